Context: an optimization exercise on an open-source flow, tuned for small area, a short achievable clock period and few clock cycles. The choices shown serve that exercise and are no tape-out recipe. At most, simulation tests tie the RTL to the original design; equivalence was not proved. The runs stand in the order in which they began. Some may have run side by side, so a run need not build on the results above it, and the first need not be the original design. Some runs may be left out. An edit can pass the tests and still lose a function that they never use. For runs 4 to 9, 11 and 12, only the layout was checked, not whether the RTL still works.

File: flow/config.mk
export PLATFORM = sky130hd
export DESIGN_NAME = raster_top
export DESIGN_NICKNAME = raster_top
export VERILOG_FILES = /design/flow/design.v
export SDC_FILE = /design/flow/constraint.sdc
export NUM_CORES = 8
export LEC_CHECK = 0
export ABC_AREA = 1
export ABC_CLOCK_PERIOD_IN_PS = 40000
export CAP_MARGIN = 20
export CELL_PAD_IN_SITES_DETAIL_PLACEMENT = 1
export CELL_PAD_IN_SITES_GLOBAL_PLACEMENT = 2
export CORE_MARGIN = 2
export CORE_UTILIZATION = 35
export GPL_ROUTABILITY_DRIVEN = 1
export SLEW_MARGIN = 20
File: flow/constraint.sdc
create_clock -name core_clock -period 220.0 [get_ports {clk_i}]
set_input_delay 44.0000 -clock core_clock [delete_from_list [all_inputs] [get_ports {clk_i}]]
set_output_delay 44.0000 -clock core_clock [all_outputs]
set_load 0.01 [all_outputs]
File: flow/design.v
package raster_pkg;
    typedef logic signed [32-1:0] fix_t;
    typedef logic [$clog2(320 > 240 ? 320 : 240)-1:0] coord_t;
    typedef logic [$clog2(8 + 1)-1:0] count_t;
    typedef logic [6-1:0] addr_t;
    localparam fix_t FIX_ONE = fix_t'(1) <<< 16;
    localparam addr_t REG_CTRL     = 6'h00;
    localparam addr_t REG_STATUS   = 6'h04;
    localparam addr_t REG_V0X      = 6'h08;
    localparam addr_t REG_V0Y      = 6'h0C;
    localparam addr_t REG_V1X      = 6'h10;
    localparam addr_t REG_V1Y      = 6'h14;
    localparam addr_t REG_V2X      = 6'h18;
    localparam addr_t REG_V2Y      = 6'h1C;
    localparam addr_t REG_FRAG_POS = 6'h20;
    localparam addr_t REG_FRAG_L0  = 6'h24;
    localparam addr_t REG_FRAG_L1  = 6'h28;
    localparam addr_t REG_FRAG_L2  = 6'h2C;
    localparam addr_t REG_FRAG_POP = 6'h30;
endpackage
`timescale 1ns/1ps
module raster_top (
    input  logic                clk_i,
    input  logic                nrst_i,
    input  raster_pkg::addr_t   s_awaddr_i,
    input  logic                s_awvalid_i,
    output logic                s_awready_o,
    input  logic [31:0]         s_wdata_i,
    input  logic                s_wvalid_i,
    output logic                s_wready_o,
    output logic                s_bvalid_o,
    input  logic                s_bready_i,
    input  raster_pkg::addr_t   s_araddr_i,
    input  logic                s_arvalid_i,
    output logic                s_arready_o,
    output logic [31:0]         s_rdata_o,
    output logic                s_rvalid_o,
    input  logic                s_rready_i
);
    function automatic logic [47:0] rca48(input logic [47:0] a, input logic [47:0] b, input logic ci);
        logic c;
        c = ci;
        for (int i = 0; i < 48; i++) begin
            rca48[i] = a[i] ^ b[i] ^ c;
            c = (a[i] & b[i]) | (a[i] & c) | (b[i] & c);
        end
    endfunction
    function automatic logic [32:0] rca33(input logic [32:0] a, input logic [32:0] b, input logic ci);
        logic c;
        c = ci;
        for (int i = 0; i < 33; i++) begin
            rca33[i] = a[i] ^ b[i] ^ c;
            c = (a[i] & b[i]) | (a[i] & c) | (b[i] & c);
        end
    endfunction
    function automatic logic [31:0] rca32(input logic [31:0] a, input logic [31:0] b, input logic ci);
        logic c;
        c = ci;
        for (int i = 0; i < 32; i++) begin
            rca32[i] = a[i] ^ b[i] ^ c;
            c = (a[i] & b[i]) | (a[i] & c) | (b[i] & c);
        end
    endfunction
    function automatic logic [16:0] rca17(input logic [16:0] a, input logic [16:0] b, input logic ci);
        logic c;
        c = ci;
        for (int i = 0; i < 17; i++) begin
            rca17[i] = a[i] ^ b[i] ^ c;
            c = (a[i] & b[i]) | (a[i] & c) | (b[i] & c);
        end
    endfunction
    function automatic logic slt16(input logic [15:0] a, input logic [15:0] b);
        logic [16:0] d;
        d = rca17({a[15], a}, ~{b[15], b}, 1'b1);
        slt16 = d[16];
    endfunction
    localparam logic [31:0] ONE = 32'h0001_0000;
    logic [31:0] vx0, vy0, vx1, vy1, vx2, vy2;
    logic        bvalid_q, rvalid_q, rpend_q;
    logic [1:0]  rpaddr_q;
    logic [31:0] rdata_q;
    logic        start_q, pop_q;
    logic        busy_q, culled_q, fast_q;
    logic        walk_q, tval_q, krdy_q, tdrdy_q;
    logic [3:0]  cnt_q, skip_q;
    logic        headv_q, cv_q;
    logic [8:0]  sx_q, sy_q, hx_q, hy_q, cx_q, cy_q;
    logic [31:0] hl0_q, hl1_q;
    logic [47:0] t0_q, t1_q, ct0_q, ct1_q, k1_q, k3_q, td0_q, td1_q;
    localparam logic [4:0] Q_IDLE = 5'd0,  Q_DET1 = 5'd1,  Q_DET2 = 5'd2,  Q_CCHK = 5'd3,
                           Q_S1   = 5'd4,  Q_S2   = 5'd5,  Q_S3   = 5'd6,  Q_SCHK = 5'd7,
                           Q_E0A  = 5'd8,  Q_E0B  = 5'd9,  Q_E1A  = 5'd10, Q_E1B  = 5'd11,
                           Q_WAITR = 5'd12, Q_T0P = 5'd13, Q_T1P  = 5'd14, Q_K1P  = 5'd15,
                           Q_K3P  = 5'd16, Q_D0A  = 5'd17, Q_D0B  = 5'd18, Q_TD0P = 5'd19,
                           Q_D1A  = 5'd20, Q_D1B  = 5'd21, Q_TD1P = 5'd22, Q_DONE = 5'd23;
    logic [4:0]  seq_q;
    logic        rc_q;           
    logic        first_q;        
    logic [1:0]  chunk_q;
    logic [47:0] acc_q;
    localparam logic [1:0] D_IDLE = 2'd0, D_ITER = 2'd1, D_NEG = 2'd2, D_RDY = 2'd3;
    logic [1:0]  dst_q;
    logic [31:0] dd_q, rr_q, r_q;
    logic [5:0]  dcnt_q;
    logic        dsign_q;
    logic [15:0] ix0, ix1, ix2, iy0, iy1, iy2;
    logic [15:0] ixmin, ixmax, iymin, iymax;
    logic        lx01, lx02, lx12, ly01, ly02, ly12;
    logic [8:0]  bx0, bx1, by0, by1;
    logic [16:0] xspan, yspan;
    logic        fast_c, inrange;
    assign ix0 = vx0[31:16]; assign ix1 = vx1[31:16]; assign ix2 = vx2[31:16];
    assign iy0 = vy0[31:16]; assign iy1 = vy1[31:16]; assign iy2 = vy2[31:16];
    assign lx01 = slt16(ix0, ix1); assign lx02 = slt16(ix0, ix2); assign lx12 = slt16(ix1, ix2);
    assign ly01 = slt16(iy0, iy1); assign ly02 = slt16(iy0, iy2); assign ly12 = slt16(iy1, iy2);
    assign ixmin = lx01 ? (lx02 ? ix0 : ix2) : (lx12 ? ix1 : ix2);
    assign ixmax = lx01 ? (lx12 ? ix2 : ix1) : (lx02 ? ix2 : ix0);
    assign iymin = ly01 ? (ly02 ? iy0 : iy2) : (ly12 ? iy1 : iy2);
    assign iymax = ly01 ? (ly12 ? iy2 : iy1) : (ly02 ? iy2 : iy0);
    function automatic logic [8:0] clampi(input logic [15:0] v, input logic [8:0] lm1);
        if (v[15]) clampi = 9'd0;
        else if (v > {7'd0, lm1}) clampi = lm1;
        else clampi = v[8:0];
    endfunction
    assign bx0 = clampi(ixmin, 9'd319);
    assign bx1 = clampi(ixmax, 9'd319);
    assign by0 = clampi(iymin, 9'd239);
    assign by1 = clampi(iymax, 9'd239);
    assign xspan = rca17({ixmax[15], ixmax}, ~{ixmin[15], ixmin}, 1'b1);
    assign yspan = rca17({iymax[15], iymax}, ~{iymin[15], iymin}, 1'b1);
    assign fast_c = (xspan < 17'd64) && (yspan < 17'd64) && !ixmax[15] && !iymax[15]
                    && (ixmin[15] || ixmin < 16'd320) && (iymin[15] || iymin < 16'd240);
    assign inrange = (vx0[31] == vx0[30]) && (vy0[31] == vy0[30]) && (vx1[31] == vx1[30])
                     && (vy1[31] == vy1[30]) && (vx2[31] == vx2[30]) && (vy2[31] == vy2[30]);
    logic        prod;           
    logic [3:0]  asel, bsel;
    logic [2:0]  vsel;
    logic [31:0] opa, opb;
    logic [47:0] opv;
    always_comb begin
        prod = 1'b1;
        asel = 4'd0; bsel = 4'd0; vsel = 3'd0;
        case (seq_q)
            Q_DET1: begin asel = 4'd0; bsel = 4'd0; vsel = 3'd0; end   
            Q_DET2: begin asel = 4'd1; bsel = 4'd1; vsel = 3'd3; end   
            Q_S1:   begin asel = 4'd3; bsel = 4'd4; vsel = 3'd0; end   
            Q_S2:   begin asel = 4'd4; bsel = 4'd5; vsel = 3'd4; end   
            Q_S3:   begin asel = 4'd1; bsel = 4'd6; vsel = 3'd4; end   
            Q_E0A:  begin asel = 4'd0; bsel = 4'd2; vsel = 3'd0; end   
            Q_E0B:  begin asel = 4'd1; bsel = 4'd3; vsel = 3'd1; end   
            Q_E1A:  begin asel = 4'd2; bsel = 4'd2; vsel = 3'd0; end   
            Q_E1B:  begin asel = 4'd3; bsel = 4'd3; vsel = 3'd2; end   
            Q_T0P:  begin asel = 4'd5; bsel = 4'd7; vsel = 3'd0; end   
            Q_T1P:  begin asel = 4'd6; bsel = 4'd7; vsel = 3'd0; end   
            Q_K1P:  begin asel = 4'd0; bsel = 4'd7; vsel = 3'd0; end   
            Q_K3P:  begin asel = 4'd2; bsel = 4'd7; vsel = 3'd0; end   
            Q_D0A:  begin asel = 4'd1; bsel = 4'd9; vsel = 3'd0; end   
            Q_D0B:  begin asel = 4'd0; bsel = 4'd8; vsel = 3'd3; end   
            Q_TD0P: begin asel = 4'd7; bsel = 4'd7; vsel = 3'd0; end   
            Q_D1A:  begin asel = 4'd3; bsel = 4'd9; vsel = 3'd0; end   
            Q_D1B:  begin asel = 4'd2; bsel = 4'd8; vsel = 3'd4; end   
            Q_TD1P: begin asel = 4'd8; bsel = 4'd7; vsel = 3'd0; end   
            default: prod = 1'b0;
        endcase
    end
    logic [31:0] ap, aq;
    always_comb begin
        ap = vy1; aq = vy2;
        case (asel)
            4'd0: begin ap = vy1; aq = vy2; end    
            4'd1: begin ap = vx2; aq = vx1; end    
            4'd2: begin ap = vy2; aq = vy0; end    
            4'd3: begin ap = vx0; aq = vx2; end    
            4'd4: begin ap = vx1; aq = vx0; end    
            default: ;
        endcase
    end
    logic [31:0] adiff;
    assign adiff = rca32(ap, ~aq, 1'b1);
    always_comb begin
        case (asel)
            4'd5: opa = t0_q[47:16];
            4'd6: opa = t1_q[47:16];
            4'd7: opa = td0_q[31:0];
            4'd8: opa = td1_q[31:0];
            default: opa = adiff;
        endcase
    end
    logic [31:0] bp, bq;
    logic        bsub;
    always_comb begin
        bp = vx0; bq = vx2; bsub = 1'b1;
        case (bsel)
            4'd0: begin bp = vx0; bq = vx2; bsub = 1'b1; end
            4'd1: begin bp = vy0; bq = vy2; bsub = 1'b1; end
            4'd2: begin bp = {7'd0, sx_q, 16'd0}; bq = vx2; bsub = 1'b1; end
            4'd3: begin bp = {7'd0, sy_q, 16'd0}; bq = vy2; bsub = 1'b1; end
            4'd4: begin bp = vy0; bq = vy2; bsub = 1'b0; end
            4'd5: begin bp = vy1; bq = vy0; bsub = 1'b0; end
            4'd6: begin bp = vy2; bq = vy1; bsub = 1'b0; end
            default: ;
        endcase
    end
    logic [31:0] bsum;
    logic [9:0]  bwd;
    assign bsum = rca32(bp, bsub ? ~bq : bq, bsub);
    assign bwd = {1'b0, bx0} - {1'b0, bx1};
    always_comb begin
        case (bsel)
            4'd7: opb = r_q;
            4'd8: opb = {{22{bwd[9]}}, bwd};
            4'd9: opb = 32'd1;
            default: opb = bsum;
        endcase
    end
    always_comb begin
        case (vsel)
            3'd1: opv = t0_q;
            3'd2: opv = t1_q;
            3'd3: opv = td0_q;
            3'd4: opv = td1_q;
            default: opv = 48'd0;
        endcase
    end
    logic        nz1, nz2, nz3;
    logic [1:0]  hib, cur;
    logic [8:0]  win;
    logic        last;
    assign nz1 = !((opb[15:7] == 9'h000) || (opb[15:7] == 9'h1FF));
    assign nz2 = !((opb[23:15] == 9'h000) || (opb[23:15] == 9'h1FF));
    assign nz3 = !((opb[31:23] == 9'h000) || (opb[31:23] == 9'h1FF));
    assign hib = nz3 ? 2'd3 : nz2 ? 2'd2 : nz1 ? 2'd1 : 2'd0;
    assign cur = first_q ? hib : chunk_q;
    always_comb begin
        case (cur)
            2'd0: win = {opb[7:0], 1'b0};
            2'd1: win = opb[15:7];
            2'd2: win = opb[23:15];
            default: win = opb[31:23];
        endcase
    end
    assign last = (cur == 2'd0);
    function automatic logic [48:0] brow(input logic [31:0] a, input logic [2:0] w);
        logic one, two, neg;
        logic [33:0] mag;
        one = w[0] ^ w[1];
        two = (w[2] & !w[1] & !w[0]) | (!w[2] & w[1] & w[0]);
        neg = w[2] & !(w[1] & w[0]);
        mag = one ? {{2{a[31]}}, a} : two ? {a[31], a, 1'b0} : 34'd0;
        mag = mag ^ {34{neg}};
        brow = {neg, {14{mag[33]}}, mag};
    endfunction
    logic [48:0] br0, br1, br2, br3;
    logic [3:0]  negs;
    logic [47:0] rows0;
    assign br0 = brow(opa, win[2:0]);
    assign br1 = brow(opa, win[4:2]);
    assign br2 = brow(opa, win[6:4]);
    assign br3 = brow(opa, win[8:6]);
    assign negs = {br3[48], br2[48], br1[48], br0[48]};
    assign rows0 = br0[47:0];
    logic [47:0] ash, vadd;
    assign ash = first_q ? {40'd0, 1'b0, negs[3], 6'd0} : {acc_q[39:0], 1'b0, negs[3], 6'd0};
    assign vadd = last ? opv : 48'd0;
    logic [47:0] r1, r2, r3;
    assign r1 = {br1[45:0], 1'b0, negs[0]};
    assign r2 = {br2[43:0], 1'b0, negs[1], 2'd0};
    assign r3 = {br3[41:0], 1'b0, negs[2], 4'd0};
    logic [47:0] s1a, c1a, s1b, c1b, s2, c2, s3, c3, acc_n;
    always_comb begin
        s1a = rows0 ^ r1 ^ r2;
        c1a = ((rows0 & r1) | (rows0 & r2) | (r1 & r2)) << 1;
        s1b = r3 ^ ash ^ vadd;
        c1b = ((r3 & ash) | (r3 & vadd) | (ash & vadd)) << 1;
        s2 = s1a ^ c1a ^ s1b;
        c2 = ((s1a & c1a) | (s1a & s1b) | (c1a & s1b)) << 1;
        s3 = s2 ^ c2 ^ c1b;
        c3 = ((s2 & c2) | (s2 & c1b) | (c2 & c1b)) << 1;
    end
    assign acc_n = rca48(s3, c3, 1'b0);
    logic pdone;                 
    assign pdone = prod && last;
    logic [47:0] acc_tr;         
    assign acc_tr = {acc_n[47:16], 16'd0};
    logic [31:0] det;
    assign det = acc_q[47:16];
    logic [32:0] dx, dy, ddiff;
    always_comb begin
        dx = 33'd0; dy = {1'b0, r_q};
        if (seq_q == Q_CCHK) begin dx = 33'd0; dy = {det[31], det}; end
        else if (dst_q == D_ITER) begin dx = {1'b0, rr_q}; dy = {1'b0, dd_q}; end
    end
    assign ddiff = rca33(dx, ~dy, 1'b1);
    logic [31:0] adet;
    assign adet = det[31] ? ddiff[31:0] : det;
    logic [4:0]  dp;
    logic [15:0] h16; logic [7:0] h8; logic [3:0] h4; logic [1:0] h2;
    assign dp[4] = |adet[31:16]; assign h16 = dp[4] ? adet[31:16] : adet[15:0];
    assign dp[3] = |h16[15:8];   assign h8 = dp[3] ? h16[15:8] : h16[7:0];
    assign dp[2] = |h8[7:4];     assign h4 = dp[2] ? h8[7:4] : h8[3:0];
    assign dp[1] = |h4[3:2];     assign h2 = dp[1] ? h4[3:2] : h4[1:0];
    assign dp[0] = h2[1];
    logic amb, cull_fast;
    assign amb = (det == 32'h0000_0000) || (det == 32'hFFFF_FFFF) || (det == 32'hFFFF_FFFE)
                 || (det == 32'hFFFF_FFFD) || (det == 32'h8000_0000) || (det == 32'h7FFF_FFFF)
                 || (det == 32'h7FFF_FFFE) || (det == 32'h7FFF_FFFD);
    assign cull_fast = !ddiff[31];
    logic [31:0] l0, l1, l2;
    logic        cov, at_xend, at_end, evalp, move_ok, isnew, stall, adv;
    logic [3:0]  cnt_e, cnt_n, skip_d;
    logic        hv_e, cv_e, cap_h, cap_c, rewind;
    logic [4:0]  rel, rel_n;
    assign l0 = t0_q[47:16];
    assign l1 = t1_q[47:16];
    assign l2 = rca32(ONE, ~rca32(l0, l1, 1'b0), 1'b1);
    assign cov = !l0[31] && !l1[31] && !l2[31];
    assign at_xend = (sx_q == bx1);
    assign at_end = at_xend && (sy_q == by1);
    assign evalp = walk_q && tval_q && (krdy_q || !fast_q);
    assign move_ok = at_end || !fast_q || !at_xend || tdrdy_q;
    assign cnt_e = cnt_q - {3'd0, pop_q};
    assign hv_e = pop_q ? cv_q : headv_q;
    assign cv_e = pop_q ? 1'b0 : cv_q;
    assign isnew = cov && (skip_q == 4'd0);
    assign stall = (isnew && cnt_e == 4'd8) || !move_ok;
    assign adv = evalp && !stall;
    assign rel = {1'b0, cnt_e} - {1'b0, skip_q};
    assign cap_h = adv && cov && (rel == 5'd0) && !hv_e;
    assign cap_c = adv && cov && (rel == 5'd1) && !cv_e;
    assign cnt_n = cnt_e + {3'd0, adv && isnew};
    assign skip_d = skip_q - {3'd0, adv && cov && (skip_q != 4'd0)};
    assign rel_n = {1'b0, cnt_n} - {1'b0, skip_d};
    assign rewind = pop_q && cv_q && !cap_c && !rel_n[4] && (rel_n >= 5'd2);
    logic [47:0] t0_step, t1_step;
    assign t0_step = rca48(t0_q, at_xend ? td0_q : k1_q, 1'b0);
    assign t1_step = rca48(t1_q, at_xend ? td1_q : k3_q, 1'b0);
    logic wr, rd, head_wait;
    logic [31:0] rmux, fmux;
    logic [3:0]  ra;
    assign s_awready_o = !bvalid_q;
    assign s_wready_o = !bvalid_q;
    assign s_arready_o = !rvalid_q && !rpend_q;
    assign s_bvalid_o = bvalid_q;
    assign s_rvalid_o = rvalid_q;
    assign s_rdata_o = rdata_q;
    assign wr = s_awvalid_i && s_wvalid_i && !bvalid_q;
    assign rd = s_arvalid_i && !rvalid_q && !rpend_q;
    assign head_wait = (cnt_q != 4'd0) && !headv_q;
    logic [31:0] hl2;
    assign hl2 = rca32(ONE, ~rca32(hl0_q, hl1_q, 1'b0), 1'b1);
    always_comb begin
        case (rpaddr_q)
            2'd0: fmux = {(cnt_q != 4'd0), 6'd0, hy_q, 7'd0, hx_q};
            2'd1: fmux = hl0_q;
            2'd2: fmux = hl1_q;
            default: fmux = hl2;
        endcase
    end
    assign ra = s_araddr_i[5:2];
    always_comb begin
        case (ra)
            4'd1: rmux = {20'd0, cnt_q, 6'd0, culled_q, busy_q};
            4'd2: rmux = vx0;
            4'd3: rmux = vy0;
            4'd4: rmux = vx1;
            4'd5: rmux = vy1;
            4'd6: rmux = vx2;
            4'd7: rmux = vy2;
            4'd8: rmux = {(cnt_q != 4'd0), 6'd0, hy_q, 7'd0, hx_q};
            4'd9: rmux = hl0_q;
            4'd10: rmux = hl1_q;
            4'd11: rmux = hl2;
            default: rmux = 32'd0;
        endcase
    end
    always_ff @(posedge clk_i or negedge nrst_i) begin
        if (!nrst_i) begin
            bvalid_q <= 1'b0;
            rvalid_q <= 1'b0;
            rpend_q <= 1'b0;
            start_q <= 1'b0;
            pop_q <= 1'b0;
        end else begin
            if (wr) bvalid_q <= 1'b1;
            else if (s_bready_i) bvalid_q <= 1'b0;
            start_q <= wr && (s_awaddr_i[5:2] == 4'd0) && s_wdata_i[0];
            pop_q <= wr && (s_awaddr_i[5:2] == 4'd12) && (cnt_q != 4'd0);
            if (rd) begin
                if (s_araddr_i[5:4] == 2'b10 && head_wait) rpend_q <= 1'b1;
                else rvalid_q <= 1'b1;
            end else if (rpend_q) begin
                if (!head_wait) begin
                    rpend_q <= 1'b0;
                    rvalid_q <= 1'b1;
                end
            end else if (s_rready_i) rvalid_q <= 1'b0;
        end
    end
    always_ff @(posedge clk_i) begin
        if (rd) begin
            rdata_q <= rmux;
            rpaddr_q <= s_araddr_i[3:2];
        end else if (rpend_q && !head_wait) rdata_q <= fmux;
        if (wr) begin
            case (s_awaddr_i[5:2])
                4'd2: vx0 <= s_wdata_i;
                4'd3: vy0 <= s_wdata_i;
                4'd4: vx1 <= s_wdata_i;
                4'd5: vy1 <= s_wdata_i;
                4'd6: vx2 <= s_wdata_i;
                4'd7: vy2 <= s_wdata_i;
                default: ;
            endcase
        end
    end
    logic go;
    assign go = start_q && !busy_q;
    always_ff @(posedge clk_i or negedge nrst_i) begin
        if (!nrst_i) begin
            busy_q <= 1'b0;
            culled_q <= 1'b0;
            fast_q <= 1'b0;
            walk_q <= 1'b0;
            tval_q <= 1'b0;
            krdy_q <= 1'b0;
            tdrdy_q <= 1'b0;
            cnt_q <= 4'd0;
            skip_q <= 4'd0;
            headv_q <= 1'b0;
            cv_q <= 1'b0;
            seq_q <= Q_IDLE;
            rc_q <= 1'b0;
            first_q <= 1'b1;
            chunk_q <= 2'd0;
            dst_q <= D_IDLE;
        end else if (go) begin
            busy_q <= 1'b1;
            culled_q <= 1'b0;
            fast_q <= fast_c;
            walk_q <= 1'b0;
            tval_q <= 1'b0;
            krdy_q <= 1'b0;
            tdrdy_q <= 1'b0;
            cnt_q <= 4'd0;
            skip_q <= 4'd0;
            headv_q <= 1'b0;
            cv_q <= 1'b0;
            seq_q <= Q_DET1;
            rc_q <= 1'b0;
            first_q <= 1'b1;
            dst_q <= D_IDLE;
        end else begin
            if (prod) begin
                if (last) first_q <= 1'b1;
                else begin
                    first_q <= 1'b0;
                    chunk_q <= cur - 2'd1;
                end
            end
            case (seq_q)
                Q_DET2: if (pdone) seq_q <= Q_CCHK;
                Q_CCHK: begin
                    if (!inrange || amb) seq_q <= Q_S1;
                    else if (cull_fast) begin
                        seq_q <= Q_IDLE;
                        culled_q <= 1'b1;
                        busy_q <= 1'b0;
                    end else begin
                        seq_q <= Q_E0A;
                        walk_q <= 1'b1;
                    end
                end
                Q_S3: if (pdone) seq_q <= Q_SCHK;
                Q_SCHK: begin
                    if (!acc_q[47]) begin
                        seq_q <= Q_IDLE;
                        culled_q <= 1'b1;
                        busy_q <= 1'b0;
                    end else begin
                        seq_q <= Q_E0A;
                        walk_q <= 1'b1;
                    end
                end
                Q_E1B: if (pdone) seq_q <= (dst_q == D_RDY || rc_q) ? Q_T0P : Q_WAITR;
                Q_WAITR: if (dst_q == D_RDY) seq_q <= Q_T0P;
                Q_T1P: if (pdone) begin
                    tval_q <= 1'b1;
                    seq_q <= (rc_q || !fast_q) ? Q_DONE : Q_K1P;
                end
                Q_K3P: if (pdone) begin
                    krdy_q <= 1'b1;
                    seq_q <= Q_D0A;
                end
                Q_TD1P: if (pdone) begin
                    tdrdy_q <= 1'b1;
                    seq_q <= Q_DONE;
                end
                Q_DONE: if (walk_q && !tval_q && !rewind) begin
                    seq_q <= Q_E0A;
                    rc_q <= 1'b1;
                end
                Q_IDLE: ;
                default: if (pdone) seq_q <= seq_q + 5'd1;
            endcase
            if (rewind && rc_q && seq_q != Q_IDLE) begin
                seq_q <= Q_DONE;
                first_q <= 1'b1;
            end
            case (dst_q)
                D_IDLE: if (seq_q == Q_CCHK) dst_q <= (det == 32'd0) ? D_RDY : D_ITER;
                D_ITER: if (dcnt_q == 6'd1) dst_q <= D_NEG;
                D_NEG: dst_q <= D_RDY;
                default: ;
            endcase
            cnt_q <= cnt_n;
            if (pop_q && cv_q) headv_q <= 1'b1;
            else if (cap_h) headv_q <= 1'b1;
            else if (pop_q) headv_q <= 1'b0;
            if (cap_c) cv_q <= 1'b1;
            else if (pop_q) cv_q <= 1'b0;
            if (rewind) begin
                skip_q <= cnt_n;
                walk_q <= 1'b1;
                tval_q <= 1'b1;
            end else begin
                skip_q <= skip_d;
                if (adv) begin
                    if (at_end) begin
                        walk_q <= 1'b0;
                        if (skip_d == 4'd0) busy_q <= 1'b0;
                    end else if (!fast_q) tval_q <= 1'b0;
                end
            end
        end
    end
    always_ff @(posedge clk_i) begin
        if (go) begin
            sx_q <= bx0;
            sy_q <= by0;
        end else begin
            if (prod) acc_q <= acc_n;
            if (rewind) begin
                t0_q <= ct0_q;
                t1_q <= ct1_q;
                sx_q <= cx_q;
                sy_q <= cy_q;
            end else begin
                if (pdone) begin
                    case (seq_q)
                        Q_E0A: t0_q <= acc_tr;
                        Q_E0B: t0_q <= acc_n;
                        Q_T0P: t0_q <= acc_n;
                        Q_E1A: t1_q <= acc_tr;
                        Q_E1B: t1_q <= acc_n;
                        Q_T1P: t1_q <= acc_n;
                        default: ;
                    endcase
                end
                if (adv && !at_end) begin
                    if (fast_q) begin
                        t0_q <= t0_step;
                        t1_q <= t1_step;
                    end
                    if (at_xend) begin
                        sx_q <= bx0;
                        sy_q <= sy_q + 9'd1;
                    end else sx_q <= sx_q + 9'd1;
                end
            end
            if (pdone) begin
                case (seq_q)
                    Q_DET1: td0_q <= acc_tr;
                    Q_D0A, Q_D0B, Q_TD0P: td0_q <= acc_n;
                    Q_S1, Q_S2: td1_q <= acc_tr;
                    Q_D1A, Q_D1B, Q_TD1P: td1_q <= acc_n;
                    Q_K1P: k1_q <= acc_n;
                    Q_K3P: k3_q <= acc_n;
                    default: ;
                endcase
            end
            if (pop_q && cv_q) begin
                hx_q <= cx_q; hy_q <= cy_q;
                hl0_q <= ct0_q[47:16]; hl1_q <= ct1_q[47:16];
            end else if (cap_h) begin
                hx_q <= sx_q; hy_q <= sy_q;
                hl0_q <= l0; hl1_q <= l1;
            end
            if (cap_c) begin
                cx_q <= sx_q; cy_q <= sy_q;
                ct0_q <= t0_q; ct1_q <= t1_q;
            end
            if (seq_q == Q_CCHK) begin
                dd_q <= adet;
                rr_q <= 32'd1 << dp;
                dcnt_q <= 6'd33 - {1'b0, dp};
                dsign_q <= det[31];
                r_q <= 32'd0;
            end else if (dst_q == D_ITER) begin
                rr_q <= (ddiff[32] ? rr_q : ddiff[31:0]) << 1;
                r_q <= {r_q[30:0], !ddiff[32]};
                dcnt_q <= dcnt_q - 6'd1;
            end else if (dst_q == D_NEG) begin
                if (dsign_q) r_q <= ddiff[31:0];
            end
        end
    end
endmodule
File: flow/run.sh
#!/bin/bash
# synth_recipe.tcl (not shown) runs the flow's synth.tcl, then flattens the netlist and writes it again
# the make line also repeats each setting of config.mk as NAME=value (left out here)
make -C /OpenROAD-flow-scripts/flow DESIGN_CONFIG=/design/flow/config.mk WORK_HOME=/design/flow/orfs CLKGATE_MAP_FILE= SYNTH_SCRIPT=/design/flow/synth_recipe.tcl finish
==> results of run 1 <==
## flip-flops by register name, summed over array words and instances (netlist names), 32 cells and up
register and flops:
vy0 32, t1_q 48, hl0_q 32, td0_q 48, vx2 32, t0_q 48
k3_q 48, acc_q 48, ct0_q 48, ct1_q 48, vy2 32, vx1 32
hl1_q 32, td1_q 48, rdata_q 32, rr_q 32, vx0 32, k1_q 48
r_q 32, vy1 32, dd_q 32
## worst register-to-register path: cells and delay by family (launching register included)
family                     cells  cell delay, ns
adders and majority gates     78           31.70
AOI/OAI and AO/OA             11            2.65
and+or+nand+nor               13            1.94
muxes                          1            0.15
buffers and inverters         24            3.87
xor gates and xnor gates       6            1.17
DFF                            1            0.53
## routing by layer
metal	share of wire	vias to the layer above
li1	-	25800
met1	0.44	30400
met2	0.45	2041
met3	0.061	525
met4	0.044	34
met5	0.00065	-
## layout make-up
class                      instances  area (um^2)
clock buffer                     138         2950
fill                           22000       117000
multi-input combinational       4893        34200
tap                             2526         3160
antenna                           12         30.0
timing repair buffer             250         2100
sequential                       912        27200
inverter                        1246         4680
clock inverter                    75          729
## per-stage QoR
| stage | util | setup WS (ns) | cells | cell area [um^2] |
|---|---|---|---|---|
| floorplan | - | 172.22 | 7476 | 67700 |
| global placement | 0.371 | 172.37 | 9825 | 71300 |
| detailed placement | 0.371 | 172.34 | 9827 | 71400 |
| CTS | 0.390 | 173.17 | 10000 | 75000 |
| global route | 0.390 | 173.18 | 10000 | 75000 |
| finish | 0.390 | 173.09 | 10100 | 75100 |
## kinds of logic after synthesis
kind of cell,after synthesis
XOR/XNOR,203
adder cells (fa/ha/maj),584
flip-flops,912
multiplexers,5
buffers and inverters,1671
AO/OA/AOI/OAI,2218
AND/OR/NAND/NOR,1883
## how the worst max path moves through the flow
stage | start | end | slack, ns | depth (start not counted)
floorplan | s_awaddr_i[5] | vx2[0] | 172.22 | 3
global placement | s_araddr_i[4] | rdata_q[31] | 172.37 | 11
detailed placement | s_araddr_i[4] | rdata_q[31] | 172.34 | 11
CTS | s_araddr_i[4] | rdata_q[31] | 173.17 | 11
global route | s_araddr_i[3] | rdata_q[29] | 173.18 | 10
finish | s_araddr_i[3] | rdata_q[29] | 173.09 | 10
## cell usage in the layout, fill, tap and decap left out, drive strengths merged, types with 75 or more instances in the layout
cell	n
nand2	1187
a21oi	234
o221ai	75
buf	168
o211ai	117
xor2	138
fa	468
clkdlybuf4s50	82
inv	1244
ha	116
o21ai	980
nand3	194
edfxtp	879
nor2	357
a221oi	93
clkbuf	138
o22ai	472
==> reports/qor.csv, run 1 <==
stage,metric,value,unit
timing,Worst-Margin Slew,1.31,ns
timing,Final Max Tran Viols,0,
critical_path,Top Family by Delay on Critical Path,buffers and inverters,
place,GP Congestion,0.933,
synthesis,"Cell Area, Synth",67700,um^2
timing,f_max,21.3,MHz
critical_path,CP Capture Type,flop,
global_route,largest net degree at the start of global routing,190,
clock_tree,CTS H-tree lvls,3,
drt,"antenna viol nets, final",0,
clock_tree,TritonCTS Buffers,114,
critical_path,CP cell instances,clkdlybuf4s50_1 > inv_1 > or2_2 > nor2_1 > buf_4 > clkinv_1 > buf_4 > o2111ai_1 > nand2_1 > o21ai_1,
clock_tree,"Gates resized, CTS repair",0,
floorplan,num ports,88,
critical_path,WP buf/inv,5,
critical_path,reg2reg start,seq_q[0],
critical_path,FF-to-FF path depth,133,
synthesis,gate count of the mapped netlist,7476,
min_path,HP Class,reg2reg,
critical_path,Setup crit start kind,primary input,
synthesis,Simple-Gate Fraction of Synth Area,0.116,
synthesis,top-count cell post-synth,inv_1,
critical_path,WP data required,220.44,ns
drt,Post-route DRC,0,
critical_path,CP max stage cell,o21ai_1,
critical_path,FF-to-FF End,t0_q[47],
timing,"Setup violations, final",0,
clock_tree,post-CTS setup buffers,0,
floorplan,core area,192000,um^2
global_route,first-pass GRT wire length,466000,um
global_route,met1 Usage GRT,0.459,
synthesis,Synth top area share,0.390,
synthesis,largest family of logic cells by synthesized area,compound AO/OA/AOI/OAI gates,
floorplan,height of the die,444,um
timing,Min Hold Slack,0.492,ns
critical_path,crit path kind,in2reg,
clock_tree,Clock Path Buffers,3,
place,placed wire-length estimate,247000,um
timing,Relative slew margins,0.121,
synthesis,Synth Warn #,1,
timing,unrepaired setup endpoints after global routing,false,
synthesis,Post-synth EDFFs,879,
synthesis,Post-synth ARST share,0.0362,
min_path,Hold Crit Depth,2,
synthesis,"flops & latches, synth",912,
clock_tree,CTS tree,built,
global_route,Total GRT Usage,0.331,
drt,first-iteration detailed-routing DRC count,5695,
clock_tree,CTS Sinks,912,
critical_path,flop2flop setup slack,177.65,ns
global_route,GR met2 Demand/Resource,0.521,
drt,Total Wirelength,329000,um
synthesis,Yosys cell types,71,
synthesis,post-synthesis mux area share,0.000758,
synthesis,commonest cells in the netlist,"inv_1 (1208), nand2_1 (1161), edfxtp_1 (879)",
critical_path,critical path arrival,47.35,ns
floorplan,starting density of the core,0.352,
floorplan,die area,197000,um^2
synthesis,Synth area leader,edfxtp_1,
drt,Avg WL per Cell,32.8,um
global_route,vias in the first global route,59700,
timing,final hold vios,0,
finish,share of cells above drive strength 1,0.0656,
floorplan,Die Span X,444,um
min_path,hold path startpoint,chunk_q[0],
critical_path,crit-path max FO,15,
clock_tree,Worst-path clk slew,0.06,ns
synthesis,sequential-to-total area share from yosys stat,0.402,
flow_run,MaxCap Viol Count,0,
timing,Period minus WS final,46.91,ns
synthesis,Syn Nets,8111,
place,IO buf count,83,
finish,Area Growth Syn to Fin,10.9,%
synthesis,compound-cell area share of the yosys netlist,0.198,
global_route,grt met3 use,0.0518,
synthesis,Post-synth top flop,edfxtp_1,
clock_tree,Clock Latency Late Sink,0.81,ns
clock_tree,clock root buffer master,clkbuf_16,
synthesis,"Avg Cell Area, Syn",9.05,um^2
drt,Via density,5.84,
timing,Setup TNS,0,ns
floorplan,Rows,161,
timing,Final period util,0.213,
global_route,GR Overflow Total,0,
synthesis,most area-consuming cells after synthesis,"edfxtp_1 (39%), fa_1 (14%), inv_1 (6.7%)",
min_path,hold path endpoint,chunk_q[0],
critical_path,Crit path top cell by count,buf_4,
timing,final setup skew,0.0443,ns
synthesis,adder-cell share of the synthesized area,0.160,
synthesis,post-synthesis xor/xnor area fraction,0.0264,
clock_tree,CTS Hold Bufs,0,
status,status,"complete, no violations",
drt,Detailed Routing Iterations Pass 1,6,
drt,DR vias,58700,
global_route,initial antenna violation count,40,
global_route,GR peak layer,met2,
critical_path,Max stage delay on crit path,0.66,ns
finish,Final nets,8052,
Testbench counts, summed over its fixed seeds: cycles 33,204.
Power of run 1 is not shown: the default activity estimate is doubtful for this run.
==> run 2: changes to the inputs <==
--- a/flow/design.v
+++ b/flow/design.v
@@ -79,14 +79,14 @@
     logic        bvalid_q, rvalid_q, rpend_q;
     logic [1:0]  rpaddr_q;
     logic [31:0] rdata_q;
-    logic        start_q, pop_q;
-    logic        busy_q, culled_q, fast_q;
+    logic        start_q, pop_q, vwr_q;
+    logic        busy_q, culled_q, fast_q, fresh_q, cdone_q, cullr_q;
     logic        walk_q, tval_q, krdy_q, tdrdy_q;
     logic [3:0]  cnt_q, skip_q;
-    logic        headv_q, cv_q;
-    logic [8:0]  sx_q, sy_q, hx_q, hy_q, cx_q, cy_q;
-    logic [31:0] hl0_q, hl1_q;
-    logic [47:0] t0_q, t1_q, ct0_q, ct1_q, k1_q, k3_q, td0_q, td1_q;
+    logic        headv_q;
+    logic [3:0]  pcnt_q;
+    logic [8:0]  sx_q, sy_q, hx_q, hy_q;
+    logic [47:0] t0_q, t1_q, ht0_q, ht1_q, k1_q, k3_q, td0_q, td1_q;
     localparam logic [4:0] Q_IDLE = 5'd0,  Q_DET1 = 5'd1,  Q_DET2 = 5'd2,  Q_CCHK = 5'd3,
                            Q_S1   = 5'd4,  Q_S2   = 5'd5,  Q_S3   = 5'd6,  Q_SCHK = 5'd7,
                            Q_E0A  = 5'd8,  Q_E0B  = 5'd9,  Q_E1A  = 5'd10, Q_E1B  = 5'd11,
@@ -100,7 +100,7 @@
     logic [47:0] acc_q;
     localparam logic [1:0] D_IDLE = 2'd0, D_ITER = 2'd1, D_NEG = 2'd2, D_RDY = 2'd3;
     logic [1:0]  dst_q;
-    logic [31:0] dd_q, rr_q, r_q;
+    logic [31:0] r_q;       
     logic [5:0]  dcnt_q;
     logic        dsign_q;
     logic [15:0] ix0, ix1, ix2, iy0, iy1, iy2;
@@ -142,20 +142,20 @@
         asel = 4'd0; bsel = 4'd0; vsel = 3'd0;
         case (seq_q)
             Q_DET1: begin asel = 4'd0; bsel = 4'd0; vsel = 3'd0; end   
-            Q_DET2: begin asel = 4'd1; bsel = 4'd1; vsel = 3'd3; end   
+            Q_DET2: begin asel = 4'd1; bsel = 4'd1; vsel = 3'd4; end   
             Q_S1:   begin asel = 4'd3; bsel = 4'd4; vsel = 3'd0; end   
             Q_S2:   begin asel = 4'd4; bsel = 4'd5; vsel = 3'd4; end   
             Q_S3:   begin asel = 4'd1; bsel = 4'd6; vsel = 3'd4; end   
             Q_E0A:  begin asel = 4'd0; bsel = 4'd2; vsel = 3'd0; end   
-            Q_E0B:  begin asel = 4'd1; bsel = 4'd3; vsel = 3'd1; end   
+            Q_E0B:  begin asel = 4'd1; bsel = 4'd3; vsel = 3'd4; end   
             Q_E1A:  begin asel = 4'd2; bsel = 4'd2; vsel = 3'd0; end   
-            Q_E1B:  begin asel = 4'd3; bsel = 4'd3; vsel = 3'd2; end   
+            Q_E1B:  begin asel = 4'd3; bsel = 4'd3; vsel = 3'd4; end   
             Q_T0P:  begin asel = 4'd5; bsel = 4'd7; vsel = 3'd0; end   
             Q_T1P:  begin asel = 4'd6; bsel = 4'd7; vsel = 3'd0; end   
             Q_K1P:  begin asel = 4'd0; bsel = 4'd7; vsel = 3'd0; end   
             Q_K3P:  begin asel = 4'd2; bsel = 4'd7; vsel = 3'd0; end   
             Q_D0A:  begin asel = 4'd1; bsel = 4'd9; vsel = 3'd0; end   
-            Q_D0B:  begin asel = 4'd0; bsel = 4'd8; vsel = 3'd3; end   
+            Q_D0B:  begin asel = 4'd0; bsel = 4'd8; vsel = 3'd4; end   
             Q_TD0P: begin asel = 4'd7; bsel = 4'd7; vsel = 3'd0; end   
             Q_D1A:  begin asel = 4'd3; bsel = 4'd9; vsel = 3'd0; end   
             Q_D1B:  begin asel = 4'd2; bsel = 4'd8; vsel = 3'd4; end   
@@ -214,13 +214,7 @@
         endcase
     end
     always_comb begin
-        case (vsel)
-            3'd1: opv = t0_q;
-            3'd2: opv = t1_q;
-            3'd3: opv = td0_q;
-            3'd4: opv = td1_q;
-            default: opv = 48'd0;
-        endcase
+        opv = (vsel != 3'd0) ? td1_q : 48'd0;
     end
     logic        nz1, nz2, nz3;
     logic [1:0]  hib, cur;
@@ -240,32 +234,30 @@
         endcase
     end
     assign last = (cur == 2'd0);
-    function automatic logic [48:0] brow(input logic [31:0] a, input logic [2:0] w);
+    function automatic logic [34:0] brow(input logic [31:0] a, input logic [2:0] w);
         logic one, two, neg;
         logic [33:0] mag;
         one = w[0] ^ w[1];
         two = (w[2] & !w[1] & !w[0]) | (!w[2] & w[1] & w[0]);
         neg = w[2] & !(w[1] & w[0]);
         mag = one ? {{2{a[31]}}, a} : two ? {a[31], a, 1'b0} : 34'd0;
-        mag = mag ^ {34{neg}};
-        brow = {neg, {14{mag[33]}}, mag};
+        brow = {neg, mag ^ {34{neg}}};
     endfunction
-    logic [48:0] br0, br1, br2, br3;
+    logic [34:0] br0, br1, br2, br3;
     logic [3:0]  negs;
-    logic [47:0] rows0;
+    logic [47:0] rows0, r1, r2, r3;
     assign br0 = brow(opa, win[2:0]);
     assign br1 = brow(opa, win[4:2]);
     assign br2 = brow(opa, win[6:4]);
     assign br3 = brow(opa, win[8:6]);
-    assign negs = {br3[48], br2[48], br1[48], br0[48]};
-    assign rows0 = br0[47:0];
+    assign negs = {br3[34], br2[34], br1[34], br0[34]};
+    assign rows0 = {br0[33] ? 15'h7FAB : 15'h7FAC, br0[32:0]};
+    assign r1 = {12'd0, !br1[33], br1[32:0], 1'b0, negs[0]};
+    assign r2 = {10'd0, !br2[33], br2[32:0], 1'b0, negs[1], 2'd0};
+    assign r3 = {8'd0, !br3[33], br3[32:0], 1'b0, negs[2], 4'd0};
     logic [47:0] ash, vadd;
     assign ash = first_q ? {40'd0, 1'b0, negs[3], 6'd0} : {acc_q[39:0], 1'b0, negs[3], 6'd0};
     assign vadd = last ? opv : 48'd0;
-    logic [47:0] r1, r2, r3;
-    assign r1 = {br1[45:0], 1'b0, negs[0]};
-    assign r2 = {br2[43:0], 1'b0, negs[1], 2'd0};
-    assign r3 = {br3[41:0], 1'b0, negs[2], 4'd0};
     logic [47:0] s1a, c1a, s1b, c1b, s2, c2, s3, c3, acc_n;
     always_comb begin
         s1a = rows0 ^ r1 ^ r2;
@@ -288,7 +280,7 @@
     always_comb begin
         dx = 33'd0; dy = {1'b0, r_q};
         if (seq_q == Q_CCHK) begin dx = 33'd0; dy = {det[31], det}; end
-        else if (dst_q == D_ITER) begin dx = {1'b0, rr_q}; dy = {1'b0, dd_q}; end
+        else if (dst_q == D_ITER) begin dx = {1'b0, k3_q[31:0]}; dy = {1'b0, k1_q[31:0]}; end
     end
     assign ddiff = rca33(dx, ~dy, 1'b1);
     logic [31:0] adet;
@@ -306,53 +298,56 @@
                  || (det == 32'h7FFF_FFFE) || (det == 32'h7FFF_FFFD);
     assign cull_fast = !ddiff[31];
     logic [31:0] l0, l1, l2;
-    logic        cov, at_xend, at_end, evalp, move_ok, isnew, stall, adv;
+    logic        cov, at_xend, at_end, evalp, move_ok, isnew, full, proc, park, adv, inc;
     logic [3:0]  cnt_e, cnt_n, skip_d;
-    logic        hv_e, cv_e, cap_h, cap_c, rewind;
+    logic        hv_e, cap_h, rewind;
     logic [4:0]  rel, rel_n;
     assign l0 = t0_q[47:16];
     assign l1 = t1_q[47:16];
-    assign l2 = rca32(ONE, ~rca32(l0, l1, 1'b0), 1'b1);
-    assign cov = !l0[31] && !l1[31] && !l2[31];
+    assign l2 = rca32(l0, l1, 1'b0);
+    assign cov = !l0[31] && !l1[31] && (l2[31] ? ((l2[30:17] != 14'd0) || (l2[16] && (l2[15:0] != 16'd0)))
+                                               : ((l2[30:17] == 14'd0) && (!l2[16] || (l2[15:0] == 16'd0))));
     assign at_xend = (sx_q == bx1);
     assign at_end = at_xend && (sy_q == by1);
     assign evalp = walk_q && tval_q && (krdy_q || !fast_q);
     assign move_ok = at_end || !fast_q || !at_xend || tdrdy_q;
     assign cnt_e = cnt_q - {3'd0, pop_q};
-    assign hv_e = pop_q ? cv_q : headv_q;
-    assign cv_e = pop_q ? 1'b0 : cv_q;
+    assign hv_e = headv_q && !pop_q;
     assign isnew = cov && (skip_q == 4'd0);
-    assign stall = (isnew && cnt_e == 4'd8) || !move_ok;
-    assign adv = evalp && !stall;
+    assign full = isnew && (cnt_e == 4'd8);
     assign rel = {1'b0, cnt_e} - {1'b0, skip_q};
-    assign cap_h = adv && cov && (rel == 5'd0) && !hv_e;
-    assign cap_c = adv && cov && (rel == 5'd1) && !cv_e;
-    assign cnt_n = cnt_e + {3'd0, adv && isnew};
-    assign skip_d = skip_q - {3'd0, adv && cov && (skip_q != 4'd0)};
+    assign proc = evalp && !full;
+    assign park = cov && (rel == 5'd1) && hv_e && (pcnt_q != 4'd15);
+    assign adv = proc && !park && move_ok;
+    assign inc = proc && isnew;
+    assign cap_h = proc && cov && (rel == 5'd0) && !hv_e;
+    assign cnt_n = cnt_e + {3'd0, inc};
+    assign skip_d = skip_q + {3'd0, inc} - {3'd0, adv && cov};
     assign rel_n = {1'b0, cnt_n} - {1'b0, skip_d};
-    assign rewind = pop_q && cv_q && !cap_c && !rel_n[4] && (rel_n >= 5'd2);
+    assign rewind = pop_q && headv_q && !cap_h && !rel_n[4] && (rel_n != 5'd0);
     logic [47:0] t0_step, t1_step;
     assign t0_step = rca48(t0_q, at_xend ? td0_q : k1_q, 1'b0);
     assign t1_step = rca48(t1_q, at_xend ? td1_q : k3_q, 1'b0);
     logic wr, rd, head_wait;
     logic [31:0] rmux, fmux;
     logic [3:0]  ra;
-    assign s_awready_o = !bvalid_q;
-    assign s_wready_o = !bvalid_q;
-    assign s_arready_o = !rvalid_q && !rpend_q;
+    logic awrdy_q, ardy_q;
+    assign s_awready_o = awrdy_q;
+    assign s_wready_o = awrdy_q;
+    assign s_arready_o = ardy_q;
     assign s_bvalid_o = bvalid_q;
     assign s_rvalid_o = rvalid_q;
     assign s_rdata_o = rdata_q;
-    assign wr = s_awvalid_i && s_wvalid_i && !bvalid_q;
-    assign rd = s_arvalid_i && !rvalid_q && !rpend_q;
+    assign wr = s_awvalid_i && s_wvalid_i && awrdy_q;
+    assign rd = s_arvalid_i && ardy_q;
     assign head_wait = (cnt_q != 4'd0) && !headv_q;
     logic [31:0] hl2;
-    assign hl2 = rca32(ONE, ~rca32(hl0_q, hl1_q, 1'b0), 1'b1);
+    assign hl2 = rca32(~ht0_q[47:16], ~ht1_q[47:16], 1'b1) + 32'h0001_0001;
     always_comb begin
         case (rpaddr_q)
             2'd0: fmux = {(cnt_q != 4'd0), 6'd0, hy_q, 7'd0, hx_q};
-            2'd1: fmux = hl0_q;
-            2'd2: fmux = hl1_q;
+            2'd1: fmux = ht0_q[47:16];
+            2'd2: fmux = ht1_q[47:16];
             default: fmux = hl2;
         endcase
     end
@@ -367,8 +362,8 @@
             4'd6: rmux = vx2;
             4'd7: rmux = vy2;
             4'd8: rmux = {(cnt_q != 4'd0), 6'd0, hy_q, 7'd0, hx_q};
-            4'd9: rmux = hl0_q;
-            4'd10: rmux = hl1_q;
+            4'd9: rmux = ht0_q[47:16];
+            4'd10: rmux = ht1_q[47:16];
             4'd11: rmux = hl2;
             default: rmux = 32'd0;
         endcase
@@ -376,16 +371,26 @@
     always_ff @(posedge clk_i or negedge nrst_i) begin
         if (!nrst_i) begin
             bvalid_q <= 1'b0;
+            awrdy_q <= 1'b1;
             rvalid_q <= 1'b0;
+            ardy_q <= 1'b1;
             rpend_q <= 1'b0;
             start_q <= 1'b0;
             pop_q <= 1'b0;
+            vwr_q <= 1'b0;
         end else begin
-            if (wr) bvalid_q <= 1'b1;
-            else if (s_bready_i) bvalid_q <= 1'b0;
+            if (wr) begin
+                bvalid_q <= 1'b1;
+                awrdy_q <= 1'b0;
+            end else if (bvalid_q && s_bready_i) begin
+                bvalid_q <= 1'b0;
+                awrdy_q <= 1'b1;
+            end
             start_q <= wr && (s_awaddr_i[5:2] == 4'd0) && s_wdata_i[0];
             pop_q <= wr && (s_awaddr_i[5:2] == 4'd12) && (cnt_q != 4'd0);
+            vwr_q <= wr && !s_awaddr_i[5] && (s_awaddr_i[4] || s_awaddr_i[3]);
             if (rd) begin
+                ardy_q <= 1'b0;
                 if (s_araddr_i[5:4] == 2'b10 && head_wait) rpend_q <= 1'b1;
                 else rvalid_q <= 1'b1;
             end else if (rpend_q) begin
@@ -393,11 +398,14 @@
                     rpend_q <= 1'b0;
                     rvalid_q <= 1'b1;
                 end
-            end else if (s_rready_i) rvalid_q <= 1'b0;
+            end else if (rvalid_q && s_rready_i) begin
+                rvalid_q <= 1'b0;
+                ardy_q <= 1'b1;
+            end
         end
     end
     always_ff @(posedge clk_i) begin
-        if (rd) begin
+        if (ardy_q) begin
             rdata_q <= rmux;
             rpaddr_q <= s_araddr_i[3:2];
         end else if (rpend_q && !head_wait) rdata_q <= fmux;
@@ -413,13 +421,19 @@
             endcase
         end
     end
-    logic go;
+    logic go, restart, cull_now, cull_ev;
     assign go = start_q && !busy_q;
+    assign restart = vwr_q || (go && !fresh_q);
+    assign cull_ev = ((seq_q == Q_CCHK) && inrange && !amb) || (seq_q == Q_SCHK);
+    assign cull_now = (seq_q == Q_CCHK) ? cull_fast : !acc_q[47];
     always_ff @(posedge clk_i or negedge nrst_i) begin
         if (!nrst_i) begin
             busy_q <= 1'b0;
             culled_q <= 1'b0;
             fast_q <= 1'b0;
+            fresh_q <= 1'b0;
+            cdone_q <= 1'b0;
+            cullr_q <= 1'b0;
             walk_q <= 1'b0;
             tval_q <= 1'b0;
             krdy_q <= 1'b0;
@@ -427,28 +441,12 @@
             cnt_q <= 4'd0;
             skip_q <= 4'd0;
             headv_q <= 1'b0;
-            cv_q <= 1'b0;
+            pcnt_q <= 4'd0;
             seq_q <= Q_IDLE;
             rc_q <= 1'b0;
             first_q <= 1'b1;
             chunk_q <= 2'd0;
             dst_q <= D_IDLE;
-        end else if (go) begin
-            busy_q <= 1'b1;
-            culled_q <= 1'b0;
-            fast_q <= fast_c;
-            walk_q <= 1'b0;
-            tval_q <= 1'b0;
-            krdy_q <= 1'b0;
-            tdrdy_q <= 1'b0;
-            cnt_q <= 4'd0;
-            skip_q <= 4'd0;
-            headv_q <= 1'b0;
-            cv_q <= 1'b0;
-            seq_q <= Q_DET1;
-            rc_q <= 1'b0;
-            first_q <= 1'b1;
-            dst_q <= D_IDLE;
         end else begin
             if (prod) begin
                 if (last) first_q <= 1'b1;
@@ -461,26 +459,10 @@
                 Q_DET2: if (pdone) seq_q <= Q_CCHK;
                 Q_CCHK: begin
                     if (!inrange || amb) seq_q <= Q_S1;
-                    else if (cull_fast) begin
-                        seq_q <= Q_IDLE;
-                        culled_q <= 1'b1;
-                        busy_q <= 1'b0;
-                    end else begin
-                        seq_q <= Q_E0A;
-                        walk_q <= 1'b1;
-                    end
+                    else seq_q <= cull_fast ? Q_IDLE : Q_E0A;
                 end
                 Q_S3: if (pdone) seq_q <= Q_SCHK;
-                Q_SCHK: begin
-                    if (!acc_q[47]) begin
-                        seq_q <= Q_IDLE;
-                        culled_q <= 1'b1;
-                        busy_q <= 1'b0;
-                    end else begin
-                        seq_q <= Q_E0A;
-                        walk_q <= 1'b1;
-                    end
-                end
+                Q_SCHK: seq_q <= cull_now ? Q_IDLE : Q_E0A;
                 Q_E1B: if (pdone) seq_q <= (dst_q == D_RDY || rc_q) ? Q_T0P : Q_WAITR;
                 Q_WAITR: if (dst_q == D_RDY) seq_q <= Q_T0P;
                 Q_T1P: if (pdone) begin
@@ -506,6 +488,10 @@
                 seq_q <= Q_DONE;
                 first_q <= 1'b1;
             end
+            if (cull_ev) begin
+                cdone_q <= 1'b1;
+                cullr_q <= cull_now;
+            end
             case (dst_q)
                 D_IDLE: if (seq_q == Q_CCHK) dst_q <= (det == 32'd0) ? D_RDY : D_ITER;
                 D_ITER: if (dcnt_q == 6'd1) dst_q <= D_NEG;
@@ -513,13 +499,13 @@
                 default: ;
             endcase
             cnt_q <= cnt_n;
-            if (pop_q && cv_q) headv_q <= 1'b1;
-            else if (cap_h) headv_q <= 1'b1;
+            if (cap_h) headv_q <= 1'b1;
             else if (pop_q) headv_q <= 1'b0;
-            if (cap_c) cv_q <= 1'b1;
-            else if (pop_q) cv_q <= 1'b0;
+            if (evalp && park) begin
+                if (pcnt_q != 4'd15) pcnt_q <= pcnt_q + 4'd1;
+            end else pcnt_q <= 4'd0;
             if (rewind) begin
-                skip_q <= cnt_n;
+                skip_q <= cnt_n + 4'd1;
                 walk_q <= 1'b1;
                 tval_q <= 1'b1;
             end else begin
@@ -531,28 +517,57 @@
                     end else if (!fast_q) tval_q <= 1'b0;
                 end
             end
+            if (busy_q && cull_ev && cull_now) begin
+                busy_q <= 1'b0;
+                culled_q <= 1'b1;
+                walk_q <= 1'b0;
+            end
+            if (restart) begin
+                seq_q <= Q_DET1;
+                rc_q <= 1'b0;
+                first_q <= 1'b1;
+                dst_q <= D_IDLE;
+                tval_q <= 1'b0;
+                krdy_q <= 1'b0;
+                tdrdy_q <= 1'b0;
+                cdone_q <= 1'b0;
+                fast_q <= fast_c;
+                fresh_q <= 1'b1;
+                walk_q <= 1'b0;
+            end
+            if (go) begin
+                fresh_q <= 1'b0;
+                cnt_q <= 4'd0;
+                skip_q <= 4'd0;
+                headv_q <= 1'b0;
+                if (fresh_q && ((cdone_q && cullr_q) || (cull_ev && cull_now))) begin
+                    busy_q <= 1'b0;
+                    culled_q <= 1'b1;
+                    walk_q <= 1'b0;
+                end else begin
+                    busy_q <= 1'b1;
+                    culled_q <= 1'b0;
+                    walk_q <= 1'b1;
+                end
+            end
         end
     end
     always_ff @(posedge clk_i) begin
-        if (go) begin
+        if (restart) begin
             sx_q <= bx0;
             sy_q <= by0;
         end else begin
             if (prod) acc_q <= acc_n;
             if (rewind) begin
-                t0_q <= ct0_q;
-                t1_q <= ct1_q;
-                sx_q <= cx_q;
-                sy_q <= cy_q;
+                t0_q <= ht0_q;
+                t1_q <= ht1_q;
+                sx_q <= hx_q;
+                sy_q <= hy_q;
             end else begin
                 if (pdone) begin
                     case (seq_q)
-                        Q_E0A: t0_q <= acc_tr;
-                        Q_E0B: t0_q <= acc_n;
-                        Q_T0P: t0_q <= acc_n;
-                        Q_E1A: t1_q <= acc_tr;
-                        Q_E1B: t1_q <= acc_n;
-                        Q_T1P: t1_q <= acc_n;
+                        Q_E0B, Q_T0P: t0_q <= acc_n;
+                        Q_E1B, Q_T1P: t1_q <= acc_n;
                         default: ;
                     endcase
                 end
@@ -569,34 +584,26 @@
             end
             if (pdone) begin
                 case (seq_q)
-                    Q_DET1: td0_q <= acc_tr;
-                    Q_D0A, Q_D0B, Q_TD0P: td0_q <= acc_n;
-                    Q_S1, Q_S2: td1_q <= acc_tr;
-                    Q_D1A, Q_D1B, Q_TD1P: td1_q <= acc_n;
+                    Q_DET1, Q_S1, Q_S2, Q_E0A, Q_E1A: td1_q <= acc_tr;
+                    Q_D0A, Q_D1A, Q_D1B, Q_TD1P: td1_q <= acc_n;
+                    Q_D0B, Q_TD0P: td0_q <= acc_n;
                     Q_K1P: k1_q <= acc_n;
                     Q_K3P: k3_q <= acc_n;
                     default: ;
                 endcase
             end
-            if (pop_q && cv_q) begin
-                hx_q <= cx_q; hy_q <= cy_q;
-                hl0_q <= ct0_q[47:16]; hl1_q <= ct1_q[47:16];
-            end else if (cap_h) begin
+            if (cap_h) begin
                 hx_q <= sx_q; hy_q <= sy_q;
-                hl0_q <= l0; hl1_q <= l1;
-            end
-            if (cap_c) begin
-                cx_q <= sx_q; cy_q <= sy_q;
-                ct0_q <= t0_q; ct1_q <= t1_q;
+                ht0_q <= t0_q; ht1_q <= t1_q;
             end
             if (seq_q == Q_CCHK) begin
-                dd_q <= adet;
-                rr_q <= 32'd1 << dp;
+                k1_q[31:0] <= adet;
+                k3_q[31:0] <= 32'd1 << dp;
                 dcnt_q <= 6'd33 - {1'b0, dp};
                 dsign_q <= det[31];
                 r_q <= 32'd0;
             end else if (dst_q == D_ITER) begin
-                rr_q <= (ddiff[32] ? rr_q : ddiff[31:0]) << 1;
+                k3_q[31:0] <= (ddiff[32] ? k3_q[31:0] : ddiff[31:0]) << 1;
                 r_q <= {r_q[30:0], !ddiff[32]};
                 dcnt_q <= dcnt_q - 6'd1;
             end else if (dst_q == D_NEG) begin
==> run 2 against run 1 <==
- first-iteration DRC count rose by 36%
- fmax shrank 1.5%
- area after synthesis fell by 7.3%
==> reports/qor.csv, run 2 <==
stage,metric,value,unit
place,IO buf count,83,
timing,Min Hold Slack,0.462,ns
synthesis,Syn Nets,8064,
synthesis,sequential-to-total area share from yosys stat,0.368,
synthesis,"Cell Area, Synth",62700,um^2
critical_path,critical path arrival,48.09,ns
timing,Period minus WS final,47.64,ns
clock_tree,CTS Sinks,775,
floorplan,core area,178000,um^2
synthesis,Yosys cell types,69,
finish,Final nets,8076,
drt,Avg WL per Cell,35.2,um
finish,Area Growth Syn to Fin,12.0,%
global_route,vias in the first global route,58400,
global_route,met1 Usage GRT,0.548,
synthesis,Synth area leader,edfxtp_1,
timing,f_max,21.0,MHz
synthesis,Post-synth top flop,edfxtp_1,
synthesis,Synth top area share,0.351,
clock_tree,Worst-path clk slew,0.06,ns
global_route,initial antenna violation count,41,
drt,first-iteration detailed-routing DRC count,7740,
timing,Relative slew margins,0.114,
synthesis,largest family of logic cells by synthesized area,simple AND/OR/NAND/NOR gates,
timing,Setup TNS,0,ns
drt,"antenna viol nets, final",0,
finish,register area,23100,um^2
global_route,Total GRT Usage,0.380,
synthesis,top-count cell post-synth,nand2_1,
floorplan,starting density of the core,0.352,
synthesis,Simple-Gate Fraction of Synth Area,0.174,
min_path,hold path startpoint,pcnt_q[0],
global_route,GR met2 Demand/Resource,0.540,
drt,DR vias,59800,
synthesis,post-synthesis xor/xnor area fraction,0.0270,
synthesis,"flops & latches, synth",775,
drt,Total Wirelength,349000,um
drt,Detailed Routing Iterations Pass 1,6,
global_route,GR peak layer,met1,
floorplan,Rows,155,
finish,footprint of the multi-input gates,33700,um^2
timing,"Setup violations, final",0,
finish,"commonest non-fill, non-tap cell in the layout",nand2_1,
critical_path,reg2reg start,seq_q[0],
synthesis,gate count of the mapped netlist,7465,
synthesis,Synth Warn #,1,
synthesis,"Avg Cell Area, Syn",8.40,um^2
global_route,first-pass GRT wire length,481000,um
critical_path,crit path kind,in2reg,
timing,unrepaired setup endpoints after global routing,false,
critical_path,crit-path max FO,18,
finish,fillers,21000,
floorplan,num ports,88,
critical_path,WP data required,220.45,ns
clock_tree,"Gates resized, CTS repair",0,
place,GP Congestion,1.02,
min_path,HP Class,reg2reg,
timing,final hold vios,0,
clock_tree,CTS H-tree lvls,3,
synthesis,most area-consuming cells after synthesis,"edfxtp_1 (35%), fa_1 (14%), nand2_1 (11%)",
synthesis,commonest cells in the netlist,"nand2_1 (1799), inv_1 (1209), edfxtp_1 (733)",
clock_tree,post-CTS setup buffers,0,
floorplan,Die Span X,427,um
drt,Via density,6.03,
critical_path,CP Capture Type,flop,
finish,most frequent cells in the layout,"nand2_1 (1791), inv_1 (1204), edfxtp_1 (733)",
global_route,grt met3 use,0.107,
synthesis,compound-cell area share of the yosys netlist,0.163,
global_route,largest net degree at the start of global routing,65,
clock_tree,Clock Path Buffers,3,
finish,share of cells above drive strength 1,0.0692,
floorplan,die area,183000,um^2
finish,Post-Layout Cell Count,9927,
timing,Final Max Tran Viols,0,
drt,Post-route DRC,0,
synthesis,post-synthesis mux area share,0.00417,
floorplan,height of the die,427,um
clock_tree,CTS Hold Bufs,0,
synthesis,adder-cell share of the synthesized area,0.163,
clock_tree,clock root buffer master,clkbuf_16,
flow_run,MaxCap Viol Count,0,
synthesis,Post-synth EDFFs,733,
timing,final setup skew,0.0656,ns
clock_tree,TritonCTS Buffers,100,
critical_path,Setup crit start kind,primary input,
status,status,"complete, no violations",
clock_tree,Clock Latency Late Sink,0.81,ns
place,Post-Place Cells,9728,
synthesis,Post-synth ARST share,0.0542,
timing,Worst-Margin Slew,1.32,ns
place,placed wire-length estimate,263000,um
clock_tree,CTS tree,built,
critical_path,CP startpoint,s_araddr_i[4],
timing,Final period util,0.217,
global_route,GR Overflow Total,0,
run 2: changes by cell type in the layout (fill, tap and decap cells not counted), sizes merged, moves of 34 or more:
cell    delta
nand2    +638
edfxtp   -146
o221ai    +41
nand3    +124
a31oi     -36
o22ai    -121
a221oi    -34
buf       +35
o311ai    -62
o21ai    -317
a21oi     -75
run 2: logic make-up (layout without fill, tap and decap cells):
family | after synthesis | in the layout
adder cells (fa/ha/maj) | 548 | 548
AO/OA/AOI/OAI | 1645 | 1645
buffers and inverters | 1629 | 1727
XOR/XNOR | 193 | 193
other | 0 | 9
multiplexers | 26 | 26
AND/OR/NAND/NOR | 2649 | 2649
flip-flops | 775 | 775
run 2: through the flow:
step                 util  setup slack (ns)  area [um^2]
detailed placement  0.374            171.66        66700
global placement    0.374            171.65        66700
floorplan               -            172.20        62700
CTS                 0.394            172.47        70200
global route        0.394            172.42        70200
finish              0.394            172.36        70200
run 2: final cells by class:
class | instances | area share
well taps | 2355 | 0.0420
inverters | 1252 | 0.0670
clock buffers | 113 | 0.0371
repair buffers | 287 | 0.0336
multi-input cells | 5061 | 0.480
flip-flops and latches | 775 | 0.328
clock inverters | 75 | 0.0120
diodes | 9 | 0.000321
run 2: routing by layer:
layer,up-vias,part of all wire
li1,25200,-
met3,477,0.11
met1,31100,0.44
met5,-,0.00023
met2,3119,0.41
met4,14,0.039
run 2: path summary, 6_finish.rpt:
check / to / slack (ns) / depth (start not counted)
setup / recovery: rdata_q[6] / 172.36 / 10
hold / removal: pcnt_q[0] / 0.46 / 1
setup reg to reg: t1_q[47] / 176.57 / 138
hold reg to reg: pcnt_q[0] / 0.46 / 1
max in group asynchronous: pcnt_q[2] / 175.98 / 2
min in group asynchronous: bvalid_q / 43.41 / 2
run 2: critical path, cell delays in order:
cell and delay, ns:
clkdlybuf4s50_1 0.42, inv_1 0.09, ha_1 0.28, inv_1 0.14, nor2_1 0.12, buf_4 0.29
clkinv_1 0.75, o2111ai_1 0.97, nor4_2 0.24, o21ai_0 0.75
Testbench counts for the RTL of run 2, summed over its fixed seeds: cycles 33,572.
Power of run 2 is left out: the tool's default activity adds up to more than one toggle a clock period on the data nets, which glitch-free logic cannot reach.
==> run 3: changes to the inputs <==
--- a/flow/design.v
+++ b/flow/design.v
@@ -77,7 +77,7 @@
     localparam logic [31:0] ONE = 32'h0001_0000;
     logic [31:0] vx0, vy0, vx1, vy1, vx2, vy2;
     logic        bvalid_q, rvalid_q, rpend_q;
-    logic [1:0]  rpaddr_q;
+    logic [3:0]  rpaddr_q;
     logic [31:0] rdata_q;
     logic        start_q, pop_q, vwr_q;
     logic        busy_q, culled_q, fast_q, fresh_q, cdone_q, cullr_q;
@@ -86,7 +86,8 @@
     logic        headv_q;
     logic [3:0]  pcnt_q;
     logic [8:0]  sx_q, sy_q, hx_q, hy_q;
-    logic [47:0] t0_q, t1_q, ht0_q, ht1_q, k1_q, k3_q, td0_q, td1_q;
+    logic [47:0] t0_q, t1_q, k1_q, k3_q, td0_q, td1_q;
+    logic [31:0] hl0_q, hl1_q;
     localparam logic [4:0] Q_IDLE = 5'd0,  Q_DET1 = 5'd1,  Q_DET2 = 5'd2,  Q_CCHK = 5'd3,
                            Q_S1   = 5'd4,  Q_S2   = 5'd5,  Q_S3   = 5'd6,  Q_SCHK = 5'd7,
                            Q_E0A  = 5'd8,  Q_E0B  = 5'd9,  Q_E1A  = 5'd10, Q_E1B  = 5'd11,
@@ -342,32 +343,38 @@
     assign rd = s_arvalid_i && ardy_q;
     assign head_wait = (cnt_q != 4'd0) && !headv_q;
     logic [31:0] hl2;
-    assign hl2 = rca32(~ht0_q[47:16], ~ht1_q[47:16], 1'b1) + 32'h0001_0001;
+    assign hl2 = rca32(~hl0_q, ~hl1_q, 1'b1) + 32'h0001_0001;
+    logic [31:0] pos;
+    assign pos = {(cnt_q != 4'd0), 6'd0, hy_q, 7'd0, hx_q};
     always_comb begin
         case (rpaddr_q)
-            2'd0: fmux = {(cnt_q != 4'd0), 6'd0, hy_q, 7'd0, hx_q};
-            2'd1: fmux = ht0_q[47:16];
-            2'd2: fmux = ht1_q[47:16];
+            4'd2: fmux = vx0;
+            4'd3: fmux = vy0;
+            4'd4: fmux = vx1;
+            4'd5: fmux = vy1;
+            4'd6: fmux = vx2;
+            4'd7: fmux = vy2;
+            4'd8: fmux = pos;
+            4'd9: fmux = hl0_q;
+            4'd10: fmux = hl1_q;
             default: fmux = hl2;
         endcase
     end
     assign ra = s_araddr_i[5:2];
     always_comb begin
-        case (ra)
-            4'd1: rmux = {20'd0, cnt_q, 6'd0, culled_q, busy_q};
-            4'd2: rmux = vx0;
-            4'd3: rmux = vy0;
-            4'd4: rmux = vx1;
-            4'd5: rmux = vy1;
-            4'd6: rmux = vx2;
-            4'd7: rmux = vy2;
-            4'd8: rmux = {(cnt_q != 4'd0), 6'd0, hy_q, 7'd0, hx_q};
-            4'd9: rmux = ht0_q[47:16];
-            4'd10: rmux = ht1_q[47:16];
-            4'd11: rmux = hl2;
-            default: rmux = 32'd0;
-        endcase
+        if (ra[3]) begin
+            if (ra[2]) rmux = 32'd0;
+            else case (ra[1:0])
+                2'd0: rmux = pos;
+                2'd1: rmux = hl0_q;
+                2'd2: rmux = hl1_q;
+                default: rmux = hl2;
+            endcase
+        end else rmux = (ra[2:0] == 3'd1) ? {20'd0, cnt_q, 6'd0, culled_q, busy_q} : 32'd0;
     end
+    logic pwait, rslow;
+    assign pwait = (rpaddr_q[3:2] == 2'b10) && head_wait;
+    assign rslow = (!ra[3] && (ra[2] || ra[1])) || (ra[3:2] == 2'b10 && head_wait);
     always_ff @(posedge clk_i or negedge nrst_i) begin
         if (!nrst_i) begin
             bvalid_q <= 1'b0;
@@ -391,10 +398,10 @@
             vwr_q <= wr && !s_awaddr_i[5] && (s_awaddr_i[4] || s_awaddr_i[3]);
             if (rd) begin
                 ardy_q <= 1'b0;
-                if (s_araddr_i[5:4] == 2'b10 && head_wait) rpend_q <= 1'b1;
+                if (rslow) rpend_q <= 1'b1;
                 else rvalid_q <= 1'b1;
             end else if (rpend_q) begin
-                if (!head_wait) begin
+                if (!pwait) begin
                     rpend_q <= 1'b0;
                     rvalid_q <= 1'b1;
                 end
@@ -407,8 +414,8 @@
     always_ff @(posedge clk_i) begin
         if (ardy_q) begin
             rdata_q <= rmux;
-            rpaddr_q <= s_araddr_i[3:2];
-        end else if (rpend_q && !head_wait) rdata_q <= fmux;
+            rpaddr_q <= ra;
+        end else if (rpend_q && !pwait) rdata_q <= fmux;
         if (wr) begin
             case (s_awaddr_i[5:2])
                 4'd2: vx0 <= s_wdata_i;
@@ -467,7 +474,7 @@
                 Q_WAITR: if (dst_q == D_RDY) seq_q <= Q_T0P;
                 Q_T1P: if (pdone) begin
                     tval_q <= 1'b1;
-                    seq_q <= (rc_q || !fast_q) ? Q_DONE : Q_K1P;
+                    seq_q <= !fast_q ? Q_DONE : rc_q ? Q_D1A : Q_K1P;
                 end
                 Q_K3P: if (pdone) begin
                     krdy_q <= 1'b1;
@@ -480,6 +487,7 @@
                 Q_DONE: if (walk_q && !tval_q && !rewind) begin
                     seq_q <= Q_E0A;
                     rc_q <= 1'b1;
+                    if (fast_q) tdrdy_q <= 1'b0;
                 end
                 Q_IDLE: ;
                 default: if (pdone) seq_q <= seq_q + 5'd1;
@@ -507,7 +515,7 @@
             if (rewind) begin
                 skip_q <= cnt_n + 4'd1;
                 walk_q <= 1'b1;
-                tval_q <= 1'b1;
+                tval_q <= 1'b0;        
             end else begin
                 skip_q <= skip_d;
                 if (adv) begin
@@ -559,8 +567,6 @@
         end else begin
             if (prod) acc_q <= acc_n;
             if (rewind) begin
-                t0_q <= ht0_q;
-                t1_q <= ht1_q;
                 sx_q <= hx_q;
                 sy_q <= hy_q;
             end else begin
@@ -594,7 +600,7 @@
             end
             if (cap_h) begin
                 hx_q <= sx_q; hy_q <= sy_q;
-                ht0_q <= t0_q; ht1_q <= t1_q;
+                hl0_q <= l0; hl1_q <= l1;
             end
             if (seq_q == Q_CCHK) begin
                 k1_q[31:0] <= adet;
==> run 3 against run 2 <==
- synthesized cell count shrank 3.3%
- design area shrank 3.6%
- via count shrank 6.8%
- register-to-register slack lost 1.2 ns
- clock-buffer cell count grew 5
- die area shrank 3.0%
- critical endpoint is now rdata_q[1]
- critical path type unchanged
- first-iteration DRC count shrank 25%
- sequential share of layout area shrank 0.087 points
- routed wire length shrank 9.2%
- clock skew shrank 0.027 ns
- non-clock buffer count shrank 38
==> reports/qor.csv, run 3 <==
stage,metric,value,unit
status,status,"complete, no violations",
finish,most frequent cells in the layout,"nand2_1 (1660), inv_1 (1075), o21ai_0 (738)",
drt,DR vias,55700,
critical_path,crit path kind,in2reg,
clock_tree,Clock Path Buffers,3,
min_path,Hold Crit Depth,1,
critical_path,Top Family by Delay on Critical Path,buffers and inverters,
flow_run,MaxCap Viol Count,0,
timing,final setup skew,0.0391,ns
clock_tree,post-CTS setup buffers,0,
drt,Post-route DRC,0,
critical_path,critical path arrival,47.27,ns
floorplan,num ports,88,
synthesis,sequential-to-total area share from yosys stat,0.364,
synthesis,commonest cells in the netlist,"nand2_1 (1664), inv_1 (1076), o21ai_0 (744)",
place,Post-Place Cells,9410,
synthesis,Synth area leader,edfxtp_1,
synthesis,gate count of the mapped netlist,7220,
place,IO buf count,83,
clock_tree,Worst-path clk slew,0.05,ns
synthesis,Synth top area share,0.347,
finish,Final Cell Area,67700,um^2
critical_path,flop2flop setup slack,175.36,ns
floorplan,starting density of the core,0.353,
floorplan,height of the die,421,um
synthesis,top-count cell post-synth,nand2_1,
synthesis,"Cell Area, Synth",60800,um^2
timing,unrepaired setup endpoints after global routing,false,
finish,Final nets,7798,
finish,"commonest non-fill, non-tap cell in the layout",nand2_1,
synthesis,"flops & latches, synth",745,
clock_tree,CTS Sinks,745,
critical_path,Setup crit start kind,primary input,
floorplan,Die Span X,421,um
clock_tree,CTS Hold Bufs,0,
synthesis,most area-consuming cells after synthesis,"edfxtp_1 (35%), fa_1 (15%), nand2_1 (10%)",
critical_path,CP Capture Type,flop,
drt,Total Wirelength,317000,um
finish,Layout Utilization,0.393,
clock_tree,CTS tree,built,
place,GP Congestion,0.963,
min_path,HP Class,reg2reg,
synthesis,"Avg Cell Area, Syn",8.42,um^2
drt,met3 wire length,19900,um
critical_path,WP data required,220.51,ns
drt,Via density,5.80,
critical_path,CP cell instances,clkdlybuf4s50_1 > buf_4 > nor2_1 > clkinv_1 > o21ai_0 > o221ai_1 > a31oi_1,
synthesis,Post-synth EDFFs,703,
floorplan,Rows,152,
finish,Area Growth Syn to Fin,11.3,%
critical_path,FF-to-FF path depth,143,
critical_path,WP buf/inv,3,
timing,final hold vios,0,
timing,Final Max Tran Viols,0,
clock_tree,Clock Latency Late Sink,0.78,ns
global_route,vias in the first global route,56200,
timing,Final period util,0.213,
timing,Period minus WS final,46.75,ns
timing,Setup TNS,0,ns
drt,met2 routed wirelength,144000,um
clock_tree,CTS H-tree lvls,3,
min_path,hold path startpoint,pcnt_q[0],
drt,first-iteration detailed-routing DRC count,5801,
global_route,largest net degree at the start of global routing,97,
synthesis,Yosys cell types,70,
timing,Relative slew margins,0.136,
clock_tree,"Gates resized, CTS repair",0,
critical_path,Max stage delay on crit path,0.87,ns
finish,fillers,20200,
clock_tree,TritonCTS Buffers,96,
global_route,Total GRT Usage,0.357,
finish,share of cells above drive strength 1,0.0641,
synthesis,Post-synth top flop,edfxtp_1,
drt,"antenna viol nets, final",0,
floorplan,die area,177000,um^2
global_route,initial antenna violation count,33,
min_path,hold path endpoint,pcnt_q[0],
place,placed wire-length estimate,243000,um
timing,f_max,21.4,MHz
synthesis,Post-synth ARST share,0.0564,
clock_tree,clock root buffer master,clkbuf_16,
drt,Avg WL per Cell,33.0,um
critical_path,crit-path max FO,27,
global_route,GR Overflow Total,0,
drt,highest metal used,met5,
timing,"Setup violations, final",0,
drt,M1 WL,129000,um
critical_path,reg2reg start,seq_q[0],
synthesis,Synth Warn #,1,
finish,Post-Layout Cell Count,9609,
place,placed inst area,64400,um^2
global_route,first-pass GRT wire length,443000,um
floorplan,core area,172000,um^2
critical_path,CP max stage cell,nor2_1,
synthesis,Syn Nets,7816,
timing,Worst-Margin Slew,1.29,ns
critical_path,FF-to-FF End,t1_q[47],
drt,Detailed Routing Iterations Pass 1,9,
[run 3: cell count changes in the layout (fill, tap and decap cells not counted), moves of 27 or more]
cell       change
a21oi_1       +51
buf_4         -40
edfxtp_1      -30
inv_1        -129
nand2_1      -131
nand3_1       -72
nor2_1        +61
o2111ai_1     -27
o21ai_0      +139
o221ai_1      -39
o22ai_1       -61
[run 3: worst max-delay path by stage]
stage             startpoint  depth (start not counted)         end
3_5_place_dp   s_araddr_i[3]                          7  rdata_q[1]
5_1_grt        s_araddr_i[3]                          7  rdata_q[1]
6_report       s_araddr_i[3]                          7  rdata_q[1]
2_1_floorplan    s_awvalid_i                          2      vy1[0]
4_1_cts        s_araddr_i[3]                          7  rdata_q[1]
3_3_place_gp   s_araddr_i[3]                          7  rdata_q[1]
[run 3: cells by family after synthesis]
kind of cell               after synthesis  share of synthesized area
buffers and inverters                 1505                     0.0966
adders and majority gates              545                      0.168
and+or+nand+nor                       2491                      0.170
AOI/OAI and AO/OA                     1746                      0.174
xor gates and xnor gates               182                     0.0262
DFF                                    745                      0.364
muxes                                    6                   0.000988
[run 3: layout make-up]
cell class	instances	area, um^2	share of cell area
sequential	745	22200	0.328
clock inverter	64	633	0.00936
multi-input combinational	4970	33100	0.489
clock buffer	118	2490	0.0369
timing repair buffer	249	2120	0.0313
antenna	13	32.5	0.000481
tap	2310	2890	0.0427
inverter	1140	4280	0.0632
[run 3: layer usage]
layer	track usage	vias up
li1	-	24400
met2	0.564	2191
met5	0	-
met1	0.455	28500
met4	0.235	24
met3	0.0542	606
[run 3: worst reg2reg max path: cells and delay by family, from the launching register on]
kind | cells | cell delay, ns
AO/OA/AOI/OAI | 13 | 2.80
XOR/XNOR | 6 | 1.67
adder cells (fa/ha/maj) | 79 | 32.80
buffers and inverters | 28 | 4.70
flip-flops | 1 | 0.52
AND/OR/NAND/NOR | 17 | 2.05
[run 3: through the flow]
stage / setup WS (ns) / hold slack (ns)
floorplan: 172.20 / 0.428
global placement: 172.54 / 0.457
detailed placement: 172.63 / 0.457
CTS: 173.43 / 0.464
global route: 173.26 / 0.475
finish: 173.25 / 0.460
Testbench counts for the RTL of run 3, summed over its fixed seeds: cycles 33,572.
Power of run 3 is left out for the same reason.
==> run 4: changes to the inputs <==
--- a/flow/design.v
+++ b/flow/design.v
@@ -565,7 +565,7 @@
             sx_q <= bx0;
             sy_q <= by0;
         end else begin
-            if (prod) acc_q <= acc_n;
+            acc_q <= acc_n;         
             if (rewind) begin
                 sx_q <= hx_q;
                 sy_q <= hy_q;
==> flow/flow/run.sh (new file) <==
#!/bin/bash
# Own flow: the standard layout with faster port buffers, and the timing
# repair asked to improve every path whose slack is under a larger margin.
set -o pipefail
export BUFFER_PORTS_ARGS="-buffer_cell sky130_fd_sc_hd__buf_2"
export SETUP_SLACK_MARGIN=174.6
bash standard.sh > standard.log 2>&1
==> flow/standard.sh (new file) <==
#!/bin/bash
# synth_recipe.tcl (not shown) runs the flow's synth.tcl, then flattens the netlist and writes it again
# the make line also repeats each setting of config.mk as NAME=value (left out here)
make -C /OpenROAD-flow-scripts/flow DESIGN_CONFIG=/design/flow/config.mk WORK_HOME=/design/flow/orfs CLKGATE_MAP_FILE= SYNTH_SCRIPT=/design/flow/synth_recipe.tcl "${@:-finish}"
removed: flow/run.sh
==> run 4 against run 3 <==
- register-to-register slack improved by 2.3 ns
- critical path depth down 6
- routed wire length grew 0.99%
- hold slack worse by 0.0034 ns
- clock-buffer cell count rose by 1
- synthesized cell count decreased by 1.1%
- fmax grew 2.8%
- die area down 0.22%
- utilization is 0.070 points higher
- setup slack improved by 1.3 ns
- first-iteration DRC count down 5.0%
- global-route usage is 0.31 points higher
- critical path type is now reg2out
- largest cell class unchanged
==> reports/qor.csv, run 4 <==
stage,metric,value,unit
status,status,"complete, no violations",
floorplan,die area,177000,um^2
synthesis,"flops & latches, synth",745,
finish,Area Growth Syn to Fin,11.6,%
timing,final hold vios,0,
clock_tree,Clock Path Buffers,3,
global_route,vias in the first global route,56100,
drt,DR vias,55900,
drt,Total Wirelength,320000,um
critical_path,Setup crit start kind,flop,
timing,Worst-Margin Slew,1.23,ns
global_route,Total GRT Usage,0.360,
drt,Post-route DRC,0,
clock_tree,CTS Sinks,745,
critical_path,CP max stage cell,dfstp_4,
global_route,GR met2 Demand/Resource,0.559,
drt,Detailed Routing Iterations Pass 1,5,
place,placed wire-length estimate,246000,um
synthesis,sequential-to-total area share from yosys stat,0.365,
synthesis,commonest cells in the netlist,"nand2_1 (1636), inv_1 (1091), edfxtp_1 (703)",
flow_run,MaxCap Viol Count,0,
min_path,HP Class,reg2reg,
place,GP Congestion,0.975,
timing,Period minus WS final,45.47,ns
synthesis,"Avg Cell Area, Syn",8.50,um^2
clock_tree,Clock Latency Late Sink,0.77,ns
place,IO buf count,83,
clock_tree,CTS Hold Bufs,0,
synthesis,Post-synth ARST share,0.0564,
clock_tree,TritonCTS Buffers,98,
finish,"commonest non-fill, non-tap cell in the layout",nand2_1,
critical_path,WP data required,176.00,ns
timing,Setup TNS,0,ns
global_route,initial antenna violation count,38,
synthesis,gate count of the mapped netlist,7142,
synthesis,Yosys cell types,74,
critical_path,reg2reg start,seq_q[0],
finish,Final nets,7748,
critical_path,Max stage delay on crit path,0.62,ns
drt,Avg WL per Cell,33.5,um
timing,Final period util,0.207,
critical_path,FF-to-FF path depth,132,
drt,"antenna viol nets, final",0,
global_route,grt met3 use,0.0554,
drt,Via density,5.85,
place,placed inst area,64100,um^2
synthesis,Post-synth top flop,edfxtp_1,
critical_path,crit-path max FO,2,
drt,first-iteration detailed-routing DRC count,5513,
synthesis,Synth Warn #,1,
floorplan,Die Span X,420,um
finish,fillers,20200,
timing,f_max,22.0,MHz
global_route,GR Overflow Total,0,
min_path,Hold Crit Depth,1,
critical_path,critical path arrival,1.47,ns
clock_tree,CTS H-tree lvls,3,
critical_path,CP cell instances,buf_6,
synthesis,"Cell Area, Synth",60700,um^2
synthesis,most area-consuming cells after synthesis,"edfxtp_1 (35%), fa_1 (15%), nand2_1 (10%)",
finish,share of cells above drive strength 1,0.0799,
clock_tree,Worst-path clk slew,0.06,ns
critical_path,Levels on crit path,1,
clock_tree,clock root buffer master,clkbuf_16,
synthesis,Post-synth EDFFs,703,
clock_tree,CTS tree,built,
global_route,GR peak layer,met2,
timing,final setup skew,0.0412,ns
critical_path,CP Capture Type,output pin,
floorplan,num ports,88,
min_path,hold path startpoint,pcnt_q[0],
critical_path,WP buf/inv,1,
critical_path,crit path kind,reg2out,
floorplan,starting density of the core,0.353,
timing,"Setup violations, final",0,
finish,most frequent cells in the layout,"nand2_1 (1628), inv_1 (1086), edfxtp_1 (703)",
synthesis,Syn Nets,7738,
global_route,largest net degree at the start of global routing,97,
global_route,first-pass GRT wire length,445000,um
floorplan,core area,172000,um^2
global_route,met1 Usage GRT,0.472,
floorplan,Rows,152,
timing,Relative slew margins,0.178,
timing,Final Max Tran Viols,0,
critical_path,CP startpoint,ardy_q,
synthesis,Synth top area share,0.348,
critical_path,Top Family by Delay on Critical Path,flip-flops,
synthesis,Synth area leader,edfxtp_1,
timing,unrepaired setup endpoints after global routing,true,
finish,Final Cell Area,67700,um^2
floorplan,height of the die,420,um
synthesis,top-count cell post-synth,nand2_1,
[run 4: changes by cell type in the layout (fill, tap and decap cells not counted), sizes merged, moves of 24 or more]
cell / delta
o221ai: +24
nand3: -45
o22ai: +87
nand2: -34
clkdlybuf4s50: -82
o211ai: +41
a22oi: -26
o21ai: -159
buf: +102
[run 4: path summary, 6_finish.rpt]
path	end	slack [ns]
max in group asynchronous	chunk_q[0]	175.65
setup reg to reg	t1_q[47]	177.65
hold / removal	pcnt_q[0]	0.46
min in group asynchronous	bvalid_q	43.18
setup / recovery	s_arready_o	174.53
hold reg to reg	pcnt_q[0]	0.46
[run 4: per-layer routing]
metal	vias to the layer above	part of all wire
li1	24200	-
met3	627	0.067
met4	20	0.072
met5	-	0.00039
met1	28700	0.41
met2	2451	0.45
[run 4: cell families after synthesis]
logic type / synth area share
AO/OA/AOI/OAI: 0.172
XOR/XNOR: 0.0315
adder cells (fa/ha/maj): 0.168
buffers and inverters: 0.0963
flip-flops: 0.365
multiplexers: 0.000351
AND/OR/NAND/NOR: 0.167
[run 4: stage by stage]
stage	setup slack, ns	utilization	instances	hold WS, ns
finish	174.53	0.394	9557	0.456
global route	174.48	0.394	9545	0.485
CTS	174.47	0.393	9538	0.466
detailed placement	173.12	0.373	9351	0.459
global placement	173.19	0.373	9351	0.457
floorplan	174.22	-	7142	0.424
[run 4: layout make-up]
class,instances,area (um^2),area share
Multi-Input combinational cell,4898,33100,0.489
Inverter,1140,4290,0.0633
Antenna cell,15,37.5,0.000554
Tap cell,2310,2890,0.0427
Clock buffer,119,2610,0.0386
Timing Repair Buffer,269,1880,0.0278
Clock inverter,61,753,0.0111
Sequential cell,745,22200,0.327
[run 4: timing repair]
action | 4_1_cts | 5_1_grt
gates resized for setup | 12 | 4
pin swaps | 1 | 1
endpoints found under the setup margin | 33 | 12
cloned | 1 | 0
endpoints found under the hold margin | 0 | 0
setup buffers | 6 | 2
[run 4: worst reg2reg max path: cells and delay by family (launching register included)]
family | cells | cell delay [ns]
buffers and inverters | 21 | 3.08
AO/OA/AOI/OAI | 7 | 1.46
XOR/XNOR | 7 | 1.32
AND/OR/NAND/NOR | 19 | 3.24
flip-flops | 1 | 0.48
adder cells (fa/ha/maj) | 78 | 32.48
Power of run 4 is left out for the same reason.
==> run 5: changes to the inputs <==
--- a/flow/design.v
+++ b/flow/design.v
@@ -326,21 +326,23 @@
     assign skip_d = skip_q + {3'd0, inc} - {3'd0, adv && cov};
     assign rel_n = {1'b0, cnt_n} - {1'b0, skip_d};
     assign rewind = pop_q && headv_q && !cap_h && !rel_n[4] && (rel_n != 5'd0);
+    logic        tstep;
     logic [47:0] t0_step, t1_step;
-    assign t0_step = rca48(t0_q, at_xend ? td0_q : k1_q, 1'b0);
-    assign t1_step = rca48(t1_q, at_xend ? td1_q : k3_q, 1'b0);
+    assign tstep = adv && !at_end && fast_q;
+    assign t0_step = rca48(t0_q, !tstep ? 48'd0 : at_xend ? td0_q : k1_q, 1'b0);
+    assign t1_step = rca48(t1_q, !tstep ? 48'd0 : at_xend ? td1_q : k3_q, 1'b0);
     logic wr, rd, head_wait;
     logic [31:0] rmux, fmux;
     logic [3:0]  ra;
-    logic awrdy_q, ardy_q;
-    assign s_awready_o = awrdy_q;
-    assign s_wready_o = awrdy_q;
-    assign s_arready_o = ardy_q;
+    logic arbsy_q;
+    assign s_awready_o = !bvalid_q;
+    assign s_wready_o = !bvalid_q;
+    assign s_arready_o = !arbsy_q;
     assign s_bvalid_o = bvalid_q;
     assign s_rvalid_o = rvalid_q;
     assign s_rdata_o = rdata_q;
-    assign wr = s_awvalid_i && s_wvalid_i && awrdy_q;
-    assign rd = s_arvalid_i && ardy_q;
+    assign wr = s_awvalid_i && s_wvalid_i && !bvalid_q;
+    assign rd = s_arvalid_i && !arbsy_q;
     assign head_wait = (cnt_q != 4'd0) && !headv_q;
     logic [31:0] hl2;
     assign hl2 = rca32(~hl0_q, ~hl1_q, 1'b1) + 32'h0001_0001;
@@ -378,26 +380,20 @@
     always_ff @(posedge clk_i or negedge nrst_i) begin
         if (!nrst_i) begin
             bvalid_q <= 1'b0;
-            awrdy_q <= 1'b1;
             rvalid_q <= 1'b0;
-            ardy_q <= 1'b1;
+            arbsy_q <= 1'b0;
             rpend_q <= 1'b0;
             start_q <= 1'b0;
             pop_q <= 1'b0;
             vwr_q <= 1'b0;
         end else begin
-            if (wr) begin
-                bvalid_q <= 1'b1;
-                awrdy_q <= 1'b0;
-            end else if (bvalid_q && s_bready_i) begin
-                bvalid_q <= 1'b0;
-                awrdy_q <= 1'b1;
-            end
+            if (wr) bvalid_q <= 1'b1;
+            else if (s_bready_i) bvalid_q <= 1'b0;
             start_q <= wr && (s_awaddr_i[5:2] == 4'd0) && s_wdata_i[0];
             pop_q <= wr && (s_awaddr_i[5:2] == 4'd12) && (cnt_q != 4'd0);
             vwr_q <= wr && !s_awaddr_i[5] && (s_awaddr_i[4] || s_awaddr_i[3]);
             if (rd) begin
-                ardy_q <= 1'b0;
+                arbsy_q <= 1'b1;
                 if (rslow) rpend_q <= 1'b1;
                 else rvalid_q <= 1'b1;
             end else if (rpend_q) begin
@@ -407,12 +403,12 @@
                 end
             end else if (rvalid_q && s_rready_i) begin
                 rvalid_q <= 1'b0;
-                ardy_q <= 1'b1;
+                arbsy_q <= 1'b0;
             end
         end
     end
     always_ff @(posedge clk_i) begin
-        if (ardy_q) begin
+        if (!arbsy_q) begin
             rdata_q <= rmux;
             rpaddr_q <= ra;
         end else if (rpend_q && !pwait) rdata_q <= fmux;
@@ -561,6 +557,10 @@
         end
     end
     always_ff @(posedge clk_i) begin
+        t0_q <= (pdone && (seq_q == Q_E0B || seq_q == Q_T0P)) ? acc_n : t0_step;
+        t1_q <= (pdone && (seq_q == Q_E1B || seq_q == Q_T1P)) ? acc_n : t1_step;
+    end
+    always_ff @(posedge clk_i) begin
         if (restart) begin
             sx_q <= bx0;
             sy_q <= by0;
@@ -570,18 +570,7 @@
                 sx_q <= hx_q;
                 sy_q <= hy_q;
             end else begin
-                if (pdone) begin
-                    case (seq_q)
-                        Q_E0B, Q_T0P: t0_q <= acc_n;
-                        Q_E1B, Q_T1P: t1_q <= acc_n;
-                        default: ;
-                    endcase
-                end
                 if (adv && !at_end) begin
-                    if (fast_q) begin
-                        t0_q <= t0_step;
-                        t1_q <= t1_step;
-                    end
                     if (at_xend) begin
                         sx_q <= bx0;
                         sy_q <= sy_q + 9'd1;
==> flow/flow/run.sh (replaced) <==
#!/bin/bash
# Own flow: the standard layout (standard.sh, unchanged synthesis) with
# two changes: port buffers are buf_2 instead of the default delay buffer,
# and the timing repair steps improve every path whose slack is below the
# margin, so the paths from the inputs and to the outputs get sized too.
set -o pipefail
export BUFFER_PORTS_ARGS="-buffer_cell sky130_fd_sc_hd__buf_2"
export SETUP_SLACK_MARGIN=174.8
bash standard.sh > standard.log 2>&1
==> run 5 against run 4 <==
- routed wire length is 3.7% lower
- critical endpoint unchanged
- clock skew grew 0.0066 ns
- area after synthesis decreased by 2.7%
- utilization is 0.16 points lower
- sequential share of layout area down 0.49 points
- still clean on timing, DRC and antenna
- highest routed layer unchanged
==> reports/qor.csv, run 5 <==
stage,metric,value,unit
finish,footprint of the multi-input gates,32500,um^2
global_route,Total GRT Usage,0.354,
floorplan,die area,172000,um^2
flow_run,MaxCap Viol Count,0,
floorplan,Die Span X,415,um
global_route,GR met2 Demand/Resource,0.573,
finish,share of cells above drive strength 1,0.0938,
synthesis,Synth top area share,0.309,
synthesis,"Avg Cell Area, Syn",8.62,um^2
global_route,largest net degree at the start of global routing,96,
synthesis,"flops & latches, synth",744,
synthesis,top-count cell post-synth,nand2_1,
synthesis,Synth area leader,edfxtp_1,
place,GP Congestion,0.960,
global_route,initial antenna violation count,34,
finish,register area,21200,um^2
timing,unrepaired setup endpoints after global routing,true,
floorplan,height of the die,415,um
synthesis,Post-synth EDFFs,607,
finish,most frequent cells in the layout,"nand2_1 (1256), inv_1 (1033), edfxtp_1 (607)",
timing,final setup skew,0.0478,ns
timing,Period minus WS final,45.47,ns
finish,fillers,19500,
place,placed wire-length estimate,237000,um
critical_path,CP max stage cell,dfrtp_2,
floorplan,core area,167000,um^2
critical_path,Setup crit start kind,flop,
critical_path,crit-path max FO,2,
clock_tree,CTS tree,built,
timing,Worst-Margin Slew,1.30,ns
critical_path,crit path kind,reg2out,
min_path,HP Class,reg2reg,
finish,Final nets,7455,
timing,Final Max Tran Viols,0,
min_path,Hold Crit Depth,1,
synthesis,commonest cells in the netlist,"nand2_1 (1263), inv_1 (1046), edfxtp_1 (607)",
synthesis,most area-consuming cells after synthesis,"edfxtp_1 (31%), fa_1 (15%), nand2_1 (8.0%)",
clock_tree,CTS H-tree lvls,3,
critical_path,critical path arrival,1.47,ns
drt,Avg WL per Cell,33.7,um
global_route,GR peak layer,met2,
synthesis,Post-synth top flop,edfxtp_1,
clock_tree,Worst-path clk slew,0.06,ns
synthesis,Synth Warn #,1,
synthesis,Syn Nets,7447,
synthesis,gate count of the mapped netlist,6849,
clock_tree,CTS Hold Bufs,0,
critical_path,CP cell instances,buf_12 > clkinvlp_4 > buf_6,
global_route,grt met3 use,0.0568,
place,IO buf count,83,
global_route,vias in the first global route,54500,
clock_tree,TritonCTS Buffers,97,
global_route,met1 Usage GRT,0.447,
drt,Via density,5.86,
floorplan,starting density of the core,0.353,
synthesis,"Cell Area, Synth",59000,um^2
drt,"antenna viol nets, final",0,
drt,Post-route DRC,0,
timing,"Setup violations, final",0,
finish,"commonest non-fill, non-tap cell in the layout",nand2_1,
status,status,"complete, no violations",
critical_path,WP data required,176.00,ns
synthesis,Post-synth ARST share,0.0551,
timing,Final period util,0.207,
global_route,GR Overflow Total,0,
timing,final hold vios,0,
timing,f_max,22.0,MHz
finish,Area Growth Syn to Fin,11.3,%
drt,Detailed Routing Iterations Pass 1,6,
clock_tree,Clock Latency Late Sink,0.78,ns
drt,first-iteration detailed-routing DRC count,5110,
timing,Relative slew margins,0.127,
critical_path,Max stage delay on crit path,0.42,ns
critical_path,CP Capture Type,output pin,
global_route,first-pass GRT wire length,431000,um
synthesis,sequential-to-total area share from yosys stat,0.359,
clock_tree,CTS Sinks,744,
timing,Setup TNS,0,ns
floorplan,num ports,88,
clock_tree,Clock Path Buffers,3,
critical_path,FF-to-FF path depth,135,
clock_tree,clock root buffer master,clkbuf_16,
drt,Total Wirelength,309000,um
floorplan,Rows,150,
drt,DR vias,53600,
synthesis,Yosys cell types,80,
[run 5: cell types whose count changed in the layout (fill, tap and decap cells not counted), moves of 27 or more]
cell	previous run	this run
a21oi_1	192	225
a21oi_2	1	41
dfxtp_1	0	96
edfxtp_1	703	607
inv_1	1086	1033
inv_2	38	65
nand2_1	1628	1256
nand3_1	194	249
nor2_1	359	329
o21ai_1	46	152
o221ai_1	100	68
o22ai_1	376	303
xor2_1	125	163
[run 5: area by class of cell]
type | instances | share of cell area
multi-input cells | 4637 | 0.494
flip-flops and latches | 744 | 0.322
inverters | 1122 | 0.0645
well taps | 2204 | 0.0420
clock buffers | 116 | 0.0385
repair buffers | 254 | 0.0283
clock inverters | 65 | 0.00924
diodes | 9 | 0.000343
repair inverters | 1 | 0.000114
[run 5: worst max-delay path, delay by kind of cell, from the launching register on]
| family | cells | cell delay, ns |
|---|---|---|
| flip-flops | 1 | 0.42 |
| buffers and inverters | 3 | 0.31 |
[run 5: path summary, 6_finish.rpt]
| kind | start | endpoint | slack, ns |
|---|---|---|---|
| worst max register to register | seq_q[0] | k3_q[47] | 177.58 |
| worst min-delay path | pcnt_q[0] | pcnt_q[0] | 0.46 |
| worst min register to register | pcnt_q[0] | pcnt_q[0] | 0.46 |
| worst max-delay path | arbsy_q | s_arready_o | 174.53 |
| min in group asynchronous | nrst_i | dst_q[1] | 43.42 |
| max in group asynchronous | nrst_i | arbsy_q | 175.92 |
[run 5: logic make-up (layout without fill, tap and decap cells)]
| kind of cell | after synthesis | in the layout | synth area share |
|---|---|---|---|
| AO/OA/AOI/OAI | 1776 | 1776 | 0.186 |
| XOR/XNOR | 232 | 232 | 0.0346 |
| adder cells (fa/ha/maj) | 547 | 547 | 0.173 |
| buffers and inverters | 1468 | 1558 | 0.0982 |
| flip-flops | 744 | 744 | 0.359 |
| multiplexers | 2 | 2 | 0.000360 |
| other | 0 | 9 | 0 |
| AND/OR/NAND/NOR | 2080 | 2080 | 0.149 |
[run 5: what timing repair did]
item                       CTS  global route
hold endpoints to repair     0             0
setup endpoints to repair   63            51
gates resized for setup     23            13
gates cloned                 2             0
pin swaps                    0             0
setup buffers               13             4
[run 5: per-layer routing]
| layer | vias up | share of wire |
|---|---|---|
| met1 | 27700 | 0.41 |
| met5 | - | 0.00044 |
| met3 | 562 | 0.060 |
| met2 | 2015 | 0.46 |
| li1 | 23300 | - |
| met4 | 22 | 0.070 |
[run 5: metrics by stage]
| step | hold WS [ns] | setup slack, ns | instance area [um^2] | utilization | std cells |
|---|---|---|---|---|---|
| 3_3_place_gp | 0.457 | 173.20 | 62100 | 0.371 | 8941 |
| 6_report | 0.455 | 174.53 | 65700 | 0.392 | 9152 |
| 3_5_place_dp | 0.463 | 173.16 | 62100 | 0.371 | 8941 |
| 5_1_grt | 0.488 | 174.46 | 65700 | 0.392 | 9146 |
| 2_1_floorplan | 0.421 | 174.22 | 59200 | - | 6849 |
| 4_1_cts | 0.470 | 174.46 | 65500 | 0.391 | 9137 |
Power of run 5 is left out for the same reason.
==> run 6: changes to the inputs <==
--- a/flow/config.mk
+++ b/flow/config.mk
@@ -11,6 +11,6 @@
 export CELL_PAD_IN_SITES_DETAIL_PLACEMENT = 1
 export CELL_PAD_IN_SITES_GLOBAL_PLACEMENT = 2
 export CORE_MARGIN = 2
-export CORE_UTILIZATION = 35
+export CORE_UTILIZATION = 55
 export GPL_ROUTABILITY_DRIVEN = 1
 export SLEW_MARGIN = 20
==> run 6 against run 5 <==
- routed wire length fell by 7.1%
- global-route usage increased by 16 points
- synthesized cell count is the same
- utilization rose by 21 points
- critical path depth did not move
- die area fell by 36%
- sequential share of layout area increased by 0.58 points
- final cell count decreased by 8.9%
- setup slack better by 0.0010 ns
- non-clock buffer count is 1 higher
- clock skew grew 0.0042 ns
- hold slack improved by 0.031 ns
==> reports/qor.csv, run 6 <==
stage,metric,value,unit
status,status,"complete, no violations",
clock_tree,TritonCTS Buffers,86,
critical_path,WP data required,176.00,ns
timing,unrepaired setup endpoints after global routing,true,
floorplan,starting density of the core,0.553,
synthesis,Yosys cell types,80,
floorplan,die area,110000,um^2
global_route,vias in the first global route,58900,
timing,Relative slew margins,0.122,
drt,M1 WL,92600,um
drt,met2 routed wirelength,122000,um
drt,DR vias,57900,
place,pre-CTS WS,173.42,ns
synthesis,Post-synth EDFFs,607,
place,GP Congestion,1.08,
global_route,first-pass GRT wire length,412000,um
drt,Total Wirelength,287000,um
clock_tree,CTS H-tree lvls,3,
timing,f_max,22.0,MHz
critical_path,reg2reg start,seq_q[0],
critical_path,flop2flop setup slack,177.72,ns
finish,Area Growth Syn to Fin,9.32,%
synthesis,Post-synth top flop,edfxtp_1,
global_route,largest net degree at the start of global routing,96,
clock_tree,clock root buffer master,clkbuf_16,
timing,Period minus WS final,45.47,ns
synthesis,Syn Nets,7447,
synthesis,most area-consuming cells after synthesis,"edfxtp_1 (31%), fa_1 (15%), nand2_1 (8.0%)",
clock_tree,Clock Path Buffers,3,
timing,Setup TNS,0,ns
synthesis,top-count cell post-synth,nand2_1,
timing,Final period util,0.207,
critical_path,CP startpoint,arbsy_q,
timing,final hold vios,0,
drt,met3 wire length,38200,um
critical_path,CP max stage cell,dfrtp_2,
min_path,HP Class,reg2reg,
clock_tree,CTS tree,built,
synthesis,Synth top area share,0.309,
drt,Post-route DRC,0,
global_route,initial antenna violation count,37,
timing,Final Max Tran Viols,0,
synthesis,sequential-to-total area share from yosys stat,0.359,
floorplan,Rows,120,
synthesis,"Avg Cell Area, Syn",8.62,um^2
drt,"antenna viol nets, final",0,
critical_path,Setup crit start kind,flop,
synthesis,commonest cells in the netlist,"nand2_1 (1263), inv_1 (1046), edfxtp_1 (607)",
finish,Final nets,7446,
drt,Avg WL per Cell,34.4,um
timing,Worst-Margin Slew,1.30,ns
place,IO buf count,83,
clock_tree,CTS Sinks,744,
synthesis,Synth area leader,edfxtp_1,
min_path,hold path startpoint,pcnt_q[0],
synthesis,gate count of the mapped netlist,6849,
drt,Detailed Routing Iterations Pass 1,8,
synthesis,"Cell Area, Synth",59000,um^2
finish,share of cells above drive strength 1,0.0936,
floorplan,core area,107000,um^2
critical_path,critical path arrival,1.47,ns
floorplan,num ports,88,
place,placed wire-length estimate,208000,um
flow_run,MaxCap Viol Count,0,
critical_path,crit path kind,reg2out,
floorplan,height of the die,332,um
floorplan,Die Span X,332,um
critical_path,crit-path max FO,2,
drt,first-iteration detailed-routing DRC count,8677,
synthesis,"flops & latches, synth",744,
timing,final setup skew,0.0519,ns
critical_path,CP Capture Type,output pin,
clock_tree,CTS Hold Bufs,0,
drt,highest metal used,met5,
drt,Via density,6.94,
synthesis,Synth Warn #,1,
finish,"commonest non-fill, non-tap cell in the layout",nand2_1,
timing,final setup margin,174.53,ns
critical_path,CP cell instances,buf_12 > clkinvlp_4 > buf_6,
clock_tree,Clock Latency Late Sink,0.76,ns
synthesis,Post-synth ARST share,0.0551,
clock_tree,Worst-path clk slew,0.06,ns
global_route,GR Overflow Total,0,
global_route,Total GRT Usage,0.516,
finish,most frequent cells in the layout,"nand2_1 (1257), inv_1 (1034), edfxtp_1 (607)",
timing,"Setup violations, final",0,
critical_path,Max stage delay on crit path,0.43,ns
==> run 6: cell types whose count changed in the layout (fill, tap and decap cells not counted), moves of 4 or more <==
cell / before / now
buf_4: 163 / 167
clkinv_1: 38 / 23
clkbuf_16: 98 / 87
bufinv_16: 7 / 14
clkbuf_1: 17 / 11
buf_12: 5 / 1
clkbuf_8: 1 / 6
diode_2: 9 / 17
==> run 6: final cells by class <==
| type | instances | area [um^2] |
|---|---|---|
| diodes | 17 | 42.5 |
| clock buffers | 104 | 2300 |
| clock inverters | 57 | 773 |
| fillers | 12500 | 42200 |
| inverters | 1122 | 4230 |
| multi-input cells | 4637 | 32400 |
| flip-flops and latches | 744 | 21200 |
| well taps | 1403 | 1760 |
| repair buffers | 255 | 1800 |
| repair inverters | 2 | 12.5 |
==> run 6: final timing paths <==
| path | end | depth (start not counted) |
|---|---|---|
| worst min register to register | pcnt_q[0] | 1 |
| worst max register to register | t1_q[47] | 134 |
| max in group asynchronous | arbsy_q | 2 |
| min in group asynchronous | start_q | 2 |
| worst min-delay path | pcnt_q[0] | 1 |
| worst max-delay path | s_arready_o | 3 |
==> run 6: per-stage QoR <==
stage / instances / hold slack (ns) / util / area [um^2]
2_1_floorplan: 6849 / 0.421 / - / 59200
3_3_place_gp: 8138 / 0.446 / 0.572 / 61000
3_5_place_dp: 8139 / 0.458 / 0.572 / 61000
4_1_cts: 8313 / 0.479 / 0.602 / 64300
5_1_grt: 8331 / 0.513 / 0.604 / 64500
6_report: 8341 / 0.486 / 0.604 / 64500
==> run 6: cell families (layout without fill, tap and decap cells) <==
logic type,Yosys count,count (layout),synth area share
AOI/OAI and AO/OA,1776,1776,0.186
xor gates and xnor gates,232,232,0.0346
adders and majority gates,547,547,0.173
buffers and inverters,1468,1540,0.0982
DFF,744,744,0.359
and+or+nand+nor,2080,2080,0.149
other,0,17,0
muxes,2,2,0.000360
==> run 6: timing repair <==
item,CTS,global route
endpoints found under the setup margin,69,54
setup buffers,10,9
pin swaps,0,1
cloned,3,0
resized for setup,17,10
==> run 6: worst max-delay path, delay by kind of cell (launching register included) <==
| kind | cells | cell delay [ns] |
|---|---|---|
| buffers and inverters | 3 | 0.31 |
| DFF | 1 | 0.43 |
==> run 6: routing by layer <==
metal / track usage / vias up
li1: - / 23300
met1: 0.582 / 28500
met2: 0.758 / 4538
met3: 0.188 / 1513
met4: 0.484 / 30
met5: 0 / -
Power of run 6 is left out for the same reason.
==> run 7: changes to the inputs <==
--- a/flow/design.v
+++ b/flow/design.v
@@ -86,7 +86,9 @@
     logic        headv_q;
     logic [3:0]  pcnt_q;
     logic [8:0]  sx_q, sy_q, hx_q, hy_q;
-    logic [47:0] t0_q, t1_q, k1_q, k3_q, td0_q, td1_q;
+    logic [47:0] t0_q, t1_q, td1_q;
+    logic [37:0] k1_q, k3_q;
+    logic [42:0] td0_q;
     logic [31:0] hl0_q, hl1_q;
     localparam logic [4:0] Q_IDLE = 5'd0,  Q_DET1 = 5'd1,  Q_DET2 = 5'd2,  Q_CCHK = 5'd3,
                            Q_S1   = 5'd4,  Q_S2   = 5'd5,  Q_S3   = 5'd6,  Q_SCHK = 5'd7,
@@ -129,7 +131,7 @@
     assign by1 = clampi(iymax, 9'd239);
     assign xspan = rca17({ixmax[15], ixmax}, ~{ixmin[15], ixmin}, 1'b1);
     assign yspan = rca17({iymax[15], iymax}, ~{iymin[15], iymin}, 1'b1);
-    assign fast_c = (xspan < 17'd64) && (yspan < 17'd64) && !ixmax[15] && !iymax[15]
+    assign fast_c = (xspan < 17'd32) && (yspan < 17'd32) && !ixmax[15] && !iymax[15]
                     && (ixmin[15] || ixmin < 16'd320) && (iymin[15] || iymin < 16'd240);
     assign inrange = (vx0[31] == vx0[30]) && (vy0[31] == vy0[30]) && (vx1[31] == vx1[30])
                      && (vy1[31] == vy1[30]) && (vx2[31] == vx2[30]) && (vy2[31] == vy2[30]);
@@ -329,20 +331,20 @@
     logic        tstep;
     logic [47:0] t0_step, t1_step;
     assign tstep = adv && !at_end && fast_q;
-    assign t0_step = rca48(t0_q, !tstep ? 48'd0 : at_xend ? td0_q : k1_q, 1'b0);
-    assign t1_step = rca48(t1_q, !tstep ? 48'd0 : at_xend ? td1_q : k3_q, 1'b0);
+    assign t0_step = rca48(t0_q, !tstep ? 48'd0 : at_xend ? {{5{td0_q[42]}}, td0_q} : {{10{k1_q[37]}}, k1_q}, 1'b0);
+    assign t1_step = rca48(t1_q, !tstep ? 48'd0 : at_xend ? td1_q : {{10{k3_q[37]}}, k3_q}, 1'b0);
     logic wr, rd, head_wait;
     logic [31:0] rmux, fmux;
     logic [3:0]  ra;
-    logic arbsy_q;
-    assign s_awready_o = !bvalid_q;
-    assign s_wready_o = !bvalid_q;
-    assign s_arready_o = !arbsy_q;
+    logic arbsy_q, awrdy_q, arrdy_q;
+    assign s_awready_o = awrdy_q;
+    assign s_wready_o = awrdy_q;
+    assign s_arready_o = arrdy_q;
     assign s_bvalid_o = bvalid_q;
     assign s_rvalid_o = rvalid_q;
     assign s_rdata_o = rdata_q;
-    assign wr = s_awvalid_i && s_wvalid_i && !bvalid_q;
-    assign rd = s_arvalid_i && !arbsy_q;
+    assign wr = s_awvalid_i && s_wvalid_i && awrdy_q;
+    assign rd = s_arvalid_i && arrdy_q;
     assign head_wait = (cnt_q != 4'd0) && !headv_q;
     logic [31:0] hl2;
     assign hl2 = rca32(~hl0_q, ~hl1_q, 1'b1) + 32'h0001_0001;
@@ -382,6 +384,8 @@
             bvalid_q <= 1'b0;
             rvalid_q <= 1'b0;
             arbsy_q <= 1'b0;
+            awrdy_q <= 1'b0;
+            arrdy_q <= 1'b0;
             rpend_q <= 1'b0;
             start_q <= 1'b0;
             pop_q <= 1'b0;
@@ -389,6 +393,8 @@
         end else begin
             if (wr) bvalid_q <= 1'b1;
             else if (s_bready_i) bvalid_q <= 1'b0;
+            awrdy_q <= !(wr || (bvalid_q && !s_bready_i));
+            arrdy_q <= !(rd || (arbsy_q && !(!rpend_q && rvalid_q && s_rready_i)));
             start_q <= wr && (s_awaddr_i[5:2] == 4'd0) && s_wdata_i[0];
             pop_q <= wr && (s_awaddr_i[5:2] == 4'd12) && (cnt_q != 4'd0);
             vwr_q <= wr && !s_awaddr_i[5] && (s_awaddr_i[4] || s_awaddr_i[3]);
@@ -463,6 +469,7 @@
                 Q_CCHK: begin
                     if (!inrange || amb) seq_q <= Q_S1;
                     else seq_q <= cull_fast ? Q_IDLE : Q_E0A;
+                    if (adet[31:16] == 16'd0) fast_q <= 1'b0;
                 end
                 Q_S3: if (pdone) seq_q <= Q_SCHK;
                 Q_SCHK: seq_q <= cull_now ? Q_IDLE : Q_E0A;
@@ -581,9 +588,9 @@
                 case (seq_q)
                     Q_DET1, Q_S1, Q_S2, Q_E0A, Q_E1A: td1_q <= acc_tr;
                     Q_D0A, Q_D1A, Q_D1B, Q_TD1P: td1_q <= acc_n;
-                    Q_D0B, Q_TD0P: td0_q <= acc_n;
-                    Q_K1P: k1_q <= acc_n;
-                    Q_K3P: k3_q <= acc_n;
+                    Q_D0B, Q_TD0P: td0_q <= acc_n[42:0];
+                    Q_K1P: k1_q <= acc_n[37:0];
+                    Q_K3P: k3_q <= acc_n[37:0];
                     default: ;
                 endcase
             end
--- a/flow/config.mk
+++ b/flow/config.mk
@@ -11,6 +11,6 @@
 export CELL_PAD_IN_SITES_DETAIL_PLACEMENT = 1
 export CELL_PAD_IN_SITES_GLOBAL_PLACEMENT = 2
 export CORE_MARGIN = 2
-export CORE_UTILIZATION = 55
+export CORE_UTILIZATION = 35
 export GPL_ROUTABILITY_DRIVEN = 1
 export SLEW_MARGIN = 20
==> run 7 against run 6 <==
- critical path depth up 6
- non-clock buffer count decreased by 3
- area after synthesis down 2.1%
- die area is 53% higher
- clock-buffer cell count is 14 higher
- critical path type is now in2reg
- critical endpoint is now rdata_q[21]
==> reports/qor.csv, run 7 <==
stage,metric,value,unit
synthesis,most area-consuming cells after synthesis,"edfxtp_1 (30%), fa_1 (16%), nand2_1 (7.5%)",
critical_path,CP Capture Type,flop,
clock_tree,clock root buffer master,clkbuf_16,
timing,Final period util,0.206,
drt,Post-route DRC,0,
global_route,initial antenna violation count,30,
timing,Worst-Margin Slew,1.21,ns
drt,Total Wirelength,308000,um
finish,most frequent cells in the layout,"nand2_1 (1146), inv_1 (1097), o21ai_0 (694)",
critical_path,Setup crit start kind,primary input,
floorplan,core area,164000,um^2
clock_tree,TritonCTS Buffers,92,
clock_tree,CTS tree,built,
critical_path,Max stage delay on crit path,0.44,ns
synthesis,Yosys cell types,78,
clock_tree,CTS Sinks,721,
critical_path,CP max stage cell,o21ai_2,
critical_path,critical path arrival,45.79,ns
synthesis,gate count of the mapped netlist,6791,
floorplan,die area,168000,um^2
synthesis,Post-synth EDFFs,582,
timing,Final Max Tran Viols,0,
clock_tree,Clock Latency Late Sink,0.77,ns
synthesis,"flops & latches, synth",721,
synthesis,Synth top area share,0.302,
critical_path,Crit path top cell by count,buf_12,
synthesis,"Avg Cell Area, Syn",8.51,um^2
synthesis,Synth Warn #,1,
timing,final setup skew,0.0468,ns
finish,share of cells above drive strength 1,0.0848,
global_route,first-pass GRT wire length,430000,um
critical_path,crit path kind,in2reg,
synthesis,top-count cell post-synth,nand2_1,
synthesis,Post-synth ARST share,0.0596,
timing,final hold vios,0,
floorplan,starting density of the core,0.352,
drt,Via density,5.86,
finish,Post-Layout Cell Count,9079,
place,placed inst area,61000,um^2
synthesis,Synth area leader,edfxtp_1,
drt,Avg WL per Cell,34.0,um
global_route,Total GRT Usage,0.363,
global_route,vias in the first global route,54300,
drt,"antenna viol nets, final",0,
clock_tree,Clock Path Buffers,3,
critical_path,Top Family by Delay on Critical Path,buffers and inverters,
finish,Area Growth Syn to Fin,11.7,%
timing,unrepaired setup endpoints after global routing,true,
critical_path,WP buf/inv,5,
place,Post-Place Cells,8885,
synthesis,"Cell Area, Synth",57800,um^2
flow_run,MaxCap Viol Count,0,
critical_path,crit-path max FO,36,
timing,Relative slew margins,0.184,
synthesis,commonest cells in the netlist,"nand2_1 (1152), inv_1 (1109), o21ai_0 (707)",
critical_path,flop2flop setup slack,177.78,ns
synthesis,Post-synth top flop,edfxtp_1,
drt,Detailed Routing Iterations Pass 1,6,
synthesis,sequential-to-total area share from yosys stat,0.354,
place,placed wire-length estimate,238000,um
global_route,GR Overflow Total,0,
clock_tree,Worst-path clk slew,0.06,ns
global_route,largest net degree at the start of global routing,96,
finish,Final nets,7402,
finish,Layout Utilization,0.393,
drt,DR vias,53200,
finish,Final Cell Area,64600,um^2
synthesis,Syn Nets,7391,
clock_tree,CTS H-tree lvls,3,
floorplan,Die Span X,410,um
floorplan,Rows,149,
place,IO buf count,83,
drt,first-iteration detailed-routing DRC count,4827,
min_path,HP Class,reg2reg,
place,GP Congestion,0.964,
finish,"commonest non-fill, non-tap cell in the layout",nand2_1,
floorplan,height of the die,410,um
critical_path,WP data required,220.47,ns
timing,Setup TNS,0,ns
critical_path,CP cell instances,buf_2 > buf_6 > nor2_2 > buf_12 > clkinvlp_4 > buf_12 > o22ai_1 > a211oi_1 > o21ai_2,
timing,Period minus WS final,45.32,ns
floorplan,num ports,88,
status,status,"complete, no violations",
timing,f_max,22.1,MHz
timing,"Setup violations, final",0,
[run 7: repair_timing]
item,CTS,global route
gates resized for setup,40,7
endpoints found under the hold margin,0,0
pin swaps,2,2
setup endpoints to repair,79,80
gates cloned,0,0
setup buffers,10,0
hold buffers,0,0
[run 7: final timing paths]
kind,endpoint,start,cells past startpoint
max reg2reg,t1_q[47],seq_q[2],138
max,rdata_q[21],s_araddr_i[3],9
min,pcnt_q[0],pcnt_q[0],1
max in group asynchronous,rc_q,nrst_i,2
min reg2reg,pcnt_q[0],pcnt_q[0],1
min in group asynchronous,rvalid_q,nrst_i,2
[run 7: cell families (layout without fill, tap and decap cells)]
kind of cell / count (synthesis) / in the layout / synth area share
AO/OA/AOI/OAI: 1837 / 1837 / 0.191
buffers and inverters: 1496 / 1584 / 0.0998
AND/OR/NAND/NOR: 1965 / 1965 / 0.144
adder cells (fa/ha/maj): 549 / 549 / 0.178
other: 0 / 11 / 0
flip-flops: 721 / 721 / 0.354
XOR/XNOR: 221 / 221 / 0.0335
multiplexers: 2 / 2 / 0.000368
[run 7: per-stage QoR]
step,setup WS (ns),hold slack [ns]
CTS,174.65,0.473
finish,174.68,0.470
floorplan,174.23,0.433
global route,174.67,0.514
detailed placement,172.89,0.465
global placement,172.86,0.456
[run 7: layout make-up]
type | count | area, um^2
well taps | 2189 | 2740
inverters | 1161 | 4380
flip-flops and latches | 721 | 20500
diodes | 11 | 27.5
fillers | 19400 | 99900
clock buffers | 118 | 2460
repair buffers | 252 | 1800
multi-input cells | 4574 | 32000
clock inverters | 53 | 736
[run 7: routing by layer]
| metal | vias to the layer above | GRT usage | wire [um] |
|---|---|---|---|
| li1 | 23100 | - | - |
| met1 | 27400 | 0.439 | 120000 |
| met2 | 1981 | 0.600 | 146000 |
| met3 | 705 | 0.0670 | 19700 |
| met4 | 34 | 0.218 | 21500 |
| met5 | - | 0 | 238 |
Power of run 7 is left out for the same reason.
==> run 8: changes to the inputs <==
--- a/flow/design.v
+++ b/flow/design.v
@@ -84,7 +84,10 @@
     logic        walk_q, tval_q, krdy_q, tdrdy_q;
     logic [3:0]  cnt_q, skip_q;
     logic        headv_q;
-    logic [3:0]  pcnt_q;
+    logic [5:0]  pcnt_q;
+    logic        cpv_q;           
+    logic [8:0]  cx_q, cy_q;
+    logic [2:0]  rp_q;            
     logic [8:0]  sx_q, sy_q, hx_q, hy_q;
     logic [47:0] t0_q, t1_q, td1_q;
     logic [37:0] k1_q, k3_q;
@@ -320,14 +323,35 @@
     assign full = isnew && (cnt_e == 4'd8);
     assign rel = {1'b0, cnt_e} - {1'b0, skip_q};
     assign proc = evalp && !full;
-    assign park = cov && (rel == 5'd1) && hv_e && (pcnt_q != 4'd15);
+    assign park = cov && (rel == 5'd1) && hv_e && (pcnt_q != 6'd63);
     assign adv = proc && !park && move_ok;
     assign inc = proc && isnew;
     assign cap_h = proc && cov && (rel == 5'd0) && !hv_e;
     assign cnt_n = cnt_e + {3'd0, inc};
     assign skip_d = skip_q + {3'd0, inc} - {3'd0, adv && cov};
     assign rel_n = {1'b0, cnt_n} - {1'b0, skip_d};
-    assign rewind = pop_q && headv_q && !cap_h && !rel_n[4] && (rel_n != 5'd0);
+    logic [2:0]  rp_e, wslot;
+    logic [3:0]  wsum;
+    logic        qwr, rw_fast, rw_slow;
+    logic [17:0] qrd;
+    assign rp_e = (pop_q && !fast_q) ? ((rp_q == 3'd6) ? 3'd0 : rp_q + 3'd1) : rp_q;
+    assign wsum = {1'b0, rp_e} + {1'b0, rel[2:0]} - 4'd1;
+    assign wslot = (wsum >= 4'd7) ? wsum[2:0] - 3'd7 : wsum[2:0];
+    assign qwr = !fast_q && inc && (rel != 5'd0);
+    always_comb begin
+        case (rp_q)
+            3'd0: qrd = {cx_q, cy_q};
+            3'd1: qrd = k1_q[17:0];
+            3'd2: qrd = k1_q[35:18];
+            3'd3: qrd = k3_q[17:0];
+            3'd4: qrd = k3_q[35:18];
+            3'd5: qrd = td0_q[17:0];
+            default: qrd = td0_q[35:18];
+        endcase
+    end
+    assign rw_fast = fast_q && pop_q && headv_q && !cap_h && !rel_n[4] && (rel_n != 5'd0);
+    assign rw_slow = !fast_q && pop_q && !cap_h && (cnt_n != 4'd0);
+    assign rewind = rw_fast || rw_slow;
     logic        tstep;
     logic [47:0] t0_step, t1_step;
     assign tstep = adv && !at_end && fast_q;
@@ -450,7 +474,9 @@
             cnt_q <= 4'd0;
             skip_q <= 4'd0;
             headv_q <= 1'b0;
-            pcnt_q <= 4'd0;
+            pcnt_q <= 6'd0;
+            cpv_q <= 1'b0;
+            rp_q <= 3'd0;
             seq_q <= Q_IDLE;
             rc_q <= 1'b0;
             first_q <= 1'b1;
@@ -513,10 +539,13 @@
             if (cap_h) headv_q <= 1'b1;
             else if (pop_q) headv_q <= 1'b0;
             if (evalp && park) begin
-                if (pcnt_q != 4'd15) pcnt_q <= pcnt_q + 4'd1;
-            end else pcnt_q <= 4'd0;
+                if (pcnt_q != 6'd63) pcnt_q <= pcnt_q + 6'd1;
+            end else pcnt_q <= 6'd0;
+            if (fast_q && adv && cov && rel == 5'd1 && hv_e) cpv_q <= 1'b1;
+            rp_q <= rp_e;
             if (rewind) begin
-                skip_q <= cnt_n + 4'd1;
+                skip_q <= (rw_slow || cpv_q) ? cnt_n : cnt_n + 4'd1;
+                cpv_q <= 1'b0;
                 walk_q <= 1'b1;
                 tval_q <= 1'b0;        
             end else begin
@@ -550,6 +579,8 @@
                 fresh_q <= 1'b0;
                 cnt_q <= 4'd0;
                 skip_q <= 4'd0;
+                cpv_q <= 1'b0;
+                rp_q <= 3'd0;
                 headv_q <= 1'b0;
                 if (fresh_q && ((cdone_q && cullr_q) || (cull_ev && cull_now))) begin
                     busy_q <= 1'b0;
@@ -564,6 +595,7 @@
         end
     end
     always_ff @(posedge clk_i) begin
+        acc_q <= acc_n;         
         t0_q <= (pdone && (seq_q == Q_E0B || seq_q == Q_T0P)) ? acc_n : t0_step;
         t1_q <= (pdone && (seq_q == Q_E1B || seq_q == Q_T1P)) ? acc_n : t1_step;
     end
@@ -572,10 +604,13 @@
             sx_q <= bx0;
             sy_q <= by0;
         end else begin
-            acc_q <= acc_n;         
+            if ((fast_q && adv && cov && rel == 5'd1 && hv_e) || (qwr && wslot == 3'd0)) begin
+                cx_q <= sx_q;
+                cy_q <= sy_q;
+            end
             if (rewind) begin
-                sx_q <= hx_q;
-                sy_q <= hy_q;
+                sx_q <= rw_slow ? qrd[17:9] : cpv_q ? cx_q : hx_q;
+                sy_q <= rw_slow ? qrd[8:0] : cpv_q ? cy_q : hy_q;
             end else begin
                 if (adv && !at_end) begin
                     if (at_xend) begin
@@ -594,6 +629,17 @@
                     default: ;
                 endcase
             end
+            if (qwr) begin
+                case (wslot)
+                    3'd1: k1_q[17:0] <= {sx_q, sy_q};
+                    3'd2: k1_q[35:18] <= {sx_q, sy_q};
+                    3'd3: k3_q[17:0] <= {sx_q, sy_q};
+                    3'd4: k3_q[35:18] <= {sx_q, sy_q};
+                    3'd5: td0_q[17:0] <= {sx_q, sy_q};
+                    3'd6: td0_q[35:18] <= {sx_q, sy_q};
+                    default: ;
+                endcase
+            end
             if (cap_h) begin
                 hx_q <= sx_q; hy_q <= sy_q;
                 hl0_q <= l0; hl1_q <= l1;
==> run 8 against run 7 <==
- design area increased by 6.3%
- setup slack improved by 0.011 ns
- non-clock buffer count increased by 26
- utilization decreased by 0.18 points
- via count increased by 14%
- die area increased by 6.6%
- global-route usage increased by 3.2 points
- sequential share of layout area decreased by 1.6 points
==> reports/qor.csv, run 8 <==
stage,metric,value,unit
synthesis,"Cell Area, Synth",61600,um^2
synthesis,Post-synth EDFFs,552,
synthesis,top-count cell post-synth,nand2_1,
floorplan,starting density of the core,0.351,
floorplan,height of the die,424,um
floorplan,core area,176000,um^2
finish,Post-Layout Cell Count,9935,
drt,Detailed Routing Iterations Pass 1,6,
drt,first-iteration detailed-routing DRC count,6883,
timing,final setup margin,174.69,ns
global_route,first-pass GRT wire length,496000,um
clock_tree,CTS Sinks,745,
critical_path,crit-path max FO,1,
critical_path,reg2reg start,seq_q[4],
timing,Final Max Tran Viols,0,
critical_path,Setup crit start kind,flop,
place,pre-CTS WS,172.81,ns
synthesis,"Avg Cell Area, Syn",8.20,um^2
finish,"commonest non-fill, non-tap cell in the layout",nand2_1,
critical_path,flop2flop setup slack,177.47,ns
synthesis,Post-synth top flop,edfxtp_1,
finish,most frequent cells in the layout,"nand2_1 (1368), inv_1 (1104), o21ai_0 (883)",
critical_path,crit path kind,reg2out,
synthesis,commonest cells in the netlist,"nand2_1 (1378), inv_1 (1111), o21ai_0 (890)",
critical_path,Max stage delay on crit path,0.39,ns
clock_tree,TritonCTS Buffers,97,
timing,"Setup violations, final",0,
timing,Relative slew margins,0.0834,
clock_tree,CTS H-tree lvls,3,
critical_path,CP cell instances,buf_2,
timing,unrepaired setup endpoints after global routing,true,
timing,final setup skew,0.0489,ns
min_path,hold path startpoint,pcnt_q[0],
synthesis,"flops & latches, synth",745,
place,placed wire-length estimate,278000,um
global_route,vias in the first global route,59900,
floorplan,num ports,88,
min_path,hold path endpoint,pcnt_q[0],
floorplan,Die Span X,424,um
floorplan,die area,180000,um^2
timing,f_max,22.1,MHz
clock_tree,Worst-path clk slew,0.06,ns
min_path,Hold Crit Depth,1,
timing,Period minus WS final,45.31,ns
timing,Min Hold Slack,0.474,ns
critical_path,Top Family by Delay on Critical Path,flip-flops,
drt,Total Wirelength,359000,um
status,status,"complete, no violations",
critical_path,WP data required,176.00,ns
synthesis,Synth area leader,edfxtp_1,
timing,Worst-Margin Slew,1.37,ns
critical_path,CP Capture Type,output pin,
critical_path,critical path arrival,1.31,ns
synthesis,Yosys cell types,74,
critical_path,CP max stage cell,edfxtp_1,
synthesis,sequential-to-total area share from yosys stat,0.336,
finish,footprint of the multi-input gates,35300,um^2
finish,share of cells above drive strength 1,0.0834,
synthesis,Post-synth ARST share,0.0658,
critical_path,WP buf/inv,1,
drt,Post-route DRC,0,
critical_path,FF-to-FF End,t0_q[47],
timing,Final period util,0.206,
global_route,largest net degree at the start of global routing,96,
clock_tree,Clock Path Buffers,3,
global_route,GR Overflow Total,0,
clock_tree,CTS tree,built,
min_path,HP Class,reg2reg,
place,IO buf count,83,
place,Post-Place Cells,9723,
place,GP Congestion,1.02,
synthesis,Synth Warn #,1,
timing,Setup TNS,0,ns
drt,Via density,6.12,
drt,Avg WL per Cell,36.2,um
synthesis,gate count of the mapped netlist,7520,
finish,Final nets,8101,
finish,register area,20700,um^2
clock_tree,clock root buffer master,clkbuf_16,
global_route,Total GRT Usage,0.394,
timing,final hold vios,0,
synthesis,Syn Nets,8128,
global_route,initial antenna violation count,34,
finish,Area Growth Syn to Fin,11.3,%
synthesis,most area-consuming cells after synthesis,"edfxtp_1 (27%), fa_1 (15%), nand2_1 (8.4%)",
floorplan,Rows,154,
finish,fillers,20800,
critical_path,FF-to-FF path depth,136,
clock_tree,Clock Latency Late Sink,0.80,ns
flow_run,MaxCap Viol Count,0,
drt,"antenna viol nets, final",0,
synthesis,Synth top area share,0.269,
drt,DR vias,60800,
[run 8: cell count changes in the layout (fill, tap and decap cells not counted), sizes merged, moves of 25 or more]
cell / previous run / this run
nand2: 1185 / 1390
o21ai: 755 / 943
o211ai: 103 / 166
nand3: 227 / 280
dfxtp: 96 / 144
nor2: 387 / 427
o22ai: 359 / 322
edfxtp: 582 / 552
a221oi: 81 / 110
buf: 252 / 277
[run 8: layout make-up]
type | count | share of cell area
multi-input cells | 5205 | 0.515
flip-flops and latches | 745 | 0.301
inverters | 1166 | 0.0640
well taps | 2340 | 0.0427
clock buffers | 121 | 0.0382
repair buffers | 278 | 0.0284
clock inverters | 62 | 0.0100
diodes | 18 | 0.000656
[run 8: how the worst max path moves through the flow]
stage                     slack (ns)       endpoint  cells past startpoint           from
after detailed placement      172.81     rdata_q[1]                      7  s_araddr_i[3]
after global placement        172.81     rdata_q[1]                      7  s_araddr_i[3]
after CTS                     174.63  s_rdata_o[16]                      1    rdata_q[16]
after global routing          174.64  s_rdata_o[16]                      1    rdata_q[16]
final                         174.69  s_rdata_o[16]                      1    rdata_q[16]
after floorplan               174.23         vx0[0]                      2    s_awvalid_i
[run 8: through the flow]
stage / util / cell area [um^2]
global placement: 0.370 / 65000
detailed placement: 0.370 / 65000
finish: 0.391 / 68600
floorplan: - / 61800
CTS: 0.390 / 68500
global route: 0.391 / 68600
[run 8: timing repair]
action | in CTS | in global routing
pin swaps | 1 | 1
gates resized for setup | 24 | 5
cloned | 0 | 0
hold buffers | 0 | 0
setup buffers | 7 | 2
endpoints found under the setup margin | 65 | 42
[run 8: logic make-up (layout without fill, tap and decap cells)]
group                      Yosys count  count (layout)  synth area share
and+or+nand+nor                   2285            2285             0.154
AOI/OAI and AO/OA                 2124            2124             0.210
buffers and inverters             1570            1627            0.0980
DFF                                745             745             0.336
adders and majority gates          557             557             0.168
xor gates and xnor gates           237             237            0.0337
muxes                                2               2          0.000345
other                                0              18                 0
[run 8: per-layer routing]
| metal | vias up | part of all wire | GRT usage |
|---|---|---|---|
| li1 | 25700 | - | - |
| met1 | 31500 | 0.40 | 0.515 |
| met2 | 2937 | 0.43 | 0.593 |
| met3 | 676 | 0.081 | 0.0726 |
| met4 | 28 | 0.083 | 0.269 |
| met5 | - | 0.00046 | 0 |
Power of run 8 is left out for the same reason.
==> run 9: changes to the inputs <==
--- a/flow/design.v
+++ b/flow/design.v
@@ -84,10 +84,7 @@
     logic        walk_q, tval_q, krdy_q, tdrdy_q;
     logic [3:0]  cnt_q, skip_q;
     logic        headv_q;
-    logic [5:0]  pcnt_q;
-    logic        cpv_q;           
-    logic [8:0]  cx_q, cy_q;
-    logic [2:0]  rp_q;            
+    logic [3:0]  pcnt_q;
     logic [8:0]  sx_q, sy_q, hx_q, hy_q;
     logic [47:0] t0_q, t1_q, td1_q;
     logic [37:0] k1_q, k3_q;
@@ -323,35 +320,14 @@
     assign full = isnew && (cnt_e == 4'd8);
     assign rel = {1'b0, cnt_e} - {1'b0, skip_q};
     assign proc = evalp && !full;
-    assign park = cov && (rel == 5'd1) && hv_e && (pcnt_q != 6'd63);
+    assign park = cov && (rel == 5'd1) && hv_e && (pcnt_q != 4'd15);
     assign adv = proc && !park && move_ok;
     assign inc = proc && isnew;
     assign cap_h = proc && cov && (rel == 5'd0) && !hv_e;
     assign cnt_n = cnt_e + {3'd0, inc};
     assign skip_d = skip_q + {3'd0, inc} - {3'd0, adv && cov};
     assign rel_n = {1'b0, cnt_n} - {1'b0, skip_d};
-    logic [2:0]  rp_e, wslot;
-    logic [3:0]  wsum;
-    logic        qwr, rw_fast, rw_slow;
-    logic [17:0] qrd;
-    assign rp_e = (pop_q && !fast_q) ? ((rp_q == 3'd6) ? 3'd0 : rp_q + 3'd1) : rp_q;
-    assign wsum = {1'b0, rp_e} + {1'b0, rel[2:0]} - 4'd1;
-    assign wslot = (wsum >= 4'd7) ? wsum[2:0] - 3'd7 : wsum[2:0];
-    assign qwr = !fast_q && inc && (rel != 5'd0);
-    always_comb begin
-        case (rp_q)
-            3'd0: qrd = {cx_q, cy_q};
-            3'd1: qrd = k1_q[17:0];
-            3'd2: qrd = k1_q[35:18];
-            3'd3: qrd = k3_q[17:0];
-            3'd4: qrd = k3_q[35:18];
-            3'd5: qrd = td0_q[17:0];
-            default: qrd = td0_q[35:18];
-        endcase
-    end
-    assign rw_fast = fast_q && pop_q && headv_q && !cap_h && !rel_n[4] && (rel_n != 5'd0);
-    assign rw_slow = !fast_q && pop_q && !cap_h && (cnt_n != 4'd0);
-    assign rewind = rw_fast || rw_slow;
+    assign rewind = pop_q && headv_q && !cap_h && !rel_n[4] && (rel_n != 5'd0);
     logic        tstep;
     logic [47:0] t0_step, t1_step;
     assign tstep = adv && !at_end && fast_q;
@@ -474,9 +450,7 @@
             cnt_q <= 4'd0;
             skip_q <= 4'd0;
             headv_q <= 1'b0;
-            pcnt_q <= 6'd0;
-            cpv_q <= 1'b0;
-            rp_q <= 3'd0;
+            pcnt_q <= 4'd0;
             seq_q <= Q_IDLE;
             rc_q <= 1'b0;
             first_q <= 1'b1;
@@ -539,13 +513,10 @@
             if (cap_h) headv_q <= 1'b1;
             else if (pop_q) headv_q <= 1'b0;
             if (evalp && park) begin
-                if (pcnt_q != 6'd63) pcnt_q <= pcnt_q + 6'd1;
-            end else pcnt_q <= 6'd0;
-            if (fast_q && adv && cov && rel == 5'd1 && hv_e) cpv_q <= 1'b1;
-            rp_q <= rp_e;
+                if (pcnt_q != 4'd15) pcnt_q <= pcnt_q + 4'd1;
+            end else pcnt_q <= 4'd0;
             if (rewind) begin
-                skip_q <= (rw_slow || cpv_q) ? cnt_n : cnt_n + 4'd1;
-                cpv_q <= 1'b0;
+                skip_q <= cnt_n + 4'd1;
                 walk_q <= 1'b1;
                 tval_q <= 1'b0;        
             end else begin
@@ -579,8 +550,6 @@
                 fresh_q <= 1'b0;
                 cnt_q <= 4'd0;
                 skip_q <= 4'd0;
-                cpv_q <= 1'b0;
-                rp_q <= 3'd0;
                 headv_q <= 1'b0;
                 if (fresh_q && ((cdone_q && cullr_q) || (cull_ev && cull_now))) begin
                     busy_q <= 1'b0;
@@ -604,13 +573,9 @@
             sx_q <= bx0;
             sy_q <= by0;
         end else begin
-            if ((fast_q && adv && cov && rel == 5'd1 && hv_e) || (qwr && wslot == 3'd0)) begin
-                cx_q <= sx_q;
-                cy_q <= sy_q;
-            end
             if (rewind) begin
-                sx_q <= rw_slow ? qrd[17:9] : cpv_q ? cx_q : hx_q;
-                sy_q <= rw_slow ? qrd[8:0] : cpv_q ? cy_q : hy_q;
+                sx_q <= hx_q;
+                sy_q <= hy_q;
             end else begin
                 if (adv && !at_end) begin
                     if (at_xend) begin
@@ -629,17 +594,6 @@
                     default: ;
                 endcase
             end
-            if (qwr) begin
-                case (wslot)
-                    3'd1: k1_q[17:0] <= {sx_q, sy_q};
-                    3'd2: k1_q[35:18] <= {sx_q, sy_q};
-                    3'd3: k3_q[17:0] <= {sx_q, sy_q};
-                    3'd4: k3_q[35:18] <= {sx_q, sy_q};
-                    3'd5: td0_q[17:0] <= {sx_q, sy_q};
-                    3'd6: td0_q[35:18] <= {sx_q, sy_q};
-                    default: ;
-                endcase
-            end
             if (cap_h) begin
                 hx_q <= sx_q; hy_q <= sy_q;
                 hl0_q <= l0; hl1_q <= l1;
--- a/flow/config.mk
+++ b/flow/config.mk
@@ -12,5 +12,7 @@
 export CELL_PAD_IN_SITES_GLOBAL_PLACEMENT = 2
 export CORE_MARGIN = 2
 export CORE_UTILIZATION = 35
+export CTS_CLUSTER_DIAMETER = 150
+export CTS_CLUSTER_SIZE = 24
 export GPL_ROUTABILITY_DRIVEN = 1
 export SLEW_MARGIN = 20
==> run 9 against run 8 <==
- largest cell class unchanged
- critical path depth did not move
- via count fell by 13%
- non-clock buffer count down 40
- setup slack got worse by 0.14 ns
- final cell count shrank 9.2%
==> reports/qor.csv, run 9 <==
stage,metric,value,unit
status,status,"complete, no violations",
clock_tree,Worst-path clk slew,0.11,ns
synthesis,Post-synth top flop,edfxtp_1,
synthesis,"flops & latches, synth",721,
place,GP Congestion,0.991,
synthesis,most area-consuming cells after synthesis,"edfxtp_1 (28%), fa_1 (16%), nand2_1 (8.0%)",
finish,Area Growth Syn to Fin,7.81,%
synthesis,Syn Nets,7481,
floorplan,Die Span X,410,um
place,Post-Place Cells,8940,
place,placed wire-length estimate,239000,um
synthesis,Post-synth ARST share,0.0596,
timing,final setup skew,0.0481,ns
critical_path,Setup crit start kind,flop,
min_path,HP Class,reg2reg,
synthesis,largest family of logic cells by synthesized area,compound AO/OA/AOI/OAI gates,
synthesis,top-count cell post-synth,nand2_1,
synthesis,commonest cells in the netlist,"nand2_1 (1225), inv_1 (1089), o21ai_0 (682)",
critical_path,CP Capture Type,output pin,
min_path,hold path endpoint,hy_q[8],
drt,Via density,5.89,
synthesis,Synth area leader,edfxtp_1,
timing,Final Max Tran Viols,0,
min_path,hold path startpoint,sy_q[8],
critical_path,critical path arrival,1.45,ns
drt,Total Wirelength,307000,um
critical_path,Top Family by Delay on Critical Path,flip-flops,
clock_tree,Clock Path Buffers,3,
global_route,initial antenna violation count,18,
global_route,first-pass GRT wire length,427000,um
timing,"Setup violations, final",0,
critical_path,flop2flop setup slack,176.99,ns
floorplan,core area,164000,um^2
finish,Final Cell Area,62300,um^2
drt,first-iteration detailed-routing DRC count,5223,
clock_tree,Clock Latency Late Sink,0.71,ns
global_route,largest net degree at the start of global routing,96,
clock_tree,CTS tree,built,
critical_path,WP buf/inv,1,
critical_path,CP max stage cell,edfxtp_1,
finish,Final nets,7400,
floorplan,num ports,88,
drt,Post-route DRC,0,
drt,DR vias,53100,
synthesis,"Avg Cell Area, Syn",8.40,um^2
clock_tree,CTS H-tree lvls,2,
timing,Worst-Margin Slew,1.32,ns
finish,Post-Layout Cell Count,9021,
place,IO buf count,83,
synthesis,compound-cell area share of the yosys netlist,0.188,
floorplan,starting density of the core,0.352,
critical_path,Max stage delay on crit path,0.56,ns
synthesis,Yosys cell types,80,
drt,Avg WL per Cell,34.0,um
synthesis,"Cell Area, Synth",57800,um^2
synthesis,Post-synth EDFFs,534,
timing,f_max,22.0,MHz
critical_path,crit-path max FO,1,
synthesis,gate count of the mapped netlist,6881,
drt,"antenna viol nets, final",0,
clock_tree,clock root buffer master,clkbuf_16,
finish,"commonest non-fill, non-tap cell in the layout",nand2_1,
timing,Relative slew margins,0.118,
critical_path,reg2reg start,seq_q[4],
min_path,Hold Crit Depth,0,
timing,Period minus WS final,45.45,ns
synthesis,sequential-to-total area share from yosys stat,0.346,
drt,Detailed Routing Iterations Pass 1,6,
critical_path,CP cell instances,buf_2,
synthesis,Synth Warn #,1,
flow_run,MaxCap Viol Count,0,
critical_path,FF-to-FF path depth,130,
global_route,Total GRT Usage,0.359,
finish,Layout Utilization,0.379,
synthesis,Simple-Gate Fraction of Synth Area,0.154,
timing,final hold vios,0,
synthesis,post-synthesis mux area share,0.000195,
floorplan,die area,168000,um^2
timing,unrepaired setup endpoints after global routing,true,
clock_tree,TritonCTS Buffers,37,
floorplan,height of the die,410,um
place,placed inst area,60900,um^2
critical_path,WP data required,176.00,ns
critical_path,crit path kind,reg2out,
timing,Final period util,0.207,
critical_path,FF-to-FF End,td1_q[47],
finish,share of cells above drive strength 1,0.0677,
synthesis,adder-cell share of the synthesized area,0.177,
synthesis,post-synthesis xor/xnor area fraction,0.0348,
synthesis,Synth top area share,0.277,
clock_tree,CTS Sinks,721,
global_route,GR Overflow Total,0,
floorplan,Rows,149,
global_route,vias in the first global route,53500,
finish,most frequent cells in the layout,"nand2_1 (1217), inv_1 (1083), o21ai_0 (669)",
timing,Setup TNS,0,ns
run 9: cell count changes after synthesis, sizes merged, moves of 26 or more:
cell    change
clkbuf     -58
nor2       -26
o21ai     -190
a221oi     -49
nand2     -140
a21oi      -64
o211ai     -69
run 9: kinds of logic (layout without fill, tap and decap cells):
| group | Yosys count | in the layout |
|---|---|---|
| adders and majority gates | 549 | 549 |
| buffers and inverters | 1494 | 1441 |
| and+or+nand+nor | 2109 | 2109 |
| AOI/OAI and AO/OA | 1778 | 1778 |
| muxes | 1 | 1 |
| DFF | 721 | 721 |
| xor gates and xnor gates | 229 | 229 |
| other | 0 | 4 |
run 9: worst max-delay path by stage:
stage | from | end | slack, ns | depth (start not counted)
final | rdata_q[5] | s_rdata_o[5] | 174.55 | 1
after CTS | rdata_q[6] | s_rdata_o[6] | 174.55 | 1
after detailed placement | s_araddr_i[2] | rdata_q[10] | 173.22 | 8
after global routing | rdata_q[5] | s_rdata_o[5] | 174.55 | 1
after global placement | s_araddr_i[3] | rdata_q[13] | 173.22 | 5
after floorplan | s_awaddr_i[2] | vy0[0] | 174.29 | 2
run 9: routing by layer:
layer  track usage  wire length [um]  vias up
met4         0.210             21600        8
met5             0                68        -
met2         0.582            141000     1997
li1              -                 -    23100
met3        0.0425             18500      487
met1         0.462            125000    27500
run 9: cell type report:
type | count | area, um^2
fillers | 19600 | 102000
multi-input cells | 4666 | 32500
flip-flops and latches | 721 | 20000
inverters | 1136 | 4280
well taps | 2189 | 2740
repair buffers | 238 | 1630
clock buffers | 58 | 1070
clock inverters | 9 | 114
diodes | 4 | 10.0
run 9: timing repair:
| item | in CTS | in global routing |
|---|---|---|
| cloned | 0 | 1 |
| setup buffers | 6 | 2 |
| hold buffers | 0 | 0 |
| pin swaps | 2 | 1 |
| endpoints found under the setup margin | 71 | 56 |
| resized for setup | 32 | 12 |
run 9: metrics by stage:
step                hold WS [ns]  setup WS [ns]
floorplan                  0.423         174.29
global placement           0.433         173.22
detailed placement         0.448         173.22
CTS                        0.476         174.55
global route               0.481         174.55
finish                     0.474         174.55
Power of run 9 is left out for the same reason.
==> run 10: changes to the inputs <==
--- a/flow/design.v
+++ b/flow/design.v
@@ -84,7 +84,12 @@
     logic        walk_q, tval_q, krdy_q, tdrdy_q;
     logic [3:0]  cnt_q, skip_q;
     logic        headv_q;
-    logic [3:0]  pcnt_q;
+    logic [5:0]  pcnt_q;
+    logic        cpv_q;           
+    logic [8:0]  cx_q, cy_q;
+    logic [17:0] pp_q;            
+    logic        ppv_q;
+    logic [2:0]  qrp_q, nq_q;     
     logic [8:0]  sx_q, sy_q, hx_q, hy_q;
     logic [47:0] t0_q, t1_q, td1_q;
     logic [37:0] k1_q, k3_q;
@@ -95,7 +100,8 @@
                            Q_E0A  = 5'd8,  Q_E0B  = 5'd9,  Q_E1A  = 5'd10, Q_E1B  = 5'd11,
                            Q_WAITR = 5'd12, Q_T0P = 5'd13, Q_T1P  = 5'd14, Q_K1P  = 5'd15,
                            Q_K3P  = 5'd16, Q_D0A  = 5'd17, Q_D0B  = 5'd18, Q_TD0P = 5'd19,
-                           Q_D1A  = 5'd20, Q_D1B  = 5'd21, Q_TD1P = 5'd22, Q_DONE = 5'd23;
+                           Q_D1A  = 5'd20, Q_D1B  = 5'd21, Q_TD1P = 5'd22, Q_DONE = 5'd23,
+                           Q_POS  = 5'd24;
     logic [4:0]  seq_q;
     logic        rc_q;           
     logic        first_q;        
@@ -163,6 +169,7 @@
             Q_D1A:  begin asel = 4'd3; bsel = 4'd9; vsel = 3'd0; end   
             Q_D1B:  begin asel = 4'd2; bsel = 4'd8; vsel = 3'd4; end   
             Q_TD1P: begin asel = 4'd8; bsel = 4'd7; vsel = 3'd0; end   
+            Q_POS:  begin asel = 4'd9; bsel = wslot[0] ? 4'd10 : 4'd9; vsel = 3'd0; end   
             default: prod = 1'b0;
         endcase
     end
@@ -186,6 +193,7 @@
             4'd6: opa = t1_q[47:16];
             4'd7: opa = td0_q[31:0];
             4'd8: opa = td1_q[31:0];
+            4'd9: opa = {14'd0, pp_q};
             default: opa = adiff;
         endcase
     end
@@ -213,6 +221,7 @@
             4'd7: opb = r_q;
             4'd8: opb = {{22{bwd[9]}}, bwd};
             4'd9: opb = 32'd1;
+            4'd10: opb = 32'h0004_0000;
             default: opb = bsum;
         endcase
     end
@@ -320,14 +329,37 @@
     assign full = isnew && (cnt_e == 4'd8);
     assign rel = {1'b0, cnt_e} - {1'b0, skip_q};
     assign proc = evalp && !full;
-    assign park = cov && (rel == 5'd1) && hv_e && (pcnt_q != 4'd15);
+    assign park = cov && (rel == 5'd1) && hv_e && (pcnt_q != 6'd63);
     assign adv = proc && !park && move_ok;
     assign inc = proc && isnew;
     assign cap_h = proc && cov && (rel == 5'd0) && !hv_e;
     assign cnt_n = cnt_e + {3'd0, inc};
     assign skip_d = skip_q + {3'd0, inc} - {3'd0, adv && cov};
     assign rel_n = {1'b0, cnt_n} - {1'b0, skip_d};
-    assign rewind = pop_q && headv_q && !cap_h && !rel_n[4] && (rel_n != 5'd0);
+    logic        push, at_c, rw_fast, rw_slow, qtake, pcancel;
+    logic [2:0]  wslot, qnext;
+    logic [3:0]  wsum;
+    logic [17:0] qold;
+    assign push = !fast_q && inc && (rel != 5'd0) && (rel != 5'd1);
+    assign at_c = proc && cov && (rel == 5'd1);
+    assign wsum = {1'b0, qrp_q} + {1'b0, nq_q};
+    assign wslot = (wsum >= 4'd6) ? wsum[2:0] - 3'd6 : wsum[2:0];
+    assign qnext = (qrp_q == 3'd5) ? 3'd0 : qrp_q + 3'd1;
+    always_comb begin
+        case (qrp_q)
+            3'd0: qold = k1_q[17:0];
+            3'd1: qold = k1_q[35:18];
+            3'd2: qold = k3_q[17:0];
+            3'd3: qold = k3_q[35:18];
+            3'd4: qold = td0_q[17:0];
+            default: qold = td0_q[35:18];
+        endcase
+    end
+    assign qtake = pop_q && !fast_q && (nq_q != 3'd0);                
+    assign pcancel = pop_q && !fast_q && (nq_q == 3'd0) && ppv_q;      
+    assign rw_fast = fast_q && pop_q && headv_q && !cap_h && !rel_n[4] && (rel_n != 5'd0);
+    assign rw_slow = !fast_q && pop_q && !cap_h && (cnt_n != 4'd0);
+    assign rewind = rw_fast || rw_slow;
     logic        tstep;
     logic [47:0] t0_step, t1_step;
     assign tstep = adv && !at_end && fast_q;
@@ -450,7 +482,11 @@
             cnt_q <= 4'd0;
             skip_q <= 4'd0;
             headv_q <= 1'b0;
-            pcnt_q <= 4'd0;
+            pcnt_q <= 6'd0;
+            cpv_q <= 1'b0;
+            ppv_q <= 1'b0;
+            qrp_q <= 3'd0;
+            nq_q <= 3'd0;
             seq_q <= Q_IDLE;
             rc_q <= 1'b0;
             first_q <= 1'b1;
@@ -487,7 +523,9 @@
                     tdrdy_q <= 1'b1;
                     seq_q <= Q_DONE;
                 end
-                Q_DONE: if (walk_q && !tval_q && !rewind) begin
+                Q_POS: if (pdone) seq_q <= Q_DONE;
+                Q_DONE: if (ppv_q && !pcancel) seq_q <= Q_POS;
+                else if (walk_q && !tval_q && !rewind) begin
                     seq_q <= Q_E0A;
                     rc_q <= 1'b1;
                     if (fast_q) tdrdy_q <= 1'b0;
@@ -495,7 +533,7 @@
                 Q_IDLE: ;
                 default: if (pdone) seq_q <= seq_q + 5'd1;
             endcase
-            if (rewind && rc_q && seq_q != Q_IDLE) begin
+            if ((rewind && rc_q && seq_q != Q_IDLE && seq_q != Q_POS) || (pcancel && seq_q == Q_POS)) begin
                 seq_q <= Q_DONE;
                 first_q <= 1'b1;
             end
@@ -513,10 +551,17 @@
             if (cap_h) headv_q <= 1'b1;
             else if (pop_q) headv_q <= 1'b0;
             if (evalp && park) begin
-                if (pcnt_q != 4'd15) pcnt_q <= pcnt_q + 4'd1;
-            end else pcnt_q <= 4'd0;
+                if (pcnt_q != 6'd63) pcnt_q <= pcnt_q + 6'd1;
+            end else pcnt_q <= 6'd0;
+            if (at_c) cpv_q <= 1'b1;
+            else if (pop_q) cpv_q <= qtake || pcancel;
+            if (push) ppv_q <= 1'b1;
+            else if (pcancel || (seq_q == Q_POS && pdone)) ppv_q <= 1'b0;
+            if (qtake) qrp_q <= qnext;
+            if (qtake && !(seq_q == Q_POS && pdone)) nq_q <= nq_q - 3'd1;
+            else if (!qtake && seq_q == Q_POS && pdone) nq_q <= nq_q + 3'd1;
             if (rewind) begin
-                skip_q <= cnt_n + 4'd1;
+                skip_q <= cpv_q ? cnt_n : cnt_n + 4'd1;
                 walk_q <= 1'b1;
                 tval_q <= 1'b0;        
             end else begin
@@ -550,6 +595,10 @@
                 fresh_q <= 1'b0;
                 cnt_q <= 4'd0;
                 skip_q <= 4'd0;
+                cpv_q <= 1'b0;
+                ppv_q <= 1'b0;
+                qrp_q <= 3'd0;
+                nq_q <= 3'd0;
                 headv_q <= 1'b0;
                 if (fresh_q && ((cdone_q && cullr_q) || (cull_ev && cull_now))) begin
                     busy_q <= 1'b0;
@@ -573,9 +622,30 @@
             sx_q <= bx0;
             sy_q <= by0;
         end else begin
+            if (at_c) begin
+                cx_q <= sx_q;
+                cy_q <= sy_q;
+            end else if (qtake) begin
+                cx_q <= qold[17:9];
+                cy_q <= qold[8:0];
+            end else if (pcancel) begin
+                cx_q <= pp_q[17:9];
+                cy_q <= pp_q[8:0];
+            end
+            if (push) pp_q <= {sx_q, sy_q};
+            if (seq_q == Q_POS && pdone) begin
+                case (wslot)
+                    3'd0: k1_q[17:0] <= acc_n[17:0];
+                    3'd1: k1_q[35:18] <= acc_n[35:18];
+                    3'd2: k3_q[17:0] <= acc_n[17:0];
+                    3'd3: k3_q[35:18] <= acc_n[35:18];
+                    3'd4: td0_q[17:0] <= acc_n[17:0];
+                    default: td0_q[35:18] <= acc_n[35:18];
+                endcase
+            end
             if (rewind) begin
-                sx_q <= hx_q;
-                sy_q <= hy_q;
+                sx_q <= cpv_q ? cx_q : hx_q;
+                sy_q <= cpv_q ? cy_q : hy_q;
             end else begin
                 if (adv && !at_end) begin
                     if (at_xend) begin
--- a/flow/config.mk
+++ b/flow/config.mk
@@ -12,7 +12,5 @@
 export CELL_PAD_IN_SITES_GLOBAL_PLACEMENT = 2
 export CORE_MARGIN = 2
 export CORE_UTILIZATION = 35
-export CTS_CLUSTER_DIAMETER = 150
-export CTS_CLUSTER_SIZE = 24
 export GPL_ROUTABILITY_DRIVEN = 1
 export SLEW_MARGIN = 20
==> run 10 against run 9 <==
- first-iteration DRC count rose by 20%
- utilization rose by 1.3 points
- setup slack got worse by 0.15 ns
- critical path depth did not move
- global-route usage rose by 1.8 points
- area after synthesis rose by 5.7%
- design area rose by 9.3%
- flip-flop and latch count rose by 46
- synthesized cell count rose by 5.7%
- critical endpoint is now s_rdata_o[30]
- largest cell class unchanged
==> reports/qor.csv, run 10 <==
stage,metric,value,unit
synthesis,Synth Warn #,1,
drt,first-iteration detailed-routing DRC count,6252,
timing,final setup skew,0.0389,ns
timing,Worst-Margin Slew,1.26,ns
synthesis,"Cell Area, Synth",61100,um^2
critical_path,CP cell instances,buf_2,
flow_run,MaxCap Viol Count,0,
place,GP Congestion,0.989,
timing,f_max,21.9,MHz
synthesis,top-count cell post-synth,nand2_1,
timing,"Setup violations, final",0,
timing,Final Max Tran Viols,0,
drt,DR vias,57900,
timing,final hold vios,0,
timing,Setup TNS,0,ns
drt,Avg WL per Cell,35.2,um
finish,"commonest non-fill, non-tap cell in the layout",nand2_1,
clock_tree,Clock Latency Late Sink,0.78,ns
status,status,"complete, no violations",
global_route,GR Overflow Total,0,
floorplan,die area,178000,um^2
finish,Final nets,7878,
clock_tree,Worst-path clk slew,0.06,ns
floorplan,Die Span X,422,um
drt,Detailed Routing Iterations Pass 1,6,
critical_path,Max stage delay on crit path,0.61,ns
global_route,largest net degree at the start of global routing,96,
synthesis,most area-consuming cells after synthesis,"edfxtp_1 (28%), fa_1 (15%), nand2_1 (7.7%)",
critical_path,Setup crit start kind,flop,
synthesis,commonest cells in the netlist,"nand2_1 (1250), inv_1 (1098), o21ai_0 (715)",
global_route,Total GRT Usage,0.377,
critical_path,crit-path max FO,1,
finish,fillers,20500,
drt,"antenna viol nets, final",0,
drt,Total Wirelength,341000,um
synthesis,Post-synth EDFFs,570,
timing,Period minus WS final,45.59,ns
clock_tree,CTS Sinks,767,
min_path,HP Class,reg2reg,
critical_path,critical path arrival,1.59,ns
drt,Via density,5.97,
clock_tree,CTS tree,built,
synthesis,Yosys cell types,76,
finish,Area Growth Syn to Fin,11.5,%
synthesis,gate count of the mapped netlist,7274,
synthesis,Synth top area share,0.280,
timing,unrepaired setup endpoints after global routing,true,
critical_path,WP buf/inv,1,
critical_path,WP data required,176.00,ns
clock_tree,clock root buffer master,clkbuf_16,
synthesis,Synth area leader,edfxtp_1,
clock_tree,TritonCTS Buffers,99,
finish,most frequent cells in the layout,"nand2_1 (1247), inv_1 (1087), o21ai_0 (705)",
timing,Relative slew margins,0.159,
global_route,vias in the first global route,57700,
critical_path,CP Capture Type,output pin,
clock_tree,CTS Hold Bufs,0,
clock_tree,CTS H-tree lvls,3,
global_route,initial antenna violation count,39,
critical_path,CP max stage cell,edfxtp_1,
synthesis,Post-synth ARST share,0.0691,
timing,Final period util,0.207,
place,placed wire-length estimate,267000,um
synthesis,Syn Nets,7876,
synthesis,sequential-to-total area share from yosys stat,0.349,
synthesis,Post-synth top flop,edfxtp_1,
synthesis,"Avg Cell Area, Syn",8.40,um^2
floorplan,num ports,88,
finish,share of cells above drive strength 1,0.0799,
critical_path,crit path kind,reg2out,
synthesis,"flops & latches, synth",767,
clock_tree,Clock Path Buffers,3,
global_route,first-pass GRT wire length,472000,um
drt,Post-route DRC,0,
critical_path,Top Family by Delay on Critical Path,flip-flops,
floorplan,Rows,153,
floorplan,height of the die,422,um
floorplan,core area,174000,um^2
floorplan,starting density of the core,0.352,
place,IO buf count,83,
==> run 10: cell count changes after synthesis, sizes merged, moves of 29 or more <==
cell and change:
o21ai +122, nor2 +91, a22oi +81, nand3 -59, a221oi +54, o22ai -46
clkbuf +45, edfxtp +36, a211oi +29
==> run 10: what timing repair did <==
action                     4_1_cts  5_1_grt
setup endpoints to repair       68       50
pin swaps                        0        2
setup buffers                    9        4
gates cloned                     1        0
resized for setup               27        7
==> run 10: path summary, 6_finish.rpt <==
kind,cells past startpoint,slack [ns],end,startpoint
setup / recovery,1,174.41,s_rdata_o[30],rdata_q[30]
hold / removal,1,0.46,pcnt_q[0],pcnt_q[0]
setup reg to reg,141,177.08,t0_q[47],seq_q[0]
hold reg to reg,1,0.46,pcnt_q[0],pcnt_q[0]
max in group asynchronous,1,176.04,arbsy_q,nrst_i
min in group asynchronous,1,43.35,seq_q[4],nrst_i
==> run 10: cell families (layout without fill, tap and decap cells) <==
group / after synthesis / after routing / synth area share
and+or+nand+nor: 2151 / 2151 / 0.146
AOI/OAI and AO/OA: 2040 / 2040 / 0.206
buffers and inverters: 1525 / 1611 / 0.0959
DFF: 767 / 767 / 0.349
adders and majority gates: 552 / 552 / 0.169
xor gates and xnor gates: 233 / 233 / 0.0335
muxes: 6 / 6 / 0.00100
other: 0 / 8 / 0
==> run 10: layout make-up <==
class                           count  area [um^2]  area share
Inverter                         1140         4310      0.0633
Tap cell                         2325         2910      0.0427
Multi-Input combinational cell   4982        34300       0.503
Timing Repair Buffer              285         1980      0.0291
Clock inverter                     59          604     0.00887
Antenna cell                        8         20.0    0.000294
Sequential cell                   767        21300       0.313
Timing Repair inverter              1         7.51    0.000110
Clock buffer                      126         2660      0.0391
==> run 10: per-layer routing <==
| layer | global-route usage | wire length (um) | share of wire |
|---|---|---|---|
| met5 | 0 | 269 | 0.00079 |
| met4 | 0.248 | 27600 | 0.081 |
| met3 | 0.0609 | 21800 | 0.064 |
| met1 | 0.480 | 138000 | 0.40 |
| met2 | 0.592 | 153000 | 0.45 |
==> run 10: metrics by stage <==
step | setup WS [ns] | util | cells | area, um^2 | hold slack, ns
final | 174.41 | 0.392 | 9693 | 68100 | 0.464
after global routing | 174.42 | 0.392 | 9685 | 68100 | 0.491
after floorplan | 174.29 | - | 7274 | 61200 | 0.433
after CTS | 174.37 | 0.392 | 9680 | 68000 | 0.463
after global placement | 173.03 | 0.372 | 9485 | 64600 | 0.448
after detailed placement | 173.05 | 0.372 | 9485 | 64600 | 0.455
Testbench counts for the RTL of run 10, summed over its fixed seeds: cycles 33,684.
Power of run 10 is left out for the same reason.
==> run 11: changes to the inputs <==
==> flow/design.v: back to that of run 9 <==
--- a/flow/config.mk
+++ b/flow/config.mk
@@ -12,5 +12,7 @@
 export CELL_PAD_IN_SITES_GLOBAL_PLACEMENT = 2
 export CORE_MARGIN = 2
 export CORE_UTILIZATION = 35
+export CTS_CLUSTER_DIAMETER = 150
+export CTS_CLUSTER_SIZE = 16
 export GPL_ROUTABILITY_DRIVEN = 1
 export SLEW_MARGIN = 20
==> run 11 against run 10 <==
- still clean on timing, DRC and antenna
- final cell count shrank 6.7%
- flip-flop and latch count shrank 46
- fmax grew 0.14%
- area after synthesis shrank 5.4%
- routed wire length shrank 9.9%
- non-clock buffer count shrank 48
- synthesized cell count shrank 5.4%
- critical path depth is the same
- sequential share of layout area grew 0.62 points
- first-iteration DRC count shrank 15%
- highest routed layer unchanged
==> reports/qor.csv, run 11 <==
stage,metric,value,unit
place,GP Congestion,0.991,
drt,Detailed Routing Iterations Pass 1,5,
synthesis,Syn Nets,7481,
finish,fillers,19600,
critical_path,WP buf/inv,1,
global_route,Total GRT Usage,0.360,
timing,f_max,22.0,MHz
global_route,GR peak layer,met2,
critical_path,WP data required,176.00,ns
place,IO buf count,83,
timing,final setup skew,0.0782,ns
clock_tree,CTS Sinks,721,
synthesis,sequential-to-total area share from yosys stat,0.346,
critical_path,CP Capture Type,output pin,
critical_path,Setup crit start kind,flop,
timing,Setup TNS,0,ns
clock_tree,clock root buffer master,clkbuf_16,
finish,most frequent cells in the layout,"nand2_1 (1217), inv_1 (1083), o21ai_0 (669)",
synthesis,"Avg Cell Area, Syn",8.40,um^2
finish,share of cells above drive strength 1,0.0686,
drt,Total Wirelength,307000,um
floorplan,core area,164000,um^2
synthesis,commonest cells in the netlist,"nand2_1 (1225), inv_1 (1089), o21ai_0 (682)",
synthesis,Post-synth EDFFs,534,
critical_path,crit path kind,reg2out,
global_route,grt met3 use,0.0500,
finish,Final nets,7413,
timing,Period minus WS final,45.53,ns
finish,register area,20000,um^2
timing,Relative slew margins,0.0977,
drt,Via density,5.88,
drt,"antenna viol nets, final",0,
floorplan,starting density of the core,0.352,
place,placed wire-length estimate,239000,um
global_route,largest net degree at the start of global routing,96,
critical_path,critical path arrival,1.53,ns
floorplan,height of the die,410,um
finish,Layout Utilization,0.381,
clock_tree,CTS Hold Bufs,0,
synthesis,most area-consuming cells after synthesis,"edfxtp_1 (28%), fa_1 (16%), nand2_1 (8.0%)",
synthesis,Post-synth ARST share,0.0596,
global_route,met1 Usage GRT,0.460,
synthesis,"flops & latches, synth",721,
synthesis,Yosys cell types,80,
flow_run,MaxCap Viol Count,0,
global_route,GR Overflow Total,0,
min_path,HP Class,reg2reg,
finish,Final Cell Area,62600,um^2
synthesis,"Cell Area, Synth",57800,um^2
global_route,GR met2 Demand/Resource,0.580,
synthesis,Synth top area share,0.277,
floorplan,num ports,88,
critical_path,CP cell instances,buf_2,
timing,final hold vios,0,
finish,Area Growth Syn to Fin,8.31,%
floorplan,Die Span X,410,um
synthesis,gate count of the mapped netlist,6881,
finish,footprint of the multi-input gates,32500,um^2
finish,"commonest non-fill, non-tap cell in the layout",nand2_1,
drt,Avg WL per Cell,34.0,um
timing,unrepaired setup endpoints after global routing,true,
clock_tree,Clock Path Buffers,3,
global_route,initial antenna violation count,22,
synthesis,Synth area leader,edfxtp_1,
floorplan,die area,168000,um^2
synthesis,Synth Warn #,1,
drt,Post-route DRC,0,
timing,Final period util,0.207,
timing,Worst-Margin Slew,1.35,ns
global_route,first-pass GRT wire length,429000,um
critical_path,Top Family by Delay on Critical Path,flip-flops,
clock_tree,TritonCTS Buffers,51,
floorplan,Rows,149,
clock_tree,CTS tree,built,
clock_tree,Worst-path clk slew,0.09,ns
drt,first-iteration detailed-routing DRC count,5283,
place,placed inst area,60900,um^2
drt,DR vias,53100,
status,status,"complete, no violations",
critical_path,CP max stage cell,edfxtp_1,
critical_path,Max stage delay on crit path,0.56,ns
clock_tree,CTS H-tree lvls,2,
timing,Final Max Tran Viols,0,
critical_path,crit-path max FO,1,
synthesis,Post-synth top flop,edfxtp_1,
synthesis,top-count cell post-synth,nand2_1,
clock_tree,Clock Latency Late Sink,0.75,ns
timing,"Setup violations, final",0,
global_route,vias in the first global route,53800,
-- run 11: path summary, 6_finish.rpt --
| kind | start | to | slack [ns] | cells after the start |
|---|---|---|---|---|
| worst max-delay path | rdata_q[5] | s_rdata_o[5] | 174.47 | 1 |
| worst min-delay path | sy_q[8] | hy_q[8] | 0.47 | 0 |
| worst max register to register | seq_q[4] | td1_q[47] | 176.89 | 130 |
| worst min register to register | sy_q[8] | hy_q[8] | 0.47 | 0 |
| max in group asynchronous | nrst_i | awrdy_q | 176.05 | 2 |
| min in group asynchronous | nrst_i | dst_q[0] | 43.38 | 2 |
-- run 11: cells by family after synthesis --
family | Yosys count | share of synthesized area
AO/OA/AOI/OAI | 1778 | 0.188
XOR/XNOR | 229 | 0.0348
adder cells (fa/ha/maj) | 549 | 0.177
buffers and inverters | 1494 | 0.100
flip-flops | 721 | 0.346
multiplexers | 1 | 0.000195
AND/OR/NAND/NOR | 2109 | 0.154
-- run 11: through the flow --
stage          instances  worst slack, ns  hold WS, ns
6_report            9040           174.47        0.472
3_5_place_dp        8940           173.22        0.448
4_1_cts             9033           174.49        0.471
3_3_place_gp        8935           173.22        0.433
5_1_grt             9037           174.49        0.475
2_1_floorplan       6881           174.29        0.423
-- run 11: area by class of cell --
class | count | area share
diodes | 3 | 0.000120
clock buffers | 83 | 0.0223
repair buffers | 237 | 0.0260
clock inverters | 5 | 0.00134
well taps | 2189 | 0.0437
multi-input cells | 4666 | 0.519
inverters | 1136 | 0.0684
flip-flops and latches | 721 | 0.319
-- run 11: timing repair --
action / in CTS / in global routing
cloned: 0 / 1
resized for setup: 32 / 13
setup buffers: 5 / 2
setup endpoints to repair: 70 / 54
pin swaps: 1 / 1
-- run 11: metal layers --
layer	vias to the layer above	part of all wire	wire length, um
met1	27400	0.40	124000
li1	23200	-	-
met4	14	0.072	22200
met3	533	0.065	20000
met5	-	0.00036	110
met2	2059	0.46	141000
-- run 11: worst reg2reg max path, delay by kind of cell, from the launching register on --
| family | cells | cell delay [ns] |
|---|---|---|
| simple gates | 10 | 1.95 |
| buf+inv | 28 | 4.66 |
| fa+ha+maj | 79 | 31.84 |
| compound gates | 7 | 2.36 |
| xor+xnor | 6 | 1.30 |
| flops | 1 | 0.71 |
Power of run 11 is left out for the same reason.
==> run 12: changes to the inputs <==
--- a/flow/config.mk
+++ b/flow/config.mk
@@ -12,7 +12,7 @@
 export CELL_PAD_IN_SITES_GLOBAL_PLACEMENT = 2
 export CORE_MARGIN = 2
 export CORE_UTILIZATION = 35
-export CTS_CLUSTER_DIAMETER = 150
-export CTS_CLUSTER_SIZE = 16
+export CTS_CLUSTER_DIAMETER = 100
+export CTS_CLUSTER_SIZE = 20
 export GPL_ROUTABILITY_DRIVEN = 1
 export SLEW_MARGIN = 20
==> run 12 against run 11 <==
- still clean on timing, DRC and antenna
- clock skew shrank 0.022 ns
- via count is essentially flat
- setup slack gained 0.017 ns
- design area grew 0.35%
- routed wire length is essentially flat
- flip-flop and latch count is the same
- global-route usage is essentially flat
- die area is the same
- sequential share of layout area shrank 0.11 points
- first-iteration DRC count grew 2.8%
- hold slack is essentially flat
- area after synthesis is the same
- largest cell class unchanged
- highest routed layer unchanged
==> reports/qor.csv, run 12 <==
stage,metric,value,unit
drt,DR vias,53200,
place,GP Congestion,0.991,
synthesis,"flops & latches, synth",721,
critical_path,Setup crit start kind,flop,
timing,Setup TNS,0,ns
global_route,vias in the first global route,53700,
synthesis,Synth top area share,0.277,
global_route,Total GRT Usage,0.360,
synthesis,Yosys cell types,80,
critical_path,Levels on crit path,1,
critical_path,WP buf/inv,1,
floorplan,Die Span X,410,um
synthesis,top-count cell post-synth,nand2_1,
critical_path,crit path to,s_rdata_o[6],
synthesis,sequential-to-total area share from yosys stat,0.346,
critical_path,Top Family by Delay on Critical Path,flip-flops,
critical_path,crit-path max FO,1,
global_route,first-pass GRT wire length,428000,um
floorplan,die area,168000,um^2
timing,"Setup violations, final",0,
critical_path,crit path kind,reg2out,
critical_path,WP data required,176.00,ns
floorplan,num ports,88,
global_route,initial antenna violation count,22,
synthesis,Post-synth EDFFs,534,
critical_path,FF-to-FF End,td1_q[47],
synthesis,Post-synth top flop,edfxtp_1,
status,status,"complete, no violations",
clock_tree,CTS Sinks,721,
drt,Detailed Routing Iterations Pass 1,6,
drt,first-iteration detailed-routing DRC count,5431,
clock_tree,Clock Path Buffers,3,
synthesis,"Avg Cell Area, Syn",8.40,um^2
timing,Final period util,0.207,
clock_tree,Worst-path clk slew,0.10,ns
finish,share of cells above drive strength 1,0.0720,
synthesis,gate count of the mapped netlist,6881,
synthesis,Syn Nets,7481,
min_path,HP Class,reg2reg,
clock_tree,clock root buffer master,clkbuf_16,
clock_tree,Clock Latency Late Sink,0.77,ns
critical_path,CP max stage cell,edfxtp_1,
synthesis,Post-synth ARST share,0.0596,
critical_path,CP startpoint,rdata_q[6],
timing,Worst-Margin Slew,1.33,ns
critical_path,CP cell instances,buf_2,
global_route,largest net degree at the start of global routing,96,
timing,Relative slew margins,0.114,
synthesis,"Cell Area, Synth",57800,um^2
floorplan,height of the die,410,um
timing,Final Max Tran Viols,0,
critical_path,flop2flop setup slack,176.99,ns
critical_path,critical path arrival,1.51,ns
drt,"antenna viol nets, final",0,
floorplan,Rows,149,
drt,Via density,5.88,
clock_tree,CTS H-tree lvls,2,
drt,Total Wirelength,307000,um
place,IO buf count,83,
finish,"commonest non-fill, non-tap cell in the layout",nand2_1,
synthesis,Synth area leader,edfxtp_1,
synthesis,commonest cells in the netlist,"nand2_1 (1225), inv_1 (1089), o21ai_0 (682)",
synthesis,most area-consuming cells after synthesis,"edfxtp_1 (28%), fa_1 (16%), nand2_1 (8.0%)",
global_route,GR Overflow Total,0,
critical_path,Max stage delay on crit path,0.56,ns
finish,Area Growth Syn to Fin,8.69,%
timing,unrepaired setup endpoints after global routing,true,
drt,Post-route DRC,0,
timing,f_max,22.0,MHz
synthesis,Synth Warn #,1,
timing,final hold vios,0,
floorplan,starting density of the core,0.352,
finish,Final nets,7414,
floorplan,core area,164000,um^2
drt,Avg WL per Cell,33.9,um
finish,most frequent cells in the layout,"nand2_1 (1217), inv_1 (1083), o21ai_0 (669)",
timing,Period minus WS final,45.51,ns
critical_path,FF-to-FF path depth,130,
clock_tree,CTS tree,built,
clock_tree,TritonCTS Buffers,51,
critical_path,reg2reg start,seq_q[4],
flow_run,MaxCap Viol Count,0,
place,placed wire-length estimate,239000,um
critical_path,CP Capture Type,output pin,
timing,final setup skew,0.0567,ns
run 12: how the worst min path moves through the flow:
stage / startpoint / endpoint / slack, ns / cells after the start
2_1_floorplan: acc_q[47] / dsign_q / 0.42 / 0
3_3_place_gp: sy_q[8] / hy_q[8] / 0.43 / 0
3_5_place_dp: sy_q[8] / hy_q[8] / 0.45 / 0
4_1_cts: sy_q[8] / hy_q[8] / 0.47 / 0
5_1_grt: sy_q[8] / hy_q[8] / 0.48 / 0
6_report: sy_q[8] / hy_q[8] / 0.47 / 0
run 12: timing repair:
item	CTS	global route
endpoints found under the hold margin	0	0
endpoints found under the setup margin	71	52
pin swaps	1	2
hold buffers	0	0
cloned	0	1
gates resized for setup	30	12
setup buffers	6	2
run 12: per-layer routing:
| metal | up-vias | track usage | wire (um) |
|---|---|---|---|
| met5 | - | 0 | 65 |
| met3 | 524 | 0.0504 | 19600 |
| met2 | 2052 | 0.579 | 141000 |
| met4 | 10 | 0.215 | 21900 |
| met1 | 27400 | 0.460 | 124000 |
| li1 | 23200 | - | - |
run 12: logic make-up after synthesis:
logic type,count (synthesis),share of synthesized area
flip-flops,721,0.346
AO/OA/AOI/OAI,1778,0.188
buffers and inverters,1494,0.100
multiplexers,1,0.000195
adder cells (fa/ha/maj),549,0.177
XOR/XNOR,229,0.0348
AND/OR/NAND/NOR,2109,0.154
run 12: final cells by class:
| type | instances | area (um^2) |
|---|---|---|
| Timing Repair Buffer | 238 | 1630 |
| Sequential cell | 721 | 20000 |
| Multi-Input combinational cell | 4666 | 32500 |
| Clock inverter | 30 | 335 |
| Fill cell | 19600 | 102000 |
| Inverter | 1136 | 4280 |
| Clock buffer | 66 | 1350 |
| Antenna cell | 7 | 17.5 |
| Tap cell | 2189 | 2740 |
run 12: through the flow:
stage | instances | cell area (um^2) | util | hold WS, ns | setup slack, ns
after floorplan | 6881 | 57900 | - | 0.423 | 174.29
after global placement | 8935 | 60800 | 0.370 | 0.433 | 173.22
after detailed placement | 8940 | 60900 | 0.370 | 0.448 | 173.22
after CTS | 9042 | 62700 | 0.382 | 0.473 | 174.49
after global routing | 9046 | 62800 | 0.382 | 0.478 | 174.49
final | 9053 | 62800 | 0.382 | 0.472 | 174.49
Power of run 12 is left out for the same reason.
==> run 13: changes to the inputs <==
==> flow/design.v: back to that of run 10 <==
--- a/flow/config.mk
+++ b/flow/config.mk
@@ -7,12 +7,12 @@
 export LEC_CHECK = 0
 export ABC_AREA = 1
 export ABC_CLOCK_PERIOD_IN_PS = 40000
-export CAP_MARGIN = 20
+export CAP_MARGIN = 0
 export CELL_PAD_IN_SITES_DETAIL_PLACEMENT = 1
 export CELL_PAD_IN_SITES_GLOBAL_PLACEMENT = 2
 export CORE_MARGIN = 2
 export CORE_UTILIZATION = 35
-export CTS_CLUSTER_DIAMETER = 100
-export CTS_CLUSTER_SIZE = 20
+export CTS_CLUSTER_DIAMETER = 150
+export CTS_CLUSTER_SIZE = 16
 export GPL_ROUTABILITY_DRIVEN = 1
-export SLEW_MARGIN = 20
+export SLEW_MARGIN = 0
==> run 13 against run 12 <==
- clock skew down 0.013 ns
- clock-buffer cell count up 28
- setup slack worse by 0.12 ns
- final cell count up 6.1%
- first-iteration DRC count up 12%
- critical path depth unchanged
- non-clock buffer count up 43
==> reports/qor.csv, run 13 <==
stage,metric,value,unit
status,status,"complete, no violations",
critical_path,crit path kind,reg2out,
global_route,GR Overflow Total,0,
global_route,vias in the first global route,57100,
critical_path,crit path to,s_rdata_o[19],
timing,final hold vios,0,
finish,Area Growth Syn to Fin,8.66,%
drt,Total Wirelength,340000,um
drt,Avg WL per Cell,35.4,um
synthesis,Post-synth EDFFs,570,
drt,DR vias,57400,
critical_path,Setup crit start kind,flop,
critical_path,Top Family by Delay on Critical Path,flip-flops,
floorplan,core area,174000,um^2
timing,final setup skew,0.0438,ns
critical_path,CP startpoint,rdata_q[19],
timing,unrepaired setup endpoints after global routing,true,
finish,most frequent cells in the layout,"nand2_1 (1247), inv_1 (1087), o21ai_0 (709)",
finish,fillers,20500,
timing,Setup TNS,0,ns
synthesis,Synth top area share,0.280,
flow_run,MaxCap Viol Count,0,
finish,Final nets,7829,
synthesis,Synth area leader,edfxtp_1,
critical_path,FF-to-FF End,t0_q[47],
critical_path,critical path arrival,1.63,ns
clock_tree,Clock Latency Late Sink,0.80,ns
critical_path,FF-to-FF path depth,141,
place,placed inst area,64600,um^2
floorplan,num ports,88,
global_route,first-pass GRT wire length,471000,um
clock_tree,CTS H-tree lvls,2,
min_path,HP Class,reg2reg,
drt,"antenna viol nets, final",0,
drt,Detailed Routing Iterations Pass 1,6,
synthesis,Syn Nets,7876,
clock_tree,CTS tree,built,
timing,Worst-Margin Slew,1.22,ns
synthesis,most area-consuming cells after synthesis,"edfxtp_1 (28%), fa_1 (15%), nand2_1 (7.7%)",
critical_path,WP data required,176.00,ns
critical_path,WP buf/inv,1,
timing,Period minus WS final,45.63,ns
synthesis,Yosys cell types,76,
floorplan,height of the die,422,um
place,pre-CTS WS,173.06,ns
critical_path,CP Capture Type,output pin,
timing,Relative slew margins,0.177,
finish,register area,21300,um^2
floorplan,Rows,153,
floorplan,Die Span X,422,um
timing,final setup margin,174.37,ns
synthesis,top-count cell post-synth,nand2_1,
floorplan,starting density of the core,0.352,
drt,first-iteration detailed-routing DRC count,6082,
timing,f_max,21.9,MHz
place,GP Congestion,0.989,
place,placed wire-length estimate,267000,um
synthesis,Synth Warn #,1,
clock_tree,Worst-path clk slew,0.10,ns
timing,Final period util,0.207,
finish,Layout Utilization,0.382,
critical_path,Levels on crit path,1,
synthesis,gate count of the mapped netlist,7274,
drt,Via density,5.97,
drt,Post-route DRC,0,
synthesis,"Cell Area, Synth",61100,um^2
synthesis,sequential-to-total area share from yosys stat,0.349,
clock_tree,clock root buffer master,clkbuf_16,
floorplan,die area,178000,um^2
finish,share of cells above drive strength 1,0.0682,
clock_tree,CTS Sinks,767,
global_route,Total GRT Usage,0.376,
global_route,initial antenna violation count,37,
timing,Final Max Tran Viols,0,
critical_path,flop2flop setup slack,176.91,ns
finish,footprint of the multi-input gates,34300,um^2
critical_path,CP cell instances,buf_2,
synthesis,"flops & latches, synth",767,
finish,Final Cell Area,66400,um^2
timing,"Setup violations, final",0,
clock_tree,Clock Path Buffers,3,
synthesis,Post-synth top flop,edfxtp_1,
global_route,largest net degree at the start of global routing,96,
synthesis,"Avg Cell Area, Syn",8.40,um^2
finish,"commonest non-fill, non-tap cell in the layout",nand2_1,
place,IO buf count,83,
critical_path,crit-path max FO,1,
synthesis,commonest cells in the netlist,"nand2_1 (1250), inv_1 (1098), o21ai_0 (715)",
critical_path,CP max stage cell,edfxtp_1,
clock_tree,TritonCTS Buffers,54,
critical_path,reg2reg start,seq_q[0],
critical_path,Max stage delay on crit path,0.64,ns
synthesis,Post-synth ARST share,0.0691,
==> run 13: changes by cell type after synthesis, sizes merged, moves of 45 or more <==
cell    delta
o21ai    +122
clkbuf    +45
nor2      +91
nand3     -59
o22ai     -46
a22oi     +81
a221oi    +54
==> run 13: cell type report <==
class,count,share of cell area
multi-input combinational,4982,0.517
sequential,767,0.321
inverter,1140,0.0650
tap,2325,0.0438
timing repair buffer,281,0.0292
clock buffer,94,0.0226
clock inverter,7,0.00122
antenna,7,0.000264
timing repair inverter,1,0.000113
==> run 13: metrics by stage <==
step	hold slack, ns	cells
floorplan	0.433	7274
detailed placement	0.463	9485
global placement	0.448	9485
global route	0.511	9597
finish	0.476	9604
CTS	0.477	9595
==> run 13: worst min-delay path by stage <==
stage               from        end  slack, ns  depth (start not counted)
3_5_place_dp   pcnt_q[0]  pcnt_q[0]       0.46                          1
6_report       pcnt_q[0]  pcnt_q[0]       0.48                          1
2_1_floorplan  pcnt_q[0]  pcnt_q[0]       0.43                          1
4_1_cts        pcnt_q[0]  pcnt_q[0]       0.48                          1
3_3_place_gp   pcnt_q[0]  pcnt_q[0]       0.45                          1
5_1_grt        pcnt_q[0]  pcnt_q[0]       0.51                          1
==> run 13: cell families (layout without fill, tap and decap cells) <==
| kind of cell | Yosys count | in the layout | synth area share |
|---|---|---|---|
| simple gates | 2151 | 2151 | 0.146 |
| compound gates | 2040 | 2040 | 0.206 |
| buf+inv | 1525 | 1523 | 0.0959 |
| flops | 767 | 767 | 0.349 |
| fa+ha+maj | 552 | 552 | 0.169 |
| xor+xnor | 233 | 233 | 0.0335 |
| mux | 6 | 6 | 0.00100 |
| other cells | 0 | 7 | 0 |
==> run 13: layer usage <==
layer  global-route usage  vias up  share of wire
met5                    0        -        0.00057
met2                0.598     2246           0.46
li1                     -    24800              -
met4                0.230       32          0.073
met3               0.0578      582          0.062
met1                0.482    29700           0.41
==> run 13: what timing repair did <==
action,CTS,global route
pin swaps,1,4
hold buffers,0,0
gates resized for setup,30,8
endpoints found under the hold margin,0,0
cloned,1,0
setup endpoints to repair,68,48
setup buffers,8,2
Testbench counts for the RTL of run 13, summed over its fixed seeds: cycles 33,684.
Power of run 13 is left out for the same reason.
==> run 14: changes to the inputs <==
--- a/flow/config.mk
+++ b/flow/config.mk
@@ -7,7 +7,7 @@
 export LEC_CHECK = 0
 export ABC_AREA = 1
 export ABC_CLOCK_PERIOD_IN_PS = 40000
-export CAP_MARGIN = 0
+export CAP_MARGIN = 20
 export CELL_PAD_IN_SITES_DETAIL_PLACEMENT = 1
 export CELL_PAD_IN_SITES_GLOBAL_PLACEMENT = 2
 export CORE_MARGIN = 2
@@ -15,4 +15,4 @@
 export CTS_CLUSTER_DIAMETER = 150
 export CTS_CLUSTER_SIZE = 16
 export GPL_ROUTABILITY_DRIVEN = 1
-export SLEW_MARGIN = 0
+export SLEW_MARGIN = 20
==> run 14 against run 13 <==
- via count grew 0.34%
- non-clock buffer count grew 3
- highest routed layer unchanged
- critical endpoint is now s_rdata_o[30]
- fmax hardly changed
- flip-flop and latch count unchanged
- synthesized cell count stayed put
- design area hardly changed
- still clean
- global-route usage about the same
- area after synthesis unchanged
- setup slack better by 0.020 ns
==> reports/qor.csv, run 14 <==
stage,metric,value,unit
critical_path,reg2reg start,seq_q[0],
timing,"Setup violations, final",0,
timing,Final period util,0.207,
critical_path,Top Family by Delay on Critical Path,flip-flops,
timing,f_max,21.9,MHz
floorplan,Rows,153,
drt,Total Wirelength,340000,um
finish,Final nets,7832,
synthesis,Post-synth top flop,edfxtp_1,
clock_tree,clock root buffer master,clkbuf_16,
drt,highest metal used,met5,
finish,most frequent cells in the layout,"nand2_1 (1247), inv_1 (1087), o21ai_0 (706)",
global_route,initial antenna violation count,43,
clock_tree,CTS Hold Bufs,0,
min_path,HP Class,reg2reg,
floorplan,core area,174000,um^2
critical_path,WP buf/inv,1,
drt,met2 routed wirelength,154000,um
clock_tree,Clock Latency Late Sink,0.79,ns
synthesis,"Cell Area, Synth",61100,um^2
global_route,Total GRT Usage,0.376,
synthesis,"flops & latches, synth",767,
synthesis,Yosys cell types,76,
drt,Post-route DRC,0,
drt,Via density,5.99,
global_route,first-pass GRT wire length,471000,um
critical_path,Setup crit start kind,flop,
drt,DR vias,57500,
global_route,GR Overflow Total,0,
critical_path,flop2flop setup slack,177.12,ns
synthesis,most area-consuming cells after synthesis,"edfxtp_1 (28%), fa_1 (15%), nand2_1 (7.7%)",
timing,Worst-Margin Slew,1.31,ns
synthesis,Post-synth ARST share,0.0691,
drt,Avg WL per Cell,35.4,um
clock_tree,CTS Sinks,767,
timing,final setup skew,0.0663,ns
synthesis,Synth Warn #,1,
clock_tree,Worst-path clk slew,0.09,ns
critical_path,CP max stage cell,edfxtp_1,
timing,Setup TNS,0,ns
min_path,hold path startpoint,pcnt_q[0],
finish,share of cells above drive strength 1,0.0683,
critical_path,WP data required,176.00,ns
clock_tree,TritonCTS Buffers,54,
critical_path,CP startpoint,rdata_q[30],
global_route,largest net degree at the start of global routing,96,
floorplan,Die Span X,422,um
synthesis,Synth top area share,0.280,
timing,Period minus WS final,45.61,ns
floorplan,height of the die,422,um
critical_path,CP cell instances,buf_2,
floorplan,starting density of the core,0.352,
timing,Final Max Tran Viols,0,
place,GP Congestion,0.989,
clock_tree,CTS H-tree lvls,2,
finish,Area Growth Syn to Fin,8.73,%
timing,Relative slew margins,0.129,
finish,"commonest non-fill, non-tap cell in the layout",nand2_1,
synthesis,Syn Nets,7876,
synthesis,gate count of the mapped netlist,7274,
critical_path,critical path arrival,1.61,ns
status,status,"complete, no violations",
synthesis,Post-synth EDFFs,570,
floorplan,num ports,88,
drt,"antenna viol nets, final",0,
synthesis,Synth area leader,edfxtp_1,
critical_path,CP Capture Type,output pin,
place,placed wire-length estimate,267000,um
drt,M1 WL,137000,um
critical_path,Max stage delay on crit path,0.62,ns
finish,fillers,20600,
drt,first-iteration detailed-routing DRC count,5980,
flow_run,MaxCap Viol Count,0,
critical_path,crit-path max FO,1,
critical_path,crit path kind,reg2out,
place,IO buf count,83,
drt,Detailed Routing Iterations Pass 1,6,
timing,unrepaired setup endpoints after global routing,true,
floorplan,die area,178000,um^2
timing,final hold vios,0,
clock_tree,CTS tree,built,
clock_tree,Clock Path Buffers,3,
synthesis,sequential-to-total area share from yosys stat,0.349,
global_route,vias in the first global route,57100,
drt,met3 wire length,22100,um
synthesis,commonest cells in the netlist,"nand2_1 (1250), inv_1 (1098), o21ai_0 (715)",
synthesis,top-count cell post-synth,nand2_1,
synthesis,"Avg Cell Area, Syn",8.40,um^2
[run 14: cell count changes in the layout (fill, tap and decap cells not counted), sizes merged]
cell / delta
buf: +3
clkbuf: +2
diode: +4
inv: -1
[run 14: per-stage QoR]
stage,util,hold slack (ns),instances,area [um^2],setup WS [ns]
final,0.383,0.469,9612,66400,174.39
after CTS,0.382,0.468,9597,66300,174.37
after global routing,0.382,0.496,9601,66400,174.41
after detailed placement,0.372,0.455,9485,64600,173.05
after floorplan,-,0.433,7274,61200,174.29
after global placement,0.372,0.448,9485,64600,173.03
[run 14: cells by family (layout without fill, tap and decap cells)]
group | after synthesis | in the layout | share of synthesized area
adder cells (fa/ha/maj) | 552 | 552 | 0.169
multiplexers | 6 | 6 | 0.00100
AO/OA/AOI/OAI | 2040 | 2040 | 0.206
flip-flops | 767 | 767 | 0.349
XOR/XNOR | 233 | 233 | 0.0335
buffers and inverters | 1525 | 1527 | 0.0959
other | 0 | 11 | 0
AND/OR/NAND/NOR | 2151 | 2151 | 0.146
[run 14: timing repair]
action                     4_1_cts  5_1_grt
pin swaps                        1        1
setup buffers                    9        3
gates cloned                     1        0
setup endpoints to repair       68       51
resized for setup               29        6
[run 14: layout make-up]
cell class                 instances  area [um^2]  share of cell area
multi-input combinational       4982        34300               0.516
sequential                       767        21300               0.321
inverter                        1140         4310              0.0649
tap                             2325         2910              0.0438
timing repair buffer             284         1980              0.0298
clock buffer                      96         1520              0.0229
clock inverter                     6         77.6             0.00117
antenna                           11         27.5            0.000414
timing repair inverter             1         7.51            0.000113
[run 14: final timing paths]
kind	endpoint	depth (start not counted)
max in group asynchronous	arbsy_q	1
setup reg to reg	t0_q[47]	141
min in group asynchronous	seq_q[0]	1
setup / recovery	s_rdata_o[30]	1
hold reg to reg	pcnt_q[0]	1
hold / removal	pcnt_q[0]	1
[run 14: metal layers]
metal / up-vias / track usage
li1: 24800 / -
met1: 29900 / 0.479
met2: 2218 / 0.596
met3: 651 / 0.0592
met4: 38 / 0.237
met5: - / 0
Power of run 14 is left out for the same reason.
==> run 15: changes to the inputs <==
--- a/flow/config.mk
+++ b/flow/config.mk
@@ -13,6 +13,6 @@
 export CORE_MARGIN = 2
 export CORE_UTILIZATION = 35
 export CTS_CLUSTER_DIAMETER = 150
-export CTS_CLUSTER_SIZE = 16
+export CTS_CLUSTER_SIZE = 20
 export GPL_ROUTABILITY_DRIVEN = 1
 export SLEW_MARGIN = 20
==> run 15 against run 14 <==
- routed wire length shrank 0.24%
- critical path depth unchanged
- still clean on timing, DRC and antenna
- register-to-register slack got worse by 0.10 ns
- largest cell class unchanged
==> reports/qor.csv, run 15 <==
stage,metric,value,unit
synthesis,"flops & latches, synth",767,
synthesis,Post-synth EDFFs,570,
min_path,HP Class,reg2reg,
synthesis,"Avg Cell Area, Syn",8.40,um^2
place,IO buf count,83,
synthesis,top-count cell post-synth,nand2_1,
timing,Final period util,0.207,
timing,final setup skew,0.0634,ns
status,status,"complete, no violations",
flow_run,MaxCap Viol Count,0,
floorplan,Die Span X,422,um
clock_tree,TritonCTS Buffers,46,
timing,unrepaired setup endpoints after global routing,true,
timing,Relative slew margins,0.155,
drt,"antenna viol nets, final",0,
clock_tree,clock root buffer master,clkbuf_16,
critical_path,WP data required,176.00,ns
place,GP Congestion,0.989,
floorplan,core area,174000,um^2
critical_path,CP Capture Type,output pin,
timing,Period minus WS final,45.57,ns
drt,M1 WL,136000,um
critical_path,Max stage delay on crit path,0.61,ns
finish,"commonest non-fill, non-tap cell in the layout",nand2_1,
finish,Area Growth Syn to Fin,8.40,%
critical_path,Setup crit start kind,flop,
synthesis,Post-synth top flop,edfxtp_1,
floorplan,starting density of the core,0.352,
critical_path,crit path to,s_rdata_o[30],
synthesis,gate count of the mapped netlist,7274,
synthesis,Synth top area share,0.280,
global_route,largest net degree at the start of global routing,96,
critical_path,Top Family by Delay on Critical Path,flip-flops,
synthesis,Post-synth ARST share,0.0691,
timing,Final Max Tran Viols,0,
floorplan,height of the die,422,um
critical_path,crit-path max FO,1,
clock_tree,Worst-path clk slew,0.09,ns
synthesis,most area-consuming cells after synthesis,"edfxtp_1 (28%), fa_1 (15%), nand2_1 (7.7%)",
critical_path,FF-to-FF path depth,139,
synthesis,Synth Warn #,1,
place,placed wire-length estimate,267000,um
drt,Total Wirelength,339000,um
clock_tree,CTS Hold Bufs,0,
critical_path,CP cell instances,buf_2,
synthesis,Synth area leader,edfxtp_1,
clock_tree,CTS Sinks,767,
timing,f_max,21.9,MHz
global_route,GR Overflow Total,0,
critical_path,FF-to-FF End,t0_q[47],
global_route,vias in the first global route,57100,
synthesis,commonest cells in the netlist,"nand2_1 (1250), inv_1 (1098), o21ai_0 (715)",
drt,Post-route DRC,0,
critical_path,reg2reg start,seq_q[0],
clock_tree,CTS tree,built,
drt,first-iteration detailed-routing DRC count,5985,
finish,register area,21300,um^2
critical_path,CP max stage cell,edfxtp_1,
drt,Via density,5.99,
global_route,Total GRT Usage,0.375,
synthesis,sequential-to-total area share from yosys stat,0.349,
synthesis,"Cell Area, Synth",61100,um^2
finish,fillers,20600,
clock_tree,Clock Latency Late Sink,0.77,ns
clock_tree,Clock Path Buffers,3,
critical_path,flop2flop setup slack,177.02,ns
finish,footprint of the multi-input gates,34300,um^2
drt,Detailed Routing Iterations Pass 1,6,
finish,most frequent cells in the layout,"nand2_1 (1247), inv_1 (1087), o21ai_0 (704)",
timing,Worst-Margin Slew,1.26,ns
drt,Avg WL per Cell,35.4,um
drt,DR vias,57400,
critical_path,Levels on crit path,1,
floorplan,Rows,153,
critical_path,critical path arrival,1.57,ns
global_route,first-pass GRT wire length,470000,um
floorplan,num ports,88,
drt,met2 routed wirelength,154000,um
drt,met3 wire length,22900,um
drt,highest metal used,met5,
finish,Final nets,7825,
synthesis,Syn Nets,7876,
timing,Min Hold Slack,0.471,ns
timing,final hold vios,0,
global_route,initial antenna violation count,43,
clock_tree,CTS H-tree lvls,2,
critical_path,WP buf/inv,1,
synthesis,Yosys cell types,76,
critical_path,crit path kind,reg2out,
timing,"Setup violations, final",0,
critical_path,CP startpoint,rdata_q[30],
floorplan,die area,178000,um^2
finish,share of cells above drive strength 1,0.0680,
timing,Setup TNS,0,ns
## run 15: what timing repair did
item	CTS	global route
endpoints found under the setup margin	68	50
pin swaps	1	2
setup buffers	9	4
resized for setup	29	6
cloned	1	0
## run 15: through the flow
step,utilization,worst slack (ns),instance area [um^2],std cells
global route,0.381,174.43,66200,9587
floorplan,-,174.29,61200,7274
finish,0.381,174.43,66200,9593
detailed placement,0.372,173.05,64600,9485
global placement,0.372,173.03,64600,9485
CTS,0.381,174.39,66100,9581
## run 15: worst min path at each step
stage	startpoint	end	cells past startpoint
5_1_grt	pcnt_q[0]	pcnt_q[0]	1
2_1_floorplan	pcnt_q[0]	pcnt_q[0]	1
4_1_cts	pcnt_q[0]	pcnt_q[0]	1
3_3_place_gp	pcnt_q[0]	pcnt_q[0]	1
6_report	pcnt_q[0]	pcnt_q[0]	1
3_5_place_dp	pcnt_q[0]	pcnt_q[0]	1
## run 15: logic make-up (layout without fill, tap and decap cells)
family                     Yosys count  after routing  share of synthesized area
other                                0              7                          0
and+or+nand+nor                   2151           2151                      0.146
adders and majority gates          552            552                      0.169
muxes                                6              6                    0.00100
AOI/OAI and AO/OA                 2040           2040                      0.206
DFF                                767            767                      0.349
buffers and inverters             1525           1512                     0.0959
xor gates and xnor gates           233            233                     0.0335
## run 15: layout make-up
cell class | count | area share
Multi-Input combinational cell | 4982 | 0.518
Sequential cell | 767 | 0.322
Inverter | 1140 | 0.0651
Tap cell | 2325 | 0.0439
Timing Repair Buffer | 285 | 0.0300
Clock buffer | 76 | 0.0194
Clock inverter | 10 | 0.00153
Antenna cell | 7 | 0.000264
Timing Repair inverter | 1 | 0.000113
## run 15: per-layer routing
layer | GRT usage | vias up
met3 | 0.0606 | 598
met2 | 0.595 | 2159
met1 | 0.478 | 29900
li1 | - | 24800
met4 | 0.235 | 44
met5 | 0 | -
Power of run 15 is left out for the same reason.
==> run 16: changes to the inputs <==
--- a/flow/config.mk
+++ b/flow/config.mk
@@ -13,6 +13,7 @@
 export CORE_MARGIN = 2
 export CORE_UTILIZATION = 35
 export CTS_CLUSTER_DIAMETER = 150
-export CTS_CLUSTER_SIZE = 20
+export CTS_CLUSTER_SIZE = 16
 export GPL_ROUTABILITY_DRIVEN = 1
+export GPL_TIMING_DRIVEN = 0
 export SLEW_MARGIN = 20
==> run 16 against run 15 <==
- highest routed layer unchanged
- still clean on timing, DRC and antenna
- non-clock buffer count is 232 higher
- first-iteration DRC count is 28% higher
- clock skew hardly changed
- final cell count is 2.6% higher
- utilization is 0.52 points higher
- hold slack better by 0.012 ns
- area after synthesis stayed put
- design area is 1.4% higher
- critical endpoint unchanged
- via count is 6.6% higher
- global-route usage is 4.5 points higher
- flip-flop and latch count stayed put
- synthesized cell count stayed put
==> reports/qor.csv, run 16 <==
stage,metric,value,unit
timing,Period minus WS final,45.54,ns
synthesis,most area-consuming cells after synthesis,"edfxtp_1 (28%), fa_1 (15%), nand2_1 (7.7%)",
synthesis,top-count cell post-synth,nand2_1,
finish,share of cells above drive strength 1,0.0541,
critical_path,Levels on crit path,1,
clock_tree,CTS Hold Bufs,0,
floorplan,starting density of the core,0.352,
timing,Relative slew margins,0.115,
timing,unrepaired setup endpoints after global routing,true,
global_route,Total GRT Usage,0.420,
drt,first-iteration detailed-routing DRC count,7657,
timing,final setup skew,0.0630,ns
global_route,largest net degree at the start of global routing,47,
place,placed wire-length estimate,316000,um
clock_tree,Clock Latency Late Sink,0.78,ns
timing,final hold vios,0,
floorplan,Die Span X,422,um
min_path,hold path startpoint,pcnt_q[0],
timing,"Setup violations, final",0,
synthesis,Post-synth ARST share,0.0691,
drt,DR vias,61200,
synthesis,Synth top area share,0.280,
clock_tree,CTS tree,built,
clock_tree,CTS Sinks,767,
clock_tree,Worst-path clk slew,0.09,ns
status,status,"complete, no violations",
clock_tree,clock root buffer master,clkbuf_16,
floorplan,die area,178000,um^2
finish,Final nets,8065,
finish,most frequent cells in the layout,"nand2_1 (1248), inv_1 (1097), o21ai_0 (688)",
synthesis,"Cell Area, Synth",61100,um^2
global_route,initial antenna violation count,44,
drt,Detailed Routing Iterations Pass 1,8,
drt,Avg WL per Cell,39.0,um
timing,Worst-Margin Slew,1.31,ns
drt,Via density,6.22,
timing,f_max,22.0,MHz
critical_path,reg2reg start,seq_q[0],
critical_path,crit path kind,reg2out,
critical_path,Max stage delay on crit path,0.58,ns
floorplan,Rows,153,
finish,fillers,20700,
synthesis,commonest cells in the netlist,"nand2_1 (1250), inv_1 (1098), o21ai_0 (715)",
synthesis,Post-synth top flop,edfxtp_1,
drt,Total Wirelength,384000,um
place,GP Congestion,1.06,
critical_path,CP cell instances,buf_6,
synthesis,sequential-to-total area share from yosys stat,0.349,
floorplan,height of the die,422,um
synthesis,Synth Warn #,1,
critical_path,Setup crit start kind,flop,
floorplan,core area,174000,um^2
critical_path,CP startpoint,rdata_q[30],
synthesis,"flops & latches, synth",767,
critical_path,FF-to-FF path depth,137,
min_path,Hold Crit Depth,1,
critical_path,flop2flop setup slack,176.84,ns
drt,"antenna viol nets, final",0,
synthesis,Post-synth EDFFs,570,
timing,Setup TNS,0,ns
finish,Area Growth Syn to Fin,9.86,%
finish,footprint of the multi-input gates,34200,um^2
synthesis,Yosys cell types,76,
drt,Post-route DRC,0,
timing,Final period util,0.207,
critical_path,crit path to,s_rdata_o[30],
finish,"commonest non-fill, non-tap cell in the layout",nand2_1,
place,IO buf count,83,
synthesis,gate count of the mapped netlist,7274,
critical_path,WP data required,176.00,ns
synthesis,Syn Nets,7876,
clock_tree,Clock Path Buffers,3,
critical_path,WP buf/inv,1,
clock_tree,TritonCTS Buffers,55,
flow_run,MaxCap Viol Count,0,
critical_path,CP Capture Type,output pin,
global_route,first-pass GRT wire length,517000,um
synthesis,"Avg Cell Area, Syn",8.40,um^2
floorplan,num ports,88,
min_path,HP Class,reg2reg,
critical_path,CP max stage cell,edfxtp_1,
critical_path,crit-path max FO,1,
finish,register area,21300,um^2
global_route,vias in the first global route,60200,
clock_tree,CTS H-tree lvls,2,
critical_path,critical path arrival,1.54,ns
synthesis,Synth area leader,edfxtp_1,
critical_path,Top Family by Delay on Critical Path,flip-flops,
global_route,GR Overflow Total,0,
timing,Final Max Tran Viols,0,
critical_path,FF-to-FF End,t0_q[47],
## run 16: cell types whose count changed in the layout (fill, tap and decap cells not counted), sizes merged
cell / previous run / this run
clkinv: 19 / 13
clkinvlp: 3 / 0
diode: 7 / 12
clkbuf: 77 / 396
inv: 1129 / 1131
buf: 284 / 221
## run 16: layout make-up
type / count / area share
antenna: 12 / 0.000447
buffer: 385 / 0.0241
clock buffer: 100 / 0.0241
clock inverter: 4 / 0.000801
inverter: 1140 / 0.0639
multi-input combinational: 4982 / 0.509
sequential: 767 / 0.318
tap: 2325 / 0.0433
timing repair buffer: 132 / 0.0167
## run 16: worst min-delay path by stage
stage | to | slack (ns)
final | pcnt_q[0] | 0.48
after floorplan | pcnt_q[0] | 0.43
after global placement | pcnt_q[0] | 0.45
after CTS | pcnt_q[0] | 0.48
after global routing | pcnt_q[0] | 0.50
after detailed placement | pcnt_q[0] | 0.47
## run 16: cell families (layout without fill, tap and decap cells)
| logic type | count (synthesis) | in the layout | share of synthesized area |
|---|---|---|---|
| AND/OR/NAND/NOR | 2151 | 2151 | 0.146 |
| AO/OA/AOI/OAI | 2040 | 2040 | 0.206 |
| buffers and inverters | 1525 | 1761 | 0.0959 |
| flip-flops | 767 | 767 | 0.349 |
| adder cells (fa/ha/maj) | 552 | 552 | 0.169 |
| XOR/XNOR | 233 | 233 | 0.0335 |
| multiplexers | 6 | 6 | 0.00100 |
| other | 0 | 12 | 0 |
## run 16: metrics by stage
stage / std cells / utilization / worst slack [ns] / hold WS [ns] / instance area [um^2]
6_report: 9847 / 0.387 / 174.46 / 0.483 / 67100
3_5_place_dp: 9724 / 0.376 / 173.21 / 0.465 / 65300
5_1_grt: 9835 / 0.386 / 174.47 / 0.503 / 67100
2_1_floorplan: 7274 / - / 174.29 / 0.433 / 61200
3_3_place_gp: 9682 / 0.372 / 172.43 / 0.448 / 64500
4_1_cts: 9833 / 0.386 / 174.42 / 0.484 / 67100
## run 16: metal layers
metal / vias to the layer above / GRT usage / part of all wire
met4: 38 / 0.318 / 0.095
met2: 3551 / 0.652 / 0.44
met3: 1095 / 0.0810 / 0.083
met1: 31200 / 0.518 / 0.38
li1: 25300 / - / -
met5: - / 0 / 0.00063
## run 16: repair_timing
action                     in CTS  in global routing
gates resized for setup        26                  9
setup endpoints to repair      77                 63
pin swaps                       3                  2
setup buffers                   5                  1
Power of run 16 is left out for the same reason.
==> run 17: changes to the inputs <==
--- a/flow/flow/run.sh
+++ b/flow/flow/run.sh
@@ -5,5 +5,5 @@
 # margin, so the paths from the inputs and to the outputs get sized too.
 set -o pipefail
 export BUFFER_PORTS_ARGS="-buffer_cell sky130_fd_sc_hd__buf_2"
-export SETUP_SLACK_MARGIN=174.8
+export SETUP_SLACK_MARGIN=175.2
 bash standard.sh > standard.log 2>&1
--- a/flow/config.mk
+++ b/flow/config.mk
@@ -15,5 +15,4 @@
 export CTS_CLUSTER_DIAMETER = 150
 export CTS_CLUSTER_SIZE = 16
 export GPL_ROUTABILITY_DRIVEN = 1
-export GPL_TIMING_DRIVEN = 0
 export SLEW_MARGIN = 20
==> run 17 against run 16 <==
- first-iteration DRC count fell by 20%
- largest cell class unchanged
- final cell count fell by 2.3%
- critical path type unchanged
- via count fell by 5.7%
- flip-flop and latch count did not move
- register-to-register slack improved by 0.20 ns
- die area did not move
==> reports/qor.csv, run 17 <==
stage,metric,value,unit
status,status,"complete, no violations",
finish,Final nets,7841,
timing,Setup TNS,0,ns
global_route,Total GRT Usage,0.377,
timing,Final Max Tran Viols,0,
global_route,GR met2 Demand/Resource,0.598,
timing,f_max,22.1,MHz
drt,first-iteration detailed-routing DRC count,6099,
critical_path,WP data required,176.00,ns
flow_run,MaxCap Viol Count,0,
drt,Post-route DRC,0,
critical_path,critical path arrival,1.31,ns
floorplan,die area,178000,um^2
finish,Layout Utilization,0.385,
synthesis,Synth Warn #,1,
synthesis,"Cell Area, Synth",61100,um^2
clock_tree,Clock Path Buffers,3,
critical_path,Top Family by Delay on Critical Path,flip-flops,
timing,Worst-Margin Slew,1.21,ns
clock_tree,CTS H-tree lvls,2,
critical_path,CP max stage cell,dfrtp_2,
synthesis,most area-consuming cells after synthesis,"edfxtp_1 (28%), fa_1 (15%), nand2_1 (7.7%)",
global_route,met1 Usage GRT,0.477,
timing,"Setup violations, final",0,
synthesis,"Avg Cell Area, Syn",8.40,um^2
timing,unrepaired setup endpoints after global routing,true,
drt,Via density,6.00,
synthesis,Synth area leader,edfxtp_1,
synthesis,Yosys cell types,76,
finish,most frequent cells in the layout,"nand2_1 (1244), inv_1 (1084), o21ai_0 (690)",
global_route,largest net degree at the start of global routing,96,
clock_tree,CTS Hold Bufs,0,
drt,Total Wirelength,342000,um
timing,Final period util,0.206,
critical_path,crit-path max FO,3,
place,placed wire-length estimate,266000,um
clock_tree,clock root buffer master,clkbuf_16,
synthesis,top-count cell post-synth,nand2_1,
global_route,grt met3 use,0.0677,
critical_path,crit path kind,reg2out,
floorplan,num ports,88,
floorplan,core area,174000,um^2
synthesis,Post-synth EDFFs,570,
timing,Relative slew margins,0.193,
global_route,first-pass GRT wire length,473000,um
finish,share of cells above drive strength 1,0.0752,
synthesis,Syn Nets,7876,
finish,footprint of the multi-input gates,34500,um^2
drt,"antenna viol nets, final",0,
place,IO buf count,83,
synthesis,Post-synth ARST share,0.0691,
global_route,GR Overflow Total,0,
clock_tree,Clock Latency Late Sink,0.77,ns
timing,final setup skew,0.0572,ns
critical_path,WP buf/inv,1,
synthesis,Synth top area share,0.280,
min_path,HP Class,reg2reg,
floorplan,height of the die,422,um
finish,"commonest non-fill, non-tap cell in the layout",nand2_1,
synthesis,sequential-to-total area share from yosys stat,0.349,
critical_path,CP cell instances,buf_6,
drt,DR vias,57700,
synthesis,commonest cells in the netlist,"nand2_1 (1250), inv_1 (1098), o21ai_0 (715)",
critical_path,Max stage delay on crit path,0.44,ns
critical_path,Setup crit start kind,flop,
floorplan,starting density of the core,0.352,
place,GP Congestion,0.990,
drt,Avg WL per Cell,35.6,um
finish,fillers,20600,
clock_tree,CTS Sinks,767,
timing,Period minus WS final,45.31,ns
clock_tree,Worst-path clk slew,0.08,ns
global_route,initial antenna violation count,36,
synthesis,gate count of the mapped netlist,7274,
global_route,vias in the first global route,57700,
clock_tree,CTS tree,built,
synthesis,Post-synth top flop,edfxtp_1,
timing,final hold vios,0,
finish,register area,21300,um^2
finish,Area Growth Syn to Fin,9.44,%
floorplan,Rows,153,
floorplan,Die Span X,422,um
drt,Detailed Routing Iterations Pass 1,6,
critical_path,CP Capture Type,output pin,
synthesis,"flops & latches, synth",767,
clock_tree,TritonCTS Buffers,54,
global_route,GR peak layer,met2,
-- run 17: cell count changes in the layout (fill, tap and decap cells not counted), moves of 14 or more --
cell / change
buf_1: -24
clkbuf_1: -282
buf_2: -52
buf_6: -15
o21ai_1: -14
buf_4: +170
-- run 17: cells by family after synthesis --
| group | synth area share |
|---|---|
| XOR/XNOR | 0.0335 |
| buffers and inverters | 0.0959 |
| flip-flops | 0.349 |
| AND/OR/NAND/NOR | 0.146 |
| AO/OA/AOI/OAI | 0.206 |
| multiplexers | 0.00100 |
| adder cells (fa/ha/maj) | 0.169 |
-- run 17: final cells by class --
type	instances	share of cell area
diodes	15	0.000561
clock buffers	95	0.0228
clock inverters	5	0.000505
inverters	1140	0.0652
multi-input cells	4983	0.517
flip-flops and latches	767	0.319
well taps	2325	0.0435
repair buffers	292	0.0318
repair inverters	1	0.000131
-- run 17: per-layer routing --
| layer | wire (um) | share of wire |
|---|---|---|
| met1 | 136000 | 0.40 |
| met2 | 156000 | 0.45 |
| met3 | 24900 | 0.073 |
| met4 | 25200 | 0.074 |
| met5 | 259 | 0.00076 |
-- run 17: what timing repair did --
item,in CTS,in global routing
gates resized for setup,37,17
setup endpoints to repair,233,143
gates cloned,2,1
pin swaps,4,4
setup buffers,12,14
-- run 17: worst paths after layout --
check	from	to	slack (ns)	cells past startpoint
setup / recovery	awrdy_q	s_awready_o	174.69	1
hold / removal	pcnt_q[0]	pcnt_q[0]	0.47	1
hold reg to reg	pcnt_q[0]	pcnt_q[0]	0.47	1
setup reg to reg	seq_q[0]	t0_q[47]	177.04	139
min in group asynchronous	nrst_i	seq_q[4]	43.35	1
max in group asynchronous	nrst_i	awrdy_q	175.99	1
-- run 17: per-stage QoR --
step                setup slack, ns  hold slack, ns  area (um^2)  cells
CTS                          174.65           0.475        66600   9590
detailed placement           173.42           0.464        64700   9476
floorplan                    174.29           0.433        61600   7274
finish                       174.69           0.471        66900   9623
global placement             173.39           0.450        64700   9475
global route                 174.66           0.522        66800   9609
Power of run 17 is left out for the same reason.
==> run 18: changes to the inputs <==
--- a/flow/flow/run.sh
+++ b/flow/flow/run.sh
@@ -5,5 +5,6 @@
 # margin, so the paths from the inputs and to the outputs get sized too.
 set -o pipefail
 export BUFFER_PORTS_ARGS="-buffer_cell sky130_fd_sc_hd__buf_2"
-export SETUP_SLACK_MARGIN=175.2
+export SETUP_SLACK_MARGIN=175.0
+export MATCH_CELL_FOOTPRINT=0
 bash standard.sh > standard.log 2>&1
==> run 18 against run 17 <==
- register-to-register slack lost 0.44 ns
- area after synthesis unchanged
- die area did not move
- global-route usage is 0.18 points lower
- sequential share of layout area is 0.14 points higher
- utilization shrank 0.17 points
- non-clock buffer count is 18 lower
- highest routed layer unchanged
==> reports/qor.csv, run 18 <==
stage,metric,value,unit
timing,f_max,22.1,MHz
synthesis,Post-synth ARST share,0.0691,
clock_tree,CTS H-tree lvls,2,
floorplan,num ports,88,
clock_tree,Clock Latency Late Sink,0.77,ns
synthesis,Yosys cell types,76,
finish,"commonest non-fill, non-tap cell in the layout",nand2_1,
drt,DR vias,57500,
global_route,first-pass GRT wire length,470000,um
critical_path,Max stage delay on crit path,0.43,ns
clock_tree,Worst-path clk slew,0.08,ns
global_route,Total GRT Usage,0.375,
critical_path,Setup crit start kind,flop,
floorplan,Die Span X,422,um
critical_path,CP max stage cell,dfrtp_1,
synthesis,Synth Warn #,1,
clock_tree,CTS Hold Bufs,0,
place,placed wire-length estimate,266000,um
drt,Total Wirelength,340000,um
floorplan,core area,174000,um^2
critical_path,FF-to-FF path depth,147,
clock_tree,CTS tree,built,
critical_path,CP cell instances,buf_2,
timing,Relative slew margins,0.166,
synthesis,"flops & latches, synth",767,
timing,Min Hold Slack,0.479,ns
critical_path,Top Family by Delay on Critical Path,flip-flops,
floorplan,height of the die,422,um
min_path,Hold Crit Depth,1,
floorplan,starting density of the core,0.352,
synthesis,Synth area leader,edfxtp_1,
synthesis,sequential-to-total area share from yosys stat,0.349,
drt,Post-route DRC,0,
critical_path,crit path kind,reg2out,
critical_path,CP Capture Type,output pin,
drt,Avg WL per Cell,35.4,um
timing,"Setup violations, final",0,
synthesis,most area-consuming cells after synthesis,"edfxtp_1 (28%), fa_1 (15%), nand2_1 (7.7%)",
synthesis,Syn Nets,7876,
place,GP Congestion,0.980,
finish,share of cells above drive strength 1,0.0701,
place,IO buf count,83,
min_path,HP Class,reg2reg,
floorplan,die area,178000,um^2
finish,fillers,20600,
global_route,vias in the first global route,57600,
global_route,initial antenna violation count,34,
critical_path,FF-to-FF End,t0_q[47],
timing,unrepaired setup endpoints after global routing,true,
floorplan,Rows,153,
global_route,largest net degree at the start of global routing,96,
synthesis,top-count cell post-synth,nand2_1,
critical_path,WP data required,176.00,ns
synthesis,Synth top area share,0.280,
clock_tree,clock root buffer master,clkbuf_16,
timing,Setup TNS,0,ns
global_route,GR Overflow Total,0,
timing,Worst-Margin Slew,1.25,ns
critical_path,reg2reg start,seq_q[0],
critical_path,flop2flop setup slack,176.60,ns
synthesis,"Cell Area, Synth",61100,um^2
synthesis,Post-synth top flop,edfxtp_1,
finish,most frequent cells in the layout,"nand2_1 (1245), inv_1 (1086), o21ai_0 (697)",
critical_path,WP buf/inv,1,
drt,"antenna viol nets, final",0,
drt,first-iteration detailed-routing DRC count,5790,
timing,final setup margin,174.65,ns
place,pre-CTS WS,173.27,ns
critical_path,crit-path max FO,3,
timing,Period minus WS final,45.35,ns
timing,Final Max Tran Viols,0,
timing,Final period util,0.206,
synthesis,Post-synth EDFFs,570,
timing,final hold vios,0,
flow_run,MaxCap Viol Count,0,
min_path,hold path startpoint,pcnt_q[0],
clock_tree,Clock Path Buffers,3,
clock_tree,TritonCTS Buffers,54,
synthesis,commonest cells in the netlist,"nand2_1 (1250), inv_1 (1098), o21ai_0 (715)",
drt,Detailed Routing Iterations Pass 1,6,
status,status,"complete, no violations",
drt,Via density,5.98,
finish,Final nets,7821,
synthesis,"Avg Cell Area, Syn",8.40,um^2
clock_tree,CTS Sinks,767,
critical_path,critical path arrival,1.35,ns
min_path,hold path endpoint,pcnt_q[0],
timing,final setup skew,0.0506,ns
finish,Layout Utilization,0.383,
finish,Area Growth Syn to Fin,8.96,%
synthesis,gate count of the mapped netlist,7274,
run 18: cell types whose count changed in the layout (fill, tap and decap cells not counted), sizes merged:
cell / previous run / this run
clkinv: 18 / 16
clkinvlp: 0 / 1
diode: 15 / 16
clkbuf: 96 / 97
bufinv: 0 / 1
inv: 1128 / 1127
nor2: 493 / 492
buf: 290 / 273
run 18: area by class of cell:
cell class,count,area (um^2),share of cell area
antenna,16,40.0,0.000601
timing repair buffer,274,1930,0.0290
clock buffer,97,1530,0.0230
tap,2325,2910,0.0437
multi-input combinational,4982,34400,0.517
inverter,1140,4330,0.0651
clock inverter,5,77.6,0.00117
sequential,767,21300,0.320
run 18: how the worst max path moves through the flow:
stage	startpoint	endpoint	slack [ns]	depth (start not counted)
after floorplan	s_awaddr_i[2]	vy0[0]	174.29	2
after detailed placement	s_araddr_i[3]	rdata_q[28]	173.27	6
after global routing	awrdy_q	s_wready_o	174.63	1
final	awrdy_q	s_wready_o	174.65	1
after global placement	s_araddr_i[3]	rdata_q[28]	173.25	6
after CTS	awrdy_q	s_wready_o	174.60	1
run 18: per-layer routing:
| metal | share of wire | vias up | global-route usage | wire, um |
|---|---|---|---|---|
| met1 | 0.40 | 29600 | 0.474 | 136000 |
| met5 | 0.00057 | - | 0 | 193 |
| met3 | 0.066 | 663 | 0.0574 | 22400 |
| li1 | - | 24800 | - | - |
| met2 | 0.46 | 2395 | 0.602 | 155000 |
| met4 | 0.077 | 30 | 0.236 | 26200 |
run 18: cell families (layout without fill, tap and decap cells):
kind of cell    after synthesis  count (layout)  synth area share
simple gates               2151            2151             0.146
buf+inv                    1525            1516            0.0959
fa+ha+maj                   552             552             0.169
xor+xnor                    233             233            0.0335
flops                       767             767             0.349
mux                           6               6           0.00100
compound gates             2040            2040             0.206
other cells                   0              16                 0
run 18: metrics by stage:
stage / std cells / instance area, um^2
detailed placement: 9480 / 64600
CTS: 9589 / 66500
global route: 9591 / 66500
floorplan: 7274 / 61400
global placement: 9479 / 64600
finish: 9606 / 66600
run 18: repair_timing:
item | in CTS | in global routing
resized for setup | 31 | 10
endpoints found under the setup margin | 67 | 133
setup buffers | 6 | 1
endpoints found under the hold margin | 0 | 0
gates cloned | 1 | 0
pin swaps | 4 | 3
Power of run 18 is left out for the same reason.
==> run 19: changes to the inputs <==
--- a/flow/flow/run.sh
+++ b/flow/flow/run.sh
@@ -5,6 +5,6 @@
 # margin, so the paths from the inputs and to the outputs get sized too.
 set -o pipefail
 export BUFFER_PORTS_ARGS="-buffer_cell sky130_fd_sc_hd__buf_2"
-export SETUP_SLACK_MARGIN=175.0
+export SETUP_SLACK_MARGIN=174.6
 export MATCH_CELL_FOOTPRINT=0
 bash standard.sh > standard.log 2>&1
==> run 19 against run 18 <==
- sequential share of layout area rose by 0.15 points
- non-clock buffer count fell by 10
- flip-flop and latch count did not move
- register-to-register slack improved by 0.10 ns
- synthesized cell count did not move
- design area fell by 0.46%
- clock-buffer cell count did not move
- die area did not move
- utilization fell by 0.18 points
- critical path depth did not move
==> reports/qor.csv, run 19 <==
stage,metric,value,unit
status,status,"complete, no violations",
drt,Detailed Routing Iterations Pass 1,6,
synthesis,adder-cell share of the synthesized area,0.169,
critical_path,CP max stage cell,edfxtp_1,
synthesis,top-count cell post-synth,nand2_1,
timing,unrepaired setup endpoints after global routing,true,
critical_path,Max stage delay on crit path,0.62,ns
clock_tree,CTS H-tree lvls,2,
timing,"Setup violations, final",0,
clock_tree,CTS tree,built,
synthesis,post-synthesis mux area share,0.00100,
finish,Area Growth Syn to Fin,8.46,%
finish,fillers,20500,
timing,f_max,21.9,MHz
min_path,hold path endpoint,pcnt_q[0],
synthesis,"Avg Cell Area, Syn",8.40,um^2
drt,DR vias,57700,
critical_path,Top Family by Delay on Critical Path,flip-flops,
synthesis,commonest cells in the netlist,"nand2_1 (1250), inv_1 (1098), o21ai_0 (715)",
finish,"commonest non-fill, non-tap cell in the layout",nand2_1,
global_route,GR Overflow Total,0,
critical_path,reg2reg start,seq_q[0],
floorplan,core area,174000,um^2
floorplan,Die Span X,422,um
critical_path,CP Capture Type,output pin,
critical_path,WP buf/inv,1,
finish,footprint of the multi-input gates,34300,um^2
timing,Worst-Margin Slew,1.32,ns
synthesis,gate count of the mapped netlist,7274,
critical_path,WP data required,176.00,ns
global_route,initial antenna violation count,44,
synthesis,most area-consuming cells after synthesis,"edfxtp_1 (28%), fa_1 (15%), nand2_1 (7.7%)",
clock_tree,CTS Hold Bufs,0,
synthesis,Yosys cell types,76,
synthesis,Post-synth ARST share,0.0691,
synthesis,"flops & latches, synth",767,
finish,Layout Utilization,0.382,
synthesis,sequential-to-total area share from yosys stat,0.349,
timing,Relative slew margins,0.0953,
critical_path,Setup crit start kind,flop,
finish,register area,21300,um^2
synthesis,Synth top area share,0.280,
drt,first-iteration detailed-routing DRC count,6052,
drt,Via density,6.02,
place,placed wire-length estimate,268000,um
global_route,Total GRT Usage,0.378,
timing,Period minus WS final,45.60,ns
drt,Post-route DRC,0,
critical_path,flop2flop setup slack,176.70,ns
min_path,HP Class,reg2reg,
timing,final hold vios,0,
critical_path,FF-to-FF End,t0_q[47],
critical_path,CP cell instances,buf_2,
critical_path,FF-to-FF path depth,144,
drt,Avg WL per Cell,35.7,um
drt,Total Wirelength,342000,um
clock_tree,CTS Sinks,767,
clock_tree,Clock Latency Late Sink,0.76,ns
min_path,hold path startpoint,pcnt_q[0],
synthesis,Synth area leader,edfxtp_1,
floorplan,Rows,153,
place,GP Congestion,1.00,
synthesis,Post-synth top flop,edfxtp_1,
floorplan,die area,178000,um^2
finish,most frequent cells in the layout,"nand2_1 (1246), inv_1 (1089), o21ai_0 (708)",
synthesis,"Cell Area, Synth",61100,um^2
clock_tree,Clock Path Buffers,3,
floorplan,num ports,88,
flow_run,MaxCap Viol Count,0,
place,IO buf count,83,
critical_path,critical path arrival,1.60,ns
global_route,first-pass GRT wire length,474000,um
synthesis,Syn Nets,7876,
synthesis,Simple-Gate Fraction of Synth Area,0.146,
synthesis,compound-cell area share of the yosys netlist,0.206,
timing,Final period util,0.207,
timing,Final Max Tran Viols,0,
floorplan,height of the die,422,um
global_route,largest net degree at the start of global routing,96,
global_route,vias in the first global route,57600,
synthesis,largest family of logic cells by synthesized area,compound AO/OA/AOI/OAI gates,
synthesis,Post-synth EDFFs,570,
timing,Min Hold Slack,0.469,ns
drt,"antenna viol nets, final",0,
timing,final setup skew,0.0420,ns
clock_tree,TritonCTS Buffers,54,
finish,share of cells above drive strength 1,0.0646,
critical_path,crit-path max FO,1,
finish,Final nets,7812,
clock_tree,clock root buffer master,clkbuf_16,
synthesis,post-synthesis xor/xnor area fraction,0.0335,
timing,Setup TNS,0,ns
synthesis,Synth Warn #,1,
clock_tree,Worst-path clk slew,0.08,ns
floorplan,starting density of the core,0.352,
critical_path,crit path kind,reg2out,
min_path,Hold Crit Depth,1,
[run 19: changes by cell type in the layout (fill, tap and decap cells not counted), sizes merged]
cell / previous run / this run
buf: 273 / 263
inv: 1127 / 1129
nor2: 492 / 493
bufbuf: 1 / 0
bufinv: 1 / 0
diode: 16 / 10
clkbuf: 97 / 98
clkinv: 16 / 15
[run 19: through the flow]
| step | cells | instance area, um^2 | setup slack (ns) |
|---|---|---|---|
| 6_report | 9591 | 66300 | 174.41 |
| 5_1_grt | 9581 | 66200 | 174.40 |
| 3_5_place_dp | 9474 | 64500 | 172.56 |
| 4_1_cts | 9579 | 66200 | 174.32 |
| 2_1_floorplan | 7274 | 61200 | 174.29 |
| 3_3_place_gp | 9472 | 64400 | 172.61 |
[run 19: kinds of logic after synthesis]
group / after synthesis
flops: 767
xor+xnor: 233
fa+ha+maj: 552
mux: 6
compound gates: 2040
simple gates: 2151
buf+inv: 1525
[run 19: how the worst max path moves through the flow]
stage,to,cells past startpoint,slack (ns),start
2_1_floorplan,vy0[0],2,174.29,s_awaddr_i[2]
3_3_place_gp,rdata_q[26],7,172.61,s_araddr_i[5]
3_5_place_dp,rdata_q[26],7,172.56,s_araddr_i[5]
4_1_cts,s_rdata_o[19],1,174.32,rdata_q[19]
5_1_grt,s_rdata_o[19],1,174.40,rdata_q[19]
6_report,s_rdata_o[18],1,174.41,rdata_q[18]
[run 19: timing repair]
action                     in CTS  in global routing
setup buffers                   2                  1
pin swaps                       1                  1
setup endpoints to repair      35                 16
gates cloned                    1                  0
resized for setup              26                  4
[run 19: per-layer routing]
metal  vias up  part of all wire  routed length [um]  global-route usage
met1     29900              0.40              137000               0.479
met5         -           0.00067                 231                   0
li1      24700                 -                   -                   -
met2      2367              0.46              156000               0.603
met4        36             0.074               25500               0.232
met3       638             0.069               23500              0.0633
[run 19: layout make-up]
type	count	share of cell area
well taps	2325	0.0439
flip-flops and latches	767	0.322
inverters	1140	0.0650
multi-input cells	4983	0.517
clock buffers	97	0.0230
clock inverters	5	0.000774
repair buffers	264	0.0278
diodes	10	0.000378
Power of run 19 is left out for the same reason.
==> run 20: changes to the inputs <==
--- a/flow/flow/run.sh
+++ b/flow/flow/run.sh
@@ -6,5 +6,4 @@
 set -o pipefail
 export BUFFER_PORTS_ARGS="-buffer_cell sky130_fd_sc_hd__buf_2"
 export SETUP_SLACK_MARGIN=174.6
-export MATCH_CELL_FOOTPRINT=0
 bash standard.sh > standard.log 2>&1
==> run 20 against run 19 <==
- fmax is the same
- die area stayed put
- via count is the same
- critical path depth stayed put
- flip-flop and latch count stayed put
- utilization unchanged
- global-route usage unchanged
- largest cell class unchanged
==> reports/qor.csv, run 20 <==
stage,metric,value,unit
clock_tree,CTS Sinks,767,
synthesis,top-count cell post-synth,nand2_1,
critical_path,CP max stage cell,edfxtp_1,
critical_path,flop2flop setup slack,176.70,ns
clock_tree,clock root buffer master,clkbuf_16,
timing,final setup skew,0.0420,ns
finish,Final nets,7812,
floorplan,starting density of the core,0.352,
critical_path,FF-to-FF path depth,144,
finish,Layout Utilization,0.382,
synthesis,"Avg Cell Area, Syn",8.40,um^2
floorplan,Rows,153,
critical_path,WP buf/inv,1,
synthesis,most area-consuming cells after synthesis,"edfxtp_1 (28%), fa_1 (15%), nand2_1 (7.7%)",
clock_tree,Clock Latency Late Sink,0.76,ns
critical_path,reg2reg start,seq_q[0],
critical_path,Max stage delay on crit path,0.62,ns
drt,Post-route DRC,0,
drt,DR vias,57700,
finish,share of cells above drive strength 1,0.0646,
clock_tree,CTS H-tree lvls,2,
place,GP Congestion,1.00,
global_route,initial antenna violation count,44,
synthesis,Post-synth ARST share,0.0691,
clock_tree,Worst-path clk slew,0.08,ns
drt,first-iteration detailed-routing DRC count,6052,
finish,"commonest non-fill, non-tap cell in the layout",nand2_1,
status,status,"complete, no violations",
floorplan,num ports,88,
floorplan,height of the die,422,um
drt,"antenna viol nets, final",0,
drt,Avg WL per Cell,35.7,um
flow_run,MaxCap Viol Count,0,
timing,Final Max Tran Viols,0,
global_route,vias in the first global route,57600,
global_route,first-pass GRT wire length,474000,um
critical_path,Top Family by Delay on Critical Path,flip-flops,
timing,Min Hold Slack,0.469,ns
synthesis,Synth Warn #,1,
timing,unrepaired setup endpoints after global routing,true,
floorplan,die area,178000,um^2
critical_path,crit-path max FO,1,
timing,Setup TNS,0,ns
timing,Worst-Margin Slew,1.32,ns
clock_tree,CTS Hold Bufs,0,
min_path,hold path endpoint,pcnt_q[0],
floorplan,core area,174000,um^2
critical_path,critical path arrival,1.60,ns
synthesis,commonest cells in the netlist,"nand2_1 (1250), inv_1 (1098), o21ai_0 (715)",
synthesis,Synth top area share,0.280,
drt,Total Wirelength,342000,um
synthesis,Syn Nets,7876,
clock_tree,Clock Path Buffers,3,
synthesis,Synth area leader,edfxtp_1,
critical_path,FF-to-FF End,t0_q[47],
global_route,largest net degree at the start of global routing,96,
critical_path,WP data required,176.00,ns
synthesis,Post-synth EDFFs,570,
critical_path,crit path kind,reg2out,
min_path,hold path startpoint,pcnt_q[0],
synthesis,Yosys cell types,76,
global_route,GR Overflow Total,0,
timing,Relative slew margins,0.0953,
synthesis,"flops & latches, synth",767,
floorplan,Die Span X,422,um
critical_path,CP cell instances,buf_2,
finish,Area Growth Syn to Fin,8.46,%
critical_path,CP Capture Type,output pin,
synthesis,sequential-to-total area share from yosys stat,0.349,
min_path,Hold Crit Depth,1,
synthesis,"Cell Area, Synth",61100,um^2
timing,"Setup violations, final",0,
timing,final hold vios,0,
place,placed wire-length estimate,268000,um
clock_tree,CTS tree,built,
min_path,HP Class,reg2reg,
timing,f_max,21.9,MHz
clock_tree,TritonCTS Buffers,54,
global_route,Total GRT Usage,0.378,
drt,Detailed Routing Iterations Pass 1,6,
finish,most frequent cells in the layout,"nand2_1 (1246), inv_1 (1089), o21ai_0 (708)",
place,IO buf count,83,
synthesis,gate count of the mapped netlist,7274,
timing,Final period util,0.207,
synthesis,Post-synth top flop,edfxtp_1,
drt,Via density,6.02,
critical_path,Setup crit start kind,flop,
timing,Period minus WS final,45.60,ns
run 20: timing repair:
action / CTS / global route
setup endpoints to repair: 35 / 16
hold endpoints to repair: 0 / 0
cloned: 1 / 0
pin swaps: 1 / 1
setup buffers: 2 / 1
resized for setup: 26 / 4
run 20: worst max path at each step:
stage                     to          start  cells past startpoint  slack, ns
2_1_floorplan         vy0[0]  s_awaddr_i[2]                      2     174.29
3_3_place_gp     rdata_q[26]  s_araddr_i[5]                      7     172.61
3_5_place_dp     rdata_q[26]  s_araddr_i[5]                      7     172.56
4_1_cts        s_rdata_o[19]    rdata_q[19]                      1     174.32
5_1_grt        s_rdata_o[19]    rdata_q[19]                      1     174.40
6_report       s_rdata_o[18]    rdata_q[18]                      1     174.41
run 20: per-stage QoR:
step | cells | setup WS, ns | instance area (um^2)
6_report | 9591 | 174.41 | 66300
2_1_floorplan | 7274 | 174.29 | 61200
3_3_place_gp | 9472 | 172.61 | 64400
4_1_cts | 9579 | 174.32 | 66200
3_5_place_dp | 9474 | 172.56 | 64500
5_1_grt | 9581 | 174.40 | 66200
run 20: worst register-to-register path, delay by kind of cell (launching register included):
family / cells / cell delay [ns]
AOI/OAI and AO/OA: 7 / 1.67
and+or+nand+nor: 15 / 2.33
adders and majority gates: 79 / 31.42
DFF: 1 / 0.49
buffers and inverters: 36 / 5.74
xor gates and xnor gates: 7 / 1.56
run 20: cell families after synthesis:
| kind of cell | synth area share |
|---|---|
| AOI/OAI and AO/OA | 0.206 |
| xor gates and xnor gates | 0.0335 |
| adders and majority gates | 0.169 |
| buffers and inverters | 0.0959 |
| DFF | 0.349 |
| muxes | 0.00100 |
| and+or+nand+nor | 0.146 |
run 20: final cells by class:
| class | instances | area [um^2] |
|---|---|---|
| Inverter | 1140 | 4310 |
| Sequential cell | 767 | 21300 |
| Clock inverter | 5 | 51.3 |
| Antenna cell | 10 | 25.0 |
| Multi-Input combinational cell | 4983 | 34300 |
| Clock buffer | 97 | 1520 |
| Tap cell | 2325 | 2910 |
| Timing Repair Buffer | 264 | 1840 |
| Fill cell | 20500 | 107000 |
run 20: metal layers:
metal,GRT usage,share of wire,up-vias
met2,0.603,0.46,2367
met3,0.0633,0.069,638
met4,0.232,0.074,36
li1,-,-,24700
met1,0.479,0.40,29900
met5,0,0.00067,-
Power of run 20 is left out for the same reason.
==> run 21: changes to the inputs <==
--- a/flow/design.v
+++ b/flow/design.v
@@ -107,7 +107,7 @@
     logic        first_q;        
     logic [1:0]  chunk_q;
     logic [47:0] acc_q;
-    localparam logic [1:0] D_IDLE = 2'd0, D_ITER = 2'd1, D_NEG = 2'd2, D_RDY = 2'd3;
+    localparam logic [1:0] D_IDLE = 2'd0, D_ITER = 2'd1, D_RDY = 2'd3;
     logic [1:0]  dst_q;
     logic [31:0] r_q;       
     logic [5:0]  dcnt_q;
@@ -246,22 +246,24 @@
         endcase
     end
     assign last = (cur == 2'd0);
-    function automatic logic [34:0] brow(input logic [31:0] a, input logic [2:0] w);
+    function automatic logic [34:0] brow(input logic [31:0] a, input logic [2:0] w, input logic flip);
         logic one, two, neg;
         logic [33:0] mag;
         one = w[0] ^ w[1];
         two = (w[2] & !w[1] & !w[0]) | (!w[2] & w[1] & w[0]);
-        neg = w[2] & !(w[1] & w[0]);
+        neg = (w[2] & !(w[1] & w[0])) ^ flip;
         mag = one ? {{2{a[31]}}, a} : two ? {a[31], a, 1'b0} : 34'd0;
         brow = {neg, mag ^ {34{neg}}};
     endfunction
+    logic rflip;
+    assign rflip = (bsel == 4'd7) && dsign_q && (r_q != 32'h8000_0000);
     logic [34:0] br0, br1, br2, br3;
     logic [3:0]  negs;
     logic [47:0] rows0, r1, r2, r3;
-    assign br0 = brow(opa, win[2:0]);
-    assign br1 = brow(opa, win[4:2]);
-    assign br2 = brow(opa, win[6:4]);
-    assign br3 = brow(opa, win[8:6]);
+    assign br0 = brow(opa, win[2:0], rflip);
+    assign br1 = brow(opa, win[4:2], rflip);
+    assign br2 = brow(opa, win[6:4], rflip);
+    assign br3 = brow(opa, win[8:6], rflip);
     assign negs = {br3[34], br2[34], br1[34], br0[34]};
     assign rows0 = {br0[33] ? 15'h7FAB : 15'h7FAC, br0[32:0]};
     assign r1 = {12'd0, !br1[33], br1[32:0], 1'b0, negs[0]};
@@ -290,9 +292,8 @@
     assign det = acc_q[47:16];
     logic [32:0] dx, dy, ddiff;
     always_comb begin
-        dx = 33'd0; dy = {1'b0, r_q};
+        dx = {1'b0, k3_q[31:0]}; dy = {1'b0, k1_q[31:0]};
         if (seq_q == Q_CCHK) begin dx = 33'd0; dy = {det[31], det}; end
-        else if (dst_q == D_ITER) begin dx = {1'b0, k3_q[31:0]}; dy = {1'b0, k1_q[31:0]}; end
     end
     assign ddiff = rca33(dx, ~dy, 1'b1);
     logic [31:0] adet;
@@ -304,6 +305,8 @@
     assign dp[2] = |h8[7:4];     assign h4 = dp[2] ? h8[7:4] : h8[3:0];
     assign dp[1] = |h4[3:2];     assign h2 = dp[1] ? h4[3:2] : h4[1:0];
     assign dp[0] = h2[1];
+    logic        dpw2;
+    assign dpw2 = (adet == (32'd1 << dp));
     logic amb, cull_fast;
     assign amb = (det == 32'h0000_0000) || (det == 32'hFFFF_FFFF) || (det == 32'hFFFF_FFFE)
                  || (det == 32'hFFFF_FFFD) || (det == 32'h8000_0000) || (det == 32'h7FFF_FFFF)
@@ -462,7 +465,8 @@
             endcase
         end
     end
-    logic go, restart, cull_now, cull_ev;
+    logic go, restart, cull_now, cull_ev, rrdy;
+    assign rrdy = (dst_q == D_RDY) || (dst_q == D_ITER && dcnt_q == 6'd1);
     assign go = start_q && !busy_q;
     assign restart = vwr_q || (go && !fresh_q);
     assign cull_ev = ((seq_q == Q_CCHK) && inrange && !amb) || (seq_q == Q_SCHK);
@@ -509,8 +513,8 @@
                 end
                 Q_S3: if (pdone) seq_q <= Q_SCHK;
                 Q_SCHK: seq_q <= cull_now ? Q_IDLE : Q_E0A;
-                Q_E1B: if (pdone) seq_q <= (dst_q == D_RDY || rc_q) ? Q_T0P : Q_WAITR;
-                Q_WAITR: if (dst_q == D_RDY) seq_q <= Q_T0P;
+                Q_E1B: if (pdone) seq_q <= (rrdy || rc_q) ? Q_T0P : Q_WAITR;
+                Q_WAITR: if (rrdy) seq_q <= Q_T0P;
                 Q_T1P: if (pdone) begin
                     tval_q <= 1'b1;
                     seq_q <= !fast_q ? Q_DONE : rc_q ? Q_D1A : Q_K1P;
@@ -543,8 +547,7 @@
             end
             case (dst_q)
                 D_IDLE: if (seq_q == Q_CCHK) dst_q <= (det == 32'd0) ? D_RDY : D_ITER;
-                D_ITER: if (dcnt_q == 6'd1) dst_q <= D_NEG;
-                D_NEG: dst_q <= D_RDY;
+                D_ITER: if (dcnt_q == 6'd1) dst_q <= D_RDY;
                 default: ;
             endcase
             cnt_q <= cnt_n;
@@ -670,16 +673,14 @@
             end
             if (seq_q == Q_CCHK) begin
                 k1_q[31:0] <= adet;
-                k3_q[31:0] <= 32'd1 << dp;
-                dcnt_q <= 6'd33 - {1'b0, dp};
+                k3_q[31:0] <= dpw2 ? 32'd0 : 32'd2 << dp;
+                dcnt_q <= 6'd32 - {1'b0, dp};
                 dsign_q <= det[31];
-                r_q <= 32'd0;
+                r_q <= {31'd0, dpw2};
             end else if (dst_q == D_ITER) begin
                 k3_q[31:0] <= (ddiff[32] ? k3_q[31:0] : ddiff[31:0]) << 1;
                 r_q <= {r_q[30:0], !ddiff[32]};
                 dcnt_q <= dcnt_q - 6'd1;
-            end else if (dst_q == D_NEG) begin
-                if (dsign_q) r_q <= ddiff[31:0];
             end
         end
     end
==> run 21 against run 20 <==
- critical endpoint is now s_rdata_o[26]
- via count is 0.43% higher
- design area is 0.61% higher
- flip-flop and latch count stayed put
- largest cell class unchanged
==> reports/qor.csv, run 21 <==
stage,metric,value,unit
drt,Total Wirelength,334000,um
timing,Relative slew margins,0.179,
synthesis,top-count cell post-synth,nand2_1,
drt,"antenna viol nets, final",0,
timing,final hold vios,0,
finish,most frequent cells in the layout,"nand2_1 (1268), inv_1 (1101), o21ai_0 (846)",
clock_tree,TritonCTS Buffers,54,
synthesis,Syn Nets,8011,
place,GP Congestion,0.963,
synthesis,most area-consuming cells after synthesis,"edfxtp_1 (28%), fa_1 (15%), nand2_1 (7.8%)",
drt,met2 routed wirelength,149000,um
critical_path,FF-to-FF path depth,139,
drt,Via density,5.96,
critical_path,Levels on crit path,1,
synthesis,Yosys cell types,72,
global_route,first-pass GRT wire length,468000,um
critical_path,CP cell instances,buf_2,
finish,Post-Layout Cell Count,9732,
synthesis,sequential-to-total area share from yosys stat,0.347,
timing,Min Hold Slack,0.466,ns
critical_path,Top Family by Delay on Critical Path,flip-flops,
critical_path,WP data required,176.00,ns
global_route,Total GRT Usage,0.368,
floorplan,Die Span X,423,um
critical_path,crit-path max FO,1,
clock_tree,CTS tree,built,
critical_path,crit path kind,reg2out,
synthesis,"Avg Cell Area, Syn",8.30,um^2
timing,Setup TNS,0,ns
timing,f_max,22.0,MHz
timing,"Setup violations, final",0,
drt,Avg WL per Cell,34.3,um
drt,met3 wire length,22700,um
drt,DR vias,58000,
synthesis,Post-synth ARST share,0.0691,
timing,Final period util,0.207,
drt,Detailed Routing Iterations Pass 1,6,
synthesis,gate count of the mapped netlist,7412,
timing,final setup skew,0.0396,ns
timing,Final Max Tran Viols,0,
critical_path,CP Capture Type,output pin,
critical_path,critical path arrival,1.52,ns
finish,fillers,20700,
finish,Final nets,7960,
floorplan,core area,174000,um^2
clock_tree,clock root buffer master,clkbuf_16,
global_route,vias in the first global route,58400,
clock_tree,Clock Path Buffers,3,
synthesis,Synth area leader,edfxtp_1,
clock_tree,CTS H-tree lvls,2,
finish,Area Growth Syn to Fin,8.40,%
timing,Period minus WS final,45.52,ns
place,IO buf count,83,
synthesis,"flops & latches, synth",767,
place,placed wire-length estimate,263000,um
synthesis,Synth top area share,0.278,
drt,Post-route DRC,0,
critical_path,WP buf/inv,1,
finish,share of cells above drive strength 1,0.0687,
synthesis,"Cell Area, Synth",61500,um^2
synthesis,commonest cells in the netlist,"nand2_1 (1279), inv_1 (1110), o21ai_0 (855)",
place,Post-Place Cells,9621,
synthesis,Post-synth EDFFs,570,
min_path,HP Class,reg2reg,
finish,"commonest non-fill, non-tap cell in the layout",nand2_1,
floorplan,starting density of the core,0.353,
flow_run,MaxCap Viol Count,0,
critical_path,CP max stage cell,edfxtp_1,
drt,first-iteration detailed-routing DRC count,6061,
critical_path,Setup crit start kind,flop,
timing,unrepaired setup endpoints after global routing,true,
min_path,Hold Crit Depth,1,
synthesis,Synth Warn #,1,
floorplan,Rows,153,
floorplan,num ports,88,
floorplan,height of the die,423,um
global_route,GR Overflow Total,0,
status,status,"complete, no violations",
clock_tree,CTS Sinks,767,
timing,Worst-Margin Slew,1.22,ns
clock_tree,Clock Latency Late Sink,0.76,ns
floorplan,die area,179000,um^2
global_route,initial antenna violation count,12,
global_route,largest net degree at the start of global routing,96,
critical_path,Max stage delay on crit path,0.57,ns
drt,highest metal used,met5,
drt,M1 WL,136000,um
synthesis,Post-synth top flop,edfxtp_1,
clock_tree,Worst-path clk slew,0.08,ns
-- run 21: timing repair --
item / in CTS / in global routing
setup endpoints to repair: 36 / 10
hold buffers: 0 / 0
gates resized for setup: 26 / 4
setup buffers: 5 / 2
pin swaps: 1 / 0
cloned: 1 / 0
hold endpoints to repair: 0 / 0
-- run 21: metrics by stage --
stage	worst slack (ns)	cell area, um^2	utilization
after floorplan	174.30	61600	-
after global placement	172.36	64900	0.373
after detailed placement	172.32	64900	0.373
after CTS	174.43	66600	0.382
after global routing	174.41	66700	0.383
final	174.48	66700	0.383
-- run 21: final timing paths --
path                                 end         from  slack [ns]
max                        s_rdata_o[26]  rdata_q[26]      174.48
min                            pcnt_q[0]    pcnt_q[0]        0.47
max reg2reg                     t0_q[47]     seq_q[0]      176.50
min reg2reg                    pcnt_q[0]    pcnt_q[0]        0.47
max in group asynchronous       bvalid_q       nrst_i      175.89
min in group asynchronous       seq_q[3]       nrst_i       43.10
-- run 21: area by class of cell --
class | count | area, um^2 | area share
timing repair inverter | 1 | 7.51 | 0.000113
multi-input combinational | 5106 | 34600 | 0.519
inverter | 1169 | 4430 | 0.0665
timing repair buffer | 262 | 1780 | 0.0267
tap | 2325 | 2910 | 0.0436
antenna | 2 | 5.00 | 0.0000751
clock inverter | 5 | 80.1 | 0.00120
sequential | 767 | 21300 | 0.320
clock buffer | 95 | 1510 | 0.0226
-- run 21: metal layers --
metal | vias up | global-route usage
met3 | 594 | 0.0529
met5 | - | 0
met2 | 2499 | 0.576
li1 | 25100 | -
met4 | 8 | 0.232
met1 | 29800 | 0.477
-- run 21: kinds of logic (layout without fill, tap and decap cells) --
kind of cell | after synthesis | in the layout | share of synthesized area
simple gates | 2282 | 2282 | 0.155
compound gates | 2026 | 2026 | 0.198
buf+inv | 1539 | 1532 | 0.0968
flops | 767 | 767 | 0.347
fa+ha+maj | 548 | 548 | 0.167
xor+xnor | 248 | 248 | 0.0359
mux | 2 | 2 | 0.000366
other cells | 0 | 2 | 0
Testbench counts for the RTL of run 21, summed over its fixed seeds: cycles 33,452.
Power of run 21 is left out for the same reason.
==> run 22: changes to the inputs <==
--- a/flow/design.v
+++ b/flow/design.v
@@ -77,7 +77,7 @@
     localparam logic [31:0] ONE = 32'h0001_0000;
     logic [31:0] vx0, vy0, vx1, vy1, vx2, vy2;
     logic        bvalid_q, rvalid_q, rpend_q;
-    logic [3:0]  rpaddr_q;
+    logic [2:0]  rpaddr_q;
     logic [31:0] rdata_q;
     logic        start_q, pop_q, vwr_q;
     logic        busy_q, culled_q, fast_q, fresh_q, cdone_q, cullr_q;
@@ -368,7 +368,7 @@
     assign tstep = adv && !at_end && fast_q;
     assign t0_step = rca48(t0_q, !tstep ? 48'd0 : at_xend ? {{5{td0_q[42]}}, td0_q} : {{10{k1_q[37]}}, k1_q}, 1'b0);
     assign t1_step = rca48(t1_q, !tstep ? 48'd0 : at_xend ? td1_q : {{10{k3_q[37]}}, k3_q}, 1'b0);
-    logic wr, rd, head_wait;
+    logic wr, rd;
     logic [31:0] rmux, fmux;
     logic [3:0]  ra;
     logic arbsy_q, awrdy_q, arrdy_q;
@@ -380,23 +380,18 @@
     assign s_rdata_o = rdata_q;
     assign wr = s_awvalid_i && s_wvalid_i && awrdy_q;
     assign rd = s_arvalid_i && arrdy_q;
-    assign head_wait = (cnt_q != 4'd0) && !headv_q;
     logic [31:0] hl2;
     assign hl2 = rca32(~hl0_q, ~hl1_q, 1'b1) + 32'h0001_0001;
     logic [31:0] pos;
     assign pos = {(cnt_q != 4'd0), 6'd0, hy_q, 7'd0, hx_q};
     always_comb begin
         case (rpaddr_q)
-            4'd2: fmux = vx0;
-            4'd3: fmux = vy0;
-            4'd4: fmux = vx1;
-            4'd5: fmux = vy1;
-            4'd6: fmux = vx2;
-            4'd7: fmux = vy2;
-            4'd8: fmux = pos;
-            4'd9: fmux = hl0_q;
-            4'd10: fmux = hl1_q;
-            default: fmux = hl2;
+            3'd2: fmux = vx0;
+            3'd3: fmux = vy0;
+            3'd4: fmux = vx1;
+            3'd5: fmux = vy1;
+            3'd6: fmux = vx2;
+            default: fmux = vy2;
         endcase
     end
     assign ra = s_araddr_i[5:2];
@@ -411,9 +406,9 @@
             endcase
         end else rmux = (ra[2:0] == 3'd1) ? {20'd0, cnt_q, 6'd0, culled_q, busy_q} : 32'd0;
     end
-    logic pwait, rslow;
-    assign pwait = (rpaddr_q[3:2] == 2'b10) && head_wait;
-    assign rslow = (!ra[3] && (ra[2] || ra[1])) || (ra[3:2] == 2'b10 && head_wait);
+    logic rslow, hw_d;
+    assign rslow = !ra[3] && (ra[2] || ra[1]);
+    assign hw_d = (cnt_n != 4'd0) && !(cap_h || (headv_q && !pop_q));
     always_ff @(posedge clk_i or negedge nrst_i) begin
         if (!nrst_i) begin
             bvalid_q <= 1'b0;
@@ -429,7 +424,7 @@
             if (wr) bvalid_q <= 1'b1;
             else if (s_bready_i) bvalid_q <= 1'b0;
             awrdy_q <= !(wr || (bvalid_q && !s_bready_i));
-            arrdy_q <= !(rd || (arbsy_q && !(!rpend_q && rvalid_q && s_rready_i)));
+            arrdy_q <= !(rd || hw_d || (arbsy_q && !(!rpend_q && rvalid_q && s_rready_i)));
             start_q <= wr && (s_awaddr_i[5:2] == 4'd0) && s_wdata_i[0];
             pop_q <= wr && (s_awaddr_i[5:2] == 4'd12) && (cnt_q != 4'd0);
             vwr_q <= wr && !s_awaddr_i[5] && (s_awaddr_i[4] || s_awaddr_i[3]);
@@ -438,10 +433,8 @@
                 if (rslow) rpend_q <= 1'b1;
                 else rvalid_q <= 1'b1;
             end else if (rpend_q) begin
-                if (!pwait) begin
-                    rpend_q <= 1'b0;
-                    rvalid_q <= 1'b1;
-                end
+                rpend_q <= 1'b0;
+                rvalid_q <= 1'b1;
             end else if (rvalid_q && s_rready_i) begin
                 rvalid_q <= 1'b0;
                 arbsy_q <= 1'b0;
@@ -451,8 +444,8 @@
     always_ff @(posedge clk_i) begin
         if (!arbsy_q) begin
             rdata_q <= rmux;
-            rpaddr_q <= ra;
-        end else if (rpend_q && !pwait) rdata_q <= fmux;
+            rpaddr_q <= ra[2:0];
+        end else if (rpend_q) rdata_q <= fmux;
         if (wr) begin
             case (s_awaddr_i[5:2])
                 4'd2: vx0 <= s_wdata_i;
==> run 22 against run 21 <==
- die area is 0.91% lower
- design area is 1.4% lower
- via count is 4.0% lower
- final cell count is 1.5% lower
- critical path type unchanged
- register-to-register slack better by 0.30 ns
- still clean on timing, DRC and antenna
==> reports/qor.csv, run 22 <==
stage,metric,value,unit
finish,register area,21300,um^2
synthesis,"Avg Cell Area, Syn",8.35,um^2
synthesis,Yosys cell types,81,
clock_tree,Worst-path clk slew,0.08,ns
critical_path,Top Family by Delay on Critical Path,flip-flops,
critical_path,crit path kind,reg2out,
floorplan,starting density of the core,0.351,
timing,Period minus WS final,45.48,ns
synthesis,Post-synth ARST share,0.0692,
clock_tree,CTS Sinks,766,
synthesis,"flops & latches, synth",766,
timing,final setup skew,0.0538,ns
clock_tree,Clock Latency Late Sink,0.78,ns
critical_path,Setup crit start kind,flop,
clock_tree,TritonCTS Buffers,53,
global_route,initial antenna violation count,13,
status,status,"complete, no violations",
critical_path,crit-path max FO,1,
drt,Detailed Routing Iterations Pass 1,6,
synthesis,Post-synth top flop,edfxtp_1,
critical_path,WP data required,176.00,ns
place,IO buf count,83,
global_route,first-pass GRT wire length,438000,um
synthesis,"Cell Area, Synth",60900,um^2
critical_path,WP buf/inv,1,
place,placed wire-length estimate,240000,um
timing,Final period util,0.207,
synthesis,commonest cells in the netlist,"nand2_1 (1277), inv_1 (1092), o21ai_0 (736)",
finish,fillers,20600,
global_route,vias in the first global route,56000,
synthesis,most area-consuming cells after synthesis,"edfxtp_1 (28%), fa_1 (15%), nand2_1 (7.9%)",
flow_run,MaxCap Viol Count,0,
finish,"commonest non-fill, non-tap cell in the layout",nand2_1,
drt,met3 wire length,17700,um
synthesis,sequential-to-total area share from yosys stat,0.349,
clock_tree,CTS tree,built,
floorplan,die area,177000,um^2
global_route,largest net degree at the start of global routing,96,
drt,highest metal used,met5,
drt,DR vias,55700,
clock_tree,clock root buffer master,clkbuf_16,
finish,footprint of the multi-input gates,34100,um^2
timing,"Setup violations, final",0,
drt,Avg WL per Cell,32.5,um
drt,M1 WL,132000,um
timing,final hold vios,0,
clock_tree,post-CTS setup buffers,0,
critical_path,flop2flop setup slack,176.80,ns
synthesis,Synth top area share,0.280,
finish,Area Growth Syn to Fin,7.92,%
finish,most frequent cells in the layout,"nand2_1 (1272), inv_1 (1083), o21ai_0 (733)",
finish,share of cells above drive strength 1,0.0648,
critical_path,CP Capture Type,output pin,
drt,met2 routed wirelength,141000,um
synthesis,top-count cell post-synth,nand2_1,
global_route,Total GRT Usage,0.344,
place,GP Congestion,0.949,
drt,Via density,5.81,
global_route,GR Overflow Total,0,
clock_tree,Clock Path Buffers,3,
floorplan,core area,173000,um^2
floorplan,num ports,88,
timing,Worst-Margin Slew,1.28,ns
timing,unrepaired setup endpoints after global routing,true,
synthesis,Post-synth EDFFs,569,
min_path,HP Class,reg2reg,
clock_tree,CTS Hold Bufs,0,
synthesis,Synth Warn #,1,
critical_path,Max stage delay on crit path,0.53,ns
synthesis,Syn Nets,7898,
floorplan,height of the die,421,um
drt,Post-route DRC,0,
floorplan,Rows,153,
timing,Final Max Tran Viols,0,
finish,Final nets,7805,
timing,f_max,22.0,MHz
critical_path,CP max stage cell,edfxtp_1,
critical_path,critical path arrival,1.48,ns
drt,"antenna viol nets, final",0,
place,placed inst area,64200,um^2
drt,first-iteration detailed-routing DRC count,5415,
timing,Setup TNS,0,ns
synthesis,Synth area leader,edfxtp_1,
synthesis,gate count of the mapped netlist,7299,
finish,Final Cell Area,65800,um^2
drt,Total Wirelength,311000,um
critical_path,CP cell instances,buf_2,
timing,Relative slew margins,0.149,
clock_tree,CTS H-tree lvls,2,
floorplan,Die Span X,421,um
[run 22: through the flow]
stage / setup WS, ns / hold slack [ns] / utilization / instances
after floorplan: 174.23 / 0.432 / - / 7299
after global placement: 173.50 / 0.448 / 0.370 / 9476
after detailed placement: 173.50 / 0.475 / 0.370 / 9476
after CTS: 174.45 / 0.486 / 0.379 / 9575
after global routing: 174.51 / 0.509 / 0.379 / 9576
final: 174.52 / 0.476 / 0.379 / 9582
[run 22: worst paths after layout]
kind | depth (start not counted) | end | startpoint
worst min register to register | 1 | pcnt_q[0] | pcnt_q[0]
worst min-delay path | 1 | pcnt_q[0] | pcnt_q[0]
max in group asynchronous | 2 | chunk_q[1] | nrst_i
min in group asynchronous | 1 | seq_q[2] | nrst_i
worst max register to register | 141 | t0_q[47] | seq_q[0]
worst max-delay path | 1 | s_rdata_o[5] | rdata_q[5]
[run 22: cell families after synthesis]
logic type,count (synthesis),share of synthesized area
simple gates,2276,0.157
xor+xnor,228,0.0333
fa+ha+maj,548,0.168
compound gates,1955,0.195
mux,2,0.000349
flops,766,0.349
buf+inv,1524,0.0965
[run 22: worst register-to-register path: cells and delay by family, from the launching register on]
kind | cells | cell delay (ns)
AND/OR/NAND/NOR | 13 | 2.34
AO/OA/AOI/OAI | 10 | 2.49
XOR/XNOR | 6 | 1.84
buffers and inverters | 32 | 4.46
adder cells (fa/ha/maj) | 80 | 31.59
flip-flops | 1 | 0.44
[run 22: what timing repair did]
item                                    4_1_cts  5_1_grt
endpoints found under the setup margin       20       11
gates resized for setup                       3        3
endpoints found under the hold margin         0        0
cloned                                        0        0
[run 22: area by class of cell]
| cell class | count | area share |
|---|---|---|
| multi-input cells | 5009 | 0.518 |
| flip-flops and latches | 766 | 0.324 |
| inverters | 1135 | 0.0652 |
| well taps | 2325 | 0.0442 |
| repair buffers | 241 | 0.0250 |
| clock buffers | 96 | 0.0226 |
| clock inverters | 3 | 0.00101 |
| diodes | 7 | 0.000266 |
[run 22: layer usage]
metal | vias to the layer above | track usage
met1 | 28500 | 0.460
met5 | - | 0
met3 | 516 | 0.0401
met4 | 4 | 0.180
met2 | 2035 | 0.548
li1 | 24600 | -
Testbench counts for the RTL of run 22, summed over its fixed seeds: cycles 33,452.
Power of run 22 is left out for the same reason.
==> run 23: changes to the inputs <==
--- a/flow/config.mk
+++ b/flow/config.mk
@@ -11,7 +11,7 @@
 export CELL_PAD_IN_SITES_DETAIL_PLACEMENT = 1
 export CELL_PAD_IN_SITES_GLOBAL_PLACEMENT = 2
 export CORE_MARGIN = 2
-export CORE_UTILIZATION = 35
+export CORE_UTILIZATION = 45
 export CTS_CLUSTER_DIAMETER = 150
 export CTS_CLUSTER_SIZE = 16
 export GPL_ROUTABILITY_DRIVEN = 1
==> run 23 against run 22 <==
- still clean on timing, DRC and antenna
- design area shrank 1.1%
- routed wire length down 7.8%
- area after synthesis did not move
- fmax barely moved
==> reports/qor.csv, run 23 <==
stage,metric,value,unit
status,status,"complete, no violations",
critical_path,crit-path max FO,39,
clock_tree,Worst-path clk slew,0.09,ns
place,IO buf count,83,
synthesis,Simple-Gate Fraction of Synth Area,0.157,
drt,Avg WL per Cell,31.8,um
place,GP Congestion,1.01,
clock_tree,CTS tree,built,
critical_path,WP buf/inv,4,
synthesis,commonest cells in the netlist,"nand2_1 (1277), inv_1 (1092), o21ai_0 (736)",
clock_tree,TritonCTS Buffers,53,
flow_run,MaxCap Viol Count,0,
place,placed wire-length estimate,222000,um
critical_path,critical path arrival,45.87,ns
clock_tree,Clock Path Buffers,3,
critical_path,CP max stage cell,o32ai_1,
timing,final hold vios,0,
finish,most frequent cells in the layout,"nand2_1 (1272), inv_1 (1085), o21ai_0 (736)",
synthesis,Post-synth ARST share,0.0692,
global_route,largest net degree at the start of global routing,97,
global_route,GR Overflow Total,0,
drt,Detailed Routing Iterations Pass 1,7,
synthesis,top-count cell post-synth,nand2_1,
drt,first-iteration detailed-routing DRC count,6901,
min_path,HP Class,reg2reg,
synthesis,gate count of the mapped netlist,7299,
drt,Post-route DRC,0,
clock_tree,clock root buffer master,clkbuf_16,
min_path,hold path startpoint,pcnt_q[0],
timing,Setup TNS,0,ns
timing,Worst-Margin Slew,1.16,ns
synthesis,largest family of logic cells by synthesized area,compound AO/OA/AOI/OAI gates,
synthesis,"Cell Area, Synth",60900,um^2
synthesis,Synth Warn #,1,
synthesis,most area-consuming cells after synthesis,"edfxtp_1 (28%), fa_1 (15%), nand2_1 (7.9%)",
finish,footprint of the multi-input gates,34100,um^2
global_route,vias in the first global route,56100,
clock_tree,CTS H-tree lvls,2,
clock_tree,CTS Hold Bufs,0,
critical_path,Setup crit start kind,primary input,
synthesis,"Avg Cell Area, Syn",8.35,um^2
critical_path,WP data required,220.42,ns
floorplan,core area,135000,um^2
floorplan,Die Span X,372,um
drt,"antenna viol nets, final",0,
timing,"Setup violations, final",0,
timing,final setup skew,0.0591,ns
finish,"commonest non-fill, non-tap cell in the layout",nand2_1,
synthesis,post-synthesis xor/xnor area fraction,0.0333,
critical_path,CP Capture Type,flop,
timing,Period minus WS final,45.45,ns
critical_path,Top Family by Delay on Critical Path,compound AO/OA/AOI/OAI gates,
synthesis,adder-cell share of the synthesized area,0.168,
synthesis,Syn Nets,7898,
finish,fillers,16100,
drt,Via density,6.32,
global_route,initial antenna violation count,26,
floorplan,starting density of the core,0.452,
timing,Relative slew margins,0.221,
drt,DR vias,57100,
synthesis,Post-synth top flop,edfxtp_1,
synthesis,Synth top area share,0.280,
synthesis,Synth area leader,edfxtp_1,
critical_path,CP cell instances,buf_2 > buf_6 > nor2_1 > buf_4 > inv_1 > nand2_1 > o32ai_1,
drt,Total Wirelength,287000,um
critical_path,reg2reg start,seq_q[2],
floorplan,height of the die,372,um
finish,share of cells above drive strength 1,0.0633,
floorplan,die area,138000,um^2
synthesis,post-synthesis mux area share,0.000349,
clock_tree,Clock Latency Late Sink,0.75,ns
timing,unrepaired setup endpoints after global routing,true,
critical_path,crit path kind,in2reg,
timing,Final Max Tran Viols,0,
global_route,first-pass GRT wire length,411000,um
synthesis,Post-synth EDFFs,569,
clock_tree,CTS Sinks,766,
floorplan,num ports,88,
finish,Final nets,7790,
timing,Final period util,0.207,
critical_path,CP startpoint,s_araddr_i[3],
floorplan,Rows,135,
synthesis,Yosys cell types,81,
timing,f_max,22.0,MHz
synthesis,"flops & latches, synth",766,
finish,register area,21300,um^2
global_route,Total GRT Usage,0.412,
critical_path,Max stage delay on crit path,0.83,ns
synthesis,compound-cell area share of the yosys netlist,0.195,
finish,Area Growth Syn to Fin,6.72,%
synthesis,sequential-to-total area share from yosys stat,0.349,
[run 23: cell counts after synthesis]
No cell type changed its count.
[run 23: final timing paths]
kind,endpoint,slack [ns],depth (start not counted)
setup reg to reg,t1_q[47],176.84,138
hold reg to reg,pcnt_q[0],0.47,1
hold / removal,pcnt_q[0],0.47,1
min in group asynchronous,seq_q[3],43.38,1
setup / recovery,rdata_q[14],174.55,7
max in group asynchronous,chunk_q[0],175.98,1
[run 23: timing repair]
action                                  CTS  global route
gates resized for setup                   5             5
setup buffers                             0             3
pin swaps                                 0             1
endpoints found under the setup margin   24            10
[run 23: per-stage QoR]
step                      area, um^2  instances  setup WS [ns]  hold slack [ns]  utilization
final                          65000       9030         174.55            0.473        0.482
after global routing           65000       9022         174.59            0.507        0.482
after CTS                      64900       9014         174.58            0.476        0.481
after detailed placement       63300       8914         173.33            0.464        0.469
after global placement         63300       8913         173.36            0.447        0.469
after floorplan                61100       7299         174.23            0.432            -
[run 23: logic make-up (layout without fill, tap and decap cells)]
kind of cell,count (synthesis),after routing
muxes,2,2
and+or+nand+nor,2276,2276
AOI/OAI and AO/OA,1955,1955
other,0,13
DFF,766,766
buffers and inverters,1524,1461
adders and majority gates,548,548
xor gates and xnor gates,228,228
[run 23: final cells by class]
cell class,count,area share
clock buffers,97,0.0231
inverters,1135,0.0660
clock inverters,3,0.00102
well taps,1781,0.0343
flip-flops and latches,766,0.327
diodes,13,0.000500
repair buffers,226,0.0238
multi-input cells,5009,0.524
[run 23: layer usage]
metal | GRT usage | up-vias | wire length [um]
li1 | - | 24600 | -
met1 | 0.558 | 28900 | 117000
met2 | 0.620 | 2950 | 125000
met3 | 0.0786 | 632 | 26100
met4 | 0.229 | 16 | 18900
met5 | 0 | - | 135
[run 23: worst register-to-register path: cells and delay by family, from the launching register on]
kind | cells | cell delay (ns)
compound gates | 9 | 1.92
xor+xnor | 6 | 1.50
fa+ha+maj | 78 | 31.50
buf+inv | 30 | 4.66
flops | 1 | 0.55
simple gates | 15 | 2.96
Power of run 23 is left out for the same reason.
==> run 24: changes to the inputs <==
--- a/flow/flow/run.sh
+++ b/flow/flow/run.sh
@@ -4,6 +4,6 @@
 # and the timing repair steps improve every path whose slack is below the
 # margin, so the paths from the inputs and to the outputs get sized too.
 set -o pipefail
-export BUFFER_PORTS_ARGS="-buffer_cell sky130_fd_sc_hd__buf_2"
+export BUFFER_PORTS_ARGS="-buffer_cell sky130_fd_sc_hd__buf_4"
 export SETUP_SLACK_MARGIN=174.6
 bash standard.sh > standard.log 2>&1
--- a/flow/config.mk
+++ b/flow/config.mk
@@ -11,7 +11,7 @@
 export CELL_PAD_IN_SITES_DETAIL_PLACEMENT = 1
 export CELL_PAD_IN_SITES_GLOBAL_PLACEMENT = 2
 export CORE_MARGIN = 2
-export CORE_UTILIZATION = 45
+export CORE_UTILIZATION = 35
 export CTS_CLUSTER_DIAMETER = 150
 export CTS_CLUSTER_SIZE = 16
 export GPL_ROUTABILITY_DRIVEN = 1
==> run 24 against run 23 <==
- setup slack gained 0.0090 ns
- via count down 2.8%
- critical path type is now reg2out
- routed wire length increased by 8.1%
- hold slack gained 0.0022 ns
- design area increased by 1.5%
==> reports/qor.csv, run 24 <==
stage,metric,value,unit
status,status,"complete, no violations",
clock_tree,CTS Sinks,766,
timing,"Setup violations, final",0,
place,IO buf count,83,
floorplan,die area,177000,um^2
synthesis,top-count cell post-synth,nand2_1,
timing,Worst-Margin Slew,1.18,ns
synthesis,gate count of the mapped netlist,7299,
timing,final setup skew,0.0461,ns
floorplan,height of the die,421,um
global_route,GR Overflow Total,0,
timing,f_max,22.0,MHz
timing,Final period util,0.207,
clock_tree,CTS tree,built,
finish,"commonest non-fill, non-tap cell in the layout",nand2_1,
synthesis,Post-synth EDFFs,569,
synthesis,Post-synth ARST share,0.0692,
critical_path,Max stage delay on crit path,0.53,ns
critical_path,flop2flop setup slack,176.91,ns
finish,Layout Utilization,0.381,
drt,Post-route DRC,0,
drt,DR vias,55400,
critical_path,Setup crit start kind,flop,
drt,Total Wirelength,310000,um
clock_tree,Worst-path clk slew,0.08,ns
drt,first-iteration detailed-routing DRC count,5222,
synthesis,Syn Nets,7898,
timing,Period minus WS final,45.44,ns
timing,Setup TNS,0,ns
synthesis,adder-cell share of the synthesized area,0.168,
synthesis,largest family of logic cells by synthesized area,compound AO/OA/AOI/OAI gates,
drt,"antenna viol nets, final",0,
place,placed wire-length estimate,241000,um
clock_tree,Clock Latency Late Sink,0.75,ns
synthesis,sequential-to-total area share from yosys stat,0.349,
synthesis,"flops & latches, synth",766,
flow_run,MaxCap Viol Count,0,
finish,most frequent cells in the layout,"nand2_1 (1272), inv_1 (1083), o21ai_0 (734)",
clock_tree,TritonCTS Buffers,53,
global_route,vias in the first global route,55700,
floorplan,num ports,88,
clock_tree,clock root buffer master,clkbuf_16,
synthesis,Simple-Gate Fraction of Synth Area,0.157,
critical_path,critical path arrival,1.44,ns
timing,unrepaired setup endpoints after global routing,true,
critical_path,CP max stage cell,edfxtp_1,
global_route,initial antenna violation count,11,
synthesis,commonest cells in the netlist,"nand2_1 (1277), inv_1 (1092), o21ai_0 (736)",
floorplan,Die Span X,421,um
global_route,largest net degree at the start of global routing,96,
critical_path,WP buf/inv,1,
floorplan,Rows,153,
critical_path,Top Family by Delay on Critical Path,flip-flops,
critical_path,CP Capture Type,output pin,
drt,Avg WL per Cell,32.4,um
global_route,Total GRT Usage,0.344,
finish,share of cells above drive strength 1,0.0652,
synthesis,"Avg Cell Area, Syn",8.35,um^2
place,GP Congestion,0.970,
synthesis,Synth top area share,0.280,
synthesis,most area-consuming cells after synthesis,"edfxtp_1 (28%), fa_1 (15%), nand2_1 (7.9%)",
drt,Detailed Routing Iterations Pass 1,6,
critical_path,WP data required,176.00,ns
floorplan,core area,173000,um^2
synthesis,post-synthesis mux area share,0.000349,
floorplan,starting density of the core,0.351,
synthesis,post-synthesis xor/xnor area fraction,0.0333,
synthesis,Yosys cell types,81,
synthesis,Post-synth top flop,edfxtp_1,
min_path,HP Class,reg2reg,
synthesis,"Cell Area, Synth",60900,um^2
timing,Final Max Tran Viols,0,
timing,Relative slew margins,0.213,
finish,Area Growth Syn to Fin,8.32,%
clock_tree,Clock Path Buffers,3,
critical_path,crit-path max FO,1,
clock_tree,CTS H-tree lvls,2,
finish,Final nets,7806,
synthesis,Synth area leader,edfxtp_1,
synthesis,compound-cell area share of the yosys netlist,0.195,
critical_path,crit path kind,reg2out,
timing,final hold vios,0,
critical_path,CP cell instances,buf_6,
drt,Via density,5.79,
synthesis,Synth Warn #,1,
global_route,first-pass GRT wire length,438000,um
run 24: cell counts after synthesis:
Identical to the previous run, type by type.
run 24: final timing paths:
path,start,end,depth (start not counted)
min in group asynchronous,nrst_i,seq_q[3],1
max reg2reg,seq_q[2],t0_q[47],136
min,pcnt_q[0],pcnt_q[0],1
max,rdata_q[2],s_rdata_o[2],1
min reg2reg,pcnt_q[0],pcnt_q[0],1
max in group asynchronous,nrst_i,chunk_q[0],2
run 24: through the flow:
stage               instance area, um^2  hold WS [ns]  setup WS [ns]  instances
floorplan                         61100         0.432         174.23       7299
global placement                  64400         0.457         173.57       9475
detailed placement                64400         0.466         173.59       9477
CTS                               66000         0.477         174.51       9577
global route                      66000         0.505         174.54       9577
finish                            66000         0.475         174.56       9579
run 24: cells by family after synthesis:
logic type / Yosys count
AO/OA/AOI/OAI: 1955
flip-flops: 766
multiplexers: 2
buffers and inverters: 1524
XOR/XNOR: 228
AND/OR/NAND/NOR: 2276
adder cells (fa/ha/maj): 548
run 24: metal layers:
layer  wire length (um)  GRT usage  share of wire  vias up
met5                 37          0        0.00012        -
met4              17600      0.165          0.057        8
met3              16700     0.0426          0.054      472
met2             142000      0.551           0.46     1859
met1             133000      0.460           0.43    28500
li1                   -          -              -    24600
run 24: what timing repair did:
action                                  CTS  global route
setup buffers                             0             0
endpoints found under the setup margin   14             3
resized for setup                        11             0
hold buffers                              0             0
run 24: cell type report:
cell class	count	area, um^2
Sequential cell	766	21300
Timing Repair Buffer	242	1860
Clock inverter	3	66.3
Antenna cell	2	5.00
Tap cell	2325	2910
Inverter	1135	4290
Fill cell	20700	107000
Multi-Input combinational cell	5009	34100
Clock buffer	97	1500
Power of run 24 is left out for the same reason.
==> run 25: changes to the inputs <==
--- a/flow/flow/run.sh
+++ b/flow/flow/run.sh
@@ -4,6 +4,6 @@
 # and the timing repair steps improve every path whose slack is below the
 # margin, so the paths from the inputs and to the outputs get sized too.
 set -o pipefail
-export BUFFER_PORTS_ARGS="-buffer_cell sky130_fd_sc_hd__buf_4"
+export BUFFER_PORTS_ARGS="-buffer_cell sky130_fd_sc_hd__buf_2"
 export SETUP_SLACK_MARGIN=174.6
 bash standard.sh > standard.log 2>&1
--- a/flow/config.mk
+++ b/flow/config.mk
@@ -13,6 +13,6 @@
 export CORE_MARGIN = 2
 export CORE_UTILIZATION = 35
 export CTS_CLUSTER_DIAMETER = 150
-export CTS_CLUSTER_SIZE = 16
+export CTS_CLUSTER_SIZE = 20
 export GPL_ROUTABILITY_DRIVEN = 1
 export SLEW_MARGIN = 20
==> run 25 against run 24 <==
- critical path depth stayed put
- design area down 0.72%
- setup slack lost 0.012 ns
- sequential share of layout area increased by 0.24 points
- die area did not move
- area after synthesis unchanged
- utilization down 0.28 points
- routed wire length hardly changed
- global-route usage fell by 0.12 points
- non-clock buffer count decreased by 1
- critical endpoint is now s_rdata_o[5]
==> reports/qor.csv, run 25 <==
stage,metric,value,unit
drt,Total Wirelength,310000,um
synthesis,sequential-to-total area share from yosys stat,0.349,
synthesis,Syn Nets,7898,
synthesis,most area-consuming cells after synthesis,"edfxtp_1 (28%), fa_1 (15%), nand2_1 (7.9%)",
synthesis,Synth area leader,edfxtp_1,
synthesis,Synth Warn #,1,
timing,Period minus WS final,45.45,ns
clock_tree,clock root buffer master,clkbuf_16,
finish,Final nets,7796,
synthesis,"Cell Area, Synth",60900,um^2
synthesis,commonest cells in the netlist,"nand2_1 (1277), inv_1 (1092), o21ai_0 (736)",
critical_path,WP buf/inv,1,
drt,first-iteration detailed-routing DRC count,5495,
floorplan,num ports,88,
timing,final hold vios,0,
drt,Avg WL per Cell,32.5,um
floorplan,height of the die,421,um
synthesis,Post-synth top flop,edfxtp_1,
critical_path,WP data required,176.00,ns
finish,"commonest non-fill, non-tap cell in the layout",nand2_1,
min_path,HP Class,reg2reg,
critical_path,crit-path max FO,1,
synthesis,top-count cell post-synth,nand2_1,
clock_tree,Worst-path clk slew,0.09,ns
synthesis,Yosys cell types,81,
synthesis,Post-synth EDFFs,569,
timing,final setup skew,0.0581,ns
drt,"antenna viol nets, final",0,
clock_tree,TritonCTS Buffers,44,
timing,"Setup violations, final",0,
global_route,Total GRT Usage,0.342,
critical_path,Setup crit start kind,flop,
global_route,first-pass GRT wire length,436000,um
floorplan,core area,173000,um^2
floorplan,Die Span X,421,um
timing,Setup TNS,0,ns
clock_tree,CTS H-tree lvls,2,
synthesis,"flops & latches, synth",766,
critical_path,crit path kind,reg2out,
critical_path,CP Capture Type,output pin,
synthesis,gate count of the mapped netlist,7299,
finish,Area Growth Syn to Fin,7.53,%
place,placed wire-length estimate,240000,um
drt,Detailed Routing Iterations Pass 1,6,
place,IO buf count,83,
global_route,vias in the first global route,55800,
place,GP Congestion,0.949,
timing,Final Max Tran Viols,0,
critical_path,Max stage delay on crit path,0.55,ns
finish,share of cells above drive strength 1,0.0643,
synthesis,Post-synth ARST share,0.0692,
global_route,GR Overflow Total,0,
timing,unrepaired setup endpoints after global routing,true,
drt,Post-route DRC,0,
timing,Final period util,0.207,
floorplan,Rows,153,
clock_tree,Clock Path Buffers,3,
floorplan,die area,177000,um^2
drt,Via density,5.81,
timing,Worst-Margin Slew,1.26,ns
synthesis,"Avg Cell Area, Syn",8.35,um^2
critical_path,Top Family by Delay on Critical Path,flip-flops,
clock_tree,Clock Latency Late Sink,0.72,ns
synthesis,Synth top area share,0.280,
global_route,initial antenna violation count,20,
clock_tree,CTS Sinks,766,
drt,DR vias,55500,
clock_tree,CTS tree,built,
timing,f_max,22.0,MHz
critical_path,critical path arrival,1.45,ns
timing,Min Hold Slack,0.477,ns
floorplan,starting density of the core,0.351,
critical_path,CP max stage cell,edfxtp_1,
status,status,"complete, no violations",
timing,Relative slew margins,0.156,
global_route,largest net degree at the start of global routing,96,
critical_path,CP cell instances,buf_2,
finish,most frequent cells in the layout,"nand2_1 (1272), inv_1 (1083), o21ai_0 (733)",
flow_run,MaxCap Viol Count,0,
run 25: changes by cell type in the layout (fill, tap and decap cells not counted), moves of 2 or more:
cell,change
buf_2,+81
buf_4,-75
clkbuf_1,-12
buf_6,-8
clkbuf_16,-8
clkinvlp_4,+2
run 25: final cells by class:
type                    count  area [um^2]
fillers                 20600       108000
multi-input cells        5009        34100
flip-flops and latches    766        21300
inverters                1135         4290
well taps                2325         2910
repair buffers            241         1640
clock buffers              76         1240
clock inverters             5         85.1
diodes                      3         7.51
run 25: worst paths after layout:
check	depth (start not counted)	slack [ns]	startpoint	end
max	1	174.55	rdata_q[5]	s_rdata_o[5]
min	1	0.48	pcnt_q[0]	pcnt_q[0]
max reg2reg	141	176.62	seq_q[0]	t0_q[47]
min reg2reg	1	0.48	pcnt_q[0]	pcnt_q[0]
max in group asynchronous	2	175.81	nrst_i	chunk_q[0]
min in group asynchronous	1	43.17	nrst_i	seq_q[2]
run 25: what timing repair did:
action / CTS / global route
setup endpoints to repair: 13 / 10
hold buffers: 0 / 0
setup buffers: 0 / 0
resized for setup: 3 / 2
run 25: cell families (layout without fill, tap and decap cells):
group / after synthesis / in the layout / share of synthesized area
compound gates: 1955 / 1955 / 0.195
flops: 766 / 766 / 0.349
other cells: 0 / 3 / 0
simple gates: 2276 / 2276 / 0.157
mux: 2 / 2 / 0.000349
xor+xnor: 228 / 228 / 0.0333
buf+inv: 1524 / 1457 / 0.0965
fa+ha+maj: 548 / 548 / 0.168
run 25: metrics by stage:
step	instance area, um^2	utilization	setup WS [ns]	std cells
after floorplan	61100	-	174.23	7299
after global placement	64200	0.370	173.50	9476
after detailed placement	64200	0.370	173.50	9476
after CTS	65500	0.378	174.54	9557
after global routing	65500	0.378	174.57	9558
final	65500	0.378	174.55	9560
run 25: per-layer routing:
metal	wire length, um	vias up	track usage
met1	133000	28500	0.459
met4	19300	16	0.176
met2	141000	1940	0.545
met3	16600	520	0.0395
li1	-	24600	-
met5	100	-	0
run 25: worst register-to-register path, delay by kind of cell, from the launching register on:
| kind | cells | cell delay, ns |
|---|---|---|
| DFF | 1 | 0.44 |
| AOI/OAI and AO/OA | 10 | 2.49 |
| and+or+nand+nor | 13 | 2.38 |
| xor gates and xnor gates | 6 | 1.85 |
| adders and majority gates | 80 | 31.63 |
| buffers and inverters | 32 | 4.55 |
Power of run 25 is left out for the same reason.
==> run 26: changes to the inputs <==
--- a/flow/config.mk
+++ b/flow/config.mk
@@ -15,4 +15,5 @@
 export CTS_CLUSTER_DIAMETER = 150
 export CTS_CLUSTER_SIZE = 20
 export GPL_ROUTABILITY_DRIVEN = 1
+export PLACE_DENSITY = 0.75
 export SLEW_MARGIN = 20
==> run 26 against run 25 <==
- global-route usage fell by 2.1 points
- sequential share of layout area about the same
- first-iteration DRC count increased by 10%
- non-clock buffer count shrank 12
- die area unchanged
- final cell count about the same
- critical path type is now in2reg
==> reports/qor.csv, run 26 <==
stage,metric,value,unit
timing,final setup skew,0.0520,ns
critical_path,Max stage delay on crit path,0.72,ns
floorplan,num ports,88,
finish,most frequent cells in the layout,"nand2_1 (1272), inv_1 (1085), o21ai_0 (734)",
floorplan,height of the die,421,um
critical_path,crit path kind,in2reg,
status,status,"complete, no violations",
finish,Area Growth Syn to Fin,7.38,%
synthesis,gate count of the mapped netlist,7299,
place,GP Congestion,0.948,
synthesis,Post-synth EDFFs,569,
drt,Via density,5.85,
clock_tree,Clock Path Buffers,3,
clock_tree,TritonCTS Buffers,44,
floorplan,die area,177000,um^2
synthesis,"Cell Area, Synth",60900,um^2
timing,unrepaired setup endpoints after global routing,false,
drt,Avg WL per Cell,30.4,um
floorplan,Die Span X,421,um
synthesis,Syn Nets,7898,
critical_path,Top Family by Delay on Critical Path,buffers and inverters,
global_route,first-pass GRT wire length,416000,um
finish,fillers,20700,
synthesis,most area-consuming cells after synthesis,"edfxtp_1 (28%), fa_1 (15%), nand2_1 (7.9%)",
synthesis,commonest cells in the netlist,"nand2_1 (1277), inv_1 (1092), o21ai_0 (736)",
floorplan,starting density of the core,0.351,
synthesis,Post-synth ARST share,0.0692,
drt,"antenna viol nets, final",0,
drt,first-iteration detailed-routing DRC count,6071,
synthesis,Post-synth top flop,edfxtp_1,
critical_path,WP data required,220.40,ns
synthesis,top-count cell post-synth,nand2_1,
critical_path,FF-to-FF path depth,133,
clock_tree,CTS tree,built,
timing,Period minus WS final,45.38,ns
global_route,initial antenna violation count,17,
place,placed wire-length estimate,225000,um
min_path,HP Class,reg2reg,
finish,share of cells above drive strength 1,0.0629,
timing,Min Hold Slack,0.475,ns
synthesis,Synth Warn #,1,
flow_run,MaxCap Viol Count,0,
finish,Final nets,7784,
drt,DR vias,55900,
critical_path,WP buf/inv,4,
timing,Final period util,0.206,
timing,Final Max Tran Viols,0,
timing,final hold vios,0,
clock_tree,post-CTS setup buffers,0,
global_route,largest net degree at the start of global routing,96,
critical_path,Levels on crit path,7,
critical_path,CP Capture Type,flop,
critical_path,CP max stage cell,o32ai_1,
timing,"Setup violations, final",0,
clock_tree,CTS Sinks,766,
synthesis,"flops & latches, synth",766,
timing,Worst-Margin Slew,1.22,ns
critical_path,CP cell instances,buf_2 > buf_6 > nor2_2 > buf_4 > inv_1 > nand2_1 > o32ai_1,
drt,Post-route DRC,0,
clock_tree,Worst-path clk slew,0.10,ns
global_route,vias in the first global route,56200,
synthesis,Yosys cell types,81,
min_path,Hold Crit Depth,1,
finish,"commonest non-fill, non-tap cell in the layout",nand2_1,
critical_path,Setup crit start kind,primary input,
global_route,GR Overflow Total,0,
drt,Detailed Routing Iterations Pass 1,8,
synthesis,Synth area leader,edfxtp_1,
clock_tree,Clock Latency Late Sink,0.72,ns
timing,Setup TNS,0,ns
global_route,Total GRT Usage,0.321,
timing,f_max,22.0,MHz
drt,Total Wirelength,291000,um
critical_path,critical path arrival,45.77,ns
floorplan,Rows,153,
floorplan,core area,173000,um^2
place,IO buf count,83,
clock_tree,CTS H-tree lvls,2,
timing,Relative slew margins,0.175,
clock_tree,clock root buffer master,clkbuf_16,
synthesis,"Avg Cell Area, Syn",8.35,um^2
synthesis,sequential-to-total area share from yosys stat,0.349,
critical_path,crit-path max FO,39,
synthesis,Synth top area share,0.280,
==> run 26: routing by layer <==
layer | vias to the layer above | global-route usage | routed length, um
met3 | 548 | 0.0513 | 20800
met2 | 2284 | 0.518 | 134000
met1 | 28500 | 0.423 | 120000
met5 | - | 0 | 151
met4 | 24 | 0.147 | 15700
li1 | 24600 | - | -
==> run 26: what timing repair did <==
item,in CTS,in global routing
resized for setup,7,2
hold endpoints to repair,0,0
setup endpoints to repair,19,2
cloned,0,0
hold buffers,0,0
==> run 26: through the flow <==
stage                     setup slack, ns  utilization  instance area, um^2  cells
after floorplan                    174.23            -                61100   7299
after global placement             173.12        0.369                64000   9463
after detailed placement           173.05        0.369                64100   9464
after CTS                          174.61        0.377                65400   9546
after global routing               174.60        0.377                65400   9549
final                              174.63        0.377                65400   9556
==> run 26: layout make-up <==
class | instances | area, um^2 | share of cell area
sequential | 766 | 21300 | 0.325
timing repair buffer | 229 | 1520 | 0.0233
tap | 2325 | 2910 | 0.0445
clock buffer | 77 | 1250 | 0.0190
multi-input combinational | 5009 | 34100 | 0.521
clock inverter | 5 | 61.3 | 0.000937
inverter | 1135 | 4290 | 0.0655
antenna | 10 | 25.0 | 0.000382
==> run 26: path summary, 6_finish.rpt <==
path                                     from          end  slack [ns]
worst max-delay path            s_araddr_i[3]  rdata_q[13]      174.63
worst min-delay path                pcnt_q[0]    pcnt_q[0]        0.47
worst max register to register       seq_q[2]    td1_q[47]      178.00
worst min register to register      pcnt_q[0]    pcnt_q[0]        0.47
max in group asynchronous              nrst_i   chunk_q[0]      175.98
min in group asynchronous              nrst_i      nq_q[0]       43.37
==> run 26: cell families (layout without fill, tap and decap cells) <==
logic type | Yosys count | count (layout) | synth area share
and+or+nand+nor | 2276 | 2276 | 0.157
AOI/OAI and AO/OA | 1955 | 1955 | 0.195
buffers and inverters | 1524 | 1446 | 0.0965
DFF | 766 | 766 | 0.349
adders and majority gates | 548 | 548 | 0.168
xor gates and xnor gates | 228 | 228 | 0.0333
muxes | 2 | 2 | 0.000349
other | 0 | 10 | 0
Power of run 26 is left out for the same reason.
==> run 27: changes to the inputs <==
--- a/flow/config.mk
+++ b/flow/config.mk
@@ -14,6 +14,5 @@
 export CORE_UTILIZATION = 35
 export CTS_CLUSTER_DIAMETER = 150
 export CTS_CLUSTER_SIZE = 20
-export GPL_ROUTABILITY_DRIVEN = 1
-export PLACE_DENSITY = 0.75
+export GPL_ROUTABILITY_DRIVEN = 0
 export SLEW_MARGIN = 20
==> run 27 against run 26 <==
- die area unchanged
- non-clock buffer count increased by 18
- via count shrank 0.47%
- largest cell class unchanged
==> reports/qor.csv, run 27 <==
stage,metric,value,unit
status,status,"complete, no violations",
critical_path,CP Capture Type,output pin,
drt,Avg WL per Cell,32.5,um
synthesis,"flops & latches, synth",766,
critical_path,FF-to-FF path depth,143,
finish,share of cells above drive strength 1,0.0655,
drt,Via density,5.81,
clock_tree,clock root buffer master,clkbuf_16,
clock_tree,CTS tree,built,
finish,Final Cell Area,65600,um^2
timing,final setup skew,0.0495,ns
synthesis,Synth top area share,0.280,
critical_path,Max stage delay on crit path,0.53,ns
drt,first-iteration detailed-routing DRC count,5376,
floorplan,num ports,88,
critical_path,WP buf/inv,1,
critical_path,crit-path max FO,1,
synthesis,Post-synth ARST share,0.0692,
synthesis,Syn Nets,7898,
drt,"antenna viol nets, final",0,
drt,Detailed Routing Iterations Pass 1,9,
global_route,GR Overflow Total,0,
floorplan,Die Span X,421,um
clock_tree,CTS Sinks,766,
flow_run,MaxCap Viol Count,0,
synthesis,Post-synth top flop,edfxtp_1,
drt,DR vias,55600,
floorplan,starting density of the core,0.351,
synthesis,top-count cell post-synth,nand2_1,
place,placed wire-length estimate,241000,um
critical_path,CP cell instances,buf_2,
timing,Final Max Tran Viols,0,
global_route,first-pass GRT wire length,439000,um
clock_tree,CTS Hold Bufs,0,
synthesis,sequential-to-total area share from yosys stat,0.349,
clock_tree,Clock Path Buffers,3,
clock_tree,CTS H-tree lvls,2,
clock_tree,TritonCTS Buffers,44,
finish,Area Growth Syn to Fin,7.70,%
synthesis,"Cell Area, Synth",60900,um^2
critical_path,CP max stage cell,edfxtp_1,
synthesis,"Avg Cell Area, Syn",8.35,um^2
min_path,Hold Crit Depth,1,
finish,Final nets,7802,
clock_tree,Worst-path clk slew,0.10,ns
timing,"Setup violations, final",0,
clock_tree,Clock Latency Late Sink,0.71,ns
synthesis,commonest cells in the netlist,"nand2_1 (1277), inv_1 (1092), o21ai_0 (736)",
timing,unrepaired setup endpoints after global routing,true,
critical_path,critical path arrival,1.39,ns
global_route,Total GRT Usage,0.344,
synthesis,Yosys cell types,81,
drt,Total Wirelength,311000,um
place,placed inst area,64200,um^2
floorplan,height of the die,421,um
floorplan,die area,177000,um^2
floorplan,core area,173000,um^2
global_route,largest net degree at the start of global routing,97,
clock_tree,post-CTS setup buffers,0,
drt,Post-route DRC,0,
critical_path,Setup crit start kind,flop,
finish,"commonest non-fill, non-tap cell in the layout",nand2_1,
synthesis,Post-synth EDFFs,569,
timing,final hold vios,0,
global_route,initial antenna violation count,13,
timing,Period minus WS final,45.39,ns
synthesis,most area-consuming cells after synthesis,"edfxtp_1 (28%), fa_1 (15%), nand2_1 (7.9%)",
timing,Final period util,0.206,
place,IO buf count,83,
critical_path,crit path kind,reg2out,
min_path,HP Class,reg2reg,
floorplan,Rows,153,
critical_path,Top Family by Delay on Critical Path,flip-flops,
timing,f_max,22.0,MHz
critical_path,Levels on crit path,1,
synthesis,Synth area leader,edfxtp_1,
global_route,vias in the first global route,55700,
critical_path,WP data required,176.00,ns
timing,Setup TNS,0,ns
synthesis,gate count of the mapped netlist,7299,
synthesis,Synth Warn #,1,
timing,Relative slew margins,0.127,
finish,most frequent cells in the layout,"nand2_1 (1272), inv_1 (1083), o21ai_0 (735)",
timing,Worst-Margin Slew,1.31,ns
run 27: final cells by class:
class	count	area, um^2
fill	20500	108000
inverter	1135	4290
clock buffer	77	1250
clock inverter	5	105
sequential	766	21300
tap	2325	2910
timing repair buffer	247	1690
multi-input combinational	5009	34100
antenna	6	15.0
run 27: path summary, 6_finish.rpt:
| kind | slack [ns] | startpoint | end |
|---|---|---|---|
| min reg2reg | 0.47 | pcnt_q[0] | pcnt_q[0] |
| max reg2reg | 177.30 | seq_q[2] | t0_q[47] |
| min | 0.47 | pcnt_q[0] | pcnt_q[0] |
| max | 174.61 | rdata_q[2] | s_rdata_o[2] |
| min in group asynchronous | 43.11 | nrst_i | seq_q[1] |
| max in group asynchronous | 175.80 | nrst_i | chunk_q[0] |
run 27: stage by stage:
stage	hold WS [ns]	util	std cells	setup WS (ns)
3_5_place_dp	0.460	0.370	9482	173.45
6_report	0.468	0.378	9570	174.61
3_3_place_gp	0.452	0.370	9480	173.45
5_1_grt	0.519	0.378	9565	174.58
4_1_cts	0.474	0.378	9564	174.56
2_1_floorplan	0.432	-	7299	174.23
run 27: repair_timing:
item / CTS / global route
pin swaps: 0 / 0
endpoints found under the setup margin: 21 / 6
resized for setup: 5 / 1
run 27: metal layers:
metal,track usage,up-vias,part of all wire
met3,0.0326,445,0.049
met2,0.548,1877,0.46
met4,0.176,2,0.060
li1,-,24600,-
met1,0.467,28700,0.43
met5,0,-,0.000042
run 27: cells by family after synthesis:
| family | count (synthesis) | synth area share |
|---|---|---|
| xor+xnor | 228 | 0.0333 |
| buf+inv | 1524 | 0.0965 |
| simple gates | 2276 | 0.157 |
| fa+ha+maj | 548 | 0.168 |
| mux | 2 | 0.000349 |
| flops | 766 | 0.349 |
| compound gates | 1955 | 0.195 |
Power of run 27 is left out for the same reason.
==> run 28: changes to the inputs <==
--- a/flow/config.mk
+++ b/flow/config.mk
@@ -8,11 +8,11 @@
 export ABC_AREA = 1
 export ABC_CLOCK_PERIOD_IN_PS = 40000
 export CAP_MARGIN = 20
-export CELL_PAD_IN_SITES_DETAIL_PLACEMENT = 1
-export CELL_PAD_IN_SITES_GLOBAL_PLACEMENT = 2
+export CELL_PAD_IN_SITES_DETAIL_PLACEMENT = 0
+export CELL_PAD_IN_SITES_GLOBAL_PLACEMENT = 0
 export CORE_MARGIN = 2
 export CORE_UTILIZATION = 35
 export CTS_CLUSTER_DIAMETER = 150
 export CTS_CLUSTER_SIZE = 20
-export GPL_ROUTABILITY_DRIVEN = 0
+export GPL_ROUTABILITY_DRIVEN = 1
 export SLEW_MARGIN = 20
==> run 28 against run 27 <==
- critical path depth is 4 higher
- fmax barely moved
- non-clock buffer count fell by 18
- synthesized cell count unchanged
- die area is the same
- first-iteration DRC count grew 47%
- via count rose by 1.7%
- hold slack got worse by 0.0018 ns
- register-to-register slack better by 0.58 ns
==> reports/qor.csv, run 28 <==
stage,metric,value,unit
finish,fillers,17800,
clock_tree,Clock Path Buffers,3,
global_route,largest net degree at the start of global routing,96,
synthesis,gate count of the mapped netlist,7299,
clock_tree,CTS Sinks,766,
synthesis,Syn Nets,7898,
global_route,vias in the first global route,52700,
synthesis,"Cell Area, Synth",60900,um^2
finish,Area Growth Syn to Fin,7.23,%
drt,Via density,5.93,
finish,Final nets,7785,
timing,"Setup violations, final",0,
critical_path,flop2flop setup slack,177.88,ns
critical_path,CP Capture Type,flop,
synthesis,"flops & latches, synth",766,
synthesis,Synth top area share,0.280,
timing,Period minus WS final,45.38,ns
timing,f_max,22.0,MHz
clock_tree,TritonCTS Buffers,44,
critical_path,CP startpoint,s_araddr_i[2],
min_path,Hold Crit Depth,1,
clock_tree,Clock Latency Late Sink,0.73,ns
clock_tree,Worst-path clk slew,0.08,ns
floorplan,height of the die,421,um
critical_path,FF-to-FF End,t1_q[47],
flow_run,MaxCap Viol Count,0,
synthesis,post-synthesis mux area share,0.000349,
global_route,GR Overflow Total,0,
synthesis,largest family of logic cells by synthesized area,compound AO/OA/AOI/OAI gates,
finish,"commonest non-fill, non-tap cell in the layout",nand2_1,
finish,Post-Layout Cell Count,9547,
critical_path,crit path kind,in2reg,
timing,final hold vios,0,
synthesis,top-count cell post-synth,nand2_1,
timing,Worst-Margin Slew,1.21,ns
place,IO buf count,83,
critical_path,FF-to-FF path depth,136,
synthesis,Synth area leader,edfxtp_1,
critical_path,WP data required,220.44,ns
timing,unrepaired setup endpoints after global routing,true,
place,placed wire-length estimate,207000,um
synthesis,Post-synth top flop,edfxtp_1,
critical_path,critical path arrival,45.82,ns
drt,Detailed Routing Iterations Pass 1,10,
finish,most frequent cells in the layout,"nand2_1 (1271), inv_1 (1086), o21ai_0 (735)",
floorplan,starting density of the core,0.351,
global_route,initial antenna violation count,23,
floorplan,num ports,88,
min_path,HP Class,reg2reg,
timing,Relative slew margins,0.192,
drt,first-iteration detailed-routing DRC count,7886,
timing,Final Max Tran Viols,0,
clock_tree,CTS H-tree lvls,2,
synthesis,adder-cell share of the synthesized area,0.168,
drt,"antenna viol nets, final",0,
critical_path,reg2reg start,seq_q[2],
synthesis,most area-consuming cells after synthesis,"edfxtp_1 (28%), fa_1 (15%), nand2_1 (7.9%)",
timing,Setup TNS,0,ns
status,status,"complete, no violations",
critical_path,crit path to,rdata_q[25],
synthesis,Simple-Gate Fraction of Synth Area,0.157,
critical_path,Setup crit start kind,primary input,
floorplan,Die Span X,421,um
synthesis,Post-synth ARST share,0.0692,
synthesis,compound-cell area share of the yosys netlist,0.195,
synthesis,sequential-to-total area share from yosys stat,0.349,
synthesis,Synth Warn #,1,
floorplan,Rows,153,
floorplan,core area,173000,um^2
drt,DR vias,56600,
place,Post-Place Cells,9460,
global_route,first-pass GRT wire length,386000,um
global_route,Total GRT Usage,0.296,
synthesis,post-synthesis xor/xnor area fraction,0.0333,
synthesis,Yosys cell types,81,
synthesis,Post-synth EDFFs,569,
critical_path,crit-path max FO,26,
synthesis,"Avg Cell Area, Syn",8.35,um^2
finish,share of cells above drive strength 1,0.0620,
place,GP Congestion,1.07,
drt,Post-route DRC,0,
drt,Total Wirelength,271000,um
clock_tree,clock root buffer master,clkbuf_16,
floorplan,die area,177000,um^2
drt,Avg WL per Cell,28.4,um
timing,Final period util,0.206,
timing,final setup skew,0.0485,ns
clock_tree,CTS tree,built,
synthesis,commonest cells in the netlist,"nand2_1 (1277), inv_1 (1092), o21ai_0 (736)",
-- run 28: repair_timing --
item	CTS	global route
cloned	1	0
hold buffers	0	0
endpoints found under the setup margin	17	8
setup buffers	0	3
gates resized for setup	1	1
pin swaps	1	1
-- run 28: through the flow --
| step | instance area [um^2] | setup slack [ns] | utilization | hold slack, ns |
|---|---|---|---|---|
| floorplan | 61100 | 174.23 | - | 0.432 |
| global placement | 64000 | 173.40 | 0.369 | 0.449 |
| detailed placement | 64000 | 173.72 | 0.369 | 0.462 |
| CTS | 65300 | 174.61 | 0.376 | 0.473 |
| global route | 65300 | 174.52 | 0.377 | 0.499 |
| finish | 65300 | 174.62 | 0.377 | 0.466 |
-- run 28: per-layer routing --
| layer | up-vias | share of wire | GRT usage |
|---|---|---|---|
| li1 | 24600 | - | - |
| met1 | 27600 | 0.39 | 0.395 |
| met3 | 707 | 0.11 | 0.0697 |
| met4 | 20 | 0.070 | 0.169 |
| met2 | 3682 | 0.43 | 0.439 |
| met5 | - | 0.00049 | 0 |
-- run 28: cell families after synthesis --
family,Yosys count
multiplexers,2
buffers and inverters,1524
adder cells (fa/ha/maj),548
flip-flops,766
AO/OA/AOI/OAI,1955
XOR/XNOR,228
AND/OR/NAND/NOR,2276
-- run 28: critical path, cell delays in order --
cell and delay, ns:
buf_2 0.26, nand2_2 0.40, clkinv_2 0.43, a221o_1 0.40
a32o_1 0.30
-- run 28: worst min-delay path by stage --
| stage | from | endpoint | slack (ns) |
|---|---|---|---|
| 6_report | pcnt_q[0] | pcnt_q[0] | 0.47 |
| 5_1_grt | pcnt_q[0] | pcnt_q[0] | 0.50 |
| 4_1_cts | pcnt_q[0] | pcnt_q[0] | 0.47 |
| 3_5_place_dp | pcnt_q[0] | pcnt_q[0] | 0.46 |
| 3_3_place_gp | pcnt_q[0] | pcnt_q[0] | 0.45 |
| 2_1_floorplan | pcnt_q[0] | pcnt_q[0] | 0.43 |
-- run 28: area by class of cell --
type | count | area, um^2 | area share
diodes | 8 | 20.0 | 0.000306
clock buffers | 70 | 1220 | 0.0187
clock inverters | 4 | 63.8 | 0.000977
inverters | 1135 | 4290 | 0.0656
multi-input cells | 5010 | 34000 | 0.521
flip-flops and latches | 766 | 21300 | 0.326
well taps | 2325 | 2910 | 0.0445
repair buffers | 229 | 1510 | 0.0232
Power of run 28 is left out for the same reason.

[separate check: timing with driven ports]
How much do the figures lean on ideal ports? The routed layouts below were timed once more, with nothing changed but the port constraints. Step 1, drivers: a clkbuf_16 drives clk_i and a buf_2 each remaining input, both assumed. Step 2 also shifts input and output timing later by t, the mid clock arrival at the registers, as if the neighbouring blocks saw the same clock. Three values: ideal ports, drivers, drivers and shift; two values: the first two.
run | t (ns) | slack for setup (ns) | hold WS [ns] | latest minus earliest clock arrival (ns)
run 1 | 0.877 | 173.093 / 173.118 / 172.241 | 0.492 / 0.492 / 0.492 | 0.047 / 0.047
run 2 | 0.860 | 172.359 / 172.414 / 171.554 | 0.462 / 0.462 / 0.462 | 0.066 / 0.066
run 3 | 0.847 | 173.246 / 173.307 / 172.460 | 0.460 / 0.460 / 0.460 | 0.039 / 0.039
run 4 | 0.845 | 174.527 / 174.431 / 173.849 | 0.456 / 0.456 / 0.456 | 0.042 / 0.041
run 5 | 0.846 | 174.533 / 174.439 / 173.968 | 0.455 / 0.455 / 0.455 | 0.047 / 0.048
run 6 | 0.819 | 174.534 / 174.449 / 174.072 | 0.486 / 0.486 / 0.486 | 0.052 / 0.052
run 7 | 0.834 | 174.680 / 174.630 / 173.917 | 0.470 / 0.470 / 0.470 | 0.047 / 0.048
run 8 | 0.873 | 174.691 / 174.593 / 173.953 | 0.474 / 0.474 / 0.474 | 0.052 / 0.052
run 9 | 0.764 | 174.552 / 174.470 / 173.937 | 0.474 / 0.474 / 0.474 | 0.048 / 0.048
run 10 | 0.845 | 174.406 / 174.320 / 174.030 | 0.464 / 0.464 / 0.464 | 0.039 / 0.039
run 11 | 0.800 | 174.470 / 174.385 / 173.933 | 0.472 / 0.472 / 0.472 | 0.080 / 0.080
run 12 | 0.826 | 174.487 / 174.399 / 173.914 | 0.472 / 0.472 / 0.472 | 0.058 / 0.058
run 13 | 0.857 | 174.366 / 174.282 / 174.050 | 0.476 / 0.476 / 0.476 | 0.043 / 0.043
run 14 | 0.853 | 174.386 / 174.293 / 173.989 | 0.469 / 0.469 / 0.469 | 0.066 / 0.067
run 15 | 0.834 | 174.426 / 174.334 / 174.058 | 0.471 / 0.471 / 0.471 | 0.064 / 0.063
run 16 | 0.836 | 174.457 / 174.368 / 174.011 | 0.483 / 0.483 / 0.483 | 0.064 / 0.064
run 17 | 0.838 | 174.688 / 174.593 / 174.396 | 0.471 / 0.471 / 0.471 | 0.057 / 0.057
run 18 | 0.838 | 174.651 / 174.558 / 174.261 | 0.479 / 0.479 / 0.479 | 0.051 / 0.051
run 19 | 0.833 | 174.405 / 174.312 / 173.925 | 0.469 / 0.469 / 0.469 | 0.042 / 0.042
run 20 | 0.833 | 174.405 / 174.312 / 173.925 | 0.469 / 0.469 / 0.469 | 0.042 / 0.042
run 21 | 0.839 | 174.478 / 174.384 / 173.713 | 0.466 / 0.466 / 0.466 | 0.042 / 0.041
run 22 | 0.846 | 174.521 / 174.428 / 173.914 | 0.476 / 0.476 / 0.476 | 0.054 / 0.054
run 23 | 0.803 | 174.554 / 174.519 / 173.808 | 0.473 / 0.473 / 0.473 | 0.064 / 0.064
run 24 | 0.820 | 174.563 / 174.474 / 173.884 | 0.475 / 0.475 / 0.475 | 0.047 / 0.046
run 25 | 0.778 | 174.551 / 174.467 / 173.890 | 0.477 / 0.477 / 0.477 | 0.058 / 0.058
run 26 | 0.778 | 174.625 / 174.578 / 173.911 | 0.475 / 0.475 / 0.475 | 0.052 / 0.052
run 27 | 0.781 | 174.609 / 174.517 / 173.916 | 0.468 / 0.468 / 0.468 | 0.050 / 0.050
run 28 | 0.788 | 174.618 / 174.655 / 173.877 | 0.466 / 0.466 / 0.466 | 0.049 / 0.049
After both steps every run listed still meets setup and hold. The setup slack of run 1, which loses most, moves by +0.025 ns with the drivers and by -0.852 ns with both steps.
